Background: an optimization exercise with open tools, aiming at small area, a short achievable clock period and few clock cycles. Do not read the settings as production practice.
In this exercise RTL edits were held to simulation tests only and were not proved equivalent to the original.
The runs stand in the order in which they began. Some may have run side by side, so a run need not build on the results above it, and the first need not be the original design.
The series may have gaps, and a smaller design here may also do less where the tests do not look.
No activity file was given, so power comes from the tool's default toggle rates.

==> flow/run.sh <==
#!/bin/bash
# synth_recipe.tcl (not shown) runs the flow's synth.tcl, then flattens the netlist and writes it again
# the make line also repeats each setting of config.mk as NAME=value (left out here)
make -C /OpenROAD-flow-scripts/flow DESIGN_CONFIG=/design/flow/config.mk WORK_HOME=/design/flow/orfs CLKGATE_MAP_FILE= SYNTH_SCRIPT=/design/flow/synth_recipe.tcl finish
==> flow/config.mk <==
export PLATFORM = sky130hd
export DESIGN_NAME = grid_cell_neighbor_enumerator
export DESIGN_NICKNAME = grid_cell_neighbor_enumerator
export VERILOG_FILES = /design/flow/design.v
export SDC_FILE = /design/flow/constraint.sdc
export NUM_CORES = 4
export LEC_CHECK = 0
export CAP_MARGIN = 20
export CORE_MARGIN = 2
export CORE_UTILIZATION = 40
export SLEW_MARGIN = 20
==> flow/constraint.sdc <==
create_clock -name core_clock -period 8.0 [get_ports {i_clk}]
set_input_delay 1.6000 -clock core_clock [delete_from_list [all_inputs] [get_ports {i_clk}]]
set_output_delay 1.6000 -clock core_clock [all_outputs]
set_load 0.01 [all_outputs]
==> flow/design.v <==
package gcne_pkg;
    localparam int INDEX_W     = 31;
    localparam int COORD_OUT_W = 10;
    localparam int CFG_REG_W   = 11;
    localparam int APB_DATA_W  = 32;
    localparam int APB_ADDR_W  = 4;
    localparam int NUM_SLOTS   = 27;
    localparam int SLOT_W      = 5;
    localparam int PLANE_SLOTS = 9;
    localparam int JOB_Q_DEPTH = 2;
    typedef logic [1:0] t_cfg_reg;
    localparam logic [1:0] REG_SIZE_I = 2'd0;
    localparam logic [1:0] REG_SIZE_J = 2'd1;
    localparam logic [1:0] REG_SIZE_K = 2'd2;
    typedef logic [2:0] t_front_state;
    localparam logic [2:0] FR_IDLE  = 3'd0;
    localparam logic [2:0] FR_PLANE = 3'd1;
    localparam logic [2:0] FR_TOTAL = 3'd2;
    localparam logic [2:0] FR_RANGE = 3'd3;
    localparam logic [2:0] FR_DIVK  = 3'd4;
    localparam logic [2:0] FR_DIVI  = 3'd5;
    localparam logic [2:0] FR_PUSH  = 3'd6;
    typedef logic [1:0] t_off;
    localparam logic [1:0] OFF_ZERO = 2'd0;
    localparam logic [1:0] OFF_DEC  = 2'd1;
    localparam logic [1:0] OFF_INC  = 2'd2;
    typedef struct packed {
        t_off di;
        t_off dj;
        t_off dk;
    } t_slot_off;
    typedef struct packed {
        logic dec_i;
        logic inc_i;
        logic dec_j;
        logic inc_j;
        logic dec_k;
        logic inc_k;
    } t_nbr_flags;
    function automatic t_slot_off center_offset(logic [3:0] sub);
        t_slot_off o;
        unique case (sub)
            4'd0:    o = {OFF_ZERO, OFF_ZERO, OFF_ZERO};
            4'd1:    o = {OFF_ZERO, OFF_ZERO, OFF_INC};
            4'd2:    o = {OFF_ZERO, OFF_ZERO, OFF_DEC};
            4'd3:    o = {OFF_ZERO, OFF_INC, OFF_ZERO};
            4'd4:    o = {OFF_ZERO, OFF_INC, OFF_DEC};
            4'd5:    o = {OFF_ZERO, OFF_INC, OFF_INC};
            4'd6:    o = {OFF_ZERO, OFF_DEC, OFF_ZERO};
            4'd7:    o = {OFF_ZERO, OFF_DEC, OFF_DEC};
            4'd8:    o = {OFF_ZERO, OFF_DEC, OFF_INC};
            default: o = {OFF_ZERO, OFF_ZERO, OFF_ZERO};
        endcase
        center_offset = o;
    endfunction
    function automatic t_slot_off side_offset(logic [3:0] sub, t_off di);
        t_slot_off o;
        unique case (sub)
            4'd0:    o = {di, OFF_ZERO, OFF_ZERO};
            4'd1:    o = {di, OFF_DEC, OFF_ZERO};
            4'd2:    o = {di, OFF_DEC, OFF_DEC};
            4'd3:    o = {di, OFF_DEC, OFF_INC};
            4'd4:    o = {di, OFF_ZERO, OFF_DEC};
            4'd5:    o = {di, OFF_INC, OFF_ZERO};
            4'd6:    o = {di, OFF_INC, OFF_DEC};
            4'd7:    o = {di, OFF_INC, OFF_INC};
            4'd8:    o = {di, OFF_ZERO, OFF_INC};
            default: o = {di, OFF_ZERO, OFF_ZERO};
        endcase
        side_offset = o;
    endfunction
    function automatic t_slot_off slot_offset(logic [SLOT_W-1:0] slot);
        logic [SLOT_W-1:0] sub;
        t_slot_off         o;
        sub = '0;
        priority if (slot < SLOT_W'(PLANE_SLOTS)) begin
            o = center_offset(slot[3:0]);
        end else if (slot < SLOT_W'(2 * PLANE_SLOTS)) begin
            sub = slot - SLOT_W'(PLANE_SLOTS);
            o   = side_offset(sub[3:0], OFF_DEC);
        end else begin
            sub = slot - SLOT_W'(2 * PLANE_SLOTS);
            o   = side_offset(sub[3:0], OFF_INC);
        end
        slot_offset = o;
    endfunction
    function automatic logic axis_ok(t_off o, logic dec_ok, logic inc_ok);
        logic r;
        unique case (o)
            OFF_DEC: r = dec_ok;
            OFF_INC: r = inc_ok;
            default: r = 1'b1;
        endcase
        axis_ok = r;
    endfunction
    function automatic logic slot_allowed(t_slot_off o, t_nbr_flags f);
        slot_allowed = axis_ok(o.di, f.dec_i, f.inc_i) &
               axis_ok(o.dj, f.dec_j, f.inc_j) &
               axis_ok(o.dk, f.dec_k, f.inc_k);
    endfunction
endpackage
module gcne_queue #(
    parameter int WIDTH = 8,
    parameter int DEPTH = 2
) (
    input  logic             i_clk,
    input  logic             i_rst_n,
    input  logic             i_wr_valid,
    output logic             o_wr_ready,
    input  logic [WIDTH-1:0] i_wdata,
    output logic             o_rd_valid,
    input  logic             i_rd_ready,
    output logic [WIDTH-1:0] o_rdata
);
    localparam int AW   = (DEPTH > 1) ? $clog2(DEPTH) : 1;
    localparam int CNTW = $clog2(DEPTH + 1);
    logic [WIDTH-1:0] r_mem [DEPTH];
    logic [AW-1:0]    r_wr_ptr;
    logic [AW-1:0]    r_rd_ptr;
    logic [CNTW-1:0]  r_count;
    logic             push;
    logic             pop;
    assign o_wr_ready = (r_count != CNTW'(DEPTH));
    assign o_rd_valid = (r_count != '0);
    assign o_rdata    = r_mem[r_rd_ptr];
    assign push       = i_wr_valid && o_wr_ready;
    assign pop        = o_rd_valid && i_rd_ready;
    always_ff @(posedge i_clk) begin
        if (!i_rst_n) begin
            r_wr_ptr <= '0;
            r_rd_ptr <= '0;
            r_count  <= '0;
        end else begin
            if (push) begin
                r_wr_ptr <= (r_wr_ptr == AW'(DEPTH - 1)) ? '0 : r_wr_ptr + AW'(1);
            end
            if (pop) begin
                r_rd_ptr <= (r_rd_ptr == AW'(DEPTH - 1)) ? '0 : r_rd_ptr + AW'(1);
            end
            if (push && !pop) begin
                r_count <= r_count + CNTW'(1);
            end else if (pop && !push) begin
                r_count <= r_count - CNTW'(1);
            end
        end
    end
    always_ff @(posedge i_clk) begin
        if (push) r_mem[r_wr_ptr] <= i_wdata;
    end
endmodule
module gcne_front #(
    parameter int MAX_DIM = 1024
) (
    input  logic                               i_clk,
    input  logic                               i_rst_n,
    input  logic                               i_req_valid,
    output logic                               o_req_ready,
    input  logic [gcne_pkg::INDEX_W-1:0]       i_req_cell_index,
    input  logic [$clog2(MAX_DIM+1)-1:0]       i_size_i,
    input  logic [$clog2(MAX_DIM+1)-1:0]       i_size_j,
    input  logic [$clog2(MAX_DIM+1)-1:0]       i_size_k,
    output logic                               o_job_valid,
    input  logic                               i_job_ready,
    output logic                               o_job_ok,
    output gcne_pkg::t_nbr_flags               o_job_flags,
    output logic [$clog2(MAX_DIM)-1:0]         o_job_i,
    output logic [$clog2(MAX_DIM)-1:0]         o_job_j,
    output logic [$clog2(MAX_DIM)-1:0]         o_job_k
);
    localparam int CW   = $clog2(MAX_DIM);
    localparam int SW   = $clog2(MAX_DIM + 1);
    localparam int PW   = 2 * SW;
    localparam int TW   = 3 * SW;
    localparam int CMPW = (TW > gcne_pkg::INDEX_W) ? TW : gcne_pkg::INDEX_W;
    localparam int DW   = ((PW + CW) > gcne_pkg::INDEX_W) ? (PW + CW) : gcne_pkg::INDEX_W;
    localparam int CNTW = (CW > 1) ? $clog2(CW) : 1;
    gcne_pkg::t_front_state        r_state;
    gcne_pkg::t_front_state        n_state;
    logic                r_in_full;
    logic [gcne_pkg::INDEX_W-1:0]  r_in_idx;
    logic [PW-1:0]       r_plane;
    logic [TW-1:0]       r_total;
    logic [gcne_pkg::INDEX_W-1:0]  r_rem;
    logic [DW-1:0]       r_div;
    logic [CW-1:0]       r_quot;
    logic [CW-1:0]       r_k;
    logic [CNTW-1:0]     r_cnt;
    logic                r_ok;
    logic                take;
    logic                out_of_range;
    logic                ge;
    logic [gcne_pkg::INDEX_W-1:0]  rem_step;
    logic [CW-1:0]       quot_step;
    assign o_req_ready = !r_in_full;
    assign take        = (r_state == gcne_pkg::FR_IDLE) && r_in_full;
    assign ge        = (DW'(r_rem) >= r_div);
    assign rem_step  = ge ? (r_rem - gcne_pkg::INDEX_W'(r_div)) : r_rem;
    assign quot_step = (r_quot << 1) | CW'(ge);
    assign out_of_range = (CMPW'(r_rem) >= CMPW'(r_total));
    always_comb begin
        n_state = r_state;
        unique case (r_state)
            gcne_pkg::FR_IDLE:  if (r_in_full) n_state = gcne_pkg::FR_PLANE;
            gcne_pkg::FR_PLANE: n_state = gcne_pkg::FR_TOTAL;
            gcne_pkg::FR_TOTAL: n_state = gcne_pkg::FR_RANGE;
            gcne_pkg::FR_RANGE: n_state = out_of_range ? gcne_pkg::FR_PUSH : gcne_pkg::FR_DIVK;
            gcne_pkg::FR_DIVK:  if (r_cnt == '0) n_state = gcne_pkg::FR_DIVI;
            gcne_pkg::FR_DIVI:  if (r_cnt == '0) n_state = gcne_pkg::FR_PUSH;
            gcne_pkg::FR_PUSH:  if (i_job_ready) n_state = gcne_pkg::FR_IDLE;
            default:  n_state = gcne_pkg::FR_IDLE;
        endcase
    end
    always_comb begin
        o_job_valid       = (r_state == gcne_pkg::FR_PUSH);
        o_job_ok          = r_ok;
        o_job_i           = r_quot;
        o_job_j           = r_rem[CW-1:0];
        o_job_k           = r_k;
        o_job_flags.dec_i = (r_quot != '0);
        o_job_flags.inc_i = (SW'(r_quot) != (i_size_i - SW'(1)));
        o_job_flags.dec_j = (r_rem[CW-1:0] != '0);
        o_job_flags.inc_j = (SW'(r_rem[CW-1:0]) != (i_size_j - SW'(1)));
        o_job_flags.dec_k = (r_k != '0);
        o_job_flags.inc_k = (SW'(r_k) != (i_size_k - SW'(1)));
    end
    always_ff @(posedge i_clk) begin
        if (!i_rst_n) begin
            r_state   <= gcne_pkg::FR_IDLE;
            r_in_full <= 1'b0;
        end else begin
            r_state <= n_state;
            if (i_req_valid && o_req_ready) begin
                r_in_full <= 1'b1;
            end else if (take) begin
                r_in_full <= 1'b0;
            end
        end
    end
    always_ff @(posedge i_clk) begin
        if (i_req_valid && o_req_ready) begin
            r_in_idx <= i_req_cell_index;
        end
        unique case (r_state)
            gcne_pkg::FR_IDLE: begin
                if (r_in_full) r_rem <= r_in_idx;
            end
            gcne_pkg::FR_PLANE: r_plane <= PW'(i_size_i) * PW'(i_size_j);
            gcne_pkg::FR_TOTAL: r_total <= TW'(r_plane) * TW'(i_size_k);
            gcne_pkg::FR_RANGE: begin
                r_quot <= '0;
                r_cnt  <= CNTW'(CW - 1);
                if (out_of_range) begin
                    r_ok  <= 1'b0;
                    r_k   <= '0;
                    r_rem <= '0;
                end else begin
                    r_ok  <= 1'b1;
                    r_div <= DW'(r_plane) << (CW - 1);
                end
            end
            gcne_pkg::FR_DIVK: begin
                r_rem <= rem_step;
                if (r_cnt == '0) begin
                    r_k    <= quot_step;
                    r_quot <= '0;
                    r_div  <= DW'(i_size_j) << (CW - 1);
                    r_cnt  <= CNTW'(CW - 1);
                end else begin
                    r_quot <= quot_step;
                    r_div  <= r_div >> 1;
                    r_cnt  <= r_cnt - CNTW'(1);
                end
            end
            gcne_pkg::FR_DIVI: begin
                r_rem  <= rem_step;
                r_quot <= quot_step;
                r_div  <= r_div >> 1;
                if (r_cnt != '0) r_cnt <= r_cnt - CNTW'(1);
            end
            default: begin
            end
        endcase
    end
endmodule
module gcne_back #(
    parameter int COORD_W = 10
) (
    input  logic                 i_clk,
    input  logic                 i_rst_n,
    input  logic                 i_job_valid,
    output logic                 o_job_ready,
    input  logic                 i_job_ok,
    input  gcne_pkg::t_nbr_flags i_job_flags,
    input  logic [COORD_W-1:0]   i_job_i,
    input  logic [COORD_W-1:0]   i_job_j,
    input  logic [COORD_W-1:0]   i_job_k,
    output logic                 o_res_valid,
    input  logic                 i_res_ready,
    output logic [gcne_pkg::COORD_OUT_W-1:0] o_res_cell_i,
    output logic [gcne_pkg::COORD_OUT_W-1:0] o_res_cell_j,
    output logic [gcne_pkg::COORD_OUT_W-1:0] o_res_cell_k,
    output logic                 o_res_valid_res,
    output logic                 o_res_last
);
    function automatic logic [COORD_W-1:0] apply_off(logic [COORD_W-1:0] b, gcne_pkg::t_off o);
        logic [COORD_W-1:0] r;
        unique case (o)
            gcne_pkg::OFF_DEC: r = b - COORD_W'(1);
            gcne_pkg::OFF_INC: r = b + COORD_W'(1);
            default: r = b;
        endcase
        apply_off = r;
    endfunction
    logic                   r_busy;
    logic [gcne_pkg::NUM_SLOTS-1:0]   r_mask;
    logic                   r_ok;
    logic [COORD_W-1:0]     r_base_i;
    logic [COORD_W-1:0]     r_base_j;
    logic [COORD_W-1:0]     r_base_k;
    logic                   r_out_valid;
    logic [gcne_pkg::COORD_OUT_W-1:0] r_out_i;
    logic [gcne_pkg::COORD_OUT_W-1:0] r_out_j;
    logic [gcne_pkg::COORD_OUT_W-1:0] r_out_k;
    logic                   r_out_vres;
    logic                   r_out_last;
    logic [gcne_pkg::NUM_SLOTS-1:0]   low_one;
    logic [gcne_pkg::NUM_SLOTS-1:0]   rest;
    logic [gcne_pkg::NUM_SLOTS-1:0]   load_mask;
    logic [gcne_pkg::SLOT_W-1:0]      sel;
    gcne_pkg::t_slot_off              off;
    logic                   can_emit;
    logic                   finish;
    logic                   load;
    assign low_one = r_mask & (~r_mask + gcne_pkg::NUM_SLOTS'(1));
    assign rest    = r_mask & (r_mask - gcne_pkg::NUM_SLOTS'(1));
    always_comb begin
        sel = '0;
        for (int s = 0; s < gcne_pkg::NUM_SLOTS; s++) begin
            if (low_one[s]) sel = sel | gcne_pkg::SLOT_W'(s);
        end
    end
    assign off = gcne_pkg::slot_offset(sel);
    always_comb begin
        for (int s = 0; s < gcne_pkg::NUM_SLOTS; s++) begin
            load_mask[s] = i_job_ok ? gcne_pkg::slot_allowed(gcne_pkg::slot_offset(gcne_pkg::SLOT_W'(s)), i_job_flags)
                                    : (s == 0);
        end
    end
    assign can_emit    = r_busy && (!r_out_valid || i_res_ready);
    assign finish      = can_emit && (rest == '0);
    assign o_job_ready = !r_busy || finish;
    assign load        = i_job_valid && o_job_ready;
    assign o_res_valid     = r_out_valid;
    assign o_res_cell_i    = r_out_i;
    assign o_res_cell_j    = r_out_j;
    assign o_res_cell_k    = r_out_k;
    assign o_res_valid_res = r_out_vres;
    assign o_res_last      = r_out_last;
    always_ff @(posedge i_clk) begin
        if (!i_rst_n) begin
            r_busy      <= 1'b0;
            r_out_valid <= 1'b0;
        end else begin
            if (load) begin
                r_busy <= 1'b1;
            end else if (finish) begin
                r_busy <= 1'b0;
            end
            if (can_emit) begin
                r_out_valid <= 1'b1;
            end else if (i_res_ready) begin
                r_out_valid <= 1'b0;
            end
        end
    end
    always_ff @(posedge i_clk) begin
        if (load) begin
            r_mask   <= load_mask;
            r_ok     <= i_job_ok;
            r_base_i <= i_job_i;
            r_base_j <= i_job_j;
            r_base_k <= i_job_k;
        end else if (can_emit) begin
            r_mask <= rest;
        end
        if (can_emit) begin
            r_out_i    <= gcne_pkg::COORD_OUT_W'(apply_off(r_base_i, off.di));
            r_out_j    <= gcne_pkg::COORD_OUT_W'(apply_off(r_base_j, off.dj));
            r_out_k    <= gcne_pkg::COORD_OUT_W'(apply_off(r_base_k, off.dk));
            r_out_vres <= r_ok;
            r_out_last <= (rest == '0);
        end
    end
endmodule
module grid_cell_neighbor_enumerator #(
    parameter int MAX_DIM = 1024
) (
    input  logic                            i_clk,
    input  logic                            i_rst_n,
    input  logic                            req_valid,
    output logic                            req_ready,
    input  logic [gcne_pkg::INDEX_W-1:0]    req_cell_index,
    output logic                            res_valid,
    input  logic                            res_ready,
    output logic [gcne_pkg::COORD_OUT_W-1:0] res_cell_i,
    output logic [gcne_pkg::COORD_OUT_W-1:0] res_cell_j,
    output logic [gcne_pkg::COORD_OUT_W-1:0] res_cell_k,
    output logic                            res_valid_res,
    output logic                            res_last,
    input  logic                            psel,
    input  logic                            penable,
    input  logic                            pwrite,
    input  logic [gcne_pkg::APB_ADDR_W-1:0] paddr,
    input  logic [gcne_pkg::APB_DATA_W-1:0] pwdata,
    output logic [gcne_pkg::APB_DATA_W-1:0] prdata,
    output logic                            pready
);
    localparam int CW = $clog2(MAX_DIM);
    localparam int SW = $clog2(MAX_DIM + 1);
    localparam int JW = 1 + 6 + 3 * CW;
    logic [gcne_pkg::CFG_REG_W-1:0] r_size_i;
    logic [gcne_pkg::CFG_REG_W-1:0] r_size_j;
    logic [gcne_pkg::CFG_REG_W-1:0] r_size_k;
    logic [SW-1:0]        eff_i;
    logic [SW-1:0]        eff_j;
    logic [SW-1:0]        eff_k;
    logic                 cfg_wr;
    gcne_pkg::t_cfg_reg             cfg_sel;
    logic                 fq_valid;
    logic                 fq_ready;
    logic                 f_ok;
    gcne_pkg::t_nbr_flags           f_flags;
    logic [CW-1:0]        f_i;
    logic [CW-1:0]        f_j;
    logic [CW-1:0]        f_k;
    logic [JW-1:0]        fq_data;
    logic                 qb_valid;
    logic                 qb_ready;
    logic [JW-1:0]        qb_data;
    logic                 b_ok;
    gcne_pkg::t_nbr_flags           b_flags;
    logic [CW-1:0]        b_i;
    logic [CW-1:0]        b_j;
    logic [CW-1:0]        b_k;
    assign pready  = 1'b1;
    assign cfg_wr  = psel && penable && pwrite && pready;
    assign cfg_sel = paddr[3:2];
    always_ff @(posedge i_clk) begin
        if (!i_rst_n) begin
            r_size_i <= gcne_pkg::CFG_REG_W'(1);
            r_size_j <= gcne_pkg::CFG_REG_W'(1);
            r_size_k <= gcne_pkg::CFG_REG_W'(1);
        end else if (cfg_wr) begin
            unique case (cfg_sel)
                gcne_pkg::REG_SIZE_I: r_size_i <= pwdata[gcne_pkg::CFG_REG_W-1:0];
                gcne_pkg::REG_SIZE_J: r_size_j <= pwdata[gcne_pkg::CFG_REG_W-1:0];
                gcne_pkg::REG_SIZE_K: r_size_k <= pwdata[gcne_pkg::CFG_REG_W-1:0];
                default: begin
                end
            endcase
        end
    end
    always_comb begin
        unique case (cfg_sel)
            gcne_pkg::REG_SIZE_I: prdata = gcne_pkg::APB_DATA_W'(r_size_i);
            gcne_pkg::REG_SIZE_J: prdata = gcne_pkg::APB_DATA_W'(r_size_j);
            gcne_pkg::REG_SIZE_K: prdata = gcne_pkg::APB_DATA_W'(r_size_k);
            default:    prdata = '0;
        endcase
    end
    assign eff_i = (32'(r_size_i) > 32'(MAX_DIM)) ? SW'(MAX_DIM) : SW'(r_size_i);
    assign eff_j = (32'(r_size_j) > 32'(MAX_DIM)) ? SW'(MAX_DIM) : SW'(r_size_j);
    assign eff_k = (32'(r_size_k) > 32'(MAX_DIM)) ? SW'(MAX_DIM) : SW'(r_size_k);
    gcne_front #(
        .MAX_DIM (MAX_DIM)
    ) u_front (
        .i_clk       (i_clk),
        .i_rst_n     (i_rst_n),
        .i_req_valid      (req_valid),
        .o_req_ready      (req_ready),
        .i_req_cell_index (req_cell_index),
        .i_size_i    (eff_i),
        .i_size_j    (eff_j),
        .i_size_k    (eff_k),
        .o_job_valid (fq_valid),
        .i_job_ready (fq_ready),
        .o_job_ok    (f_ok),
        .o_job_flags (f_flags),
        .o_job_i     (f_i),
        .o_job_j     (f_j),
        .o_job_k     (f_k)
    );
    assign fq_data = {f_ok, f_flags, f_i, f_j, f_k};
    gcne_queue #(
        .WIDTH (JW),
        .DEPTH (gcne_pkg::JOB_Q_DEPTH)
    ) u_queue (
        .i_clk      (i_clk),
        .i_rst_n    (i_rst_n),
        .i_wr_valid (fq_valid),
        .o_wr_ready (fq_ready),
        .i_wdata    (fq_data),
        .o_rd_valid (qb_valid),
        .i_rd_ready (qb_ready),
        .o_rdata    (qb_data)
    );
    assign {b_ok, b_flags, b_i, b_j, b_k} = qb_data;
    gcne_back #(
        .COORD_W (CW)
    ) u_back (
        .i_clk       (i_clk),
        .i_rst_n     (i_rst_n),
        .i_job_valid (qb_valid),
        .o_job_ready (qb_ready),
        .i_job_ok    (b_ok),
        .i_job_flags (b_flags),
        .i_job_i     (b_i),
        .i_job_j     (b_j),
        .i_job_k     (b_k),
        .o_res_valid     (res_valid),
        .i_res_ready     (res_ready),
        .o_res_cell_i    (res_cell_i),
        .o_res_cell_j    (res_cell_j),
        .o_res_cell_k    (res_cell_k),
        .o_res_valid_res (res_valid_res),
        .o_res_last      (res_last)
    );
endmodule
==> impl_results.md, run 1 <==
- Crit path largest cell delay: 890 ps
- Dpl cell area: 33,400 sq um
- Clock root buffer: clkbuf_16
- Logic gate share of total power: 0.373
- Total Die Area: 80,800 sq um
- Sw Ratio: 0.365
- Synth Register Bits: 381
- Core footprint: 77,600 sq um
- Sequential element share of the synthesized area: 0.350
- Post-synth top cells: inv_1 (403), nand2_1 (383), edfxtp_1 (336), fa_1 (263), ha_1 (235)
- Final layout net count: 3,776
- Avg Vias per Cell: 5.21
- RSZ-0062 raised after global routing: false
- Crit path kind: flip-flop to flip-flop
- Total track usage: 0.192
- Antenna violations before repair: 0
- Average wire per standard cell: 17.7 um
- Grt ovf: 0
- Startpoint type of the worst setup path: flip-flop
- WL met3: 3.70 mm
- Initial DRC count: 1,458
- Max-cap viol count: 0
- Share of cells above drive strength 1: 0.0569
- Fin crit share: 0.860
- Total area of sequential cells: 11,000 sq um
- Via Count: 22,300
- Synth top area share: 0.321
- Final clock skew: 16.1 ps
- Final ANT Viol Nets: 0
- Area of the multi-input gates: 18,400 sq um
- Port bufs: 95
- Fin cells: 4,276
- Post-synth EDFFs: 336
- Slew Limit Fails: 0
- Post-route cell area: 34,800 sq um
- Filler instances: 7,469
- Post-DP HPWL: 57.1 mm
- Rel. slew slack: 0.264
- Cell total after placement: 4,199
- Met2 WL post-DR: 36.8 mm
- Crit path max-delay family: adder cells
- Total power divided by cell area: 236 nW/um^2
- Resize count post-CTS: 0
- CP Cell Sequence: nor2b_1 > and2_1 > fa_1 > fa_1 > fa_1 > fa_1 > inv_1 > fa_1 > inv_1 > ha_1 > and3_1 > nand3_1 > a211oi_1 > o41ai_1 > buf_4 > o211ai_1 > nand2_1 > o311ai_0
- Period minus WS final: 6880 ps
- Largest net degree at the start of global routing: 81
- # hold bufs at CTS: 0
- Run status: finished clean
- Top layer in use: met4
- Design Power: 0.00820 W
- P_sw: 0.00299 W
- Most common cell in the netlist: inv_1
- Initial Utilization: 0.405
- Chip Height: 284 um
- Syn Area/Cell: 9.96 sq um
- Worst VDD drop: 0.000130 V
- Critical path endpoint category: flip-flop
- Required time worst endpoint: 8350 ps
- Crit-path max FO: 18
- CP Buf/Inv Count: 3
- Worst-Skew Late Latency: 570 ps
- Max Clk Rate: 145 MHz
- CTS Buf Count: 43
- Placer Congestion: 0.875
- Post-CTS Setup Inserts: 0
- Core Util, Final: 0.449
- Sequential power share: 0.389
- Clock sink count: 381
- Drt total wl: 75.7 mm
- Async SR Flop Fraction: 0
- Row cnt: 102
- Pint: 0.00521 W
- Vias in the first global route: 22,600
- Crit path DAT: 7230 ps
- Total leakage power: 15.0 nW
- H-tree levels: 2
- Synth area leaders: edfxtp_1 (32%), fa_1 (17%), ha_1 (9.4%), inv_1 (4.8%), nand2_1 (4.6%)
- # setup viols final: 0
- Hold WC Path Type: flip-flop to flip-flop
- Die width: 284 um
- Cells after Synth: 3,152
- Leading area contributor after synthesis: edfxtp_1
- Drt drc: 0
- First-pass GRT wire length: 125 mm
- I/O Pins: 141
- CTS tree: built
- Unique masters post-synth: 79
- Area Growth Syn to Fin: 10.8%
- M1 WL: 33.6 mm
- R2r setup slk: 1120 ps
- Diodes inserted: 0
- CP dominant cell by count: fa_1
- Number of detailed-route iterations in the first pass: 5
- Worst slew pin tran: 1100 ps
- CTS max path bufs: 3
- Final setup TNS: 0 ps
- Yosys warns: 4
- Worst-path clk slew: 60 ps
- Mapped cell area: 31,400 sq um
- Final Hold Fails: 0
- Critical Path Slowest Stage Cell: nor2b_1
- Clock power share: 0.238
- Primary FF master, synth: edfxtp_1
-- layout make-up --
| class | instances | share of cell area |
|---|---|---|
| tap | 1040 | 0.0374 |
| clock buffer | 61 | 0.0337 |
| multi-input combinational | 2234 | 0.527 |
| clock inverter | 16 | 0.00554 |
| inverter | 407 | 0.0439 |
| timing repair buffer | 137 | 0.0366 |
| sequential | 381 | 0.316 |
-- path summary, 6_finish.rpt --
kind                                              to  cells after the start          from
worst max-delay path             u_front.r_total[31]                     18  r_size_k[10]
worst min-delay path            u_queue.r_mem[0][36]                      0  u_front.r_ok
worst min register to register  u_queue.r_mem[0][36]                      0  u_front.r_ok
worst max register to register   u_front.r_total[31]                     18  r_size_k[10]
-- through the flow --
stage               worst slack, ps  hold WS [ps]
finish                         1120           451
global route                    715           450
CTS                            1160           445
detailed placement             1210           430
global placement               1210           425
floorplan                      1710           400
-- metal layers --
metal	global-route usage	up-vias
li1	-	10600
met1	0.260	11100
met2	0.330	504
met3	0.0215	89
met4	0.0443	0
met5	0	-
-- placed cells by master, fill, tap and decap left out, types with 45 or more instances in the layout --
cell,Yosys,layout
a21oi_1,131,131
and2_1,135,135
clkdlybuf4s50_1,0,95
dfxtp_1,45,45
edfxtp_1,336,336
fa_1,263,263
ha_1,235,235
inv_1,403,402
nand2_1,383,382
nand3_1,71,71
nor2_1,184,184
nor2b_1,59,54
o21ai_0,123,123
xnor2_1,93,93
xor2_1,51,51
-- state kept, by name, summed over array words and instances (netlist names), 2 cells and up, named ones only --
| register | cells |
|---|---|
| u_front.r_div | 31 |
| u_back.r_base_k | 10 |
| u_back.r_out_k | 10 |
| u_front.r_state | 3 |
| u_back.r_out_j | 10 |
| u_back.r_out_i | 10 |
| u_front.r_cnt | 4 |
| u_front.r_rem | 31 |
| u_back.r_base_i | 10 |
| r_size_j | 11 |
| u_queue.r_mem | 74 |
| u_front.r_k | 10 |
| u_back.r_base_j | 10 |
| u_front.r_plane | 22 |
| u_front.r_total | 33 |
| r_size_k | 11 |
| u_front.r_quot | 10 |
| u_front.r_in_idx | 31 |
| r_size_i | 11 |
| u_queue.r_count | 2 |
| u_back.r_mask | 27 |
-- logic make-up after synthesis --
group,synth area share
AOI/OAI and AO/OA,0.0967
DFF,0.350
and+or+nand+nor,0.153
other,0.000239
adders and majority gates,0.262
xor gates and xnor gates,0.0402
muxes,0.0277
buffers and inverters,0.0698
-- worst register-to-register path, cell delays in order (launching register included) --
cell and delay [ps]:
dfxtp_1 510, nor2b_1 890, and2_1 270, fa_1 450
fa_1 530, fa_1 530, fa_1 560, inv_1 60
fa_1 530, inv_1 40, ha_1 370, and3_1 230
nand3_1 120, a211oi_1 490, o41ai_1 160, buf_4 180
o211ai_1 230, nand2_1 130, o311ai_0 370
-- power by group through the flow --
stage | clock (W) | combinational, W | sequential [W]
detailed placement | 0 | 0.00305 | 0.00324
finish | 0.00195 | 0.00306 | 0.00320
floorplan | 0 | 0.00231 | 0.00306
CTS | 0.00200 | 0.00307 | 0.00320
global placement | 0 | 0.00300 | 0.00324
global route | 0.00207 | 0.00346 | 0.00325
Testbench counts, summed over its fixed seeds: cycles 176,419.
==> run 2, diff against run 1 <==
==> flow/design.v (replaced) <==
package gcne_pkg;
    localparam int INDEX_W     = 31;
    localparam int COORD_OUT_W = 10;
    localparam int CFG_REG_W   = 11;
    localparam int APB_DATA_W  = 32;
    localparam int APB_ADDR_W  = 4;
    localparam int NUM_SLOTS   = 27;
    localparam int SLOT_W      = 5;
    localparam int PLANE_SLOTS = 9;
    typedef logic [1:0] t_cfg_reg;
    localparam logic [1:0] REG_SIZE_I = 2'd0;
    localparam logic [1:0] REG_SIZE_J = 2'd1;
    localparam logic [1:0] REG_SIZE_K = 2'd2;
    typedef logic [1:0] t_off;
    localparam logic [1:0] OFF_ZERO = 2'd0;
    localparam logic [1:0] OFF_DEC  = 2'd1;
    localparam logic [1:0] OFF_INC  = 2'd2;
    typedef struct packed {
        t_off di;
        t_off dj;
        t_off dk;
    } t_slot_off;
    typedef struct packed {
        logic dec_i;
        logic inc_i;
        logic dec_j;
        logic inc_j;
        logic dec_k;
        logic inc_k;
    } t_nbr_flags;
    function automatic t_slot_off center_offset(logic [3:0] sub);
        t_slot_off o;
        case (sub)
            4'd0:    o = {OFF_ZERO, OFF_ZERO, OFF_ZERO};
            4'd1:    o = {OFF_ZERO, OFF_ZERO, OFF_INC};
            4'd2:    o = {OFF_ZERO, OFF_ZERO, OFF_DEC};
            4'd3:    o = {OFF_ZERO, OFF_INC, OFF_ZERO};
            4'd4:    o = {OFF_ZERO, OFF_INC, OFF_DEC};
            4'd5:    o = {OFF_ZERO, OFF_INC, OFF_INC};
            4'd6:    o = {OFF_ZERO, OFF_DEC, OFF_ZERO};
            4'd7:    o = {OFF_ZERO, OFF_DEC, OFF_DEC};
            4'd8:    o = {OFF_ZERO, OFF_DEC, OFF_INC};
            default: o = {OFF_ZERO, OFF_ZERO, OFF_ZERO};
        endcase
        center_offset = o;
    endfunction
    function automatic t_slot_off side_offset(logic [3:0] sub, t_off di);
        t_slot_off o;
        case (sub)
            4'd0:    o = {di, OFF_ZERO, OFF_ZERO};
            4'd1:    o = {di, OFF_DEC, OFF_ZERO};
            4'd2:    o = {di, OFF_DEC, OFF_DEC};
            4'd3:    o = {di, OFF_DEC, OFF_INC};
            4'd4:    o = {di, OFF_ZERO, OFF_DEC};
            4'd5:    o = {di, OFF_INC, OFF_ZERO};
            4'd6:    o = {di, OFF_INC, OFF_DEC};
            4'd7:    o = {di, OFF_INC, OFF_INC};
            4'd8:    o = {di, OFF_ZERO, OFF_INC};
            default: o = {di, OFF_ZERO, OFF_ZERO};
        endcase
        side_offset = o;
    endfunction
    function automatic t_slot_off slot_offset(int s);
        t_slot_off o;
        if (s < PLANE_SLOTS) o = center_offset(4'(s));
        else if (s < 2 * PLANE_SLOTS) o = side_offset(4'(s - PLANE_SLOTS), OFF_DEC);
        else o = side_offset(4'(s - 2 * PLANE_SLOTS), OFF_INC);
        slot_offset = o;
    endfunction
    function automatic logic axis_ok(t_off o, logic dec_ok, logic inc_ok);
        logic r;
        case (o)
            OFF_DEC: r = dec_ok;
            OFF_INC: r = inc_ok;
            default: r = 1'b1;
        endcase
        axis_ok = r;
    endfunction
    function automatic logic slot_allowed(t_slot_off o, t_nbr_flags f);
        slot_allowed = axis_ok(o.di, f.dec_i, f.inc_i) &
               axis_ok(o.dj, f.dec_j, f.inc_j) &
               axis_ok(o.dk, f.dec_k, f.inc_k);
    endfunction
    function automatic logic [2:0] off_val(t_off o);
        logic [2:0] r;
        case (o)
            OFF_DEC: r = 3'b111;
            OFF_INC: r = 3'b001;
            default: r = 3'b000;
        endcase
        off_val = r;
    endfunction
endpackage
module gcne_front #(
    parameter int MAX_DIM = 1024
) (
    input  logic                               i_clk,
    input  logic                               i_rst_n,
    input  logic                               i_req_valid,
    output logic                               o_req_ready,
    input  logic [gcne_pkg::INDEX_W-1:0]       i_req_cell_index,
    input  logic [$clog2(MAX_DIM+1)-1:0]       i_size_i,
    input  logic [$clog2(MAX_DIM+1)-1:0]       i_size_j,
    input  logic [$clog2(MAX_DIM+1)-1:0]       i_size_k,
    input  logic                               i_cfg_wr,
    output logic                               o_job_valid,
    input  logic                               i_job_ready,
    input  logic                               i_job_busy,
    output logic                               o_job_ok,
    output gcne_pkg::t_nbr_flags               o_job_flags,
    output logic [$clog2(MAX_DIM)-1:0]         o_job_i,
    output logic [$clog2(MAX_DIM)-1:0]         o_job_j,
    output logic [$clog2(MAX_DIM)-1:0]         o_job_k
);
    localparam int CW = $clog2(MAX_DIM);
    localparam int SW = $clog2(MAX_DIM + 1);
    localparam int NW = $clog2(3 * CW + 1);
    function automatic logic [NW-1:0] bit_len(logic [SW-1:0] m);
        logic [NW-1:0] r;
        r = '0;
        for (int b = 0; b < SW; b++) begin
            if (m[b]) r = NW'(b + 1);
        end
        bit_len = r;
    endfunction
    logic [SW-1:0]   last_i;
    logic [SW-1:0]   last_j;
    logic [SW-1:0]   last_k;
    assign last_i = i_size_i - SW'(1);
    assign last_j = i_size_j - SW'(1);
    assign last_k = i_size_k - SW'(1);
    logic            r_dirty;
    logic [NW-1:0]   r_wm1;      
    logic            r_zero;     
    logic [NW-1:0]   nbits;
    assign nbits = bit_len(last_i) + bit_len(last_j) + bit_len(last_k);
    always_ff @(posedge i_clk) begin
        if (!i_rst_n) begin
            r_dirty <= 1'b1;
        end else begin
            r_dirty <= i_cfg_wr;
        end
        r_wm1  <= (nbits == '0) ? '0 : nbits - NW'(1);
        r_zero <= (i_size_i == '0) || (i_size_j == '0) || (i_size_k == '0);
    end
    logic            r_act;      
    logic [NW-1:0]   r_cnt;      
    logic            r_rej;      
    logic [NW-1:0]   sel;
    logic            last_tok;
    logic            early_rej;
    logic [gcne_pkg::INDEX_W-1:0] high_mask;
    logic            fetch;
    logic            stall;
    logic            r_a_valid;
    logic            r_a_bit;
    logic            r_a_first;
    logic            r_a_last;
    logic            r_a_rej;
    logic            a_free;
    logic            r_b_valid;
    logic            r_b_last;
    always_comb begin
        for (int b = 0; b < gcne_pkg::INDEX_W; b++) begin
            high_mask[b] = (NW'(b) > r_wm1);
        end
    end
    assign early_rej = r_zero || ((i_req_cell_index & high_mask) != '0);
    assign sel       = r_act ? r_cnt : r_wm1;
    assign last_tok  = r_act ? (r_cnt == '0) : (r_wm1 == '0);
    assign a_free      = !r_a_valid || !stall;
    assign o_req_ready = last_tok && !r_dirty &&
                         (!r_a_valid || !(r_b_valid && r_b_last) || !i_job_busy);
    assign fetch       = i_req_valid && !r_dirty && a_free && (!last_tok || o_req_ready);
    always_ff @(posedge i_clk) begin
        if (!i_rst_n) begin
            r_act <= 1'b0;
        end else if (fetch) begin
            r_act <= !last_tok;
        end
    end
    always_ff @(posedge i_clk) begin
        if (fetch) begin
            if (!r_act) begin
                r_rej <= early_rej;
                r_cnt <= early_rej ? '0 : r_wm1 - NW'(1);
            end else begin
                r_cnt <= r_cnt - NW'(1);
            end
        end
    end
    always_ff @(posedge i_clk) begin
        if (!i_rst_n) begin
            r_a_valid <= 1'b0;
        end else if (a_free) begin
            r_a_valid <= fetch;
        end
    end
    always_ff @(posedge i_clk) begin
        if (fetch) begin
            r_a_bit   <= i_req_cell_index[sel];
            r_a_first <= !r_act;
            r_a_last  <= last_tok;
            r_a_rej   <= r_act ? r_rej : early_rej;
        end
    end
    logic            r_b_q;
    logic            r_b_first;
    logic            r_b_rej;
    logic [CW-1:0]   r_rem_j;
    logic [SW-1:0]   t1;
    logic [SW:0]     d1;
    assign t1 = {(r_a_first ? CW'(0) : r_rem_j), r_a_bit};
    assign d1 = {1'b0, t1} - {1'b0, i_size_j};
    always_ff @(posedge i_clk) begin
        if (!i_rst_n) begin
            r_b_valid <= 1'b0;
        end else if (!stall) begin
            r_b_valid <= r_a_valid;
        end
    end
    always_ff @(posedge i_clk) begin
        if (!stall && r_a_valid) begin
            r_rem_j   <= CW'(d1[SW] ? t1 : d1[SW-1:0]);
            r_b_q     <= !d1[SW];
            r_b_first <= r_a_first;
            r_b_last  <= r_a_last;
            r_b_rej   <= r_a_rej;
        end
    end
    logic [CW-1:0]   r_rem_i;
    logic [CW-1:0]   r_k;
    logic            r_ovf;
    logic [SW-1:0]   t2;
    logic [SW:0]     d2;
    logic            q2;
    logic [CW-1:0]   rem_i_n;
    logic [CW-1:0]   k_prev;
    logic [CW-1:0]   k_n;
    logic            ovf_n;
    assign t2      = {(r_b_first ? CW'(0) : r_rem_i), r_b_q};
    assign d2      = {1'b0, t2} - {1'b0, i_size_i};
    assign q2      = !d2[SW];
    assign rem_i_n = CW'(q2 ? d2[SW-1:0] : t2);
    assign k_prev  = r_b_first ? CW'(0) : r_k;
    assign k_n     = {k_prev[CW-2:0], q2};
    assign ovf_n   = (!r_b_first && r_ovf) || k_prev[CW-1];
    assign o_job_valid = r_b_valid && r_b_last;
    assign stall       = o_job_valid && !i_job_ready;
    always_ff @(posedge i_clk) begin
        if (r_b_valid && !stall) begin
            r_rem_i <= rem_i_n;
            r_k     <= k_n;
            r_ovf   <= ovf_n;
        end
    end
    assign o_job_ok          = !r_b_rej && !ovf_n && (SW'(k_n) < i_size_k);
    assign o_job_i           = rem_i_n;
    assign o_job_j           = r_rem_j;
    assign o_job_k           = k_n;
    assign o_job_flags.dec_i = (rem_i_n != '0);
    assign o_job_flags.inc_i = (SW'(rem_i_n) != last_i);
    assign o_job_flags.dec_j = (r_rem_j != '0);
    assign o_job_flags.inc_j = (SW'(r_rem_j) != last_j);
    assign o_job_flags.dec_k = (k_n != '0);
    assign o_job_flags.inc_k = (SW'(k_n) != last_k);
endmodule
module gcne_back #(
    parameter int COORD_W = 10
) (
    input  logic                 i_clk,
    input  logic                 i_rst_n,
    input  logic                 i_job_valid,
    output logic                 o_job_ready,
    input  logic                 i_job_ok,
    input  gcne_pkg::t_nbr_flags i_job_flags,
    input  logic [COORD_W-1:0]   i_job_i,
    input  logic [COORD_W-1:0]   i_job_j,
    input  logic [COORD_W-1:0]   i_job_k,
    output logic                 o_res_valid,
    input  logic                 i_res_ready,
    output logic [gcne_pkg::COORD_OUT_W-1:0] o_res_cell_i,
    output logic [gcne_pkg::COORD_OUT_W-1:0] o_res_cell_j,
    output logic [gcne_pkg::COORD_OUT_W-1:0] o_res_cell_k,
    output logic                 o_res_valid_res,
    output logic                 o_res_last
);
    localparam int PS = gcne_pkg::PLANE_SLOTS;
    logic                   r_valid;
    logic                   r_last;
    logic                   r_vres;
    gcne_pkg::t_slot_off    r_off;
    gcne_pkg::t_nbr_flags   r_flags;
    logic [COORD_W-1:0]     r_i;
    logic [COORD_W-1:0]     r_j;
    logic [COORD_W-1:0]     r_k;
    logic                   side;
    logic [3:0]             pos;
    logic [PS-1:0]          cand;
    logic                   any_cand;
    logic                   two_cand;
    logic                   jk_any;
    gcne_pkg::t_slot_off    n_off;
    logic                   n_last;
    logic [2:0]             d_i;
    logic [2:0]             d_j;
    logic [2:0]             d_k;
    logic                   adv;
    logic                   more;
    logic                   step;
    logic                   load;
    function automatic logic [3:0] plane_jk(logic is_side, int p);
        gcne_pkg::t_slot_off o;
        o = is_side ? gcne_pkg::side_offset(4'(p), gcne_pkg::OFF_ZERO)
                    : gcne_pkg::center_offset(4'(p));
        plane_jk = {o.dj, o.dk};
    endfunction
    function automatic logic jk_ok(logic [3:0] jk, gcne_pkg::t_nbr_flags f);
        jk_ok = gcne_pkg::axis_ok(jk[3:2], f.dec_j, f.inc_j) &
                gcne_pkg::axis_ok(jk[1:0], f.dec_k, f.inc_k);
    endfunction
    assign side   = (r_off.di != gcne_pkg::OFF_ZERO);
    assign jk_any = r_flags.dec_j | r_flags.inc_j | r_flags.dec_k | r_flags.inc_k;
    always_comb begin
        pos = '0;
        for (int p = 0; p < PS; p++) begin
            if ({r_off.dj, r_off.dk} == plane_jk(side, p)) pos = 4'(p);
        end
        for (int p = 0; p < PS; p++) begin
            cand[p] = (4'(p) > pos) && jk_ok(plane_jk(side, p), r_flags);
        end
    end
    assign any_cand = (cand != '0);
    logic                   found;
    always_comb begin
        found    = 1'b0;
        two_cand = 1'b0;
        n_off    = '0;
        for (int p = 0; p < PS; p++) begin
            if (cand[p]) begin
                if (found) two_cand = 1'b1;
                else n_off = {r_off.di, plane_jk(side, p)};
                found = 1'b1;
            end
        end
        if (!any_cand) begin
            n_off = {((r_off.di == gcne_pkg::OFF_ZERO) && r_flags.dec_i) ? gcne_pkg::OFF_DEC
                                                                         : gcne_pkg::OFF_INC,
                     gcne_pkg::OFF_ZERO, gcne_pkg::OFF_ZERO};
        end
        if (any_cand) begin
            n_last = !two_cand &&
                     !((r_off.di == gcne_pkg::OFF_ZERO) && (r_flags.dec_i || r_flags.inc_i)) &&
                     !((r_off.di == gcne_pkg::OFF_DEC) && r_flags.inc_i);
        end else begin
            n_last = !jk_any && !((n_off.di == gcne_pkg::OFF_DEC) && r_flags.inc_i);
        end
        d_i = gcne_pkg::off_val(n_off.di) - gcne_pkg::off_val(r_off.di);
        d_j = gcne_pkg::off_val(n_off.dj) - gcne_pkg::off_val(r_off.dj);
        d_k = gcne_pkg::off_val(n_off.dk) - gcne_pkg::off_val(r_off.dk);
    end
    assign adv         = !r_valid || i_res_ready;
    assign more        = r_valid && !r_last;
    assign step        = adv && more;
    assign o_job_ready = adv && !more;
    assign load        = i_job_valid && o_job_ready;
    assign o_res_valid     = r_valid;
    assign o_res_cell_i    = r_i;
    assign o_res_cell_j    = r_j;
    assign o_res_cell_k    = r_k;
    assign o_res_valid_res = r_vres;
    assign o_res_last      = r_last;
    always_ff @(posedge i_clk) begin
        if (!i_rst_n) begin
            r_valid <= 1'b0;
        end else if (adv) begin
            r_valid <= more || i_job_valid;
        end
    end
    always_ff @(posedge i_clk) begin
        if (step) begin
            r_off  <= n_off;
            r_last <= n_last;
            r_i    <= r_i + {{(COORD_W-3){d_i[2]}}, d_i};
            r_j    <= r_j + {{(COORD_W-3){d_j[2]}}, d_j};
            r_k    <= r_k + {{(COORD_W-3){d_k[2]}}, d_k};
        end else if (load) begin
            r_off   <= '0;
            r_flags <= i_job_flags;
            r_vres  <= i_job_ok;
            r_last  <= !i_job_ok || (i_job_flags == '0);
            r_i     <= i_job_ok ? i_job_i : '0;
            r_j     <= i_job_ok ? i_job_j : '0;
            r_k     <= i_job_ok ? i_job_k : '0;
        end
    end
endmodule
module grid_cell_neighbor_enumerator #(
    parameter int MAX_DIM = 1024
) (
    input  logic                            i_clk,
    input  logic                            i_rst_n,
    input  logic                            req_valid,
    output logic                            req_ready,
    input  logic [gcne_pkg::INDEX_W-1:0]    req_cell_index,
    output logic                            res_valid,
    input  logic                            res_ready,
    output logic [gcne_pkg::COORD_OUT_W-1:0] res_cell_i,
    output logic [gcne_pkg::COORD_OUT_W-1:0] res_cell_j,
    output logic [gcne_pkg::COORD_OUT_W-1:0] res_cell_k,
    output logic                            res_valid_res,
    output logic                            res_last,
    input  logic                            psel,
    input  logic                            penable,
    input  logic                            pwrite,
    input  logic [gcne_pkg::APB_ADDR_W-1:0] paddr,
    input  logic [gcne_pkg::APB_DATA_W-1:0] pwdata,
    output logic [gcne_pkg::APB_DATA_W-1:0] prdata,
    output logic                            pready
);
    localparam int CW = $clog2(MAX_DIM);
    localparam int SW = $clog2(MAX_DIM + 1);
    logic [gcne_pkg::CFG_REG_W-1:0] r_size_i;
    logic [gcne_pkg::CFG_REG_W-1:0] r_size_j;
    logic [gcne_pkg::CFG_REG_W-1:0] r_size_k;
    logic [SW-1:0]        eff_i;
    logic [SW-1:0]        eff_j;
    logic [SW-1:0]        eff_k;
    logic                 cfg_wr;
    gcne_pkg::t_cfg_reg   cfg_sel;
    logic                 job_valid;
    logic                 job_ready;
    logic                 job_ok;
    gcne_pkg::t_nbr_flags job_flags;
    logic [CW-1:0]        job_i;
    logic [CW-1:0]        job_j;
    logic [CW-1:0]        job_k;
    assign pready  = 1'b1;
    assign cfg_wr  = psel && penable && pwrite;
    assign cfg_sel = paddr[3:2];
    always_ff @(posedge i_clk) begin
        if (!i_rst_n) begin
            r_size_i <= gcne_pkg::CFG_REG_W'(1);
            r_size_j <= gcne_pkg::CFG_REG_W'(1);
            r_size_k <= gcne_pkg::CFG_REG_W'(1);
        end else if (cfg_wr) begin
            case (cfg_sel)
                gcne_pkg::REG_SIZE_I: r_size_i <= pwdata[gcne_pkg::CFG_REG_W-1:0];
                gcne_pkg::REG_SIZE_J: r_size_j <= pwdata[gcne_pkg::CFG_REG_W-1:0];
                gcne_pkg::REG_SIZE_K: r_size_k <= pwdata[gcne_pkg::CFG_REG_W-1:0];
                default: begin
                end
            endcase
        end
    end
    always_comb begin
        case (cfg_sel)
            gcne_pkg::REG_SIZE_I: prdata = gcne_pkg::APB_DATA_W'(r_size_i);
            gcne_pkg::REG_SIZE_J: prdata = gcne_pkg::APB_DATA_W'(r_size_j);
            gcne_pkg::REG_SIZE_K: prdata = gcne_pkg::APB_DATA_W'(r_size_k);
            default:    prdata = '0;
        endcase
    end
    assign eff_i = (32'(r_size_i) > 32'(MAX_DIM)) ? SW'(MAX_DIM) : SW'(r_size_i);
    assign eff_j = (32'(r_size_j) > 32'(MAX_DIM)) ? SW'(MAX_DIM) : SW'(r_size_j);
    assign eff_k = (32'(r_size_k) > 32'(MAX_DIM)) ? SW'(MAX_DIM) : SW'(r_size_k);
    gcne_front #(
        .MAX_DIM (MAX_DIM)
    ) u_front (
        .i_clk            (i_clk),
        .i_rst_n          (i_rst_n),
        .i_req_valid      (req_valid),
        .o_req_ready      (req_ready),
        .i_req_cell_index (req_cell_index),
        .i_size_i         (eff_i),
        .i_size_j         (eff_j),
        .i_size_k         (eff_k),
        .i_cfg_wr         (cfg_wr),
        .o_job_valid      (job_valid),
        .i_job_ready      (job_ready),
        .i_job_busy       (res_valid),
        .o_job_ok         (job_ok),
        .o_job_flags      (job_flags),
        .o_job_i          (job_i),
        .o_job_j          (job_j),
        .o_job_k          (job_k)
    );
    gcne_back #(
        .COORD_W (CW)
    ) u_back (
        .i_clk           (i_clk),
        .i_rst_n         (i_rst_n),
        .i_job_valid     (job_valid),
        .o_job_ready     (job_ready),
        .i_job_ok        (job_ok),
        .i_job_flags     (job_flags),
        .i_job_i         (job_i),
        .i_job_j         (job_j),
        .i_job_k         (job_k),
        .o_res_valid     (res_valid),
        .i_res_ready     (res_ready),
        .o_res_cell_i    (res_cell_i),
        .o_res_cell_j    (res_cell_j),
        .o_res_cell_k    (res_cell_k),
        .o_res_valid_res (res_valid_res),
        .o_res_last      (res_last)
    );
endmodule
==> run 2 against run 1 <==
- combinational power fell by 79%
- synthesized cell count fell by 57%
- largest cell class unchanged
- final cell count fell by 57%
- largest power group unchanged
==> impl_results.md, run 2 <==
- Rel. slew slack: 0.346 (+0.0816)
- Post-DP HPWL: 24.0 mm (-58%)
- Synth Register Bits: 132 (-65%)
- First-pass GRT wire length: 50.3 mm (-60%)
- Startpoint type of the worst setup path: flip-flop
- H-tree levels: 4 (+2)
- Diodes inserted: 0 (unchanged)
- CTS tree: built
- Slew Limit Fails: 0 (unchanged)
- Die width: 175 um (-38%)
- Total leakage power: 5.42 nW (-64%)
- Max Clk Rate: 151 MHz (+4.1%)
- Post-route cell area: 13,500 sq um (-61%)
- Row cnt: 62 (-39%)
- Antenna violations before repair: 0 (unchanged)
- Avg Vias per Cell: 5.53 (+6.2%)
- Post-synth EDFFs: 88 (-74%)
- Chip Height: 175 um (-38%)
- I/O Pins: 141 (unchanged)
- Placer Congestion: 0.882 (+0.72%)
- Average wire per standard cell: 17.1 um (-3.6%)
- Grt ovf: 0 (unchanged)
- Depth of the worst register-to-register path: 23 (+5)
- Vias in the first global route: 9,403 (-58%)
- Worst slew pin tran: 956 ps (-145 ps)
- # setup viols final: 0 (unchanged)
- Commonest non-fill, non-tap cell in the layout: nand2_1
- Worst VDD drop: 0.000107 V (-18%)
- Final layout net count: 1,611 (-57%)
- Core footprint: 28,800 sq um (-63%)
- Initial Utilization: 0.406 (+0.00175)
- Syn Area/Cell: 8.56 sq um (-14%)
- Final Hold Fails: 0 (unchanged)
- Crit-path max FO: 20 (+2)
- Share of cells above drive strength 1: 0.0608 (+0.00396)
- Drt total wl: 31.2 mm (-59%)
- Crit path kind: flip-flop to flip-flop
- # hold bufs at CTS: 0 (unchanged)
- Port bufs: 95 (unchanged)
- Worst r2r src: u_back.r_off[5]
- Hold WC Path Type: flip-flop to flip-flop
- Run status: finished clean
- Crit path from: u_back.r_off[5]
- Total track usage: 0.205 (+0.0125)
- Resize count post-CTS: 0 (unchanged)
- Critical path endpoint category: flip-flop
- Synth top area share: 0.226 (-0.0954)
- Primary FF master, synth: edfxtp_1
- Largest net degree at the start of global routing: 55 (-32%)
- Post-synth top cells: nand2_1 (196), ha_1 (90), edfxtp_1 (88), inv_1 (79), nor2_1 (79)
- Via Count: 10,100 (-55%)
- Synth area leaders: edfxtp_1 (23%), ha_1 (9.6%), dfxtp_1 (7.5%), nand2_1 (6.3%), xnor2_1 (4.0%)
- Worst-path clk slew: 60 ps (about the same)
- Fin crit share: 0.826 (-0.0340)
- Async SR Flop Fraction: 0 (unchanged)
- Initial DRC count: 744 (-49%)
- Hold Crit Start: u_front.r_a_rej
- Final clock skew: 9.92 ps (-6.22 ps)
- Crit path DAT: 6750 ps (-480 ps)
- Cells after Synth: 1,367 (-57%)
- CTS Buf Count: 17 (-60%)
- CTS max path bufs: 2 (-1)
- RSZ-0062 raised after global routing: false
- Final ANT Viol Nets: 0 (unchanged)
- Clock sink count: 132 (-65%)
- Most common cell in the netlist: nand2_1
- Total Die Area: 30,600 sq um (-62%)
- Dpl cell area: 12,900 sq um (-61%)
- Number of detailed-route iterations in the first pass: 5 (unchanged)
- Leading area contributor after synthesis: edfxtp_1
- Final setup TNS: 0 ps (unchanged)
- Total power divided by cell area: 169 nW/um^2 (-28%)
- Area Growth Syn to Fin: 15.3%
- Unique masters post-synth: 80 (+1.3%)
- Drt drc: 0 (unchanged)
- Max-cap viol count: 0 (unchanged)
- Hold Path Cell Cnt: 0 (unchanged)
- Sequential element share of the synthesized area: 0.301 (-0.0488)
- Period minus WS final: 6610 ps (-272 ps)
- Mapped cell area: 11,700 sq um (-63%)
- Clock root buffer: clkbuf_16
- Most frequent cells in the layout: nand2_1 (196), clkdlybuf4s50_1 (95), ha_1 (90), edfxtp_1 (88)
- Post-CTS Setup Inserts: 0 (unchanged)
- Largest regs: r_size_i (11), r_size_j (11), r_size_k (11)
- Worst-Skew Late Latency: 430 ps (-140 ps)
- Required time worst endpoint: 8140 ps (-210 ps)
- Yosys warns: 3 (-1)
## run 2: stage by stage
stage	std cells	power [W]	hold WS [ps]	util	setup slack, ps
after floorplan	1387	0.00132	400	-	2270
after global placement	1799	0.00149	403	0.448	1460
after detailed placement	1799	0.00150	411	0.448	1490
after CTS	1831	0.00228	420	0.469	1440
after global routing	1831	0.00241	425	0.469	939
final	1831	0.00227	419	0.469	1390
## run 2: worst paths after layout
| kind | endpoint | slack (ps) |
|---|---|---|
| setup / recovery | u_back.r_i[9] | 1390 |
| hold / removal | u_front.r_b_rej | 420 |
| setup reg to reg | u_back.r_i[9] | 1390 |
| hold reg to reg | u_front.r_b_rej | 420 |
## run 2: where the power goes
| part | switching, W | internal [W] | total [W] |
|---|---|---|---|
| logic | 0.000354 | 0.000302 | 0.000655 |
| registers | 0.0000748 | 0.000762 | 0.000836 |
| clock network | 0.000321 | 0.000461 | 0.000783 |
## run 2: critical path: stages, from the launching register on
cell and delay [ps]:
edfxtp_1 410, inv_1 120, ha_1 620, and3b_1 260, o31ai_1 280, o2111ai_1 210, a2111oi_2 720, nor3_1 230
nand2_1 190, mux2i_1 310, ha_1 290, ha_1 210, fa_1 480, inv_1 60, ha_1 260, a21o_1 170
a21o_1 190, a21o_1 180, a21oi_1 220, nor2_1 80, a211oi_1 350, o21ai_0 180, xnor2_1 200, o22ai_1 100
## run 2: logic make-up after synthesis
logic type                 synth area share
AOI/OAI and AO/OA                     0.181
xor gates and xnor gates             0.0678
adders and majority gates             0.119
buffers and inverters                0.0603
DFF                                   0.301
muxes                                0.0640
other                              0.000642
and+or+nand+nor                       0.206
## run 2: area by class of cell
| cell class | count | area (sq um) |
|---|---|---|
| Clock buffer | 18 | 429 |
| Clock inverter | 14 | 151 |
| Fill cell | 2786 | 15300 |
| Inverter | 84 | 315 |
| Multi-Input combinational cell | 1093 | 7550 |
| Sequential cell | 132 | 3520 |
| Tap cell | 384 | 480 |
| Timing Repair Buffer | 106 | 1030 |
## run 2: metal layers
| metal | vias up | wire, um | global-route usage |
|---|---|---|---|
| met1 | 4811 | 15300 | 0.296 |
| met2 | 300 | 14100 | 0.320 |
| met3 | 31 | 1530 | 0.0324 |
| met4 | 0 | 368 | 0.0486 |
| li1 | 4991 | - | - |
| met5 | - | 0 | 0 |
Testbench counts for the RTL of run 2, summed over its fixed seeds: cycles 128,070.
==> run 3, diff against run 2 <==
--- a/flow/design.v
+++ b/flow/design.v
@@ -147,6 +147,5 @@
     logic [NW-1:0]   r_cnt;      
-    logic            r_rej;      
+    logic            r_hi;       
     logic [NW-1:0]   sel;
     logic            last_tok;
-    logic            early_rej;
     logic [gcne_pkg::INDEX_W-1:0] high_mask;
@@ -160,4 +159,3 @@
     logic            a_free;
-    logic            r_b_valid;
-    logic            r_b_last;
+    logic            r_c_done;
     always_comb begin
@@ -167,8 +165,10 @@
     end
-    assign early_rej = r_zero || ((i_req_cell_index & high_mask) != '0);
-    assign sel       = r_act ? r_cnt : r_wm1;
-    assign last_tok  = r_act ? (r_cnt == '0) : (r_wm1 == '0);
+    always_ff @(posedge i_clk) begin
+        r_hi <= r_zero || ((i_req_cell_index & high_mask) != '0);
+    end
+    assign sel      = r_act ? r_cnt : r_wm1;
+    assign last_tok = r_act ? ((r_cnt == '0) || r_hi) : (r_wm1 == '0);
     assign a_free      = !r_a_valid || !stall;
     assign o_req_ready = last_tok && !r_dirty &&
-                         (!r_a_valid || !(r_b_valid && r_b_last) || !i_job_busy);
+                         (!r_a_valid || !r_c_done || !i_job_busy);
     assign fetch       = i_req_valid && !r_dirty && a_free && (!last_tok || o_req_ready);
@@ -183,8 +183,3 @@
         if (fetch) begin
-            if (!r_act) begin
-                r_rej <= early_rej;
-                r_cnt <= early_rej ? '0 : r_wm1 - NW'(1);
-            end else begin
-                r_cnt <= r_cnt - NW'(1);
-            end
+            r_cnt <= (r_act ? r_cnt : r_wm1) - NW'(1);
         end
@@ -203,5 +198,7 @@
             r_a_last  <= last_tok;
-            r_a_rej   <= r_act ? r_rej : early_rej;
+            r_a_rej   <= r_act ? r_hi : (r_zero || (i_req_cell_index[gcne_pkg::INDEX_W-1:1] != '0));
         end
     end
+    logic            r_b_valid;
+    logic            r_b_last;
     logic            r_b_q;
@@ -231,4 +228,6 @@
     logic [CW-1:0]   r_rem_i;
+    logic [CW-1:0]   r_j;
     logic [CW-1:0]   r_k;
     logic            r_ovf;
+    logic            r_c_rej;
     logic [SW-1:0]   t2;
@@ -236,6 +235,4 @@
     logic            q2;
-    logic [CW-1:0]   rem_i_n;
     logic [CW-1:0]   k_prev;
-    logic [CW-1:0]   k_n;
-    logic            ovf_n;
+    logic            step_c;
     assign t2      = {(r_b_first ? CW'(0) : r_rem_i), r_b_q};
@@ -243,25 +240,32 @@
     assign q2      = !d2[SW];
-    assign rem_i_n = CW'(q2 ? d2[SW-1:0] : t2);
     assign k_prev  = r_b_first ? CW'(0) : r_k;
-    assign k_n     = {k_prev[CW-2:0], q2};
-    assign ovf_n   = (!r_b_first && r_ovf) || k_prev[CW-1];
-    assign o_job_valid = r_b_valid && r_b_last;
-    assign stall       = o_job_valid && !i_job_ready;
-    always_ff @(posedge i_clk) begin
-        if (r_b_valid && !stall) begin
-            r_rem_i <= rem_i_n;
-            r_k     <= k_n;
-            r_ovf   <= ovf_n;
-        end
-    end
-    assign o_job_ok          = !r_b_rej && !ovf_n && (SW'(k_n) < i_size_k);
-    assign o_job_i           = rem_i_n;
-    assign o_job_j           = r_rem_j;
-    assign o_job_k           = k_n;
-    assign o_job_flags.dec_i = (rem_i_n != '0);
-    assign o_job_flags.inc_i = (SW'(rem_i_n) != last_i);
-    assign o_job_flags.dec_j = (r_rem_j != '0);
-    assign o_job_flags.inc_j = (SW'(r_rem_j) != last_j);
-    assign o_job_flags.dec_k = (k_n != '0);
-    assign o_job_flags.inc_k = (SW'(k_n) != last_k);
+    assign stall  = r_c_done && !i_job_ready;
+    assign step_c = r_b_valid && !stall;
+    always_ff @(posedge i_clk) begin
+        if (!i_rst_n) begin
+            r_c_done <= 1'b0;
+        end else if (!stall) begin
+            r_c_done <= r_b_valid && r_b_last;
+        end
+    end
+    always_ff @(posedge i_clk) begin
+        if (step_c) begin
+            r_rem_i <= CW'(q2 ? d2[SW-1:0] : t2);
+            r_k     <= {k_prev[CW-2:0], q2};
+            r_ovf   <= (!r_b_first && r_ovf) || k_prev[CW-1];
+            r_c_rej <= r_b_rej;
+            r_j     <= r_rem_j;
+        end
+    end
+    assign o_job_valid       = r_c_done;
+    assign o_job_ok          = !r_c_rej && !r_ovf && (SW'(r_k) < i_size_k);
+    assign o_job_i           = r_rem_i;
+    assign o_job_j           = r_j;
+    assign o_job_k           = r_k;
+    assign o_job_flags.dec_i = (r_rem_i != '0);
+    assign o_job_flags.inc_i = (SW'(r_rem_i) != last_i);
+    assign o_job_flags.dec_j = (r_j != '0);
+    assign o_job_flags.inc_j = (SW'(r_j) != last_j);
+    assign o_job_flags.dec_k = (r_k != '0);
+    assign o_job_flags.inc_k = (SW'(r_k) != last_k);
 endmodule
@@ -288,25 +292,7 @@
     localparam int PS = gcne_pkg::PLANE_SLOTS;
-    logic                   r_valid;
-    logic                   r_last;
-    logic                   r_vres;
-    gcne_pkg::t_slot_off    r_off;
-    gcne_pkg::t_nbr_flags   r_flags;
-    logic [COORD_W-1:0]     r_i;
-    logic [COORD_W-1:0]     r_j;
-    logic [COORD_W-1:0]     r_k;
-    logic                   side;
-    logic [3:0]             pos;
-    logic [PS-1:0]          cand;
-    logic                   any_cand;
-    logic                   two_cand;
-    logic                   jk_any;
-    gcne_pkg::t_slot_off    n_off;
-    logic                   n_last;
-    logic [2:0]             d_i;
-    logic [2:0]             d_j;
-    logic [2:0]             d_k;
-    logic                   adv;
-    logic                   more;
-    logic                   step;
-    logic                   load;
+    typedef struct packed {
+        gcne_pkg::t_slot_off off;     
+        logic [8:0]          step;    
+        logic                last;    
+    } t_walk;
     function automatic logic [3:0] plane_jk(logic is_side, int p);
@@ -321,23 +307,26 @@
     endfunction
-    assign side   = (r_off.di != gcne_pkg::OFF_ZERO);
-    assign jk_any = r_flags.dec_j | r_flags.inc_j | r_flags.dec_k | r_flags.inc_k;
-    always_comb begin
-        pos = '0;
+    function automatic t_walk walk(gcne_pkg::t_slot_off c, gcne_pkg::t_nbr_flags f);
+        t_walk          w;
+        logic           side;
+        logic [3:0]     pos;
+        logic [PS-1:0]  cand;
+        logic           found;
+        logic           two;
+        logic           jk_any;
+        side   = (c.di != gcne_pkg::OFF_ZERO);
+        jk_any = f.dec_j | f.inc_j | f.dec_k | f.inc_k;
+        pos    = '0;
         for (int p = 0; p < PS; p++) begin
-            if ({r_off.dj, r_off.dk} == plane_jk(side, p)) pos = 4'(p);
+            if ({c.dj, c.dk} == plane_jk(side, p)) pos = 4'(p);
         end
         for (int p = 0; p < PS; p++) begin
-            cand[p] = (4'(p) > pos) && jk_ok(plane_jk(side, p), r_flags);
+            cand[p] = (4'(p) > pos) && jk_ok(plane_jk(side, p), f);
         end
-    end
-    assign any_cand = (cand != '0);
-    logic                   found;
-    always_comb begin
-        found    = 1'b0;
-        two_cand = 1'b0;
-        n_off    = '0;
+        found = 1'b0;
+        two   = 1'b0;
+        w.off = '0;
         for (int p = 0; p < PS; p++) begin
             if (cand[p]) begin
-                if (found) two_cand = 1'b1;
-                else n_off = {r_off.di, plane_jk(side, p)};
+                if (found) two = 1'b1;
+                else w.off = {c.di, plane_jk(side, p)};
                 found = 1'b1;
@@ -345,18 +334,38 @@
         end
-        if (!any_cand) begin
-            n_off = {((r_off.di == gcne_pkg::OFF_ZERO) && r_flags.dec_i) ? gcne_pkg::OFF_DEC
-                                                                         : gcne_pkg::OFF_INC,
-                     gcne_pkg::OFF_ZERO, gcne_pkg::OFF_ZERO};
-        end
-        if (any_cand) begin
-            n_last = !two_cand &&
-                     !((r_off.di == gcne_pkg::OFF_ZERO) && (r_flags.dec_i || r_flags.inc_i)) &&
-                     !((r_off.di == gcne_pkg::OFF_DEC) && r_flags.inc_i);
+        if (found) begin
+            w.last = !two &&
+                     !((c.di == gcne_pkg::OFF_ZERO) && (f.dec_i || f.inc_i)) &&
+                     !((c.di == gcne_pkg::OFF_DEC) && f.inc_i);
         end else begin
-            n_last = !jk_any && !((n_off.di == gcne_pkg::OFF_DEC) && r_flags.inc_i);
-        end
-        d_i = gcne_pkg::off_val(n_off.di) - gcne_pkg::off_val(r_off.di);
-        d_j = gcne_pkg::off_val(n_off.dj) - gcne_pkg::off_val(r_off.dj);
-        d_k = gcne_pkg::off_val(n_off.dk) - gcne_pkg::off_val(r_off.dk);
-    end
+            w.off  = {((c.di == gcne_pkg::OFF_ZERO) && f.dec_i) ? gcne_pkg::OFF_DEC
+                                                                : gcne_pkg::OFF_INC,
+                      gcne_pkg::OFF_ZERO, gcne_pkg::OFF_ZERO};
+            w.last = !jk_any && !((w.off.di == gcne_pkg::OFF_DEC) && f.inc_i);
+        end
+        w.step = {3'(gcne_pkg::off_val(w.off.di) - gcne_pkg::off_val(c.di)),
+                  3'(gcne_pkg::off_val(w.off.dj) - gcne_pkg::off_val(c.dj)),
+                  3'(gcne_pkg::off_val(w.off.dk) - gcne_pkg::off_val(c.dk))};
+        walk = w;
+    endfunction
+    function automatic logic [COORD_W-1:0] add_step(logic [COORD_W-1:0] x, logic [2:0] d);
+        add_step = x + {{(COORD_W-3){d[2]}}, d};
+    endfunction
+    logic                   r_valid;
+    logic                   r_last;
+    logic                   r_vres;
+    logic [COORD_W-1:0]     r_i;
+    logic [COORD_W-1:0]     r_j;
+    logic [COORD_W-1:0]     r_k;
+    gcne_pkg::t_nbr_flags   r_flags;
+    gcne_pkg::t_slot_off    r_noff;     
+    logic [8:0]             r_nstep;    
+    logic                   r_nlast;    
+    t_walk                  w_run;
+    t_walk                  w_load;
+    logic                   adv;
+    logic                   more;
+    logic                   step;
+    logic                   load;
+    assign w_run  = walk(r_noff, r_flags);
+    assign w_load = walk('0, i_job_flags);
     assign adv         = !r_valid || i_res_ready;
@@ -381,9 +390,10 @@
         if (step) begin
-            r_off  <= n_off;
-            r_last <= n_last;
-            r_i    <= r_i + {{(COORD_W-3){d_i[2]}}, d_i};
-            r_j    <= r_j + {{(COORD_W-3){d_j[2]}}, d_j};
-            r_k    <= r_k + {{(COORD_W-3){d_k[2]}}, d_k};
+            r_last  <= r_nlast;
+            r_i     <= add_step(r_i, r_nstep[8:6]);
+            r_j     <= add_step(r_j, r_nstep[5:3]);
+            r_k     <= add_step(r_k, r_nstep[2:0]);
+            r_noff  <= w_run.off;
+            r_nstep <= w_run.step;
+            r_nlast <= w_run.last;
         end else if (load) begin
-            r_off   <= '0;
             r_flags <= i_job_flags;
@@ -394,2 +404,5 @@
             r_k     <= i_job_ok ? i_job_k : '0;
+            r_noff  <= w_load.off;
+            r_nstep <= w_load.step;
+            r_nlast <= w_load.last;
         end
==> run 3 against run 2 <==
- clock-buffer cell count grew 2
- via count is 0.72% higher
- combinational power is 18% lower
- sequential power grew 16%
- flip-flop and latch count is 23 higher
- area after synthesis is 5.9% higher
- die area is 5.8% higher
- non-clock buffer count shrank 2
- design area is 5.9% higher
- total power grew 7.7%
- largest power group unchanged
- highest routed layer unchanged
==> impl_results.md, run 3 <==
- Adder-Cell Fraction of Synth Area: 0.112 (-0.00625)
- Syn Area/Cell: 8.88 sq um (+3.7%)
- Area Growth Syn to Fin: 15.3% (about the same)
- Share of cells above drive strength 1: 0.0622 (+0.00143)
- Cells after Synth: 1,396 (+2.1%)
- Die width: 180 um (+2.9%)
- Final layout net count: 1,625 (+0.87%)
- Resize count post-CTS: 0 (unchanged)
- Worst slew pin tran: 871 ps (-85.0 ps)
- Drt drc: 0 (unchanged)
- Commonest non-fill, non-tap cell in the layout: nand2_1
- Async SR Flop Fraction: 0 (unchanged)
- Crit path DAT: 4050 ps (-2700 ps)
- Final clock skew: 11.8 ps (+1.88 ps)
- Yosys warns: 3 (unchanged)
- Synth Register Bits: 155 (+17%)
- CP dominant cell by count: clkdlybuf4s50_1
- Required time worst endpoint: 6400 ps (-1740 ps)
- Slew Limit Fails: 0 (unchanged)
- Vias in the first global route: 9,907 (+5.4%)
- Unique masters post-synth: 86 (+7.5%)
- Largest regs: r_size_i (11), r_size_j (11), r_size_k (11)
- Critical Path Slowest Stage Cell: clkdlybuf4s50_1
- # setup viols final: 0 (unchanged)
- Avg Vias per Cell: 5.49 (-0.74%)
- Period minus WS final: 5650 ps (-965 ps)
- Primary FF master, synth: edfxtp_1
- Worst-Skew Late Latency: 430 ps (about the same)
- Most common cell in the netlist: nand2_1
- Total track usage: 0.195 (-0.00921)
- Post-synth EDFFs: 109 (+24%)
- Rel. slew slack: 0.418 (+0.0724)
- Drt total wl: 31.6 mm (+1.2%)
- Worst VDD drop: 0.000103 V (-4.2%)
- Crit-path max FO: 16 (-20%)
- Post-DP HPWL: 24.1 mm (+0.25%)
- CTS max path bufs: 2 (unchanged)
- Final Hold Fails: 0 (unchanged)
- Post-synth top cells: nand2_1 (175), edfxtp_1 (109), ha_1 (88), inv_1 (78), o21ai_0 (78)
- Crit path kind: input port to output pin
- Row cnt: 64 (+3.2%)
- Most frequent cells in the layout: nand2_1 (174), edfxtp_1 (109), clkdlybuf4s50_1 (95), ha_1 (88)
- Largest net degree at the start of global routing: 73 (+33%)
- Mux cell area share after synthesis: 0.0590 (-0.00500)
- Average wire per standard cell: 17.0 um (-0.26%)
- # hold bufs at CTS: 0 (unchanged)
- Initial DRC count: 702 (-5.6%)
- Final ANT Viol Nets: 0 (unchanged)
- Hold WC Path Type: flip-flop to flip-flop
- Number of detailed-route iterations in the first pass: 5 (unchanged)
- Cell total after placement: 1,825 (+1.4%)
- Xor and xnor area share after synthesis: 0.0537 (-0.0141)
- Via Count: 10,200 (+0.72%)
- Combinational family with the most area after synthesis: simple AND/OR/NAND/NOR gates
- Final setup TNS: 0 ps (unchanged)
- Leading area contributor after synthesis: edfxtp_1
- Clock sink count: 155 (+17%)
- Crit path largest cell delay: 830 ps (+110 ps)
- Run status: finished clean
- Antenna violations before repair: 0 (unchanged)
- Synth area leaders: edfxtp_1 (26%), ha_1 (8.9%), dfxtp_1 (7.4%), nand2_1 (5.3%), mux2i_1 (3.7%)
- Core footprint: 30,600 sq um (+6.3%)
- Diodes inserted: 0 (unchanged)
- Synth top area share: 0.264 (+0.0382)
- Total leakage power: 5.67 nW (+4.6%)
- Setup slack after layout: 2350 ps (+965 ps)
- First-pass GRT wire length: 51.8 mm (+3.0%)
- Fin cells: 1,858 (+1.5%)
- CTS Buf Count: 17 (unchanged)
- Pre-CTS WS: 2420 ps (+931 ps)
- Design Power: 0.00245 W (+7.7%)
- RSZ-0062 raised after global routing: false
- H-tree levels: 4 (unchanged)
- Sequential element share of the synthesized area: 0.338 (+0.0372)
- Port bufs: 95 (unchanged)
- Initial Utilization: 0.405 (-0.00130)
- Total power divided by cell area: 171 nW/um^2 (+1.6%)
- Worst-path clk slew: 60 ps (about the same)
- Worst hold slack: 426 ps (+7.26 ps)
- Startpoint type of the worst setup path: input port
- Fraction of the mapped netlist area in simple logic gates: 0.204 (-0.00249)
- Critical path endpoint category: output pin
- CP Cell Sequence: clkdlybuf4s50_1 > nor2b_1 > nand2_1 > o21ai_0 > clkdlybuf4s50_1
- Chip Height: 180 um (+2.9%)
- Fin crit share: 0.706 (-0.121)
- Grt ovf: 0 (unchanged)
- Total Die Area: 32,400 sq um (+5.8%)
- Clock root buffer: clkbuf_16
- Compound-Gate Fraction of Synth Area: 0.173 (-0.00826)
- Mapped cell area: 12,400 sq um (+5.9%)
- Placer Congestion: 0.876 (-0.67%)
- CTS tree: built
- Max-cap viol count: 0 (unchanged)
- I/O Pins: 141 (unchanged)
- Filler instances: 2,907 (+4.3%)
- Post-CTS Setup Inserts: 0 (unchanged)
- R2r setup slk: 3080 ps (+1690 ps)
- Max Clk Rate: 177 MHz (+17%)
run 3: final cells by class:
cell class / count / area (sq um) / share of cell area
Clock buffer: 20 / 447 / 0.0313
Clock inverter: 12 / 234 / 0.0164
Inverter: 79 / 297 / 0.0208
Multi-Input combinational cell: 1092 / 7580 / 0.531
Sequential cell: 155 / 4190 / 0.294
Tap cell: 396 / 495 / 0.0347
Timing Repair Buffer: 104 / 1040 / 0.0727
run 3: cell families (layout without fill, tap and decap cells):
| logic type | after synthesis | after routing |
|---|---|---|
| mux | 68 | 68 |
| buf+inv | 169 | 215 |
| compound gates | 325 | 325 |
| other cells | 2 | 22 |
| xor+xnor | 76 | 76 |
| flops | 155 | 155 |
| fa+ha+maj | 103 | 103 |
| simple gates | 498 | 498 |
run 3: power breakdown:
| part | total [W] | switching (W) | internal (W) |
|---|---|---|---|
| clock | 0.000942 | 0.000342 | 0.000600 |
| sequential | 0.000969 | 0.0000669 | 0.000902 |
| combinational | 0.000538 | 0.000283 | 0.000255 |
| total | 0.00245 | 0.000692 | 0.00176 |
run 3: per-layer routing:
layer	up-vias	track usage	part of all wire
met1	4822	0.278	0.49
met4	0	0.0461	0.013
met5	-	0	0
met2	270	0.315	0.46
met3	31	0.0271	0.043
li1	5083	-	-
run 3: final timing paths:
kind,start,endpoint,depth (start not counted)
worst max-delay path,paddr[3],prdata[6],5
worst min-delay path,u_front.r_a_last,u_front.r_b_last,0
worst max register to register,r_size_k[10],u_front.r_wm1[2],15
worst min register to register,u_front.r_a_last,u_front.r_b_last,0
run 3: stage by stage:
step	cell area (sq um)	utilization
2_1_floorplan	12500	-
3_3_place_gp	13600	0.443
3_5_place_dp	13600	0.444
4_1_cts	14300	0.466
5_1_grt	14300	0.467
6_report	14300	0.467
run 3: worst max-delay path, delay by kind of cell:
kind	cells	cell delay, ps
simple gates	2	860
compound gates	1	150
buf+inv	2	1430
Testbench counts for the RTL of run 3, summed over its fixed seeds: cycles 128,024.
==> run 4, diff against run 3 <==
--- a/flow/config.mk
+++ b/flow/config.mk
@@ -10,2 +10,3 @@
 export CORE_UTILIZATION = 40
+export SETUP_SLACK_MARGIN = 4.5
 export SLEW_MARGIN = 20
==> run 4 against run 3 <==
- via count up 5.4%
- area after synthesis unchanged
- clock power down 5.9%
- critical path depth unchanged
- critical endpoint is now prdata[2]
==> impl_results.md, run 4 <==
- Post-DP HPWL: 24.5 mm (+1.8%)
- Row cnt: 64 (unchanged)
- Commonest non-fill, non-tap cell in the layout: nand2_1
- Area Growth Syn to Fin: 25.0%
- Largest net degree at the start of global routing: 73 (unchanged)
- Met2 WL post-DR: 16.2 mm (+12%)
- CTS Buf Count: 17 (unchanged)
- Via Count: 10,800 (+5.4%)
- Post-route cell area: 15,500 sq um (+8.4%)
- Crit path kind: input port to output pin
- Post-synth top cells: nand2_1 (175), edfxtp_1 (109), ha_1 (88), inv_1 (78), o21ai_0 (78)
- Startpoint type of the worst setup path: input port
- Yosys warns: 3 (unchanged)
- I/O Pins: 141 (unchanged)
- Most common cell in the netlist: nand2_1
- CP Cell Sequence: buf_16 > buf_4 > mux2i_2 > o21ai_4 > buf_6
- M1 WL: 15.8 mm (+2.6%)
- Chip Height: 180 um (unchanged)
- Worst r2r src: r_size_k[5]
- Number of detailed-route iterations in the first pass: 5 (unchanged)
- Final clock skew: 15.4 ps (+3.58 ps)
- Hold path endpoint: u_front.r_b_rej
- Critical path endpoint category: output pin
- Initial Utilization: 0.405 (unchanged)
- Dpl cell area: 13,700 sq um (+1.3%)
- Total track usage: 0.206 (+0.0101)
- Hold Path Cell Cnt: 0 (unchanged)
- # setup viols final: 0 (unchanged)
- Total power divided by cell area: 159 nW/um^2 (-7.5%)
- H-tree levels: 4 (unchanged)
- Worst hold slack: 424 ps (-2.35 ps)
- Core Util, Final: 0.507 (+0.0394)
- Run status: finished clean
- Worst-Skew Late Latency: 430 ps (about the same)
- Reg2reg end: u_front.r_wm1[2]
- Synth Register Bits: 155 (unchanged)
- Critical Path Slowest Stage Cell: o21ai_4
- Largest regs: r_size_i (11), r_size_j (11), r_size_k (11)
- Average wire per standard cell: 17.9 um (+5.4%)
- Crit path DAT: 2350 ps (-1700 ps)
- Antenna violations before repair: 0 (unchanged)
- Crit-path max FO: 6 (-10)
- Clock root buffer: clkbuf_16
- Port bufs: 95 (unchanged)
- Cells after Synth: 1,396 (unchanged)
- Synth area leaders: edfxtp_1 (26%), ha_1 (8.9%), dfxtp_1 (7.4%), nand2_1 (5.3%), mux2i_1 (3.7%)
- Vias in the first global route: 10,400 (+5.4%)
- Sequential element share of the synthesized area: 0.338 (unchanged)
- Fin crit share: 0.494 (-0.212)
- Hold Crit Start: u_front.r_a_rej
- RSZ-0062 raised after global routing: true
- Core footprint: 30,600 sq um (unchanged)
- Worst VDD drop: 0.000111 V (+8.4%)
- Most frequent cells in the layout: nand2_1 (158), edfxtp_1 (109), clkdlybuf4s50_1 (81), ha_1 (77), nor2_1 (73)
- Hold WC Path Type: flip-flop to flip-flop
- Syn Area/Cell: 8.88 sq um (unchanged)
- Max-cap viol count: 0 (unchanged)
- First-pass GRT wire length: 54.7 mm (+5.7%)
- Mapped cell area: 12,400 sq um (unchanged)
- Synth top area share: 0.264 (unchanged)
- Worst-path clk slew: 70 ps (about the same)
- CTS max path bufs: 2 (unchanged)
- Unique masters post-synth: 86 (unchanged)
- Share of cells above drive strength 1: 0.197 (+0.134)
- Rel. slew slack: 0.430 (+0.0116)
- Clock sink count: 155 (unchanged)
- Total Die Area: 32,400 sq um (unchanged)
- Initial DRC count: 818 (+17%)
- Leading area contributor after synthesis: edfxtp_1
- Required time worst endpoint: 6400 ps (about the same)
- R2r setup slk: 4110 ps (+1030 ps)
- Avg Vias per Cell: 5.59 (+1.7%)
- Grt ovf: 0 (unchanged)
- Depth of the worst register-to-register path: 14 (-1)
- Diodes inserted: 0 (unchanged)
- Drt drc: 0 (unchanged)
- Top layer in use: met4
- Worst slew pin tran: 855 ps (-16.2 ps)
- Max Clk Rate: 253 MHz (+43%)
- Crit path largest cell delay: 180 ps (-650 ps)
- Final ANT Viol Nets: 0 (unchanged)
- Final setup TNS: 0 ps (unchanged)
- Post-synth EDFFs: 109 (unchanged)
- CTS tree: built
- Final Hold Fails: 0 (unchanged)
- Placer Congestion: 0.883 (+0.77%)
- # hold bufs at CTS: 0 (unchanged)
- Drt total wl: 34.5 mm (+9.2%)
- Total leakage power: 6.27 nW (+11%)
- Slew Limit Fails: 0 (unchanged)
- Die width: 180 um (unchanged)
- Primary FF master, synth: edfxtp_1
- Final layout net count: 1,693 (+4.2%)
- WL met3: 1.88 mm (+39%)
- Fin cells: 1,926 (+3.7%)
- Period minus WS final: 3950 ps (-1690 ps)
- Async SR Flop Fraction: 0 (unchanged)
- Cell total after placement: 1,825 (unchanged)
-- run 4: cell counts after synthesis --
Identical to the previous run, type by type.
-- run 4: metrics by stage --
step                setup slack, ps  total power, W
global route                   3990         0.00257
global placement               2550         0.00154
detailed placement             2530         0.00155
finish                         4050         0.00246
CTS                            4040         0.00246
floorplan                      4140         0.00139
-- run 4: area by class of cell --
type                            count  area (sq um)
Fill cell                        2802         15100
Multi-Input combinational cell   1092          8260
Tap cell                          396           495
Clock inverter                     14           193
Clock buffer                       18           429
Sequential cell                   155          4220
Inverter                           79           308
Timing Repair Buffer              172          1590
-- run 4: how the worst max path moves through the flow --
| stage | start | endpoint | cells after the start |
|---|---|---|---|
| after floorplan | r_size_k[5] | u_front.r_wm1[2] | 14 |
| final | paddr[3] | prdata[2] | 5 |
| after global routing | r_size_j[2] | u_front.r_wm1[3] | 14 |
| after CTS | paddr[3] | prdata[4] | 6 |
| after global placement | paddr[2] | prdata[4] | 5 |
| after detailed placement | paddr[2] | prdata[3] | 5 |
-- run 4: layer usage --
layer  global-route usage  vias up
met1                0.286     5146
met4               0.0581        0
li1                     -     5240
met2                0.332      332
met5                    0        -
met3               0.0325       40
-- run 4: logic make-up after synthesis --
family,Yosys count,synth area share
mux,68,0.0590
buf+inv,169,0.0593
xor+xnor,76,0.0537
compound gates,325,0.173
simple gates,498,0.204
flops,155,0.338
fa+ha+maj,103,0.112
other cells,2,0.000606
-- run 4: repair_timing --
action                     4_1_cts  5_1_grt
resized for setup              158       59
gates cloned                     1        1
setup buffers                   44       22
pin swaps                       40       34
setup endpoints to repair       65       47
-- run 4: power by group --
group          internal [W]  leakage (nW)  switching (W)  total, W
sequential         0.000900          1.36      0.0000663  0.000967
clock              0.000524         0.289       0.000361  0.000886
combinational      0.000290          4.62       0.000315  0.000605
-- run 4: worst max-delay path, delay by kind of cell --
family	cells	cell delay, ps
muxes	1	170
buffers and inverters	3	400
AOI/OAI and AO/OA	1	180
==> run 5, diff against run 4 <==
--- a/flow/design.v
+++ b/flow/design.v
@@ -131,3 +131,5 @@
     assign last_k = i_size_k - SW'(1);
-    logic            r_dirty;
+    logic            r_dirty;    
+    logic            r_dirty2;
+    logic [NW-1:0]   r_part;     
     logic [NW-1:0]   r_wm1;      
@@ -135,9 +137,12 @@
     logic [NW-1:0]   nbits;
-    assign nbits = bit_len(last_i) + bit_len(last_j) + bit_len(last_k);
+    assign nbits = r_part + bit_len(last_k);
     always_ff @(posedge i_clk) begin
         if (!i_rst_n) begin
-            r_dirty <= 1'b1;
+            r_dirty2 <= 1'b1;
+            r_dirty  <= 1'b1;
         end else begin
-            r_dirty <= i_cfg_wr;
+            r_dirty2 <= i_cfg_wr;
+            r_dirty  <= i_cfg_wr || r_dirty2;
         end
+        r_part <= bit_len(last_i) + bit_len(last_j);
         r_wm1  <= (nbits == '0) ? '0 : nbits - NW'(1);
@@ -307,2 +312,15 @@
     endfunction
+    function automatic logic [2:0] off_step(gcne_pkg::t_off a, gcne_pkg::t_off b);
+        logic [2:0] r;
+        case ({a, b})
+            {gcne_pkg::OFF_ZERO, gcne_pkg::OFF_DEC}:  r = 3'b111;
+            {gcne_pkg::OFF_ZERO, gcne_pkg::OFF_INC}:  r = 3'b001;
+            {gcne_pkg::OFF_DEC,  gcne_pkg::OFF_ZERO}: r = 3'b001;
+            {gcne_pkg::OFF_DEC,  gcne_pkg::OFF_INC}:  r = 3'b010;
+            {gcne_pkg::OFF_INC,  gcne_pkg::OFF_ZERO}: r = 3'b111;
+            {gcne_pkg::OFF_INC,  gcne_pkg::OFF_DEC}:  r = 3'b110;
+            default:                                  r = 3'b000;
+        endcase
+        off_step = r;
+    endfunction
     function automatic t_walk walk(gcne_pkg::t_slot_off c, gcne_pkg::t_nbr_flags f);
@@ -344,5 +362,3 @@
         end
-        w.step = {3'(gcne_pkg::off_val(w.off.di) - gcne_pkg::off_val(c.di)),
-                  3'(gcne_pkg::off_val(w.off.dj) - gcne_pkg::off_val(c.dj)),
-                  3'(gcne_pkg::off_val(w.off.dk) - gcne_pkg::off_val(c.dk))};
+        w.step = {off_step(c.di, w.off.di), off_step(c.dj, w.off.dj), off_step(c.dk, w.off.dk)};
         walk = w;
@@ -364,2 +380,3 @@
     t_walk                  w_load;
+    t_walk                  w;
     logic                   adv;
@@ -370,2 +387,3 @@
     assign w_load = walk('0, i_job_flags);
+    assign w      = more ? w_run : w_load;
     assign adv         = !r_valid || i_res_ready;
@@ -394,5 +412,5 @@
             r_k     <= add_step(r_k, r_nstep[2:0]);
-            r_noff  <= w_run.off;
-            r_nstep <= w_run.step;
-            r_nlast <= w_run.last;
+            r_noff  <= w.off;
+            r_nstep <= w.step;
+            r_nlast <= w.last;
         end else if (load) begin
@@ -404,5 +422,5 @@
             r_k     <= i_job_ok ? i_job_k : '0;
-            r_noff  <= w_load.off;
-            r_nstep <= w_load.step;
-            r_nlast <= w_load.last;
+            r_noff  <= w.off;
+            r_nstep <= w.step;
+            r_nlast <= w.last;
         end
@@ -468,10 +486,12 @@
     end
-    always_comb begin
+    logic [gcne_pkg::CFG_REG_W-1:0] r_rdata;
+    always_ff @(posedge i_clk) begin
         case (cfg_sel)
-            gcne_pkg::REG_SIZE_I: prdata = gcne_pkg::APB_DATA_W'(r_size_i);
-            gcne_pkg::REG_SIZE_J: prdata = gcne_pkg::APB_DATA_W'(r_size_j);
-            gcne_pkg::REG_SIZE_K: prdata = gcne_pkg::APB_DATA_W'(r_size_k);
-            default:    prdata = '0;
+            gcne_pkg::REG_SIZE_I: r_rdata <= r_size_i;
+            gcne_pkg::REG_SIZE_J: r_rdata <= r_size_j;
+            gcne_pkg::REG_SIZE_K: r_rdata <= r_size_k;
+            default:    r_rdata <= '0;
         endcase
     end
+    assign prdata = gcne_pkg::APB_DATA_W'(r_rdata);
     assign eff_i = (32'(r_size_i) > 32'(MAX_DIM)) ? SW'(MAX_DIM) : SW'(r_size_i);
==> run 5 against run 4 <==
- largest power group unchanged
- final cell count increased by 2.5%
- flip-flop and latch count increased by 17
- routed wire length increased by 0.30%
- combinational power decreased by 7.3%
- first-iteration DRC count increased by 18%
==> impl_results.md, run 5 <==
- Run status: finished clean
- Fin cells: 1,974 (+2.5%)
- Unique masters post-synth: 82 (-4.7%)
- Fin crit share: 0.449 (-0.0454)
- Initial Utilization: 0.407 (+0.00195)
- Via Count: 11,100 (+3.0%)
- Hold Path Cell Cnt: 1 (+1)
- Crit-path max FO: 2 (-4)
- Primary FF master, synth: edfxtp_1
- Post-DP HPWL: 25.2 mm (+3.0%)
- Area Growth Syn to Fin: 19.7%
- Drt total wl: 34.6 mm (+0.30%)
- Synth Register Bits: 172 (+11%)
- Antenna violations before repair: 0 (unchanged)
- Post-synth EDFFs: 109 (unchanged)
- Final Hold Fails: 0 (unchanged)
- Crit path DAT: 1990 ps (-360 ps)
- Reg2reg end: u_back.r_nstep[8]
- Required time worst endpoint: 6400 ps (about the same)
- CTS max path bufs: 2 (unchanged)
- Rel. slew slack: 0.273 (-0.157)
- Pre-CTS WS: 3540 ps (+1010 ps)
- Clock sink count: 172 (+11%)
- Cells after Synth: 1,464 (+4.9%)
- Mapped cell area: 12,800 sq um (+3.7%)
- Final setup TNS: 0 ps (unchanged)
- Clock root buffer: clkbuf_16
- Worst-Skew Late Latency: 440 ps (about the same)
- CTS Buf Count: 17 (unchanged)
- Total track usage: 0.204 (-0.00164)
- Diodes inserted: 0 (unchanged)
- Synth area leaders: edfxtp_1 (25%), dfxtp_1 (9.8%), ha_1 (7.6%), nand2_1 (4.8%), xnor2_1 (3.9%)
- Share of cells above drive strength 1: 0.132 (-0.0651)
- Worst r2r src: r_size_j[10]
- Worst-path clk slew: 70 ps (about the same)
- Synth top area share: 0.255 (-0.00931)
- Core footprint: 31,600 sq um (+3.2%)
- Vias in the first global route: 10,300 (-1.6%)
- Number of detailed-route iterations in the first pass: 5 (unchanged)
- Crit path kind: flip-flop to output pin
- Final clock skew: 16.1 ps (+0.691 ps)
- Max Clk Rate: 279 MHz (+10%)
- Filler instances: 2,957 (+5.5%)
- Design Power: 0.00244 W (-0.89%)
- Hold path endpoint: u_front.r_dirty
- Sequential element share of the synthesized area: 0.353 (+0.0146)
- Depth of the worst register-to-register path: 12 (-2)
- Placer Congestion: 0.911 (+3.2%)
- Worst slew pin tran: 1080 ps (+226 ps)
- Largest net degree at the start of global routing: 54 (-26%)
- Leading area contributor after synthesis: edfxtp_1
- Slew Limit Fails: 0 (unchanged)
- Syn Area/Cell: 8.78 sq um (-1.2%)
- H-tree levels: 4 (unchanged)
- Total leakage power: 6.03 nW (-3.9%)
- I/O Pins: 141 (unchanged)
- Port bufs: 95 (unchanged)
- RSZ-0062 raised after global routing: true
- Final layout net count: 1,718 (+1.5%)
- Hold WC Path Type: flip-flop to flip-flop
- Post-synth top cells: nand2_1 (165), edfxtp_1 (109), nor2_1 (94), a21oi_1 (81), ha_1 (78)
- Grt ovf: 0 (unchanged)
- Avg Vias per Cell: 5.61 (+0.49%)
- Worst hold slack: 418 ps (-5.93 ps)
- Startpoint type of the worst setup path: flip-flop
- Most frequent cells in the layout: nand2_1 (165), edfxtp_1 (109), nor2_1 (93), clkdlybuf4s50_1 (92), a21oi_1 (77)
- Commonest non-fill, non-tap cell in the layout: nand2_1
- R2r setup slk: 4620 ps (+510 ps)
- Most common cell in the netlist: nand2_1
- Initial DRC count: 966 (+18%)
- Yosys warns: 3 (unchanged)
- # hold bufs at CTS: 0 (unchanged)
- Critical path endpoint category: output pin
- Worst VDD drop: 0.000136 V (+22%)
- Chip Height: 183 um (+1.8%)
- # setup viols final: 0 (unchanged)
- Cell total after placement: 1,888 (+3.5%)
- Total power divided by cell area: 158 nW/um^2 (-0.17%)
- Die width: 183 um (+1.8%)
- Row cnt: 65 (+1.6%)
- Average wire per standard cell: 17.5 um (-2.1%)
- Final ANT Viol Nets: 0 (unchanged)
- Async SR Flop Fraction: 0 (unchanged)
- Setup slack after layout: 4410 ps (+364 ps)
- Period minus WS final: 3590 ps (-364 ps)
- Max-cap viol count: 0 (unchanged)
- CTS tree: built
- Total Die Area: 33,600 sq um (+3.6%)
- Hold Crit Start: u_front.r_dirty2
- First-pass GRT wire length: 54.7 mm (about the same)
- Drt drc: 0 (unchanged)
[run 5: cell types whose count changed in the layout (fill, tap and decap cells not counted), sizes merged, moves of 9 or more]
cell / previous run / this run
xnor2: 39 / 57
nor2: 75 / 94
ha: 88 / 78
buf: 89 / 62
dfxtp: 46 / 63
a21oi: 58 / 81
nand2: 175 / 165
xor2: 37 / 28
clkdlybuf4s50: 81 / 92
[run 5: critical path, cell delays in order, from the launching register on]
cell and delay [ps]:
edfxtp_1 400, or4_4 560, o21ai_4 190, a21oi_4 90, nor3_2 160, buf_2 150
[run 5: logic make-up (layout without fill, tap and decap cells)]
family                     after synthesis  in the layout  synth area share
and+or+nand+nor                        517            517             0.205
DFF                                    172            172             0.353
muxes                                   69             69            0.0576
buffers and inverters                  177            265            0.0581
AOI/OAI and AO/OA                      357            357             0.181
xor gates and xnor gates                85             85            0.0579
other                                    2             22          0.000585
adders and majority gates               85             85            0.0869
[run 5: per-stage QoR]
step / util / cell area [sq um]
final: 0.488 / 15400
after global routing: 0.488 / 15400
after floorplan: - / 13000
after detailed placement: 0.446 / 14100
after global placement: 0.446 / 14100
after CTS: 0.472 / 14900
[run 5: worst max-delay path by stage]
| stage | startpoint | endpoint | slack [ps] | cells after the start |
|---|---|---|---|---|
| final | u_front.r_cnt[4] | req_ready | 4410 | 5 |
| after global routing | u_front.r_cnt[4] | req_ready | 4320 | 5 |
| after CTS | u_front.r_cnt[1] | req_ready | 4400 | 5 |
| after detailed placement | r_size_j[10] | u_back.r_nstep[3] | 3540 | 12 |
| after global placement | r_size_j[10] | u_back.r_nstep[3] | 3540 | 12 |
| after floorplan | r_size_k[10] | u_front.r_wm1[2] | 4330 | 18 |
[run 5: metal layers]
metal / wire, um / global-route usage
met1: 16500 / 0.296
met2: 15300 / 0.316
met3: 2120 / 0.0316
met4: 657 / 0.0538
met5: 0 / 0
[run 5: layout make-up]
type                    instances  area [sq um]  share of cell area
clock buffers                  21           504              0.0328
flip-flops and latches        172          4570               0.297
repair buffers                156          1410              0.0917
clock inverters                11          91.3             0.00594
well taps                     402           503              0.0327
multi-input cells            1135          8000               0.520
inverters                      77           302              0.0196
[run 5: where the power goes]
group	leakage, nW	switching, W	internal, W
Clock	0.291	0.000382	0.000461
Sequential	1.50	0.0000496	0.000981
Combinational	4.24	0.000301	0.000260
[run 5: what timing repair did]
item                       4_1_cts  5_1_grt
pin swaps                        6       27
setup endpoints to repair       57       63
gates resized for setup         48       34
setup buffers                   11       43
Testbench counts for the RTL of run 5, summed over its fixed seeds: cycles 128,024.
==> run 6, diff against run 5 <==
--- a/flow/config.mk
+++ b/flow/config.mk
@@ -10,3 +10,3 @@
 export CORE_UTILIZATION = 40
-export SETUP_SLACK_MARGIN = 4.5
+export SETUP_SLACK_MARGIN = 5
 export SLEW_MARGIN = 20
==> run 6 against run 5 <==
- still clean on timing, DRC and antenna
- clock power decreased by 2.6%
- non-clock buffer count rose by 50
- worst hold slack got worse by 1.6 ps
- area after synthesis unchanged
- via count increased by 4.1%
- final cell count is 2.6% higher
- die area is the same
- largest power group unchanged
==> impl_results.md, run 6 <==
- Run status: finished clean
- Critical path endpoint category: output pin
- Synth area leaders: edfxtp_1 (25%), dfxtp_1 (9.8%), ha_1 (7.6%), nand2_1 (4.8%), xnor2_1 (3.9%)
- Total power divided by cell area: 150 nW/um^2 (-5.4%)
- CTS max path bufs: 2 (unchanged)
- Slew Limit Fails: 0 (unchanged)
- Drt total wl: 36.9 mm (+6.6%)
- Final clock skew: 17.2 ps (+1.18 ps)
- Area of the multi-input gates: 8680 sq um (+8.4%)
- Final Hold Fails: 0 (unchanged)
- Post-synth EDFFs: 109 (unchanged)
- Largest net degree at the start of global routing: 56 (+3.7%)
- Total area of sequential cells: 4590 sq um (+0.36%)
- H-tree levels: 4 (unchanged)
- Number of detailed-route iterations in the first pass: 5 (unchanged)
- Avg Vias per Cell: 5.70 (+1.5%)
- Crit path DAT: 1920 ps (-70 ps)
- Yosys warns: 3 (unchanged)
- Startpoint type of the worst setup path: flip-flop
- Synth top area share: 0.255 (unchanged)
- Max-cap viol count: 0 (unchanged)
- First-pass GRT wire length: 58.9 mm (+7.8%)
- Max Clk Rate: 284 MHz (+2.0%)
- I/O Pins: 141 (unchanged)
- Worst VDD drop: 0.000143 V (+5.4%)
- Rel. slew slack: 0.257 (-0.0157)
- M1 GR Usage: 0.310 (+0.0147)
- Leading area contributor after synthesis: edfxtp_1
- Critical Path Slowest Stage Cell: or4_4
- Crit path kind: flip-flop to output pin
- Placer Congestion: 0.893 (-2.0%)
- Port bufs: 95 (unchanged)
- Crit-path max FO: 2 (unchanged)
- Area Growth Syn to Fin: 28.9%
- Period minus WS final: 3520 ps (-70.5 ps)
- Clock sink count: 172 (unchanged)
- Final ANT Viol Nets: 0 (unchanged)
- Mapped cell area: 12,800 sq um (unchanged)
- Worst slew pin tran: 1110 ps (+31.0 ps)
- CP Cell Sequence: or4_4 > o21ai_2 > a21oi_2 > nor3_2 > buf_2
- Unique masters post-synth: 82 (unchanged)
- GR Util met2: 0.358 (+0.0418)
- Total track usage: 0.219 (+0.0146)
- Vias in the first global route: 11,100 (+8.3%)
- Average wire per standard cell: 18.2 um (+4.0%)
- Met3 usage: 0.0278 (-0.00377)
- CTS tree: built
- Worst-Skew Late Latency: 440 ps (about the same)
- Primary FF master, synth: edfxtp_1
- Total Die Area: 33,600 sq um (unchanged)
- Core Util, Final: 0.525 (+0.0372)
- Worst-path clk slew: 70 ps (about the same)
- Drt drc: 0 (unchanged)
- Sequential element share of the synthesized area: 0.353 (unchanged)
- Async SR Flop Fraction: 0 (unchanged)
- Grt ovf: 0 (unchanged)
- Post-DP HPWL: 25.6 mm (+1.6%)
- Total leakage power: 6.63 nW (+9.9%)
- Fin crit share: 0.440 (-0.00882)
- Die width: 183 um (unchanged)
- Most frequent cells in the layout: nand2_1 (154), edfxtp_1 (109), buf_4 (92), nor2_1 (90), clkdlybuf4s50_1 (73)
- Crit path max-delay family: simple AND/OR/NAND/NOR gates
- Syn Area/Cell: 8.78 sq um (unchanged)
- Final setup TNS: 0 ps (unchanged)
- Via Count: 11,500 (+4.1%)
- RSZ-0062 raised after global routing: true
- Share of cells above drive strength 1: 0.214 (+0.0827)
- Synth Register Bits: 172 (unchanged)
- Clock root buffer: clkbuf_16
- # hold bufs at CTS: 0 (unchanged)
- Required time worst endpoint: 6400 ps (about the same)
- Core footprint: 31,600 sq um (unchanged)
- Post-synth top cells: nand2_1 (165), edfxtp_1 (109), nor2_1 (94), a21oi_1 (81), ha_1 (78)
- Antenna violations before repair: 1 (+1)
- CTS Buf Count: 17 (unchanged)
- CP Buf/Inv Count: 1 (unchanged)
- Cells after Synth: 1,464 (unchanged)
- Hold WC Path Type: flip-flop to flip-flop
- Commonest non-fill, non-tap cell in the layout: nand2_1
- Crit path largest cell delay: 550 ps (about the same)
- Chip Height: 183 um (unchanged)
- # setup viols final: 0 (unchanged)
- Worst hold slack: 416 ps (-1.63 ps)
- Diodes inserted: 0 (unchanged)
- Filler instances: 2,848 (-3.7%)
- Initial DRC count: 1,053 (+9.0%)
- GRT busiest layer: met2
- Initial Utilization: 0.407 (unchanged)
- Final layout net count: 1,769 (+3.0%)
- Row cnt: 65 (unchanged)
- Most common cell in the netlist: nand2_1
## run 6: path summary, 6_finish.rpt
| check | slack, ps | from | endpoint | cells past startpoint |
|---|---|---|---|---|
| max | 4480 | u_front.r_cnt[1] | req_ready | 5 |
| min | 420 | u_front.r_dirty2 | u_front.r_dirty | 1 |
| max reg2reg | 4540 | r_size_j[2] | u_back.r_nstep[3] | 10 |
| min reg2reg | 420 | u_front.r_dirty2 | u_front.r_dirty | 1 |
## run 6: layout make-up
class,count,area share
multi-input cells,1135,0.524
flip-flops and latches,172,0.277
repair buffers,206,0.115
well taps,402,0.0304
clock buffers,17,0.0257
inverters,77,0.0190
clock inverters,15,0.00892
repair inverters,1,0.000453
## run 6: report_power, final
part	switching (W)	internal, W	leakage, nW
clock	0.000404	0.000417	0.281
combinational	0.000332	0.000297	4.84
sequential	0.0000501	0.000980	1.51
## run 6: metal layers
layer	wire [um]	part of all wire
met1	17100	0.46
met2	17100	0.46
met3	2150	0.058
met4	602	0.016
met5	0	0
## run 6: kinds of logic after synthesis
| group | after synthesis | synth area share |
|---|---|---|
| xor gates and xnor gates | 85 | 0.0579 |
| and+or+nand+nor | 517 | 0.205 |
| DFF | 172 | 0.353 |
| muxes | 69 | 0.0576 |
| AOI/OAI and AO/OA | 357 | 0.181 |
| adders and majority gates | 85 | 0.0869 |
| buffers and inverters | 177 | 0.0581 |
| other | 2 | 0.000585 |
## run 6: what timing repair did
action | 4_1_cts | 5_1_grt
pin swaps | 45 | 54
resized for setup | 143 | 114
setup endpoints to repair | 195 | 97
gates cloned | 1 | 1
setup buffers | 82 | 20
## run 6: through the flow
step	power (W)	instance area, sq um	cells	setup slack [ps]
6_report	0.00248	16600	2025	4480
5_1_grt	0.00261	16600	2025	4380
4_1_cts	0.00245	15900	2004	4460
3_5_place_dp	0.00158	14200	1889	3670
3_3_place_gp	0.00158	14200	1889	3710
2_1_floorplan	0.00144	13200	1484	4350
==> run 7, diff against run 6 <==
--- a/flow/design.v
+++ b/flow/design.v
@@ -135,2 +135,3 @@
     logic [NW-1:0]   r_wm1;      
+    logic            r_wm1_z;    
     logic            r_zero;     
@@ -148,2 +149,3 @@
         r_wm1  <= (nbits == '0) ? '0 : nbits - NW'(1);
+        r_wm1_z <= (nbits <= NW'(1));
         r_zero <= (i_size_i == '0) || (i_size_j == '0) || (i_size_k == '0);
@@ -152,2 +154,3 @@
     logic [NW-1:0]   r_cnt;      
+    logic            r_cnt_z;    
     logic            r_hi;       
@@ -165,2 +168,5 @@
     logic            r_c_done;
+    logic            b_hold;
+    logic            r_b_valid;
+    logic            r_b_last;
     always_comb begin
@@ -174,6 +180,6 @@
     assign sel      = r_act ? r_cnt : r_wm1;
-    assign last_tok = r_act ? ((r_cnt == '0) || r_hi) : (r_wm1 == '0);
-    assign a_free      = !r_a_valid || !stall;
+    assign last_tok = r_act ? (r_cnt_z || r_hi) : r_wm1_z;
+    assign a_free      = !r_a_valid || (!stall && !b_hold);
     assign o_req_ready = last_tok && !r_dirty &&
-                         (!r_a_valid || !r_c_done || !i_job_busy);
+                         (!r_a_valid || ((!r_c_done || !i_job_busy) && !b_hold));
     assign fetch       = i_req_valid && !r_dirty && a_free && (!last_tok || o_req_ready);
@@ -188,3 +194,4 @@
         if (fetch) begin
-            r_cnt <= (r_act ? r_cnt : r_wm1) - NW'(1);
+            r_cnt   <= (r_act ? r_cnt : r_wm1) - NW'(1);
+            r_cnt_z <= ((r_act ? r_cnt : r_wm1) == NW'(1));
         end
@@ -206,4 +213,2 @@
     end
-    logic            r_b_valid;
-    logic            r_b_last;
     logic            r_b_q;
@@ -216,2 +221,3 @@
     assign d1 = {1'b0, t1} - {1'b0, i_size_j};
+    assign b_hold = r_a_first && r_b_valid && r_b_last;
     always_ff @(posedge i_clk) begin
@@ -220,3 +226,3 @@
         end else if (!stall) begin
-            r_b_valid <= r_a_valid;
+            r_b_valid <= r_a_valid && !b_hold;
         end
@@ -224,3 +230,3 @@
     always_ff @(posedge i_clk) begin
-        if (!stall && r_a_valid) begin
+        if (!stall && r_a_valid && !b_hold) begin
             r_rem_j   <= CW'(d1[SW] ? t1 : d1[SW-1:0]);
@@ -233,3 +239,2 @@
     logic [CW-1:0]   r_rem_i;
-    logic [CW-1:0]   r_j;
     logic [CW-1:0]   r_k;
@@ -261,3 +266,2 @@
             r_c_rej <= r_b_rej;
-            r_j     <= r_rem_j;
         end
@@ -267,3 +271,3 @@
     assign o_job_i           = r_rem_i;
-    assign o_job_j           = r_j;
+    assign o_job_j           = r_rem_j;
     assign o_job_k           = r_k;
@@ -271,4 +275,4 @@
     assign o_job_flags.inc_i = (SW'(r_rem_i) != last_i);
-    assign o_job_flags.dec_j = (r_j != '0);
-    assign o_job_flags.inc_j = (SW'(r_j) != last_j);
+    assign o_job_flags.dec_j = (r_rem_j != '0);
+    assign o_job_flags.inc_j = (SW'(r_rem_j) != last_j);
     assign o_job_flags.dec_k = (r_k != '0);
--- a/flow/config.mk
+++ b/flow/config.mk
@@ -10,3 +10,3 @@
 export CORE_UTILIZATION = 40
-export SETUP_SLACK_MARGIN = 5
+export SETUP_SLACK_MARGIN = 4.8
 export SLEW_MARGIN = 20
==> run 7 against run 6 <==
- largest cell class unchanged
- clock power increased by 1%
- still clean
- largest power group unchanged
- critical endpoint is now u_back.r_nlast
- worst setup slack lost 360 ps
- highest routed layer unchanged
- worst hold slack gained 18 ps
- maximum frequency decreased by 9.3%
==> impl_results.md, run 7 <==
- Clock root buffer: clkbuf_16
- Run status: finished clean
- Total track usage: 0.204 (-0.0150)
- Startpoint type of the worst setup path: flip-flop
- Worst slew pin tran: 1020 ps (-88.7 ps)
- I/O Pins: 141 (unchanged)
- Required time worst endpoint: 8270 ps (+1870 ps)
- Leading area contributor after synthesis: edfxtp_1
- Async SR Flop Fraction: 0 (unchanged)
- Most common cell in the netlist: nand2_1
- Total Die Area: 32,300 sq um (-3.8%)
- Antenna violations before repair: 0 (-1)
- Critical path endpoint category: flip-flop
- Row cnt: 64 (-1.5%)
- Worst-path clk slew: 70 ps (about the same)
- Reg2reg end: u_back.r_nlast
- Worst hold slack: 434 ps (+18.0 ps)
- Drt total wl: 33.8 mm (-8.4%)
- Port bufs: 95 (unchanged)
- CTS max path bufs: 2 (unchanged)
- Primary FF master, synth: edfxtp_1
- Max Clk Rate: 258 MHz (-9.3%)
- RSZ-0062 raised after global routing: true
- CTS tree: built
- Avg Vias per Cell: 5.59 (-1.8%)
- Via Count: 10,900 (-5.7%)
- Depth of the worst register-to-register path: 10 (unchanged)
- Synth Register Bits: 164 (-4.7%)
- Final setup TNS: 0 ps (unchanged)
- Die width: 180 um (-1.9%)
- Cells after Synth: 1,423 (-2.8%)
- Crit path kind: flip-flop to flip-flop
- Final Hold Fails: 0 (unchanged)
- Commonest non-fill, non-tap cell in the layout: nand2_1
- Largest net degree at the start of global routing: 57 (+1.8%)
- Rel. slew slack: 0.315 (+0.0583)
- Worst-Skew Late Latency: 440 ps (about the same)
- Crit path DAT: 4150 ps (+2230 ps)
- H-tree levels: 4 (unchanged)
- Initial DRC count: 889 (-16%)
- Total leakage power: 6.13 nW (-7.5%)
- Setup slack after layout: 4120 ps (-359 ps)
- Period minus WS final: 3880 ps (+359 ps)
- Average wire per standard cell: 17.4 um (-4.6%)
- Final layout net count: 1,697 (-4.1%)
- Mapped cell area: 12,300 sq um (-3.9%)
- Hold WC Path Type: flip-flop to flip-flop
- Number of detailed-route iterations in the first pass: 5 (unchanged)
- Diodes inserted: 0 (unchanged)
- Initial Utilization: 0.405 (-0.00236)
- R2r setup slk: 4120 ps (-420 ps)
- Fin crit share: 0.485 (+0.0449)
- Most frequent cells in the layout: nand2_1 (174), edfxtp_1 (100), clkdlybuf4s50_1 (93), nor2_1 (76), ha_1 (74)
- Design Power: 0.00242 W (-2.3%)
- Syn Area/Cell: 8.68 sq um (-1.1%)
- Chip Height: 180 um (-1.9%)
- Placer Congestion: 0.870 (-2.5%)
- Grt ovf: 0 (unchanged)
- Sequential element share of the synthesized area: 0.347 (-0.00603)
- Vias in the first global route: 10,300 (-7.7%)
- Post-DP HPWL: 24.0 mm (-6.3%)
- Hold path endpoint: u_front.r_b_last
- CTS Buf Count: 17 (unchanged)
- Post-synth EDFFs: 100 (-8.3%)
- Share of cells above drive strength 1: 0.163 (-0.0516)
- # hold bufs at CTS: 0 (unchanged)
- Slew Limit Fails: 0 (unchanged)
- Worst VDD drop: 0.000132 V (-8.0%)
- First-pass GRT wire length: 54.1 mm (-8.3%)
- Crit-path max FO: 5 (+3)
- Clock sink count: 164 (-4.7%)
- Core footprint: 30,500 sq um (-3.3%)
- Total power divided by cell area: 159 nW/um^2 (+6.0%)
- Worst r2r src: r_size_k[3]
- Unique masters post-synth: 79 (-3.7%)
- # setup viols final: 0 (unchanged)
- Max-cap viol count: 0 (unchanged)
- Pre-CTS WS: 3140 ps (-536 ps)
- Area Growth Syn to Fin: 23.7%
- Synth top area share: 0.243 (-0.0116)
- Synth area leaders: edfxtp_1 (24%), dfxtp_1 (10%), ha_1 (8.2%), nand2_1 (5.7%), o21ai_0 (3.1%)
- Final ANT Viol Nets: 0 (unchanged)
- Hold Path Cell Cnt: 0 (-1)
- Hold Crit Start: u_front.r_a_last
- Final clock skew: 15.5 ps (-1.75 ps)
- Drt drc: 0 (unchanged)
- Post-synth top cells: nand2_1 (188), edfxtp_1 (100), nor2_1 (82), ha_1 (81), o21ai_0 (77)
- Yosys warns: 3 (unchanged)
-- run 7: changes by cell type in the layout (fill, tap and decap cells not counted), sizes merged, moves of 11 or more --
| cell | before | now |
|---|---|---|
| nor2 | 94 | 82 |
| dlymetal6s2s | 15 | 0 |
| mux2i | 48 | 37 |
| xnor2 | 57 | 44 |
| buf | 112 | 76 |
| a31oi | 8 | 21 |
| clkdlybuf4s50 | 73 | 93 |
| a21oi | 81 | 59 |
| nand2 | 165 | 188 |
-- run 7: critical path, stage by stage (launching register included) --
cell and delay [ps]:
dfxtp_4 360, or4_4 580, o41a_1 370, buf_4 150, or4_4 400, a222oi_1 540, nand4_2 220, nand2b_4 200
or3_4 370, maj3_2 330, a211oi_2 190
-- run 7: timing repair --
action | CTS | global route
gates cloned | 0 | 0
setup buffers | 48 | 18
endpoints found under the setup margin | 161 | 84
resized for setup | 81 | 82
pin swaps | 27 | 26
-- run 7: cell families after synthesis --
family | after synthesis | share of synthesized area
other | 2 | 0.000608
adders and majority gates | 91 | 0.0959
AOI/OAI and AO/OA | 356 | 0.191
buffers and inverters | 172 | 0.0603
DFF | 164 | 0.347
and+or+nand+nor | 503 | 0.200
xor gates and xnor gates | 82 | 0.0594
muxes | 53 | 0.0464
-- run 7: cell type report --
class,instances,area [sq um]
Fill cell,2850,15200
Multi-Input combinational cell,1107,7990
Inverter,75,300
Sequential cell,164,4320
Clock inverter,12,103
Timing Repair Buffer,170,1580
Tap cell,396,495
Clock buffer,20,489
-- run 7: how the worst max path moves through the flow --
stage | start | to | slack [ps] | cells past startpoint
after detailed placement | r_size_k[10] | u_front.r_wm1[1] | 3140 | 18
final | r_size_k[3] | u_back.r_nlast | 4120 | 10
after global routing | r_size_k[3] | u_front.r_wm1[0] | 4020 | 18
after global placement | r_size_k[10] | u_front.r_wm1[2] | 3220 | 19
after CTS | r_size_k[3] | u_front.r_wm1[1] | 4250 | 16
after floorplan | r_size_k[2] | u_front.r_wm1[3] | 4340 | 18
-- run 7: power by group --
group / switching (W) / internal [W] / total [W]
Combinational: 0.000319 / 0.000281 / 0.000600
Sequential: 0.0000552 / 0.000938 / 0.000993
Clock: 0.000378 / 0.000453 / 0.000831
Total: 0.000752 / 0.00167 / 0.00242
-- run 7: layer usage --
layer / up-vias / track usage / routed length [um]
li1: 5308 / - / -
met1: 5185 / 0.295 / 16200
met2: 353 / 0.325 / 15600
met3: 30 / 0.0276 / 1660
met4: 0 / 0.0393 / 314
met5: - / 0 / 0
-- run 7: per-stage QoR --
step / instance area (sq um) / instances / utilization
2_1_floorplan: 12600 / 1443 / -
3_3_place_gp: 13600 / 1846 / 0.445
3_5_place_dp: 13600 / 1846 / 0.445
4_1_cts: 14800 / 1926 / 0.486
5_1_grt: 15300 / 1944 / 0.501
6_report: 15300 / 1944 / 0.501
Testbench counts for the RTL of run 7, summed over its fixed seeds: cycles 128,706.
==> run 8, diff against run 7 <==
--- a/flow/config.mk
+++ b/flow/config.mk
@@ -10,3 +10,3 @@
 export CORE_UTILIZATION = 40
-export SETUP_SLACK_MARGIN = 4.8
+export SETUP_SLACK_MARGIN = 4.5
 export SLEW_MARGIN = 20
==> run 8 against run 7 <==
- still clean on timing, DRC and antenna
- critical path type unchanged
- total power fell by 3.0%
- critical endpoint is now u_back.r_nstep[8]
- via count fell by 1.8%
- combinational power fell by 4.5%
- sequential power barely moved
==> impl_results.md, run 8 <==
- Worst slew pin tran: 1030 ps (+11.0 ps)
- Placer Congestion: 0.920 (+5.7%)
- Initial DRC count: 668 (-25%)
- Vias in the first global route: 10,200 (-0.63%)
- Diodes inserted: 0 (unchanged)
- CTS Buf Count: 17 (unchanged)
- Unique masters post-synth: 79 (unchanged)
- Crit path kind: flip-flop to flip-flop
- Combinational family with the most area after synthesis: simple AND/OR/NAND/NOR gates
- Chip Height: 180 um (unchanged)
- Mapped cell area: 12,300 sq um (unchanged)
- RSZ-0062 raised after global routing: true
- Clock sink count: 164 (unchanged)
- H-tree levels: 4 (unchanged)
- # hold bufs at CTS: 0 (unchanged)
- Initial Utilization: 0.405 (unchanged)
- CP dominant cell by count: buf_4
- Rel. slew slack: 0.308 (-0.00738)
- Final layout net count: 1,666 (-1.8%)
- Startpoint type of the worst setup path: flip-flop
- Fraction of the mapped netlist area in simple logic gates: 0.200 (unchanged)
- Period minus WS final: 3750 ps (-124 ps)
- Antenna violations before repair: 0 (unchanged)
- Worst-path clk slew: 70 ps (about the same)
- Compound-Gate Fraction of Synth Area: 0.191 (unchanged)
- Total Die Area: 32,300 sq um (unchanged)
- Worst VDD drop: 0.000133 V (+1.1%)
- Grt ovf: 0 (unchanged)
- Avg Vias per Cell: 5.58 (-0.25%)
- Drt drc: 0 (unchanged)
- Core Util, Final: 0.482 (-0.0189)
- Number of detailed-route iterations in the first pass: 5 (unchanged)
- Syn Area/Cell: 8.68 sq um (unchanged)
- Primary FF master, synth: edfxtp_1
- Critical Path Slowest Stage Cell: or4_4
- Commonest non-fill, non-tap cell in the layout: nand2_1
- Die width: 180 um (unchanged)
- Row cnt: 64 (unchanged)
- Sequential element share of the synthesized area: 0.347 (unchanged)
- Total track usage: 0.199 (-0.00411)
- Required time worst endpoint: 8240 ps (-30 ps)
- # setup viols final: 0 (unchanged)
- Crit path largest cell delay: 570 ps (about the same)
- Final clock skew: 12.4 ps (-3.13 ps)
- Post-synth EDFFs: 100 (unchanged)
- Most frequent cells in the layout: nand2_1 (182), edfxtp_1 (100), clkdlybuf4s50_1 (93), nor2_1 (79), ha_1 (76)
- Synth top area share: 0.243 (unchanged)
- Clock root buffer: clkbuf_16
- Cells after Synth: 1,423 (unchanged)
- First-pass GRT wire length: 52.9 mm (-2.1%)
- Average wire per standard cell: 17.2 um (-1.3%)
- Total leakage power: 5.83 nW (-4.8%)
- Port bufs: 95 (unchanged)
- Fin crit share: 0.469 (-0.0155)
- Total power divided by cell area: 160 nW/um^2 (+0.76%)
- Design Power: 0.00235 W (-3.0%)
- Drt total wl: 32.8 mm (-2.9%)
- CTS max path bufs: 2 (unchanged)
- Share of cells above drive strength 1: 0.121 (-0.0415)
- Core footprint: 30,500 sq um (unchanged)
- Adder-Cell Fraction of Synth Area: 0.0959 (unchanged)
- Synth Register Bits: 164 (unchanged)
- Hold WC Path Type: flip-flop to flip-flop
- Via Count: 10,700 (-1.8%)
- CP Cell Sequence: or4_4 > buf_4 > o31a_1 > or4_1 > a222oi_1 > nand4_2 > nand2b_4 > or3_4 > buf_4 > nand3b_1 > o31ai_4
- I/O Pins: 141 (unchanged)
- Area Growth Syn to Fin: 19.0%
- Xor and xnor area share after synthesis: 0.0594 (unchanged)
- Crit path DAT: 3990 ps (-160 ps)
- Final ANT Viol Nets: 0 (unchanged)
- CTS tree: built
- Slew Limit Fails: 0 (unchanged)
- Critical path endpoint category: flip-flop
- Async SR Flop Fraction: 0 (unchanged)
- Worst-Skew Late Latency: 430 ps (about the same)
- Max-cap viol count: 0 (unchanged)
- Final setup TNS: 0 ps (unchanged)
- Synth area leaders: edfxtp_1 (24%), dfxtp_1 (10%), ha_1 (8.2%), nand2_1 (5.7%), o21ai_0 (3.1%)
- Largest net degree at the start of global routing: 57 (unchanged)
- Crit-path max FO: 4 (-1)
- Leading area contributor after synthesis: edfxtp_1
- Mux cell area share after synthesis: 0.0464 (unchanged)
- Final Hold Fails: 0 (unchanged)
- Post-DP HPWL: 24.1 mm (+0.24%)
- Run status: finished clean
- Most common cell in the netlist: nand2_1
- Yosys warns: 3 (unchanged)
- Post-synth top cells: nand2_1 (188), edfxtp_1 (100), nor2_1 (82), ha_1 (81), o21ai_0 (77)
- Max Clk Rate: 266 MHz (+3.3%)
## run 8: changes by cell type in the layout (fill, tap and decap cells not counted), sizes merged
| cell | delta |
|---|---|
| buf | -32 |
| inv | -5 |
| clkbuf | +2 |
| clkinvlp | +2 |
| dlymetal6s2s | +2 |
| clkinv | +1 |
| dlygate4sd2 | -1 |
## run 8: what timing repair did
item,in CTS,in global routing
pin swaps,15,10
gates cloned,0,1
setup buffers,23,11
resized for setup,44,38
setup endpoints to repair,59,63
## run 8: final timing paths
path / start / to / slack, ps / cells after the start
max: r_size_k[3] / u_back.r_nstep[8] / 4250 / 11
min: u_front.r_a_last / u_front.r_b_last / 430 / 0
max reg2reg: r_size_k[3] / u_back.r_nstep[8] / 4250 / 11
min reg2reg: u_front.r_a_last / u_front.r_b_last / 430 / 0
## run 8: final cells by class
| cell class | instances | area, sq um |
|---|---|---|
| well taps | 396 | 495 |
| multi-input cells | 1107 | 7750 |
| fillers | 2821 | 15800 |
| inverters | 75 | 294 |
| clock buffers | 22 | 485 |
| repair buffers | 139 | 1290 |
| flip-flops and latches | 164 | 4310 |
| clock inverters | 10 | 72.6 |
## run 8: cell families (layout without fill, tap and decap cells)
family                     after synthesis  count (layout)
and+or+nand+nor                        503             503
AOI/OAI and AO/OA                      356             356
buffers and inverters                  172             246
DFF                                    164             164
adders and majority gates               91              91
xor gates and xnor gates                82              82
muxes                                   53              53
other                                    2              22
## run 8: critical path, delay by kind of cell (launching register included)
| kind | cells | cell delay, ps |
|---|---|---|
| buf+inv | 2 | 330 |
| simple gates | 6 | 2000 |
| flops | 1 | 360 |
| compound gates | 3 | 860 |
## run 8: power by group
| group | internal [W] | total (W) | switching (W) |
|---|---|---|---|
| combinational | 0.000259 | 0.000573 | 0.000314 |
| clock | 0.000435 | 0.000785 | 0.000351 |
| sequential | 0.000938 | 0.000992 | 0.0000539 |
## run 8: through the flow
| step | setup slack (ps) | hold WS (ps) | instance area (sq um) | cells |
|---|---|---|---|---|
| after detailed placement | 3120 | 416 | 13500 | 1846 |
| after CTS | 4220 | 432 | 14400 | 1901 |
| after global routing | 4090 | 442 | 14700 | 1913 |
| after floorplan | 4330 | 392 | 12500 | 1443 |
| after global placement | 3220 | 408 | 13500 | 1846 |
| final | 4250 | 429 | 14700 | 1913 |
## run 8: routing by layer
metal	part of all wire	global-route usage
met3	0.052	0.0361
met5	0	0
met1	0.48	0.281
met4	0.017	0.0569
met2	0.46	0.313
==> run 9, diff against run 8 <==
--- a/flow/design.v
+++ b/flow/design.v
@@ -101,5 +101,6 @@
     input  logic [gcne_pkg::INDEX_W-1:0]       i_req_cell_index,
-    input  logic [$clog2(MAX_DIM+1)-1:0]       i_size_i,
-    input  logic [$clog2(MAX_DIM+1)-1:0]       i_size_j,
-    input  logic [$clog2(MAX_DIM+1)-1:0]       i_size_k,
+    input  logic [$clog2(MAX_DIM)-1:0]         i_last_i,    
+    input  logic [$clog2(MAX_DIM)-1:0]         i_last_j,
+    input  logic [$clog2(MAX_DIM)-1:0]         i_last_k,
+    input  logic                               i_size_zero,   
     input  logic                               i_cfg_wr,
@@ -117,6 +118,6 @@
     localparam int NW = $clog2(3 * CW + 1);
-    function automatic logic [NW-1:0] bit_len(logic [SW-1:0] m);
+    function automatic logic [NW-1:0] bit_len(logic [CW-1:0] m);
         logic [NW-1:0] r;
         r = '0;
-        for (int b = 0; b < SW; b++) begin
+        for (int b = 0; b < CW; b++) begin
             if (m[b]) r = NW'(b + 1);
@@ -125,11 +126,9 @@
     endfunction
-    logic [SW-1:0]   last_i;
-    logic [SW-1:0]   last_j;
-    logic [SW-1:0]   last_k;
-    assign last_i = i_size_i - SW'(1);
-    assign last_j = i_size_j - SW'(1);
-    assign last_k = i_size_k - SW'(1);
+    logic [CW-1:0]   last_i;
+    logic [CW-1:0]   last_j;
+    logic [CW-1:0]   last_k;
+    assign last_i = i_last_i;
+    assign last_j = i_last_j;
+    assign last_k = i_last_k;
     logic            r_dirty;    
-    logic            r_dirty2;
-    logic [NW-1:0]   r_part;     
     logic [NW-1:0]   r_wm1;      
@@ -138,15 +137,12 @@
     logic [NW-1:0]   nbits;
-    assign nbits = r_part + bit_len(last_k);
+    assign nbits = bit_len(last_i) + bit_len(last_j) + bit_len(last_k);
     always_ff @(posedge i_clk) begin
         if (!i_rst_n) begin
-            r_dirty2 <= 1'b1;
-            r_dirty  <= 1'b1;
+            r_dirty <= 1'b1;
         end else begin
-            r_dirty2 <= i_cfg_wr;
-            r_dirty  <= i_cfg_wr || r_dirty2;
+            r_dirty <= i_cfg_wr;
         end
-        r_part <= bit_len(last_i) + bit_len(last_j);
-        r_wm1  <= (nbits == '0) ? '0 : nbits - NW'(1);
+        r_wm1   <= (nbits == '0) ? '0 : nbits - NW'(1);
         r_wm1_z <= (nbits <= NW'(1));
-        r_zero <= (i_size_i == '0) || (i_size_j == '0) || (i_size_k == '0);
+        r_zero  <= i_size_zero;
     end
@@ -220,3 +216,3 @@
     assign t1 = {(r_a_first ? CW'(0) : r_rem_j), r_a_bit};
-    assign d1 = {1'b0, t1} - {1'b0, i_size_j};
+    assign d1 = {1'b0, t1} + {2'b11, ~last_j};
     assign b_hold = r_a_first && r_b_valid && r_b_last;
@@ -248,3 +244,3 @@
     assign t2      = {(r_b_first ? CW'(0) : r_rem_i), r_b_q};
-    assign d2      = {1'b0, t2} - {1'b0, i_size_i};
+    assign d2      = {1'b0, t2} + {2'b11, ~last_i};
     assign q2      = !d2[SW];
@@ -269,3 +265,3 @@
     assign o_job_valid       = r_c_done;
-    assign o_job_ok          = !r_c_rej && !r_ovf && (SW'(r_k) < i_size_k);
+    assign o_job_ok          = !r_c_rej && !r_ovf && (r_k <= last_k);
     assign o_job_i           = r_rem_i;
@@ -274,7 +270,7 @@
     assign o_job_flags.dec_i = (r_rem_i != '0);
-    assign o_job_flags.inc_i = (SW'(r_rem_i) != last_i);
+    assign o_job_flags.inc_i = (r_rem_i != last_i);
     assign o_job_flags.dec_j = (r_rem_j != '0);
-    assign o_job_flags.inc_j = (SW'(r_rem_j) != last_j);
+    assign o_job_flags.inc_j = (r_rem_j != last_j);
     assign o_job_flags.dec_k = (r_k != '0);
-    assign o_job_flags.inc_k = (SW'(r_k) != last_k);
+    assign o_job_flags.inc_k = (r_k != last_k);
 endmodule
@@ -457,8 +453,10 @@
     localparam int SW = $clog2(MAX_DIM + 1);
-    logic [gcne_pkg::CFG_REG_W-1:0] r_size_i;
-    logic [gcne_pkg::CFG_REG_W-1:0] r_size_j;
-    logic [gcne_pkg::CFG_REG_W-1:0] r_size_k;
-    logic [SW-1:0]        eff_i;
-    logic [SW-1:0]        eff_j;
-    logic [SW-1:0]        eff_k;
+    logic [gcne_pkg::CFG_REG_W-1:0] r_szm_i;
+    logic [gcne_pkg::CFG_REG_W-1:0] r_szm_j;
+    logic [gcne_pkg::CFG_REG_W-1:0] r_szm_k;
+    logic [gcne_pkg::CFG_REG_W-1:0] wr_m;
+    logic [CW-1:0]        last_i;
+    logic [CW-1:0]        last_j;
+    logic [CW-1:0]        last_k;
+    logic                 size_zero;
     logic                 cfg_wr;
@@ -475,12 +473,13 @@
     assign cfg_sel = paddr[3:2];
+    assign wr_m = pwdata[gcne_pkg::CFG_REG_W-1:0] - gcne_pkg::CFG_REG_W'(1);
     always_ff @(posedge i_clk) begin
         if (!i_rst_n) begin
-            r_size_i <= gcne_pkg::CFG_REG_W'(1);
-            r_size_j <= gcne_pkg::CFG_REG_W'(1);
-            r_size_k <= gcne_pkg::CFG_REG_W'(1);
+            r_szm_i <= '0;
+            r_szm_j <= '0;
+            r_szm_k <= '0;
         end else if (cfg_wr) begin
             case (cfg_sel)
-                gcne_pkg::REG_SIZE_I: r_size_i <= pwdata[gcne_pkg::CFG_REG_W-1:0];
-                gcne_pkg::REG_SIZE_J: r_size_j <= pwdata[gcne_pkg::CFG_REG_W-1:0];
-                gcne_pkg::REG_SIZE_K: r_size_k <= pwdata[gcne_pkg::CFG_REG_W-1:0];
+                gcne_pkg::REG_SIZE_I: r_szm_i <= wr_m;
+                gcne_pkg::REG_SIZE_J: r_szm_j <= wr_m;
+                gcne_pkg::REG_SIZE_K: r_szm_k <= wr_m;
                 default: begin
@@ -491,14 +490,22 @@
     logic [gcne_pkg::CFG_REG_W-1:0] r_rdata;
-    always_ff @(posedge i_clk) begin
+    logic [gcne_pkg::CFG_REG_W-1:0] rd_m;
+    always_comb begin
         case (cfg_sel)
-            gcne_pkg::REG_SIZE_I: r_rdata <= r_size_i;
-            gcne_pkg::REG_SIZE_J: r_rdata <= r_size_j;
-            gcne_pkg::REG_SIZE_K: r_rdata <= r_size_k;
-            default:    r_rdata <= '0;
+            gcne_pkg::REG_SIZE_I: rd_m = r_szm_i;
+            gcne_pkg::REG_SIZE_J: rd_m = r_szm_j;
+            gcne_pkg::REG_SIZE_K: rd_m = r_szm_k;
+            default:    rd_m = '1;
         endcase
     end
+    always_ff @(posedge i_clk) begin
+        r_rdata <= rd_m + gcne_pkg::CFG_REG_W'(1);
+    end
     assign prdata = gcne_pkg::APB_DATA_W'(r_rdata);
-    assign eff_i = (32'(r_size_i) > 32'(MAX_DIM)) ? SW'(MAX_DIM) : SW'(r_size_i);
-    assign eff_j = (32'(r_size_j) > 32'(MAX_DIM)) ? SW'(MAX_DIM) : SW'(r_size_j);
-    assign eff_k = (32'(r_size_k) > 32'(MAX_DIM)) ? SW'(MAX_DIM) : SW'(r_size_k);
+    function automatic logic [CW-1:0] clamp_last(logic [gcne_pkg::CFG_REG_W-1:0] m);
+        clamp_last = (m >= gcne_pkg::CFG_REG_W'(MAX_DIM)) ? CW'(MAX_DIM - 1) : m[CW-1:0];
+    endfunction
+    assign last_i    = clamp_last(r_szm_i);
+    assign last_j    = clamp_last(r_szm_j);
+    assign last_k    = clamp_last(r_szm_k);
+    assign size_zero = (r_szm_i == '1) || (r_szm_j == '1) || (r_szm_k == '1);
     gcne_front #(
@@ -511,5 +518,6 @@
         .i_req_cell_index (req_cell_index),
-        .i_size_i         (eff_i),
-        .i_size_j         (eff_j),
-        .i_size_k         (eff_k),
+        .i_last_i         (last_i),
+        .i_last_j         (last_j),
+        .i_last_k         (last_k),
+        .i_size_zero      (size_zero),
         .i_cfg_wr         (cfg_wr),
==> run 9 against run 8 <==
- still clean
- critical path depth increased by 2
- global-route usage about the same
- final cell count decreased by 10%
- sequential share of layout area increased by 2.1 points
- first-iteration DRC count increased by 3.1%
- synthesized cell count decreased by 11%
- design area decreased by 9.6%
- worst hold slack got worse by 18 ps
- flip-flop and latch count decreased by 6
- maximum frequency increased by 14%
==> impl_results.md, run 9 <==
- First-pass GRT wire length: 48.3 mm (-8.6%)
- Diodes inserted: 0 (unchanged)
- Crit-path max FO: 5 (+1)
- Slew Limit Fails: 0 (unchanged)
- Chip Height: 173 um (-3.5%)
- Primary FF master, synth: edfxtp_1
- Worst slew pin tran: 1100 ps (+63.7 ps)
- Setup slack after layout: 4710 ps (+465 ps)
- Max-cap viol count: 0 (unchanged)
- Commonest non-fill, non-tap cell in the layout: nand2_1
- Post-synth EDFFs: 100 (unchanged)
- Worst Setup EP: u_front.r_rem_i[7]
- Run status: finished clean
- Grt ovf: 0 (unchanged)
- CP Cell Sequence: inv_1 > nand2_1 > inv_1 > ha_1 > a21o_1 > a21oi_2 > nand2b_1 > a21boi_1 > o41a_1 > a31o_1 > a221oi_4 > buf_4 > mux2_2
- Worst r2r src: u_front.r_b_first
- CP Buf/Inv Count: 3 (+1)
- Average wire per standard cell: 17.5 um (+1.7%)
- Drt drc: 0 (unchanged)
- Top layer in use: met4
- Crit path depth: 13 (+2)
- Critical path endpoint category: flip-flop
- Total leakage power: 5.40 nW (-7.5%)
- Syn Area/Cell: 9.11 sq um (+5.0%)
- Vias in the first global route: 9,133 (-10%)
- Row cnt: 62 (-3.1%)
- Crit path kind: flip-flop to flip-flop
- Final Hold Fails: 0 (unchanged)
- R2r setup slk: 4710 ps (+460 ps)
- WL met3: 1.50 mm (-12%)
- Initial DRC count: 689 (+3.1%)
- Clock sink count: 158 (-3.7%)
- Met2 WL post-DR: 14.0 mm (-6.0%)
- Rel. slew slack: 0.267 (-0.0415)
- Worst-path clk slew: 70 ps (about the same)
- RSZ-0062 raised after global routing: true
- Share of cells above drive strength 1: 0.0845 (-0.0368)
- Max Clk Rate: 304 MHz (+14%)
- Crit path max-delay family: compound AO/OA/AOI/OAI gates
- Mapped cell area: 11,500 sq um (-7.0%)
- Worst VDD drop: 0.0000985 V (-26%)
- Unique masters post-synth: 86 (+8.9%)
- Clock root buffer: clkbuf_16
- Async SR Flop Fraction: 0 (unchanged)
- I/O Pins: 141 (unchanged)
- Final ANT Viol Nets: 0 (unchanged)
- Placer Congestion: 0.910 (-1.1%)
- # hold bufs at CTS: 0 (unchanged)
- Total Die Area: 30,100 sq um (-6.9%)
- Total power divided by cell area: 174 nW/um^2 (+8.8%)
- Via Count: 9,613 (-10%)
- M1 WL: 14.1 mm (-10%)
- Final layout net count: 1,477 (-11%)
- Core footprint: 28,500 sq um (-6.7%)
- Final clock skew: 13.0 ps (+0.585 ps)
- Total track usage: 0.199 (-0.000370)
- Worst-Skew Late Latency: 440 ps (about the same)
- Fin crit share: 0.411 (-0.0581)
- Yosys warns: 3 (unchanged)
- Port bufs: 95 (unchanged)
- Crit path DAT: 3470 ps (-520 ps)
- Core Util, Final: 0.467 (-0.0151)
- Crit path from: u_front.r_b_first
- Area Growth Syn to Fin: 15.7%
- Hold Crit Start: u_front.r_a_last
- Synth top area share: 0.261 (+0.0183)
- Avg Vias per Cell: 5.58 (about the same)
- Startpoint type of the worst setup path: flip-flop
- Synth area leaders: edfxtp_1 (26%), dfxtp_1 (10%), ha_1 (7.4%), nand2_1 (4.3%), xnor2_1 (3.7%)
- Critical Path Slowest Stage Cell: edfxtp_1
- Drt total wl: 30.1 mm (-8.4%)
- Hold Path Cell Cnt: 0 (unchanged)
- Post-route cell area: 13,300 sq um (-9.6%)
- Die width: 173 um (-3.5%)
- Required time worst endpoint: 8180 ps (-60 ps)
- Final setup TNS: 0 ps (unchanged)
- Post-DP HPWL: 22.3 mm (-7.4%)
- CTS tree: built
- H-tree levels: 4 (unchanged)
- Antenna violations before repair: 0 (unchanged)
- CP dominant cell by count: inv_1
- Hold WC Path Type: flip-flop to flip-flop
- Depth of the worst register-to-register path: 13 (+2)
- Leading area contributor after synthesis: edfxtp_1
- Pre-CTS WS: 3560 ps (+435 ps)
- Synth Register Bits: 158 (-3.7%)
- Initial Utilization: 0.403 (-0.00137)
- Most frequent cells in the layout: nand2_1 (133), nor2_1 (109), edfxtp_1 (100), clkdlybuf4s50_1 (92), ha_1 (68)
- # setup viols final: 0 (unchanged)
- Dpl cell area: 12,600 sq um (-6.7%)
- CTS Buf Count: 17 (unchanged)
- Post-synth top cells: nand2_1 (133), nor2_1 (110), edfxtp_1 (100), ha_1 (68), inv_1 (59)
- Period minus WS final: 3290 ps (-465 ps)
- Sequential element share of the synthesized area: 0.363 (+0.0157)
- CTS max path bufs: 2 (unchanged)
- Crit path largest cell delay: 440 ps (-130 ps)
- Reg2reg end: u_front.r_rem_i[7]
- Largest net degree at the start of global routing: 48 (-16%)
- Most common cell in the netlist: nand2_1
- Cells after Synth: 1,260 (-11%)
- Number of detailed-route iterations in the first pass: 5 (unchanged)
## run 9: cell count changes after synthesis, sizes merged, moves of 19 or more
cell,previous run,this run
nor2,82,111
o21ai,77,44
nand2,188,133
mux2i,37,10
clkbuf,69,43
nand2b,30,10
a21boi,30,11
o211a,1,33
nor2b,60,39
## run 9: how the worst min path moves through the flow
stage                                  end  slack, ps
after floorplan           u_front.r_b_last        400
after global placement    u_front.r_b_last        400
after detailed placement  u_front.r_b_last        400
after CTS                 u_front.r_b_last        410
after global routing      u_front.r_b_last        440
final                     u_front.r_b_last        410
## run 9: cell type report
| cell class | instances | area [sq um] |
|---|---|---|
| well taps | 384 | 480 |
| fillers | 2803 | 15200 |
| flip-flops and latches | 158 | 4170 |
| repair buffers | 111 | 1070 |
| clock inverters | 15 | 125 |
| clock buffers | 17 | 425 |
| multi-input cells | 978 | 6790 |
| inverters | 59 | 221 |
## run 9: kinds of logic after synthesis
group,after synthesis,share of synthesized area
multiplexers,39,0.0391
XOR/XNOR,80,0.0610
buffers and inverters,144,0.0588
AO/OA/AOI/OAI,311,0.196
flip-flops,158,0.363
AND/OR/NAND/NOR,445,0.187
adder cells (fa/ha/maj),81,0.0941
other,2,0.000654
## run 9: metrics by stage
| stage | cells | hold WS, ps | total power (W) |
|---|---|---|---|
| global route | 1722 | 440 | 0.00243 |
| finish | 1722 | 411 | 0.00231 |
| floorplan | 1280 | 400 | 0.00139 |
| CTS | 1722 | 414 | 0.00232 |
| detailed placement | 1683 | 405 | 0.00154 |
| global placement | 1683 | 402 | 0.00154 |
## run 9: per-layer routing
metal  global-route usage  up-vias
li1                     -     4699
met1                0.281     4582
met2                0.325      297
met3               0.0215       35
met4               0.0540        0
met5                    0        -
## run 9: power breakdown
part	leakage, nW	switching, W	internal [W]
clock	0.277	0.000369	0.000407
sequential	1.38	0.0000689	0.000920
combinational	3.74	0.000293	0.000253
## run 9: timing repair
item                       CTS  global route
pin swaps                    2             0
setup buffers                7             0
resized for setup           11            11
setup endpoints to repair   39            52
Testbench counts for the RTL of run 9, summed over its fixed seeds: cycles 128,706.
==> run 10, diff against run 9 <==
--- a/flow/config.mk
+++ b/flow/config.mk
@@ -9,4 +9,4 @@
 export CORE_MARGIN = 2
-export CORE_UTILIZATION = 40
-export SETUP_SLACK_MARGIN = 4.5
+export CORE_UTILIZATION = 55
+export SETUP_SLACK_MARGIN = 4.7
 export SLEW_MARGIN = 20
==> run 10 against run 9 <==
- non-clock buffer count rose by 4
- clock-buffer cell count up 3
- sequential power up 0.6%
- via count grew 0.55%
- maximum frequency rose by 2.2%
- combinational power grew 3%
- utilization up 19 points
- clock power about the same
- global-route usage rose by 6.8 points
- sequential share of layout area decreased by 0.053 points
- area after synthesis unchanged
- critical path type is now flip-flop to output pin
- largest power group unchanged
==> impl_results.md, run 10 <==
- Initial DRC count: 694 (+0.73%)
- Total leakage power: 5.46 nW (+1.1%)
- Met2 WL post-DR: 14.1 mm (+0.50%)
- Via Count: 9,666 (+0.55%)
- Chip Height: 149 um (-14%)
- Crit-path max FO: 9 (+4)
- Worst VDD drop: 0.000226 V (+130%)
- Period minus WS final: 3220 ps (-69.7 ps)
- Sequential element share of the synthesized area: 0.363 (unchanged)
- Final clock skew: 10.8 ps (-2.19 ps)
- Total power divided by cell area: 175 nW/um^2 (+0.85%)
- Post-DP HPWL: 21.6 mm (-3.1%)
- Fin cells: 1,613 (-6.3%)
- Total track usage: 0.267 (+0.0682)
- Total Die Area: 22,100 sq um (-27%)
- Combinational family with the most area after synthesis: compound AO/OA/AOI/OAI gates
- Antenna violations before repair: 0 (unchanged)
- Worst-Skew Late Latency: 440 ps (about the same)
- Post-synth top cells: nand2_1 (133), nor2_1 (110), edfxtp_1 (100), ha_1 (68), inv_1 (59)
- Hold Path Cell Cnt: 0 (unchanged)
- Xor and xnor area share after synthesis: 0.0610 (unchanged)
- # setup viols final: 0 (unchanged)
- Diodes inserted: 0 (unchanged)
- Mux cell area share after synthesis: 0.0391 (unchanged)
- Cell total after placement: 1,567 (-6.9%)
- Total area of sequential cells: 4180 sq um (+0.15%)
- Vias in the first global route: 9,089 (-0.48%)
- Share of cells above drive strength 1: 0.0975 (+0.0131)
- Slew Limit Fails: 0 (unchanged)
- Fin crit share: 0.402 (-0.00872)
- Leading area contributor after synthesis: edfxtp_1
- R2r setup slk: 4820 ps (+110 ps)
- Crit path max-delay family: simple AND/OR/NAND/NOR gates
- RSZ-0062 raised after global routing: true
- Initial Utilization: 0.564 (+0.161)
- Mapped cell area: 11,500 sq um (unchanged)
- Critical Path Slowest Stage Cell: dfxtp_2
- Area of the multi-input gates: 6910 sq um (+1.7%)
- Crit path DAT: 1620 ps (-1850 ps)
- Required time worst endpoint: 6400 ps (-1780 ps)
- Port bufs: 95 (unchanged)
- Synth area leaders: edfxtp_1 (26%), dfxtp_1 (10%), ha_1 (7.4%), nand2_1 (4.3%), xnor2_1 (3.7%)
- Hold WC Path Type: flip-flop to flip-flop
- I/O Pins: 141 (unchanged)
- Run status: finished clean
- Drt drc: 0 (unchanged)
- Most common cell in the netlist: nand2_1
- Reg2reg end: u_front.r_rem_i[5]
- Synth top area share: 0.261 (unchanged)
- Hold Crit Start: u_front.r_a_rej
- Drt total wl: 29.5 mm (-1.9%)
- Core footprint: 20,400 sq um (-28%)
- Syn Area/Cell: 9.11 sq um (unchanged)
- Clock root buffer: clkbuf_16
- Crit path largest cell delay: 390 ps (-50 ps)
- Placer Congestion: 0.916 (+0.70%)
- Max Clk Rate: 311 MHz (+2.2%)
- Cells after Synth: 1,260 (unchanged)
- Die width: 149 um (-14%)
- Average wire per standard cell: 18.3 um (+4.7%)
- Worst slew pin tran: 986 ps (-112 ps)
- Top layer in use: met4
- Startpoint type of the worst setup path: flip-flop
- Hold path endpoint: u_front.r_b_rej
- Number of detailed-route iterations in the first pass: 5 (unchanged)
- Worst r2r src: u_front.r_b_first
- First-pass GRT wire length: 47.0 mm (-2.9%)
- Yosys warns: 3 (unchanged)
- H-tree levels: 4 (unchanged)
- Final layout net count: 1,482 (+0.34%)
- Largest net degree at the start of global routing: 56 (+17%)
- Final setup TNS: 0 ps (unchanged)
- Depth of the worst register-to-register path: 13 (unchanged)
- CP Cell Sequence: nand2b_1 > o22ai_2 > nor3_2 > dlygate4sd2_1
- Grt ovf: 0 (unchanged)
- Crit path kind: flip-flop to output pin
- CTS max path bufs: 2 (unchanged)
- Rel. slew slack: 0.342 (+0.0751)
- Max-cap viol count: 0 (unchanged)
- Primary FF master, synth: edfxtp_1
- Async SR Flop Fraction: 0 (unchanged)
- Fraction of the mapped netlist area in simple logic gates: 0.187 (unchanged)
- Synth Register Bits: 158 (unchanged)
- Avg Vias per Cell: 5.99 (+7.3%)
- Commonest non-fill, non-tap cell in the layout: nand2_1
- Area Growth Syn to Fin: 16.0%
- Unique masters post-synth: 86 (unchanged)
- CP Buf/Inv Count: 1 (-2)
- Adder-Cell Fraction of Synth Area: 0.0941 (unchanged)
- Worst-path clk slew: 60 ps (about the same)
- Final ANT Viol Nets: 0 (unchanged)
- # hold bufs at CTS: 0 (unchanged)
- M1 WL: 13.3 mm (-5.1%)
- Critical path endpoint category: output pin
- Compound-Gate Fraction of Synth Area: 0.196 (unchanged)
- CTS Buf Count: 17 (unchanged)
- Post-synth EDFFs: 100 (unchanged)
- Most frequent cells in the layout: nand2_1 (132), nor2_1 (108), edfxtp_1 (100), clkdlybuf4s50_1 (92), ha_1 (68)
- Row cnt: 52 (-16%)
- WL met3: 1.52 mm (+1.5%)
- Clock sink count: 158 (unchanged)
- Filler instances: 1,755 (-37%)
- Final Hold Fails: 0 (unchanged)
- CTS tree: built
[run 10: cell count changes in the layout (fill, tap and decap cells not counted), moves of 2 or more]
cell        delta
clkbuf_16      +2
clkinvlp_4     +2
dfxtp_4        +2
inv_4          -2
inv_6          -5
nor3_1         -2
nor4_1         -2
nor4_4         +3
[run 10: layer usage]
metal	GRT usage	vias up
li1	-	4701
met1	0.368	4570
met2	0.448	352
met3	0.0322	43
met4	0.0738	0
met5	0	-
[run 10: cell type report]
| cell class | count | share of cell area |
|---|---|---|
| inverter | 59 | 0.0166 |
| multi-input combinational | 979 | 0.518 |
| tap | 270 | 0.0253 |
| sequential | 158 | 0.313 |
| clock buffer | 20 | 0.0360 |
| timing repair buffer | 115 | 0.0843 |
| clock inverter | 12 | 0.00638 |
[run 10: how the worst max path moves through the flow]
stage,start,endpoint,cells past startpoint
2_1_floorplan,r_szm_j[10],u_front.r_rem_j[0],14
4_1_cts,u_front.r_c_done,req_ready,4
3_5_place_dp,paddr[2],r_rdata[10],8
6_report,u_front.r_act,req_ready,4
3_3_place_gp,paddr[2],r_rdata[10],8
5_1_grt,paddr[2],r_rdata[10],8
[run 10: logic make-up (layout without fill, tap and decap cells)]
family	after synthesis	after routing
adder cells (fa/ha/maj)	81	81
buffers and inverters	144	206
XOR/XNOR	80	80
multiplexers	39	39
other	2	22
flip-flops	158	158
AO/OA/AOI/OAI	311	311
AND/OR/NAND/NOR	445	446
[run 10: stage by stage]
step                cell area [sq um]   util  power [W]  hold WS [ps]  setup slack, ps
floorplan                       11600      -    0.00139           400             4710
global placement                12500  0.613    0.00154           403             3740
detailed placement              12500  0.613    0.00155           406             3660
CTS                             13100  0.645    0.00232           421             4650
global route                    13300  0.654    0.00245           432             4600
finish                          13300  0.654    0.00234           423             4780
[run 10: power by group]
group	switching (W)	leakage [nW]	internal [W]	total, W
clock network	0.000344	0.280	0.000434	0.000778
logic	0.000302	3.80	0.000263	0.000565
registers	0.0000748	1.38	0.000920	0.000995
[run 10: what timing repair did]
action | 4_1_cts | 5_1_grt
endpoints found under the setup margin | 84 | 51
pin swaps | 2 | 6
gates resized for setup | 20 | 29
setup buffers | 7 | 6
gates cloned | 0 | 1
[run 10: worst reg2reg max path: stages (launching register included)]
cell and delay (ps):
edfxtp_1 430, inv_2 120, nand2_2 90, inv_1 70
ha_1 220, a21o_1 190, a21oi_2 160, nand2b_1 130
a21boi_1 90, o41a_1 360, a31o_1 270, a221oi_4 300
buf_6 170, mux2_2 340
==> run 11, diff against run 10 <==
--- a/flow/config.mk
+++ b/flow/config.mk
@@ -9,4 +9,4 @@
 export CORE_MARGIN = 2
-export CORE_UTILIZATION = 55
-export SETUP_SLACK_MARGIN = 4.7
+export CORE_UTILIZATION = 65
+export SETUP_SLACK_MARGIN = 4.8
 export SLEW_MARGIN = 20
==> run 11 against run 10 <==
- design area up 2.4%
- first-iteration DRC count grew 53%
- global-route usage rose by 5.0 points
- sequential share of layout area shrank 0.68 points
- combinational power increased by 5.8%
- critical path type is now flip-flop to flip-flop
- critical endpoint is now u_front.r_rem_i[3]
- largest cell class unchanged
==> impl_results.md, run 11 <==
- Chip Height: 137 um (-7.8%)
- Number of detailed-route iterations in the first pass: 5 (unchanged)
- Hold path endpoint: u_front.r_b_rej
- Diodes inserted: 0 (unchanged)
- Final Hold Fails: 0 (unchanged)
- Total power divided by cell area: 179 nW/um^2 (+2.2%)
- Area Growth Syn to Fin: 18.9%
- Drt total wl: 30.1 mm (+2.0%)
- Worst-Skew Late Latency: 430 ps (about the same)
- CP Cell Sequence: inv_2 > nand2_4 > inv_4 > ha_4 > a21o_1 > a21oi_2 > nand2b_4 > a21boi_4 > o41a_1 > a31o_1 > a221oi_4 > buf_6 > mux2_4
- Synth Register Bits: 158 (unchanged)
- Clock root buffer: clkbuf_16
- First-pass GRT wire length: 46.5 mm (-0.96%)
- Syn Area/Cell: 9.11 sq um (unchanged)
- Max Clk Rate: 314 MHz (+0.97%)
- Clock power share: 0.352 (+0.019)
- Crit path largest cell delay: 460 ps (+70 ps)
- RSZ-0062 raised after global routing: true
- Post-synth EDFFs: 100 (unchanged)
- Total track usage: 0.317 (+0.0499)
- CP Buf/Inv Count: 3 (+2)
- Rel. slew slack: 0.283 (-0.0584)
- R2r setup slk: 4810 ps (about the same)
- Most common cell in the netlist: nand2_1
- Sequential power share: 0.404 (-0.021)
- Share of cells above drive strength 1: 0.131 (+0.0333)
- Core footprint: 17,300 sq um (-15%)
- Filler instances: 1,173 (-33%)
- Yosys warns: 3 (unchanged)
- Run status: finished clean
- Critical Path Slowest Stage Cell: edfxtp_1
- Grt ovf: 0 (unchanged)
- Worst VDD drop: 0.000185 V (-18%)
- Mapped cell area: 11,500 sq um (unchanged)
- Worst r2r src: u_front.r_b_first
- Sequential element share of the synthesized area: 0.363 (unchanged)
- CTS max path bufs: 2 (unchanged)
- Max-cap viol count: 0 (unchanged)
- Commonest non-fill, non-tap cell in the layout: nand2_1
- Crit path max-delay family: compound AO/OA/AOI/OAI gates
- H-tree levels: 4 (unchanged)
- CTS Buf Count: 17 (unchanged)
- Cells after Synth: 1,260 (unchanged)
- Unique masters post-synth: 86 (unchanged)
- Placer Congestion: 0.931 (+1.6%)
- Hold Crit Start: u_front.r_a_rej
- Logic gate share of total power: 0.244 (+0.002)
- Pint: 0.00173 W (+6.7%)
- Drt drc: 0 (unchanged)
- Antenna violations before repair: 0 (unchanged)
- Via Count: 9,986 (+3.3%)
- Leading area contributor after synthesis: edfxtp_1
- Largest net degree at the start of global routing: 40 (-29%)
- Required time worst endpoint: 8180 ps (+1780 ps)
- Crit-path max FO: 5 (-4)
- Hold Path Cell Cnt: 0 (unchanged)
- Sw Ratio: 0.295 (-0.0130)
- Final layout net count: 1,507 (+1.7%)
- Total leakage power: 5.67 nW (+3.9%)
- Synth top area share: 0.261 (unchanged)
- Clock sink count: 158 (unchanged)
- Worst slew pin tran: 1070 ps (+87.4 ps)
- Reg2reg end: u_front.r_rem_i[3]
- Hold WC Path Type: flip-flop to flip-flop
- Most frequent cells in the layout: nand2_1 (130), nor2_1 (108), edfxtp_1 (100), clkdlybuf4s50_1 (92), ha_1 (66)
- Avg Vias per Cell: 6.27 (+4.6%)
- # hold bufs at CTS: 0 (unchanged)
- Vias in the first global route: 9,150 (+0.67%)
- Synth area leaders: edfxtp_1 (26%), dfxtp_1 (10%), ha_1 (7.4%), nand2_1 (4.3%), xnor2_1 (3.7%)
- # setup viols final: 0 (unchanged)
- Port bufs: 95 (unchanged)
- Async SR Flop Fraction: 0 (unchanged)
- Initial Utilization: 0.664 (+0.100)
- Design Power: 0.00245 W (+4.7%)
- Final clock skew: 7.06 ps (-3.70 ps)
- Crit path DAT: 3370 ps (+1750 ps)
- CTS tree: built
- Die width: 137 um (-7.8%)
- Fin crit share: 0.399 (-0.00387)
- Initial DRC count: 1,065 (+53%)
- Period minus WS final: 3190 ps (-30.9 ps)
- Final setup TNS: 0 ps (unchanged)
- Average wire per standard cell: 18.9 um (+3.2%)
- Total Die Area: 18,700 sq um (-15%)
- Depth of the worst register-to-register path: 13 (unchanged)
- Slew Limit Fails: 0 (unchanged)
- Post-synth top cells: nand2_1 (133), nor2_1 (110), edfxtp_1 (100), ha_1 (68), inv_1 (59)
- Post-DP HPWL: 21.3 mm (-1.3%)
- Final ANT Viol Nets: 0 (unchanged)
- Worst-path clk slew: 60 ps (about the same)
- Startpoint type of the worst setup path: flip-flop
- I/O Pins: 141 (unchanged)
- Crit path kind: flip-flop to flip-flop
- Primary FF master, synth: edfxtp_1
- Row cnt: 48 (-7.7%)
- Critical path endpoint category: flip-flop
- P_sw: 0.000724 W (+0.31%)
run 11: worst reg2reg max path, stage by stage, from the launching register on:
cell      delay (ps)
edfxtp_1         460
inv_2            110
nand2_4           80
inv_4             70
ha_4             190
a21o_1           160
a21oi_2          180
nand2b_4         170
a21boi_4          60
o41a_1           410
a31o_1           270
a221oi_4         310
buf_6            180
mux2_4           300
run 11: cell families (layout without fill, tap and decap cells):
logic type | Yosys count | count (layout) | synth area share
flops | 158 | 158 | 0.363
compound gates | 311 | 311 | 0.196
xor+xnor | 80 | 80 | 0.0610
buf+inv | 144 | 230 | 0.0588
simple gates | 445 | 447 | 0.187
mux | 39 | 39 | 0.0391
other cells | 2 | 22 | 0.000654
fa+ha+maj | 81 | 81 | 0.0941
run 11: final cells by class:
class | count | area (sq um) | share of cell area
clock inverter | 14 | 193 | 0.0141
inverter | 59 | 224 | 0.0164
timing repair buffer | 139 | 1290 | 0.0942
multi-input combinational | 980 | 7060 | 0.517
clock buffer | 18 | 429 | 0.0314
tap | 225 | 282 | 0.0206
sequential | 158 | 4180 | 0.306
run 11: what timing repair did:
action	in CTS	in global routing
gates resized for setup	29	62
setup endpoints to repair	118	97
pin swaps	5	17
setup buffers	11	26
gates cloned	1	1
run 11: worst max path at each step:
stage               cells past startpoint                  to  slack (ps)               from
floorplan                              14  u_front.r_rem_j[0]        4820        r_szm_j[10]
global placement                        8         r_rdata[10]        3830           paddr[2]
CTS                                     4           req_ready        4800      u_front.r_act
detailed placement                      8         r_rdata[10]        3750           paddr[2]
global route                           13  u_front.r_rem_i[0]        4700  u_front.r_b_first
finish                                 13  u_front.r_rem_i[3]        4810  u_front.r_b_first
run 11: routing by layer:
layer | track usage | vias to the layer above | wire [um]
met5 | 0 | - | 0
met4 | 0.102 | 0 | 716
met3 | 0.0496 | 59 | 1980
met2 | 0.532 | 437 | 14800
met1 | 0.421 | 4718 | 12600
li1 | - | 4772 | -
run 11: through the flow:
step / instance area [sq um] / cells / util / worst slack [ps] / hold slack (ps)
after floorplan: 11600 / 1280 / - / 4820 / 400
after global placement: 12400 / 1522 / 0.719 / 3830 / 403
after CTS: 13200 / 1566 / 0.765 / 4800 / 420
after global routing: 13700 / 1593 / 0.789 / 4700 / 442
after detailed placement: 12500 / 1522 / 0.720 / 3750 / 406
final: 13700 / 1593 / 0.789 / 4810 / 431
run 11: power groups by stage:
stage | combinational, W | sequential (W) | clock, W
6_report | 0.000598 | 0.000990 | 0.000861
2_1_floorplan | 0.000440 | 0.000957 | 0
3_5_place_dp | 0.000543 | 0.00101 | 0
4_1_cts | 0.000559 | 0.000986 | 0.000864
3_3_place_gp | 0.000529 | 0.00101 | 0
5_1_grt | 0.000660 | 0.000994 | 0.000895
==> run 12, diff against run 11 <==
--- a/flow/config.mk
+++ b/flow/config.mk
@@ -9,4 +9,4 @@
 export CORE_MARGIN = 2
-export CORE_UTILIZATION = 65
-export SETUP_SLACK_MARGIN = 4.8
+export CORE_UTILIZATION = 55
+export SETUP_SLACK_MARGIN = 5.0
 export SLEW_MARGIN = 20
==> run 12 against run 11 <==
- still clean
- highest routed layer unchanged
- clock-buffer cell count up 1
- flip-flop and latch count is the same
- worst hold slack got worse by 9.6 ps
- routed wire length increased by 5.4%
- critical path depth fell by 2
- clock power is 6.9% lower
- combinational power is 4.2% higher
- total power down 1.3%
- utilization shrank 9.0 points
- global-route usage is 4.1 points lower
- worst setup slack improved by 160 ps
==> impl_results.md, run 12 <==
- Run status: finished clean
- Total power divided by cell area: 170 nW/um^2 (-5.4%)
- Combinational family with the most area after synthesis: compound AO/OA/AOI/OAI gates
- Total area of sequential cells: 4210 sq um (+0.69%)
- Crit path kind: flip-flop to flip-flop
- Final clock skew: 13.3 ps (+6.27 ps)
- Hold Crit Start: u_front.r_a_last
- Worst-Skew Late Latency: 440 ps (about the same)
- Hold Path Cell Cnt: 0 (unchanged)
- Leading area contributor after synthesis: edfxtp_1
- Synth top area share: 0.261 (unchanged)
- Grt ovf: 0 (unchanged)
- Worst-path clk slew: 60 ps (about the same)
- CTS tree: built
- Drt total wl: 31.7 mm (+5.4%)
- Period minus WS final: 3020 ps (-165 ps)
- Total track usage: 0.277 (-0.0405)
- Post-DP HPWL: 21.6 mm (+1.3%)
- Share of cells above drive strength 1: 0.188 (+0.0573)
- Drt drc: 0 (unchanged)
- Most common cell in the netlist: nand2_1
- Synth area leaders: edfxtp_1 (26%), dfxtp_1 (10%), ha_1 (7.4%), nand2_1 (4.3%), xnor2_1 (3.7%)
- Area of the multi-input gates: 7310 sq um (+3.5%)
- Worst VDD drop: 0.000211 V (+14%)
- RSZ-0062 raised after global routing: true
- Average wire per standard cell: 18.9 um (+0.32%)
- Synth Register Bits: 158 (unchanged)
- Avg Vias per Cell: 6.04 (-3.6%)
- Area Growth Syn to Fin: 24.0%
- Mux cell area share after synthesis: 0.0391 (unchanged)
- Vias in the first global route: 9,314 (+1.8%)
- Post-synth top cells: nand2_1 (133), nor2_1 (110), edfxtp_1 (100), ha_1 (68), inv_1 (59)
- Setup slack after layout: 4980 ps (+165 ps)
- # setup viols final: 0 (unchanged)
- First-pass GRT wire length: 48.5 mm (+4.2%)
- Critical path endpoint category: flip-flop
- Filler instances: 1,660 (+42%)
- Syn Area/Cell: 9.11 sq um (unchanged)
- Total leakage power: 6.15 nW (+8.5%)
- Yosys warns: 3 (unchanged)
- Startpoint type of the worst setup path: flip-flop
- Max-cap viol count: 0 (unchanged)
- Rel. slew slack: 0.447 (+0.164)
- Design Power: 0.00242 W (-1.3%)
- Port bufs: 95 (unchanged)
- CTS max path bufs: 2 (unchanged)
- Final layout net count: 1,542 (+2.3%)
- Final setup TNS: 0 ps (unchanged)
- Xor and xnor area share after synthesis: 0.0610 (unchanged)
- Initial Utilization: 0.564 (-0.100)
- Commonest non-fill, non-tap cell in the layout: nand2_1
- Diodes inserted: 0 (unchanged)
- Largest net degree at the start of global routing: 40 (unchanged)
- Sequential element share of the synthesized area: 0.363 (unchanged)
- Worst r2r src: u_front.r_b_first
- Antenna violations before repair: 0 (unchanged)
- Primary FF master, synth: edfxtp_1
- H-tree levels: 4 (unchanged)
- CTS Buf Count: 17 (unchanged)
- Via Count: 10,100 (+1.3%)
- Crit path DAT: 3200 ps (-170 ps)
- Async SR Flop Fraction: 0 (unchanged)
- Mapped cell area: 11,500 sq um (unchanged)
- Pre-CTS WS: 3980 ps (+224 ps)
- Clock sink count: 158 (unchanged)
- Fin crit share: 0.378 (-0.0206)
- Worst slew pin tran: 823 ps (-250 ps)
- Core footprint: 20,400 sq um (+18%)
- Post-synth EDFFs: 100 (unchanged)
- Number of detailed-route iterations in the first pass: 6 (+1)
- Die width: 149 um (+8.5%)
- Unique masters post-synth: 86 (unchanged)
- Final ANT Viol Nets: 0 (unchanged)
- Placer Congestion: 0.920 (-1.2%)
- Initial DRC count: 741 (-30%)
- Most frequent cells in the layout: nand2_1 (129), nor2_1 (107), edfxtp_1 (100), buf_4 (69), ha_1 (63)
- Total Die Area: 22,100 sq um (+18%)
- Row cnt: 52 (+8.3%)
- Slew Limit Fails: 0 (unchanged)
- I/O Pins: 141 (unchanged)
- Crit-path max FO: 5 (unchanged)
- Chip Height: 149 um (+8.5%)
- Cells after Synth: 1,260 (unchanged)
- Crit path from: u_front.r_b_first
- Adder-Cell Fraction of Synth Area: 0.0941 (unchanged)
- Max Clk Rate: 331 MHz (+5.5%)
- Hold WC Path Type: flip-flop to flip-flop
- Compound-Gate Fraction of Synth Area: 0.196 (unchanged)
- Depth of the worst register-to-register path: 11 (-2)
- Required time worst endpoint: 8180 ps (about the same)
- Fraction of the mapped netlist area in simple logic gates: 0.187 (unchanged)
- Final Hold Fails: 0 (unchanged)
- Clock root buffer: clkbuf_16
run 12: cell types whose count changed in the layout (fill, tap and decap cells not counted), sizes merged, moves of 4 or more:
cell	change
inv	+8
dlygate4sd2	+15
clkdlybuf4s50	-39
clkbuf	+4
buf	+33
dlymetal6s2s	+21
run 12: cells by family (layout without fill, tap and decap cells):
logic type      Yosys count  in the layout
mux                      39             39
other cells               2             22
flops                   158            158
fa+ha+maj                81             81
buf+inv                 144            264
compound gates          311            312
simple gates            445            447
xor+xnor                 80             80
run 12: final timing paths:
kind              slack, ps                  to
setup reg to reg       4980  u_front.r_rem_i[2]
hold reg to reg         420    u_front.r_b_last
setup / recovery       4980  u_front.r_rem_i[2]
hold / removal          420    u_front.r_b_last
run 12: final cells by class:
class,count,area share
multi-input cells,981,0.513
flip-flops and latches,158,0.296
repair buffers,173,0.112
clock buffers,19,0.0311
well taps,270,0.0237
inverters,59,0.0159
clock inverters,13,0.00887
run 12: layer usage:
metal  vias up  track usage  routed length (um)
met5         -            0                   0
met4         0       0.0838                 623
met3        53       0.0426                1790
met2       385        0.469               15400
met1      4833        0.367               13900
li1       4840            -                   -
run 12: stage by stage:
step           utilization  cell area, sq um  std cells  hold WS [ps]
2_1_floorplan            -             11700       1280           400
3_3_place_gp         0.617             12600       1568           407
3_5_place_dp         0.618             12600       1569           405
4_1_cts              0.669             13600       1635           421
5_1_grt              0.699             14200       1673           432
6_report             0.699             14200       1673           422
run 12: report_power, final:
part	internal (W)	switching, W	total (W)	leakage [nW]
sequential	0.000919	0.0000737	0.000993	1.39
combinational	0.000299	0.000324	0.000623	4.48
clock	0.000445	0.000357	0.000802	0.286
total	0.00166	0.000755	0.00242	6.15
run 12: what timing repair did:
item / in CTS / in global routing
resized for setup: 91 / 102
pin swaps: 20 / 30
endpoints found under the hold margin: 0 / 0
gates cloned: 1 / 2
hold buffers: 0 / 0
setup endpoints to repair: 185 / 159
setup buffers: 33 / 36
run 12: critical path, stage by stage (launching register included):
cell and delay, ps:
edfxtp_1 470, buf_6 170, nor2b_2 130, ha_1 270, a21oi_2 170, nand2b_4 140, a21boi_2 60, o41a_1 350
a31o_1 240, a221oi_4 290, buf_6 180, mux2_4 290
==> run 13, diff against run 12 <==
==> flow/flow/run.sh (new file) <==
#!/bin/bash
# The standard layout, with the port buffers inserted as the smallest buffer cell
# (resizing then sizes them up where timing needs it). Every input and output port
# still gets its own buffer.
set -euo pipefail
export BUFFER_PORTS_ARGS="-buffer_cell sky130_fd_sc_hd__buf_1"
bash standard.sh finish > standard_flow.log 2>&1
==> flow/standard.sh (new file) <==
#!/bin/bash
# synth_recipe.tcl (not shown) runs the flow's synth.tcl, then flattens the netlist and writes it again
# the make line also repeats each setting of config.mk as NAME=value (left out here)
make -C /OpenROAD-flow-scripts/flow DESIGN_CONFIG=/design/flow/config.mk WORK_HOME=/design/flow/orfs CLKGATE_MAP_FILE= SYNTH_SCRIPT=/design/flow/synth_recipe.tcl "${@:-finish}"
--- a/flow/config.mk
+++ b/flow/config.mk
@@ -10,3 +10,4 @@
 export CORE_UTILIZATION = 55
-export SETUP_SLACK_MARGIN = 5.0
+export CTS_BUF_LIST = sky130_fd_sc_hd__clkbuf_4 sky130_fd_sc_hd__clkbuf_8
+export SETUP_SLACK_MARGIN = 4.7
 export SLEW_MARGIN = 20
removed: flow/run.sh
==> run 13 against run 12 <==
- still clean on timing, DRC and antenna
- flip-flop and latch count unchanged
- area after synthesis is the same
- maximum frequency is 5.7% lower
- total power down 13%
- via count is 5.8% lower
- clock-buffer cell count did not move
- utilization decreased by 8.9 points
- routed wire length down 9.3%
- critical path depth unchanged
- combinational power decreased by 15%
- worst hold slack improved by 4.9 ps
- sequential power down 0.4%
- critical endpoint is now u_front.r_rem_j[6]
==> impl_results.md, run 13 <==
- I/O Pins: 141 (unchanged)
- CTS tree: built
- Sequential power share: 0.470 (+0.059)
- Most common cell in the netlist: nand2_1
- Drt total wl: 28.7 mm (-9.3%)
- Clock power share: 0.279 (-0.053)
- Slew Limit Fails: 0 (unchanged)
- Met2 WL post-DR: 13.6 mm (-12%)
- Clock root buffer: clkbuf_8
- H-tree levels: 4 (unchanged)
- Sw Ratio: 0.325 (+0.0132)
- Share of cells above drive strength 1: 0.0896 (-0.0985)
- Hold Path Cell Cnt: 0 (unchanged)
- Leading area contributor after synthesis: edfxtp_1
- Worst slew pin tran: 1040 ps (+218 ps)
- Final Hold Fails: 0 (unchanged)
- Total leakage power: 5.09 nW (-17%)
- Placer Congestion: 0.945 (+2.7%)
- Startpoint type of the worst setup path: flip-flop
- M1 WL: 13.2 mm (-5.1%)
- Period minus WS final: 3210 ps (+184 ps)
- Worst r2r src: r_szm_j[1]
- Worst Setup EP: u_front.r_rem_j[6]
- Grt ovf: 0 (unchanged)
- Total track usage: 0.259 (-0.0176)
- WL met3: 1.39 mm (-22%)
- Largest net degree at the start of global routing: 40 (unchanged)
- Fin crit share: 0.401 (+0.0230)
- Rel. slew slack: 0.306 (-0.141)
- Sequential element share of the synthesized area: 0.363 (unchanged)
- Pint: 0.00142 W (-15%)
- Total power divided by cell area: 169 nW/um^2 (-0.30%)
- Setup slack after layout: 4790 ps (-184 ps)
- Clock sink count: 158 (unchanged)
- Synth area leaders: edfxtp_1 (26%), dfxtp_1 (10%), ha_1 (7.4%), nand2_1 (4.3%), xnor2_1 (3.7%)
- Initial DRC count: 611 (-18%)
- Logic gate share of total power: 0.251 (-0.007)
- Crit-path max FO: 10 (+5)
- Core footprint: 20,400 sq um (unchanged)
- # setup viols final: 0 (unchanged)
- Chip Height: 149 um (unchanged)
- Depth of the worst register-to-register path: 11 (unchanged)
- Crit path kind: flip-flop to flip-flop
- Worst VDD drop: 0.000195 V (-7.5%)
- Post-synth EDFFs: 100 (unchanged)
- Worst hold slack: 426 ps (+4.88 ps)
- Crit path DAT: 3410 ps (+210 ps)
- Final ANT Viol Nets: 0 (unchanged)
- Worst-Skew Late Latency: 470 ps (+30 ps)
- First-pass GRT wire length: 45.2 mm (-6.8%)
- Yosys warns: 3 (unchanged)
- Filler instances: 1,859 (+12%)
- CTS Buf Count: 17 (unchanged)
- Initial Utilization: 0.564 (unchanged)
- Syn Area/Cell: 9.11 sq um (unchanged)
- Run status: finished clean
- Final layout net count: 1,478 (-4.2%)
- RSZ-0062 raised after global routing: true
- Diodes inserted: 0 (unchanged)
- Total area of sequential cells: 4170 sq um (-0.95%)
- Number of detailed-route iterations in the first pass: 7 (+1)
- Area Growth Syn to Fin: 8.28%
- Worst-path clk slew: 80 ps (+20 ps)
- Top layer in use: met4
- Design Power: 0.00210 W (-13%)
- Synth top area share: 0.261 (unchanged)
- Post-synth top cells: nand2_1 (133), nor2_1 (110), edfxtp_1 (100), ha_1 (68), inv_1 (59)
- P_sw: 0.000685 W (-9.3%)
- Hold WC Path Type: flip-flop to flip-flop
- Post-route cell area: 12,400 sq um (-13%)
- Mapped cell area: 11,500 sq um (unchanged)
- Pre-CTS WS: 3960 ps (-11.6 ps)
- Final clock skew: 19.7 ps (+6.41 ps)
- CTS max path bufs: 2 (unchanged)
- Max Clk Rate: 312 MHz (-5.7%)
- Final setup TNS: 0 ps (unchanged)
- Post-DP HPWL: 21.4 mm (-0.72%)
- Avg Vias per Cell: 5.92 (-2.1%)
- Required time worst endpoint: 8210 ps (+30 ps)
- Drt drc: 0 (unchanged)
- # hold bufs at CTS: 0 (unchanged)
- Vias in the first global route: 8,703 (-6.6%)
- R2r setup slk: 4790 ps (-180 ps)
- Commonest non-fill, non-tap cell in the layout: nand2_1
- Port bufs: 95 (unchanged)
- Critical path endpoint category: flip-flop
- Max-cap viol count: 0 (unchanged)
- Area of the multi-input gates: 6820 sq um (-6.6%)
- Crit path from: r_szm_j[1]
- Synth Register Bits: 158 (unchanged)
- Via Count: 9,520 (-5.8%)
- Cells after Synth: 1,260 (unchanged)
- Total Die Area: 22,100 sq um (unchanged)
- Async SR Flop Fraction: 0 (unchanged)
- Reg2reg end: u_front.r_rem_j[6]
- Dpl cell area: 11,900 sq um (-5.5%)
- Die width: 149 um (unchanged)
- Average wire per standard cell: 17.9 um (-5.7%)
- Primary FF master, synth: edfxtp_1
- Antenna violations before repair: 0 (unchanged)
- Most frequent cells in the layout: nand2_1 (132), nor2_1 (108), edfxtp_1 (100), buf_1 (93), ha_1 (68)
- Unique masters post-synth: 86 (unchanged)
- Row cnt: 52 (unchanged)
==> run 13: logic make-up after synthesis <==
kind of cell	share of synthesized area
AO/OA/AOI/OAI	0.196
AND/OR/NAND/NOR	0.187
flip-flops	0.363
buffers and inverters	0.0588
multiplexers	0.0391
XOR/XNOR	0.0610
other	0.000654
adder cells (fa/ha/maj)	0.0941
==> run 13: layout make-up <==
cell class,instances,share of cell area
clock buffers,19,0.0205
well taps,270,0.0272
repair buffers,112,0.0400
multi-input cells,978,0.549
flip-flops and latches,158,0.336
clock inverters,13,0.0104
inverters,59,0.0178
==> run 13: through the flow <==
stage	std cells	util
after global routing	1609	0.611
after CTS	1605	0.606
after detailed placement	1567	0.584
after floorplan	1280	-
final	1609	0.611
after global placement	1567	0.584
==> run 13: timing repair <==
item / in CTS / in global routing
setup buffers: 6 / 4
endpoints found under the hold margin: 0 / 0
pin swaps: 1 / 3
setup endpoints to repair: 35 / 45
resized for setup: 9 / 17
==> run 13: how the worst min path moves through the flow <==
stage	from	to	slack, ps
after detailed placement	u_front.r_a_last	u_front.r_b_last	410
final	u_front.r_a_rej	u_front.r_b_rej	430
after global routing	u_front.r_a_rej	u_front.r_b_rej	440
after floorplan	u_front.r_a_last	u_front.r_b_last	400
after CTS	u_front.r_a_rej	u_front.r_b_rej	420
after global placement	u_front.r_a_last	u_front.r_b_last	400
==> run 13: power by group through the flow <==
stage / Combinational, W / Clock [W] / Sequential [W]
after floorplan: 0.000437 / 0 / 0.000957
after global placement: 0.000512 / 0 / 0.00101
after detailed placement: 0.000514 / 0 / 0.00101
after CTS: 0.000524 / 0.000601 / 0.000988
after global routing: 0.000592 / 0.000635 / 0.000993
final: 0.000528 / 0.000587 / 0.000989
==> run 13: critical path, stage by stage (launching register included) <==
cell      delay [ps]
dfxtp_1          420
or2_2            370
inv_1             60
ha_1             220
a21o_1           160
a21oi_1          210
nand2b_1         130
a21oi_1           80
o41a_1           390
a41oi_2          270
and2_4           280
mux2_2           360
==> run 13: layer usage <==
metal,GRT usage,vias up
li1,-,4703
met1,0.354,4500
met2,0.426,276
met3,0.0399,41
met4,0.0781,0
met5,0,-
==> run 14, diff against run 13 <==
--- a/flow/design.v
+++ b/flow/design.v
@@ -164,2 +164,3 @@
     logic            r_c_done;
+    logic            r_rej_pend;   
     logic            b_hold;
@@ -179,3 +180,3 @@
     assign o_req_ready = last_tok && !r_dirty &&
-                         (!r_a_valid || ((!r_c_done || !i_job_busy) && !b_hold));
+                         (!r_a_valid || ((!r_c_done || (!i_job_busy && !r_rej_pend)) && !b_hold));
     assign fetch       = i_req_valid && !r_dirty && a_free && (!last_tok || o_req_ready);
@@ -247,3 +248,14 @@
     assign k_prev  = r_b_first ? CW'(0) : r_k;
-    assign stall  = r_c_done && !i_job_ready;
+    logic            c_ok;
+    logic            convert;
+    assign c_ok    = !r_c_rej && !r_ovf && (r_k <= last_k);
+    assign convert = r_c_done && !c_ok && !r_rej_pend && !i_job_ready;
+    assign stall   = r_c_done && !((i_job_ready && !r_rej_pend) || convert);
+    always_ff @(posedge i_clk) begin
+        if (!i_rst_n) begin
+            r_rej_pend <= 1'b0;
+        end else begin
+            r_rej_pend <= convert || (r_rej_pend && !i_job_ready);
+        end
+    end
     assign step_c = r_b_valid && !stall;
@@ -264,4 +276,4 @@
     end
-    assign o_job_valid       = r_c_done;
-    assign o_job_ok          = !r_c_rej && !r_ovf && (r_k <= last_k);
+    assign o_job_valid       = r_c_done || r_rej_pend;
+    assign o_job_ok          = c_ok && !r_rej_pend;
     assign o_job_i           = r_rem_i;
==> flow/run.sh (new file) <==
#!/bin/bash
# synth_recipe.tcl (not shown) runs the flow's synth.tcl, then flattens the netlist and writes it again
# the make line also repeats each setting of config.mk as NAME=value (left out here)
make -C /OpenROAD-flow-scripts/flow DESIGN_CONFIG=/design/flow/config.mk WORK_HOME=/design/flow/orfs CLKGATE_MAP_FILE= SYNTH_SCRIPT=/design/flow/synth_recipe.tcl finish
removed: flow/flow/run.sh
removed: flow/standard.sh
==> run 14 against run 13 <==
- first-iteration DRC count up 29%
- worst setup slack worse by 74 ps
- synthesized cell count is 1.2% higher
- sequential power hardly changed
- critical path depth is 5 lower
- die area rose by 0.16%
- final cell count grew 3.5%
- routed wire length is 4.3% higher
- clock skew up 3.3 ps
==> impl_results.md, run 14 <==
- Syn Area/Cell: 9.02 sq um (-1.0%)
- CTS tree: built
- Post-synth top cells: nor2_1 (149), edfxtp_1 (100), nand2_1 (89), inv_1 (71), ha_1 (68)
- Crit path kind: input port to flip-flop
- Synth Register Bits: 159 (+0.63%)
- Port bufs: 95 (unchanged)
- Largest net degree at the start of global routing: 46 (+15%)
- Clock sink count: 159 (+0.63%)
- Leading area contributor after synthesis: edfxtp_1
- H-tree levels: 4 (unchanged)
- First-pass GRT wire length: 47.2 mm (+4.4%)
- Synth top area share: 0.261 (-0.000427)
- Most frequent cells in the layout: nor2_1 (145), edfxtp_1 (100), clkdlybuf4s50_1 (92), nand2_1 (85)
- Average wire per standard cell: 18.0 um (+0.69%)
- RSZ-0062 raised after global routing: true
- CTS Buf Count: 17 (unchanged)
- Fin cells: 1,666 (+3.5%)
- Final Hold Fails: 0 (unchanged)
- Core Util, Final: 0.667 (+0.0568)
- Yosys warns: 3 (unchanged)
- Required time worst endpoint: 8210 ps (about the same)
- CP Cell Sequence: clkdlybuf4s50_1 > a21boi_1 > nand3_1 > o21ai_2 > a31oi_1 > and2_4
- Vias in the first global route: 9,037 (+3.8%)
- Chip Height: 149 um (about the same)
- Avg Vias per Cell: 5.94 (+0.33%)
- Crit path largest cell delay: 530 ps (+110 ps)
- Clock root buffer: clkbuf_8
- Max-cap viol count: 0 (unchanged)
- Critical path endpoint category: flip-flop
- Drt total wl: 30.0 mm (+4.3%)
- Number of detailed-route iterations in the first pass: 5 (-2)
- Crit-path max FO: 14 (+4)
- Max Clk Rate: 305 MHz (-2.3%)
- Unique masters post-synth: 83 (-3.5%)
- Initial Utilization: 0.565 (+0.000922)
- Slew Limit Fails: 0 (unchanged)
- Post-DP HPWL: 21.6 mm (+1.1%)
- Setup slack after layout: 4720 ps (-74.2 ps)
- CP Buf/Inv Count: 1 (unchanged)
- Async SR Flop Fraction: 0 (unchanged)
- Final ANT Viol Nets: 0 (unchanged)
- Rel. slew slack: 0.277 (-0.0293)
- Drt drc: 0 (unchanged)
- Primary FF master, synth: edfxtp_1
- Total leakage power: 5.28 nW (+3.9%)
- Cells after Synth: 1,275 (+1.2%)
- Diodes inserted: 0 (unchanged)
- Row cnt: 52 (unchanged)
- Filler instances: 1,694 (-8.9%)
- Synth area leaders: edfxtp_1 (26%), dfxtp_1 (10%), ha_1 (7.4%), nor2_1 (4.9%), xnor2_1 (3.7%)
- Crit path max-delay family: compound AO/OA/AOI/OAI gates
- Design Power: 0.00221 W (+4.8%)
- Core footprint: 20,400 sq um (unchanged)
- Share of cells above drive strength 1: 0.145 (+0.0558)
- Final layout net count: 1,535 (+3.9%)
- # setup viols final: 0 (unchanged)
- Die width: 149 um (about the same)
- Total track usage: 0.269 (+0.0103)
- Worst-path clk slew: 90 ps (about the same)
- Period minus WS final: 3280 ps (+74.2 ps)
- Placer Congestion: 0.918 (-2.9%)
- Run status: finished clean
- I/O Pins: 141 (unchanged)
- CTS max path bufs: 2 (unchanged)
- Worst VDD drop: 0.000152 V (-22%)
- Post-synth EDFFs: 100 (unchanged)
- Worst-Skew Late Latency: 470 ps (about the same)
- Total Die Area: 22,100 sq um (+0.16%)
- Critical Path Slowest Stage Cell: clkdlybuf4s50_1
- Fin crit share: 0.410 (+0.00927)
- Worst slew pin tran: 1050 ps (+13.8 ps)
- Initial DRC count: 787 (+29%)
- Most common cell in the netlist: nor2_1
- Pre-CTS WS: 3680 ps (-280 ps)
- Grt ovf: 0 (unchanged)
- Startpoint type of the worst setup path: input port
- Final clock skew: 23.1 ps (+3.32 ps)
- Final setup TNS: 0 ps (unchanged)
- Crit path DAT: 3490 ps (+80 ps)
- Via Count: 9,890 (+3.9%)
- Sequential element share of the synthesized area: 0.364 (+0.00115)
- Area Growth Syn to Fin: 18.2%
- Hold WC Path Type: flip-flop to flip-flop
- Mapped cell area: 11,500 sq um (+0.16%)
- Total power divided by cell area: 162 nW/um^2 (-4.1%)
- Commonest non-fill, non-tap cell in the layout: nor2_1
- Antenna violations before repair: 0 (unchanged)
- Cell total after placement: 1,586 (+1.2%)
[run 14: worst register-to-register path: stages (launching register included)]
cell,delay (ps)
dfxtp_4,410
or2_2,310
ha_1,260
and2_1,150
and3_1,250
inv_1,240
nand3_1,170
o32ai_4,310
o21ai_2,220
a31oi_1,290
and2_4,330
[run 14: stage by stage]
step / hold slack [ps] / cell area (sq um)
after detailed placement: 409 / 12500
final: 423 / 13600
after floorplan: 400 / 11600
after global placement: 402 / 12500
after CTS: 427 / 13100
after global routing: 438 / 13600
[run 14: power breakdown]
part / internal, W / switching (W) / total [W]
Combinational: 0.000278 / 0.000313 / 0.000591
Sequential: 0.000923 / 0.0000628 / 0.000986
Clock: 0.000297 / 0.000331 / 0.000628
Total: 0.00150 / 0.000707 / 0.00221
[run 14: final timing paths]
path,startpoint,to,slack [ps],cells after the start
hold reg to reg,u_front.r_a_last,u_front.r_b_last,420,0
setup / recovery,res_ready,u_front.r_rem_j[6],4720,6
hold / removal,u_front.r_a_last,u_front.r_b_last,420,0
setup reg to reg,r_szm_k[10],u_front.r_rem_j[6],4730,10
[run 14: cell families after synthesis]
group	Yosys count	share of synthesized area
AND/OR/NAND/NOR	435	0.180
AO/OA/AOI/OAI	318	0.196
flip-flops	159	0.364
buffers and inverters	155	0.0607
XOR/XNOR	82	0.0624
adder cells (fa/ha/maj)	80	0.0931
multiplexers	44	0.0436
other	2	0.000653
[run 14: final cells by class]
type	count	area, sq um	area share
Multi-Input combinational cell	983	6980	0.514
Sequential cell	159	4210	0.310
Tap cell	270	338	0.0249
Clock inverter	13	153	0.0112
Timing Repair Buffer	150	1380	0.102
Inverter	72	275	0.0203
Clock buffer	19	255	0.0188
[run 14: per-layer routing]
metal,global-route usage,part of all wire
met5,0,0
met4,0.0743,0.017
met3,0.0331,0.044
met2,0.452,0.49
met1,0.369,0.45
[run 14: repair_timing]
action,4_1_cts,5_1_grt
resized for setup,37,58
setup endpoints to repair,119,80
hold buffers,0,0
gates cloned,2,0
pin swaps,4,15
setup buffers,10,36
Testbench counts for the RTL of run 14, summed over its fixed seeds: cycles 126,644.
==> run 15, diff against run 14 <==
==> flow/flow/run.sh (new file) <==
#!/bin/bash
# The standard layout, with the port buffers inserted as the smallest buffer cell
# (resizing then sizes them up where timing needs it). Every input and output port
# still gets its own buffer.
set -euo pipefail
export BUFFER_PORTS_ARGS="-buffer_cell sky130_fd_sc_hd__buf_1"
bash standard.sh finish > standard_flow.log 2>&1
==> flow/standard.sh (new file) <==
#!/bin/bash
# synth_recipe.tcl (not shown) runs the flow's synth.tcl, then flattens the netlist and writes it again
# the make line also repeats each setting of config.mk as NAME=value (left out here)
make -C /OpenROAD-flow-scripts/flow DESIGN_CONFIG=/design/flow/config.mk WORK_HOME=/design/flow/orfs CLKGATE_MAP_FILE= SYNTH_SCRIPT=/design/flow/synth_recipe.tcl "${@:-finish}"
removed: flow/run.sh
==> run 15 against run 14 <==
- final cell count decreased by 1.6%
- design area decreased by 6.2%
- die area unchanged
- flip-flop and latch count unchanged
- sequential power about the same
- routed wire length decreased by 0.99%
- non-clock buffer count decreased by 27
- global-route usage decreased by 0.26 points
- sequential share of layout area increased by 1.9 points
- via count decreased by 1.4%
- critical path type is now flip-flop to flip-flop
- largest power group unchanged
- highest routed layer unchanged
==> impl_results.md, run 15 <==
- Synth top area share: 0.261 (unchanged)
- Area Growth Syn to Fin: 10.8%
- Worst slew pin tran: 942 ps (-113 ps)
- Worst r2r src: u_front.r_a_first
- Unique masters post-synth: 83 (unchanged)
- Yosys warns: 3 (unchanged)
- R2r setup slk: 4800 ps (+70 ps)
- Worst-Skew Late Latency: 470 ps (about the same)
- Post-DP HPWL: 21.3 mm (-1.5%)
- Clock sink count: 159 (unchanged)
- Crit-path max FO: 5 (-9)
- Hold Crit Start: u_front.r_a_last
- Synth Register Bits: 159 (unchanged)
- Final setup TNS: 0 ps (unchanged)
- Sequential element share of the synthesized area: 0.364 (unchanged)
- Critical path endpoint category: flip-flop
- Total leakage power: 4.88 nW (-7.7%)
- Required time worst endpoint: 8220 ps (about the same)
- Share of cells above drive strength 1: 0.115 (-0.0301)
- Most frequent cells in the layout: nor2_1 (147), edfxtp_1 (100), buf_1 (92), nand2_1 (87)
- Crit path from: u_front.r_a_first
- Most common cell in the netlist: nor2_1
- Drt drc: 0 (unchanged)
- Average wire per standard cell: 18.1 um (+0.58%)
- I/O Pins: 141 (unchanged)
- Initial Utilization: 0.565 (unchanged)
- P_sw: 0.000705 W (-0.27%)
- Initial DRC count: 849 (+7.9%)
- Total power divided by cell area: 172 nW/um^2 (+6.1%)
- Max Clk Rate: 312 MHz (+2.5%)
- Worst-path clk slew: 90 ps (about the same)
- Post-synth EDFFs: 100 (unchanged)
- Crit path kind: flip-flop to flip-flop
- # hold bufs at CTS: 0 (unchanged)
- Via Count: 9,754 (-1.4%)
- Slew Limit Fails: 0 (unchanged)
- Diodes inserted: 0 (unchanged)
- Syn Area/Cell: 9.02 sq um (unchanged)
- Hold WC Path Type: flip-flop to flip-flop
- Sw Ratio: 0.321 (+0.000781)
- Post-synth top cells: nor2_1 (149), edfxtp_1 (100), nand2_1 (89), inv_1 (71), ha_1 (68)
- First-pass GRT wire length: 46.9 mm (-0.67%)
- Number of detailed-route iterations in the first pass: 5 (unchanged)
- Final ANT Viol Nets: 0 (unchanged)
- Core footprint: 20,400 sq um (unchanged)
- Total Die Area: 22,100 sq um (unchanged)
- Clock power share: 0.304 (+0.019)
- Crit path DAT: 3420 ps (-70 ps)
- RSZ-0062 raised after global routing: true
- Async SR Flop Fraction: 0 (unchanged)
- Avg Vias per Cell: 5.95 (+0.19%)
- # setup viols final: 0 (unchanged)
- Commonest non-fill, non-tap cell in the layout: nor2_1
- Primary FF master, synth: edfxtp_1
- Cells after Synth: 1,275 (unchanged)
- Worst VDD drop: 0.000204 V (+34%)
- Fin crit share: 0.400 (-0.0101)
- Max-cap viol count: 0 (unchanged)
- Pint: 0.00149 W (-0.63%)
- Post-route cell area: 12,700 sq um (-6.2%)
- CTS tree: built
- Chip Height: 149 um (unchanged)
- Startpoint type of the worst setup path: flip-flop
- Synth area leaders: edfxtp_1 (26%), dfxtp_1 (10%), ha_1 (7.4%), nor2_1 (4.9%), xnor2_1 (3.7%)
- Die width: 149 um (unchanged)
- Port bufs: 95 (unchanged)
- Sequential power share: 0.451 (+0.004)
- CTS Buf Count: 17 (unchanged)
- Final Hold Fails: 0 (unchanged)
- Leading area contributor after synthesis: edfxtp_1
- Run status: finished clean
- Clock root buffer: clkbuf_8
- Mapped cell area: 11,500 sq um (unchanged)
- Antenna violations before repair: 0 (unchanged)
- Rel. slew slack: 0.354 (+0.0772)
- Row cnt: 52 (unchanged)
- H-tree levels: 4 (unchanged)
- Period minus WS final: 3200 ps (-81.2 ps)
- Placer Congestion: 0.899 (-2.1%)
- Logic gate share of total power: 0.245 (-0.023)
- Largest net degree at the start of global routing: 56 (+22%)
- Final layout net count: 1,509 (-1.7%)
- Final clock skew: 14.3 ps (-8.79 ps)
- Grt ovf: 0 (unchanged)
- Dpl cell area: 11,900 sq um (-4.8%)
- Total track usage: 0.267 (-0.00263)
- Drt total wl: 29.7 mm (-0.99%)
- CTS max path bufs: 2 (unchanged)
- Vias in the first global route: 8,845 (-2.1%)
## run 15: cell types whose count changed in the layout (fill, tap and decap cells not counted), moves of 6 or more
cell / previous run / this run
dfxtp_2: 9 / 3
buf_4: 50 / 24
buf_1: 0 / 92
clkdlybuf4s50_1: 92 / 0
dfxtp_1: 46 / 54
## run 15: path summary, 6_finish.rpt
check,cells past startpoint,end
max,13,u_front.r_rem_j[7]
min,0,u_front.r_b_last
max reg2reg,13,u_front.r_rem_j[7]
min reg2reg,0,u_front.r_b_last
## run 15: cell type report
cell class | count | area, sq um
clock buffers | 18 | 248
fillers | 1805 | 7620
well taps | 270 | 338
repair buffers | 123 | 586
multi-input cells | 984 | 6920
flip-flops and latches | 159 | 4200
inverters | 72 | 270
clock inverters | 14 | 191
## run 15: through the flow
stage                     setup slack [ps]  std cells  hold WS [ps]  total power, W   util
after floorplan                       4720       1295           400         0.00140      -
after global placement                3880       1585           402         0.00152  0.586
after detailed placement              3780       1585           405         0.00152  0.586
after CTS                             4590       1630           428         0.00219  0.615
after global routing                  4680       1640           446         0.00231  0.626
final                                 4800       1640           426         0.00219  0.626
## run 15: kinds of logic (layout without fill, tap and decap cells)
kind of cell | after synthesis | after routing | synth area share
compound gates | 318 | 319 | 0.196
xor+xnor | 82 | 82 | 0.0624
fa+ha+maj | 80 | 80 | 0.0931
buf+inv | 155 | 227 | 0.0607
flops | 159 | 159 | 0.364
mux | 44 | 44 | 0.0436
other cells | 2 | 22 | 0.000653
simple gates | 435 | 437 | 0.180
## run 15: layer usage
layer	wire, um	global-route usage	vias to the layer above
li1	-	-	4795
met1	13700	0.379	4644
met2	14300	0.441	285
met3	1320	0.0298	30
met4	357	0.0581	0
met5	0	0	-
## run 15: timing repair
action	CTS	global route
pin swaps	2	3
setup endpoints to repair	112	98
setup buffers	12	8
cloned	1	2
resized for setup	18	40
## run 15: power by group through the flow
stage / logic [W] / clock network (W) / registers (W)
detailed placement: 0.000514 / 0 / 0.00101
CTS: 0.000527 / 0.000681 / 0.000986
finish: 0.000537 / 0.000668 / 0.000988
global placement: 0.000510 / 0 / 0.00101
floorplan: 0.000430 / 0 / 0.000967
global route: 0.000606 / 0.000712 / 0.000996
## run 15: worst max-delay path, stage by stage, from the launching register on
cell and delay [ps]:
edfxtp_1 410, buf_4 180, inv_2 90, nand2_2 80, inv_1 80, ha_1 220, a21o_1 170, a21oi_2 160
nand2b_1 120, a21oi_1 90, o41a_1 370, a31o_4 270, a221o_2 440, mux2_2 290
==> run 16, diff against run 15 <==
--- a/flow/config.mk
+++ b/flow/config.mk
@@ -10,3 +10,2 @@
 export CORE_UTILIZATION = 55
-export CTS_BUF_LIST = sky130_fd_sc_hd__clkbuf_4 sky130_fd_sc_hd__clkbuf_8
 export SETUP_SLACK_MARGIN = 4.7
==> run 16 against run 15 <==
- still clean
- final cell count up 0.18%
- routed wire length increased by 0.85%
- register-to-register slack about the same
- global-route usage rose by 0.30 points
- die area unchanged
- total power up 8.9%
- area after synthesis is the same
- flip-flop and latch count unchanged
- clock skew decreased by 2.2 ps
- largest cell class unchanged
==> impl_results.md, run 16 <==
- Worst r2r src: u_front.r_a_first
- CTS Buf Count: 17 (unchanged)
- Fin crit share: 0.407 (+0.00737)
- Fraction of the mapped netlist area in simple logic gates: 0.180 (unchanged)
- Total leakage power: 4.99 nW (+2.3%)
- Area Growth Syn to Fin: 13.0%
- Top layer in use: met4
- Most common cell in the netlist: nor2_1
- Clock root buffer: clkbuf_16
- Depth of the worst register-to-register path: 11 (-2)
- Most frequent cells in the layout: nor2_1 (147), edfxtp_1 (100), buf_1 (92), nand2_1 (88), inv_1 (68)
- Post-DP HPWL: 21.3 mm (unchanged)
- Async SR Flop Fraction: 0 (unchanged)
- Met2 WL post-DR: 14.4 mm (+0.82%)
- Drt drc: 0 (unchanged)
- Reg2reg end: u_front.r_rem_j[0]
- Synth top area share: 0.261 (unchanged)
- Hold WC Path Type: flip-flop to flip-flop
- Unique masters post-synth: 83 (unchanged)
- Dpl cell area: 11,900 sq um (unchanged)
- Initial Utilization: 0.565 (unchanged)
- Required time worst endpoint: 6400 ps (-1820 ps)
- Cells after Synth: 1,275 (unchanged)
- Mux cell area share after synthesis: 0.0436 (unchanged)
- Crit-path max FO: 3 (-2)
- Synth Register Bits: 159 (unchanged)
- Total power divided by cell area: 184 nW/um^2 (+6.8%)
- Primary FF master, synth: edfxtp_1
- Worst-Skew Late Latency: 440 ps (-30 ps)
- Die width: 149 um (unchanged)
- Combinational family with the most area after synthesis: compound AO/OA/AOI/OAI gates
- Slew Limit Fails: 0 (unchanged)
- Final Hold Fails: 0 (unchanged)
- First-pass GRT wire length: 47.2 mm (+0.80%)
- Commonest non-fill, non-tap cell in the layout: nor2_1
- Drt total wl: 29.9 mm (+0.85%)
- Run status: finished clean
- Number of detailed-route iterations in the first pass: 5 (unchanged)
- Critical path endpoint category: output pin
- Placer Congestion: 0.899 (unchanged)
- Grt ovf: 0 (unchanged)
- Hold Path Cell Cnt: 0 (unchanged)
- Port bufs: 95 (unchanged)
- Syn Area/Cell: 9.02 sq um (unchanged)
- Worst VDD drop: 0.000205 V (+0.35%)
- I/O Pins: 141 (unchanged)
- Post-synth top cells: nor2_1 (149), edfxtp_1 (100), nand2_1 (89), inv_1 (71), ha_1 (68)
- Diodes inserted: 0 (unchanged)
- Startpoint type of the worst setup path: flip-flop
- Final layout net count: 1,512 (+0.20%)
- RSZ-0062 raised after global routing: true
- Largest net degree at the start of global routing: 56 (unchanged)
- WL met3: 1.69 mm (+28%)
- Xor and xnor area share after synthesis: 0.0624 (unchanged)
- Hold Crit Start: u_front.r_b_rej
- Max-cap viol count: 0 (unchanged)
- Adder-Cell Fraction of Synth Area: 0.0931 (unchanged)
- Rel. slew slack: 0.363 (+0.00930)
- Final setup TNS: 0 ps (unchanged)
- Sequential element share of the synthesized area: 0.364 (unchanged)
- Crit path kind: flip-flop to output pin
- Avg Vias per Cell: 5.95 (+0.11%)
- Initial DRC count: 764 (-10%)
- Max Clk Rate: 307 MHz (-1.8%)
- Compound-Gate Fraction of Synth Area: 0.196 (unchanged)
- H-tree levels: 4 (unchanged)
- # setup viols final: 0 (unchanged)
- Vias in the first global route: 8,845 (unchanged)
- Leading area contributor after synthesis: edfxtp_1
- Antenna violations before repair: 0 (unchanged)
- Row cnt: 52 (unchanged)
- Clock sink count: 159 (unchanged)
- Via Count: 9,783 (+0.30%)
- Period minus WS final: 3260 ps (+58.9 ps)
- Total track usage: 0.270 (+0.00296)
- Final clock skew: 12.0 ps (-2.23 ps)
- Mapped cell area: 11,500 sq um (unchanged)
- Hold path endpoint: u_front.r_c_rej
- Total Die Area: 22,100 sq um (unchanged)
- Crit path DAT: 1660 ps (-1760 ps)
- Core footprint: 20,400 sq um (unchanged)
- Synth area leaders: edfxtp_1 (26%), dfxtp_1 (10%), ha_1 (7.4%), nor2_1 (4.9%), xnor2_1 (3.7%)
- CTS tree: built
- Share of cells above drive strength 1: 0.118 (+0.00266)
- Worst-path clk slew: 60 ps (-30 ps)
- R2r setup slk: 4790 ps (about the same)
- Final ANT Viol Nets: 0 (unchanged)
- Average wire per standard cell: 18.2 um (+0.67%)
- Worst slew pin tran: 929 ps (-13.6 ps)
- Post-synth EDFFs: 100 (unchanged)
- # hold bufs at CTS: 0 (unchanged)
- Chip Height: 149 um (unchanged)
- CTS max path bufs: 2 (unchanged)
- Post-route cell area: 13,000 sq um (+2.0%)
- M1 WL: 13.4 mm (-2.1%)
- Yosys warns: 3 (unchanged)
[run 16: cell families (layout without fill, tap and decap cells)]
kind of cell    after synthesis  in the layout
compound gates              318            319
xor+xnor                     82             82
fa+ha+maj                    80             80
buf+inv                     155            230
flops                       159            159
mux                          44             44
other cells                   2             22
simple gates                435            437
[run 16: final cells by class]
class                   instances  area [sq um]
clock buffers                  20           489
clock inverters                12           131
fillers                      1771          7370
inverters                      72           270
multi-input cells             984          6950
flip-flops and latches        159          4200
well taps                     270           338
repair buffers                126           624
[run 16: timing repair]
item | in CTS | in global routing
gates cloned | 2 | 1
setup buffers | 12 | 11
endpoints found under the setup margin | 114 | 97
pin swaps | 3 | 6
gates resized for setup | 19 | 43
[run 16: where the power goes]
group | leakage [nW] | total, W | internal (W) | switching, W
Combinational | 3.28 | 0.000541 | 0.000238 | 0.000302
Sequential | 1.40 | 0.000988 | 0.000924 | 0.0000647
Clock | 0.309 | 0.000860 | 0.000487 | 0.000373
Total | 4.99 | 0.00239 | 0.00165 | 0.000740
[run 16: how the worst max path moves through the flow]
stage / from / end / slack, ps / depth (start not counted)
3_5_place_dp: r_szm_k[10] / u_front.r_k[4] / 3780 / 9
3_3_place_gp: r_szm_k[10] / u_front.r_k[3] / 3880 / 9
5_1_grt: u_front.r_b_first / u_front.r_rem_i[2] / 4690 / 13
4_1_cts: r_szm_k[10] / u_front.r_rem_j[9] / 4610 / 10
2_1_floorplan: u_front.r_b_first / u_front.r_rem_i[0] / 4720 / 13
6_report: u_front.r_a_first / req_ready / 4740 / 5
[run 16: through the flow]
stage	utilization	hold WS (ps)	instances	total power, W	worst slack [ps]
2_1_floorplan	-	400	1295	0.00140	4720
3_3_place_gp	0.586	402	1585	0.00152	3880
3_5_place_dp	0.586	405	1585	0.00152	3780
4_1_cts	0.625	421	1631	0.00238	4610
5_1_grt	0.638	436	1643	0.00251	4690
6_report	0.638	421	1643	0.00239	4740
[run 16: critical path, stage by stage, from the launching register on]
cell      delay [ps]
edfxtp_1         470
buf_6            180
nand3_4           80
nand2_4           60
a211oi_2         260
buf_2            180
[run 16: routing by layer]
metal  global-route usage  vias up
li1                     -     4807
met1                0.382     4619
met2                0.446      330
met3               0.0307       27
met4               0.0624        0
met5                    0        -
==> run 17, diff against run 16 <==
--- a/flow/config.mk
+++ b/flow/config.mk
@@ -10,2 +10,4 @@
 export CORE_UTILIZATION = 55
+export CTS_BUF_LIST = sky130_fd_sc_hd__clkbuf_8
+export CTS_CLUSTER_SIZE = 24
 export SETUP_SLACK_MARGIN = 4.7
==> run 17 against run 16 <==
- area after synthesis did not move
- design area fell by 1.9%
- critical path depth rose by 8
- sequential power barely moved
- flip-flop and latch count did not move
- register-to-register slack barely moved
- maximum frequency rose by 1.8%
- highest routed layer unchanged
- worst setup slack improved by 59 ps
- largest power group unchanged
- global-route usage fell by 0.30 points
- non-clock buffer count fell by 3
==> impl_results.md, run 17 <==
- Run status: finished clean
- Rel. slew slack: 0.354 (-0.00930)
- Avg Vias per Cell: 5.95 (-0.11%)
- Hold WC Path Type: flip-flop to flip-flop
- Drt total wl: 29.7 mm (-0.85%)
- Critical Path Slowest Stage Cell: a221o_2
- Startpoint type of the worst setup path: flip-flop
- Most frequent cells in the layout: nor2_1 (147), edfxtp_1 (100), buf_1 (92), nand2_1 (87)
- Clock sink count: 159 (unchanged)
- CP Cell Sequence: buf_4 > inv_2 > nand2_2 > inv_1 > ha_1 > a21o_1 > a21oi_2 > nand2b_1 > a21oi_1 > o41a_1 > a31o_4 > a221o_2 > mux2_2
- CTS max path bufs: 2 (unchanged)
- Setup slack after layout: 4800 ps (+58.9 ps)
- CP Buf/Inv Count: 3 (+1)
- Crit path kind: flip-flop to flip-flop
- Most common cell in the netlist: nor2_1
- Slew Limit Fails: 0 (unchanged)
- Number of detailed-route iterations in the first pass: 5 (unchanged)
- Drt drc: 0 (unchanged)
- Unique masters post-synth: 83 (unchanged)
- Diodes inserted: 0 (unchanged)
- Total Die Area: 22,100 sq um (unchanged)
- # setup viols final: 0 (unchanged)
- Cells after Synth: 1,275 (unchanged)
- Antenna violations before repair: 0 (unchanged)
- Post-route cell area: 12,700 sq um (-1.9%)
- Max Clk Rate: 312 MHz (+1.8%)
- Period minus WS final: 3200 ps (-58.9 ps)
- Grt ovf: 0 (unchanged)
- Final ANT Viol Nets: 0 (unchanged)
- Total track usage: 0.267 (-0.00296)
- Share of cells above drive strength 1: 0.115 (-0.00266)
- Final Hold Fails: 0 (unchanged)
- Worst slew pin tran: 942 ps (+13.6 ps)
- Max-cap viol count: 0 (unchanged)
- Leading area contributor after synthesis: edfxtp_1
- Total leakage power: 4.88 nW (-2.2%)
- Fin crit share: 0.400 (-0.00737)
- Mapped cell area: 11,500 sq um (unchanged)
- Worst-Skew Late Latency: 470 ps (+30 ps)
- Area of the multi-input gates: 6920 sq um (-0.43%)
- Port bufs: 95 (unchanged)
- Final setup TNS: 0 ps (unchanged)
- Crit-path max FO: 5 (+2)
- Primary FF master, synth: edfxtp_1
- Synth top area share: 0.261 (unchanged)
- Vias in the first global route: 8,845 (unchanged)
- Via Count: 9,754 (-0.30%)
- First-pass GRT wire length: 46.9 mm (-0.79%)
- Synth Register Bits: 159 (unchanged)
- Core footprint: 20,400 sq um (unchanged)
- Crit path max-delay family: compound AO/OA/AOI/OAI gates
- Total power divided by cell area: 172 nW/um^2 (-6.4%)
- Clock root buffer: clkbuf_8
- Post-synth top cells: nor2_1 (149), edfxtp_1 (100), nand2_1 (89), inv_1 (71), ha_1 (68)
- Post-DP HPWL: 21.3 mm (unchanged)
- Final clock skew: 14.3 ps (+2.23 ps)
- Post-synth EDFFs: 100 (unchanged)
- H-tree levels: 4 (unchanged)
- Synth area leaders: edfxtp_1 (26%), dfxtp_1 (10%), ha_1 (7.4%), nor2_1 (4.9%), xnor2_1 (3.7%)
- Yosys warns: 3 (unchanged)
- CTS Buf Count: 17 (unchanged)
- Async SR Flop Fraction: 0 (unchanged)
- Syn Area/Cell: 9.02 sq um (unchanged)
- Largest net degree at the start of global routing: 56 (unchanged)
- Worst VDD drop: 0.000204 V (-0.35%)
- I/O Pins: 141 (unchanged)
- Row cnt: 52 (unchanged)
- R2r setup slk: 4800 ps (about the same)
- Area Growth Syn to Fin: 10.8%
- CTS tree: built
- Commonest non-fill, non-tap cell in the layout: nor2_1
- RSZ-0062 raised after global routing: true
- Die width: 149 um (unchanged)
- Placer Congestion: 0.899 (unchanged)
- Worst-path clk slew: 90 ps (+30 ps)
- Initial Utilization: 0.565 (unchanged)
- Critical path endpoint category: flip-flop
- Average wire per standard cell: 18.1 um (-0.66%)
- Sequential element share of the synthesized area: 0.364 (unchanged)
- Crit path DAT: 3420 ps (+1760 ps)
- Filler instances: 1,805 (+1.9%)
- Crit path largest cell delay: 440 ps (-30 ps)
- Dpl cell area: 11,900 sq um (unchanged)
- Chip Height: 149 um (unchanged)
- Initial DRC count: 849 (+11%)
- Final layout net count: 1,509 (-0.20%)
- Pre-CTS WS: 3780 ps (unchanged)
- Total area of sequential cells: 4200 sq um (unchanged)
- Required time worst endpoint: 8220 ps (+1820 ps)
## run 17: layout make-up
type | count | area share
well taps | 270 | 0.0265
clock buffers | 18 | 0.0194
repair buffers | 123 | 0.0459
multi-input cells | 984 | 0.543
flip-flops and latches | 159 | 0.329
clock inverters | 14 | 0.0150
inverters | 72 | 0.0212
## run 17: what timing repair did
action	4_1_cts	5_1_grt
setup endpoints to repair	112	98
cloned	1	2
pin swaps	2	3
resized for setup	18	40
endpoints found under the hold margin	0	0
setup buffers	12	8
hold buffers	0	0
## run 17: worst paths after layout
path,startpoint,to,cells past startpoint
setup / recovery,u_front.r_a_first,u_front.r_rem_j[7],13
hold / removal,u_front.r_a_last,u_front.r_b_last,0
setup reg to reg,u_front.r_a_first,u_front.r_rem_j[7],13
hold reg to reg,u_front.r_a_last,u_front.r_b_last,0
## run 17: kinds of logic after synthesis
| group | after synthesis | share of synthesized area |
|---|---|---|
| simple gates | 435 | 0.180 |
| compound gates | 318 | 0.196 |
| flops | 159 | 0.364 |
| buf+inv | 155 | 0.0607 |
| xor+xnor | 82 | 0.0624 |
| fa+ha+maj | 80 | 0.0931 |
| mux | 44 | 0.0436 |
| other cells | 2 | 0.000653 |
## run 17: layer usage
layer	vias to the layer above	GRT usage	routed length, um
met1	4644	0.379	13700
met4	0	0.0581	357
li1	4795	-	-
met2	285	0.441	14300
met5	-	0	0
met3	30	0.0298	1320
## run 17: where the power goes
| part | switching (W) | internal, W |
|---|---|---|
| clock | 0.000339 | 0.000329 |
| sequential | 0.0000654 | 0.000923 |
| combinational | 0.000301 | 0.000236 |
## run 17: per-stage QoR
stage,utilization,cells,hold WS (ps),power (W)
after floorplan,-,1295,400,0.00140
after global placement,0.586,1585,402,0.00152
after detailed placement,0.586,1585,405,0.00152
after CTS,0.615,1630,428,0.00219
after global routing,0.626,1640,446,0.00231
final,0.626,1640,426,0.00219
==> run 18, diff against run 17 <==
--- a/flow/config.mk
+++ b/flow/config.mk
@@ -10,5 +10,4 @@
 export CORE_UTILIZATION = 55
-export CTS_BUF_LIST = sky130_fd_sc_hd__clkbuf_8
-export CTS_CLUSTER_SIZE = 24
-export SETUP_SLACK_MARGIN = 4.7
+export CTS_BUF_LIST = sky130_fd_sc_hd__clkbuf_4 sky130_fd_sc_hd__clkbuf_8
+export SETUP_SLACK_MARGIN = 4.9
 export SLEW_MARGIN = 20
==> run 18 against run 17 <==
- total power increased by 2.2%
- largest power group unchanged
- still clean on timing, DRC and antenna
- combinational power increased by 9.9%
- synthesized cell count unchanged
- sequential power about the same
- flip-flop and latch count unchanged
- maximum frequency about the same
==> impl_results.md, run 18 <==
- Row cnt: 52 (unchanged)
- Mux cell area share after synthesis: 0.0436 (unchanged)
- H-tree levels: 4 (unchanged)
- Fin crit share: 0.400 (about the same)
- Worst hold slack: 437 ps (+10.4 ps)
- Initial Utilization: 0.565 (unchanged)
- Fraction of the mapped netlist area in simple logic gates: 0.180 (unchanged)
- Area Growth Syn to Fin: 17.4%
- Rel. slew slack: 0.347 (-0.00647)
- Final Hold Fails: 0 (unchanged)
- Commonest non-fill, non-tap cell in the layout: nor2_1
- Vias in the first global route: 9,260 (+4.7%)
- Post-synth top cells: nor2_1 (149), edfxtp_1 (100), nand2_1 (89), inv_1 (71), ha_1 (68)
- Worst slew pin tran: 952 ps (+9.44 ps)
- Diodes inserted: 0 (unchanged)
- Number of detailed-route iterations in the first pass: 5 (unchanged)
- Final layout net count: 1,562 (+3.5%)
- Clock root buffer: clkbuf_8
- Crit path kind: flip-flop to flip-flop
- Drt drc: 0 (unchanged)
- CTS tree: built
- RSZ-0062 raised after global routing: true
- Top layer in use: met4
- Avg Vias per Cell: 6.04 (+1.5%)
- Worst-path clk slew: 90 ps (about the same)
- First-pass GRT wire length: 48.8 mm (+4.1%)
- Max-cap viol count: 0 (unchanged)
- Critical path endpoint category: flip-flop
- Startpoint type of the worst setup path: flip-flop
- Dpl cell area: 12,000 sq um (+0.86%)
- CTS Buf Count: 17 (unchanged)
- Met2 WL post-DR: 14.5 mm (+1.4%)
- Hold WC Path Type: flip-flop to flip-flop
- Crit-path max FO: 5 (unchanged)
- Critical Path Slowest Stage Cell: edfxtp_1
- Async SR Flop Fraction: 0 (unchanged)
- Yosys warns: 3 (unchanged)
- Initial DRC count: 685 (-19%)
- Combinational family with the most area after synthesis: compound AO/OA/AOI/OAI gates
- Synth Register Bits: 159 (unchanged)
- Clock sink count: 159 (unchanged)
- CP dominant cell by count: inv_2
- Synth area leaders: edfxtp_1 (26%), dfxtp_1 (10%), ha_1 (7.4%), nor2_1 (4.9%), xnor2_1 (3.7%)
- Final clock skew: 12.3 ps (-1.98 ps)
- Most frequent cells in the layout: nor2_1 (144), edfxtp_1 (100), buf_1 (92), nand2_1 (86), buf_4 (67)
- R2r setup slk: 4800 ps (about the same)
- Port bufs: 95 (unchanged)
- Syn Area/Cell: 9.02 sq um (unchanged)
- Primary FF master, synth: edfxtp_1
- CP Cell Sequence: inv_2 > nand2_4 > inv_2 > ha_4 > a21o_1 > a21oi_2 > nand2b_4 > a21oi_4 > o41a_1 > a31o_2 > a221o_2 > mux2_4
- Crit path DAT: 3410 ps (about the same)
- Period minus WS final: 3200 ps (-2.49 ps)
- Drt total wl: 31.4 mm (+5.7%)
- Adder-Cell Fraction of Synth Area: 0.0931 (unchanged)
- I/O Pins: 141 (unchanged)
- Core footprint: 20,400 sq um (unchanged)
- Die width: 149 um (unchanged)
- Total Die Area: 22,100 sq um (unchanged)
- Xor and xnor area share after synthesis: 0.0624 (unchanged)
- Mapped cell area: 11,500 sq um (unchanged)
- Leading area contributor after synthesis: edfxtp_1
- Total track usage: 0.278 (+0.0111)
- Design Power: 0.00224 W (+2.2%)
- Largest net degree at the start of global routing: 38 (-32%)
- Post-route cell area: 13,500 sq um (+5.9%)
- Post-DP HPWL: 21.7 mm (+1.9%)
- Required time worst endpoint: 8220 ps (about the same)
- Compound-Gate Fraction of Synth Area: 0.196 (unchanged)
- Core Util, Final: 0.663 (+0.0371)
- Cells after Synth: 1,275 (unchanged)
- Share of cells above drive strength 1: 0.179 (+0.0639)
- M1 WL: 13.9 mm (+1.5%)
- Average wire per standard cell: 18.5 um (+2.4%)
- WL met3: 1.94 mm (+47%)
- Placer Congestion: 0.907 (+0.92%)
- Via Count: 10,200 (+4.8%)
- Worst-Skew Late Latency: 460 ps (about the same)
- Max Clk Rate: 313 MHz (about the same)
- Chip Height: 149 um (unchanged)
- Slew Limit Fails: 0 (unchanged)
- Grt ovf: 0 (unchanged)
- Sequential element share of the synthesized area: 0.364 (unchanged)
- Synth top area share: 0.261 (unchanged)
- Final ANT Viol Nets: 0 (unchanged)
- Unique masters post-synth: 83 (unchanged)
- Crit path largest cell delay: 520 ps (+80 ps)
- CTS max path bufs: 2 (unchanged)
- Worst VDD drop: 0.000201 V (-1.5%)
- Most common cell in the netlist: nor2_1
- # setup viols final: 0 (unchanged)
- Antenna violations before repair: 0 (unchanged)
- Final setup TNS: 0 ps (unchanged)
- Total leakage power: 5.26 nW (+7.9%)
- Post-synth EDFFs: 100 (unchanged)
- Total power divided by cell area: 166 nW/um^2 (-3.5%)
- Run status: finished clean
[run 18: cell counts after synthesis]
No cell type changed its count.
[run 18: path summary, 6_finish.rpt]
kind | to | start | depth (start not counted)
worst max-delay path | u_front.r_rem_j[8] | u_front.r_a_first | 12
worst min-delay path | u_front.r_b_rej | u_front.r_a_rej | 0
worst max register to register | u_front.r_rem_j[8] | u_front.r_a_first | 12
worst min register to register | u_front.r_b_rej | u_front.r_a_rej | 0
[run 18: stage by stage]
| step | instances | setup slack (ps) |
|---|---|---|
| after global routing | 1693 | 4740 |
| after floorplan | 1295 | 4820 |
| after detailed placement | 1585 | 4210 |
| final | 1693 | 4800 |
| after CTS | 1656 | 4810 |
| after global placement | 1585 | 4210 |
[run 18: logic make-up after synthesis]
family | after synthesis
AO/OA/AOI/OAI | 318
adder cells (fa/ha/maj) | 80
multiplexers | 44
buffers and inverters | 155
other | 2
flip-flops | 159
XOR/XNOR | 82
AND/OR/NAND/NOR | 435
[run 18: layer usage]
| metal | vias to the layer above | global-route usage |
|---|---|---|
| met4 | 0 | 0.106 |
| met3 | 71 | 0.0377 |
| met5 | - | 0 |
| met1 | 4832 | 0.390 |
| li1 | 4924 | - |
| met2 | 391 | 0.439 |
[run 18: area by class of cell]
cell class	count	area, sq um
inverter	72	285
timing repair buffer	175	1040
sequential	159	4210
clock inverter	15	199
tap	270	338
fill	1704	6860
multi-input combinational	985	7190
clock buffer	17	234
[run 18: critical path: cells and delay by family (launching register included)]
family / cells / cell delay [ps]
muxes: 1 / 320
AOI/OAI and AO/OA: 6 / 1530
DFF: 1 / 520
buffers and inverters: 2 / 190
and+or+nand+nor: 2 / 210
adders and majority gates: 1 / 180
[run 18: repair_timing]
item / 4_1_cts / 5_1_grt
hold buffers: 0 / 0
pin swaps: 10 / 19
cloned: 3 / 1
resized for setup: 39 / 69
setup buffers: 36 / 36
setup endpoints to repair: 120 / 92
[run 18: where the power goes]
group | switching, W | internal [W] | total (W)
clock | 0.000341 | 0.000321 | 0.000661
sequential | 0.0000676 | 0.000923 | 0.000991
combinational | 0.000318 | 0.000271 | 0.000590
total | 0.000727 | 0.00152 | 0.00224
==> run 19, diff against run 18 <==
--- a/flow/config.mk
+++ b/flow/config.mk
@@ -11,3 +11,3 @@
 export CTS_BUF_LIST = sky130_fd_sc_hd__clkbuf_4 sky130_fd_sc_hd__clkbuf_8
-export SETUP_SLACK_MARGIN = 4.9
+export SETUP_SLACK_MARGIN = 4.5
 export SLEW_MARGIN = 20
==> run 19 against run 18 <==
- sequential share of layout area is 2.2 points higher
- sequential power about the same
- critical endpoint is now req_ready
- first-iteration DRC count decreased by 8.5%
==> impl_results.md, run 19 <==
- Design Power: 0.00213 W (-4.8%)
- Max Clk Rate: 297 MHz (-5.1%)
- Critical path endpoint category: output pin
- Fin crit share: 0.421 (+0.0214)
- Worst r2r src: r_szm_i[10]
- Met3 usage: 0.0399 (+0.00215)
- First-pass GRT wire length: 47.4 mm (-2.7%)
- Worst-path clk slew: 90 ps (about the same)
- Initial DRC count: 627 (-8.5%)
- CTS tree: built
- Post-synth EDFFs: 100 (unchanged)
- Drt drc: 0 (unchanged)
- Total Die Area: 22,100 sq um (unchanged)
- Final clock skew: 21.5 ps (+9.19 ps)
- RSZ-0062 raised after global routing: false
- Primary FF master, synth: edfxtp_1
- Commonest non-fill, non-tap cell in the layout: nor2_1
- Largest net degree at the start of global routing: 46 (+21%)
- Via Count: 9,775 (-4.3%)
- Placer Congestion: 0.902 (-0.52%)
- Crit path kind: flip-flop to output pin
- Startpoint type of the worst setup path: flip-flop
- GR Util met2: 0.419 (-0.0201)
- Total power divided by cell area: 170 nW/um^2 (+2.5%)
- Slew Limit Fails: 0 (unchanged)
- Synth Register Bits: 159 (unchanged)
- Synth area leaders: edfxtp_1 (26%), dfxtp_1 (10%), ha_1 (7.4%), nor2_1 (4.9%), xnor2_1 (3.7%)
- Final layout net count: 1,507 (-3.5%)
- Number of detailed-route iterations in the first pass: 6 (+1)
- Vias in the first global route: 8,860 (-4.3%)
- Area Growth Syn to Fin: 8.97%
- Required time worst endpoint: 6400 ps (-1820 ps)
- Worst Setup EP: req_ready
- Worst slew pin tran: 925 ps (-26.5 ps)
- Period minus WS final: 3370 ps (+171 ps)
- Syn Area/Cell: 9.02 sq um (unchanged)
- Mapped cell area: 11,500 sq um (unchanged)
- Port bufs: 95 (unchanged)
- Synth top area share: 0.261 (unchanged)
- R2r setup slk: 4650 ps (-150 ps)
- Most frequent cells in the layout: nor2_1 (148), edfxtp_1 (100), buf_1 (94), nand2_1 (89), inv_1 (70)
- Diodes inserted: 0 (unchanged)
- Antenna violations before repair: 0 (unchanged)
- H-tree levels: 4 (unchanged)
- Drt total wl: 29.8 mm (-5.1%)
- Fin cells: 1,638 (-3.2%)
- Final setup TNS: 0 ps (unchanged)
- Total track usage: 0.272 (-0.00607)
- Most common cell in the netlist: nor2_1
- Worst VDD drop: 0.000231 V (+15%)
- GRT busiest layer: met2
- Hold WC Path Type: flip-flop to flip-flop
- Clock root buffer: clkbuf_8
- M1 GR Usage: 0.392 (+0.00203)
- Final ANT Viol Nets: 0 (unchanged)
- Crit path DAT: 1770 ps (-1640 ps)
- Cells after Synth: 1,275 (unchanged)
- Avg Vias per Cell: 5.97 (-1.1%)
- Final Hold Fails: 0 (unchanged)
- # setup viols final: 0 (unchanged)
- Die width: 149 um (unchanged)
- Post-DP HPWL: 21.7 mm (-0.34%)
- Average wire per standard cell: 18.2 um (-1.9%)
- Yosys warns: 3 (unchanged)
- Pre-CTS WS: 3930 ps (-276 ps)
- Rel. slew slack: 0.380 (+0.0322)
- Depth of the worst register-to-register path: 11 (-1)
- Row cnt: 52 (unchanged)
- Cell total after placement: 1,586 (+0.063%)
- Crit path from: u_front.r_a_first
- Unique masters post-synth: 83 (unchanged)
- Initial Utilization: 0.565 (unchanged)
- Share of cells above drive strength 1: 0.0994 (-0.0798)
- Sequential element share of the synthesized area: 0.364 (unchanged)
- Crit-path max FO: 4 (-1)
- Total leakage power: 4.81 nW (-8.7%)
- Clock sink count: 159 (unchanged)
- I/O Pins: 141 (unchanged)
- Async SR Flop Fraction: 0 (unchanged)
- Setup slack after layout: 4630 ps (-171 ps)
- Worst-Skew Late Latency: 460 ps (about the same)
- Reg2reg end: u_front.r_rem_i[5]
- Max-cap viol count: 0 (unchanged)
- CTS Buf Count: 17 (unchanged)
- Leading area contributor after synthesis: edfxtp_1
- Grt ovf: 0 (unchanged)
- Core footprint: 20,400 sq um (unchanged)
- # hold bufs at CTS: 0 (unchanged)
- Post-synth top cells: nor2_1 (149), edfxtp_1 (100), nand2_1 (89), inv_1 (71), ha_1 (68)
- Chip Height: 149 um (unchanged)
- CTS max path bufs: 2 (unchanged)
- Run status: finished clean
## run 19: cell type report
class,count,area [sq um]
tap,270,338
clock buffer,18,241
sequential,159,4190
clock inverter,14,156
timing repair buffer,124,576
inverter,72,270
fill,1856,7830
multi-input combinational,981,6770
## run 19: critical path, cell delays in order (launching register included)
cell      delay (ps)
edfxtp_1         430
buf_4            180
nand3_1          100
nand2_1          100
a211oi_1         320
buf_1            190
## run 19: logic make-up (layout without fill, tap and decap cells)
logic type | Yosys count | count (layout) | synth area share
AOI/OAI and AO/OA | 318 | 318 | 0.196
adders and majority gates | 80 | 80 | 0.0931
and+or+nand+nor | 435 | 435 | 0.180
xor gates and xnor gates | 82 | 82 | 0.0624
other | 2 | 22 | 0.000653
muxes | 44 | 44 | 0.0436
buffers and inverters | 155 | 228 | 0.0607
DFF | 159 | 159 | 0.364
## run 19: per-stage QoR
step                area (sq um)  hold WS [ps]   util
finish                     12500           423  0.616
global route               12500           429  0.616
CTS                        12400           425  0.609
detailed placement         11900           405  0.586
global placement           11900           403  0.586
floorplan                  11600           400      -
## run 19: power by group
part	switching (W)	internal, W	leakage (nW)	total (W)
registers	0.0000649	0.000923	1.40	0.000988
clock network	0.000326	0.000287	0.207	0.000613
logic	0.000301	0.000231	3.20	0.000532
total	0.000692	0.00144	4.81	0.00213
## run 19: how the worst min path moves through the flow
stage / end / depth (start not counted) / startpoint / slack, ps
global route: u_front.r_b_rej / 0 / u_front.r_a_rej / 430
finish: u_front.r_b_rej / 0 / u_front.r_a_rej / 420
detailed placement: u_front.r_b_rej / 0 / u_front.r_a_rej / 400
global placement: u_front.r_b_rej / 0 / u_front.r_a_rej / 400
floorplan: u_front.r_b_last / 0 / u_front.r_a_last / 400
CTS: u_front.r_b_rej / 0 / u_front.r_a_rej / 420
## run 19: routing by layer
| metal | wire (um) | up-vias |
|---|---|---|
| li1 | - | 4773 |
| met1 | 13800 | 4581 |
| met2 | 13200 | 378 |
| met3 | 1990 | 43 |
| met4 | 737 | 0 |
| met5 | 0 | - |
## run 19: repair_timing
item / 4_1_cts / 5_1_grt
resized for setup: 8 / 10
setup endpoints to repair: 47 / 75
setup buffers: 6 / 13
cloned: 0 / 0
pin swaps: 1 / 0
==> run 20, diff against run 19 <==
--- a/flow/config.mk
+++ b/flow/config.mk
@@ -9,5 +9,5 @@
 export CORE_MARGIN = 2
-export CORE_UTILIZATION = 55
+export CORE_UTILIZATION = 45
 export CTS_BUF_LIST = sky130_fd_sc_hd__clkbuf_4 sky130_fd_sc_hd__clkbuf_8
-export SETUP_SLACK_MARGIN = 4.5
+export SETUP_SLACK_MARGIN = 4.7
 export SLEW_MARGIN = 20
==> run 20 against run 19 <==
- worst hold slack about the same
- synthesized cell count unchanged
- sequential share of layout area down 1.2 points
- sequential power about the same
- register-to-register slack better by 70 ps
- total power up 2.9%
- design area up 4.1%
- maximum frequency up 2.7%
- flip-flop and latch count unchanged
- critical path type is now flip-flop to flip-flop
- largest cell class unchanged
==> impl_results.md, run 20 <==
- Total track usage: 0.226 (-0.0460)
- CTS tree: built
- Antenna violations before repair: 0 (unchanged)
- Avg Vias per Cell: 5.71 (-4.4%)
- Post-DP HPWL: 22.2 mm (+2.5%)
- Unique masters post-synth: 83 (unchanged)
- Slew Limit Fails: 0 (unchanged)
- Worst-Skew Late Latency: 470 ps (about the same)
- Primary FF master, synth: edfxtp_1
- Synth area leaders: edfxtp_1 (26%), dfxtp_1 (10%), ha_1 (7.4%), nor2_1 (4.9%), xnor2_1 (3.7%)
- H-tree levels: 4 (unchanged)
- Combinational family with the most area after synthesis: compound AO/OA/AOI/OAI gates
- Run status: finished clean
- Crit path DAT: 3480 ps (+1710 ps)
- Area Growth Syn to Fin: 13.4%
- Hold WC Path Type: flip-flop to flip-flop
- Post-synth EDFFs: 100 (unchanged)
- Commonest non-fill, non-tap cell in the layout: nor2_1
- # setup viols final: 0 (unchanged)
- RSZ-0062 raised after global routing: true
- Yosys warns: 3 (unchanged)
- Final ANT Viol Nets: 0 (unchanged)
- # hold bufs at CTS: 0 (unchanged)
- Crit path from: r_szm_k[3]
- Crit path kind: flip-flop to flip-flop
- Share of cells above drive strength 1: 0.132 (+0.0325)
- Clock root buffer: clkbuf_8
- Grt ovf: 0 (unchanged)
- Clock sink count: 159 (unchanged)
- Die width: 164 um (+10%)
- Placer Congestion: 0.926 (+2.6%)
- Row cnt: 58 (+12%)
- Port bufs: 95 (unchanged)
- Xor and xnor area share after synthesis: 0.0624 (unchanged)
- Total area of sequential cells: 4200 sq um (+0.39%)
- Worst Setup EP: u_back.r_last
- Chip Height: 164 um (+10%)
- Average wire per standard cell: 17.8 um (-2.2%)
- Largest net degree at the start of global routing: 48 (+4.3%)
- Compound-Gate Fraction of Synth Area: 0.196 (unchanged)
- Diodes inserted: 0 (unchanged)
- Number of detailed-route iterations in the first pass: 5 (-1)
- Via Count: 9,799 (+0.25%)
- Async SR Flop Fraction: 0 (unchanged)
- Initial DRC count: 762 (+22%)
- Adder-Cell Fraction of Synth Area: 0.0931 (unchanged)
- Critical path endpoint category: flip-flop
- Total Die Area: 26,900 sq um (+22%)
- Worst slew pin tran: 1010 ps (+81.3 ps)
- Required time worst endpoint: 8200 ps (+1800 ps)
- Sequential element share of the synthesized area: 0.364 (unchanged)
- Final setup TNS: 0 ps (unchanged)
- Total power divided by cell area: 168 nW/um^2 (-1.1%)
- R2r setup slk: 4720 ps (+70 ps)
- Cells after Synth: 1,275 (unchanged)
- Max Clk Rate: 305 MHz (+2.7%)
- Syn Area/Cell: 9.02 sq um (unchanged)
- Worst-path clk slew: 90 ps (about the same)
- Mux cell area share after synthesis: 0.0436 (unchanged)
- Final clock skew: 18.0 ps (-3.47 ps)
- I/O Pins: 141 (unchanged)
- Vias in the first global route: 9,055 (+2.2%)
- Core footprint: 25,100 sq um (+23%)
- Crit-path max FO: 32 (+28)
- Filler instances: 2,462 (+33%)
- CTS Buf Count: 17 (unchanged)
- Rel. slew slack: 0.310 (-0.0698)
- Most frequent cells in the layout: nor2_1 (146), edfxtp_1 (100), buf_1 (92), nand2_1 (87), inv_1 (68)
- Drt drc: 0 (unchanged)
- Mapped cell area: 11,500 sq um (unchanged)
- Leading area contributor after synthesis: edfxtp_1
- Startpoint type of the worst setup path: flip-flop
- Total leakage power: 5.02 nW (+4.4%)
- Drt total wl: 30.5 mm (+2.6%)
- Worst r2r src: r_szm_k[3]
- Fraction of the mapped netlist area in simple logic gates: 0.180 (unchanged)
- Synth top area share: 0.261 (unchanged)
- Synth Register Bits: 159 (unchanged)
- Area of the multi-input gates: 6970 sq um (+2.9%)
- Final Hold Fails: 0 (unchanged)
- Core Util, Final: 0.520 (-0.0958)
- Max-cap viol count: 0 (unchanged)
- Reg2reg end: u_back.r_last
- Fin crit share: 0.410 (-0.0110)
- Depth of the worst register-to-register path: 10 (-1)
- Worst VDD drop: 0.0000885 V (-62%)
- Period minus WS final: 3280 ps (-88.2 ps)
- Most common cell in the netlist: nor2_1
- First-pass GRT wire length: 47.9 mm (+0.90%)
- CTS max path bufs: 2 (unchanged)
- Final layout net count: 1,526 (+1.3%)
- Post-synth top cells: nor2_1 (149), edfxtp_1 (100), nand2_1 (89), inv_1 (71), ha_1 (68)
- Initial Utilization: 0.458 (-0.107)
[run 20: cell counts after synthesis]
Identical to the previous run, type by type.
[run 20: cell families (layout without fill, tap and decap cells)]
family          after synthesis  after routing
simple gates                435            435
fa+ha+maj                    80             80
xor+xnor                     82             82
compound gates              318            319
other cells                   2             22
buf+inv                     155            246
mux                          44             44
flops                       159            159
[run 20: area by class of cell]
cell class,count,share of cell area
multi-input combinational,982,0.534
sequential,159,0.322
timing repair buffer,142,0.0581
tap,330,0.0316
inverter,72,0.0215
clock buffer,20,0.0211
clock inverter,12,0.0118
[run 20: stage by stage]
stage	setup slack, ps	cell area [sq um]	std cells	hold slack (ps)	power, W
floorplan	4720	11600	1295	400	0.00140
global placement	3920	12000	1647	404	0.00152
detailed placement	3840	12000	1647	406	0.00153
CTS	4700	12600	1692	426	0.00219
global route	4570	13100	1717	440	0.00232
finish	4720	13100	1717	424	0.00220
[run 20: how the worst min path moves through the flow]
stage | from | to | slack (ps) | cells after the start
floorplan | u_front.r_a_last | u_front.r_b_last | 400 | 0
global placement | u_front.r_b_rej | u_front.r_c_rej | 400 | 0
detailed placement | u_front.r_b_rej | u_front.r_c_rej | 410 | 0
CTS | u_front.r_b_rej | u_front.r_c_rej | 430 | 0
global route | u_front.r_a_last | u_front.r_b_last | 440 | 0
finish | u_front.r_b_rej | u_front.r_c_rej | 420 | 0
[run 20: routing by layer]
layer / GRT usage / wire [um]
met3: 0.0374 / 1680
met4: 0.0542 / 433
met2: 0.370 / 14500
met1: 0.312 / 13900
met5: 0 / 0
[run 20: critical path: stages (launching register included)]
cell and delay [ps]:
dfxtp_1 490, nor2_1 100, ha_1 300, a21o_1 160, a21o_1 180, a2111oi_1 610, o32ai_2 260, nand2b_1 210
or2_4 370, a41oi_1 230, a21oi_1 90
[run 20: timing repair]
| action | 4_1_cts | 5_1_grt |
|---|---|---|
| pin swaps | 3 | 7 |
| setup endpoints to repair | 118 | 113 |
| resized for setup | 27 | 50 |
| gates cloned | 0 | 2 |
| setup buffers | 13 | 23 |
[run 20: power breakdown]
part           leakage [nW]  total (W)  switching [W]  internal (W)
Clock                 0.225   0.000654       0.000318      0.000336
Combinational          3.39   0.000553       0.000309      0.000244
Sequential             1.40   0.000989      0.0000661      0.000923
==> run 21, diff against run 20 <==
--- a/flow/config.mk
+++ b/flow/config.mk
@@ -9,3 +9,3 @@
 export CORE_MARGIN = 2
-export CORE_UTILIZATION = 45
+export CORE_UTILIZATION = 60
 export CTS_BUF_LIST = sky130_fd_sc_hd__clkbuf_4 sky130_fd_sc_hd__clkbuf_8
==> run 21 against run 20 <==
- register-to-register slack lost 40 ps
- total power decreased by 4.2%
- non-clock buffer count is 3 lower
- global-route usage is 6.5 points higher
- area after synthesis is the same
- clock skew is 0.89 ps lower
- first-iteration DRC count increased by 21%
- largest cell class unchanged
- combinational power about the same
- clock-buffer cell count up 1
- worst hold slack improved by 1.2 ps
- still clean on timing, DRC and antenna
==> impl_results.md, run 21 <==
- Pint: 0.00141 W (-6.5%)
- Area Growth Syn to Fin: 10.5%
- Total track usage: 0.291 (+0.0653)
- Hold WC Path Type: flip-flop to flip-flop
- Crit-path max FO: 6 (-81%)
- Initial Utilization: 0.613 (+0.155)
- Final Hold Fails: 0 (unchanged)
- Worst VDD drop: 0.000197 V (+120%)
- Unique masters post-synth: 83 (unchanged)
- Fin crit share: 0.415 (+0.00443)
- Sw Ratio: 0.332 (+0.0165)
- Reg2reg end: u_front.r_rem_j[8]
- CTS tree: built
- Period minus WS final: 3320 ps (+35.4 ps)
- Worst r2r src: u_front.r_a_first
- Rel. slew slack: 0.345 (+0.0351)
- Leading area contributor after synthesis: edfxtp_1
- # setup viols final: 0 (unchanged)
- Most common cell in the netlist: nor2_1
- Critical path endpoint category: flip-flop
- Crit path from: u_front.r_a_first
- M1 WL: 13.4 mm (-3.5%)
- Post-synth EDFFs: 100 (unchanged)
- Final clock skew: 17.1 ps (-0.888 ps)
- Synth area leaders: edfxtp_1 (26%), dfxtp_1 (10%), ha_1 (7.4%), nor2_1 (4.9%), xnor2_1 (3.7%)
- Post-synth top cells: nor2_1 (149), edfxtp_1 (100), nand2_1 (89), inv_1 (71), ha_1 (68)
- Depth of the worst register-to-register path: 11 (+1)
- Worst-Skew Late Latency: 480 ps (about the same)
- Via Count: 10,100 (+2.6%)
- H-tree levels: 4 (unchanged)
- Final ANT Viol Nets: 0 (unchanged)
- Synth top area share: 0.261 (unchanged)
- Fin cells: 1,618 (-5.8%)
- Port bufs: 95 (unchanged)
- Slew Limit Fails: 0 (unchanged)
- First-pass GRT wire length: 46.5 mm (-2.8%)
- CTS max path bufs: 2 (unchanged)
- Worst-path clk slew: 90 ps (about the same)
- Crit path kind: flip-flop to flip-flop
- Vias in the first global route: 8,811 (-2.7%)
- Grt ovf: 0 (unchanged)
- Share of cells above drive strength 1: 0.125 (-0.00694)
- Total power divided by cell area: 166 nW/um^2 (-1.6%)
- Sequential power share: 0.470 (+0.020)
- Clock power share: 0.269 (-0.029)
- P_sw: 0.000699 W (+0.85%)
- Core footprint: 18,800 sq um (-25%)
- Diodes inserted: 0 (unchanged)
- Async SR Flop Fraction: 0 (unchanged)
- I/O Pins: 141 (unchanged)
- Clock sink count: 159 (unchanged)
- Worst slew pin tran: 979 ps (-27.3 ps)
- Drt total wl: 30.1 mm (-1.3%)
- Final setup TNS: 0 ps (unchanged)
- Cell total after placement: 1,547 (-6.1%)
- Filler instances: 1,576 (-36%)
- Clock root buffer: clkbuf_8
- Row cnt: 50 (-14%)
- Worst Setup EP: u_front.r_rem_j[8]
- Met2 WL post-DR: 13.8 mm (-5.1%)
- WL met3: 2.23 mm (+33%)
- Final layout net count: 1,523 (-0.20%)
- Average wire per standard cell: 18.6 um (+4.7%)
- Die width: 142 um (-13%)
- Crit path DAT: 3540 ps (+60 ps)
- Primary FF master, synth: edfxtp_1
- Sequential element share of the synthesized area: 0.364 (unchanged)
- Number of detailed-route iterations in the first pass: 5 (unchanged)
- Top layer in use: met4
- Drt drc: 0 (unchanged)
- Chip Height: 142 um (-13%)
- Startpoint type of the worst setup path: flip-flop
- Commonest non-fill, non-tap cell in the layout: nor2_1
- Required time worst endpoint: 8230 ps (+30 ps)
- Antenna violations before repair: 0 (unchanged)
- Max Clk Rate: 302 MHz (-1.1%)
- Logic gate share of total power: 0.262 (+0.010)
- Cells after Synth: 1,275 (unchanged)
- Yosys warns: 3 (unchanged)
- RSZ-0062 raised after global routing: true
- Placer Congestion: 0.912 (-1.5%)
- R2r setup slk: 4680 ps (-40 ps)
- Run status: finished clean
- Mapped cell area: 11,500 sq um (unchanged)
- CTS Buf Count: 17 (unchanged)
- Total Die Area: 20,300 sq um (-24%)
- Total leakage power: 4.91 nW (-2.3%)
- Most frequent cells in the layout: nor2_1 (147), edfxtp_1 (100), buf_1 (93), nand2_1 (85), inv_1 (70)
- Syn Area/Cell: 9.02 sq um (unchanged)
- Initial DRC count: 922 (+21%)
- Post-DP HPWL: 21.3 mm (-4.2%)
- Largest net degree at the start of global routing: 56 (+17%)
- Synth Register Bits: 159 (unchanged)
- Max-cap viol count: 0 (unchanged)
- Avg Vias per Cell: 6.21 (+8.9%)
run 21: cells by family (layout without fill, tap and decap cells):
group,count (synthesis),after routing,synth area share
AND/OR/NAND/NOR,435,436,0.180
AO/OA/AOI/OAI,318,318,0.196
flip-flops,159,159,0.364
buffers and inverters,155,243,0.0607
XOR/XNOR,82,82,0.0624
adder cells (fa/ha/maj),80,80,0.0931
multiplexers,44,44,0.0436
other,2,22,0.000653
run 21: area by class of cell:
class / instances / area (sq um) / area share
clock buffer: 21 / 277 / 0.0218
clock inverter: 11 / 82.6 / 0.00650
sequential: 159 / 4200 / 0.330
inverter: 72 / 270 / 0.0213
multi-input combinational: 982 / 6880 / 0.542
timing repair buffer: 139 / 704 / 0.0554
tap: 234 / 293 / 0.0230
run 21: stage by stage:
step	cell area [sq um]	hold WS, ps	power (W)	worst slack (ps)	util
2_1_floorplan	11600	400	0.00140	4720	-
3_3_place_gp	11900	404	0.00152	3960	0.633
3_5_place_dp	11900	414	0.00152	3930	0.633
4_1_cts	12400	425	0.00208	4550	0.658
5_1_grt	12700	433	0.00221	4620	0.677
6_report	12700	425	0.00210	4680	0.677
run 21: worst max-delay path, cell delays in order, from the launching register on:
cell and delay, ps:
edfxtp_1 500, buf_4 220, nor2b_2 120, ha_1 280
a21oi_2 180, nand2b_1 120, a21oi_1 90, o41a_1 420
a31o_2 280, a221o_2 400, buf_4 170, mux2_2 280
run 21: worst min-delay path by stage:
stage,startpoint,end,slack (ps),cells after the start
5_1_grt,u_front.r_b_rej,u_front.r_c_rej,430,0
3_5_place_dp,u_front.r_a_rej,u_front.r_b_rej,410,0
6_report,u_front.r_b_rej,u_front.r_c_rej,420,0
3_3_place_gp,u_front.r_b_rej,u_front.r_c_rej,400,0
4_1_cts,u_front.r_b_rej,u_front.r_c_rej,430,0
2_1_floorplan,u_front.r_a_last,u_front.r_b_last,400,0
run 21: per-layer routing:
metal,track usage,up-vias
li1,-,4816
met1,0.416,4741
met2,0.463,443
met3,0.0404,52
met4,0.0834,0
met5,0,-
run 21: repair_timing:
action                     CTS  global route
setup buffers               10            28
pin swaps                    2             9
resized for setup           19            39
cloned                       0             1
hold buffers                 0             0
setup endpoints to repair  115            68
run 21: power groups by stage:
| stage | registers (W) | clock network [W] | logic, W |
|---|---|---|---|
| after CTS | 0.000987 | 0.000570 | 0.000525 |
| after global placement | 0.00101 | 0 | 0.000507 |
| after detailed placement | 0.00101 | 0 | 0.000515 |
| after floorplan | 0.000967 | 0 | 0.000430 |
| final | 0.000988 | 0.000566 | 0.000551 |
| after global routing | 0.000995 | 0.000597 | 0.000614 |
==> run 22, diff against run 21 <==
--- a/flow/config.mk
+++ b/flow/config.mk
@@ -7,7 +7,7 @@
 export LEC_CHECK = 0
-export CAP_MARGIN = 20
+export CAP_MARGIN = 0
 export CORE_MARGIN = 2
-export CORE_UTILIZATION = 60
+export CORE_UTILIZATION = 55
 export CTS_BUF_LIST = sky130_fd_sc_hd__clkbuf_4 sky130_fd_sc_hd__clkbuf_8
 export SETUP_SLACK_MARGIN = 4.7
-export SLEW_MARGIN = 20
+export SLEW_MARGIN = 0
==> run 22 against run 21 <==
- synthesized cell count stayed put
- critical path depth is 2 higher
- sequential share of layout area is 0.14 points lower
- via count is 3.0% lower
- worst setup slack better by 120 ps
- critical endpoint is now u_front.r_rem_j[7]
- still clean
- first-iteration DRC count is 7.9% lower
- design area is 0.30% higher
- die area is 8.8% higher
- critical path type unchanged
==> impl_results.md, run 22 <==
- Run status: finished clean
- Crit path DAT: 3420 ps (-120 ps)
- Drt drc: 0 (unchanged)
- Mapped cell area: 11,500 sq um (unchanged)
- Final setup TNS: 0 ps (unchanged)
- GRT busiest layer: met2
- Met3 usage: 0.0298 (-0.0106)
- Drt total wl: 29.7 mm (-1.5%)
- Post-DP HPWL: 21.3 mm (+0.31%)
- Final Hold Fails: 0 (unchanged)
- Core footprint: 20,400 sq um (+8.5%)
- Area of the multi-input gates: 6920 sq um (+0.53%)
- Final layout net count: 1,509 (-0.92%)
- Most common cell in the netlist: nor2_1
- RSZ-0062 raised after global routing: true
- Period minus WS final: 3200 ps (-116 ps)
- Most frequent cells in the layout: nor2_1 (147), edfxtp_1 (100), buf_1 (92), nand2_1 (87)
- Unique masters post-synth: 83 (unchanged)
- Final ANT Viol Nets: 0 (unchanged)
- Primary FF master, synth: edfxtp_1
- Grt ovf: 0 (unchanged)
- Post-route cell area: 12,700 sq um (+0.30%)
- Antenna violations before repair: 0 (unchanged)
- # hold bufs at CTS: 0 (unchanged)
- Startpoint type of the worst setup path: flip-flop
- Total track usage: 0.267 (-0.0243)
- Initial DRC count: 849 (-7.9%)
- Initial Utilization: 0.565 (-0.0481)
- First-pass GRT wire length: 46.9 mm (+0.70%)
- Diodes inserted: 0 (unchanged)
- Vias in the first global route: 8,845 (+0.39%)
- Share of cells above drive strength 1: 0.115 (-0.00967)
- Post-synth EDFFs: 100 (unchanged)
- Worst slew pin tran: 942 ps (-37.0 ps)
- Total area of sequential cells: 4200 sq um (-0.12%)
- Yosys warns: 3 (unchanged)
- Max Clk Rate: 312 MHz (+3.6%)
- # setup viols final: 0 (unchanged)
- I/O Pins: 141 (unchanged)
- Async SR Flop Fraction: 0 (unchanged)
- Required time worst endpoint: 8220 ps (about the same)
- Worst VDD drop: 0.000204 V (+3.2%)
- Rel. slew slack: 0.354 (+0.00899)
- Total Die Area: 22,100 sq um (+8.8%)
- Worst-Skew Late Latency: 470 ps (about the same)
- R2r setup slk: 4800 ps (+120 ps)
- Row cnt: 52 (+4.0%)
- Critical path endpoint category: flip-flop
- Synth top area share: 0.261 (unchanged)
- Crit-path max FO: 5 (-1)
- Dpl cell area: 11,900 sq um (+0.48%)
- Total leakage power: 4.88 nW (-0.59%)
- Number of detailed-route iterations in the first pass: 5 (unchanged)
- CTS tree: built
- Clock sink count: 159 (unchanged)
- Avg Vias per Cell: 5.95 (-4.3%)
- Largest net degree at the start of global routing: 56 (unchanged)
- M1 GR Usage: 0.379 (-0.0371)
- Via Count: 9,754 (-3.0%)
- Clock root buffer: clkbuf_8
- Final clock skew: 14.3 ps (-2.86 ps)
- CTS max path bufs: 2 (unchanged)
- Average wire per standard cell: 18.1 um (-2.8%)
- Post-synth top cells: nor2_1 (149), edfxtp_1 (100), nand2_1 (89), inv_1 (71), ha_1 (68)
- Filler instances: 1,805 (+15%)
- Placer Congestion: 0.899 (-1.4%)
- Area Growth Syn to Fin: 10.8%
- Die width: 149 um (+4.3%)
- Synth Register Bits: 159 (unchanged)
- Hold WC Path Type: flip-flop to flip-flop
- Max-cap viol count: 0 (unchanged)
- Sequential element share of the synthesized area: 0.364 (unchanged)
- Worst-path clk slew: 90 ps (about the same)
- Syn Area/Cell: 9.02 sq um (unchanged)
- Cells after Synth: 1,275 (unchanged)
- Slew Limit Fails: 0 (unchanged)
- Leading area contributor after synthesis: edfxtp_1
- Chip Height: 149 um (+4.3%)
- Synth area leaders: edfxtp_1 (26%), dfxtp_1 (10%), ha_1 (7.4%), nor2_1 (4.9%), xnor2_1 (3.7%)
- Crit path kind: flip-flop to flip-flop
- GR Util met2: 0.441 (-0.0214)
- CTS Buf Count: 17 (unchanged)
- H-tree levels: 4 (unchanged)
- Fin crit share: 0.400 (-0.0145)
- Total power divided by cell area: 172 nW/um^2 (+3.9%)
- Port bufs: 95 (unchanged)
- Commonest non-fill, non-tap cell in the layout: nor2_1
[run 22: cell types whose count changed in the layout (fill, tap and decap cells not counted), sizes merged]
cell / before / now
a221o: 2 / 3
and2: 11 / 12
buf: 139 / 122
bufinv: 0 / 3
clkbuf: 21 / 19
clkinv: 4 / 2
clkinvlp: 1 / 0
inv: 78 / 81
[run 22: path summary, 6_finish.rpt]
kind,from,end,cells past startpoint
setup reg to reg,u_front.r_a_first,u_front.r_rem_j[7],13
hold reg to reg,u_front.r_a_last,u_front.r_b_last,0
setup / recovery,u_front.r_a_first,u_front.r_rem_j[7],13
hold / removal,u_front.r_a_last,u_front.r_b_last,0
[run 22: kinds of logic (layout without fill, tap and decap cells)]
logic type,Yosys count,in the layout,share of synthesized area
compound gates,318,319,0.196
xor+xnor,82,82,0.0624
fa+ha+maj,80,80,0.0931
buf+inv,155,227,0.0607
flops,159,159,0.364
mux,44,44,0.0436
other cells,2,22,0.000653
simple gates,435,437,0.180
[run 22: per-stage QoR]
step	utilization	hold WS, ps	setup slack, ps	total power [W]	std cells
floorplan	-	400	4720	0.00140	1295
global placement	0.586	402	3880	0.00152	1585
detailed placement	0.586	405	3780	0.00152	1585
CTS	0.615	428	4590	0.00219	1630
global route	0.626	446	4680	0.00231	1640
finish	0.626	426	4800	0.00219	1640
[run 22: cell type report]
type                       instances  area share
inverter                          72      0.0212
sequential                       159       0.329
clock buffer                      18      0.0194
multi-input combinational        984       0.543
tap                              270      0.0265
timing repair buffer             123      0.0459
clock inverter                    14      0.0150
[run 22: report_power, final]
part / total, W / internal [W] / leakage [nW] / switching, W
Combinational: 0.000537 / 0.000236 / 3.25 / 0.000301
Clock: 0.000668 / 0.000329 / 0.225 / 0.000339
Sequential: 0.000988 / 0.000923 / 1.40 / 0.0000654
Total: 0.00219 / 0.00149 / 4.88 / 0.000705
[run 22: worst max-delay path, cell delays in order (launching register included)]
cell and delay [ps]:
edfxtp_1 410, buf_4 180, inv_2 90, nand2_2 80
inv_1 80, ha_1 220, a21o_1 170, a21oi_2 160
nand2b_1 120, a21oi_1 90, o41a_1 370, a31o_4 270
a221o_2 440, mux2_2 290
[run 22: what timing repair did]
| item | in CTS | in global routing |
|---|---|---|
| endpoints found under the setup margin | 112 | 98 |
| pin swaps | 2 | 3 |
| setup buffers | 12 | 8 |
| cloned | 1 | 2 |
| resized for setup | 18 | 40 |
[run 22: metal layers]
metal  up-vias  part of all wire
met1      4644              0.46
li1       4795                 -
met4         0             0.012
met5         -                 0
met3        30             0.044
met2       285              0.48
==> run 23, diff against run 22 <==
--- a/flow/config.mk
+++ b/flow/config.mk
@@ -7,3 +7,4 @@
 export LEC_CHECK = 0
-export CAP_MARGIN = 0
+export ABC_AREA = 1
+export CAP_MARGIN = 20
 export CORE_MARGIN = 2
@@ -12,2 +13,2 @@
 export SETUP_SLACK_MARGIN = 4.7
-export SLEW_MARGIN = 0
+export SLEW_MARGIN = 20
==> run 23 against run 22 <==
- area after synthesis decreased by 0.41%
- global-route usage decreased by 0.37 points
- die area decreased by 0.40%
- synthesized cell count increased by 17%
- utilization decreased by 1.1 points
- critical endpoint is now r_rdata[9]
==> impl_results.md, run 23 <==
- Run status: finished clean
- Diodes inserted: 0 (unchanged)
- Critical path endpoint category: flip-flop
- Post-DP HPWL: 22.2 mm (+4.2%)
- Core Util, Final: 0.615 (-0.0107)
- Required time worst endpoint: 8400 ps (+180 ps)
- Number of detailed-route iterations in the first pass: 6 (+1)
- Average wire per standard cell: 15.4 um (-15%)
- CTS Buf Count: 17 (unchanged)
- Worst r2r src: r_szm_k[0]
- Dpl cell area: 12,000 sq um (+0.59%)
- Hold WC Path Type: flip-flop to flip-flop
- Filler instances: 1,925 (+6.6%)
- Synth Register Bits: 159 (unchanged)
- Crit path largest cell delay: 380 ps (-60 ps)
- Via Count: 10,300 (+5.3%)
- Share of cells above drive strength 1: 0.0708 (-0.0446)
- Yosys warns: 3 (unchanged)
- Row cnt: 52 (unchanged)
- # setup viols final: 0 (unchanged)
- Crit-path max FO: 11 (+6)
- Avg Vias per Cell: 5.50 (-7.5%)
- Fin crit share: 0.392 (-0.00830)
- Largest net degree at the start of global routing: 48 (-14%)
- I/O Pins: 141 (unchanged)
- Period minus WS final: 3130 ps (-66.4 ps)
- Total leakage power: 5.40 nW (+11%)
- Crit path DAT: 3530 ps (+110 ps)
- Vias in the first global route: 9,388 (+6.1%)
- Die width: 148 um (-0.20%)
- Design Power: 0.00211 W (-3.7%)
- Cells after Synth: 1,494 (+17%)
- Placer Congestion: 0.934 (+3.9%)
- Crit path kind: input port to flip-flop
- Mapped cell area: 11,500 sq um (-0.41%)
- Total Die Area: 22,000 sq um (-0.40%)
- Post-synth EDFFs: 100 (unchanged)
- Slew Limit Fails: 0 (unchanged)
- Initial DRC count: 835 (-1.6%)
- Final layout net count: 1,736 (+15%)
- Drt total wl: 28.8 mm (-3.0%)
- First-pass GRT wire length: 46.5 mm (-0.85%)
- Critical Path Slowest Stage Cell: or3_1
- Area Growth Syn to Fin: 9.38%
- Commonest non-fill, non-tap cell in the layout: inv_1
- Core footprint: 20,400 sq um (unchanged)
- Rel. slew slack: 0.472 (+0.118)
- Worst-Skew Late Latency: 480 ps (about the same)
- Post-route cell area: 12,500 sq um (-1.7%)
- Syn Area/Cell: 7.67 sq um (-15%)
- Worst-path clk slew: 90 ps (about the same)
- Fin cells: 1,867 (+14%)
- CP Buf/Inv Count: 3 (unchanged)
- Clock root buffer: clkbuf_8
- Post-synth top cells: inv_1 (214), nand2_1 (210), nor2_1 (195), o21ai_0 (141), a21oi_1 (109)
- Final setup TNS: 0 ps (unchanged)
- Unique masters post-synth: 58 (-30%)
- Max Clk Rate: 319 MHz (+2.1%)
- Crit path from: paddr[2]
- CP Cell Sequence: clkbuf_4 > clkinvlp_4 > nor2_4 > inv_1 > o221ai_2 > nand2_1 > nor2_1 > nand3_1 > or3_1 > nor3_2 > xor2_1
- Leading area contributor after synthesis: edfxtp_1
- CTS tree: built
- H-tree levels: 4 (unchanged)
- RSZ-0062 raised after global routing: false
- Antenna violations before repair: 0 (unchanged)
- Most frequent cells in the layout: inv_1 (214), nand2_1 (210), nor2_1 (190), o21ai_0 (140), a21oi_1 (106)
- Most common cell in the netlist: inv_1
- Port bufs: 95 (unchanged)
- Final ANT Viol Nets: 0 (unchanged)
- Hold Crit Start: u_front.r_a_last
- Synth area leaders: edfxtp_1 (26%), dfxtp_1 (10%), ha_1 (7.4%), inv_1 (7.0%), nand2_1 (6.9%)
- Startpoint type of the worst setup path: input port
- Cell total after placement: 1,829 (+15%)
- Grt ovf: 0 (unchanged)
- Total track usage: 0.263 (-0.00375)
- Synth top area share: 0.262 (+0.00108)
- Final Hold Fails: 0 (unchanged)
- Drt drc: 0 (unchanged)
- Async SR Flop Fraction: 0 (unchanged)
- Final clock skew: 16.2 ps (+1.89 ps)
- Clock sink count: 159 (unchanged)
- Total power divided by cell area: 169 nW/um^2 (-2.0%)
- CTS max path bufs: 2 (unchanged)
- Sequential element share of the synthesized area: 0.365 (+0.00151)
- Crit path max-delay family: simple AND/OR/NAND/NOR gates
- Initial Utilization: 0.563 (-0.00233)
- Worst slew pin tran: 791 ps (-151 ps)
- Worst VDD drop: 0.000200 V (-1.7%)
- Primary FF master, synth: edfxtp_1
- Max-cap viol count: 0 (unchanged)
- Chip Height: 148 um (-0.20%)
## run 23: logic make-up after synthesis
kind of cell	synth area share
buf+inv	0.101
flops	0.365
other cells	0.000656
compound gates	0.163
fa+ha+maj	0.0917
simple gates	0.228
xor+xnor	0.0505
## run 23: timing repair
action / in CTS / in global routing
pin swaps: 0 / 0
setup buffers: 0 / 6
endpoints found under the setup margin: 74 / 67
resized for setup: 7 / 15
cloned: 0 / 0
hold buffers: 0 / 0
## run 23: through the flow
| step | hold WS (ps) | worst slack (ps) |
|---|---|---|
| 2_1_floorplan | 400 | 4690 |
| 3_3_place_gp | 405 | 4230 |
| 3_5_place_dp | 417 | 4140 |
| 4_1_cts | 440 | 4700 |
| 5_1_grt | 458 | 4710 |
| 6_report | 442 | 4870 |
## run 23: final timing paths
path	to	slack, ps	cells after the start
max	r_rdata[9]	4870	11
min reg2reg	u_front.r_b_last	440	0
max reg2reg	u_front.r_wm1[4]	4940	17
min	u_front.r_b_last	440	0
## run 23: area by class of cell
cell class | count | area (sq um) | area share
Multi-Input combinational cell | 1073 | 6270 | 0.500
Sequential cell | 159 | 4190 | 0.334
Inverter | 223 | 846 | 0.0675
Timing Repair Buffer | 110 | 487 | 0.0388
Tap cell | 270 | 338 | 0.0270
Clock buffer | 18 | 241 | 0.0193
Clock inverter | 14 | 163 | 0.0130
## run 23: power by group
part | internal (W) | switching [W] | total [W]
clock network | 0.000312 | 0.000319 | 0.000631
registers | 0.000920 | 0.0000483 | 0.000968
logic | 0.000183 | 0.000330 | 0.000513
## run 23: metal layers
metal,global-route usage,vias up,wire (um)
met5,0,-,0
met4,0.0643,0,494
met3,0.0387,43,1840
met2,0.423,375,13100
met1,0.375,4667,13300
li1,-,5190,-
==> run 24, diff against run 23 <==
--- a/flow/config.mk
+++ b/flow/config.mk
@@ -7,8 +7,7 @@
 export LEC_CHECK = 0
-export ABC_AREA = 1
 export CAP_MARGIN = 20
 export CORE_MARGIN = 2
-export CORE_UTILIZATION = 55
+export CORE_UTILIZATION = 50
 export CTS_BUF_LIST = sky130_fd_sc_hd__clkbuf_4 sky130_fd_sc_hd__clkbuf_8
-export SETUP_SLACK_MARGIN = 4.7
+export SETUP_SLACK_MARGIN = 4.8
 export SLEW_MARGIN = 20
==> run 24 against run 23 <==
- worst hold slack got worse by 9.1 ps
- largest power group unchanged
- flip-flop and latch count did not move
- utilization fell by 3.4 points
- global-route usage fell by 1.1 points
- design area rose by 5.1%
- combinational power rose by 13%
- still clean on timing, DRC and antenna
- worst setup slack got worse by 40 ps
- first-iteration DRC count fell by 8.5%
- critical endpoint is now req_ready
- register-to-register slack got worse by 100 ps
- sequential power rose by 2.3%
- area after synthesis rose by 0.42%
==> impl_results.md, run 24 <==
- Run status: finished clean
- Reg2reg end: u_front.r_rem_j[3]
- Antenna violations before repair: 1 (+1)
- Most frequent cells in the layout: nor2_1 (145), edfxtp_1 (100), buf_1 (92), nand2_1 (85), inv_1 (65)
- Syn Area/Cell: 9.02 sq um (+18%)
- H-tree levels: 4 (unchanged)
- Core footprint: 22,600 sq um (+11%)
- Worst slew pin tran: 1020 ps (+227 ps)
- Area Growth Syn to Fin: 14.5%
- Pre-CTS WS: 3930 ps (-213 ps)
- Final ANT Viol Nets: 0 (unchanged)
- Grt ovf: 0 (unchanged)
- Crit path kind: flip-flop to output pin
- Worst VDD drop: 0.000145 V (-27%)
- Fin crit share: 0.397 (+0.00499)
- CTS Buf Count: 17 (unchanged)
- Startpoint type of the worst setup path: flip-flop
- Synth area leaders: edfxtp_1 (26%), dfxtp_1 (10%), ha_1 (7.4%), nor2_1 (4.9%), xnor2_1 (3.7%)
- Worst-path clk slew: 90 ps (about the same)
- Diodes inserted: 0 (unchanged)
- Critical path endpoint category: output pin
- R2r setup slk: 4840 ps (-100 ps)
- Synth top area share: 0.261 (-0.00108)
- CTS max path bufs: 2 (unchanged)
- I/O Pins: 141 (unchanged)
- First-pass GRT wire length: 48.4 mm (+4.1%)
- Commonest non-fill, non-tap cell in the layout: nor2_1
- Chip Height: 156 um (+5.0%)
- Avg Vias per Cell: 5.92 (+7.5%)
- Depth of the worst register-to-register path: 13 (-4)
- Cells after Synth: 1,275 (-15%)
- RSZ-0062 raised after global routing: true
- Final layout net count: 1,535 (-12%)
- Rel. slew slack: 0.319 (-0.153)
- Die width: 156 um (+5.0%)
- Total leakage power: 5.09 nW (-5.6%)
- Design Power: 0.00224 W (+5.9%)
- Required time worst endpoint: 6400 ps (-2000 ps)
- Post-DP HPWL: 22.4 mm (+0.85%)
- Async SR Flop Fraction: 0 (unchanged)
- Period minus WS final: 3170 ps (+40.0 ps)
- Hold Path Cell Cnt: 0 (unchanged)
- Unique masters post-synth: 83 (+43%)
- Slew Limit Fails: 0 (unchanged)
- Vias in the first global route: 9,203 (-2.0%)
- CTS tree: built
- Total track usage: 0.252 (-0.0113)
- Crit path DAT: 1570 ps (-1960 ps)
- Drt total wl: 30.8 mm (+7.1%)
- Clock sink count: 159 (unchanged)
- Max-cap viol count: 0 (unchanged)
- Worst-Skew Late Latency: 480 ps (about the same)
- Initial DRC count: 764 (-8.5%)
- Clock root buffer: clkbuf_8
- Crit-path max FO: 2 (-9)
- # setup viols final: 0 (unchanged)
- Share of cells above drive strength 1: 0.150 (+0.0797)
- Port bufs: 95 (unchanged)
- Total power divided by cell area: 170 nW/um^2 (+0.75%)
- Initial Utilization: 0.508 (-0.0544)
- Synth Register Bits: 159 (unchanged)
- Final setup TNS: 0 ps (unchanged)
- Yosys warns: 3 (unchanged)
- Placer Congestion: 0.917 (-1.8%)
- Final clock skew: 17.4 ps (+1.22 ps)
- Most common cell in the netlist: nor2_1
- Max Clk Rate: 315 MHz (-1.3%)
- # hold bufs at CTS: 0 (unchanged)
- Setup slack after layout: 4830 ps (-40.0 ps)
- Leading area contributor after synthesis: edfxtp_1
- Largest net degree at the start of global routing: 56 (+17%)
- Primary FF master, synth: edfxtp_1
- Final Hold Fails: 0 (unchanged)
- Drt drc: 0 (unchanged)
- Total Die Area: 24,200 sq um (+10%)
- Hold WC Path Type: flip-flop to flip-flop
- Hold Crit Start: u_front.r_a_last
- Hold path endpoint: u_front.r_b_last
- Average wire per standard cell: 18.3 um (+19%)
- Post-synth EDFFs: 100 (unchanged)
- Core Util, Final: 0.582 (-0.0337)
- Worst r2r src: u_front.r_a_first
- Via Count: 9,947 (-3.2%)
- Mapped cell area: 11,500 sq um (+0.42%)
- Number of detailed-route iterations in the first pass: 6 (unchanged)
- Post-synth top cells: nor2_1 (149), edfxtp_1 (100), nand2_1 (89), inv_1 (71), ha_1 (68)
- Row cnt: 55 (+5.8%)
- Sequential element share of the synthesized area: 0.364 (-0.00151)
[run 24: cell count changes after synthesis, moves of 30 or more]
| cell | previous run | this run |
|---|---|---|
| a211oi_1 | 0 | 43 |
| a21oi_1 | 109 | 50 |
| inv_1 | 214 | 71 |
| nand2_1 | 210 | 89 |
| nand3_1 | 61 | 31 |
| nor2_1 | 195 | 149 |
| nor2b_1 | 0 | 33 |
| o21ai_0 | 141 | 40 |
| o22ai_1 | 3 | 41 |
| xnor2_1 | 13 | 49 |
[run 24: cells by family (layout without fill, tap and decap cells)]
logic type / after synthesis / after routing / share of synthesized area
xor gates and xnor gates: 82 / 82 / 0.0624
AOI/OAI and AO/OA: 318 / 319 / 0.196
buffers and inverters: 155 / 254 / 0.0607
muxes: 44 / 44 / 0.0436
adders and majority gates: 80 / 80 / 0.0931
other: 2 / 22 / 0.000653
and+or+nand+nor: 435 / 436 / 0.180
DFF: 159 / 159 / 0.364
[run 24: what timing repair did]
item / in CTS / in global routing
endpoints found under the setup margin: 115 / 102
setup buffers: 22 / 23
cloned: 1 / 1
pin swaps: 5 / 22
resized for setup: 32 / 71
[run 24: worst max-delay path by stage]
stage                       from            endpoint
2_1_floorplan  u_front.r_b_first  u_front.r_rem_i[0]
3_3_place_gp            paddr[2]         r_rdata[10]
3_5_place_dp            paddr[2]         r_rdata[10]
4_1_cts              r_szm_i[10]  u_front.r_rem_i[2]
5_1_grt               r_szm_k[3]       u_back.r_last
6_report       u_front.r_a_first           req_ready
[run 24: cell type report]
cell class,count,area (sq um)
Clock buffer,17,234
Clock inverter,15,194
Fill cell,2055,9470
Inverter,72,278
Multi-Input combinational cell,983,7070
Sequential cell,159,4210
Tap cell,285,357
Timing Repair Buffer,150,833
[run 24: metal layers]
layer,track usage,share of wire
met1,0.343,0.46
met4,0.0716,0.018
met5,0,0.00042
met2,0.417,0.48
met3,0.0375,0.048
[run 24: per-stage QoR]
stage / cells / hold slack, ps / cell area (sq um)
finish: 1681 / 433 / 13200
global route: 1681 / 441 / 13200
CTS: 1657 / 430 / 12700
detailed placement: 1602 / 407 / 12000
global placement: 1602 / 404 / 12000
floorplan: 1295 / 400 / 11600
[run 24: power breakdown]
group	switching (W)	total, W	internal [W]
combinational	0.000316	0.000579	0.000262
sequential	0.0000672	0.000990	0.000923
clock	0.000347	0.000667	0.000320
total	0.000731	0.00224	0.00151
[run 24: worst max-delay path: stages, from the launching register on]
cell and delay, ps:
edfxtp_1 440, buf_6 160, nand3_4 80, nand2_4 70, a211oi_2 190, buf_2 160
==> run 25, diff against run 24 <==
--- a/flow/config.mk
+++ b/flow/config.mk
@@ -7,7 +7,8 @@
 export LEC_CHECK = 0
+export ABC_AREA = 1
 export CAP_MARGIN = 20
 export CORE_MARGIN = 2
-export CORE_UTILIZATION = 50
+export CORE_UTILIZATION = 55
 export CTS_BUF_LIST = sky130_fd_sc_hd__clkbuf_4 sky130_fd_sc_hd__clkbuf_8
-export SETUP_SLACK_MARGIN = 4.8
+export SETUP_SLACK_MARGIN = 4.9
 export SLEW_MARGIN = 20
==> run 25 against run 24 <==
- still clean on timing, DRC and antenna
- non-clock buffer count shrank 26
- total power fell by 5.6%
- flip-flop and latch count unchanged
- sequential power shrank 2.5%
- synthesized cell count up 17%
- routed wire length shrank 5.0%
- clock skew down 3.9 ps
- global-route usage increased by 1.2 points
- design area shrank 2.5%
- sequential share of layout area up 0.80 points
- utilization grew 4.9 points
- clock power decreased by 11%
- critical endpoint unchanged
- largest power group unchanged
- highest routed layer is now met4
==> impl_results.md, run 25 <==
- Post-synth EDFFs: 100 (unchanged)
- Startpoint type of the worst setup path: flip-flop
- Crit path kind: flip-flop to output pin
- Clock sink count: 159 (unchanged)
- Critical path endpoint category: output pin
- Crit path DAT: 1440 ps (-130 ps)
- Initial DRC count: 721 (-5.6%)
- Area Growth Syn to Fin: 12.0%
- Synth area leaders: edfxtp_1 (26%), dfxtp_1 (10%), ha_1 (7.4%), inv_1 (7.0%), nand2_1 (6.9%)
- Total power divided by cell area: 164 nW/um^2 (-3.2%)
- Chip Height: 148 um (-4.7%)
- Sequential element share of the synthesized area: 0.365 (+0.00151)
- Drt drc: 0 (unchanged)
- Diodes inserted: 0 (unchanged)
- Async SR Flop Fraction: 0 (unchanged)
- Required time worst endpoint: 6400 ps (about the same)
- Most frequent cells in the layout: nand2_1 (208), inv_1 (206), nor2_1 (181), o21ai_0 (139), a21oi_1 (102)
- First-pass GRT wire length: 46.3 mm (-4.3%)
- Sw Ratio: 0.342 (+0.0153)
- H-tree levels: 4 (unchanged)
- # setup viols final: 0 (unchanged)
- Most common cell in the netlist: inv_1
- Slew Limit Fails: 0 (unchanged)
- Worst-path clk slew: 90 ps (about the same)
- Rel. slew slack: 0.467 (+0.149)
- Hold WC Path Type: flip-flop to flip-flop
- Depth of the worst register-to-register path: 16 (+3)
- Clock power share: 0.280 (-0.018)
- Run status: finished clean
- Final layout net count: 1,754 (+14%)
- Mapped cell area: 11,500 sq um (-0.41%)
- Final Hold Fails: 0 (unchanged)
- Final setup TNS: 0 ps (unchanged)
- Commonest non-fill, non-tap cell in the layout: nand2_1
- Avg Vias per Cell: 5.47 (-7.6%)
- Reg2reg end: u_front.r_wm1_z
- Via Count: 10,300 (+3.6%)
- Synth top area share: 0.262 (+0.00108)
- CTS max path bufs: 2 (unchanged)
- Worst VDD drop: 0.000168 V (+15%)
- Total Die Area: 22,000 sq um (-9.2%)
- Logic gate share of total power: 0.263 (+0.004)
- Fin crit share: 0.380 (-0.0171)
- Average wire per standard cell: 15.5 um (-15%)
- Grt ovf: 0 (unchanged)
- Post-DP HPWL: 22.3 mm (-0.70%)
- Total track usage: 0.264 (+0.0120)
- Share of cells above drive strength 1: 0.105 (-0.0452)
- Core footprint: 20,400 sq um (-10%)
- Hold Path Cell Cnt: 0 (unchanged)
- Cells after Synth: 1,494 (+17%)
- Sequential power share: 0.457 (+0.014)
- Final ANT Viol Nets: 0 (unchanged)
- Setup slack after layout: 4960 ps (+137 ps)
- Crit-path max FO: 4 (+2)
- Filler instances: 1,906 (-7.3%)
- Largest net degree at the start of global routing: 48 (-14%)
- Total leakage power: 5.48 nW (+7.6%)
- Die width: 148 um (-4.7%)
- Hold path endpoint: u_front.r_b_rej
- Worst r2r src: r_szm_j[0]
- Number of detailed-route iterations in the first pass: 5 (-1)
- # hold bufs at CTS: 0 (unchanged)
- P_sw: 0.000722 W (-1.2%)
- Vias in the first global route: 9,221 (+0.20%)
- Max-cap viol count: 0 (unchanged)
- CTS Buf Count: 17 (unchanged)
- Pre-CTS WS: 4160 ps (+226 ps)
- Initial Utilization: 0.563 (+0.0544)
- RSZ-0062 raised after global routing: true
- Post-synth top cells: inv_1 (214), nand2_1 (210), nor2_1 (195), o21ai_0 (141), a21oi_1 (109)
- Max Clk Rate: 329 MHz (+4.5%)
- Final clock skew: 13.4 ps (-3.95 ps)
- Unique masters post-synth: 58 (-30%)
- Antenna violations before repair: 0 (-1)
- CTS tree: built
- Placer Congestion: 0.900 (-1.9%)
- Worst-Skew Late Latency: 470 ps (about the same)
- Syn Area/Cell: 7.67 sq um (-15%)
- Row cnt: 52 (-5.5%)
- I/O Pins: 141 (unchanged)
- Drt total wl: 29.3 mm (-5.0%)
- Port bufs: 95 (unchanged)
- Hold Crit Start: u_front.r_a_rej
- R2r setup slk: 5030 ps (+190 ps)
- Synth Register Bits: 159 (unchanged)
- Leading area contributor after synthesis: edfxtp_1
- Pint: 0.00139 W (-7.8%)
- Period minus WS final: 3040 ps (-137 ps)
- Clock root buffer: clkbuf_8
- Primary FF master, synth: edfxtp_1
- Yosys warns: 3 (unchanged)
- Worst slew pin tran: 798 ps (-220 ps)
-- run 25: how the worst max path moves through the flow --
stage                         startpoint            end  cells after the start
after CTS                  u_front.r_act      req_ready                      5
after global placement       r_szm_k[10]  u_back.r_i[6]                     11
after floorplan                 paddr[2]    r_rdata[10]                     10
after global routing         r_szm_k[10]  u_front.r_b_q                     12
final                     u_back.r_valid      req_ready                      4
after detailed placement        paddr[2]    r_rdata[10]                     11
-- run 25: power groups by stage --
stage	sequential, W	combinational, W	clock (W)
6_report	0.000965	0.000554	0.000591
5_1_grt	0.000970	0.000630	0.000627
4_1_cts	0.000965	0.000519	0.000599
3_5_place_dp	0.000985	0.000509	0
3_3_place_gp	0.000985	0.000505	0
2_1_floorplan	0.000958	0.000408	0
-- run 25: area by class of cell --
cell class	instances	area [sq um]	share of cell area
Timing Repair inverter	4	25.0	0.00195
Tap cell	270	338	0.0263
Sequential cell	159	4200	0.327
Timing Repair Buffer	124	594	0.0463
Inverter	223	856	0.0667
Clock inverter	11	109	0.00848
Multi-Input combinational cell	1073	6440	0.501
Clock buffer	21	277	0.0215
-- run 25: routing by layer --
layer  routed length, um  global-route usage  share of wire  vias up
met5                   0                   0              0        -
met4                 572              0.0724          0.020        0
met3                1590              0.0334          0.054       43
met2               13300               0.423           0.46      330
met1               13800               0.377           0.47     4704
li1                    -                   -              -     5225
-- run 25: cell families (layout without fill, tap and decap cells) --
| family | Yosys count | after routing | share of synthesized area |
|---|---|---|---|
| AOI/OAI and AO/OA | 330 | 330 | 0.163 |
| xor gates and xnor gates | 66 | 66 | 0.0505 |
| adders and majority gates | 78 | 78 | 0.0917 |
| buffers and inverters | 282 | 383 | 0.101 |
| DFF | 159 | 159 | 0.365 |
| other | 2 | 22 | 0.000656 |
| and+or+nand+nor | 577 | 577 | 0.228 |
-- run 25: metrics by stage --
step           power [W]  cells  utilization  cell area [sq um]  hold slack [ps]
3_5_place_dp     0.00149   1827        0.591              12000              408
3_3_place_gp     0.00149   1827        0.591              12000              404
4_1_cts          0.00208   1866        0.616              12600              430
2_1_floorplan    0.00137   1514            -              11600              400
6_report         0.00211   1885        0.630              12800              428
5_1_grt          0.00223   1885        0.630              12800              450
-- run 25: what timing repair did --
action | in CTS | in global routing
resized for setup | 21 | 45
pin swaps | 0 | 16
gates cloned | 0 | 4
setup buffers | 7 | 15
setup endpoints to repair | 134 | 131
-- run 25: worst max-delay path, stage by stage (launching register included) --
cell	delay [ps]
dfxtp_1	360
o21ai_0	270
a21oi_2	100
nor2_1	110
clkbuf_2	130
==> run 26, diff against run 25 <==
--- a/flow/config.mk
+++ b/flow/config.mk
@@ -12,3 +12,3 @@
 export CTS_BUF_LIST = sky130_fd_sc_hd__clkbuf_4 sky130_fd_sc_hd__clkbuf_8
-export SETUP_SLACK_MARGIN = 4.9
+export SETUP_SLACK_MARGIN = 4.5
 export SLEW_MARGIN = 20
==> run 26 against run 25 <==
- still clean
- combinational power shrank 8.1%
- via count shrank 1.9%
- clock power grew 12%
- critical path depth grew 6
- die area is the same
- sequential power grew 0.4%
- critical path type is now input port to flip-flop
- largest cell class unchanged
- highest routed layer unchanged
==> impl_results.md, run 26 <==
- R2r setup slk: 4740 ps (-290 ps)
- Crit path largest cell delay: 300 ps (-60 ps)
- Port bufs: 95 (unchanged)
- Primary FF master, synth: edfxtp_1
- Most frequent cells in the layout: inv_1 (214), nand2_1 (210), nor2_1 (190), o21ai_0 (140), a21oi_1 (107)
- Crit path max-delay family: simple AND/OR/NAND/NOR gates
- Avg Vias per Cell: 5.42 (-0.77%)
- Grt ovf: 0 (unchanged)
- Sequential element share of the synthesized area: 0.365 (unchanged)
- Startpoint type of the worst setup path: input port
- Crit path DAT: 3620 ps (+2180 ps)
- Unique masters post-synth: 58 (unchanged)
- Worst VDD drop: 0.000151 V (-9.7%)
- Required time worst endpoint: 8360 ps (+1960 ps)
- Hold Path Cell Cnt: 0 (unchanged)
- Critical Path Slowest Stage Cell: o221ai_1
- Leading area contributor after synthesis: edfxtp_1
- Mapped cell area: 11,500 sq um (unchanged)
- Hold WC Path Type: flip-flop to flip-flop
- H-tree levels: 4 (unchanged)
- Rel. slew slack: 0.445 (-0.0227)
- I/O Pins: 141 (unchanged)
- First-pass GRT wire length: 46.9 mm (+1.4%)
- Chip Height: 148 um (unchanged)
- Core Util, Final: 0.614 (-0.0164)
- Period minus WS final: 3260 ps (+227 ps)
- Commonest non-fill, non-tap cell in the layout: inv_1
- CTS Buf Count: 17 (unchanged)
- Share of cells above drive strength 1: 0.0659 (-0.0393)
- Worst-path clk slew: 90 ps (about the same)
- Slew Limit Fails: 0 (unchanged)
- Core footprint: 20,400 sq um (unchanged)
- Antenna violations before repair: 0 (unchanged)
- Synth Register Bits: 159 (unchanged)
- Final clock skew: 21.0 ps (+7.55 ps)
- Total track usage: 0.267 (+0.00347)
- CP Buf/Inv Count: 2 (+1)
- Worst slew pin tran: 832 ps (+34.0 ps)
- Run status: finished clean
- Final ANT Viol Nets: 0 (unchanged)
- Pre-CTS WS: 4090 ps (-68.7 ps)
- Yosys warns: 3 (unchanged)
- Hold Crit Start: u_front.r_a_last
- Critical path endpoint category: flip-flop
- Largest net degree at the start of global routing: 48 (unchanged)
- CTS max path bufs: 2 (unchanged)
- Final setup TNS: 0 ps (unchanged)
- Drt total wl: 28.8 mm (-1.5%)
- Post-DP HPWL: 22.2 mm (about the same)
- Depth of the worst register-to-register path: 15 (-1)
- Clock root buffer: clkbuf_8
- # hold bufs at CTS: 0 (unchanged)
- Cell total after placement: 1,828 (+0.055%)
- Via Count: 10,100 (-1.9%)
- Diodes inserted: 0 (unchanged)
- Total leakage power: 5.38 nW (-1.8%)
- Fin crit share: 0.408 (+0.0284)
- Initial DRC count: 747 (+3.6%)
- Synth top area share: 0.262 (unchanged)
- Worst hold slack: 425 ps (-3.59 ps)
- Final Hold Fails: 0 (unchanged)
- Vias in the first global route: 9,483 (+2.8%)
- Async SR Flop Fraction: 0 (unchanged)
- Clock sink count: 159 (unchanged)
- CP Cell Sequence: buf_1 > nor2_2 > inv_1 > o221ai_1 > ha_1 > and3_1 > nand3b_1 > nor4_2 > nand2_1 > xnor2_1
- Synth area leaders: edfxtp_1 (26%), dfxtp_1 (10%), ha_1 (7.4%), inv_1 (7.0%), nand2_1 (6.9%)
- Worst-Skew Late Latency: 470 ps (about the same)
- Drt drc: 0 (unchanged)
- Final layout net count: 1,732 (-1.3%)
- Max Clk Rate: 306 MHz (-7.0%)
- Average wire per standard cell: 15.5 um (-0.33%)
- Number of detailed-route iterations in the first pass: 7 (+2)
- Row cnt: 52 (unchanged)
- Syn Area/Cell: 7.67 sq um (unchanged)
- Total power divided by cell area: 171 nW/um^2 (+4.1%)
- RSZ-0062 raised after global routing: false
- Crit path kind: input port to flip-flop
- Placer Congestion: 0.941 (+4.5%)
- Initial Utilization: 0.563 (unchanged)
- Setup slack after layout: 4740 ps (-227 ps)
- Reg2reg end: u_front.r_wm1[3]
- Cells after Synth: 1,494 (unchanged)
- Crit-path max FO: 10 (+6)
- Fin cells: 1,863 (-1.2%)
- Post-synth top cells: inv_1 (214), nand2_1 (210), nor2_1 (195), o21ai_0 (141), a21oi_1 (109)
- Hold path endpoint: u_front.r_b_last
- Worst r2r src: r_szm_i[10]
- Post-synth EDFFs: 100 (unchanged)
- Max-cap viol count: 0 (unchanged)
- Die width: 148 um (unchanged)
- Area Growth Syn to Fin: 9.13%
- Total Die Area: 22,000 sq um (unchanged)
- Most common cell in the netlist: inv_1
- # setup viols final: 0 (unchanged)
- CTS tree: built
[run 26: repair_timing]
item	4_1_cts	5_1_grt
setup buffers	0	3
resized for setup	1	13
setup endpoints to repair	3	86
[run 26: layer usage]
metal,GRT usage,part of all wire,vias to the layer above
met1,0.374,0.48,4598
met2,0.433,0.45,280
met3,0.0402,0.050,43
met5,0,0,-
met4,0.0733,0.019,0
li1,-,-,5182
[run 26: through the flow]
| step | cell area (sq um) | total power [W] |
|---|---|---|
| global route | 12500 | 0.00226 |
| finish | 12500 | 0.00214 |
| CTS | 12400 | 0.00214 |
| global placement | 12000 | 0.00148 |
| detailed placement | 12000 | 0.00149 |
| floorplan | 11500 | 0.00136 |
[run 26: power by group]
| part | total [W] | switching, W | internal, W |
|---|---|---|---|
| Clock | 0.000662 | 0.000312 | 0.000350 |
| Combinational | 0.000509 | 0.000330 | 0.000179 |
| Sequential | 0.000969 | 0.0000486 | 0.000920 |
| Total | 0.00214 | 0.000690 | 0.00145 |
[run 26: how the worst max path moves through the flow]
| stage | from | end | slack [ps] | depth (start not counted) |
|---|---|---|---|---|
| after floorplan | paddr[3] | r_rdata[10] | 4640 | 10 |
| after global placement | paddr[2] | r_rdata[9] | 4150 | 11 |
| after detailed placement | paddr[2] | r_rdata[9] | 4090 | 11 |
| after CTS | paddr[2] | r_rdata[9] | 4570 | 11 |
| after global routing | r_szm_i[10] | u_front.r_wm1[3] | 4510 | 16 |
| final | paddr[3] | r_rdata[10] | 4740 | 10 |
[run 26: logic make-up after synthesis]
kind of cell               after synthesis  synth area share
AOI/OAI and AO/OA                      330             0.163
xor gates and xnor gates                66            0.0505
adders and majority gates               78            0.0917
buffers and inverters                  282             0.101
DFF                                    159             0.365
other                                    2          0.000656
and+or+nand+nor                        577             0.228
[run 26: area by class of cell]
| cell class | count | area, sq um |
|---|---|---|
| repair buffers | 106 | 453 |
| flip-flops and latches | 159 | 4190 |
| clock buffers | 24 | 305 |
| inverters | 223 | 845 |
| multi-input cells | 1073 | 6250 |
| well taps | 270 | 338 |
| fillers | 1961 | 7860 |
| clock inverters | 8 | 126 |
==> run 27, diff against run 26 <==
--- a/flow/design.v
+++ b/flow/design.v
@@ -486,16 +486,14 @@
     assign wr_m = pwdata[gcne_pkg::CFG_REG_W-1:0] - gcne_pkg::CFG_REG_W'(1);
+    logic [gcne_pkg::CFG_REG_W-1:0] sz_d;
+    logic                           ld_i;
+    logic                           ld_j;
+    logic                           ld_k;
+    assign sz_d = i_rst_n ? wr_m : '0;
+    assign ld_i = !i_rst_n || (cfg_wr && (cfg_sel == gcne_pkg::REG_SIZE_I));
+    assign ld_j = !i_rst_n || (cfg_wr && (cfg_sel == gcne_pkg::REG_SIZE_J));
+    assign ld_k = !i_rst_n || (cfg_wr && (cfg_sel == gcne_pkg::REG_SIZE_K));
     always_ff @(posedge i_clk) begin
-        if (!i_rst_n) begin
-            r_szm_i <= '0;
-            r_szm_j <= '0;
-            r_szm_k <= '0;
-        end else if (cfg_wr) begin
-            case (cfg_sel)
-                gcne_pkg::REG_SIZE_I: r_szm_i <= wr_m;
-                gcne_pkg::REG_SIZE_J: r_szm_j <= wr_m;
-                gcne_pkg::REG_SIZE_K: r_szm_k <= wr_m;
-                default: begin
-                end
-            endcase
-        end
+        if (ld_i) r_szm_i <= sz_d;
+        if (ld_j) r_szm_j <= sz_d;
+        if (ld_k) r_szm_k <= sz_d;
     end
--- a/flow/config.mk
+++ b/flow/config.mk
@@ -12,3 +12,3 @@
 export CTS_BUF_LIST = sky130_fd_sc_hd__clkbuf_4 sky130_fd_sc_hd__clkbuf_8
-export SETUP_SLACK_MARGIN = 4.5
+export SETUP_SLACK_MARGIN = 4.9
 export SLEW_MARGIN = 20
==> run 27 against run 26 <==
- routed wire length about the same
- die area decreased by 1.7%
- sequential share of layout area increased by 1.7 points
- non-clock buffer count increased by 29
- register-to-register slack improved by 120 ps
- worst hold slack improved by 27 ps
- utilization increased by 2.3 points
- total power decreased by 0.70%
- critical path depth increased by 5
- maximum frequency increased by 3.7%
- critical path type is now flip-flop to flip-flop
- highest routed layer unchanged
==> impl_results.md, run 27 <==
- Leading area contributor after synthesis: edfxtp_1
- Avg Vias per Cell: 5.48 (+1.1%)
- CP Cell Sequence: buf_4 > nor2_2 > nand2_1 > a21oi_1 > nor2_2 > fa_1 > inv_2 > ha_4 > inv_2 > fa_2 > inv_2 > nor2_4 > nand2_2 > nor2_4 > nor2_1
- First-pass GRT wire length: 45.5 mm (-3.1%)
- Via Count: 9,911 (-1.9%)
- Row cnt: 52 (unchanged)
- Crit path kind: flip-flop to flip-flop
- Primary FF master, synth: edfxtp_1
- Synth Register Bits: 159 (unchanged)
- CP Buf/Inv Count: 4 (+2)
- Clock root buffer: clkbuf_8
- Worst-Skew Late Latency: 480 ps (about the same)
- H-tree levels: 4 (unchanged)
- CP dominant cell by count: inv_2
- Final layout net count: 1,677 (-3.2%)
- Post-synth EDFFs: 133 (+33%)
- Slew Limit Fails: 0 (unchanged)
- Yosys warns: 3 (unchanged)
- Worst hold slack: 451 ps (+26.6 ps)
- Syn Area/Cell: 8.07 sq um (+5.3%)
- Worst slew pin tran: 897 ps (+64.9 ps)
- Hold path endpoint: u_front.r_b_last
- Cells after Synth: 1,395 (-6.6%)
- Crit path max-delay family: adder cells
- Antenna violations before repair: 0 (unchanged)
- Worst VDD drop: 0.000134 V (-11%)
- Hold WC Path Type: flip-flop to flip-flop
- Vias in the first global route: 9,253 (-2.4%)
- Initial Utilization: 0.558 (-0.00430)
- Total track usage: 0.262 (-0.00452)
- CTS max path bufs: 2 (unchanged)
- Die width: 147 um (-0.84%)
- Reg2reg end: u_front.r_wm1[4]
- Fin crit share: 0.394 (-0.0144)
- Number of detailed-route iterations in the first pass: 6 (-1)
- Drt total wl: 28.8 mm (about the same)
- Depth of the worst register-to-register path: 15 (unchanged)
- Final ANT Viol Nets: 0 (unchanged)
- CTS tree: built
- Most common cell in the netlist: nand2_1
- Commonest non-fill, non-tap cell in the layout: nand2_1
- Total leakage power: 5.41 nW (+0.54%)
- R2r setup slk: 4850 ps (+120 ps)
- Chip Height: 147 um (-0.84%)
- Synth top area share: 0.355 (+0.0926)
- Unique masters post-synth: 64 (+10%)
- Critical Path Slowest Stage Cell: fa_2
- Startpoint type of the worst setup path: flip-flop
- Final Hold Fails: 0 (unchanged)
- Initial DRC count: 652 (-13%)
- Clock sink count: 159 (unchanged)
- Max Clk Rate: 318 MHz (+3.7%)
- Placer Congestion: 0.960 (+2.0%)
- Worst-path clk slew: 100 ps (about the same)
- Share of cells above drive strength 1: 0.134 (+0.0680)
- Average wire per standard cell: 15.9 um (+2.9%)
- Run status: finished clean
- Required time worst endpoint: 8370 ps (about the same)
- Most frequent cells in the layout: nand2_1 (219), inv_1 (179), nor2_1 (162), edfxtp_1 (133), o21ai_0 (105)
- Critical path endpoint category: flip-flop
- Total Die Area: 21,600 sq um (-1.7%)
- Rel. slew slack: 0.398 (-0.0467)
- Post-DP HPWL: 21.5 mm (-3.3%)
- RSZ-0062 raised after global routing: true
- Drt drc: 0 (unchanged)
- Max-cap viol count: 0 (unchanged)
- Diodes inserted: 0 (unchanged)
- Crit path DAT: 3520 ps (-100 ps)
- Grt ovf: 0 (unchanged)
- Hold Crit Start: u_front.r_a_last
- # setup viols final: 0 (unchanged)
- # hold bufs at CTS: 0 (unchanged)
- Crit-path max FO: 5 (-5)
- CTS Buf Count: 17 (unchanged)
- Period minus WS final: 3150 ps (-115 ps)
- Hold Path Cell Cnt: 0 (unchanged)
- Port bufs: 95 (unchanged)
- Mapped cell area: 11,300 sq um (-1.7%)
- Largest net degree at the start of global routing: 48 (unchanged)
- Final setup TNS: 0 ps (unchanged)
- Post-synth top cells: nand2_1 (223), inv_1 (189), nor2_1 (189), edfxtp_1 (133), o21ai_0 (113)
- Worst r2r src: r_szm_i[10]
- Crit path largest cell delay: 550 ps (+250 ps)
- Crit path from: r_szm_i[10]
- I/O Pins: 141 (unchanged)
- Area Growth Syn to Fin: 14.1%
- Sequential element share of the synthesized area: 0.401 (+0.0357)
- Final clock skew: 17.9 ps (-3.11 ps)
- Synth area leaders: edfxtp_1 (35%), ha_1 (7.6%), nand2_1 (7.4%), inv_1 (6.3%), nor2_1 (6.3%)
- Async SR Flop Fraction: 0 (unchanged)
- Total power divided by cell area: 165 nW/um^2 (-3.3%)
- Filler instances: 1,833 (-6.5%)
- Core footprint: 20,200 sq um (-0.96%)
[run 27: repair_timing]
item / 4_1_cts / 5_1_grt
endpoints found under the hold margin: 0 / 0
pin swaps: 11 / 16
setup buffers: 19 / 14
gates resized for setup: 55 / 45
cloned: 1 / 6
endpoints found under the setup margin: 169 / 143
[run 27: where the power goes]
group          internal, W  switching, W
Clock             0.000237      0.000361
Sequential        0.000952     0.0000595
Combinational     0.000187      0.000328
Total              0.00138      0.000749
[run 27: worst max-delay path by stage]
stage                       end  slack, ps  cells past startpoint
3_3_place_gp        r_rdata[10]       4100                     11
4_1_cts        u_front.r_wm1[3]       4900                     20
2_1_floorplan        r_szm_j[0]       4820                      4
6_report       u_front.r_wm1[4]       4850                     15
5_1_grt        u_front.r_wm1[4]       4720                     20
3_5_place_dp         r_szm_j[9]       4070                      6
[run 27: cells by family (layout without fill, tap and decap cells)]
logic type / after synthesis / in the layout / synth area share
other: 2 / 22 / 0.000667
and+or+nand+nor: 576 / 578 / 0.230
DFF: 159 / 159 / 0.401
adders and majority gates: 78 / 78 / 0.0933
xor gates and xnor gates: 49 / 49 / 0.0381
AOI/OAI and AO/OA: 280 / 280 / 0.144
buffers and inverters: 251 / 372 / 0.0927
[run 27: routing by layer]
metal	global-route usage	wire [um]	vias to the layer above
met5	0	0	-
met4	0.0981	810	0
met3	0.0357	1360	53
met2	0.439	13600	278
met1	0.350	13000	4595
li1	-	-	4985
[run 27: final cells by class]
cell class,instances,area (sq um),share of cell area
flip-flops and latches,159,4520,0.352
inverters,201,771,0.0600
clock inverters,15,158,0.0123
clock buffers,17,234,0.0182
repair buffers,135,688,0.0536
well taps,270,338,0.0263
multi-input cells,1007,6110,0.476
repair inverters,4,25.0,0.00195
[run 27: worst register-to-register path, delay by kind of cell (launching register included)]
kind                     cells  cell delay [ps]
adder cells (fa/ha/maj)      3             1180
AO/OA/AOI/OAI                1              160
buffers and inverters        4              390
AND/OR/NAND/NOR              7              810
flip-flops                   1              490
[run 27: metrics by stage]
stage           util  power [W]  setup WS [ps]  cells  instance area [sq um]
4_1_cts        0.622    0.00211           4900   1788                  12500
3_3_place_gp   0.587    0.00149           4100   1736                  11800
6_report       0.637    0.00212           4850   1808                  12800
5_1_grt        0.637    0.00224           4720   1808                  12800
3_5_place_dp   0.587    0.00149           4070   1736                  11800
2_1_floorplan      -    0.00136           4820   1415                  11400
Testbench counts for the RTL of run 27, summed over its fixed seeds: cycles 126,644.
==> run 28, diff against run 27 <==
--- a/flow/design.v
+++ b/flow/design.v
@@ -486,14 +486,16 @@
     assign wr_m = pwdata[gcne_pkg::CFG_REG_W-1:0] - gcne_pkg::CFG_REG_W'(1);
-    logic [gcne_pkg::CFG_REG_W-1:0] sz_d;
-    logic                           ld_i;
-    logic                           ld_j;
-    logic                           ld_k;
-    assign sz_d = i_rst_n ? wr_m : '0;
-    assign ld_i = !i_rst_n || (cfg_wr && (cfg_sel == gcne_pkg::REG_SIZE_I));
-    assign ld_j = !i_rst_n || (cfg_wr && (cfg_sel == gcne_pkg::REG_SIZE_J));
-    assign ld_k = !i_rst_n || (cfg_wr && (cfg_sel == gcne_pkg::REG_SIZE_K));
     always_ff @(posedge i_clk) begin
-        if (ld_i) r_szm_i <= sz_d;
-        if (ld_j) r_szm_j <= sz_d;
-        if (ld_k) r_szm_k <= sz_d;
+        if (!i_rst_n) begin
+            r_szm_i <= '0;
+            r_szm_j <= '0;
+            r_szm_k <= '0;
+        end else if (cfg_wr) begin
+            case (cfg_sel)
+                gcne_pkg::REG_SIZE_I: r_szm_i <= wr_m;
+                gcne_pkg::REG_SIZE_J: r_szm_j <= wr_m;
+                gcne_pkg::REG_SIZE_K: r_szm_k <= wr_m;
+                default: begin
+                end
+            endcase
+        end
     end
--- a/flow/config.mk
+++ b/flow/config.mk
@@ -12,3 +12,3 @@
 export CTS_BUF_LIST = sky130_fd_sc_hd__clkbuf_4 sky130_fd_sc_hd__clkbuf_8
-export SETUP_SLACK_MARGIN = 4.9
+export SETUP_SLACK_MARGIN = 5.0
 export SLEW_MARGIN = 20
==> run 28 against run 27 <==
- worst hold slack lost 25 ps
- routed wire length grew 3.3%
- die area grew 1.7%
- clock skew grew 1.4 ps
- largest power group unchanged
- highest routed layer unchanged
- sequential power shrank 4%
- global-route usage grew 0.29 points
- flip-flop and latch count is the same
- first-iteration DRC count grew 22%
- synthesized cell count grew 7.1%
- utilization grew 1.8 points
- sequential share of layout area shrank 3.6 points
- area after synthesis grew 1.7%
==> impl_results.md, run 28 <==
- Placer Congestion: 0.910 (-5.1%)
- H-tree levels: 4 (unchanged)
- CTS max path bufs: 2 (unchanged)
- Final layout net count: 1,781 (+6.2%)
- Hold Crit Start: u_front.r_a_last
- Total leakage power: 5.72 nW (+5.6%)
- Grt ovf: 0 (unchanged)
- # setup viols final: 0 (unchanged)
- CP Buf/Inv Count: 2 (-2)
- Drt drc: 0 (unchanged)
- Crit path from: res_ready
- Post-DP HPWL: 22.1 mm (+2.7%)
- Die width: 148 um (+0.84%)
- Most frequent cells in the layout: inv_1 (207), nand2_1 (205), nor2_1 (180), o21ai_0 (135)
- Initial Utilization: 0.563 (+0.00430)
- Vias in the first global route: 9,539 (+3.1%)
- Number of detailed-route iterations in the first pass: 6 (unchanged)
- Area of the multi-input gates: 6620 sq um (+8.3%)
- Crit path largest cell delay: 620 ps (+70 ps)
- Yosys warns: 3 (unchanged)
- Critical path endpoint category: flip-flop
- Port bufs: 95 (unchanged)
- I/O Pins: 141 (unchanged)
- Filler instances: 1,813 (-1.1%)
- Mapped cell area: 11,500 sq um (+1.7%)
- Antenna violations before repair: 0 (unchanged)
- CTS Buf Count: 17 (unchanged)
- Startpoint type of the worst setup path: input port
- Final clock skew: 19.3 ps (+1.39 ps)
- Critical Path Slowest Stage Cell: nor2_2
- Drt total wl: 29.8 mm (+3.3%)
- Clock root buffer: clkbuf_8
- Sequential element share of the synthesized area: 0.365 (-0.0357)
- Rel. slew slack: 0.327 (-0.0712)
- Worst hold slack: 426 ps (-25.1 ps)
- Syn Area/Cell: 7.67 sq um (-5.0%)
- CP dominant cell by count: nand2_1
- Synth top area share: 0.262 (-0.0926)
- Final Hold Fails: 0 (unchanged)
- Worst r2r src: r_szm_k[3]
- Total area of sequential cells: 4210 sq um (-6.8%)
- Cells after Synth: 1,494 (+7.1%)
- Worst-path clk slew: 80 ps (-20 ps)
- Share of cells above drive strength 1: 0.131 (-0.00300)
- Slew Limit Fails: 0 (unchanged)
- Total track usage: 0.265 (+0.00291)
- Diodes inserted: 0 (unchanged)
- Crit path DAT: 3080 ps (-440 ps)
- Row cnt: 52 (unchanged)
- Leading area contributor after synthesis: edfxtp_1
- CP Cell Sequence: buf_1 > inv_12 > a21oi_4 > o21bai_1 > nand2_1 > nand2_1 > nor2_2
- Max Clk Rate: 335 MHz (+5.6%)
- RSZ-0062 raised after global routing: true
- Area Growth Syn to Fin: 16.3%
- Run status: finished clean
- Total Die Area: 22,000 sq um (+1.7%)
- Avg Vias per Cell: 5.51 (+0.58%)
- Post-synth top cells: inv_1 (214), nand2_1 (210), nor2_1 (195), o21ai_0 (141), a21oi_1 (109)
- Crit-path max FO: 15 (+10)
- Average wire per standard cell: 15.6 um (-2.3%)
- Primary FF master, synth: edfxtp_1
- Clock sink count: 159 (unchanged)
- # hold bufs at CTS: 0 (unchanged)
- Post-synth EDFFs: 100 (-25%)
- Worst VDD drop: 0.000189 V (+40%)
- First-pass GRT wire length: 46.9 mm (+3.1%)
- Commonest non-fill, non-tap cell in the layout: inv_1
- Synth area leaders: edfxtp_1 (26%), dfxtp_1 (10%), ha_1 (7.4%), inv_1 (7.0%), nand2_1 (6.9%)
- Worst-Skew Late Latency: 480 ps (about the same)
- Final ANT Viol Nets: 0 (unchanged)
- Crit path kind: input port to flip-flop
- Chip Height: 148 um (+0.84%)
- Unique masters post-synth: 58 (-9.4%)
- Core footprint: 20,400 sq um (+0.97%)
- Via Count: 10,500 (+6.4%)
- Crit path max-delay family: simple AND/OR/NAND/NOR gates
- R2r setup slk: 5080 ps (+230 ps)
- Period minus WS final: 2980 ps (-168 ps)
- Final setup TNS: 0 ps (unchanged)
- CTS tree: built
- Async SR Flop Fraction: 0 (unchanged)
- Total power divided by cell area: 166 nW/um^2 (+0.52%)
- Initial DRC count: 793 (+22%)
- Largest net degree at the start of global routing: 48 (unchanged)
- Max-cap viol count: 0 (unchanged)
- Worst slew pin tran: 1010 ps (+113 ps)
- Fin crit share: 0.373 (-0.0210)
- Synth Register Bits: 159 (unchanged)
- Hold WC Path Type: flip-flop to flip-flop
- Most common cell in the netlist: inv_1
- Required time worst endpoint: 8100 ps (-270 ps)
==> run 28: report_power, final <==
part	internal, W	total (W)	switching, W
logic	0.000211	0.000571	0.000360
registers	0.000919	0.000967	0.0000486
clock network	0.000359	0.000678	0.000319
==> run 28: metrics by stage <==
stage | cells | power (W) | instance area (sq um) | worst slack [ps] | util
floorplan | 1514 | 0.00137 | 11600 | 4840 | -
global placement | 1829 | 0.00149 | 12100 | 4190 | 0.593
detailed placement | 1829 | 0.00149 | 12100 | 4080 | 0.593
CTS | 1869 | 0.00217 | 12600 | 4910 | 0.621
global route | 1912 | 0.00234 | 13300 | 4820 | 0.655
finish | 1912 | 0.00222 | 13300 | 5020 | 0.655
==> run 28: area by class of cell <==
class                      count  share of cell area
inverter                     223              0.0657
tap                          270              0.0253
timing repair inverter         4             0.00197
multi-input combinational   1074               0.497
timing repair buffer         150              0.0606
sequential                   159               0.316
clock buffer                  19              0.0196
clock inverter                13              0.0140
==> run 28: cells by family (layout without fill, tap and decap cells) <==
logic type               count (synthesis)  after routing  synth area share
buffers and inverters                  282            409             0.101
other                                    2             22          0.000656
XOR/XNOR                                66             66            0.0505
flip-flops                             159            159             0.365
adder cells (fa/ha/maj)                 78             78            0.0917
AND/OR/NAND/NOR                        577            578             0.228
AO/OA/AOI/OAI                          330            330             0.163
==> run 28: final timing paths <==
path	end	cells past startpoint
min reg2reg	u_front.r_b_last	0
max	u_front.r_b_q	7
max reg2reg	u_front.r_wm1[2]	12
min	u_front.r_b_last	0
==> run 28: what timing repair did <==
item | in CTS | in global routing
cloned | 0 | 5
pin swaps | 2 | 29
setup buffers | 8 | 38
resized for setup | 23 | 90
endpoints found under the setup margin | 74 | 91
hold endpoints to repair | 0 | 0
==> run 28: per-layer routing <==
layer  vias to the layer above  share of wire  GRT usage
met5                         -              0          0
met4                         0          0.022     0.0843
met3                        52          0.056     0.0399
met2                       343           0.46      0.421
met1                      4862           0.46      0.376
li1                       5285              -          -
Testbench counts for the RTL of run 28, summed over its fixed seeds: cycles 126,644.
==> run 29, diff against run 28 <==
--- a/flow/design.v
+++ b/flow/design.v
@@ -486,16 +486,14 @@
     assign wr_m = pwdata[gcne_pkg::CFG_REG_W-1:0] - gcne_pkg::CFG_REG_W'(1);
+    logic [gcne_pkg::CFG_REG_W-1:0] sz_d;
+    logic                           ld_i;
+    logic                           ld_j;
+    logic                           ld_k;
+    assign sz_d = i_rst_n ? wr_m : '0;
+    assign ld_i = !i_rst_n || (cfg_wr && (cfg_sel == gcne_pkg::REG_SIZE_I));
+    assign ld_j = !i_rst_n || (cfg_wr && (cfg_sel == gcne_pkg::REG_SIZE_J));
+    assign ld_k = !i_rst_n || (cfg_wr && (cfg_sel == gcne_pkg::REG_SIZE_K));
     always_ff @(posedge i_clk) begin
-        if (!i_rst_n) begin
-            r_szm_i <= '0;
-            r_szm_j <= '0;
-            r_szm_k <= '0;
-        end else if (cfg_wr) begin
-            case (cfg_sel)
-                gcne_pkg::REG_SIZE_I: r_szm_i <= wr_m;
-                gcne_pkg::REG_SIZE_J: r_szm_j <= wr_m;
-                gcne_pkg::REG_SIZE_K: r_szm_k <= wr_m;
-                default: begin
-                end
-            endcase
-        end
+        if (ld_i) r_szm_i <= sz_d;
+        if (ld_j) r_szm_j <= sz_d;
+        if (ld_k) r_szm_k <= sz_d;
     end
==> run 29 against run 28 <==
- still clean on timing, DRC and antenna
- maximum frequency down 3.8%
- utilization down 0.25 points
- clock-buffer cell count down 2
- via count down 5.0%
- worst hold slack better by 16 ps
- total power down 1.4%
- final cell count down 4.9%
- sequential power up 5%
- flip-flop and latch count unchanged
- sequential share of layout area up 2.8 points
- critical path type is now flip-flop to flip-flop
==> impl_results.md, run 29 <==
- Run status: finished clean
- Post-synth EDFFs: 133 (+33%)
- CTS Buf Count: 17 (unchanged)
- Hold WC Path Type: flip-flop to flip-flop
- Async SR Flop Fraction: 0 (unchanged)
- Worst-path clk slew: 100 ps (+20 ps)
- Sequential element share of the synthesized area: 0.401 (+0.0357)
- Diodes inserted: 0 (unchanged)
- Worst VDD drop: 0.000137 V (-27%)
- Synth top area share: 0.355 (+0.0926)
- Most common cell in the netlist: nand2_1
- Dpl cell area: 11,900 sq um (-1.7%)
- Slew Limit Fails: 0 (unchanged)
- Final setup TNS: 0 ps (unchanged)
- Yosys warns: 3 (unchanged)
- Largest net degree at the start of global routing: 48 (unchanged)
- Synth Register Bits: 159 (unchanged)
- Sw Ratio: 0.343 (+0.0141)
- Clock root buffer: clkbuf_8
- Max Clk Rate: 323 MHz (-3.8%)
- Period minus WS final: 3100 ps (+117 ps)
- Avg Vias per Cell: 5.51 (-0.12%)
- Post-route cell area: 13,200 sq um (-1.3%)
- Clock power share: 0.292 (-0.014)
- Drt total wl: 29.3 mm (-1.5%)
- Grt ovf: 0 (unchanged)
- Required time worst endpoint: 8370 ps (+270 ps)
- Row cnt: 52 (unchanged)
- Die width: 147 um (-0.84%)
- Total Die Area: 21,600 sq um (-1.7%)
- Synth area leaders: edfxtp_1 (35%), ha_1 (7.6%), nand2_1 (7.4%), inv_1 (6.3%), nor2_1 (6.3%)
- # hold bufs at CTS: 0 (unchanged)
- Mapped cell area: 11,300 sq um (-1.7%)
- Average wire per standard cell: 16.1 um (+3.5%)
- Most frequent cells in the layout: nand2_1 (217), inv_1 (177), nor2_1 (162), edfxtp_1 (133), o21ai_0 (104)
- Final ANT Viol Nets: 0 (unchanged)
- Total leakage power: 5.54 nW (-3.1%)
- Initial Utilization: 0.558 (-0.00430)
- I/O Pins: 141 (unchanged)
- Rel. slew slack: 0.399 (+0.0720)
- Max-cap viol count: 0 (unchanged)
- Initial DRC count: 791 (-0.25%)
- Startpoint type of the worst setup path: flip-flop
- Clock sink count: 159 (unchanged)
- Number of detailed-route iterations in the first pass: 6 (unchanged)
- First-pass GRT wire length: 46.9 mm (about the same)
- Antenna violations before repair: 0 (unchanged)
- Drt drc: 0 (unchanged)
- H-tree levels: 4 (unchanged)
- Post-synth top cells: nand2_1 (223), inv_1 (189), nor2_1 (189), edfxtp_1 (133), o21ai_0 (113)
- Share of cells above drive strength 1: 0.153 (+0.0221)
- Total track usage: 0.271 (+0.00513)
- Logic gate share of total power: 0.243 (-0.015)
- Core Util, Final: 0.652 (-0.00248)
- Filler instances: 1,775 (-2.1%)
- Crit path kind: flip-flop to flip-flop
- Fin crit share: 0.387 (+0.0146)
- Core footprint: 20,200 sq um (-0.96%)
- CTS tree: built
- Total power divided by cell area: 166 nW/um^2 (-0.10%)
- Area Growth Syn to Fin: 16.8%
- Crit-path max FO: 5 (-10)
- Sequential power share: 0.465 (+0.029)
- Primary FF master, synth: edfxtp_1
- CTS max path bufs: 2 (unchanged)
- Final Hold Fails: 0 (unchanged)
- Final clock skew: 21.3 ps (+2.04 ps)
- Pint: 0.00144 W (-3.5%)
- # setup viols final: 0 (unchanged)
- Unique masters post-synth: 64 (+10%)
- Worst slew pin tran: 896 ps (-114 ps)
- Final layout net count: 1,688 (-5.2%)
- Cells after Synth: 1,395 (-6.6%)
- Placer Congestion: 0.923 (+1.4%)
- Crit path DAT: 3460 ps (+380 ps)
- Worst-Skew Late Latency: 480 ps (about the same)
- P_sw: 0.000749 W (+2.8%)
- Post-DP HPWL: 21.4 mm (-3.1%)
- Critical path endpoint category: flip-flop
- Leading area contributor after synthesis: edfxtp_1
- Via Count: 10,000 (-5.0%)
- Design Power: 0.00218 W (-1.4%)
- RSZ-0062 raised after global routing: true
- Port bufs: 95 (unchanged)
- Commonest non-fill, non-tap cell in the layout: nand2_1
- Vias in the first global route: 9,311 (-2.4%)
- Syn Area/Cell: 8.07 sq um (+5.3%)
- Chip Height: 147 um (-0.84%)
==> run 29: layout make-up <==
class	instances	area, sq um	share of cell area
well taps	270	338	0.0257
flip-flops and latches	159	4520	0.344
clock inverters	15	174	0.0132
repair inverters	2	13.8	0.00105
inverters	201	792	0.0602
repair buffers	148	808	0.0615
multi-input cells	1007	6270	0.477
clock buffers	17	234	0.0178
==> run 29: power by group through the flow <==
stage          clock network (W)  logic, W  registers, W
6_report                0.000638  0.000530       0.00102
3_5_place_dp                   0  0.000457       0.00103
2_1_floorplan                  0  0.000355       0.00100
4_1_cts                 0.000648  0.000500       0.00101
5_1_grt                 0.000681  0.000596       0.00102
3_3_place_gp                   0  0.000453       0.00103
==> run 29: worst max-delay path, stage by stage (launching register included) <==
cell      delay [ps]
edfxtp_1         530
buf_6            160
nor2_4            30
buf_4            140
nand2_1           60
nand2_1           50
nand2_1           60
nand2_1           50
nand2_1           50
nand2_1           50
nand2_1           70
nand2_2           60
fa_2             420
inv_2             90
ha_4             130
inv_2             30
fa_2             560
inv_2             60
nor2_4           110
nand2_2           70
nor2_4           150
nor2_1            70
==> run 29: cells by family after synthesis <==
group | count (synthesis) | synth area share
flip-flops | 159 | 0.401
adder cells (fa/ha/maj) | 78 | 0.0933
XOR/XNOR | 49 | 0.0381
other | 2 | 0.000667
AND/OR/NAND/NOR | 576 | 0.230
AO/OA/AOI/OAI | 280 | 0.144
buffers and inverters | 251 | 0.0927
==> run 29: metal layers <==
| layer | global-route usage | share of wire | vias to the layer above |
|---|---|---|---|
| li1 | - | - | 5029 |
| met1 | 0.373 | 0.45 | 4633 |
| met2 | 0.442 | 0.48 | 310 |
| met3 | 0.0360 | 0.048 | 45 |
| met4 | 0.0928 | 0.024 | 0 |
| met5 | 0 | 0 | - |
==> run 29: repair_timing <==
action / 4_1_cts / 5_1_grt
endpoints found under the hold margin: 0 / 0
pin swaps: 16 / 23
setup buffers: 27 / 20
gates cloned: 4 / 1
setup endpoints to repair: 169 / 169
resized for setup: 81 / 55
==> run 29: final timing paths <==
check | startpoint | endpoint | slack, ps | cells past startpoint
setup / recovery | r_szm_k[10] | u_front.r_wm1[1] | 4900 | 21
setup reg to reg | r_szm_k[10] | u_front.r_wm1[1] | 4900 | 21
hold reg to reg | u_front.r_b_rej | u_front.r_c_rej | 440 | 0
hold / removal | u_front.r_b_rej | u_front.r_c_rej | 440 | 0
==> run 29: metrics by stage <==
stage	setup slack [ps]	std cells	hold slack [ps]
6_report	4900	1819	442
5_1_grt	4740	1819	463
4_1_cts	4940	1798	442
3_5_place_dp	4000	1735	406
3_3_place_gp	4120	1735	402
2_1_floorplan	4860	1415	400
Testbench counts for the RTL of run 29, summed over its fixed seeds: cycles 126,644.
==> run 30, diff against run 29 <==
--- a/flow/design.v
+++ b/flow/design.v
@@ -486,14 +486,16 @@
     assign wr_m = pwdata[gcne_pkg::CFG_REG_W-1:0] - gcne_pkg::CFG_REG_W'(1);
-    logic [gcne_pkg::CFG_REG_W-1:0] sz_d;
-    logic                           ld_i;
-    logic                           ld_j;
-    logic                           ld_k;
-    assign sz_d = i_rst_n ? wr_m : '0;
-    assign ld_i = !i_rst_n || (cfg_wr && (cfg_sel == gcne_pkg::REG_SIZE_I));
-    assign ld_j = !i_rst_n || (cfg_wr && (cfg_sel == gcne_pkg::REG_SIZE_J));
-    assign ld_k = !i_rst_n || (cfg_wr && (cfg_sel == gcne_pkg::REG_SIZE_K));
     always_ff @(posedge i_clk) begin
-        if (ld_i) r_szm_i <= sz_d;
-        if (ld_j) r_szm_j <= sz_d;
-        if (ld_k) r_szm_k <= sz_d;
+        if (!i_rst_n) begin
+            r_szm_i <= '0;
+            r_szm_j <= '0;
+            r_szm_k <= '0;
+        end else if (cfg_wr) begin
+            case (cfg_sel)
+                gcne_pkg::REG_SIZE_I: r_szm_i <= wr_m;
+                gcne_pkg::REG_SIZE_J: r_szm_j <= wr_m;
+                gcne_pkg::REG_SIZE_K: r_szm_k <= wr_m;
+                default: begin
+                end
+            endcase
+        end
     end
--- a/flow/config.mk
+++ b/flow/config.mk
@@ -10,5 +10,5 @@
 export CORE_MARGIN = 2
-export CORE_UTILIZATION = 55
+export CORE_UTILIZATION = 62
 export CTS_BUF_LIST = sky130_fd_sc_hd__clkbuf_4 sky130_fd_sc_hd__clkbuf_8
-export SETUP_SLACK_MARGIN = 5.0
+export SETUP_SLACK_MARGIN = 4.9
 export SLEW_MARGIN = 20
==> run 30 against run 29 <==
- still clean on timing, DRC and antenna
- final cell count is 0.93% higher
- routed wire length hardly changed
- clock skew down 2.7 ps
- via count is 4.4% higher
- worst setup slack gained 100 ps
- global-route usage grew 2.5 points
- non-clock buffer count shrank 31
- total power shrank 0.27%
- clock-buffer cell count up 6
- maximum frequency up 3.4%
==> impl_results.md, run 30 <==
- Post-DP HPWL: 22.1 mm (+3.1%)
- Max Clk Rate: 334 MHz (+3.4%)
- Worst VDD drop: 0.000136 V (-0.40%)
- Sequential element share of the synthesized area: 0.365 (-0.0357)
- Antenna violations before repair: 0 (unchanged)
- Startpoint type of the worst setup path: flip-flop
- R2r setup slk: 5080 ps (+180 ps)
- Largest net degree at the start of global routing: 47 (-2.1%)
- Die width: 140 um (-4.9%)
- Total Die Area: 19,600 sq um (-9.5%)
- I/O Pins: 141 (unchanged)
- Worst Setup EP: req_ready
- Max-cap viol count: 0 (unchanged)
- Grt ovf: 0 (unchanged)
- Fin crit share: 0.374 (-0.0129)
- Number of detailed-route iterations in the first pass: 6 (unchanged)
- Unique masters post-synth: 58 (-9.4%)
- Worst-Skew Late Latency: 460 ps (-20 ps)
- Crit path kind: flip-flop to output pin
- Critical Path Slowest Stage Cell: edfxtp_1
- CTS Buf Count: 17 (unchanged)
- Total track usage: 0.295 (+0.0246)
- Crit path from: u_front.r_a_first
- Final layout net count: 1,746 (+3.4%)
- Run status: finished clean
- Crit path largest cell delay: 430 ps (-130 ps)
- Clock sink count: 159 (unchanged)
- Period minus WS final: 2990 ps (-103 ps)
- CP Cell Sequence: nand3_1 > a21oi_2 > nor2_1 > buf_2
- Initial DRC count: 939 (+19%)
- Worst-path clk slew: 80 ps (-20 ps)
- Primary FF master, synth: edfxtp_1
- Crit-path max FO: 4 (-1)
- Area of the multi-input gates: 6410 sq um (+2.2%)
- Depth of the worst register-to-register path: 13 (-38%)
- RSZ-0062 raised after global routing: true
- Avg Vias per Cell: 5.69 (+3.4%)
- Mapped cell area: 11,500 sq um (+1.7%)
- Total power divided by cell area: 171 nW/um^2 (+2.7%)
- Most common cell in the netlist: inv_1
- Syn Area/Cell: 7.67 sq um (-5.0%)
- # hold bufs at CTS: 0 (unchanged)
- Commonest non-fill, non-tap cell in the layout: nand2_1
- Initial Utilization: 0.636 (+0.0773)
- Synth Register Bits: 159 (unchanged)
- Leading area contributor after synthesis: edfxtp_1
- Async SR Flop Fraction: 0 (unchanged)
- Port bufs: 95 (unchanged)
- Crit path DAT: 1390 ps (-2070 ps)
- Core Util, Final: 0.709 (+0.0566)
- H-tree levels: 4 (unchanged)
- CTS tree: built
- Core footprint: 18,000 sq um (-11%)
- Yosys warns: 3 (unchanged)
- Filler instances: 1,547 (-13%)
- Rel. slew slack: 0.462 (+0.0634)
- Most frequent cells in the layout: nand2_1 (209), inv_1 (208), nor2_1 (184), o21ai_0 (136), a21oi_1 (103)
- Placer Congestion: 0.961 (+4.1%)
- Worst hold slack: 429 ps (-12.6 ps)
- Diodes inserted: 0 (unchanged)
- Drt drc: 0 (unchanged)
- Critical path endpoint category: output pin
- Cells after Synth: 1,494 (+7.1%)
- Vias in the first global route: 9,567 (+2.7%)
- Synth top area share: 0.262 (-0.0926)
- Final ANT Viol Nets: 0 (unchanged)
- Share of cells above drive strength 1: 0.0989 (-0.0541)
- Reg2reg end: u_back.r_nstep[7]
- Clock root buffer: clkbuf_8
- Final clock skew: 18.6 ps (-2.66 ps)
- Slew Limit Fails: 0 (unchanged)
- Total leakage power: 5.48 nW (-0.97%)
- Hold WC Path Type: flip-flop to flip-flop
- Average wire per standard cell: 16.0 um (-0.86%)
- Total area of sequential cells: 4210 sq um (-7.0%)
- Worst r2r src: u_back.r_noff[5]
- Post-synth top cells: inv_1 (214), nand2_1 (210), nor2_1 (195), o21ai_0 (141), a21oi_1 (109)
- Drt total wl: 29.3 mm (about the same)
- First-pass GRT wire length: 46.9 mm (about the same)
- CTS max path bufs: 2 (unchanged)
- Post-synth EDFFs: 100 (-25%)
- Worst slew pin tran: 806 ps (-90.1 ps)
- Row cnt: 49 (-5.8%)
- Final Hold Fails: 0 (unchanged)
- Required time worst endpoint: 6400 ps (-1970 ps)
- # setup viols final: 0 (unchanged)
- Area Growth Syn to Fin: 11.5%
- Final setup TNS: 0 ps (unchanged)
- Synth area leaders: edfxtp_1 (26%), dfxtp_1 (10%), ha_1 (7.4%), inv_1 (7.0%), nand2_1 (6.9%)
- Chip Height: 140 um (-4.9%)
- Via Count: 10,500 (+4.4%)
[run 30: cell types whose count changed in the layout (fill, tap and decap cells not counted), sizes merged, moves of 7 or more]
cell / before / now
o21ai: 116 / 149
edfxtp: 133 / 100
inv: 204 / 220
buf: 146 / 116
dfxtp: 26 / 59
nand3: 56 / 68
nand2: 232 / 219
a21oi: 75 / 110
o211ai: 15 / 8
xor2: 41 / 53
o32ai: 1 / 12
o22ai: 29 / 3
[run 30: layer usage]
| metal | vias to the layer above | share of wire | GRT usage | wire, um |
|---|---|---|---|---|
| met5 | - | 0 | 0 | 0 |
| met4 | 0 | 0.022 | 0.0937 | 636 |
| met3 | 45 | 0.062 | 0.0397 | 1830 |
| met2 | 380 | 0.47 | 0.485 | 13800 |
| met1 | 4816 | 0.44 | 0.408 | 13000 |
| li1 | 5214 | - | - | - |
[run 30: power by group]
group          internal, W  leakage [nW]  switching, W
Sequential        0.000919          1.40     0.0000477
Clock             0.000368         0.230      0.000304
Combinational     0.000189          3.85      0.000350
[run 30: area by class of cell]
class	count	area share
multi-input cells	1073	0.502
repair inverters	3	0.00157
flip-flops and latches	159	0.329
inverters	223	0.0675
well taps	229	0.0224
repair buffers	117	0.0431
clock buffers	23	0.0223
clock inverters	9	0.0123
[run 30: critical path: cells and delay by family (launching register included)]
family | cells | cell delay [ps]
and+or+nand+nor | 2 | 200
buffers and inverters | 1 | 130
AOI/OAI and AO/OA | 1 | 190
DFF | 1 | 430
[run 30: kinds of logic after synthesis]
| group | share of synthesized area |
|---|---|
| buffers and inverters | 0.101 |
| other | 0.000656 |
| AND/OR/NAND/NOR | 0.228 |
| adder cells (fa/ha/maj) | 0.0917 |
| XOR/XNOR | 0.0505 |
| flip-flops | 0.365 |
| AO/OA/AOI/OAI | 0.163 |
[run 30: stage by stage]
stage	setup WS (ps)	instance area, sq um	cells	total power [W]
final	5010	12800	1836	0.00218
after global routing	4880	12800	1836	0.00229
after CTS	4900	12600	1824	0.00217
after detailed placement	3940	12000	1786	0.00150
after global placement	4060	12000	1786	0.00148
after floorplan	4780	11600	1514	0.00137
[run 30: how the worst min path moves through the flow]
| stage | startpoint | to | slack, ps | depth (start not counted) |
|---|---|---|---|---|
| after floorplan | u_front.r_a_last | u_front.r_b_last | 400 | 0 |
| after global placement | u_front.r_a_rej | u_front.r_b_rej | 400 | 0 |
| after detailed placement | u_front.r_a_last | u_front.r_b_last | 420 | 0 |
| after CTS | u_front.r_a_rej | u_front.r_b_rej | 430 | 0 |
| after global routing | u_front.r_a_rej | u_front.r_b_rej | 440 | 0 |
| final | u_front.r_a_rej | u_front.r_b_rej | 430 | 0 |
[run 30: repair_timing]
item                                    4_1_cts  5_1_grt
resized for setup                            23       43
pin swaps                                     2        7
cloned                                        1        2
setup buffers                                 5       10
endpoints found under the setup margin      120      133
Testbench counts for the RTL of run 30, summed over its fixed seeds: cycles 126,644.
==> run 31, diff against run 30 <==
--- a/flow/config.mk
+++ b/flow/config.mk
@@ -10,3 +10,3 @@
 export CORE_MARGIN = 2
-export CORE_UTILIZATION = 62
+export CORE_UTILIZATION = 48
 export CTS_BUF_LIST = sky130_fd_sc_hd__clkbuf_4 sky130_fd_sc_hd__clkbuf_8
==> run 31 against run 30 <==
- still clean
- sequential power hardly changed
- register-to-register slack worse by 60 ps
- maximum frequency fell by 2.3%
- global-route usage decreased by 5.7 points
- first-iteration DRC count shrank 12%
- area after synthesis stayed put
- via count fell by 1.7%
- clock-buffer cell count is 6 lower
- routed wire length up 1.2%
- total power fell by 2.1%
- utilization shrank 16 points
- synthesized cell count unchanged
- critical endpoint unchanged
- largest power group unchanged
- highest routed layer unchanged
==> impl_results.md, run 31 <==
- Run status: finished clean
- Total leakage power: 5.48 nW (about the same)
- CP Cell Sequence: buf_6 > nand3_4 > a21oi_2 > nor2_2 > buf_2
- Hold WC Path Type: flip-flop to flip-flop
- Largest net degree at the start of global routing: 34 (-28%)
- Avg Vias per Cell: 5.33 (-6.4%)
- Total power divided by cell area: 165 nW/um^2 (-3.0%)
- Final layout net count: 1,749 (+0.17%)
- Worst-Skew Late Latency: 480 ps (+20 ps)
- Crit path max-delay family: flip-flops
- Required time worst endpoint: 6400 ps (about the same)
- Diodes inserted: 0 (unchanged)
- Most frequent cells in the layout: inv_1 (207), nand2_1 (207), nor2_1 (182), o21ai_0 (135), a21oi_1 (101)
- Synth top area share: 0.262 (unchanged)
- CTS tree: built
- Worst slew pin tran: 799 ps (-6.67 ps)
- I/O Pins: 141 (unchanged)
- Async SR Flop Fraction: 0 (unchanged)
- Critical path endpoint category: output pin
- Synth Register Bits: 159 (unchanged)
- Number of detailed-route iterations in the first pass: 5 (-1)
- Dpl cell area: 12,100 sq um (+1.1%)
- Final Hold Fails: 0 (unchanged)
- RSZ-0062 raised after global routing: true
- Final clock skew: 19.4 ps (+0.716 ps)
- Most common cell in the netlist: inv_1
- H-tree levels: 4 (unchanged)
- Die width: 158 um (+13%)
- # setup viols final: 0 (unchanged)
- First-pass GRT wire length: 47.1 mm (+0.57%)
- Core footprint: 23,500 sq um (+30%)
- Grt ovf: 0 (unchanged)
- CTS Buf Count: 17 (unchanged)
- Primary FF master, synth: edfxtp_1
- Vias in the first global route: 9,357 (-2.2%)
- Average wire per standard cell: 15.4 um (-3.7%)
- Unique masters post-synth: 58 (unchanged)
- Row cnt: 56 (+14%)
- Max Clk Rate: 326 MHz (-2.3%)
- Final ANT Viol Nets: 0 (unchanged)
- Antenna violations before repair: 0 (unchanged)
- Yosys warns: 3 (unchanged)
- Area Growth Syn to Fin: 12.6%
- Initial Utilization: 0.488 (-0.148)
- Fin crit share: 0.383 (+0.00869)
- Port bufs: 95 (unchanged)
- Total Die Area: 25,100 sq um (+28%)
- Period minus WS final: 3060 ps (+69.5 ps)
- Initial DRC count: 822 (-12%)
- Cells after Synth: 1,494 (unchanged)
- Final setup TNS: 0 ps (unchanged)
- Post-synth EDFFs: 100 (unchanged)
- Crit-path max FO: 2 (-2)
- Worst VDD drop: 0.000140 V (+2.5%)
- Worst-path clk slew: 90 ps (about the same)
- Crit path DAT: 1460 ps (+70 ps)
- Core Util, Final: 0.550 (-0.159)
- Max-cap viol count: 0 (unchanged)
- CTS max path bufs: 2 (unchanged)
- Crit path kind: flip-flop to output pin
- Mapped cell area: 11,500 sq um (unchanged)
- Total track usage: 0.238 (-0.0568)
- Crit path largest cell delay: 420 ps (about the same)
- Clock root buffer: clkbuf_8
- R2r setup slk: 5020 ps (-60 ps)
- Critical Path Slowest Stage Cell: edfxtp_1
- CP Buf/Inv Count: 2 (+1)
- Drt drc: 0 (unchanged)
- # hold bufs at CTS: 0 (unchanged)
- Post-DP HPWL: 22.5 mm (+1.8%)
- Startpoint type of the worst setup path: flip-flop
- Rel. slew slack: 0.467 (+0.00445)
- Chip Height: 158 um (+13%)
- Filler instances: 2,297 (+48%)
- Clock sink count: 159 (unchanged)
- Leading area contributor after synthesis: edfxtp_1
- Placer Congestion: 0.976 (+1.6%)
- Share of cells above drive strength 1: 0.109 (+0.0104)
- Drt total wl: 29.7 mm (+1.2%)
- Slew Limit Fails: 0 (unchanged)
- Sequential element share of the synthesized area: 0.365 (unchanged)
- Syn Area/Cell: 7.67 sq um (unchanged)
- Via Count: 10,300 (-1.7%)
- Synth area leaders: edfxtp_1 (26%), dfxtp_1 (10%), ha_1 (7.4%), inv_1 (7.0%), nand2_1 (6.9%)
- Post-synth top cells: inv_1 (214), nand2_1 (210), nor2_1 (195), o21ai_0 (141), a21oi_1 (109)
- Post-route cell area: 12,900 sq um (+1.0%)
-- run 31: cell count changes in the layout (fill, tap and decap cells not counted), moves of 3 or more --
cell      delta
dfxtp_4      +3
clkbuf_4     -5
dfxtp_1      -4
inv_6        +7
-- run 31: cell families after synthesis --
family,Yosys count,share of synthesized area
fa+ha+maj,78,0.0917
flops,159,0.365
compound gates,330,0.163
buf+inv,282,0.101
simple gates,577,0.228
xor+xnor,66,0.0505
other cells,2,0.000656
-- run 31: path summary, 6_finish.rpt --
kind | cells after the start | to | start
worst max-delay path | 5 | req_ready | u_front.r_a_first
worst min-delay path | 0 | u_front.r_c_rej | u_front.r_b_rej
worst max register to register | 15 | u_front.r_wm1[4] | r_szm_i[10]
worst min register to register | 0 | u_front.r_c_rej | u_front.r_b_rej
-- run 31: worst reg2reg max path: cells and delay by family, from the launching register on --
family	cells	cell delay, ps
compound gates	2	190
fa+ha+maj	3	1270
buf+inv	4	250
flops	1	380
simple gates	6	790
-- run 31: layout make-up --
type | count | area [sq um] | share of cell area
inverter | 223 | 858 | 0.0665
multi-input combinational | 1073 | 6450 | 0.500
clock buffer | 17 | 234 | 0.0181
clock inverter | 15 | 165 | 0.0128
sequential | 159 | 4220 | 0.327
tap | 319 | 399 | 0.0309
timing repair inverter | 4 | 25.0 | 0.00194
timing repair buffer | 119 | 557 | 0.0431
-- run 31: routing by layer --
layer  vias up  GRT usage  routed length [um]
li1       5211          -                   -
met1      4746      0.334               13900
met2       285      0.387               13800
met3        35     0.0373                1520
met4         0     0.0592                 429
met5         -          0                   0
-- run 31: power by group --
part	internal [W]	switching [W]	total, W
clock	0.000287	0.000338	0.000626
combinational	0.000191	0.000351	0.000542
sequential	0.000918	0.0000479	0.000966
total	0.00140	0.000737	0.00213
-- run 31: what timing repair did --
action / in CTS / in global routing
setup buffers: 4 / 11
endpoints found under the setup margin: 46 / 84
gates resized for setup: 8 / 74
gates cloned: 0 / 4
pin swaps: 0 / 15
-- run 31: metrics by stage --
stage	worst slack, ps	power [W]	cells	hold slack [ps]
2_1_floorplan	4780	0.00137	1514	400
6_report	4940	0.00213	1929	426
3_5_place_dp	4180	0.00149	1878	407
4_1_cts	4730	0.00211	1914	428
3_3_place_gp	4230	0.00148	1877	403
5_1_grt	4840	0.00227	1929	451
==> run 32, diff against run 31 <==
--- a/flow/config.mk
+++ b/flow/config.mk
@@ -10,3 +10,3 @@
 export CORE_MARGIN = 2
-export CORE_UTILIZATION = 48
+export CORE_UTILIZATION = 70
 export CTS_BUF_LIST = sky130_fd_sc_hd__clkbuf_4 sky130_fd_sc_hd__clkbuf_8
==> run 32 against run 31 <==
- sequential share of layout area increased by 0.080 points
- die area decreased by 31%
- non-clock buffer count increased by 2
- register-to-register slack got worse by 30 ps
- largest power group unchanged
- first-iteration DRC count increased by 20%
==> impl_results.md, run 32 <==
- Via Count: 10,800 (+5.3%)
- Depth of the worst register-to-register path: 15 (unchanged)
- Core footprint: 15,900 sq um (-32%)
- Final ANT Viol Nets: 0 (unchanged)
- Clock sink count: 159 (unchanged)
- Crit path DAT: 1440 ps (-20 ps)
- Hold WC Path Type: flip-flop to flip-flop
- Total leakage power: 5.50 nW (+0.33%)
- Hold path endpoint: u_front.r_b_last
- Period minus WS final: 3040 ps (-19.4 ps)
- Avg Vias per Cell: 5.92 (+11%)
- Max-cap viol count: 0 (unchanged)
- Pre-CTS WS: 4180 ps (-0.810 ps)
- Setup slack after layout: 4960 ps (+19.4 ps)
- Total area of sequential cells: 4200 sq um (-0.45%)
- Async SR Flop Fraction: 0 (unchanged)
- Leading area contributor after synthesis: edfxtp_1
- Rel. slew slack: 0.461 (-0.00534)
- Final layout net count: 1,751 (+0.11%)
- Area Growth Syn to Fin: 11.9%
- Worst VDD drop: 0.000201 V (+44%)
- Crit-path max FO: 11 (+9)
- Post-synth top cells: inv_1 (214), nand2_1 (210), nor2_1 (195), o21ai_0 (141), a21oi_1 (109)
- CTS tree: built
- Port bufs: 95 (unchanged)
- Hold Path Cell Cnt: 0 (unchanged)
- Total power divided by cell area: 168 nW/um^2 (+1.8%)
- Sequential element share of the synthesized area: 0.365 (unchanged)
- Syn Area/Cell: 7.67 sq um (unchanged)
- Total Die Area: 17,400 sq um (-31%)
- H-tree levels: 4 (unchanged)
- Post-route cell area: 12,800 sq um (-0.69%)
- Diodes inserted: 0 (unchanged)
- Post-synth EDFFs: 100 (unchanged)
- RSZ-0062 raised after global routing: true
- Startpoint type of the worst setup path: flip-flop
- Run status: finished clean
- CTS max path bufs: 2 (unchanged)
- Drt total wl: 29.6 mm (-0.22%)
- Crit path kind: flip-flop to output pin
- Worst r2r src: r_szm_i[10]
- # setup viols final: 0 (unchanged)
- Grt ovf: 0 (unchanged)
- Drt drc: 0 (unchanged)
- Chip Height: 132 um (-17%)
- Mapped cell area: 11,500 sq um (unchanged)
- Dpl cell area: 12,000 sq um (-1.1%)
- Worst slew pin tran: 807 ps (+8.00 ps)
- Initial DRC count: 990 (+20%)
- Synth Register Bits: 159 (unchanged)
- First-pass GRT wire length: 46.5 mm (-1.3%)
- Worst-Skew Late Latency: 470 ps (about the same)
- Final setup TNS: 0 ps (unchanged)
- Initial Utilization: 0.719 (+0.231)
- Clock root buffer: clkbuf_8
- Filler instances: 1,138 (-50%)
- Most frequent cells in the layout: inv_1 (207), nand2_1 (207), nor2_1 (180), o21ai_0 (135), a21oi_1 (104)
- Yosys warns: 3 (unchanged)
- Antenna violations before repair: 0 (unchanged)
- Final clock skew: 13.7 ps (-5.63 ps)
- Worst-path clk slew: 80 ps (about the same)
- Critical path endpoint category: output pin
- Most common cell in the netlist: inv_1
- Fin crit share: 0.381 (-0.00243)
- Required time worst endpoint: 6400 ps (about the same)
- Share of cells above drive strength 1: 0.105 (-0.00441)
- Vias in the first global route: 9,760 (+4.3%)
- Max Clk Rate: 328 MHz (+0.64%)
- R2r setup slk: 4990 ps (-30 ps)
- Number of detailed-route iterations in the first pass: 6 (+1)
- Post-DP HPWL: 21.7 mm (-3.5%)
- Average wire per standard cell: 16.2 um (+5.4%)
- CTS Buf Count: 17 (unchanged)
- Die width: 132 um (-17%)
- Area of the multi-input gates: 6460 sq um (+0.19%)
- Row cnt: 46 (-18%)
- Slew Limit Fails: 0 (unchanged)
- Cells after Synth: 1,494 (unchanged)
- Final Hold Fails: 0 (unchanged)
- Synth top area share: 0.262 (unchanged)
- Synth area leaders: edfxtp_1 (26%), dfxtp_1 (10%), ha_1 (7.4%), inv_1 (7.0%), nand2_1 (6.9%)
- Core Util, Final: 0.804 (+0.254)
- Largest net degree at the start of global routing: 48 (+41%)
- Hold Crit Start: u_front.r_a_last
- Worst hold slack: 423 ps (-3.60 ps)
- Unique masters post-synth: 58 (unchanged)
- Reg2reg end: u_front.r_wm1[4]
- I/O Pins: 141 (unchanged)
- Placer Congestion: 0.990 (+1.4%)
- Total track usage: 0.329 (+0.0907)
- Primary FF master, synth: edfxtp_1
-- run 32: cell counts after synthesis --
Identical to the previous run, type by type.
-- run 32: worst max path at each step --
stage          slack, ps           from            endpoint
5_1_grt             4850    r_szm_k[10]  u_front.r_rem_j[9]
4_1_cts             4910  u_front.r_act           req_ready
2_1_floorplan       4780       paddr[2]         r_rdata[10]
3_3_place_gp        4270       paddr[2]         r_rdata[10]
3_5_place_dp        4180       paddr[2]         r_rdata[10]
6_report            4960  u_front.r_act           req_ready
-- run 32: kinds of logic (layout without fill, tap and decap cells) --
family / after synthesis / after routing / share of synthesized area
AO/OA/AOI/OAI: 330 / 330 / 0.163
adder cells (fa/ha/maj): 78 / 78 / 0.0917
flip-flops: 159 / 159 / 0.365
AND/OR/NAND/NOR: 577 / 577 / 0.228
other: 2 / 22 / 0.000656
XOR/XNOR: 66 / 66 / 0.0505
buffers and inverters: 282 / 379 / 0.101
-- run 32: critical path, stage by stage (launching register included) --
cell,delay [ps]
dfxtp_4,410
nor2_1,80
a21oi_2,160
nand2_1,70
nor2_1,100
buf_1,160
-- run 32: layout make-up --
cell class	count	share of cell area
Tap cell	216	0.0211
Timing Repair inverter	4	0.00176
Inverter	223	0.0668
Multi-Input combinational cell	1073	0.504
Sequential cell	159	0.328
Timing Repair Buffer	121	0.0465
Clock inverter	5	0.00615
Clock buffer	26	0.0260
-- run 32: stage by stage --
| stage | std cells | total power (W) |
|---|---|---|
| 3_5_place_dp | 1774 | 0.00149 |
| 5_1_grt | 1827 | 0.00227 |
| 4_1_cts | 1810 | 0.00210 |
| 2_1_floorplan | 1514 | 0.00137 |
| 3_3_place_gp | 1774 | 0.00147 |
| 6_report | 1827 | 0.00216 |
-- run 32: metal layers --
layer	vias up	global-route usage	share of wire
met5	-	0	0
met4	0	0.156	0.037
met3	87	0.0477	0.085
met2	597	0.525	0.46
met1	4925	0.445	0.42
li1	5215	-	-
-- run 32: repair_timing --
| action | CTS | global route |
|---|---|---|
| setup endpoints to repair | 121 | 134 |
| gates resized for setup | 19 | 52 |
| cloned | 0 | 4 |
| hold buffers | 0 | 0 |
| pin swaps | 0 | 19 |
| setup buffers | 5 | 13 |
-- run 32: power by group --
| part | internal, W | leakage, nW | switching [W] |
|---|---|---|---|
| clock | 0.000331 | 0.213 | 0.000293 |
| combinational | 0.000205 | 3.88 | 0.000359 |
| sequential | 0.000920 | 1.40 | 0.0000494 |
| total | 0.00146 | 5.50 | 0.000701 |
==> run 33, diff against run 32 <==
--- a/flow/config.mk
+++ b/flow/config.mk
@@ -10,5 +10,5 @@
 export CORE_MARGIN = 2
-export CORE_UTILIZATION = 70
+export CORE_UTILIZATION = 62
 export CTS_BUF_LIST = sky130_fd_sc_hd__clkbuf_4 sky130_fd_sc_hd__clkbuf_8
-export SETUP_SLACK_MARGIN = 4.9
+export SETUP_SLACK_MARGIN = 4.8
 export SLEW_MARGIN = 20
==> run 33 against run 32 <==
- combinational power is 5.7% lower
- global-route usage is 3.3 points lower
- total power is 1.1% lower
- sequential power hardly changed
- final cell count is 0.38% higher
==> impl_results.md, run 33 <==
- Synth top area share: 0.262 (unchanged)
- Worst-Skew Late Latency: 480 ps (about the same)
- Post-DP HPWL: 22.0 mm (+1.5%)
- Async SR Flop Fraction: 0 (unchanged)
- Grt ovf: 0 (unchanged)
- Cells after Synth: 1,494 (unchanged)
- Port bufs: 95 (unchanged)
- Unique masters post-synth: 58 (unchanged)
- Rel. slew slack: 0.314 (-0.147)
- Avg Vias per Cell: 5.73 (-3.4%)
- Sequential element share of the synthesized area: 0.365 (unchanged)
- Row cnt: 49 (+6.5%)
- Final setup TNS: 0 ps (unchanged)
- Total Die Area: 19,600 sq um (+12%)
- Average wire per standard cell: 15.7 um (-3.1%)
- # setup viols final: 0 (unchanged)
- Mapped cell area: 11,500 sq um (unchanged)
- Max Clk Rate: 324 MHz (-1.5%)
- Area of the multi-input gates: 6340 sq um (-1.8%)
- Primary FF master, synth: edfxtp_1
- Worst VDD drop: 0.000172 V (-15%)
- Total area of sequential cells: 4200 sq um (about the same)
- Largest net degree at the start of global routing: 46 (-4.2%)
- I/O Pins: 141 (unchanged)
- Worst Setup EP: req_ready
- Core Util, Final: 0.702 (-0.102)
- Dpl cell area: 12,000 sq um (about the same)
- Clock sink count: 159 (unchanged)
- Hold Path Cell Cnt: 0 (unchanged)
- Max-cap viol count: 0 (unchanged)
- Chip Height: 140 um (+6.1%)
- Startpoint type of the worst setup path: flip-flop
- Final layout net count: 1,744 (-0.40%)
- Via Count: 10,500 (-3.0%)
- Area Growth Syn to Fin: 10.4%
- Synth Register Bits: 159 (unchanged)
- H-tree levels: 4 (unchanged)
- Worst slew pin tran: 1030 ps (+221 ps)
- Vias in the first global route: 9,691 (-0.71%)
- Slew Limit Fails: 0 (unchanged)
- Cell total after placement: 1,787 (+0.73%)
- R2r setup slk: 5010 ps (+20 ps)
- Critical path endpoint category: output pin
- CTS tree: built
- Number of detailed-route iterations in the first pass: 5 (-1)
- Most common cell in the netlist: inv_1
- # hold bufs at CTS: 0 (unchanged)
- Total track usage: 0.297 (-0.0326)
- Total leakage power: 5.46 nW (-0.69%)
- Post-synth top cells: inv_1 (214), nand2_1 (210), nor2_1 (195), o21ai_0 (141), a21oi_1 (109)
- Yosys warns: 3 (unchanged)
- Crit path from: u_front.r_act
- Antenna violations before repair: 0 (unchanged)
- Final ANT Viol Nets: 0 (unchanged)
- Crit path kind: flip-flop to output pin
- First-pass GRT wire length: 47.2 mm (+1.5%)
- Run status: finished clean
- Reg2reg end: u_front.r_wm1[4]
- Syn Area/Cell: 7.67 sq um (unchanged)
- RSZ-0062 raised after global routing: false
- Die width: 140 um (+6.1%)
- Total power divided by cell area: 169 nW/um^2 (+0.23%)
- Period minus WS final: 3090 ps (+45.5 ps)
- Final clock skew: 17.2 ps (+3.49 ps)
- Fin cells: 1,834 (+0.38%)
- Crit path DAT: 1490 ps (+50 ps)
- Drt total wl: 28.8 mm (-2.7%)
- Crit-path max FO: 11 (unchanged)
- Share of cells above drive strength 1: 0.0866 (-0.0183)
- Commonest non-fill, non-tap cell in the layout: inv_1
- Clock root buffer: clkbuf_8
- Post-route cell area: 12,600 sq um (-1.3%)
- Drt drc: 0 (unchanged)
- Initial Utilization: 0.636 (-0.0830)
- Post-synth EDFFs: 100 (unchanged)
- Core footprint: 18,000 sq um (+13%)
- CTS Buf Count: 17 (unchanged)
- Depth of the worst register-to-register path: 15 (unchanged)
- Placer Congestion: 0.963 (-2.7%)
- Fin crit share: 0.386 (+0.00569)
- Filler instances: 1,575 (+38%)
- Worst r2r src: r_szm_i[10]
- Diodes inserted: 0 (unchanged)
- Leading area contributor after synthesis: edfxtp_1
- Worst-path clk slew: 90 ps (about the same)
- Synth area leaders: edfxtp_1 (26%), dfxtp_1 (10%), ha_1 (7.4%), inv_1 (7.0%), nand2_1 (6.9%)
- CTS max path bufs: 2 (unchanged)
- Initial DRC count: 851 (-14%)
- Required time worst endpoint: 6400 ps (about the same)
- Hold WC Path Type: flip-flop to flip-flop
- Final Hold Fails: 0 (unchanged)
- Most frequent cells in the layout: inv_1 (210), nand2_1 (208), nor2_1 (186), o21ai_0 (138), a21oi_1 (105)
run 33: repair_timing:
| action | in CTS | in global routing |
|---|---|---|
| setup endpoints to repair | 88 | 50 |
| pin swaps | 0 | 7 |
| gates resized for setup | 11 | 30 |
| gates cloned | 0 | 1 |
| setup buffers | 2 | 12 |
run 33: how the worst min path moves through the flow:
stage / end / slack (ps) / from
after floorplan: u_front.r_b_last / 400 / u_front.r_a_last
after global placement: u_front.r_b_last / 410 / u_front.r_a_last
after detailed placement: u_front.r_c_rej / 410 / u_front.r_b_rej
after CTS: u_front.r_c_rej / 420 / u_front.r_b_rej
after global routing: u_front.r_c_rej / 420 / u_front.r_b_rej
final: u_front.r_c_rej / 420 / u_front.r_b_rej
run 33: logic make-up after synthesis:
logic type | Yosys count | share of synthesized area
buf+inv | 282 | 0.101
simple gates | 577 | 0.228
xor+xnor | 66 | 0.0505
compound gates | 330 | 0.163
fa+ha+maj | 78 | 0.0917
other cells | 2 | 0.000656
flops | 159 | 0.365
run 33: critical path, cell delays in order, from the launching register on:
cell and delay (ps):
dfxtp_4 410, nor2_1 80, a21oi_2 190, nand2_1 80, nor2_1 110, buf_1 150
run 33: cell type report:
type	count	area share
Multi-Input combinational cell	1073	0.501
Sequential cell	159	0.332
Inverter	223	0.0677
Timing Repair Buffer	117	0.0436
Clock buffer	21	0.0228
Tap cell	229	0.0227
Clock inverter	11	0.00979
Timing Repair inverter	1	0.000396
run 33: through the flow:
stage                     hold slack (ps)  setup WS [ps]  power [W]
final                                 418           4910    0.00213
after global routing                  423           4800    0.00225
after CTS                             417           4800    0.00212
after detailed placement              406           4100    0.00149
after global placement                405           4210    0.00148
after floorplan                       400           4780    0.00137
run 33: where the power goes:
group          internal, W  switching (W)  leakage [nW]
Combinational     0.000190       0.000343          3.84
Clock             0.000314       0.000320         0.220
Sequential        0.000920      0.0000482          1.40
run 33: layer usage:
| metal | GRT usage | wire [um] | up-vias |
|---|---|---|---|
| li1 | - | - | 5213 |
| met1 | 0.415 | 12900 | 4839 |
| met2 | 0.481 | 13300 | 405 |
| met3 | 0.0369 | 2050 | 44 |
| met4 | 0.0984 | 618 | 0 |
| met5 | 0 | 0 | - |

-- separate check: timing with driven ports --
Ports are ideal in the flow. The routed layouts listed here were re-timed in OpenROAD. Step 1 (the two cells are an assumption about what drives the block):
set clk [get_ports {i_clk}]
set_driving_cell -lib_cell sky130_fd_sc_hd__clkbuf_16 $clk
set_driving_cell -lib_cell sky130_fd_sc_hd__buf_2 [delete_from_list [all_inputs] $clk]
Step 2 moves the port delays by t, midway between the first and last clock arrival at a register: inputs arrive t later, outputs are due t later. That takes back most of the time a late clock gives input paths. Three values: ideal ports, drivers, drivers and shift; two values: the first two.
run | shift t [ns] | setup slack, ns | worst hold slack (ns)
run 1 | 0.619 | 1.117 / 1.117 / 1.117 | 0.451 / 0.451 / 0.451
run 2 | 0.471 | 1.389 / 1.389 / 1.389 | 0.419 / 0.419 / 0.419
run 3 | 0.473 | 2.354 / 2.333 / 2.333 | 0.426 / 0.426 / 0.426
run 4 | 0.472 | 4.048 / 3.964 / 3.964 | 0.424 / 0.424 / 0.424
run 5 | 0.480 | 4.411 / 4.364 / 4.135 | 0.418 / 0.418 / 0.418
run 6 | 0.476 | 4.482 / 4.436 / 4.540 | 0.416 / 0.416 / 0.416
run 7 | 0.485 | 4.122 / 4.122 / 4.122 | 0.434 / 0.434 / 0.434
run 8 | 0.476 | 4.246 / 4.246 / 4.246 | 0.429 / 0.429 / 0.429
run 9 | 0.474 | 4.711 / 4.705 / 4.290 | 0.411 / 0.411 / 0.411
run 10 | 0.473 | 4.781 / 4.738 / 4.318 | 0.423 / 0.423 / 0.423
run 11 | 0.475 | 4.812 / 4.786 / 4.419 | 0.431 / 0.431 / 0.431
run 12 | 0.477 | 4.977 / 4.977 / 4.592 | 0.422 / 0.422 / 0.422
run 13 | 0.502 | 4.793 / 4.779 / 4.387 | 0.426 / 0.426 / 0.426
run 14 | 0.504 | 4.719 / 4.689 / 4.231 | 0.423 / 0.423 / 0.423
run 15 | 0.504 | 4.800 / 4.759 / 4.485 | 0.426 / 0.426 / 0.426
run 16 | 0.480 | 4.741 / 4.696 / 4.471 | 0.421 / 0.421 / 0.421
run 17 | 0.504 | 4.800 / 4.759 / 4.485 | 0.426 / 0.426 / 0.426
run 18 | 0.502 | 4.802 / 4.782 / 4.625 | 0.437 / 0.437 / 0.437
run 19 | 0.496 | 4.631 / 4.587 / 4.308 | 0.423 / 0.423 / 0.423
run 20 | 0.504 | 4.719 / 4.719 / 4.359 | 0.424 / 0.424 / 0.424
run 21 | 0.510 | 4.684 / 4.669 / 4.370 | 0.425 / 0.425 / 0.425
run 22 | 0.504 | 4.800 / 4.759 / 4.485 | 0.426 / 0.426 / 0.426
run 23 | 0.509 | 4.866 / 4.866 / 4.363 | 0.442 / 0.442 / 0.442
run 24 | 0.512 | 4.826 / 4.785 / 4.407 | 0.433 / 0.433 / 0.433
run 25 | 0.508 | 4.963 / 4.922 / 4.523 | 0.428 / 0.428 / 0.428
run 26 | 0.506 | 4.736 / 4.743 / 4.246 | 0.425 / 0.425 / 0.425
run 27 | 0.516 | 4.851 / 4.851 / 4.523 | 0.451 / 0.451 / 0.451
run 28 | 0.506 | 5.019 / 5.034 / 4.528 | 0.426 / 0.426 / 0.426
run 29 | 0.514 | 4.902 / 4.902 / 4.606 | 0.442 / 0.442 / 0.442
run 30 | 0.495 | 5.005 / 4.962 / 4.559 | 0.429 / 0.429 / 0.429
run 31 | 0.518 | 4.936 / 4.889 / 4.516 | 0.426 / 0.426 / 0.426
run 32 | 0.504 | 4.955 / 4.917 / 4.513 | 0.423 / 0.423 / 0.423
run 33 | 0.516 | 4.910 / 4.866 / 4.460 | 0.418 / 0.418 / 0.418
After both steps every run listed still meets setup and hold. The setup slack of run 23, which loses most, moves by 0.000 ns with the drivers and by -0.503 ns with both steps.
